This design comes from an exercise in tuning for small area, a short achievable clock period and few clock cycles per item on the open sky130 flow, not from production work.
Where RTL was checked, it was by simulation tests only, not by an equivalence proof against the original.
Runs are listed by start time; runs that overlapped did not see each other's results, and the first one shown may already differ from the original design.
Not every run is shown, and edits may drop behaviour that the tests do not exercise.
The RTL of runs 2 to 7, 11 to 13, 22 and 27 was laid out without a check of its function.
Power figures rest on the tool's default switching activity, not on a simulated workload.

--- flow/config.mk ---
export PLATFORM = sky130hd
export DESIGN_NAME = int8_vector_l2_norm
export DESIGN_NICKNAME = int8_vector_l2_norm
export VERILOG_FILES = /design/flow/design.v
export SDC_FILE = /design/flow/constraint.sdc
export NUM_CORES = 4
export LEC_CHECK = 0
export CAP_MARGIN = 20
export CORE_MARGIN = 2
export CORE_UTILIZATION = 40
export SLEW_MARGIN = 20
--- flow/constraint.sdc ---
create_clock -name core_clock -period 6.5 [get_ports {clk_i}]
set_input_delay 1.3000 -clock core_clock [delete_from_list [all_inputs] [get_ports {clk_i}]]
set_output_delay 1.3000 -clock core_clock [all_outputs]
set_load 0.01 [all_outputs]
--- flow/design.v ---
package ivl2n_pkg;
  localparam int LANES             = 8;
  localparam int SAMPLE_W          = 8;
  localparam int LANE_CNT_W        = 4;
  localparam int SQ_W              = 2 * SAMPLE_W - 1;
  localparam int ADD_W             = SQ_W + $clog2(LANES + 1);
  localparam int MAX_ELEMENTS_LOG2 = 24;
  localparam int CNT_W             = MAX_ELEMENTS_LOG2 + 1;
  localparam int SUM_W             = 39;
  localparam int FRACTION_BITS     = 8;
  localparam int NORM_W            = 28;
  localparam int RAD_W             = 2 * NORM_W;
  localparam int REM_W             = NORM_W + 3;
  localparam int STEP_W            = $clog2(NORM_W);
  localparam logic [CNT_W-1:0] MAX_ELEMENTS = {1'b1, {MAX_ELEMENTS_LOG2{1'b0}}};
  localparam logic [SUM_W-1:0] SUM_BOUND    =
      SUM_W'(MAX_ELEMENTS) << (2 * (SAMPLE_W - 1));
  localparam logic [LANE_CNT_W-1:0] LANE_LIMIT = LANE_CNT_W'(LANES);
  typedef enum logic [1:0] {
    SQ_IDLE,
    SQ_RUN,
    SQ_DONE
  } sq_state_e;
  typedef struct packed {
    logic                  valid;
    logic                  last;
    logic [LANE_CNT_W-1:0] lanes;
  } chunk_ctl_t;
  typedef struct packed {
    logic             valid;
    logic [SUM_W-1:0] sum;
    logic             ovf;
  } acc_res_t;
  typedef struct packed {
    logic [SUM_W-1:0]  sum;
    logic [NORM_W-1:0] norm;
    logic              ovf;
  } norm_res_t;
endpackage
import ivl2n_pkg::*;
module ivl2n_lane
(
  input  logic                       clk_i,
  input  logic signed [SAMPLE_W-1:0] sample_i,
  input  logic                       en_i,
  output logic [SQ_W-1:0]            sq_o
);
  logic signed [2*SAMPLE_W-1:0] prod;
  logic [SQ_W-1:0]              sq_d, sq_q;
  assign prod = sample_i * sample_i;
  assign sq_d = en_i ? prod[SQ_W-1:0] : '0;
  always_ff @(posedge clk_i) begin
    sq_q <= sq_d;
  end
  assign sq_o = sq_q;
endmodule
import ivl2n_pkg::*;
module ivl2n_merge
(
  input  logic                       clk_i,
  input  logic                       rst_ni,
  input  ivl2n_pkg::chunk_ctl_t      ctl_i,
  input  logic [LANES-1:0][SQ_W-1:0] sq_i,
  output ivl2n_pkg::acc_res_t        res_o
);
  logic [ADD_W-1:0] add_d, add_q;
  ivl2n_pkg::chunk_ctl_t       ctl_q;
  logic [SUM_W-1:0] sum_d, sum_q, acc;
  logic [CNT_W-1:0] cnt_d, cnt_q;
  logic [CNT_W:0]   cnt_sum;
  logic             ovf_d, ovf_q;
  ivl2n_pkg::acc_res_t         res_d, res_q;
  always_comb begin
    add_d = '0;
    for (int k = 0; k < LANES; k++) begin
      add_d = add_d + ADD_W'(sq_i[k]);
    end
  end
  always_ff @(posedge clk_i) begin
    add_q <= add_d;
  end
  always_ff @(posedge clk_i or negedge rst_ni) begin
    if (!rst_ni) begin
      ctl_q <= '0;
    end else begin
      ctl_q <= ctl_i;
    end
  end
  always_comb begin
    cnt_sum = {1'b0, cnt_q} + (CNT_W + 1)'(ctl_q.lanes);
    acc     = sum_q + SUM_W'(add_q);
    ovf_d   = ovf_q;
    if (cnt_sum > {1'b0, MAX_ELEMENTS}) begin
      ovf_d = 1'b1;
      sum_d = SUM_BOUND;
      cnt_d = MAX_ELEMENTS;
    end else begin
      cnt_d = cnt_sum[CNT_W-1:0];
      if (ovf_q || acc > SUM_BOUND) begin
        sum_d = SUM_BOUND;
      end else begin
        sum_d = acc;
      end
    end
    res_d.valid = ctl_q.valid && ctl_q.last;
    res_d.sum   = sum_d;
    res_d.ovf   = ovf_d;
  end
  always_ff @(posedge clk_i or negedge rst_ni) begin
    if (!rst_ni) begin
      sum_q <= '0;
      cnt_q <= '0;
      ovf_q <= 1'b0;
      res_q <= '0;
    end else begin
      res_q.valid <= res_d.valid;
      if (res_d.valid) begin
        res_q.sum <= res_d.sum;
        res_q.ovf <= res_d.ovf;
      end
      if (ctl_q.valid) begin
        if (ctl_q.last) begin
          sum_q <= '0;
          cnt_q <= '0;
          ovf_q <= 1'b0;
        end else begin
          sum_q <= sum_d;
          cnt_q <= cnt_d;
          ovf_q <= ovf_d;
        end
      end
    end
  end
  assign res_o = res_q;
endmodule
import ivl2n_pkg::*;
module ivl2n_sqrt
(
  input  logic      clk_i,
  input  logic      rst_ni,
  input  ivl2n_pkg::acc_res_t  acc_i,
  input  logic      take_i,
  output logic      done_o,
  output ivl2n_pkg::norm_res_t res_o
);
  ivl2n_pkg::sq_state_e          state_q, state_d;
  logic               load, iter;
  logic [RAD_W-1:0]   rad_q;
  logic [REM_W-1:0]   rem_q, rem_sh, trial, rem_d;
  logic [NORM_W-1:0]  root_q;
  logic [STEP_W-1:0]  step_q;
  logic [SUM_W-1:0]   sum_q;
  logic               ovf_q;
  logic               ge;
  always_ff @(posedge clk_i or negedge rst_ni) begin
    if (!rst_ni) begin
      state_q <= SQ_IDLE;
    end else begin
      state_q <= state_d;
    end
  end
  always_comb begin
    state_d = state_q;
    load    = 1'b0;
    iter    = 1'b0;
    done_o  = 1'b0;
    case (state_q)
      SQ_IDLE: begin
        if (acc_i.valid) begin
          load    = 1'b1;
          state_d = SQ_RUN;
        end
      end
      SQ_RUN: begin
        iter = 1'b1;
        if (step_q == STEP_W'(NORM_W - 1)) begin
          state_d = SQ_DONE;
        end
      end
      SQ_DONE: begin
        done_o = 1'b1;
        if (take_i) begin
          state_d = SQ_IDLE;
        end
      end
      default: state_d = SQ_IDLE;
    endcase
  end
  assign rem_sh = {rem_q[REM_W-3:0], rad_q[RAD_W-1 -: 2]};
  assign trial  = {1'b0, root_q, 2'b01};
  assign ge     = rem_sh >= trial;
  assign rem_d  = ge ? rem_sh - trial : rem_sh;
  always_ff @(posedge clk_i) begin
    if (load) begin
      rad_q  <= RAD_W'(acc_i.sum) << (2 * FRACTION_BITS);
      rem_q  <= '0;
      root_q <= '0;
      step_q <= '0;
      sum_q  <= acc_i.sum;
      ovf_q  <= acc_i.ovf;
    end else if (iter) begin
      rad_q  <= rad_q << 2;
      rem_q  <= rem_d;
      root_q <= {root_q[NORM_W-2:0], ge};
      step_q <= step_q + STEP_W'(1);
    end
  end
  assign res_o.sum  = sum_q;
  assign res_o.norm = root_q;
  assign res_o.ovf  = ovf_q;
endmodule
import ivl2n_pkg::*;
module int8_vector_l2_norm
(
  input  logic        clk_i,
  input  logic        rst_ni,
  input  logic        in_valid,
  output logic        in_ready,
  input  logic [7:0]  in_sample_0,
  input  logic [7:0]  in_sample_1,
  input  logic [7:0]  in_sample_2,
  input  logic [7:0]  in_sample_3,
  input  logic [7:0]  in_sample_4,
  input  logic [7:0]  in_sample_5,
  input  logic [7:0]  in_sample_6,
  input  logic [7:0]  in_sample_7,
  input  logic [3:0]  in_lane_count,
  input  logic        in_last,
  output logic        out_valid,
  input  logic        out_ready,
  output logic [38:0] out_sum_of_squares,
  output logic [27:0] out_norm_fixed,
  output logic        out_overflow
);
  logic [LANES-1:0][SAMPLE_W-1:0] samples;
  logic [LANES-1:0][SQ_W-1:0]     sq;
  logic [LANE_CNT_W-1:0]          lanes_clamped;
  logic                           accept;
  ivl2n_pkg::chunk_ctl_t                     ctl_q;
  ivl2n_pkg::acc_res_t                       acc;
  ivl2n_pkg::norm_res_t                      root_res, out_q;
  logic                           root_done, take;
  logic                           busy_q, out_valid_q;
  assign samples = {in_sample_7, in_sample_6, in_sample_5, in_sample_4,
                    in_sample_3, in_sample_2, in_sample_1, in_sample_0};
  assign in_ready    = !busy_q;
  assign accept        = in_valid && !busy_q;
  assign lanes_clamped = (in_lane_count > LANE_LIMIT) ? LANE_LIMIT : in_lane_count;
  for (genvar k = 0; k < LANES; k++) begin : g_lane
    ivl2n_lane u_lane (
      .clk_i    (clk_i),
      .sample_i (samples[k]),
      .en_i     (lanes_clamped > LANE_CNT_W'(k)),
      .sq_o     (sq[k])
    );
  end
  always_ff @(posedge clk_i or negedge rst_ni) begin
    if (!rst_ni) begin
      ctl_q <= '0;
    end else begin
      ctl_q.valid <= accept;
      ctl_q.last  <= in_last;
      ctl_q.lanes <= lanes_clamped;
    end
  end
  ivl2n_merge u_merge (
    .clk_i  (clk_i),
    .rst_ni (rst_ni),
    .ctl_i  (ctl_q),
    .sq_i   (sq),
    .res_o  (acc)
  );
  ivl2n_sqrt u_sqrt (
    .clk_i  (clk_i),
    .rst_ni (rst_ni),
    .acc_i  (acc),
    .take_i (take),
    .done_o (root_done),
    .res_o  (root_res)
  );
  assign take = root_done && (!out_valid_q || out_ready);
  always_ff @(posedge clk_i or negedge rst_ni) begin
    if (!rst_ni) begin
      busy_q      <= 1'b0;
      out_valid_q <= 1'b0;
    end else begin
      if (accept && in_last) begin
        busy_q <= 1'b1;
      end else if (take) begin
        busy_q <= 1'b0;
      end
      if (take) begin
        out_valid_q <= 1'b1;
      end else if (out_ready) begin
        out_valid_q <= 1'b0;
      end
    end
  end
  always_ff @(posedge clk_i) begin
    if (take) begin
      out_q <= root_res;
    end
  end
  assign out_valid = out_valid_q;
  assign out_sum_of_squares = out_q.sum;
  assign out_norm_fixed = out_q.norm;
  assign out_overflow = out_q.ovf;
endmodule
--- flow/run.sh ---
#!/bin/bash
# synth_recipe.tcl (not shown) runs the flow's synth.tcl, then flattens the netlist and writes it again
# the make line also repeats each setting of config.mk as NAME=value (left out here)
make -C /OpenROAD-flow-scripts/flow DESIGN_CONFIG=/design/flow/config.mk WORK_HOME=/design/flow/orfs CLKGATE_MAP_FILE= SYNTH_SCRIPT=/design/flow/synth_recipe.tcl finish
==> results.py, run 1 <==
metrics = {
    "outcome": {
        "status": "finished clean",
    },
    "setup_path": {
        "r2r_start": "g_lane[0].u_lane.sq_q[3]$_SDFF_PP0_",
        "crit_required_ns": 6.99,
        "worst_setup_path_end_kind": "flip-flop",
        "r2r_cells": 25,
        "cpPeakStageDelay_ns": 0.53,
        "path_max_fanout": 7,
        "crit_family": "adder cells",
        "worstPathArrival_ns": 6.51,
        "rr_endpoint": "u_merge.add_q[16]$_DFF_P_",
        "path_common_cell": "o21a_1",
        "startpoint_type": "flip-flop",
        "ff2ff_setup_slack_ns": 0.48,
        "critPathBufInv": 2,
        "slowest_stage": "fa_1",
        "worstSetupPathType": "reg -> reg",
    },
    "logic_synthesis": {
        "syn_inst": 3750,
        "synth-seq-cells": 463,
        "synth_ff_type": "dfxtp_1",
        "yosysWarnings": 4,
        "synth-edff-count": 147,
        "yosysUniqueCellTypes": 87,
        "syn_area_per_cell_um2": 9.88,
        "syn_area_mm2": 0.0371,
        "synthArstFlopShare_pct": 26.3,
        "seq_area_frac_synth_pct": 30.6,
    },
    "placed_design": {
        "dp.cells": 5073,
        "routabilityCongestion": 0.883,
        "portBuffers": 142,
        "hpwlAfterDp_mm": 62.7,
    },
    "grt": {
        "antenna_found_initial": 0,
        "overflow": 0,
        "gr-usage-all-layers_pct": 17.2,
        "grt_pass1_vias": 25931,
        "grt_max_degree": 88,
        "grt_pass1_wl_mm": 134,
    },
    "route": {
        "first_pass_iters": 7,
        "initialDrtViolationCount": 1273,
        "avgRoutedWirePerCell_um": 15.2,
        "drc": 0,
        "antenna_left": 0,
        "vias": 25073,
        "drt-total-wl_mm": 78.7,
        "viasPerCell": 4.85,
    },
    "run": {
        "drv_cap": 0,
    },
    "sta": {
        "slew_headroom_pct": 34.4,
        "slew_viol_final": 0,
        "tightest_slew_ns": 0.980,
        "setup_viol": 0,
        "fin_crit_sh_pct": 92.6,
        "finalSetupTns_ns": 0,
        "finalHoldViolations": 0,
        "max_freq_mhz": 166,
        "skew_ns": 0.0476,
        "period_minus_slack_ns": 6.02,
        "rsz0062_at_grt": "no",
    },
    "cells_and_area": {
        "diodes": 0,
        "stdcell_count": 5169,
        "fin_nets": 4658,
        "final_util_pct": 45.5,
        "layout_commonest_cell": "inv_1",
        "area.growth.synth_to_final_pct": 12.7,
        "layout-drive-gt1-share_pct": 4.97,
        "final_cell_mix": "inv_1, fa_1, nand2_1",
    },
    "cts": {
        "clk_latency_ns": 0.61,
        "clock_path_buffers": 3,
        "cts_resized": 0,
        "cts_tree": "built",
        "clockRootBuffer": "clkbuf_16",
        "cts_buffers": 51,
        "path_clk_slew_ns": 0.06,
        "post_cts_buffers": 0,
        "cts_max_level": 2,
        "clock_sinks": 463,
        "cts_hold_buf": 0,
    },
    "floorplan": {
        "pin_count": 143,
        "die_area_mm2": 0.0951,
        "start_util_pct": 40.4,
        "chipWidth_um": 308,
        "dieHeight_um": 308,
        "coreArea_mm2": 0.0918,
        "row_count": 111,
    },
    "worst_hold_path": {
        "worstHoldStart": "ctl_q[3]$_DFF_PN0_",
        "hold_depth": 0,
        "worstHoldEndpoint": "u_merge.ctl_q[3]$_DFF_PN0_",
        "holdCritPathClass": "reg -> reg",
    },
}
==> layout make-up <==
type	instances	area (µm²)
clock inverters	26	220
flip-flops and latches	463	11400
clock buffers	70	1480
well taps	1243	1560
multi-input cells	2555	23000
inverters	605	2270
fillers	8718	50000
repair buffers	207	1910
==> synth_stat cells, types with 54 or more instances <==
cell type / count / area, µm²
clkbuf_1: 111 / 417
nand2_1: 339 / 1270
and2_1: 155 / 970
nor2_1: 162 / 608
ha_1: 284 / 3550
dfrtp_1: 122 / 3050
xnor2_1: 143 / 1250
xor2_1: 58 / 508
nor2b_1: 77 / 482
o21ai_0: 171 / 856
a21oi_1: 150 / 751
inv_1: 605 / 2270
edfxtp_1: 147 / 4410
a22o_1: 54 / 473
fa_1: 418 / 8370
dfxtp_1: 194 / 3880
nand3_1: 73 / 365
==> per-stage QoR <==
stage | cell area [µm²] | hold slack, ns | setup WS, ns
floorplan | 37100 | 0.331 | 0.537
global placement | 40000 | 0.333 | 0.300
detailed placement | 40000 | 0.335 | 0.225
CTS | 41700 | 0.341 | 0.236
global route | 41800 | 0.353 | 0.0615
finish | 41800 | 0.338 | 0.480
==> how the worst max path moves through the flow <==
stage	startpoint	slack (ns)	endpoint	cells after the start
after global placement	g_lane[0].u_lane.sq_q[3]$_SDFF_PP0_	0.30	u_merge.add_q[16]$_DFF_P_	25
after CTS	g_lane[0].u_lane.sq_q[3]$_SDFF_PP0_	0.24	u_merge.add_q[17]$_DFF_P_	23
after detailed placement	in_sample_5[5]	0.22	g_lane[5].u_lane.sq_q[14]$_SDFF_PP0_	20
final	g_lane[0].u_lane.sq_q[3]$_SDFF_PP0_	0.48	u_merge.add_q[16]$_DFF_P_	25
after global routing	g_lane[0].u_lane.sq_q[3]$_SDFF_PP0_	0.06	u_merge.add_q[16]$_DFF_P_	25
after floorplan	g_lane[0].u_lane.sq_q[3]$_SDFF_PP0_	0.54	u_merge.add_q[16]$_DFF_P_	23
==> kinds of logic after synthesis <==
group,Yosys count,share of synthesized area (%)
and+or+nand+nor,1029,13.9
adders and majority gates,702,32.2
buffers and inverters,735,7.57
AOI/OAI and AO/OA,605,10.6
other,1,0.0101
DFF,463,30.6
muxes,14,0.378
xor gates and xnor gates,201,4.75
==> flip-flops by register name, indices dropped and copies added, names as in the netlist <==
register	flops
busy_q	1
u_sqrt.ovf_q	1
u_sqrt.rad_q	40
u_sqrt.step_q	5
u_sqrt.sum_q	39
out_valid_q	1
u_merge.res_q	41
u_merge.add_q	19
ctl_q	6
out_q	68
u_sqrt.root_q	28
u_sqrt.state_q	2
u_merge.ctl_q	6
u_merge.ovf_q	1
u_sqrt.rem_q	29
g_lane.u_lane.sq_q	112
u_merge.sum_q	39
u_merge.cnt_q	25
==> routing by layer <==
layer	part of all wire (%)	vias up	track usage, %
li1	-	12482	-
met1	47	12159	23.5
met2	48	363	29.6
met3	3.2	69	1.88
met4	1.8	0	3.71
met5	0	-	0
Testbench counts, summed over its fixed seeds: cycles 77,632, vectors 1,600.
Power of run 1 is left out: the tool's default activity adds up to more than one toggle a clock period on the data nets, which glitch-free logic cannot reach.
==> run 2, diff against run 1 <==
==> flow/design.v (replaced) <==
package ivl2n_pkg;
  localparam int LANES             = 8;
  localparam int SAMPLE_W          = 8;
  localparam int LANE_CNT_W        = 4;
  localparam int SSQ_W             = 18;    
  localparam int MAX_ELEMENTS_LOG2 = 24;
  localparam int CNT_W             = MAX_ELEMENTS_LOG2 + 1;
  localparam int SUM_W             = 39;
  localparam int NORM_W            = 28;
  localparam int REM_W             = NORM_W;   
  localparam int STEP_W            = 5;
  localparam logic [CNT_W-1:0] MAX_ELEMENTS = {1'b1, {MAX_ELEMENTS_LOG2{1'b0}}};
  localparam logic [SUM_W-1:0] SUM_BOUND    = {1'b1, {(SUM_W-1){1'b0}}};
endpackage
import ivl2n_pkg::*;
module ivl2n_lane
(
  input  logic                           clk_i,
  input  logic [LANES-1:0][SAMPLE_W-1:0] mag_i,
  output logic [SSQ_W-1:0]               ssq_o
);
  logic [58:0] st1_q;
  logic p1;
  logic p2;
  logic p3;
  logic p4;
  logic p5;
  logic p6;
  logic p7;
  logic p8;
  logic p9;
  logic p10;
  logic p11;
  logic p12;
  logic p13;
  logic p14;
  logic p15;
  logic p16;
  logic p17;
  logic p18;
  logic p19;
  logic p20;
  logic p21;
  logic p22;
  logic p23;
  logic p24;
  logic p25;
  logic p26;
  logic p27;
  logic p28;
  logic p29;
  logic p30;
  logic p31;
  logic p32;
  logic p33;
  logic p34;
  logic p35;
  logic p36;
  logic p37;
  logic p38;
  logic p39;
  logic p40;
  logic p41;
  logic p42;
  logic p43;
  logic p44;
  logic p45;
  logic p46;
  logic p47;
  logic p48;
  logic p49;
  logic p50;
  logic p51;
  logic p52;
  logic p53;
  logic p54;
  logic p55;
  logic p56;
  logic p57;
  logic p58;
  logic p59;
  logic p60;
  logic p61;
  logic p62;
  logic p63;
  logic p64;
  logic p65;
  logic p66;
  logic p67;
  logic p68;
  logic p69;
  logic p70;
  logic p71;
  logic p72;
  logic p73;
  logic p74;
  logic p75;
  logic p76;
  logic p77;
  logic p78;
  logic p79;
  logic p80;
  logic p81;
  logic p82;
  logic p83;
  logic p84;
  logic p85;
  logic p86;
  logic p87;
  logic p88;
  logic p89;
  logic p90;
  logic p91;
  logic p92;
  logic p93;
  logic p94;
  logic p95;
  logic p96;
  logic p97;
  logic p98;
  logic p99;
  logic p100;
  logic p101;
  logic p102;
  logic p103;
  logic p104;
  logic p105;
  logic p106;
  logic p107;
  logic p108;
  logic p109;
  logic p110;
  logic p111;
  logic p112;
  logic p113;
  logic p114;
  logic p115;
  logic p116;
  logic p117;
  logic p118;
  logic p119;
  logic p120;
  logic p121;
  logic p122;
  logic p123;
  logic p124;
  logic p125;
  logic p126;
  logic p127;
  logic p128;
  logic p129;
  logic p130;
  logic p131;
  logic p132;
  logic p133;
  logic p134;
  logic p135;
  logic p136;
  logic p137;
  logic p138;
  logic p139;
  logic p140;
  logic p141;
  logic p142;
  logic p143;
  logic p144;
  logic p145;
  logic p146;
  logic p147;
  logic p148;
  logic p149;
  logic p150;
  logic p151;
  logic p152;
  logic p153;
  logic p154;
  logic p155;
  logic p156;
  logic p157;
  logic p158;
  logic p159;
  logic p160;
  logic p161;
  logic p162;
  logic p163;
  logic p164;
  logic p165;
  logic p166;
  logic p167;
  logic p168;
  logic p169;
  logic p170;
  logic p171;
  logic p172;
  logic p173;
  logic p174;
  logic p175;
  logic p176;
  logic p177;
  logic p178;
  logic p179;
  logic p180;
  logic p181;
  logic p182;
  logic p183;
  logic p184;
  logic p185;
  logic p186;
  logic p187;
  logic p188;
  logic p189;
  logic p190;
  logic p191;
  logic p192;
  logic p193;
  logic p194;
  logic p195;
  logic p196;
  logic p197;
  logic p198;
  logic p199;
  logic p200;
  logic p201;
  logic p202;
  logic p203;
  logic p204;
  logic p205;
  logic p206;
  logic p207;
  logic p208;
  logic p209;
  logic p210;
  logic p211;
  logic p212;
  logic p213;
  logic p214;
  logic p215;
  logic p216;
  logic s217;
  logic c218;
  logic s219;
  logic c220;
  logic s221;
  logic c222;
  logic s223;
  logic c224;
  logic s225;
  logic c226;
  logic s227;
  logic c228;
  logic s229;
  logic c230;
  logic s231;
  logic c232;
  logic s233;
  logic c234;
  logic s235;
  logic c236;
  logic s237;
  logic c238;
  logic s239;
  logic c240;
  logic s241;
  logic c242;
  logic s243;
  logic c244;
  logic s245;
  logic c246;
  logic s247;
  logic c248;
  logic s249;
  logic c250;
  logic s251;
  logic c252;
  logic s253;
  logic c254;
  logic s255;
  logic c256;
  logic s257;
  logic c258;
  logic s259;
  logic c260;
  logic s261;
  logic c262;
  logic s263;
  logic c264;
  logic s265;
  logic c266;
  logic s267;
  logic c268;
  logic s269;
  logic c270;
  logic s271;
  logic c272;
  logic s273;
  logic c274;
  logic s275;
  logic c276;
  logic s277;
  logic c278;
  logic s279;
  logic c280;
  logic s281;
  logic c282;
  logic s283;
  logic c284;
  logic s285;
  logic c286;
  logic s287;
  logic c288;
  logic s289;
  logic c290;
  logic s291;
  logic c292;
  logic s293;
  logic c294;
  logic s295;
  logic c296;
  logic s297;
  logic c298;
  logic s299;
  logic c300;
  logic s301;
  logic c302;
  logic s303;
  logic c304;
  logic s305;
  logic c306;
  logic s307;
  logic c308;
  logic s309;
  logic c310;
  logic s311;
  logic c312;
  logic s313;
  logic c314;
  logic s315;
  logic c316;
  logic s317;
  logic c318;
  logic s319;
  logic c320;
  logic s321;
  logic c322;
  logic s323;
  logic c324;
  logic s325;
  logic c326;
  logic s327;
  logic c328;
  logic s329;
  logic c330;
  logic s331;
  logic c332;
  logic s333;
  logic c334;
  logic s335;
  logic c336;
  logic s337;
  logic c338;
  logic s339;
  logic c340;
  logic s341;
  logic c342;
  logic s343;
  logic c344;
  logic s345;
  logic c346;
  logic s347;
  logic c348;
  logic s349;
  logic c350;
  logic s351;
  logic c352;
  logic s353;
  logic c354;
  logic s355;
  logic c356;
  logic s357;
  logic c358;
  logic s359;
  logic c360;
  logic s361;
  logic c362;
  logic s363;
  logic c364;
  logic s365;
  logic c366;
  logic s367;
  logic c368;
  logic s369;
  logic c370;
  logic s371;
  logic c372;
  logic s373;
  logic c374;
  logic s375;
  logic c376;
  logic s377;
  logic c378;
  logic s379;
  logic c380;
  logic s381;
  logic c382;
  logic s383;
  logic c384;
  logic s385;
  logic c386;
  logic s387;
  logic c388;
  logic s389;
  logic c390;
  logic s391;
  logic c392;
  logic s393;
  logic c394;
  logic s395;
  logic c396;
  logic s397;
  logic c398;
  logic s399;
  logic c400;
  logic s401;
  logic c402;
  logic s403;
  logic c404;
  logic s405;
  logic c406;
  logic s407;
  logic c408;
  logic s409;
  logic c410;
  logic s411;
  logic c412;
  logic s413;
  logic c414;
  logic s415;
  logic c416;
  logic s417;
  logic c418;
  logic s419;
  logic c420;
  logic s421;
  logic c422;
  logic s423;
  logic c424;
  logic s425;
  logic c426;
  logic s427;
  logic c428;
  logic s429;
  logic c430;
  logic s431;
  logic c432;
  logic s433;
  logic c434;
  logic s435;
  logic c436;
  logic s437;
  logic c438;
  logic s439;
  logic c440;
  logic s441;
  logic c442;
  logic s443;
  logic c444;
  logic s445;
  logic c446;
  logic s447;
  logic c448;
  logic s449;
  logic c450;
  logic s451;
  logic c452;
  logic s453;
  logic c454;
  logic s455;
  logic c456;
  logic s457;
  logic c458;
  logic s459;
  logic c460;
  logic s461;
  logic c462;
  logic s463;
  logic c464;
  logic s465;
  logic c466;
  logic s467;
  logic c468;
  logic s469;
  logic c470;
  logic s471;
  logic c472;
  logic s473;
  logic c474;
  logic s475;
  logic c476;
  logic s477;
  logic c478;
  logic s479;
  logic c480;
  logic s481;
  logic c482;
  logic s483;
  logic c484;
  logic s485;
  logic c486;
  logic s487;
  logic c488;
  logic s489;
  logic c490;
  logic s491;
  logic c492;
  logic s493;
  logic c494;
  logic s495;
  logic c496;
  logic s497;
  logic c498;
  logic s499;
  logic c500;
  logic s501;
  logic c502;
  logic s503;
  logic c504;
  logic s505;
  logic c506;
  logic s507;
  logic c508;
  logic s509;
  logic c510;
  logic s511;
  logic c512;
  logic s513;
  logic c514;
  logic s515;
  logic c516;
  logic s517;
  logic c518;
  logic s519;
  logic c520;
  logic s521;
  logic c522;
  logic s523;
  logic c524;
  logic s525;
  logic c526;
  logic s527;
  logic c528;
  logic s529;
  logic c530;
  logic s531;
  logic c532;
  logic s533;
  logic c534;
  logic s535;
  logic c536;
  logic s537;
  logic c538;
  logic s539;
  logic c540;
  logic s541;
  logic c542;
  logic s543;
  logic c544;
  logic s545;
  logic c546;
  logic s547;
  logic c548;
  logic s549;
  logic c550;
  logic s551;
  logic c552;
  logic s553;
  logic c554;
  logic s555;
  logic c556;
  logic s557;
  logic c558;
  logic s559;
  logic c560;
  logic s561;
  logic c562;
  logic s563;
  logic c564;
  logic s565;
  logic c566;
  logic s567;
  logic c568;
  logic s569;
  logic c570;
  logic s571;
  logic c572;
  logic s573;
  logic c574;
  logic s575;
  logic c576;
  logic s577;
  logic c578;
  logic s579;
  logic c580;
  logic s581;
  logic c582;
  logic s583;
  logic c584;
  logic s585;
  logic c586;
  logic s587;
  logic c588;
  logic s589;
  logic c590;
  logic s591;
  logic c592;
  logic s593;
  logic c594;
  logic s595;
  logic c596;
  logic s597;
  logic c598;
  logic s599;
  logic c600;
  logic s601;
  logic c602;
  logic s603;
  logic c604;
  logic s605;
  logic c606;
  logic s607;
  logic c608;
  logic s609;
  logic c610;
  logic s611;
  logic c612;
  logic s613;
  logic c614;
  logic s615;
  logic c616;
  logic s617;
  logic c618;
  logic s619;
  logic c620;
  logic s621;
  logic c622;
  logic s623;
  logic c624;
  logic s625;
  logic c626;
  logic s627;
  logic c628;
  logic s629;
  logic c630;
  logic [17:0] row_a, row_b;
  assign p1 = mag_i[0][1] & ~mag_i[0][0];
  assign p2 = mag_i[0][1] & mag_i[0][0];
  assign p3 = mag_i[0][2] & ~mag_i[0][1];
  assign p4 = mag_i[0][2] & mag_i[0][1];
  assign p5 = mag_i[0][3] & ~mag_i[0][2];
  assign p6 = mag_i[0][3] & mag_i[0][2];
  assign p7 = mag_i[0][4] & ~mag_i[0][3];
  assign p8 = mag_i[0][4] & mag_i[0][3];
  assign p9 = mag_i[0][5] & ~mag_i[0][4];
  assign p10 = mag_i[0][5] & mag_i[0][4];
  assign p11 = mag_i[0][6] & ~mag_i[0][5];
  assign p12 = mag_i[0][6] & mag_i[0][5];
  assign p13 = mag_i[0][0] & mag_i[0][2];
  assign p14 = mag_i[0][0] & mag_i[0][3];
  assign p15 = mag_i[0][0] & mag_i[0][4];
  assign p16 = mag_i[0][0] & mag_i[0][5];
  assign p17 = mag_i[0][0] & mag_i[0][6];
  assign p18 = mag_i[0][1] & mag_i[0][3];
  assign p19 = mag_i[0][1] & mag_i[0][4];
  assign p20 = mag_i[0][1] & mag_i[0][5];
  assign p21 = mag_i[0][1] & mag_i[0][6];
  assign p22 = mag_i[0][2] & mag_i[0][4];
  assign p23 = mag_i[0][2] & mag_i[0][5];
  assign p24 = mag_i[0][2] & mag_i[0][6];
  assign p25 = mag_i[0][3] & mag_i[0][5];
  assign p26 = mag_i[0][3] & mag_i[0][6];
  assign p27 = mag_i[0][4] & mag_i[0][6];
  assign p28 = mag_i[1][1] & ~mag_i[1][0];
  assign p29 = mag_i[1][1] & mag_i[1][0];
  assign p30 = mag_i[1][2] & ~mag_i[1][1];
  assign p31 = mag_i[1][2] & mag_i[1][1];
  assign p32 = mag_i[1][3] & ~mag_i[1][2];
  assign p33 = mag_i[1][3] & mag_i[1][2];
  assign p34 = mag_i[1][4] & ~mag_i[1][3];
  assign p35 = mag_i[1][4] & mag_i[1][3];
  assign p36 = mag_i[1][5] & ~mag_i[1][4];
  assign p37 = mag_i[1][5] & mag_i[1][4];
  assign p38 = mag_i[1][6] & ~mag_i[1][5];
  assign p39 = mag_i[1][6] & mag_i[1][5];
  assign p40 = mag_i[1][0] & mag_i[1][2];
  assign p41 = mag_i[1][0] & mag_i[1][3];
  assign p42 = mag_i[1][0] & mag_i[1][4];
  assign p43 = mag_i[1][0] & mag_i[1][5];
  assign p44 = mag_i[1][0] & mag_i[1][6];
  assign p45 = mag_i[1][1] & mag_i[1][3];
  assign p46 = mag_i[1][1] & mag_i[1][4];
  assign p47 = mag_i[1][1] & mag_i[1][5];
  assign p48 = mag_i[1][1] & mag_i[1][6];
  assign p49 = mag_i[1][2] & mag_i[1][4];
  assign p50 = mag_i[1][2] & mag_i[1][5];
  assign p51 = mag_i[1][2] & mag_i[1][6];
  assign p52 = mag_i[1][3] & mag_i[1][5];
  assign p53 = mag_i[1][3] & mag_i[1][6];
  assign p54 = mag_i[1][4] & mag_i[1][6];
  assign p55 = mag_i[2][1] & ~mag_i[2][0];
  assign p56 = mag_i[2][1] & mag_i[2][0];
  assign p57 = mag_i[2][2] & ~mag_i[2][1];
  assign p58 = mag_i[2][2] & mag_i[2][1];
  assign p59 = mag_i[2][3] & ~mag_i[2][2];
  assign p60 = mag_i[2][3] & mag_i[2][2];
  assign p61 = mag_i[2][4] & ~mag_i[2][3];
  assign p62 = mag_i[2][4] & mag_i[2][3];
  assign p63 = mag_i[2][5] & ~mag_i[2][4];
  assign p64 = mag_i[2][5] & mag_i[2][4];
  assign p65 = mag_i[2][6] & ~mag_i[2][5];
  assign p66 = mag_i[2][6] & mag_i[2][5];
  assign p67 = mag_i[2][0] & mag_i[2][2];
  assign p68 = mag_i[2][0] & mag_i[2][3];
  assign p69 = mag_i[2][0] & mag_i[2][4];
  assign p70 = mag_i[2][0] & mag_i[2][5];
  assign p71 = mag_i[2][0] & mag_i[2][6];
  assign p72 = mag_i[2][1] & mag_i[2][3];
  assign p73 = mag_i[2][1] & mag_i[2][4];
  assign p74 = mag_i[2][1] & mag_i[2][5];
  assign p75 = mag_i[2][1] & mag_i[2][6];
  assign p76 = mag_i[2][2] & mag_i[2][4];
  assign p77 = mag_i[2][2] & mag_i[2][5];
  assign p78 = mag_i[2][2] & mag_i[2][6];
  assign p79 = mag_i[2][3] & mag_i[2][5];
  assign p80 = mag_i[2][3] & mag_i[2][6];
  assign p81 = mag_i[2][4] & mag_i[2][6];
  assign p82 = mag_i[3][1] & ~mag_i[3][0];
  assign p83 = mag_i[3][1] & mag_i[3][0];
  assign p84 = mag_i[3][2] & ~mag_i[3][1];
  assign p85 = mag_i[3][2] & mag_i[3][1];
  assign p86 = mag_i[3][3] & ~mag_i[3][2];
  assign p87 = mag_i[3][3] & mag_i[3][2];
  assign p88 = mag_i[3][4] & ~mag_i[3][3];
  assign p89 = mag_i[3][4] & mag_i[3][3];
  assign p90 = mag_i[3][5] & ~mag_i[3][4];
  assign p91 = mag_i[3][5] & mag_i[3][4];
  assign p92 = mag_i[3][6] & ~mag_i[3][5];
  assign p93 = mag_i[3][6] & mag_i[3][5];
  assign p94 = mag_i[3][0] & mag_i[3][2];
  assign p95 = mag_i[3][0] & mag_i[3][3];
  assign p96 = mag_i[3][0] & mag_i[3][4];
  assign p97 = mag_i[3][0] & mag_i[3][5];
  assign p98 = mag_i[3][0] & mag_i[3][6];
  assign p99 = mag_i[3][1] & mag_i[3][3];
  assign p100 = mag_i[3][1] & mag_i[3][4];
  assign p101 = mag_i[3][1] & mag_i[3][5];
  assign p102 = mag_i[3][1] & mag_i[3][6];
  assign p103 = mag_i[3][2] & mag_i[3][4];
  assign p104 = mag_i[3][2] & mag_i[3][5];
  assign p105 = mag_i[3][2] & mag_i[3][6];
  assign p106 = mag_i[3][3] & mag_i[3][5];
  assign p107 = mag_i[3][3] & mag_i[3][6];
  assign p108 = mag_i[3][4] & mag_i[3][6];
  assign p109 = mag_i[4][1] & ~mag_i[4][0];
  assign p110 = mag_i[4][1] & mag_i[4][0];
  assign p111 = mag_i[4][2] & ~mag_i[4][1];
  assign p112 = mag_i[4][2] & mag_i[4][1];
  assign p113 = mag_i[4][3] & ~mag_i[4][2];
  assign p114 = mag_i[4][3] & mag_i[4][2];
  assign p115 = mag_i[4][4] & ~mag_i[4][3];
  assign p116 = mag_i[4][4] & mag_i[4][3];
  assign p117 = mag_i[4][5] & ~mag_i[4][4];
  assign p118 = mag_i[4][5] & mag_i[4][4];
  assign p119 = mag_i[4][6] & ~mag_i[4][5];
  assign p120 = mag_i[4][6] & mag_i[4][5];
  assign p121 = mag_i[4][0] & mag_i[4][2];
  assign p122 = mag_i[4][0] & mag_i[4][3];
  assign p123 = mag_i[4][0] & mag_i[4][4];
  assign p124 = mag_i[4][0] & mag_i[4][5];
  assign p125 = mag_i[4][0] & mag_i[4][6];
  assign p126 = mag_i[4][1] & mag_i[4][3];
  assign p127 = mag_i[4][1] & mag_i[4][4];
  assign p128 = mag_i[4][1] & mag_i[4][5];
  assign p129 = mag_i[4][1] & mag_i[4][6];
  assign p130 = mag_i[4][2] & mag_i[4][4];
  assign p131 = mag_i[4][2] & mag_i[4][5];
  assign p132 = mag_i[4][2] & mag_i[4][6];
  assign p133 = mag_i[4][3] & mag_i[4][5];
  assign p134 = mag_i[4][3] & mag_i[4][6];
  assign p135 = mag_i[4][4] & mag_i[4][6];
  assign p136 = mag_i[5][1] & ~mag_i[5][0];
  assign p137 = mag_i[5][1] & mag_i[5][0];
  assign p138 = mag_i[5][2] & ~mag_i[5][1];
  assign p139 = mag_i[5][2] & mag_i[5][1];
  assign p140 = mag_i[5][3] & ~mag_i[5][2];
  assign p141 = mag_i[5][3] & mag_i[5][2];
  assign p142 = mag_i[5][4] & ~mag_i[5][3];
  assign p143 = mag_i[5][4] & mag_i[5][3];
  assign p144 = mag_i[5][5] & ~mag_i[5][4];
  assign p145 = mag_i[5][5] & mag_i[5][4];
  assign p146 = mag_i[5][6] & ~mag_i[5][5];
  assign p147 = mag_i[5][6] & mag_i[5][5];
  assign p148 = mag_i[5][0] & mag_i[5][2];
  assign p149 = mag_i[5][0] & mag_i[5][3];
  assign p150 = mag_i[5][0] & mag_i[5][4];
  assign p151 = mag_i[5][0] & mag_i[5][5];
  assign p152 = mag_i[5][0] & mag_i[5][6];
  assign p153 = mag_i[5][1] & mag_i[5][3];
  assign p154 = mag_i[5][1] & mag_i[5][4];
  assign p155 = mag_i[5][1] & mag_i[5][5];
  assign p156 = mag_i[5][1] & mag_i[5][6];
  assign p157 = mag_i[5][2] & mag_i[5][4];
  assign p158 = mag_i[5][2] & mag_i[5][5];
  assign p159 = mag_i[5][2] & mag_i[5][6];
  assign p160 = mag_i[5][3] & mag_i[5][5];
  assign p161 = mag_i[5][3] & mag_i[5][6];
  assign p162 = mag_i[5][4] & mag_i[5][6];
  assign p163 = mag_i[6][1] & ~mag_i[6][0];
  assign p164 = mag_i[6][1] & mag_i[6][0];
  assign p165 = mag_i[6][2] & ~mag_i[6][1];
  assign p166 = mag_i[6][2] & mag_i[6][1];
  assign p167 = mag_i[6][3] & ~mag_i[6][2];
  assign p168 = mag_i[6][3] & mag_i[6][2];
  assign p169 = mag_i[6][4] & ~mag_i[6][3];
  assign p170 = mag_i[6][4] & mag_i[6][3];
  assign p171 = mag_i[6][5] & ~mag_i[6][4];
  assign p172 = mag_i[6][5] & mag_i[6][4];
  assign p173 = mag_i[6][6] & ~mag_i[6][5];
  assign p174 = mag_i[6][6] & mag_i[6][5];
  assign p175 = mag_i[6][0] & mag_i[6][2];
  assign p176 = mag_i[6][0] & mag_i[6][3];
  assign p177 = mag_i[6][0] & mag_i[6][4];
  assign p178 = mag_i[6][0] & mag_i[6][5];
  assign p179 = mag_i[6][0] & mag_i[6][6];
  assign p180 = mag_i[6][1] & mag_i[6][3];
  assign p181 = mag_i[6][1] & mag_i[6][4];
  assign p182 = mag_i[6][1] & mag_i[6][5];
  assign p183 = mag_i[6][1] & mag_i[6][6];
  assign p184 = mag_i[6][2] & mag_i[6][4];
  assign p185 = mag_i[6][2] & mag_i[6][5];
  assign p186 = mag_i[6][2] & mag_i[6][6];
  assign p187 = mag_i[6][3] & mag_i[6][5];
  assign p188 = mag_i[6][3] & mag_i[6][6];
  assign p189 = mag_i[6][4] & mag_i[6][6];
  assign p190 = mag_i[7][1] & ~mag_i[7][0];
  assign p191 = mag_i[7][1] & mag_i[7][0];
  assign p192 = mag_i[7][2] & ~mag_i[7][1];
  assign p193 = mag_i[7][2] & mag_i[7][1];
  assign p194 = mag_i[7][3] & ~mag_i[7][2];
  assign p195 = mag_i[7][3] & mag_i[7][2];
  assign p196 = mag_i[7][4] & ~mag_i[7][3];
  assign p197 = mag_i[7][4] & mag_i[7][3];
  assign p198 = mag_i[7][5] & ~mag_i[7][4];
  assign p199 = mag_i[7][5] & mag_i[7][4];
  assign p200 = mag_i[7][6] & ~mag_i[7][5];
  assign p201 = mag_i[7][6] & mag_i[7][5];
  assign p202 = mag_i[7][0] & mag_i[7][2];
  assign p203 = mag_i[7][0] & mag_i[7][3];
  assign p204 = mag_i[7][0] & mag_i[7][4];
  assign p205 = mag_i[7][0] & mag_i[7][5];
  assign p206 = mag_i[7][0] & mag_i[7][6];
  assign p207 = mag_i[7][1] & mag_i[7][3];
  assign p208 = mag_i[7][1] & mag_i[7][4];
  assign p209 = mag_i[7][1] & mag_i[7][5];
  assign p210 = mag_i[7][1] & mag_i[7][6];
  assign p211 = mag_i[7][2] & mag_i[7][4];
  assign p212 = mag_i[7][2] & mag_i[7][5];
  assign p213 = mag_i[7][2] & mag_i[7][6];
  assign p214 = mag_i[7][3] & mag_i[7][5];
  assign p215 = mag_i[7][3] & mag_i[7][6];
  assign p216 = mag_i[7][4] & mag_i[7][6];
  assign {c218, s217} = 2'(mag_i[0][0]) + 2'(mag_i[1][0]) + 2'(mag_i[2][0]);
  assign {c220, s219} = 2'(mag_i[3][0]) + 2'(mag_i[4][0]) + 2'(mag_i[5][0]);
  assign {c222, s221} = 2'(p1) + 2'(p28) + 2'(p55);
  assign {c224, s223} = 2'(p82) + 2'(p109) + 2'(p136);
  assign {c226, s225} = 2'(p2) + 2'(p13) + 2'(p29);
  assign {c228, s227} = 2'(p40) + 2'(p56) + 2'(p67);
  assign {c230, s229} = 2'(p83) + 2'(p94) + 2'(p110);
  assign {c232, s231} = 2'(p121) + 2'(p137) + 2'(p148);
  assign {c234, s233} = 2'(p164) + 2'(p175) + 2'(p191);
  assign {c236, s235} = 2'(p3) + 2'(p14) + 2'(p30);
  assign {c238, s237} = 2'(p41) + 2'(p57) + 2'(p68);
  assign {c240, s239} = 2'(p84) + 2'(p95) + 2'(p111);
  assign {c242, s241} = 2'(p122) + 2'(p138) + 2'(p149);
  assign {c244, s243} = 2'(p165) + 2'(p176) + 2'(p192);
  assign {c246, s245} = 2'(p4) + 2'(p15) + 2'(p18);
  assign {c248, s247} = 2'(p31) + 2'(p42) + 2'(p45);
  assign {c250, s249} = 2'(p58) + 2'(p69) + 2'(p72);
  assign {c252, s251} = 2'(p85) + 2'(p96) + 2'(p99);
  assign {c254, s253} = 2'(p112) + 2'(p123) + 2'(p126);
  assign {c256, s255} = 2'(p139) + 2'(p150) + 2'(p153);
  assign {c258, s257} = 2'(p166) + 2'(p177) + 2'(p180);
  assign {c260, s259} = 2'(p193) + 2'(p204) + 2'(p207);
  assign {c262, s261} = 2'(p5) + 2'(p16) + 2'(p19);
  assign {c264, s263} = 2'(p32) + 2'(p43) + 2'(p46);
  assign {c266, s265} = 2'(p59) + 2'(p70) + 2'(p73);
  assign {c268, s267} = 2'(p86) + 2'(p97) + 2'(p100);
  assign {c270, s269} = 2'(p113) + 2'(p124) + 2'(p127);
  assign {c272, s271} = 2'(p140) + 2'(p151) + 2'(p154);
  assign {c274, s273} = 2'(p167) + 2'(p178) + 2'(p181);
  assign {c276, s275} = 2'(p194) + 2'(p205) + 2'(p208);
  assign {c278, s277} = 2'(p6) + 2'(p17) + 2'(p20);
  assign {c280, s279} = 2'(p22) + 2'(p33) + 2'(p44);
  assign {c282, s281} = 2'(p47) + 2'(p49) + 2'(p60);
  assign {c284, s283} = 2'(p71) + 2'(p74) + 2'(p76);
  assign {c286, s285} = 2'(p87) + 2'(p98) + 2'(p101);
  assign {c288, s287} = 2'(p103) + 2'(p114) + 2'(p125);
  assign {c290, s289} = 2'(p128) + 2'(p130) + 2'(p141);
  assign {c292, s291} = 2'(p152) + 2'(p155) + 2'(p157);
  assign {c294, s293} = 2'(p168) + 2'(p179) + 2'(p182);
  assign {c296, s295} = 2'(p184) + 2'(p195) + 2'(p206);
  assign {c298, s297} = 2'(p7) + 2'(p21) + 2'(p23);
  assign {c300, s299} = 2'(p34) + 2'(p48) + 2'(p50);
  assign {c302, s301} = 2'(p61) + 2'(p75) + 2'(p77);
  assign {c304, s303} = 2'(p88) + 2'(p102) + 2'(p104);
  assign {c306, s305} = 2'(p115) + 2'(p129) + 2'(p131);
  assign {c308, s307} = 2'(p142) + 2'(p156) + 2'(p158);
  assign {c310, s309} = 2'(p169) + 2'(p183) + 2'(p185);
  assign {c312, s311} = 2'(p196) + 2'(p210) + 2'(p212);
  assign {c314, s313} = 2'(p8) + 2'(p24) + 2'(p25);
  assign {c316, s315} = 2'(p35) + 2'(p51) + 2'(p52);
  assign {c318, s317} = 2'(p62) + 2'(p78) + 2'(p79);
  assign {c320, s319} = 2'(p89) + 2'(p105) + 2'(p106);
  assign {c322, s321} = 2'(p116) + 2'(p132) + 2'(p133);
  assign {c324, s323} = 2'(p143) + 2'(p159) + 2'(p160);
  assign {c326, s325} = 2'(p170) + 2'(p186) + 2'(p187);
  assign {c328, s327} = 2'(p197) + 2'(p213) + 2'(p214);
  assign {c330, s329} = 2'(p9) + 2'(p26) + 2'(p36);
  assign {c332, s331} = 2'(p53) + 2'(p63) + 2'(p80);
  assign {c334, s333} = 2'(p90) + 2'(p107) + 2'(p117);
  assign {c336, s335} = 2'(p134) + 2'(p144) + 2'(p161);
  assign {c338, s337} = 2'(p171) + 2'(p188) + 2'(p198);
  assign {c340, s339} = 2'(p10) + 2'(p27) + 2'(p37);
  assign {c342, s341} = 2'(p54) + 2'(p64) + 2'(p81);
  assign {c344, s343} = 2'(p91) + 2'(p108) + 2'(p118);
  assign {c346, s345} = 2'(p135) + 2'(p145) + 2'(p162);
  assign {c348, s347} = 2'(p172) + 2'(p189) + 2'(p199);
  assign {c350, s349} = 2'(p11) + 2'(p38) + 2'(p65);
  assign {c352, s351} = 2'(p92) + 2'(p119) + 2'(p146);
  assign {c354, s353} = 2'(p12) + 2'(p39) + 2'(p66);
  assign {c356, s355} = 2'(p93) + 2'(p120) + 2'(p147);
  assign {c358, s357} = 2'(mag_i[0][7]) + 2'(mag_i[1][7]) + 2'(mag_i[2][7]);
  assign {c360, s359} = 2'(mag_i[3][7]) + 2'(mag_i[4][7]) + 2'(mag_i[5][7]);
  assign {c362, s361} = 2'(s217) + 2'(s219) + 2'(mag_i[6][0]);
  assign {c364, s363} = 2'(s221) + 2'(s223) + 2'(p163);
  assign {c366, s365} = 2'(c222) + 2'(c224) + 2'(s225);
  assign {c368, s367} = 2'(s227) + 2'(s229) + 2'(s231);
  assign {c370, s369} = 2'(c226) + 2'(c228) + 2'(c230);
  assign {c372, s371} = 2'(c232) + 2'(c234) + 2'(s235);
  assign {c374, s373} = 2'(s237) + 2'(s239) + 2'(s241);
  assign {c376, s375} = 2'(c236) + 2'(c238) + 2'(c240);
  assign {c378, s377} = 2'(c242) + 2'(c244) + 2'(s245);
  assign {c380, s379} = 2'(s247) + 2'(s249) + 2'(s251);
  assign {c382, s381} = 2'(s253) + 2'(s255) + 2'(s257);
  assign {c384, s383} = 2'(c246) + 2'(c248) + 2'(c250);
  assign {c386, s385} = 2'(c252) + 2'(c254) + 2'(c256);
  assign {c388, s387} = 2'(c258) + 2'(c260) + 2'(s261);
  assign {c390, s389} = 2'(s263) + 2'(s265) + 2'(s267);
  assign {c392, s391} = 2'(s269) + 2'(s271) + 2'(s273);
  assign {c394, s393} = 2'(c262) + 2'(c264) + 2'(c266);
  assign {c396, s395} = 2'(c268) + 2'(c270) + 2'(c272);
  assign {c398, s397} = 2'(c274) + 2'(c276) + 2'(s277);
  assign {c400, s399} = 2'(s279) + 2'(s281) + 2'(s283);
  assign {c402, s401} = 2'(s285) + 2'(s287) + 2'(s289);
  assign {c404, s403} = 2'(s291) + 2'(s293) + 2'(s295);
  assign {c406, s405} = 2'(c278) + 2'(c280) + 2'(c282);
  assign {c408, s407} = 2'(c284) + 2'(c286) + 2'(c288);
  assign {c410, s409} = 2'(c290) + 2'(c292) + 2'(c294);
  assign {c412, s411} = 2'(c296) + 2'(s297) + 2'(s299);
  assign {c414, s413} = 2'(s301) + 2'(s303) + 2'(s305);
  assign {c416, s415} = 2'(s307) + 2'(s309) + 2'(s311);
  assign {c418, s417} = 2'(c298) + 2'(c300) + 2'(c302);
  assign {c420, s419} = 2'(c304) + 2'(c306) + 2'(c308);
  assign {c422, s421} = 2'(c310) + 2'(c312) + 2'(s313);
  assign {c424, s423} = 2'(s315) + 2'(s317) + 2'(s319);
  assign {c426, s425} = 2'(s321) + 2'(s323) + 2'(s325);
  assign {c428, s427} = 2'(c314) + 2'(c316) + 2'(c318);
  assign {c430, s429} = 2'(c320) + 2'(c322) + 2'(c324);
  assign {c432, s431} = 2'(c326) + 2'(c328) + 2'(s329);
  assign {c434, s433} = 2'(s331) + 2'(s333) + 2'(s335);
  assign {c436, s435} = 2'(c330) + 2'(c332) + 2'(c334);
  assign {c438, s437} = 2'(c336) + 2'(c338) + 2'(s339);
  assign {c440, s439} = 2'(s341) + 2'(s343) + 2'(s345);
  assign {c442, s441} = 2'(c340) + 2'(c342) + 2'(c344);
  assign {c444, s443} = 2'(c346) + 2'(c348) + 2'(s349);
  assign {c446, s445} = 2'(s351) + 2'(p173) + 2'(p200);
  assign {c448, s447} = 2'(c350) + 2'(c352) + 2'(s353);
  assign {c450, s449} = 2'(s355) + 2'(p174) + 2'(p201);
  assign {c452, s451} = 2'(c354) + 2'(c356) + 2'(s357);
  assign {c454, s453} = 2'(s359) + 2'(mag_i[6][7]) + 2'(mag_i[7][7]);
  assign {c456, s455} = 2'(c362) + 2'(c218) + 2'(c220);
  assign {c458, s457} = 2'(c364) + 2'(s365) + 2'(s367);
  assign {c460, s459} = 2'(c366) + 2'(c368) + 2'(s369);
  assign {c462, s461} = 2'(s371) + 2'(s373) + 2'(s243);
  assign {c464, s463} = 2'(c370) + 2'(c372) + 2'(c374);
  assign {c466, s465} = 2'(s375) + 2'(s377) + 2'(s379);
  assign {c468, s467} = 2'(c376) + 2'(c378) + 2'(c380);
  assign {c470, s469} = 2'(c382) + 2'(s383) + 2'(s385);
  assign {c472, s471} = 2'(s387) + 2'(s389) + 2'(s391);
  assign {c474, s473} = 2'(c384) + 2'(c386) + 2'(c388);
  assign {c476, s475} = 2'(c390) + 2'(c392) + 2'(s393);
  assign {c478, s477} = 2'(s395) + 2'(s397) + 2'(s399);
  assign {c480, s479} = 2'(s401) + 2'(s403) + 2'(p209);
  assign {c482, s481} = 2'(c394) + 2'(c396) + 2'(c398);
  assign {c484, s483} = 2'(c400) + 2'(c402) + 2'(c404);
  assign {c486, s485} = 2'(s405) + 2'(s407) + 2'(s409);
  assign {c488, s487} = 2'(s411) + 2'(s413) + 2'(s415);
  assign {c490, s489} = 2'(c406) + 2'(c408) + 2'(c410);
  assign {c492, s491} = 2'(c412) + 2'(c414) + 2'(c416);
  assign {c494, s493} = 2'(s417) + 2'(s419) + 2'(s421);
  assign {c496, s495} = 2'(s423) + 2'(s425) + 2'(s327);
  assign {c498, s497} = 2'(c418) + 2'(c420) + 2'(c422);
  assign {c500, s499} = 2'(c424) + 2'(c426) + 2'(s427);
  assign {c502, s501} = 2'(s429) + 2'(s431) + 2'(s433);
  assign {c504, s503} = 2'(c428) + 2'(c430) + 2'(c432);
  assign {c506, s505} = 2'(c434) + 2'(s435) + 2'(s437);
  assign {c508, s507} = 2'(s439) + 2'(s347) + 2'(p216);
  assign {c510, s509} = 2'(c436) + 2'(c438) + 2'(c440);
  assign {c512, s511} = 2'(s441) + 2'(s443) + 2'(s445);
  assign {c514, s513} = 2'(c442) + 2'(c444) + 2'(c446);
  assign {c516, s515} = 2'(c448) + 2'(c450) + 2'(s451);
  assign {c518, s517} = 2'(c452) + 2'(c454) + 2'(c358);
  assign {c520, s519} = 2'(c456) + 2'(s363) + 2'(p190);
  assign {c522, s521} = 2'(s457) + 2'(s233) + 2'(p202);
  assign {c524, s523} = 2'(c458) + 2'(s459) + 2'(s461);
  assign {c526, s525} = 2'(c460) + 2'(c462) + 2'(s463);
  assign {c528, s527} = 2'(s465) + 2'(s381) + 2'(s259);
  assign {c530, s529} = 2'(c464) + 2'(c466) + 2'(s467);
  assign {c532, s531} = 2'(s469) + 2'(s471) + 2'(s275);
  assign {c534, s533} = 2'(c468) + 2'(c470) + 2'(c472);
  assign {c536, s535} = 2'(s473) + 2'(s475) + 2'(s477);
  assign {c538, s537} = 2'(c474) + 2'(c476) + 2'(c478);
  assign {c540, s539} = 2'(c480) + 2'(s481) + 2'(s483);
  assign {c542, s541} = 2'(c482) + 2'(c484) + 2'(c486);
  assign {c544, s543} = 2'(c488) + 2'(s489) + 2'(s491);
  assign {c546, s545} = 2'(c490) + 2'(c492) + 2'(c494);
  assign {c548, s547} = 2'(c496) + 2'(s497) + 2'(s499);
  assign {c550, s549} = 2'(s501) + 2'(s337) + 2'(p215);
  assign {c552, s551} = 2'(c498) + 2'(c500) + 2'(c502);
  assign {c554, s553} = 2'(s503) + 2'(s505) + 2'(s507);
  assign {c556, s555} = 2'(c504) + 2'(c506) + 2'(c508);
  assign {c558, s557} = 2'(c510) + 2'(c512) + 2'(s513);
  assign {c560, s559} = 2'(c514) + 2'(s515) + 2'(s453);
  assign {c562, s561} = 2'(c516) + 2'(s517) + 2'(c360);
  assign {c564, s563} = 2'(st1_q[16]) + 2'(st1_q[17]) + 2'(st1_q[18]);
  assign {c566, s565} = 2'(st1_q[22]) + 2'(st1_q[23]) + 2'(st1_q[24]);
  assign {c568, s567} = 2'(st1_q[25]) + 2'(st1_q[26]);
  assign {c570, s569} = 2'(st1_q[28]) + 2'(st1_q[29]) + 2'(st1_q[30]);
  assign {c572, s571} = 2'(st1_q[31]) + 2'(st1_q[32]) + 2'(st1_q[33]);
  assign {c574, s573} = 2'(st1_q[34]) + 2'(st1_q[35]) + 2'(st1_q[36]);
  assign {c576, s575} = 2'(st1_q[37]) + 2'(st1_q[38]);
  assign {c578, s577} = 2'(st1_q[39]) + 2'(st1_q[40]) + 2'(st1_q[41]);
  assign {c580, s579} = 2'(st1_q[42]) + 2'(st1_q[43]);
  assign {c582, s581} = 2'(st1_q[44]) + 2'(st1_q[45]) + 2'(st1_q[46]);
  assign {c584, s583} = 2'(st1_q[47]) + 2'(st1_q[48]);
  assign {c586, s585} = 2'(st1_q[49]) + 2'(st1_q[50]) + 2'(st1_q[51]);
  assign {c588, s587} = 2'(st1_q[12]) + 2'(st1_q[13]);
  assign {c590, s589} = 2'(s563) + 2'(st1_q[19]) + 2'(st1_q[20]);
  assign {c592, s591} = 2'(s565) + 2'(s567) + 2'(st1_q[27]);
  assign {c594, s593} = 2'(s569) + 2'(s571) + 2'(c566);
  assign {c596, s595} = 2'(s573) + 2'(s575) + 2'(c570);
  assign {c598, s597} = 2'(s577) + 2'(s579) + 2'(c574);
  assign {c600, s599} = 2'(s581) + 2'(s583) + 2'(c578);
  assign {c602, s601} = 2'(s585) + 2'(st1_q[52]) + 2'(c582);
  assign {c604, s603} = 2'(st1_q[53]) + 2'(st1_q[54]);
  assign {c606, s605} = 2'(st1_q[6]) + 2'(st1_q[7]);
  assign {c608, s607} = 2'(st1_q[9]) + 2'(st1_q[10]) + 2'(st1_q[11]);
  assign {c610, s609} = 2'(s587) + 2'(st1_q[14]) + 2'(st1_q[15]);
  assign {c612, s611} = 2'(s589) + 2'(st1_q[21]) + 2'(c588);
  assign {c614, s613} = 2'(s591) + 2'(c564) + 2'(c590);
  assign {c616, s615} = 2'(s593) + 2'(c568) + 2'(c592);
  assign {c618, s617} = 2'(s595) + 2'(c572) + 2'(c594);
  assign {c620, s619} = 2'(s597) + 2'(c576) + 2'(c596);
  assign {c622, s621} = 2'(s599) + 2'(c580) + 2'(c598);
  assign {c624, s623} = 2'(s601) + 2'(c584) + 2'(c600);
  assign {c626, s625} = 2'(s603) + 2'(c586) + 2'(c602);
  assign {c628, s627} = 2'(st1_q[55]) + 2'(st1_q[56]) + 2'(c604);
  assign {c630, s629} = 2'(st1_q[57]) + 2'(st1_q[58]);
  assign row_a = {c630, s629, s627, s625, s623, s621, s619, s617, s615, s613, s611, s609, s607, s605, st1_q[4], st1_q[3], st1_q[2], st1_q[0]};
  assign row_b = {1'b0, c628, c626, c624, c622, c620, c618, c616, c614, c612, c610, c608, c606, st1_q[8], st1_q[5], 1'b0, 1'b0, st1_q[1]};
  always_ff @(posedge clk_i) begin
    st1_q <= {c518, c562, s561, c560, s559, c558, s449, s447, s557, c556, s511, s509, s555, c554, c552, s553, s551, c550, c548, c546, s549, s547, s545, c544, c542, s495, s493, s543, s541, c540, c538, s487, s485, s539, s537, c536, c534, p211, s479, s535, s533, c532, c530, s531, s529, c528, c526, s527, s525, c524, p203, s523, c522, s521, c520, s519, s455, mag_i[7][0], s361};
    ssq_o <= row_a + row_b;
  end
endmodule
import ivl2n_pkg::*;
module ivl2n_merge
(
  input  logic                  clk_i,
  input  logic                  rst_ni,
  input  logic                  valid_i,    
  input  logic                  last_i,
  input  logic [LANE_CNT_W-1:0] lanes_i,
  input  logic [SSQ_W-1:0]      ssq_i,
  input  logic                  free_i,     
  output logic                  avail_o,    
  output logic [SUM_W-1:0]      sum_o,
  output logic                  ovf_o,
  output logic                  fin_d_o,    
  output logic                  hold_d_o
);
  logic [SUM_W-1:0] acc_q, base_sum, fin_sum;
  logic [CNT_W-1:0] cnt_q, base_cnt, cnt_sum;
  logic             ovf_q, base_ovf, ovf_d;
  logic             first_q, fin_q, fin_d;
  logic [SUM_W-1:0] hold_sum_q;
  logic             hold_ovf_q, hold_q, hold_d;
  logic             load, hold_load;
  assign base_sum = first_q ? '0 : acc_q;
  assign base_cnt = first_q ? '0 : cnt_q;
  assign base_ovf = !first_q && ovf_q;
  assign cnt_sum  = base_cnt + CNT_W'(lanes_i);
  assign ovf_d    = base_ovf || (cnt_sum[CNT_W-1] && cnt_sum[CNT_W-2:0] != '0);
  assign fin_sum  = ovf_q ? SUM_BOUND : acc_q;
  assign avail_o  = hold_q || fin_q;
  assign sum_o    = hold_q ? hold_sum_q : fin_sum;
  assign ovf_o    = hold_q ? hold_ovf_q : ovf_q;
  assign load     = free_i && avail_o;
  assign hold_load = fin_q && (hold_q ? load : !free_i);
  assign hold_d   = hold_q ? (!load || fin_q) : (fin_q && !free_i);
  assign fin_d    = (valid_i && last_i) || (fin_q && hold_q && !load);
  assign fin_d_o  = fin_d;
  assign hold_d_o = hold_d;
  always_ff @(posedge clk_i or negedge rst_ni) begin
    if (!rst_ni) begin
      first_q <= 1'b1;
      fin_q   <= 1'b0;
      hold_q  <= 1'b0;
    end else begin
      if (valid_i) first_q <= last_i;
      fin_q  <= fin_d;
      hold_q <= hold_d;
    end
  end
  always_ff @(posedge clk_i) begin
    if (valid_i) begin
      acc_q <= base_sum + SUM_W'(ssq_i);
      cnt_q <= cnt_sum;
      ovf_q <= ovf_d;
    end
    if (hold_load) begin
      hold_sum_q <= fin_sum;
      hold_ovf_q <= ovf_q;
    end
  end
endmodule
import ivl2n_pkg::*;
module ivl2n_sqrt
(
  input  logic              clk_i,
  input  logic              rst_ni,
  input  logic              avail_i,     
  input  logic [SUM_W-1:0]  sum_i,
  input  logic              ovf_i,
  input  logic              out_ready_i,
  output logic              free_o,      
  output logic              idle_d_o,    
  output logic              out_valid_o,
  output logic [SUM_W-1:0]  sum_o,
  output logic [NORM_W-1:0] norm_o,
  output logic              ovf_o
);
  logic              run_q, done_q, load, last_step;
  logic [SUM_W-1:0]  sum_q;
  logic              ovf_q;
  logic [REM_W-1:0]  rem_q;
  logic [NORM_W-1:0] root_q;
  logic [STEP_W-1:0] step_q, start, step_dec;
  logic [1:0]        pair_q, pair_start, pair_dec;
  logic [19:0]       nz, top;
  logic [29:0]       rem_sh, diff;
  logic              ge;
  logic [39:0]       in_ext, sum_ext;
  assign in_ext  = {1'b0, sum_i};
  assign sum_ext = {1'b0, sum_q};
  always_comb begin
    for (int j = 0; j < 20; j++) nz[j] = in_ext[2*j+1 -: 2] != 2'b00;
    for (int j = 0; j < 20; j++) begin
      top[j] = nz[j];
      for (int i = j + 1; i < 20; i++) top[j] = top[j] && !nz[i];
    end
    start      = '0;
    pair_start = '0;
    for (int j = 0; j < 20; j++) begin
      if (top[j]) start = start | STEP_W'(j + 8);
      pair_start = pair_start | (top[j] ? in_ext[2*j+1 -: 2] : 2'b00);
    end
  end
  assign step_dec = step_q - STEP_W'(1);
  always_comb begin
    pair_dec = 2'b00;
    for (int j = 8; j < 28; j++) begin
      if (step_dec == STEP_W'(j)) pair_dec = sum_ext[2*j-15 -: 2];
    end
  end
  assign rem_sh = {rem_q, pair_q};
  assign diff   = rem_sh - {1'b0, root_q[26:0], 2'b01};
  assign ge     = !diff[29];
  assign last_step = (step_q == '0);
  assign free_o    = !run_q && (!done_q || out_ready_i);
  assign load      = avail_i && free_o;
  assign idle_d_o  = !load && !(run_q) && (!done_q || out_ready_i);
  always_ff @(posedge clk_i or negedge rst_ni) begin
    if (!rst_ni) begin
      run_q  <= 1'b0;
      done_q <= 1'b0;
    end else begin
      if (load) begin
        run_q  <= 1'b1;
        done_q <= 1'b0;
      end else if (run_q) begin
        if (last_step) begin
          run_q  <= 1'b0;
          done_q <= 1'b1;
        end
      end else if (out_ready_i) begin
        done_q <= 1'b0;
      end
    end
  end
  always_ff @(posedge clk_i) begin
    if (load) begin
      sum_q  <= sum_i;
      ovf_q  <= ovf_i;
      rem_q  <= '0;
      root_q <= '0;
      step_q <= start;
      pair_q <= pair_start;
    end else if (run_q) begin
      rem_q  <= ge ? diff[REM_W-1:0] : rem_sh[REM_W-1:0];
      root_q <= {root_q[NORM_W-2:0], ge};
      step_q <= step_dec;
      pair_q <= pair_dec;
    end
  end
  assign out_valid_o = done_q;
  assign sum_o       = sum_q;
  assign norm_o      = root_q;
  assign ovf_o       = ovf_q;
endmodule
import ivl2n_pkg::*;
module int8_vector_l2_norm
(
  input  logic        clk_i,
  input  logic        rst_ni,
  input  logic        in_valid,
  output logic        in_ready,
  input  logic [7:0]  in_sample_0,
  input  logic [7:0]  in_sample_1,
  input  logic [7:0]  in_sample_2,
  input  logic [7:0]  in_sample_3,
  input  logic [7:0]  in_sample_4,
  input  logic [7:0]  in_sample_5,
  input  logic [7:0]  in_sample_6,
  input  logic [7:0]  in_sample_7,
  input  logic [3:0]  in_lane_count,
  input  logic        in_last,
  output logic        out_valid,
  input  logic        out_ready,
  output logic [38:0] out_sum_of_squares,
  output logic [27:0] out_norm_fixed,
  output logic        out_overflow
);
  logic [LANES-1:0][SAMPLE_W-1:0] samples, mag;
  logic [LANE_CNT_W-1:0]          lanes_clamped;
  logic                           accept, in_ready_q, in_ready_d;
  logic [LANES-1:0][SAMPLE_W-1:0] a_mag_q;
  logic [LANE_CNT_W-1:0]          a_lanes_q, b1_lanes_q, b2_lanes_q;
  logic                           a_valid_q, b1_valid_q, b2_valid_q;
  logic                           a_last_q, b1_last_q, b2_last_q;
  logic                           a_lastv_d;
  logic [SSQ_W-1:0]               ssq;
  logic                           avail, free, fin_d, hold_d, idle_d;
  logic [SUM_W-1:0]               fin_sum;
  logic                           fin_ovf;
  logic [2:0]                     owed_d;
  assign samples = {in_sample_7, in_sample_6, in_sample_5, in_sample_4,
                    in_sample_3, in_sample_2, in_sample_1, in_sample_0};
  assign accept        = in_valid && in_ready_q;
  assign lanes_clamped = (in_lane_count > 4'd8) ? 4'd8 : in_lane_count;
  for (genvar k = 0; k < LANES; k++) begin : g_mag
    assign mag[k] = (in_lane_count <= 4'(k)) ? 8'd0 :
                    samples[k][7] ? 8'(-samples[k]) : samples[k];
  end
  assign a_lastv_d = accept && in_last;
  assign owed_d    = 3'(a_lastv_d) + 3'(a_valid_q && a_last_q) + 3'(b1_valid_q && b1_last_q)
                   + 3'(fin_d) + 3'(hold_d);
  assign in_ready_d = (owed_d <= 3'd1) || (owed_d == 3'd2 && idle_d);
  assign idle_d    = free && !avail;
  always_ff @(posedge clk_i or negedge rst_ni) begin
    if (!rst_ni) begin
      in_ready_q <= 1'b1;
      a_valid_q  <= 1'b0;
      b1_valid_q <= 1'b0;
      b2_valid_q <= 1'b0;
    end else begin
      in_ready_q <= in_ready_d;
      a_valid_q  <= accept;
      b1_valid_q <= a_valid_q;
      b2_valid_q <= b1_valid_q;
    end
  end
  always_ff @(posedge clk_i) begin
    a_mag_q    <= mag;
    a_lanes_q  <= lanes_clamped;
    a_last_q   <= in_last;
    b1_lanes_q <= a_lanes_q;
    b1_last_q  <= a_last_q;
    b2_lanes_q <= b1_lanes_q;
    b2_last_q  <= b1_last_q;
  end
  assign in_ready = in_ready_q;
  ivl2n_lane u_lane (
    .clk_i (clk_i),
    .mag_i (a_mag_q),
    .ssq_o (ssq)
  );
  ivl2n_merge u_merge (
    .clk_i    (clk_i),
    .rst_ni   (rst_ni),
    .valid_i  (b2_valid_q),
    .last_i   (b2_last_q),
    .lanes_i  (b2_lanes_q),
    .ssq_i    (ssq),
    .free_i   (free),
    .avail_o  (avail),
    .sum_o    (fin_sum),
    .ovf_o    (fin_ovf),
    .fin_d_o  (fin_d),
    .hold_d_o (hold_d)
  );
  ivl2n_sqrt u_sqrt (
    .clk_i       (clk_i),
    .rst_ni      (rst_ni),
    .avail_i     (avail),
    .sum_i       (fin_sum),
    .ovf_i       (fin_ovf),
    .out_ready_i (out_ready),
    .free_o      (free),
    .idle_d_o    (),
    .out_valid_o (out_valid),
    .sum_o       (out_sum_of_squares),
    .norm_o      (out_norm_fixed),
    .ovf_o       (out_overflow)
  );
endmodule
--- a/flow/config.mk
+++ b/flow/config.mk
@@ -7,2 +7,3 @@
 export LEC_CHECK = 0
+export ABC_CLOCK_PERIOD_IN_PS = 3000
 export CAP_MARGIN = 20
==> run 2 against run 1 <==
  * First-iteration DRC count is 27% lower
  * Area after synthesis shrank 33%
  * Design area down 31%
  * Highest routed layer unchanged
  * Critical path depth decreased by 13
  * Clock skew down 0.022 ns
  * Synthesized cell count down 33%
  * Flip-flop and latch count fell by 90
  * Still clean on timing, DRC and antenna
==> results.py, run 2 <==
metrics = {
    "outcome": {
        "status": "finished clean",
    },
    "setup_path": {
        "worstSetupPathType": "reg -> reg",
        "path_max_fanout": 71,
        "worst_setup_path_end_kind": "flip-flop",
        "startpoint_type": "flip-flop",
        "worstPathArrival_ns": 4.50,
        "crit_required_ns": 6.81,
    },
    "floorplan": {
        "start_util_pct": 40.4,
        "row_count": 91,
        "dieHeight_um": 253,
        "pin_count": 143,
        "die_area_mm2": 0.0642,
        "chipWidth_um": 253,
        "coreArea_mm2": 0.0616,
    },
    "cells_and_area": {
        "diodes": 0,
        "final_cell_mix": "inv_1, dfxtp_1, fa_1",
        "largest_reg_flops": 64,
        "fin_nets": 3001,
        "layout_commonest_cell": "inv_1",
        "reg_top3": "a_mag_q (64), u_lane.st1_q (59)",
        "layout-drive-gt1-share_pct": 5.99,
        "area.growth.synth_to_final_pct": 15.4,
        "top_register": "a_mag_q",
    },
    "route": {
        "initialDrtViolationCount": 929,
        "antenna_left": 0,
        "viasPerCell": 5.00,
        "vias": 17522,
        "first_pass_iters": 8,
        "drc": 0,
        "drt-total-wl_mm": 58.0,
        "avgRoutedWirePerCell_um": 16.5,
    },
    "sta": {
        "fin_crit_sh_pct": 64.5,
        "slew_headroom_pct": 37.7,
        "skew_ns": 0.0257,
        "setup_viol": 0,
        "finalSetupTns_ns": 0,
        "rsz0062_at_grt": "no",
        "finalHoldViolations": 0,
        "tightest_slew_ns": 0.924,
        "period_minus_slack_ns": 4.19,
        "slew_viol_final": 0,
        "max_freq_mhz": 239,
    },
    "cts": {
        "cts_resized": 0,
        "post_cts_buffers": 0,
        "path_clk_slew_ns": 0.07,
        "clockRootBuffer": "clkbuf_16",
        "cts_hold_buf": 0,
        "cts_buffers": 44,
        "cts_max_level": 2,
        "clock_path_buffers": 3,
        "clock_sinks": 373,
        "clk_latency_ns": 0.58,
        "cts_tree": "built",
    },
    "logic_synthesis": {
        "synthTopCellsByArea": "edfxtp_1, dfxtp_1, fa_1",
        "syn_area_mm2": 0.0249,
        "yosysWarnings": 4,
        "seq_area_frac_synth_pct": 36.3,
        "synth_ff_type": "dfxtp_1",
        "synth.top_cells.by_count": "inv_1, dfxtp_1, fa_1",
        "synth-edff-count": 152,
        "synth_top_area_share_pct": 18.4,
        "yosysTopAreaCell": "edfxtp_1",
        "yosysMostFrequentCell": "inv_1",
        "yosysUniqueCellTypes": 96,
        "syn_inst": 2496,
        "synthArstFlopShare_pct": 2.41,
        "syn_area_per_cell_um2": 9.96,
        "synth-seq-cells": 373,
    },
    "grt": {
        "antenna_found_initial": 0,
        "grt_max_degree": 72,
        "overflow": 0,
        "grt_pass1_wl_mm": 93.7,
        "gr-usage-all-layers_pct": 18.3,
        "grt_pass1_vias": 17929,
    },
    "placed_design": {
        "hpwlAfterDp_mm": 46.0,
        "portBuffers": 142,
        "routabilityCongestion": 0.877,
    },
    "run": {
        "drv_cap": 0,
    },
    "worst_hold_path": {
        "holdCritPathClass": "reg -> reg",
    },
}
==> run 2: cell types whose count changed after synthesis, moves of 81 or more <==
| cell | delta |
|---|---|
| inv_1 | -245 |
| fa_1 | -215 |
| nand2_1 | -215 |
| ha_1 | -194 |
| dfrtp_1 | -115 |
| o21ai_0 | -84 |
| a21oi_1 | -81 |
==> run 2: logic make-up after synthesis <==
kind of cell,after synthesis,synth area share [%]
adder cells (fa/ha/maj),293,20.9
buffers and inverters,422,6.48
multiplexers,91,3.86
AND/OR/NAND/NOR,827,17.9
AO/OA/AOI/OAI,367,10.2
XOR/XNOR,123,4.36
flip-flops,373,36.3
==> run 2: per-layer routing <==
| layer | vias up | wire, µm | global-route usage (%) |
|---|---|---|---|
| li1 | 8573 | - | - |
| met1 | 8486 | 25000 | 22.8 |
| met2 | 366 | 28900 | 32.4 |
| met3 | 97 | 2250 | 2.43 |
| met4 | 0 | 1880 | 6.58 |
| met5 | - | 0 | 0 |
==> run 2: cell type report <==
cell class | count | area, µm²
multi-input combinational | 1701 | 14200
tap | 837 | 1050
fill | 5750 | 32900
clock buffer | 55 | 1200
sequential | 373 | 9040
clock inverter | 25 | 318
timing repair buffer | 152 | 1500
inverter | 363 | 1360
==> run 2: path summary, 6_finish.rpt <==
path                                             start                  endpoint  cells after the start  slack (ns)
max in group asynchronous                       rst_ni  u_merge.hold_q$_DFF_PN0_                      1        5.01
min in group asynchronous                       rst_ni    u_sqrt.run_q$_DFF_PN0_                      1        1.09
setup / recovery           u_merge.first_q$_DFFE_PN1P_   u_merge.ovf_q$_DFFE_PP_                     12        2.31
hold reg to reg                a_lanes_q[2]$_SDFF_PN0_     b1_lanes_q[2]$_DFF_P_                      0        0.32
hold / removal                 a_lanes_q[2]$_SDFF_PN0_     b1_lanes_q[2]$_DFF_P_                      0        0.32
setup reg to reg           u_merge.first_q$_DFFE_PN1P_   u_merge.ovf_q$_DFFE_PP_                     12        2.31
==> run 2: per-stage QoR <==
step | utilization, % | setup slack (ns) | std cells | instance area [µm²] | hold WS [ns]
after floorplan | - | 2.22 | 2496 | 24900 | 0.310
after global placement | 44.1 | 2.26 | 3426 | 27200 | 0.314
after detailed placement | 44.1 | 2.14 | 3426 | 27200 | 0.314
after CTS | 46.6 | 2.26 | 3506 | 28700 | 0.323
after global routing | 46.6 | 1.96 | 3506 | 28700 | 0.328
final | 46.6 | 2.31 | 3506 | 28700 | 0.320
==> run 2: critical path: stages (launching register included) <==
cell and delay [ns]:
dfstp_2 0.55, buf_4 0.59, nor2b_1 0.12, ha_1 0.24
fa_1 0.42, a21o_1 0.19, a21oi_1 0.47, nor3b_1 0.14
xnor2_1 0.16, nor2_1 0.06, or4_1 0.52, nor4_1 0.29
a41oi_1 0.15
Power of run 2 is not shown: the default activity estimate is doubtful for this run.
==> run 3, diff against run 2 <==
--- a/flow/config.mk
+++ b/flow/config.mk
@@ -11,2 +11,3 @@
 export CORE_UTILIZATION = 40
+export SETUP_SLACK_MARGIN = 3.5
 export SLEW_MARGIN = 20
==> run 3 against run 2 <==
  * Via count is 3.5% higher
  * Synthesized cell count unchanged
  * Global-route usage is 0.67 points higher
  * Core utilization up 2.6 points
  * Non-clock buffer count up 77
  * Worst setup slack gained 0.75 ns
  * Clock-buffer cell count up 3
  * Flip-flop and latch count stayed put
  * Hold slack better by 0.0064 ns
  * Design area increased by 5.5%
  * Sequential share of layout area fell by 1.3 points
  * Register-to-register slack gained 0.75 ns
  * Critical endpoint is now u_merge.acc_q[26]$_DFFE_PP_
  * Highest routed layer unchanged
==> results.py, run 3 <==
metrics = {
    "outcome": {
        "status": "finished clean",
    },
    "grt": {
        "antenna_found_initial": 0,
        "overflow": 0,
        "grt_max_degree": 68,
        "grt_pass1_vias": 18687,
        "gr-usage-all-layers_pct": 19.0,
        "grt_pass1_wl_mm": 97.2,
    },
    "route": {
        "initialDrtViolationCount": 992,
        "viasPerCell": 5.06,
        "antenna_left": 0,
        "vias": 18130,
        "first_pass_iters": 7,
        "drt-total-wl_mm": 61.5,
        "avgRoutedWirePerCell_um": 17.2,
        "drc": 0,
    },
    "logic_synthesis": {
        "syn_area_per_cell_um2": 9.96,
        "synth_ff_type": "dfxtp_1",
        "syn_area_mm2": 0.0249,
        "yosysWarnings": 4,
        "synth_top_area_share_pct": 18.4,
        "yosysUniqueCellTypes": 96,
        "seq_area_frac_synth_pct": 36.3,
        "syn_inst": 2496,
        "synth.top_cells.by_count": "inv_1, dfxtp_1, fa_1",
        "yosysMostFrequentCell": "inv_1",
        "yosysTopAreaCell": "edfxtp_1",
        "synthTopCellsByArea": "edfxtp_1, dfxtp_1, fa_1",
        "synth-seq-cells": 373,
        "synthArstFlopShare_pct": 2.41,
        "synth-edff-count": 152,
    },
    "cts": {
        "path_clk_slew_ns": 0.06,
        "cts_tree": "built",
        "clock_sinks": 373,
        "cts_buffers": 42,
        "clk_latency_ns": 0.57,
        "clock_path_buffers": 3,
        "cts_max_level": 2,
        "clockRootBuffer": "clkbuf_16",
    },
    "cells_and_area": {
        "diodes": 0,
        "top_register": "a_mag_q",
        "final_cell_mix": "inv_1, fa_1, nor2_1",
        "reg_top3": "a_mag_q (64), u_lane.st1_q (59)",
        "largest_reg_flops": 64,
        "layout-drive-gt1-share_pct": 14.9,
        "stdcell_count": 3580,
        "area.growth.synth_to_final_pct": 21.8,
        "fin_nets": 3076,
        "layout_commonest_cell": "inv_1",
    },
    "setup_path": {
        "ff2ff_setup_slack_ns": 3.06,
        "worstPathArrival_ns": 3.77,
        "cp.depth": 12,
        "r2r_start": "u_merge.first_q$_DFFE_PN1P_",
        "worstSetupPathType": "reg -> reg",
        "crit_family": "compound AO/OA/AOI/OAI gates",
        "critPathBufInv": 2,
        "startpoint_type": "flip-flop",
        "rr_endpoint": "u_merge.acc_q[26]$_DFFE_PP_",
        "worst_setup_path_end_kind": "flip-flop",
        "cpPeakStageDelay_ns": 0.68,
        "crit_required_ns": 6.82,
        "path_cells": "buf_6 -> clkinvlp_4 -> nand2_4 -> fa_2 -> nor2b_2 -> o31a_1 -> o221a_1 -> o31a_1 -> o211a_4 -> o311ai_4 -> a21boi_1 -> mux2_1",
        "path_common_cell": "o31a_1",
        "r2r_cells": 12,
        "slowest_stage": "dfstp_4",
        "path_max_fanout": 6,
    },
    "sta": {
        "max_freq_mhz": 290,
        "fin_crit_sh_pct": 53.0,
        "worst_slack_ns": 3.06,
        "tightest_slew_ns": 1.00,
        "finalSetupTns_ns": 0,
        "slew_headroom_pct": 33.1,
        "period_minus_slack_ns": 3.44,
        "finalHoldViolations": 0,
        "setup_viol": 0,
        "skew_ns": 0.0203,
        "rsz0062_at_grt": "yes",
        "slew_viol_final": 0,
    },
    "floorplan": {
        "row_count": 91,
        "start_util_pct": 40.4,
        "chipWidth_um": 253,
        "pin_count": 143,
        "coreArea_mm2": 0.0616,
        "dieHeight_um": 253,
        "die_area_mm2": 0.0642,
    },
    "worst_hold_path": {
        "worstHoldStart": "b1_lanes_q[0]$_DFF_P_",
        "hold_depth": 0,
        "worstHoldEndpoint": "b2_lanes_q[0]$_DFF_P_",
        "holdCritPathClass": "reg -> reg",
    },
    "placed_design": {
        "dp.cells": 3426,
        "routabilityCongestion": 0.897,
        "dp_slack_ns": 2.02,
        "hpwlAfterDp_mm": 45.4,
        "portBuffers": 142,
    },
    "run": {
        "drv_cap": 0,
    },
}
run 3: changes by cell type in the layout (fill, tap and decap cells not counted), moves of 12 or more:
cell,before,now
dfxtp_1,212,162
a21oi_1,69,48
dfxtp_4,0,12
inv_1,360,344
buf_4,10,52
buf_6,0,22
inv_2,1,13
o21ai_0,86,73
dfxtp_2,0,38
a21oi_2,1,16
ha_1,90,75
run 3: per-layer routing:
layer / GRT usage, % / vias to the layer above / share of wire (%)
met5: 0 / - / 0
met4: 6.83 / 0 / 3.1
met3: 2.18 / 114 / 3.7
li1: - / 8716 / -
met2: 34.4 / 396 / 51
met1: 23.1 / 8904 / 42
run 3: worst max path at each step:
stage	slack, ns	to	start
finish	3.06	u_merge.acc_q[26]$_DFFE_PP_	u_merge.first_q$_DFFE_PN1P_
global route	2.96	u_merge.acc_q[26]$_DFFE_PP_	u_merge.first_q$_DFFE_PN1P_
CTS	3.11	u_merge.acc_q[26]$_DFFE_PP_	u_merge.first_q$_DFFE_PN1P_
detailed placement	2.02	u_merge.acc_q[35]$_DFFE_PP_	u_merge.first_q$_DFFE_PN1P_
global placement	2.17	u_merge.acc_q[29]$_DFFE_PP_	u_merge.first_q$_DFFE_PN1P_
floorplan	2.92	u_merge.acc_q[28]$_DFFE_PP_	u_merge.first_q$_DFFE_PN1P_
run 3: cell families after synthesis:
group                      Yosys count  share of synthesized area (%)
AOI/OAI and AO/OA                  367                           10.2
and+or+nand+nor                    827                           17.9
buffers and inverters              422                           6.48
DFF                                373                           36.3
muxes                               91                           3.86
xor gates and xnor gates           123                           4.36
adders and majority gates          293                           20.9
run 3: worst reg2reg max path, stage by stage, from the launching register on:
cell and delay (ns):
dfstp_4 0.68, buf_6 0.12, clkinvlp_4 0.12, nand2_4 0.10, fa_2 0.21, nor2b_2 0.05, o31a_1 0.25, o221a_1 0.28
o31a_1 0.29, o211a_4 0.27, o311ai_4 0.38, a21boi_1 0.13, mux2_1 0.32
run 3: layout make-up:
class                   count  area [µm²]
well taps                 837        1050
flip-flops and latches    373        9140
inverters                 363        1400
clock buffers              58        1190
clock inverters            19         193
multi-input cells        1701       15000
fillers                  5615       31300
repair buffers            229        2320
run 3: timing repair:
item	4_1_cts	5_1_grt
setup buffers	44	28
cloned	3	2
gates resized for setup	100	147
pin swaps	54	90
hold buffers	0	0
setup endpoints to repair	132	81
run 3: per-stage QoR:
stage	utilization (%)	instance area [µm²]	hold slack [ns]
3_5_place_dp	44.5	27400	0.313
4_1_cts	48.0	29600	0.327
5_1_grt	49.1	30300	0.331
3_3_place_gp	44.5	27400	0.311
2_1_floorplan	-	25100	0.310
6_report	49.1	30300	0.327
Power of run 3 is not shown: the default activity estimate is doubtful for this run.
==> run 4, diff against run 3 <==
--- a/flow/design.v
+++ b/flow/design.v
@@ -22,2 +22,3 @@
   logic [58:0] st1_q;
+  logic [43:0] st2_q;
   logic p1;
@@ -1063,19 +1064,20 @@
   assign {c604, s603} = 2'(st1_q[53]) + 2'(st1_q[54]);
-  assign {c606, s605} = 2'(st1_q[6]) + 2'(st1_q[7]);
-  assign {c608, s607} = 2'(st1_q[9]) + 2'(st1_q[10]) + 2'(st1_q[11]);
-  assign {c610, s609} = 2'(s587) + 2'(st1_q[14]) + 2'(st1_q[15]);
-  assign {c612, s611} = 2'(s589) + 2'(st1_q[21]) + 2'(c588);
-  assign {c614, s613} = 2'(s591) + 2'(c564) + 2'(c590);
-  assign {c616, s615} = 2'(s593) + 2'(c568) + 2'(c592);
-  assign {c618, s617} = 2'(s595) + 2'(c572) + 2'(c594);
-  assign {c620, s619} = 2'(s597) + 2'(c576) + 2'(c596);
-  assign {c622, s621} = 2'(s599) + 2'(c580) + 2'(c598);
-  assign {c624, s623} = 2'(s601) + 2'(c584) + 2'(c600);
-  assign {c626, s625} = 2'(s603) + 2'(c586) + 2'(c602);
-  assign {c628, s627} = 2'(st1_q[55]) + 2'(st1_q[56]) + 2'(c604);
-  assign {c630, s629} = 2'(st1_q[57]) + 2'(st1_q[58]);
-  assign row_a = {c630, s629, s627, s625, s623, s621, s619, s617, s615, s613, s611, s609, s607, s605, st1_q[4], st1_q[3], st1_q[2], st1_q[0]};
-  assign row_b = {1'b0, c628, c626, c624, c622, c620, c618, c616, c614, c612, c610, c608, c606, st1_q[8], st1_q[5], 1'b0, 1'b0, st1_q[1]};
+  assign {c606, s605} = 2'(st2_q[6]) + 2'(st2_q[7]);
+  assign {c608, s607} = 2'(st2_q[9]) + 2'(st2_q[10]) + 2'(st2_q[11]);
+  assign {c610, s609} = 2'(st2_q[12]) + 2'(st2_q[13]) + 2'(st2_q[14]);
+  assign {c612, s611} = 2'(st2_q[15]) + 2'(st2_q[16]) + 2'(st2_q[17]);
+  assign {c614, s613} = 2'(st2_q[18]) + 2'(st2_q[19]) + 2'(st2_q[20]);
+  assign {c616, s615} = 2'(st2_q[21]) + 2'(st2_q[22]) + 2'(st2_q[23]);
+  assign {c618, s617} = 2'(st2_q[24]) + 2'(st2_q[25]) + 2'(st2_q[26]);
+  assign {c620, s619} = 2'(st2_q[27]) + 2'(st2_q[28]) + 2'(st2_q[29]);
+  assign {c622, s621} = 2'(st2_q[30]) + 2'(st2_q[31]) + 2'(st2_q[32]);
+  assign {c624, s623} = 2'(st2_q[33]) + 2'(st2_q[34]) + 2'(st2_q[35]);
+  assign {c626, s625} = 2'(st2_q[36]) + 2'(st2_q[37]) + 2'(st2_q[38]);
+  assign {c628, s627} = 2'(st2_q[39]) + 2'(st2_q[40]) + 2'(st2_q[41]);
+  assign {c630, s629} = 2'(st2_q[42]) + 2'(st2_q[43]);
+  assign row_a = {c630, s629, s627, s625, s623, s621, s619, s617, s615, s613, s611, s609, s607, s605, st2_q[4], st2_q[3], st2_q[2], st2_q[0]};
+  assign row_b = {1'b0, c628, c626, c624, c622, c620, c618, c616, c614, c612, c610, c608, c606, st2_q[8], st2_q[5], 1'b0, 1'b0, st2_q[1]};
   always_ff @(posedge clk_i) begin
     st1_q <= {c518, c562, s561, c560, s559, c558, s449, s447, s557, c556, s511, s509, s555, c554, c552, s553, s551, c550, c548, c546, s549, s547, s545, c544, c542, s495, s493, s543, s541, c540, c538, s487, s485, s539, s537, c536, c534, p211, s479, s535, s533, c532, c530, s531, s529, c528, c526, s527, s525, c524, p203, s523, c522, s521, c520, s519, s455, mag_i[7][0], s361};
+    st2_q <= {st1_q[58], st1_q[57], c604, st1_q[56], st1_q[55], c602, c586, s603, c600, c584, s601, c598, c580, s599, c596, c576, s597, c594, c572, s595, c592, c568, s593, c590, c564, s591, c588, st1_q[21], s589, st1_q[15], st1_q[14], s587, st1_q[11], st1_q[10], st1_q[9], st1_q[8], st1_q[7], st1_q[6], st1_q[5], st1_q[4], st1_q[3], st1_q[2], st1_q[1], st1_q[0]};
     ssq_o <= row_a + row_b;
@@ -1102,3 +1104,5 @@
   logic             ovf_q, base_ovf, ovf_d;
-  logic             first_q, fin_q, fin_d;
+  logic             cont_q, fin_q, fin_d;
+  logic [18:0]      lo_sum;
+  logic [20:0]      hi_inc;
   logic [SUM_W-1:0] hold_sum_q;
@@ -1106,5 +1110,7 @@
   logic             load, hold_load;
-  assign base_sum = first_q ? '0 : acc_q;
-  assign base_cnt = first_q ? '0 : cnt_q;
-  assign base_ovf = !first_q && ovf_q;
+  assign base_sum = cont_q ? acc_q : '0;
+  assign base_cnt = cont_q ? cnt_q : '0;
+  assign base_ovf = cont_q && ovf_q;
+  assign lo_sum   = {1'b0, base_sum[17:0]} + {1'b0, ssq_i};
+  assign hi_inc   = base_sum[38:18] + 21'd1;
   assign cnt_sum  = base_cnt + CNT_W'(lanes_i);
@@ -1123,3 +1129,3 @@
     if (!rst_ni) begin
-      first_q <= 1'b1;
+      cont_q  <= 1'b0;
       fin_q   <= 1'b0;
@@ -1127,3 +1133,3 @@
     end else begin
-      if (valid_i) first_q <= last_i;
+      if (valid_i) cont_q <= !last_i;
       fin_q  <= fin_d;
@@ -1134,3 +1140,3 @@
     if (valid_i) begin
-      acc_q <= base_sum + SUM_W'(ssq_i);
+      acc_q <= {lo_sum[18] ? hi_inc : base_sum[38:18], lo_sum[17:0]};
       cnt_q <= cnt_sum;
@@ -1154,3 +1160,2 @@
   output logic              free_o,      
-  output logic              idle_d_o,    
   output logic              out_valid_o,
@@ -1199,3 +1204,2 @@
   assign load      = avail_i && free_o;
-  assign idle_d_o  = !load && !(run_q) && (!done_q || out_ready_i);
   always_ff @(posedge clk_i or negedge rst_ni) begin
@@ -1220,14 +1224,13 @@
     if (load) begin
-      sum_q  <= sum_i;
-      ovf_q  <= ovf_i;
-      rem_q  <= '0;
+      sum_q <= sum_i;
+      ovf_q <= ovf_i;
+    end
+    if (load) begin
       root_q <= '0;
-      step_q <= start;
-      pair_q <= pair_start;
     end else if (run_q) begin
-      rem_q  <= ge ? diff[REM_W-1:0] : rem_sh[REM_W-1:0];
       root_q <= {root_q[NORM_W-2:0], ge};
-      step_q <= step_dec;
-      pair_q <= pair_dec;
     end
+    rem_q  <= load ? '0 : (ge ? diff[REM_W-1:0] : rem_sh[REM_W-1:0]);
+    step_q <= load ? start : step_dec;
+    pair_q <= load ? pair_start : pair_dec;
   end
@@ -1265,5 +1268,5 @@
   logic [LANES-1:0][SAMPLE_W-1:0] a_mag_q;
-  logic [LANE_CNT_W-1:0]          a_lanes_q, b1_lanes_q, b2_lanes_q;
-  logic                           a_valid_q, b1_valid_q, b2_valid_q;
-  logic                           a_last_q, b1_last_q, b2_last_q;
+  logic [LANE_CNT_W-1:0]          a_lanes_q, b1_lanes_q, b2_lanes_q, b3_lanes_q;
+  logic                           a_valid_q, b1_valid_q, b2_valid_q, b3_valid_q;
+  logic                           a_last_q, b1_last_q, b2_last_q, b3_last_q;
   logic                           a_lastv_d;
@@ -1273,3 +1276,4 @@
   logic                           fin_ovf;
-  logic [2:0]                     owed_d;
+  logic [5:0]                     owe;
+  logic                           owe_le1, owe_eq2;
   assign samples = {in_sample_7, in_sample_6, in_sample_5, in_sample_4,
@@ -1283,5 +1287,19 @@
   assign a_lastv_d = accept && in_last;
-  assign owed_d    = 3'(a_lastv_d) + 3'(a_valid_q && a_last_q) + 3'(b1_valid_q && b1_last_q)
-                   + 3'(fin_d) + 3'(hold_d);
-  assign in_ready_d = (owed_d <= 3'd1) || (owed_d == 3'd2 && idle_d);
+  assign owe = {a_lastv_d, a_valid_q && a_last_q, b1_valid_q && b1_last_q,
+                b2_valid_q && b2_last_q, fin_d, hold_d};
+  always_comb begin
+    owe_le1 = 1'b1;
+    owe_eq2 = 1'b0;
+    for (int i = 0; i < 6; i++) begin
+      for (int j = i + 1; j < 6; j++) begin
+        if (owe[i] && owe[j]) owe_le1 = 1'b0;
+      end
+    end
+    for (int i = 0; i < 6; i++) begin
+      for (int j = i + 1; j < 6; j++) begin
+        if (owe[i] && owe[j] && (owe & ~((6'd1 << i) | (6'd1 << j))) == '0) owe_eq2 = 1'b1;
+      end
+    end
+  end
+  assign in_ready_d = owe_le1 || (owe_eq2 && idle_d);
   assign idle_d    = free && !avail;
@@ -1293,2 +1311,3 @@
       b2_valid_q <= 1'b0;
+      b3_valid_q <= 1'b0;
     end else begin
@@ -1298,2 +1317,3 @@
       b2_valid_q <= b1_valid_q;
+      b3_valid_q <= b2_valid_q;
     end
@@ -1308,2 +1328,4 @@
     b2_last_q  <= b1_last_q;
+    b3_lanes_q <= b2_lanes_q;
+    b3_last_q  <= b2_last_q;
   end
@@ -1318,5 +1340,5 @@
     .rst_ni   (rst_ni),
-    .valid_i  (b2_valid_q),
-    .last_i   (b2_last_q),
-    .lanes_i  (b2_lanes_q),
+    .valid_i  (b3_valid_q),
+    .last_i   (b3_last_q),
+    .lanes_i  (b3_lanes_q),
     .ssq_i    (ssq),
@@ -1337,3 +1359,2 @@
     .free_o      (free),
-    .idle_d_o    (),
     .out_valid_o (out_valid),
--- a/flow/config.mk
+++ b/flow/config.mk
@@ -7,3 +7,3 @@
 export LEC_CHECK = 0
-export ABC_CLOCK_PERIOD_IN_PS = 3000
+export ABC_CLOCK_PERIOD_IN_PS = 2700
 export CAP_MARGIN = 20
@@ -11,3 +11,3 @@
 export CORE_UTILIZATION = 40
-export SETUP_SLACK_MARGIN = 3.5
+export SETUP_SLACK_MARGIN = 3.8
 export SLEW_MARGIN = 20
==> run 4 against run 3 <==
  * Still clean
  * Final cell count grew 3.5%
  * Design area grew 7.4%
  * Critical path type unchanged
  * Non-clock buffer count grew 63
==> results.py, run 4 <==
metrics = {
    "logic_synthesis": {
        "synth_ff_type": "dfxtp_1",
        "synth-simple-area-share_pct": 17.6,
        "yosysMostFrequentCell": "inv_1",
        "synth.top_cells.by_count": "inv_1, dfxtp_1, nor2_1",
        "yosys.area_share.xor_xnor_pct": 4.20,
        "syn_inst": 2538,
        "synthTopCellsByArea": "dfxtp_1, edfxtp_1, fa_1",
        "synth-adder-area-share_pct": 20.3,
        "yosysWarnings": 4,
        "synth_comb_area_leader": "adder cells",
        "yosysUniqueCellTypes": 90,
        "synth-seq-cells": 423,
        "syn_area_mm2": 0.0254,
        "synth_top_area_share_pct": 21.2,
        "synth_compound_area_share_pct": 9.22,
        "synthArstFlopShare_pct": 2.36,
        "syn_area_per_cell_um2": 9.99,
        "synth_mux_area_share_pct": 3.26,
        "synth-edff-count": 145,
        "yosysTopAreaCell": "dfxtp_1",
        "seq_area_frac_synth_pct": 39.3,
    },
    "route": {
        "drt-total-wl_mm": 62.7,
        "viasPerCell": 5.01,
        "antenna_left": 0,
        "initialDrtViolationCount": 841,
        "avgRoutedWirePerCell_um": 16.9,
        "vias": 18580,
        "drc": 0,
        "first_pass_iters": 5,
    },
    "sta": {
        "finalSetupTns_ns": 0,
        "hold_slack_ns": 0.316,
        "fin_crit_sh_pct": 51.1,
        "max_freq_mhz": 301,
        "slew_viol_final": 0,
        "setup_viol": 0,
        "slew_headroom_pct": 41.6,
        "rsz0062_at_grt": "yes",
        "skew_ns": 0.0178,
        "tightest_slew_ns": 0.871,
        "period_minus_slack_ns": 3.32,
        "finalHoldViolations": 0,
    },
    "grt": {
        "gr-usage-all-layers_pct": 18.8,
        "grt_pass1_vias": 19261,
        "antenna_found_initial": 0,
        "grt_pass1_wl_mm": 100,
        "overflow": 0,
        "grt_max_degree": 70,
    },
    "setup_path": {
        "endpoint": "u_merge.ovf_q$_DFFE_PP_",
        "worstSetupPathType": "reg -> reg",
        "worstPathArrival_ns": 3.64,
        "path_max_fanout": 6,
        "worst_setup_path_end_kind": "flip-flop",
        "rr_endpoint": "u_merge.ovf_q$_DFFE_PP_",
        "r2r_cells": 16,
        "ff2ff_setup_slack_ns": 3.18,
        "timing.critical_path.from": "u_merge.cont_q$_DFFE_PN0P_",
        "crit_required_ns": 6.82,
        "r2r_start": "u_merge.cont_q$_DFFE_PN0P_",
        "startpoint_type": "flip-flop",
    },
    "cts": {
        "clock_sinks": 423,
        "cts_buffers": 47,
        "clk_latency_ns": 0.59,
        "path_clk_slew_ns": 0.06,
        "clock_path_buffers": 3,
        "cts_tree": "built",
        "cts_max_level": 2,
        "clockRootBuffer": "clkbuf_16",
    },
    "cells_and_area": {
        "reg_top3": "a_mag_q (64), u_lane.st1_q (59), u_lane.st2_q (44)",
        "diodes": 0,
        "finalInstanceArea_mm2": 0.0325,
        "layout_commonest_cell": "inv_1",
        "top_register": "a_mag_q",
        "largest_reg_flops": 64,
        "final_util_pct": 51.8,
        "nFillCells": 5634,
        "fin_nets": 3183,
        "layout-drive-gt1-share_pct": 25.8,
        "area.growth.synth_to_final_pct": 28.3,
        "final_cell_mix": "inv_1, nor2_1, dfxtp_1",
    },
    "pwr": {
        "total_power_mw": 16.6,
        "max-vdd-ir-drop_v": 0.000409,
        "leakage_nw": 13.6,
        "p_per_area_mw_per_mm2": 510,
    },
    "floorplan": {
        "dieHeight_um": 256,
        "die_area_mm2": 0.0654,
        "pin_count": 143,
        "coreArea_mm2": 0.0629,
        "row_count": 92,
        "chipWidth_um": 256,
        "start_util_pct": 40.3,
    },
    "worst_hold_path": {
        "hold_depth": 0,
        "holdCritPathClass": "reg -> reg",
    },
    "placed_design": {
        "routabilityCongestion": 0.893,
        "hpwlAfterDp_mm": 45.7,
        "dpl_cell_area_mm2": 0.0280,
        "portBuffers": 142,
    },
    "run": {
        "drv_cap": 0,
    },
    "outcome": {
        "status": "finished clean",
    },
}
run 4: cell count changes after synthesis, sizes merged, moves of 12 or more:
cell / delta
and2: +26
a21o: -17
nor2: +24
a21oi: +45
a211oi: -12
nand2: +34
dfxtp: +56
inv: -20
nor2b: -37
run 4: power breakdown:
part / switching, mW / total [mW] / leakage (nW) / internal, mW
Clock: 1.11 / 2.81 / 0.819 / 1.71
Sequential: 0.643 / 4.53 / 3.73 / 3.89
Combinational: 4.83 / 9.24 / 9.06 / 4.41
Total: 6.58 / 16.6 / 13.6 / 10.0
run 4: repair_timing:
action | in CTS | in global routing
setup buffers | 83 | 51
setup endpoints to repair | 277 | 134
resized for setup | 388 | 218
cloned | 5 | 1
pin swaps | 121 | 120
hold buffers | 0 | 0
run 4: metal layers:
layer / vias up / track usage, % / routed length, µm
li1: 8916 / - / -
met1: 9146 / 23.0 / 26200
met2: 383 / 34.1 / 32200
met3: 135 / 2.49 / 2100
met4: 0 / 6.63 / 2210
met5: - / 0 / 0
run 4: critical path, cell delays in order (launching register included):
cell	delay, ns
dfrtp_4	0.46
buf_12	0.14
and2_4	0.15
ha_4	0.12
inv_2	0.03
fa_2	0.33
nor2b_1	0.13
o21ai_1	0.09
nand2b_1	0.09
nand4_1	0.12
buf_6	0.17
nor4_4	0.27
xnor2_1	0.15
nor2_1	0.08
or4_4	0.45
nor4_4	0.15
a21oi_1	0.09
run 4: cells by family after synthesis:
group / after synthesis
buffers and inverters: 401
XOR/XNOR: 120
AND/OR/NAND/NOR: 860
adder cells (fa/ha/maj): 292
flip-flops: 423
AO/OA/AOI/OAI: 364
multiplexers: 78
run 4: through the flow:
| stage | setup WS [ns] | cells |
|---|---|---|
| 6_report | 3.18 | 3705 |
| 4_1_cts | 3.22 | 3653 |
| 3_5_place_dp | 2.32 | 3478 |
| 2_1_floorplan | 3.08 | 2538 |
| 5_1_grt | 3.02 | 3705 |
| 3_3_place_gp | 2.31 | 3478 |
run 4: worst min-delay path by stage:
stage | start | endpoint
after floorplan | a_lanes_q[0]$_SDFF_PN0_ | b1_lanes_q[0]$_DFF_P_
after global placement | u_lane.st1_q[9]$_DFF_P_ | u_lane.st2_q[9]$_DFF_P_
after detailed placement | b2_lanes_q[3]$_DFF_P_ | b3_lanes_q[3]$_DFF_P_
after CTS | u_lane.st1_q[11]$_DFF_P_ | u_lane.st2_q[11]$_DFF_P_
after global routing | u_lane.st1_q[2]$_DFF_P_ | u_lane.st2_q[2]$_DFF_P_
final | u_lane.st1_q[2]$_DFF_P_ | u_lane.st2_q[2]$_DFF_P_
run 4: final cells by class:
cell class                 count  area, µm²  share of cell area (%)
multi-input combinational   1714      15400                    47.4
sequential                   423      10200                    31.3
timing repair buffer         292       2900                    8.93
inverter                     343       1320                    4.06
clock buffer                  57       1310                    4.02
tap                          846       1060                    3.25
clock inverter                30        344                    1.06
==> run 5, diff against run 4 <==
--- a/flow/config.mk
+++ b/flow/config.mk
@@ -10,3 +10,3 @@
 export CORE_MARGIN = 2
-export CORE_UTILIZATION = 40
+export CORE_UTILIZATION = 60
 export SETUP_SLACK_MARGIN = 3.8
==> run 5 against run 4 <==
  * Hold slack gained 0.0084 ns
  * Routed wire length down 1.7%
  * First-iteration DRC count up 27%
  * Clock skew fell by 0.0017 ns
  * Still clean
  * Worst setup slack worse by 0.050 ns
  * Largest cell class unchanged
  * Fmax shrank 1.5%
  * Clock power shrank 9.6%
  * Synthesized cell count stayed put
  * Via count grew 0.41%
  * Clock-buffer cell count grew 10
==> results.py, run 5 <==
metrics = {
    "setup_path": {
        "worstSetupPathType": "reg -> reg",
        "r2r_start": "u_merge.cont_q$_DFFE_PN0P_",
        "worstPathArrival_ns": 3.69,
        "path_max_fanout": 3,
        "ff2ff_setup_slack_ns": 3.13,
        "rr_endpoint": "u_merge.ovf_q$_DFFE_PP_",
        "timing.critical_path.from": "u_merge.cont_q$_DFFE_PN0P_",
        "endpoint": "u_merge.ovf_q$_DFFE_PP_",
        "crit_required_ns": 6.82,
        "worst_setup_path_end_kind": "flip-flop",
        "startpoint_type": "flip-flop",
        "r2r_cells": 16,
    },
    "sta": {
        "tightest_slew_ns": 0.927,
        "slew_viol_final": 0,
        "hold_slack_ns": 0.324,
        "period_minus_slack_ns": 3.37,
        "finalHoldViolations": 0,
        "fin_crit_sh_pct": 51.8,
        "skew_ns": 0.0161,
        "worst_slack_ns": 3.13,
        "finalSetupTns_ns": 0,
        "max_freq_mhz": 297,
        "slew_headroom_pct": 38.2,
        "rsz0062_at_grt": "yes",
        "setup_viol": 0,
    },
    "route": {
        "viasPerCell": 5.51,
        "vias": 18657,
        "drt-total-wl_mm": 61.6,
        "initialDrtViolationCount": 1067,
        "antenna_left": 0,
        "avgRoutedWirePerCell_um": 18.2,
        "drc": 0,
        "first_pass_iters": 5,
    },
    "floorplan": {
        "pin_count": 143,
        "dieHeight_um": 210,
        "coreArea_mm2": 0.0419,
        "chipWidth_um": 210,
        "start_util_pct": 60.6,
        "row_count": 75,
        "die_area_mm2": 0.0439,
    },
    "logic_synthesis": {
        "synthTopCellsByArea": "dfxtp_1, edfxtp_1, fa_1",
        "synth-seq-cells": 423,
        "syn_area_mm2": 0.0254,
        "yosysMostFrequentCell": "inv_1",
        "synth.top_cells.by_count": "inv_1, dfxtp_1, nor2_1",
        "synth_top_area_share_pct": 21.2,
        "seq_area_frac_synth_pct": 39.3,
        "syn_area_per_cell_um2": 9.99,
        "yosysUniqueCellTypes": 90,
        "yosysTopAreaCell": "dfxtp_1",
        "synth_ff_type": "dfxtp_1",
        "synth-edff-count": 145,
        "synthArstFlopShare_pct": 2.36,
        "syn_inst": 2538,
        "yosysWarnings": 4,
    },
    "pwr": {
        "max-vdd-ir-drop_v": 0.000388,
        "leakage_nw": 13.4,
        "p_per_area_mw_per_mm2": 514,
        "total_power_mw": 16.3,
    },
    "cells_and_area": {
        "largest_reg_flops": 64,
        "area.growth.synth_to_final_pct": 25.5,
        "layout-drive-gt1-share_pct": 24.8,
        "multi_input_comb_area_mm2": 0.0154,
        "nFillCells": 2921,
        "stdcell_count": 3387,
        "layout_commonest_cell": "inv_1",
        "final_util_pct": 76.0,
        "final_cell_mix": "inv_1, nor2_1, dfxtp_1",
        "finalInstanceArea_mm2": 0.0318,
        "top_register": "a_mag_q",
        "diodes": 0,
        "ff_latch_area_mm2": 0.0102,
        "reg_top3": "a_mag_q (64), u_lane.st1_q (59), u_lane.st2_q (44)",
        "fin_nets": 3174,
    },
    "placed_design": {
        "dpl_cell_area_mm2": 0.0276,
        "routabilityCongestion": 0.906,
        "hpwlAfterDp_mm": 43.6,
        "dp.cells": 3170,
        "portBuffers": 142,
        "dp_slack_ns": 2.24,
    },
    "run": {
        "drv_cap": 0,
    },
    "cts": {
        "clk_latency_ns": 0.58,
        "cts_max_level": 2,
        "clockRootBuffer": "clkbuf_16",
        "path_clk_slew_ns": 0.06,
        "cts_buffers": 44,
        "cts_tree": "built",
        "clock_sinks": 423,
        "clock_path_buffers": 3,
    },
    "outcome": {
        "status": "finished clean",
    },
    "grt": {
        "grt_pass1_vias": 19074,
        "gr-usage-all-layers_pct": 27.7,
        "overflow": 0,
        "grt_pass1_wl_mm": 96.4,
        "grt_max_degree": 69,
        "antenna_found_initial": 0,
    },
    "worst_hold_path": {
        "holdCritPathClass": "reg -> reg",
    },
}
## run 5: cell counts after synthesis
No cell type changed its count.
## run 5: worst max-delay path, stage by stage (launching register included)
cell and delay, ns:
dfrtp_4 0.43, buf_12 0.14, and2_4 0.15, ha_4 0.13, inv_2 0.03, fa_2 0.34
nor2b_2 0.14, o21ai_1 0.07, nand2b_1 0.11, nand4_1 0.16, buf_4 0.20, nor2_2 0.14
xnor2_1 0.16, nor2_1 0.08, or4_4 0.56, nor4_4 0.15, a21oi_1 0.11
## run 5: power by group
group	internal, mW	total, mW	switching, mW
combinational	4.37	9.20	4.83
clock	1.50	2.54	1.05
sequential	3.90	4.60	0.700
total	9.77	16.3	6.58
## run 5: worst min-delay path by stage
stage,cells past startpoint,endpoint,startpoint
final,0,u_lane.st2_q[1]$_DFF_P_,u_lane.st1_q[1]$_DFF_P_
after global routing,0,u_lane.st2_q[1]$_DFF_P_,u_lane.st1_q[1]$_DFF_P_
after CTS,0,u_lane.st2_q[40]$_DFF_P_,u_lane.st1_q[56]$_DFF_P_
after detailed placement,0,b1_lanes_q[1]$_DFF_P_,a_lanes_q[1]$_SDFF_PN0_
after global placement,0,u_lane.st2_q[11]$_DFF_P_,u_lane.st1_q[11]$_DFF_P_
after floorplan,0,b1_lanes_q[0]$_DFF_P_,a_lanes_q[0]$_SDFF_PN0_
## run 5: routing by layer
layer	share of wire (%)	wire length [µm]	up-vias	track usage, %
met5	0	0	-	0
met2	52	32200	495	50.8
met3	3.6	2210	155	3.01
met1	39	24000	9105	32.4
met4	5.2	3230	0	13.7
li1	-	-	8902	-
## run 5: cells by family after synthesis
logic type	count (synthesis)	share of synthesized area (%)
xor+xnor	120	4.20
flops	423	39.3
simple gates	860	17.6
buf+inv	401	6.07
compound gates	364	9.22
mux	78	3.26
fa+ha+maj	292	20.3
## run 5: final cells by class
class	instances	area share (%)
multi-input cells	1714	48.4
inverters	343	4.15
flip-flops and latches	423	32.0
well taps	539	2.12
clock buffers	67	4.05
clock inverters	15	0.554
repair buffers	286	8.70
## run 5: what timing repair did
item | CTS | global route
pin swaps | 126 | 131
setup endpoints to repair | 295 | 115
hold buffers | 0 | 0
hold endpoints to repair | 0 | 0
cloned | 4 | 0
resized for setup | 363 | 233
setup buffers | 85 | 46
==> run 6, diff against run 5 <==
--- a/flow/design.v
+++ b/flow/design.v
@@ -18,2 +18,3 @@
   input  logic                           clk_i,
+  input  logic                           valid_i,   
   input  logic [LANES-1:0][SAMPLE_W-1:0] mag_i,
@@ -1082,3 +1083,3 @@
     st2_q <= {st1_q[58], st1_q[57], c604, st1_q[56], st1_q[55], c602, c586, s603, c600, c584, s601, c598, c580, s599, c596, c576, s597, c594, c572, s595, c592, c568, s593, c590, c564, s591, c588, st1_q[21], s589, st1_q[15], st1_q[14], s587, st1_q[11], st1_q[10], st1_q[9], st1_q[8], st1_q[7], st1_q[6], st1_q[5], st1_q[4], st1_q[3], st1_q[2], st1_q[1], st1_q[0]};
-    ssq_o <= row_a + row_b;
+    ssq_o <= valid_i ? row_a + row_b : '0;
   end
@@ -1091,5 +1092,6 @@
   input  logic                  valid_i,    
+  input  logic                  valid_nx_i,  
   input  logic                  last_i,
   input  logic [LANE_CNT_W-1:0] lanes_i,
-  input  logic [SSQ_W-1:0]      ssq_i,
+  input  logic [SSQ_W-1:0]      ssq_i,      
   input  logic                  free_i,     
@@ -1101,6 +1103,6 @@
 );
-  logic [SUM_W-1:0] acc_q, base_sum, fin_sum;
-  logic [CNT_W-1:0] cnt_q, base_cnt, cnt_sum;
-  logic             ovf_q, base_ovf, ovf_d;
-  logic             cont_q, fin_q, fin_d;
+  logic [SUM_W-1:0] acc_q, sum_d, fin_sum;
+  logic [CNT_W-1:0] cnt_q, cnt_sum, cnt_d;
+  logic             ovf_q, ovf_d;
+  logic             first_q, first_d, clr_q, clr_d, fin_q, fin_d;
   logic [18:0]      lo_sum;
@@ -1110,9 +1112,11 @@
   logic             load, hold_load;
-  assign base_sum = cont_q ? acc_q : '0;
-  assign base_cnt = cont_q ? cnt_q : '0;
-  assign base_ovf = cont_q && ovf_q;
-  assign lo_sum   = {1'b0, base_sum[17:0]} + {1'b0, ssq_i};
-  assign hi_inc   = base_sum[38:18] + 21'd1;
-  assign cnt_sum  = base_cnt + CNT_W'(lanes_i);
-  assign ovf_d    = base_ovf || (cnt_sum[CNT_W-1] && cnt_sum[CNT_W-2:0] != '0);
+  assign first_d  = valid_i ? last_i : first_q;
+  assign clr_d    = valid_nx_i && first_d;
+  assign lo_sum   = {1'b0, acc_q[17:0]} + {1'b0, ssq_i};
+  assign hi_inc   = acc_q[38:18] + 21'd1;
+  assign sum_d    = clr_q ? SUM_W'(ssq_i)
+                  : {lo_sum[18] ? hi_inc : acc_q[38:18], lo_sum[17:0]};
+  assign cnt_sum  = cnt_q + CNT_W'(lanes_i);
+  assign cnt_d    = clr_q ? CNT_W'(lanes_i) : cnt_sum;
+  assign ovf_d    = !clr_q && (ovf_q || (cnt_sum[CNT_W-1] && cnt_sum[CNT_W-2:0] != '0));
   assign fin_sum  = ovf_q ? SUM_BOUND : acc_q;
@@ -1129,3 +1133,4 @@
     if (!rst_ni) begin
-      cont_q  <= 1'b0;
+      first_q <= 1'b1;
+      clr_q   <= 1'b0;
       fin_q   <= 1'b0;
@@ -1133,3 +1138,4 @@
     end else begin
-      if (valid_i) cont_q <= !last_i;
+      first_q <= first_d;
+      clr_q   <= clr_d;
       fin_q  <= fin_d;
@@ -1139,7 +1145,5 @@
   always_ff @(posedge clk_i) begin
-    if (valid_i) begin
-      acc_q <= {lo_sum[18] ? hi_inc : base_sum[38:18], lo_sum[17:0]};
-      cnt_q <= cnt_sum;
-      ovf_q <= ovf_d;
-    end
+    acc_q <= sum_d;
+    cnt_q <= cnt_d;
+    ovf_q <= ovf_d;
     if (hold_load) begin
@@ -1165,2 +1169,4 @@
 );
+  localparam int WIN = 3;               
+  localparam int PADW = 40 + 2 * WIN;
   logic              run_q, done_q, load, last_step;
@@ -1168,14 +1174,19 @@
   logic              ovf_q;
-  logic [REM_W-1:0]  rem_q;
+  logic [REM_W-1:0]  rem_q, rem_init;
   logic [NORM_W-1:0] root_q;
-  logic [STEP_W-1:0] step_q, start, step_dec;
-  logic [1:0]        pair_q, pair_start, pair_dec;
+  logic [STEP_W-1:0] step_q, step_init, step_dec;
+  logic [1:0]        pair_q, pair_init, pair_dec;
+  logic [PADW-1:0]   in_pad;
+  logic [39:0]       sum_ext;
   logic [19:0]       nz, top;
+  logic              none;
+  logic [2*WIN-1:0]  win;
+  logic [WIN-1:0]    win_root;
+  logic [WIN:0]      win_rem;
   logic [29:0]       rem_sh, diff;
   logic              ge;
-  logic [39:0]       in_ext, sum_ext;
-  assign in_ext  = {1'b0, sum_i};
+  assign in_pad  = {1'b0, sum_i, {(2*WIN){1'b0}}};
   assign sum_ext = {1'b0, sum_q};
   always_comb begin
-    for (int j = 0; j < 20; j++) nz[j] = in_ext[2*j+1 -: 2] != 2'b00;
+    for (int j = 0; j < 20; j++) nz[j] = in_pad[2*j+1+2*WIN -: 2] != 2'b00;
     for (int j = 0; j < 20; j++) begin
@@ -1184,8 +1195,18 @@
     end
-    start      = '0;
-    pair_start = '0;
+    none      = (nz == '0);
+    step_init = none ? STEP_W'(8 - WIN) : '0;
+    win       = '0;
+    pair_init = '0;
     for (int j = 0; j < 20; j++) begin
-      if (top[j]) start = start | STEP_W'(j + 8);
-      pair_start = pair_start | (top[j] ? in_ext[2*j+1 -: 2] : 2'b00);
+      if (top[j]) step_init = step_init | STEP_W'(j + 8 - WIN);
+      win       = win | (top[j] ? in_pad[2*j+1+2*WIN -: 2*WIN] : '0);
+      pair_init = pair_init | (top[j] ? in_pad[2*j+1 -: 2] : 2'b00);
+    end
+  end
+  always_comb begin
+    win_root = '0;
+    for (int r = 1; r < (1 << WIN); r++) begin
+      if ((r * r) <= int'(win)) win_root = WIN'(r);
     end
+    win_rem = (WIN+1)'(int'(win) - int'(win_root) * int'(win_root));
   end
@@ -1228,3 +1249,3 @@
     if (load) begin
-      root_q <= '0;
+      root_q <= NORM_W'(win_root);
     end else if (run_q) begin
@@ -1232,5 +1253,5 @@
     end
-    rem_q  <= load ? '0 : (ge ? diff[REM_W-1:0] : rem_sh[REM_W-1:0]);
-    step_q <= load ? start : step_dec;
-    pair_q <= load ? pair_start : pair_dec;
+    rem_q  <= load ? REM_W'(win_rem) : (ge ? diff[REM_W-1:0] : rem_sh[REM_W-1:0]);
+    step_q <= load ? step_init : step_dec;
+    pair_q <= load ? pair_init : pair_dec;
   end
@@ -1328,3 +1349,3 @@
     b2_last_q  <= b1_last_q;
-    b3_lanes_q <= b2_lanes_q;
+    b3_lanes_q <= b2_valid_q ? b2_lanes_q : '0;
     b3_last_q  <= b2_last_q;
@@ -1333,4 +1354,5 @@
   ivl2n_lane u_lane (
-    .clk_i (clk_i),
-    .mag_i (a_mag_q),
+    .clk_i   (clk_i),
+    .valid_i (b2_valid_q),
+    .mag_i   (a_mag_q),
     .ssq_o (ssq)
@@ -1340,3 +1362,4 @@
     .rst_ni   (rst_ni),
-    .valid_i  (b3_valid_q),
+    .valid_i    (b3_valid_q),
+    .valid_nx_i (b2_valid_q),
     .last_i   (b3_last_q),
--- a/flow/config.mk
+++ b/flow/config.mk
@@ -7,3 +7,3 @@
 export LEC_CHECK = 0
-export ABC_CLOCK_PERIOD_IN_PS = 2700
+export ABC_CLOCK_PERIOD_IN_PS = 2000
 export CAP_MARGIN = 20
==> run 6 against run 5 <==
  * Still clean on timing, DRC and antenna
  * Register-to-register slack worse by 0.86 ns
  * Worst setup slack worse by 0.86 ns
  * Clock-buffer cell count down 8
==> results.py, run 6 <==
metrics = {
    "sta": {
        "slew_headroom_pct": 33.9,
        "skew_ns": 0.0271,
        "slew_viol_final": 0,
        "hold_slack_ns": 0.322,
        "rsz0062_at_grt": "yes",
        "max_freq_mhz": 236,
        "setup_viol": 0,
        "finalHoldViolations": 0,
        "period_minus_slack_ns": 4.23,
        "tightest_slew_ns": 0.991,
        "worst_slack_ns": 2.27,
        "fin_crit_sh_pct": 65.1,
        "finalSetupTns_ns": 0,
    },
    "setup_path": {
        "ff2ff_setup_slack_ns": 2.27,
        "critPathBufInv": 3,
        "slowest_stage": "dfrtp_4",
        "crit_required_ns": 6.96,
        "worst_setup_path_end_kind": "flip-flop",
        "startpoint_type": "flip-flop",
        "worstPathArrival_ns": 4.69,
        "worstSetupPathType": "reg -> reg",
        "r2r_cells": 16,
        "cpPeakStageDelay_ns": 0.49,
        "path_max_fanout": 26,
        "rr_endpoint": "u_sqrt.rem_q[3]$_DFF_P_",
        "crit_family": "compound AO/OA/AOI/OAI gates",
        "path_cells": "buf_4 -> buf_12 -> mux2_2 -> a221o_1 -> a221o_1 -> or4_4 -> a221o_1 -> or3_1 -> o211a_4 -> ha_4 -> inv_2 -> o21ai_0 -> nand2b_1 -> mux2i_1 -> xnor2_1 -> o21ai_1",
        "r2r_start": "u_merge.hold_q$_DFF_PN0_",
        "path_common_cell": "a221o_1",
    },
    "grt": {
        "grt_use_met1_pct": 38.2,
        "grt_max_degree": 83,
        "grt_pass1_wl_mm": 109,
        "grt.busiest_layer": "met2",
        "use_met3_pct": 3.86,
        "overflow": 0,
        "gr-usage-all-layers_pct": 30.8,
        "antenna_found_initial": 0,
        "grt_pass1_vias": 21134,
        "met2_usage_pct": 54.0,
    },
    "logic_synthesis": {
        "synth_ff_type": "dfxtp_1",
        "yosysWarnings": 4,
        "syn_area_per_cell_um2": 9.50,
        "synth-seq-cells": 424,
        "synthArstFlopShare_pct": 2.59,
        "yosysTopAreaCell": "dfxtp_1",
        "yosysMostFrequentCell": "inv_1",
        "syn_inst": 2739,
        "syn_area_mm2": 0.0260,
        "synthTopCellsByArea": "dfxtp_1, fa_1, edfxtp_1",
        "seq_area_frac_synth_pct": 36.0,
        "synth.top_cells.by_count": "inv_1, dfxtp_1, nor2_1",
        "yosysUniqueCellTypes": 82,
        "synth-edff-count": 83,
        "synth_top_area_share_pct": 25.4,
    },
    "outcome": {
        "status": "finished clean",
    },
    "worst_hold_path": {
        "hold_depth": 0,
        "holdCritPathClass": "reg -> reg",
        "worstHoldStart": "a_lanes_q[2]$_SDFF_PN0_",
        "worstHoldEndpoint": "b1_lanes_q[2]$_DFF_P_",
    },
    "route": {
        "avgRoutedWirePerCell_um": 19.4,
        "initialDrtViolationCount": 1660,
        "vias": 21047,
        "antenna_left": 0,
        "drc": 0,
        "drt-total-wl_mm": 71.7,
        "viasPerCell": 5.71,
        "first_pass_iters": 5,
    },
    "cts": {
        "cts_buffers": 47,
        "cts_hold_buf": 0,
        "cts_max_level": 2,
        "clk_latency_ns": 0.60,
        "clock_path_buffers": 3,
        "clockRootBuffer": "clkbuf_16",
        "cts_tree": "built",
        "clock_sinks": 424,
        "path_clk_slew_ns": 0.06,
    },
    "placed_design": {
        "dp_slack_ns": 1.33,
        "hpwlAfterDp_mm": 48.4,
        "routabilityCongestion": 0.926,
        "portBuffers": 142,
    },
    "floorplan": {
        "dieHeight_um": 212,
        "row_count": 76,
        "die_area_mm2": 0.0451,
        "coreArea_mm2": 0.0430,
        "pin_count": 143,
        "chipWidth_um": 212,
        "start_util_pct": 60.5,
    },
    "run": {
        "drv_cap": 0,
    },
    "cells_and_area": {
        "top_register": "a_mag_q",
        "diodes": 0,
        "area.growth.synth_to_final_pct": 29.8,
        "fin_nets": 3432,
        "layout-drive-gt1-share_pct": 25.9,
        "final_cell_mix": "inv_1, dfxtp_1, nor2_1",
        "layout_commonest_cell": "inv_1",
        "reg_top3": "a_mag_q (64), u_lane.st1_q (59), u_lane.st2_q (44)",
        "largest_reg_flops": 64,
    },
}
==> run 6: cell count changes after synthesis, moves of 10 or more <==
cell | before | now
a21o_1 | 11 | 23
a21oi_1 | 114 | 83
a221o_1 | 0 | 10
and3_1 | 12 | 23
dfxtp_1 | 268 | 330
edfxtp_1 | 145 | 83
inv_1 | 341 | 377
mux2_2 | 32 | 19
mux2i_1 | 44 | 69
nand2_1 | 159 | 142
nor2_1 | 213 | 245
o21ai_0 | 67 | 111
xor2_1 | 44 | 64
==> run 6: final cells by class <==
cell class / count / area, µm²
clock buffer: 59 / 1310
clock inverter: 27 / 329
fill: 2716 / 9200
inverter: 378 / 1450
multi-input combinational: 1874 / 17100
sequential: 424 / 9590
tap: 585 / 732
timing repair buffer: 340 / 3240
timing repair inverter: 1 / 8.76
==> run 6: logic make-up (layout without fill, tap and decap cells) <==
kind of cell / Yosys count / in the layout / share of synthesized area (%)
fa+ha+maj: 296 / 296 / 20.0
flops: 424 / 424 / 36.0
compound gates: 434 / 434 / 11.0
buf+inv: 444 / 805 / 6.57
xor+xnor: 141 / 141 / 4.75
mux: 88 / 88 / 3.48
simple gates: 912 / 915 / 18.2
==> run 6: worst max path at each step <==
stage                        startpoint                       to  slack (ns)  cells past startpoint
2_1_floorplan  u_merge.hold_q$_DFF_PN0_  u_sqrt.rem_q[3]$_DFF_P_        2.73                     16
3_3_place_gp   u_merge.hold_q$_DFF_PN0_  u_sqrt.rem_q[3]$_DFF_P_        1.42                     19
3_5_place_dp   u_merge.hold_q$_DFF_PN0_  u_sqrt.rem_q[3]$_DFF_P_        1.33                     20
4_1_cts        u_merge.hold_q$_DFF_PN0_  u_sqrt.rem_q[3]$_DFF_P_        2.37                     17
5_1_grt           u_merge.ovf_q$_DFF_P_  u_sqrt.rem_q[3]$_DFF_P_        2.14                     17
6_report       u_merge.hold_q$_DFF_PN0_  u_sqrt.rem_q[3]$_DFF_P_        2.27                     16
==> run 6: timing repair <==
action / in CTS / in global routing
gates resized for setup: 471 / 235
endpoints found under the setup margin: 271 / 103
cloned: 5 / 2
setup buffers: 134 / 54
pin swaps: 159 / 156
hold endpoints to repair: 0 / 0
==> run 6: layer usage <==
layer | wire length [µm] | vias up | share of wire (%)
li1 | - | 9742 | -
met1 | 28400 | 10336 | 40
met2 | 36400 | 743 | 51
met3 | 3370 | 226 | 4.7
met4 | 3420 | 0 | 4.8
met5 | 0 | - | 0
==> run 6: per-stage QoR <==
stage	area, µm²	util [%]	std cells
global placement	28500	66.2	3407
floorplan	26600	-	2739
detailed placement	28500	66.2	3407
CTS	32500	75.6	3632
finish	33800	78.6	3688
global route	33800	78.6	3688
Power of run 6 is not shown: the default activity estimate is doubtful for this run.
==> run 7, diff against run 6 <==
--- a/flow/config.mk
+++ b/flow/config.mk
@@ -7,3 +7,3 @@
 export LEC_CHECK = 0
-export ABC_CLOCK_PERIOD_IN_PS = 2000
+export ABC_CLOCK_PERIOD_IN_PS = 2700
 export CAP_MARGIN = 20
==> run 7 against run 6 <==
  * Critical path depth unchanged
  * Clock skew did not move
  * Die area unchanged
  * Global-route usage is the same
  * Clock-buffer cell count unchanged
  * Core utilization stayed put
  * Register-to-register slack barely moved
  * Final cell count unchanged
  * Via count unchanged
  * Hold slack stayed put
==> results.py, run 7 <==
metrics = {
    "setup_path": {
        "path_max_fanout": 26,
        "rr_endpoint": "u_sqrt.rem_q[3]$_DFF_P_",
        "crit_required_ns": 6.96,
        "worst_setup_path_end_kind": "flip-flop",
        "r2r_start": "u_merge.hold_q$_DFF_PN0_",
        "worstPathArrival_ns": 4.69,
        "worstSetupPathType": "reg -> reg",
        "startpoint_type": "flip-flop",
        "timing.critical_path.from": "u_merge.hold_q$_DFF_PN0_",
        "r2r_cells": 16,
        "ff2ff_setup_slack_ns": 2.27,
    },
    "route": {
        "initialDrtViolationCount": 1660,
        "vias": 21047,
        "drt-total-wl_mm": 71.7,
        "avgRoutedWirePerCell_um": 19.4,
        "viasPerCell": 5.71,
        "drc": 0,
        "first_pass_iters": 5,
        "antenna_left": 0,
    },
    "cells_and_area": {
        "stdcell_count": 3688,
        "diodes": 0,
        "reg_top3": "a_mag_q (64), u_lane.st1_q (59), u_lane.st2_q (44)",
        "top_register": "a_mag_q",
        "layout_commonest_cell": "inv_1",
        "area.growth.synth_to_final_pct": 29.8,
        "layout-drive-gt1-share_pct": 25.9,
        "final_cell_mix": "inv_1, dfxtp_1, nor2_1",
        "largest_reg_flops": 64,
        "nFillCells": 2716,
        "fin_nets": 3432,
    },
    "floorplan": {
        "die_area_mm2": 0.0451,
        "dieHeight_um": 212,
        "row_count": 76,
        "chipWidth_um": 212,
        "start_util_pct": 60.5,
        "pin_count": 143,
        "coreArea_mm2": 0.0430,
    },
    "cts": {
        "clock_path_buffers": 3,
        "cts_max_level": 2,
        "path_clk_slew_ns": 0.06,
        "clockRootBuffer": "clkbuf_16",
        "clock_sinks": 424,
        "cts_hold_buf": 0,
        "cts_tree": "built",
        "clk_latency_ns": 0.60,
        "cts_buffers": 47,
    },
    "sta": {
        "rsz0062_at_grt": "yes",
        "worst_slack_ns": 2.27,
        "finalSetupTns_ns": 0,
        "period_minus_slack_ns": 4.23,
        "setup_viol": 0,
        "tightest_slew_ns": 0.991,
        "slew_viol_final": 0,
        "max_freq_mhz": 236,
        "slew_headroom_pct": 33.9,
        "fin_crit_sh_pct": 65.1,
        "finalHoldViolations": 0,
        "skew_ns": 0.0271,
    },
    "worst_hold_path": {
        "hold_depth": 0,
        "worstHoldStart": "a_lanes_q[2]$_SDFF_PN0_",
        "worstHoldEndpoint": "b1_lanes_q[2]$_DFF_P_",
        "holdCritPathClass": "reg -> reg",
    },
    "logic_synthesis": {
        "synthArstFlopShare_pct": 2.59,
        "syn_area_per_cell_um2": 9.50,
        "synth-seq-cells": 424,
        "syn_area_mm2": 0.0260,
        "synth-edff-count": 83,
        "synth_ff_type": "dfxtp_1",
        "yosysTopAreaCell": "dfxtp_1",
        "yosysMostFrequentCell": "inv_1",
        "seq_area_frac_synth_pct": 36.0,
        "synth.top_cells.by_count": "inv_1, dfxtp_1, nor2_1",
        "yosysUniqueCellTypes": 82,
        "synthTopCellsByArea": "dfxtp_1, fa_1, edfxtp_1",
        "yosysWarnings": 4,
        "syn_inst": 2739,
        "synth_top_area_share_pct": 25.4,
    },
    "grt": {
        "grt_pass1_wl_mm": 109,
        "gr-usage-all-layers_pct": 30.8,
        "grt_max_degree": 83,
        "overflow": 0,
        "grt_pass1_vias": 21134,
        "antenna_found_initial": 0,
    },
    "placed_design": {
        "portBuffers": 142,
        "dp_slack_ns": 1.33,
        "dp.cells": 3407,
        "routabilityCongestion": 0.926,
        "hpwlAfterDp_mm": 48.4,
    },
    "run": {
        "drv_cap": 0,
    },
    "outcome": {
        "status": "finished clean",
    },
}
-- run 7: worst max-delay path: stages (launching register included) --
cell and delay [ns]:
dfrtp_4 0.49, buf_4 0.14, buf_12 0.17, mux2_2 0.44
a221o_1 0.38, a221o_1 0.29, or4_4 0.44, a221o_1 0.31
or3_1 0.33, o211a_4 0.27, ha_4 0.18, inv_2 0.07
o21ai_0 0.11, nand2b_1 0.10, mux2i_1 0.08, xnor2_1 0.18
o21ai_1 0.10
-- run 7: kinds of logic (layout without fill, tap and decap cells) --
group | count (synthesis) | after routing | synth area share [%]
multiplexers | 88 | 88 | 3.48
AO/OA/AOI/OAI | 434 | 434 | 11.0
adder cells (fa/ha/maj) | 296 | 296 | 20.0
buffers and inverters | 444 | 805 | 6.57
AND/OR/NAND/NOR | 912 | 915 | 18.2
flip-flops | 424 | 424 | 36.0
XOR/XNOR | 141 | 141 | 4.75
-- run 7: stage by stage --
step / area (µm²) / util (%) / hold WS, ns
detailed placement: 28500 / 66.2 / 0.312
global placement: 28500 / 66.2 / 0.310
global route: 33800 / 78.6 / 0.327
CTS: 32500 / 75.6 / 0.325
finish: 33800 / 78.6 / 0.322
floorplan: 26600 / - / 0.310
-- run 7: area by class of cell --
class                   count  area [µm²]  share of cell area (%)
clock buffers              59        1310                    3.88
clock inverters            27         329                   0.974
inverters                 378        1450                    4.29
multi-input cells        1874       17100                    50.7
flip-flops and latches    424        9590                    28.4
well taps                 585         732                    2.17
repair buffers            340        3240                    9.60
repair inverters            1        8.76                  0.0259
-- run 7: how the worst max path moves through the flow --
| stage | endpoint | slack, ns | depth (start not counted) |
|---|---|---|---|
| finish | u_sqrt.rem_q[3]$_DFF_P_ | 2.27 | 16 |
| global placement | u_sqrt.rem_q[3]$_DFF_P_ | 1.42 | 19 |
| detailed placement | u_sqrt.rem_q[3]$_DFF_P_ | 1.33 | 20 |
| floorplan | u_sqrt.rem_q[3]$_DFF_P_ | 2.73 | 16 |
| global route | u_sqrt.rem_q[3]$_DFF_P_ | 2.14 | 17 |
| CTS | u_sqrt.rem_q[3]$_DFF_P_ | 2.37 | 17 |
-- run 7: metal layers --
metal	GRT usage [%]	share of wire [%]	up-vias
met5	0	0	-
met4	13.7	4.8	0
met3	3.86	4.7	226
met2	54.0	51	743
met1	38.2	40	10336
li1	-	-	9742
-- run 7: what timing repair did --
item                                    CTS  global route
pin swaps                               159           156
gates cloned                              5             2
endpoints found under the setup margin  271           103
resized for setup                       471           235
setup buffers                           134            54
endpoints found under the hold margin     0             0
Power of run 7 is not shown: the default activity estimate is doubtful for this run.
==> run 8, diff against run 7 <==
--- a/flow/design.v
+++ b/flow/design.v
@@ -11,2 +11,3 @@
   localparam int STEP_W            = 5;
+  localparam int WIN               = 3;      
   localparam logic [CNT_W-1:0] MAX_ELEMENTS = {1'b1, {MAX_ELEMENTS_LOG2{1'b0}}};
@@ -1091,3 +1092,3 @@
   input  logic                  rst_ni,
-  input  logic                  valid_i,    
+  input  logic                  valid_i,     
   input  logic                  valid_nx_i,  
@@ -1095,19 +1096,32 @@
   input  logic [LANE_CNT_W-1:0] lanes_i,
-  input  logic [SSQ_W-1:0]      ssq_i,      
-  input  logic                  free_i,     
-  output logic                  avail_o,    
+  input  logic [SSQ_W-1:0]      ssq_i,       
+  input  logic                  free_i,      
+  output logic                  avail_o,     
   output logic [SUM_W-1:0]      sum_o,
   output logic                  ovf_o,
-  output logic                  fin_d_o,    
+  output logic [WIN-1:0]        root_o,      
+  output logic [WIN:0]          rem_o,       
+  output logic [STEP_W-1:0]     step_o,      
+  output logic [1:0]            pair_o,
+  output logic                  fin_d_o,     
   output logic                  hold_d_o
 );
-  logic [SUM_W-1:0] acc_q, sum_d, fin_sum;
-  logic [CNT_W-1:0] cnt_q, cnt_sum, cnt_d;
-  logic             ovf_q, ovf_d;
-  logic             first_q, first_d, clr_q, clr_d, fin_q, fin_d;
-  logic [18:0]      lo_sum;
-  logic [20:0]      hi_inc;
-  logic [SUM_W-1:0] hold_sum_q;
-  logic             hold_ovf_q, hold_q, hold_d;
-  logic             load, hold_load;
+  localparam int PADW = 40 + 2 * WIN;
+  logic [SUM_W-1:0]  acc_q, sum_d, fin_sum;
+  logic [CNT_W-1:0]  cnt_q, cnt_sum, cnt_d;
+  logic              ovf_q, ovf_d;
+  logic              first_q, first_d, clr_q, clr_d, fin_q, fin_d;
+  logic [18:0]       lo_sum;
+  logic [20:0]       hi_inc;
+  logic              hold_q, hold_d, load, hold_load;
+  logic [SUM_W-1:0]  hold_sum_q;
+  logic              hold_ovf_q;
+  logic [WIN-1:0]    hold_root_q, win_root;
+  logic [WIN:0]      hold_rem_q, win_rem;
+  logic [STEP_W-1:0] hold_step_q, step_init;
+  logic [1:0]        hold_pair_q, pair_init;
+  logic [PADW-1:0]   pad;
+  logic [19:0]       nz, top;
+  logic              none;
+  logic [2*WIN-1:0]  win;
   assign first_d  = valid_i ? last_i : first_q;
@@ -1122,11 +1136,37 @@
   assign fin_sum  = ovf_q ? SUM_BOUND : acc_q;
-  assign avail_o  = hold_q || fin_q;
-  assign sum_o    = hold_q ? hold_sum_q : fin_sum;
-  assign ovf_o    = hold_q ? hold_ovf_q : ovf_q;
-  assign load     = free_i && avail_o;
-  assign hold_load = fin_q && (hold_q ? load : !free_i);
-  assign hold_d   = hold_q ? (!load || fin_q) : (fin_q && !free_i);
-  assign fin_d    = (valid_i && last_i) || (fin_q && hold_q && !load);
-  assign fin_d_o  = fin_d;
-  assign hold_d_o = hold_d;
+  assign pad = {1'b0, fin_sum, {(2*WIN){1'b0}}};
+  always_comb begin
+    for (int j = 0; j < 20; j++) nz[j] = pad[2*j+1+2*WIN -: 2] != 2'b00;
+    for (int j = 0; j < 20; j++) begin
+      top[j] = nz[j];
+      for (int i = j + 1; i < 20; i++) top[j] = top[j] && !nz[i];
+    end
+    none      = (nz == '0);
+    step_init = none ? STEP_W'(8 - WIN) : '0;
+    win       = '0;
+    pair_init = '0;
+    for (int j = 0; j < 20; j++) begin
+      if (top[j]) step_init = step_init | STEP_W'(j + 8 - WIN);
+      win       = win | (top[j] ? pad[2*j+1+2*WIN -: 2*WIN] : '0);
+      pair_init = pair_init | (top[j] ? pad[2*j+1 -: 2] : 2'b00);
+    end
+    win_root = '0;
+    for (int r = 1; r < (1 << WIN); r++) begin
+      if ((r * r) <= int'(win)) win_root = WIN'(r);
+    end
+    win_rem = (WIN+1)'(int'(win) - int'(win_root) * int'(win_root));
+  end
+  assign avail_o   = hold_q;
+  assign sum_o     = hold_sum_q;
+  assign ovf_o     = hold_ovf_q;
+  assign root_o    = hold_root_q;
+  assign rem_o     = hold_rem_q;
+  assign step_o    = hold_step_q;
+  assign pair_o    = hold_pair_q;
+  assign load      = free_i && hold_q;
+  assign hold_load = fin_q && (!hold_q || load);
+  assign hold_d    = hold_load || (hold_q && !load);
+  assign fin_d     = (valid_i && last_i) || (fin_q && !hold_load);
+  assign fin_d_o   = fin_d;
+  assign hold_d_o  = hold_d;
   always_ff @(posedge clk_i or negedge rst_ni) begin
@@ -1140,4 +1180,4 @@
       clr_q   <= clr_d;
-      fin_q  <= fin_d;
-      hold_q <= hold_d;
+      fin_q   <= fin_d;
+      hold_q  <= hold_d;
     end
@@ -1149,4 +1189,8 @@
     if (hold_load) begin
-      hold_sum_q <= fin_sum;
-      hold_ovf_q <= ovf_q;
+      hold_sum_q  <= fin_sum;
+      hold_ovf_q  <= ovf_q;
+      hold_root_q <= win_root;
+      hold_rem_q  <= win_rem;
+      hold_step_q <= step_init;
+      hold_pair_q <= pair_init;
     end
@@ -1162,2 +1206,6 @@
   input  logic              ovf_i,
+  input  logic [WIN-1:0]    root_i,      
+  input  logic [WIN:0]      rem_i,       
+  input  logic [STEP_W-1:0] step_i,      
+  input  logic [1:0]        pair_i,
   input  logic              out_ready_i,
@@ -1169,4 +1217,2 @@
 );
-  localparam int WIN = 3;               
-  localparam int PADW = 40 + 2 * WIN;
   logic              run_q, done_q, load, last_step;
@@ -1174,40 +1220,10 @@
   logic              ovf_q;
-  logic [REM_W-1:0]  rem_q, rem_init;
+  logic [28:0]       rem_q;          
   logic [NORM_W-1:0] root_q;
-  logic [STEP_W-1:0] step_q, step_init, step_dec;
-  logic [1:0]        pair_q, pair_init, pair_dec;
-  logic [PADW-1:0]   in_pad;
+  logic [STEP_W-1:0] step_q, step_dec;
+  logic [1:0]        pair_q, pair_dec;
   logic [39:0]       sum_ext;
-  logic [19:0]       nz, top;
-  logic              none;
-  logic [2*WIN-1:0]  win;
-  logic [WIN-1:0]    win_root;
-  logic [WIN:0]      win_rem;
-  logic [29:0]       rem_sh, diff;
-  logic              ge;
-  assign in_pad  = {1'b0, sum_i, {(2*WIN){1'b0}}};
+  logic [31:0]       rem_sh, addend, rem_nx;
+  logic              neg, ge;
   assign sum_ext = {1'b0, sum_q};
-  always_comb begin
-    for (int j = 0; j < 20; j++) nz[j] = in_pad[2*j+1+2*WIN -: 2] != 2'b00;
-    for (int j = 0; j < 20; j++) begin
-      top[j] = nz[j];
-      for (int i = j + 1; i < 20; i++) top[j] = top[j] && !nz[i];
-    end
-    none      = (nz == '0);
-    step_init = none ? STEP_W'(8 - WIN) : '0;
-    win       = '0;
-    pair_init = '0;
-    for (int j = 0; j < 20; j++) begin
-      if (top[j]) step_init = step_init | STEP_W'(j + 8 - WIN);
-      win       = win | (top[j] ? in_pad[2*j+1+2*WIN -: 2*WIN] : '0);
-      pair_init = pair_init | (top[j] ? in_pad[2*j+1 -: 2] : 2'b00);
-    end
-  end
-  always_comb begin
-    win_root = '0;
-    for (int r = 1; r < (1 << WIN); r++) begin
-      if ((r * r) <= int'(win)) win_root = WIN'(r);
-    end
-    win_rem = (WIN+1)'(int'(win) - int'(win_root) * int'(win_root));
-  end
   assign step_dec = step_q - STEP_W'(1);
@@ -1219,5 +1235,7 @@
   end
-  assign rem_sh = {rem_q, pair_q};
-  assign diff   = rem_sh - {1'b0, root_q[26:0], 2'b01};
-  assign ge     = !diff[29];
+  assign neg    = rem_q[28];
+  assign rem_sh = {{1{neg}}, rem_q, pair_q};
+  assign addend = {{2{!neg}}, root_q ^ {NORM_W{!neg}}, 2'b11};
+  assign rem_nx = rem_sh + addend;
+  assign ge     = !rem_nx[31];
   assign last_step = (step_q == '0);
@@ -1249,3 +1267,3 @@
     if (load) begin
-      root_q <= NORM_W'(win_root);
+      root_q <= NORM_W'(root_i);
     end else if (run_q) begin
@@ -1253,5 +1271,5 @@
     end
-    rem_q  <= load ? REM_W'(win_rem) : (ge ? diff[REM_W-1:0] : rem_sh[REM_W-1:0]);
-    step_q <= load ? step_init : step_dec;
-    pair_q <= load ? pair_init : pair_dec;
+    rem_q  <= load ? 29'(rem_i) : rem_nx[28:0];
+    step_q <= load ? step_i : step_dec;
+    pair_q <= load ? pair_i : pair_dec;
   end
@@ -1297,2 +1315,6 @@
   logic                           fin_ovf;
+  logic [WIN-1:0]                 fin_root;
+  logic [WIN:0]                   fin_rem;
+  logic [STEP_W-1:0]              fin_step;
+  logic [1:0]                     fin_pair;
   logic [5:0]                     owe;
@@ -1371,2 +1393,6 @@
     .ovf_o    (fin_ovf),
+    .root_o   (fin_root),
+    .rem_o    (fin_rem),
+    .step_o   (fin_step),
+    .pair_o   (fin_pair),
     .fin_d_o  (fin_d),
@@ -1380,2 +1406,6 @@
     .ovf_i       (fin_ovf),
+    .root_i      (fin_root),
+    .rem_i       (fin_rem),
+    .step_i      (fin_step),
+    .pair_i      (fin_pair),
     .out_ready_i (out_ready),
--- a/flow/config.mk
+++ b/flow/config.mk
@@ -7,3 +7,2 @@
 export LEC_CHECK = 0
-export ABC_CLOCK_PERIOD_IN_PS = 2700
 export CAP_MARGIN = 20
==> run 8 against run 7 <==
  * Fmax up 20%
  * Flip-flop and latch count rose by 15
  * Final cell count down 2.5%
  * First-iteration DRC count is 2.7% lower
  * Critical path depth decreased by 1
  * Routed wire length is 3.1% lower
  * Via count is 3.1% lower
  * Core utilization shrank 2.2 points
  * Die area shrank 0.20%
  * Register-to-register slack improved by 0.71 ns
  * Synthesized cell count decreased by 2.8%
  * Critical path type unchanged
  * Critical endpoint is now u_merge.hold_rem_q[3]$_DFFE_PP_
==> results.py, run 8 <==
metrics = {
    "outcome": {
        "status": "finished clean",
    },
    "route": {
        "m1WireLength_mm": 28.3,
        "met3_length_mm": 3.92,
        "highest_layer": "met4",
        "route.met2.wl_mm": 34.5,
        "avgRoutedWirePerCell_um": 19.3,
        "first_pass_iters": 7,
        "viasPerCell": 5.67,
        "drc": 0,
        "initialDrtViolationCount": 1615,
        "drt-total-wl_mm": 69.4,
        "antenna_left": 0,
        "vias": 20388,
    },
    "logic_synthesis": {
        "yosysTopAreaCell": "dfxtp_1",
        "synthTopCellsByArea": "dfxtp_1, fa_1, edfxtp_1",
        "synth_top_area_share_pct": 25.5,
        "yosysWarnings": 4,
        "syn_area_mm2": 0.0260,
        "syn_inst": 2663,
        "synth_ff_type": "dfxtp_1",
        "seq_area_frac_synth_pct": 37.8,
        "synth.top_cells.by_count": "dfxtp_1, inv_1, nor2_1",
        "yosysUniqueCellTypes": 94,
        "syn_area_per_cell_um2": 9.75,
        "yosysMostFrequentCell": "dfxtp_1",
        "synthArstFlopShare_pct": 2.51,
        "synth-seq-cells": 439,
        "synth-edff-count": 97,
    },
    "pwr": {
        "p_comb_share_pct": 54.2,
        "p_int_mw": 9.93,
        "max-vdd-ir-drop_v": 0.000412,
        "leakage_nw": 14.0,
        "p_per_area_mw_per_mm2": 516,
        "clockPowerShare_pct": 17.2,
        "total_power_mw": 16.9,
        "sequentialPowerShare_pct": 28.6,
        "p_switching_mw": 6.96,
        "p_sw_share_pct": 41.2,
    },
    "floorplan": {
        "coreArea_mm2": 0.0429,
        "chipWidth_um": 212,
        "start_util_pct": 60.6,
        "die_area_mm2": 0.0450,
        "dieHeight_um": 212,
        "row_count": 76,
        "pin_count": 143,
    },
    "setup_path": {
        "startpoint_type": "flip-flop",
        "worst_setup_path_end_kind": "flip-flop",
        "worstPathArrival_ns": 3.86,
        "crit_required_ns": 6.84,
        "r2r_start": "u_merge.acc_q[38]$_SDFFE_PP0P_",
        "timing.critical_path.from": "u_merge.acc_q[38]$_SDFFE_PP0P_",
        "path_max_fanout": 8,
        "worstSetupPathType": "reg -> reg",
    },
    "worst_hold_path": {
        "holdCritPathClass": "reg -> reg",
        "worstHoldStart": "u_lane.st1_q[6]$_DFF_P_",
    },
    "cts": {
        "clk_latency_ns": 0.59,
        "clock_path_buffers": 3,
        "cts_hold_buf": 0,
        "cts_max_level": 2,
        "clockRootBuffer": "clkbuf_16",
        "cts_buffers": 48,
        "clock_sinks": 439,
        "path_clk_slew_ns": 0.06,
        "cts_tree": "built",
    },
    "cells_and_area": {
        "largest_reg_flops": 64,
        "reg_top3": "a_mag_q (64), u_lane.st1_q (59), u_lane.st2_q (44)",
        "fin_nets": 3340,
        "final_util_pct": 76.4,
        "top_register": "a_mag_q",
        "diodes": 0,
        "layout_commonest_cell": "inv_1",
        "layout-drive-gt1-share_pct": 24.4,
        "stdcell_count": 3595,
        "finalInstanceArea_mm2": 0.0328,
        "area.growth.synth_to_final_pct": 26.2,
        "final_cell_mix": "inv_1, dfxtp_1, nor2_1",
    },
    "sta": {
        "setup_viol": 0,
        "slew_headroom_pct": 36.5,
        "tightest_slew_ns": 0.948,
        "max_freq_mhz": 284,
        "hold_slack_ns": 0.324,
        "finalSetupTns_ns": 0,
        "skew_ns": 0.0160,
        "worst_slack_ns": 2.98,
        "fin_crit_sh_pct": 54.2,
        "rsz0062_at_grt": "yes",
        "slew_viol_final": 0,
        "finalHoldViolations": 0,
        "period_minus_slack_ns": 3.52,
    },
    "placed_design": {
        "dp.cells": 3327,
        "portBuffers": 142,
        "dpl_cell_area_mm2": 0.0280,
        "dp_slack_ns": 2.15,
        "routabilityCongestion": 0.932,
        "hpwlAfterDp_mm": 48.3,
    },
    "grt": {
        "antenna_found_initial": 0,
        "grt_pass1_wl_mm": 108,
        "gr-usage-all-layers_pct": 30.5,
        "overflow": 0,
        "grt_pass1_vias": 20748,
        "grt_max_degree": 68,
    },
    "run": {
        "drv_cap": 0,
    },
}
run 8: logic make-up (layout without fill, tap and decap cells):
kind of cell    Yosys count  in the layout  share of synthesized area (%)
compound gates          422            422                           10.5
fa+ha+maj               295            295                           20.0
mux                      44             44                           1.72
xor+xnor                157            157                           5.30
flops                   439            439                           37.8
simple gates            907            907                           18.7
buf+inv                 399            746                           5.99
run 8: final timing paths:
kind	to	depth (start not counted)	slack, ns
worst max-delay path	u_merge.hold_rem_q[3]$_DFFE_PP_	15	2.98
worst min-delay path	u_lane.st2_q[6]$_DFF_P_	0	0.32
worst max register to register	u_merge.hold_rem_q[3]$_DFFE_PP_	15	2.98
worst min register to register	u_lane.st2_q[6]$_DFF_P_	0	0.32
max in group asynchronous	u_merge.clr_q$_DFF_PN0_	1	5.07
min in group asynchronous	u_sqrt.done_q$_DFFE_PN0P_	1	1.05
run 8: power by group through the flow:
stage	clock network [mW]	registers [mW]	logic, mW
3_3_place_gp	0	4.79	6.78
3_5_place_dp	0	4.84	6.99
2_1_floorplan	0	4.44	5.47
4_1_cts	2.96	4.78	8.08
5_1_grt	3.07	4.93	10.1
6_report	2.91	4.83	9.16
run 8: critical path, cell delays in order (launching register included):
cell      delay (ns)
dfxtp_4         0.37
nor4_4          0.39
nand4_4         0.16
buf_4           0.21
or3_4           0.40
nor2_4          0.16
a221oi_2        0.09
o2111a_2        0.33
buf_4           0.15
a31oi_2         0.14
o221a_4         0.24
ha_4            0.15
nand2_1         0.06
a21o_1          0.16
mux2i_1         0.17
xnor2_1         0.09
run 8: layout make-up:
type / count / area, µm²
Timing Repair Buffer: 328 / 3070
Tap cell: 585 / 732
Sequential cell: 439 / 10100
Clock buffer: 69 / 1390
Timing Repair inverter: 1 / 8.76
Fill cell: 2835 / 10100
Clock inverter: 18 / 308
Inverter: 330 / 1250
Multi-Input combinational cell: 1825 / 15900
run 8: layer usage:
layer | vias to the layer above | global-route usage (%)
met1 | 9986 | 39.1
met2 | 746 | 52.9
met4 | 0 | 11.0
li1 | 9449 | -
met5 | - | 0
met3 | 207 | 4.31
run 8: timing repair:
| item | in CTS | in global routing |
|---|---|---|
| setup endpoints to repair | 281 | 187 |
| pin swaps | 148 | 154 |
| resized for setup | 404 | 238 |
| cloned | 4 | 1 |
| setup buffers | 110 | 66 |
| hold endpoints to repair | 0 | 0 |
Testbench counts for the RTL of run 8, summed over its fixed seeds: cycles 29,676, vectors 1,600.
==> run 9, diff against run 8 <==
--- a/flow/config.mk
+++ b/flow/config.mk
@@ -10,3 +10,3 @@
 export CORE_UTILIZATION = 60
-export SETUP_SLACK_MARGIN = 3.8
+export SETUP_SLACK_MARGIN = 3.5
 export SLEW_MARGIN = 20
==> run 9 against run 8 <==
  * Still clean
  * Sequential power hardly changed
  * Area after synthesis is the same
  * Register-to-register slack is essentially flat
  * Power is 6.7% lower
  * Synthesized cell count stayed put
  * Clock power decreased by 2%
  * Fmax rose by 0.28%
  * Sequential share of layout area rose by 1.2 points
  * Hold slack got worse by 0.00061 ns
  * Critical path type unchanged
  * Largest cell class unchanged
==> results.py, run 9 <==
metrics = {
    "route": {
        "viasPerCell": 5.59,
        "antenna_left": 0,
        "first_pass_iters": 5,
        "drc": 0,
        "vias": 19642,
        "initialDrtViolationCount": 1462,
        "avgRoutedWirePerCell_um": 18.3,
        "drt-total-wl_mm": 64.4,
    },
    "pwr": {
        "p_comb_share_pct": 51.5,
        "p_switching_mw": 6.44,
        "p_sw_share_pct": 40.9,
        "clockPowerShare_pct": 18.0,
        "sequentialPowerShare_pct": 30.5,
        "leakage_nw": 13.2,
        "p_int_mw": 9.32,
        "total_power_mw": 15.8,
        "p_per_area_mw_per_mm2": 504,
        "max-vdd-ir-drop_v": 0.000299,
    },
    "outcome": {
        "status": "finished clean",
    },
    "setup_path": {
        "path_max_fanout": 7,
        "worst_setup_path_end_kind": "flip-flop",
        "r2r_start": "u_merge.ovf_q$_DFF_P_",
        "crit_required_ns": 6.84,
        "startpoint_type": "flip-flop",
        "worstSetupPathType": "reg -> reg",
        "worstPathArrival_ns": 3.85,
        "timing.critical_path.from": "u_merge.ovf_q$_DFF_P_",
    },
    "worst_hold_path": {
        "holdCritPathClass": "reg -> reg",
        "worstHoldStart": "u_lane.st1_q[14]$_DFF_P_",
    },
    "floorplan": {
        "row_count": 76,
        "chipWidth_um": 212,
        "die_area_mm2": 0.0450,
        "pin_count": 143,
        "start_util_pct": 60.6,
        "dieHeight_um": 212,
        "coreArea_mm2": 0.0429,
    },
    "cells_and_area": {
        "diodes": 0,
        "fin_nets": 3258,
        "area.growth.synth_to_final_pct": 20.4,
        "reg_top3": "a_mag_q (64), u_lane.st1_q (59), u_lane.st2_q (44)",
        "layout-drive-gt1-share_pct": 15.0,
        "top_register": "a_mag_q",
        "layout_commonest_cell": "inv_1",
        "final_cell_mix": "inv_1, dfxtp_1, nor2_1",
        "largest_reg_flops": 64,
    },
    "logic_synthesis": {
        "synth-adder-area-share_pct": 20.0,
        "syn_area_per_cell_um2": 9.75,
        "yosysTopAreaCell": "dfxtp_1",
        "synth_compound_area_share_pct": 10.5,
        "synth-seq-cells": 439,
        "syn_area_mm2": 0.0260,
        "synth_mux_area_share_pct": 1.72,
        "seq_area_frac_synth_pct": 37.8,
        "synthTopCellsByArea": "dfxtp_1, fa_1, edfxtp_1",
        "synth.top_cells.by_count": "dfxtp_1, inv_1, nor2_1",
        "yosysMostFrequentCell": "dfxtp_1",
        "yosysWarnings": 4,
        "yosysUniqueCellTypes": 94,
        "synth_comb_area_leader": "adder cells",
        "synthArstFlopShare_pct": 2.51,
        "synth_top_area_share_pct": 25.5,
        "synth-simple-area-share_pct": 18.7,
        "synth-edff-count": 97,
        "synth_ff_type": "dfxtp_1",
        "syn_inst": 2663,
        "yosys.area_share.xor_xnor_pct": 5.30,
    },
    "sta": {
        "finalHoldViolations": 0,
        "skew_ns": 0.0155,
        "max_freq_mhz": 285,
        "finalSetupTns_ns": 0,
        "fin_crit_sh_pct": 54.1,
        "period_minus_slack_ns": 3.51,
        "slew_headroom_pct": 27.6,
        "setup_viol": 0,
        "slew_viol_final": 0,
        "tightest_slew_ns": 1.08,
        "rsz0062_at_grt": "yes",
        "worst_slack_ns": 2.99,
    },
    "grt": {
        "gr-usage-all-layers_pct": 29.0,
        "grt_pass1_vias": 19661,
        "overflow": 0,
        "antenna_found_initial": 0,
        "grt_pass1_wl_mm": 102,
        "grt_max_degree": 81,
    },
    "placed_design": {
        "hpwlAfterDp_mm": 47.3,
        "dp_slack_ns": 2.30,
        "routabilityCongestion": 0.918,
        "portBuffers": 142,
    },
    "cts": {
        "cts_buffers": 48,
        "clock_sinks": 439,
        "path_clk_slew_ns": 0.06,
        "cts_max_level": 2,
        "clockRootBuffer": "clkbuf_16",
        "cts_tree": "built",
        "clk_latency_ns": 0.58,
        "clock_path_buffers": 3,
    },
    "run": {
        "drv_cap": 0,
    },
}
## run 9: cells by family after synthesis
logic type | after synthesis
xor+xnor | 157
simple gates | 907
compound gates | 422
buf+inv | 399
fa+ha+maj | 295
mux | 44
flops | 439
## run 9: layout make-up
cell class              instances  area (µm²)
clock buffers                  60        1310
clock inverters                28         367
fillers                      3066       11600
inverters                     330        1240
multi-input cells            1826       15300
flip-flops and latches        439        9990
well taps                     585         732
repair buffers                246        2300
## run 9: routing by layer
metal | vias up | global-route usage [%] | wire length (µm)
met3 | 118 | 4.61 | 3520
met5 | - | 0 | 0
met2 | 576 | 47.9 | 30700
met4 | 0 | 9.06 | 1740
li1 | 9291 | - | -
met1 | 9657 | 39.4 | 28400
## run 9: path summary, 6_finish.rpt
kind / endpoint / slack [ns] / depth (start not counted)
min in group asynchronous: u_sqrt.done_q$_DFFE_PN0P_ / 1.05 / 1
worst max-delay path: u_merge.hold_rem_q[1]$_DFFE_PP_ / 2.99 / 13
worst max register to register: u_merge.hold_rem_q[1]$_DFFE_PP_ / 2.99 / 13
worst min-delay path: u_lane.st2_q[13]$_DFF_P_ / 0.32 / 0
worst min register to register: u_lane.st2_q[13]$_DFF_P_ / 0.32 / 0
max in group asynchronous: u_merge.clr_q$_DFF_PN0_ / 5.07 / 1
## run 9: critical path, stage by stage (launching register included)
cell and delay [ns]:
dfxtp_4 0.42, nor4_4 0.07, buf_4 0.14, buf_4 0.13
nand2_1 0.22, nor2_2 0.15, a221oi_2 0.41, a21oi_1 0.17
nor4_4 0.41, nand4_1 0.22, o221a_4 0.32, mux2_4 0.33
ha_4 0.26, inv_2 0.03
## run 9: per-stage QoR
step / hold WS, ns / std cells / utilization [%] / cell area, µm²
after CTS: 0.324 / 3480 / 71.2 / 30500
after global routing: 0.331 / 3514 / 72.9 / 31300
after floorplan: 0.310 / 2663 / - / 26000
after global placement: 0.311 / 3330 / 65.1 / 27900
final: 0.323 / 3514 / 72.9 / 31300
after detailed placement: 0.312 / 3330 / 65.1 / 27900
## run 9: power by group through the flow
stage / Combinational [mW] / Sequential, mW / Clock, mW
global route: 9.05 / 4.91 / 3.00
global placement: 6.75 / 4.76 / 0
finish: 8.12 / 4.80 / 2.84
CTS: 7.62 / 4.76 / 2.90
floorplan: 5.39 / 4.43 / 0
detailed placement: 6.96 / 4.79 / 0
## run 9: timing repair
item,CTS,global route
setup buffers,59,33
setup endpoints to repair,104,59
pin swaps,44,62
gates cloned,3,1
hold buffers,0,0
resized for setup,126,165
==> run 10, diff against run 9 <==
--- a/flow/design.v
+++ b/flow/design.v
@@ -1118,9 +1118,9 @@
   logic              hold_ovf_q;
-  logic [WIN-1:0]    hold_root_q, win_root;
-  logic [WIN:0]      hold_rem_q, win_rem;
-  logic [STEP_W-1:0] hold_step_q, step_init;
-  logic [1:0]        hold_pair_q, pair_init;
+  logic [WIN-1:0]    win_root;
+  logic [WIN:0]      win_rem;
+  logic [STEP_W-1:0] step_init;
+  logic [1:0]        pair_init;
   logic [PADW-1:0]   pad;
-  logic [19:0]       nz, top;
-  logic              none;
+  logic [39:0]       fin_ext;
+  logic [19:0]       nz, top, hold_top_q;
   logic [2*WIN-1:0]  win;
@@ -1136,5 +1136,5 @@
   assign fin_sum  = ovf_q ? SUM_BOUND : acc_q;
-  assign pad = {1'b0, fin_sum, {(2*WIN){1'b0}}};
+  assign fin_ext = {1'b0, fin_sum};
   always_comb begin
-    for (int j = 0; j < 20; j++) nz[j] = pad[2*j+1+2*WIN -: 2] != 2'b00;
+    for (int j = 0; j < 20; j++) nz[j] = fin_ext[2*j+1 -: 2] != 2'b00;
     for (int j = 0; j < 20; j++) begin
@@ -1143,4 +1143,6 @@
     end
-    none      = (nz == '0);
-    step_init = none ? STEP_W'(8 - WIN) : '0;
+  end
+  assign pad = {1'b0, hold_sum_q, {(2*WIN){1'b0}}};
+  always_comb begin
+    step_init = (hold_top_q == '0) ? STEP_W'(8 - WIN) : '0;
     win       = '0;
@@ -1148,5 +1150,5 @@
     for (int j = 0; j < 20; j++) begin
-      if (top[j]) step_init = step_init | STEP_W'(j + 8 - WIN);
-      win       = win | (top[j] ? pad[2*j+1+2*WIN -: 2*WIN] : '0);
-      pair_init = pair_init | (top[j] ? pad[2*j+1 -: 2] : 2'b00);
+      if (hold_top_q[j]) step_init = step_init | STEP_W'(j + 8 - WIN);
+      win       = win | (hold_top_q[j] ? pad[2*j+1+2*WIN -: 2*WIN] : '0);
+      pair_init = pair_init | (hold_top_q[j] ? pad[2*j+1 -: 2] : 2'b00);
     end
@@ -1161,6 +1163,6 @@
   assign ovf_o     = hold_ovf_q;
-  assign root_o    = hold_root_q;
-  assign rem_o     = hold_rem_q;
-  assign step_o    = hold_step_q;
-  assign pair_o    = hold_pair_q;
+  assign root_o    = win_root;
+  assign rem_o     = win_rem;
+  assign step_o    = step_init;
+  assign pair_o    = pair_init;
   assign load      = free_i && hold_q;
@@ -1191,6 +1193,3 @@
       hold_ovf_q  <= ovf_q;
-      hold_root_q <= win_root;
-      hold_rem_q  <= win_rem;
-      hold_step_q <= step_init;
-      hold_pair_q <= pair_init;
+      hold_top_q  <= top;
     end
@@ -1350,3 +1349,3 @@
     if (!rst_ni) begin
-      in_ready_q <= 1'b1;
+      in_ready_q <= 1'b0;
       a_valid_q  <= 1'b0;
==> run 10 against run 9 <==
  * Clock power fell by 2%
  * Sequential share of layout area rose by 0.79 points
  * Synthesized cell count fell by 2.1%
  * Area after synthesis fell by 0.48%
  * Core utilization fell by 1.2 points
  * Register-to-register slack improved by 0.46 ns
  * Clock-buffer cell count rose by 7
  * First-iteration DRC count fell by 25%
  * Highest routed layer unchanged
  * Fmax rose by 15%
  * Non-clock buffer count rose by 9
  * Worst setup slack improved by 0.46 ns
  * Critical path type unchanged
==> results.py, run 10 <==
metrics = {
    "setup_path": {
        "worst_setup_path_end_kind": "flip-flop",
        "path_max_fanout": 6,
        "crit_required_ns": 6.97,
        "startpoint_type": "flip-flop",
        "worstSetupPathType": "reg -> reg",
        "worstPathArrival_ns": 3.52,
        "ff2ff_setup_slack_ns": 3.45,
    },
    "grt": {
        "grt_pass1_wl_mm": 100,
        "gr-usage-all-layers_pct": 28.6,
        "grt_max_degree": 75,
        "grt_pass1_vias": 19523,
        "antenna_found_initial": 0,
        "overflow": 0,
    },
    "cells_and_area": {
        "layout_commonest_cell": "inv_1",
        "ff_latch_area_mm2": 0.0100,
        "nFillCells": 3202,
        "diodes": 0,
        "stdcell_count": 3424,
        "layout-drive-gt1-share_pct": 12.5,
        "multi_input_comb_area_mm2": 0.0148,
        "fin_nets": 3207,
        "final_cell_mix": "inv_1, dfxtp_1, nor2_1",
        "area.growth.synth_to_final_pct": 18.7,
        "largest_reg_flops": 64,
        "top_register": "a_mag_q",
        "reg_top3": "a_mag_q (64), u_lane.st1_q (59), u_lane.st2_q (44)",
    },
    "sta": {
        "max_freq_mhz": 328,
        "rsz0062_at_grt": "yes",
        "hold_slack_ns": 0.325,
        "tightest_slew_ns": 0.978,
        "period_minus_slack_ns": 3.05,
        "setup_viol": 0,
        "fin_crit_sh_pct": 47.0,
        "slew_viol_final": 0,
        "skew_ns": 0.0235,
        "finalHoldViolations": 0,
        "worst_slack_ns": 3.45,
        "finalSetupTns_ns": 0,
        "slew_headroom_pct": 34.5,
    },
    "route": {
        "drt-total-wl_mm": 64.0,
        "antenna_left": 0,
        "avgRoutedWirePerCell_um": 18.7,
        "drc": 0,
        "vias": 19134,
        "initialDrtViolationCount": 1091,
        "viasPerCell": 5.59,
        "first_pass_iters": 5,
    },
    "pwr": {
        "max-vdd-ir-drop_v": 0.000307,
        "leakage_nw": 13.1,
        "p_per_area_mw_per_mm2": 484,
        "total_power_mw": 14.9,
    },
    "floorplan": {
        "row_count": 76,
        "start_util_pct": 60.4,
        "dieHeight_um": 212,
        "die_area_mm2": 0.0447,
        "pin_count": 143,
        "coreArea_mm2": 0.0428,
        "chipWidth_um": 212,
    },
    "placed_design": {
        "dp_slack_ns": 2.45,
        "routabilityCongestion": 0.927,
        "hpwlAfterDp_mm": 47.8,
        "portBuffers": 142,
        "dp.cells": 3231,
    },
    "logic_synthesis": {
        "yosysMostFrequentCell": "dfxtp_1",
        "syn_inst": 2606,
        "synth-edff-count": 102,
        "yosysWarnings": 4,
        "synthTopCellsByArea": "dfxtp_1, fa_1, edfxtp_1",
        "yosysTopAreaCell": "dfxtp_1",
        "seq_area_frac_synth_pct": 38.6,
        "synthArstFlopShare_pct": 2.48,
        "syn_area_per_cell_um2": 9.92,
        "synth-seq-cells": 444,
        "synth_ff_type": "dfxtp_1",
        "yosysUniqueCellTypes": 92,
        "synth_top_area_share_pct": 25.6,
        "synth.top_cells.by_count": "dfxtp_1, inv_1, nor2_1",
        "syn_area_mm2": 0.0258,
    },
    "cts": {
        "cts_tree": "built",
        "clk_latency_ns": 0.60,
        "clockRootBuffer": "clkbuf_16",
        "path_clk_slew_ns": 0.06,
        "clock_sinks": 444,
        "clock_path_buffers": 3,
        "cts_buffers": 47,
        "cts_max_level": 2,
    },
    "worst_hold_path": {
        "holdCritPathClass": "reg -> reg",
    },
    "outcome": {
        "status": "finished clean",
    },
    "run": {
        "drv_cap": 0,
    },
}
## run 10: changes by cell type after synthesis, moves of 11 or more
cell | before | now
inv_1 | 329 | 312
nand2_1 | 132 | 143
or3_1 | 30 | 9
nor2b_1 | 91 | 104
o21ai_0 | 113 | 52
nand2b_1 | 40 | 23
nand3_1 | 28 | 44
a22oi_1 | 10 | 42
a21oi_1 | 105 | 76
## run 10: critical path, cell delays in order (launching register included)
cell and delay [ns]:
edfxtp_1 0.50, buf_4 0.20, a221oi_1 0.26, and3_1 0.23, nand4_2 0.10, or3_4 0.43
a211oi_2 0.22, nor2_1 0.09, nand2_1 0.11, ha_4 0.17, inv_1 0.05, o41ai_2 0.32
xnor2_1 0.17, a21oi_1 0.09
## run 10: layer usage
metal | vias up | track usage [%] | share of wire (%)
li1 | 9109 | - | -
met4 | 0 | 15.0 | 5.7
met3 | 199 | 3.74 | 3.6
met5 | - | 0 | 0
met1 | 9288 | 32.5 | 38
met2 | 538 | 52.4 | 52
## run 10: layout make-up
cell class,count,share of cell area [%]
Clock buffer,67,4.68
Clock inverter,20,0.714
Inverter,312,3.86
Multi-Input combinational cell,1780,48.3
Sequential cell,444,32.8
Tap cell,546,2.23
Timing Repair Buffer,255,7.47
## run 10: logic make-up (layout without fill, tap and decap cells)
logic type	after synthesis	count (layout)	synth area share (%)
AO/OA/AOI/OAI	379	380	10.4
buffers and inverters	383	654	5.86
adder cells (fa/ha/maj)	294	294	20.1
XOR/XNOR	160	160	5.42
AND/OR/NAND/NOR	900	900	17.8
multiplexers	46	46	1.83
flip-flops	444	444	38.6
## run 10: final timing paths
check | start | end | depth (start not counted)
worst max register to register | u_merge.hold_top_q[11]$_DFFE_PP_ | u_sqrt.rem_q[3]$_DFF_P_ | 13
worst min register to register | b1_lanes_q[3]$_DFF_P_ | b2_lanes_q[3]$_DFF_P_ | 0
worst min-delay path | b1_lanes_q[3]$_DFF_P_ | b2_lanes_q[3]$_DFF_P_ | 0
max in group asynchronous | rst_ni | u_merge.clr_q$_DFF_PN0_ | 1
worst max-delay path | u_merge.hold_top_q[11]$_DFFE_PP_ | u_sqrt.rem_q[3]$_DFF_P_ | 13
min in group asynchronous | rst_ni | u_sqrt.run_q$_DFF_PN0_ | 1
## run 10: what timing repair did
action,4_1_cts,5_1_grt
resized for setup,38,116
setup buffers,66,39
pin swaps,12,51
setup endpoints to repair,139,79
hold buffers,0,0
cloned,1,0
## run 10: power by group
part | switching (mW) | internal, mW | leakage [nW] | total, mW
Sequential | 0.795 | 3.86 | 3.84 | 4.66
Clock | 1.15 | 1.64 | 0.814 | 2.79
Combinational | 4.03 | 3.38 | 8.48 | 7.41
## run 10: through the flow
stage	util [%]	instance area (µm²)
floorplan	-	25900
global placement	64.7	27700
detailed placement	64.7	27700
CTS	70.0	30000
global route	71.7	30700
finish	71.7	30700
Testbench counts for the RTL of run 10, summed over its fixed seeds: cycles 29,676, vectors 1,600.
==> run 11, diff against run 10 <==
--- a/flow/design.v
+++ b/flow/design.v
@@ -872,209 +872,209 @@
   assign p216 = mag_i[7][4] & mag_i[7][6];
-  assign {c218, s217} = 2'(mag_i[0][0]) + 2'(mag_i[1][0]) + 2'(mag_i[2][0]);
-  assign {c220, s219} = 2'(mag_i[3][0]) + 2'(mag_i[4][0]) + 2'(mag_i[5][0]);
-  assign {c222, s221} = 2'(p1) + 2'(p28) + 2'(p55);
-  assign {c224, s223} = 2'(p82) + 2'(p109) + 2'(p136);
-  assign {c226, s225} = 2'(p2) + 2'(p13) + 2'(p29);
-  assign {c228, s227} = 2'(p40) + 2'(p56) + 2'(p67);
-  assign {c230, s229} = 2'(p83) + 2'(p94) + 2'(p110);
-  assign {c232, s231} = 2'(p121) + 2'(p137) + 2'(p148);
-  assign {c234, s233} = 2'(p164) + 2'(p175) + 2'(p191);
-  assign {c236, s235} = 2'(p3) + 2'(p14) + 2'(p30);
-  assign {c238, s237} = 2'(p41) + 2'(p57) + 2'(p68);
-  assign {c240, s239} = 2'(p84) + 2'(p95) + 2'(p111);
-  assign {c242, s241} = 2'(p122) + 2'(p138) + 2'(p149);
-  assign {c244, s243} = 2'(p165) + 2'(p176) + 2'(p192);
-  assign {c246, s245} = 2'(p4) + 2'(p15) + 2'(p18);
-  assign {c248, s247} = 2'(p31) + 2'(p42) + 2'(p45);
-  assign {c250, s249} = 2'(p58) + 2'(p69) + 2'(p72);
-  assign {c252, s251} = 2'(p85) + 2'(p96) + 2'(p99);
-  assign {c254, s253} = 2'(p112) + 2'(p123) + 2'(p126);
-  assign {c256, s255} = 2'(p139) + 2'(p150) + 2'(p153);
-  assign {c258, s257} = 2'(p166) + 2'(p177) + 2'(p180);
-  assign {c260, s259} = 2'(p193) + 2'(p204) + 2'(p207);
-  assign {c262, s261} = 2'(p5) + 2'(p16) + 2'(p19);
-  assign {c264, s263} = 2'(p32) + 2'(p43) + 2'(p46);
-  assign {c266, s265} = 2'(p59) + 2'(p70) + 2'(p73);
-  assign {c268, s267} = 2'(p86) + 2'(p97) + 2'(p100);
-  assign {c270, s269} = 2'(p113) + 2'(p124) + 2'(p127);
-  assign {c272, s271} = 2'(p140) + 2'(p151) + 2'(p154);
-  assign {c274, s273} = 2'(p167) + 2'(p178) + 2'(p181);
-  assign {c276, s275} = 2'(p194) + 2'(p205) + 2'(p208);
-  assign {c278, s277} = 2'(p6) + 2'(p17) + 2'(p20);
-  assign {c280, s279} = 2'(p22) + 2'(p33) + 2'(p44);
-  assign {c282, s281} = 2'(p47) + 2'(p49) + 2'(p60);
-  assign {c284, s283} = 2'(p71) + 2'(p74) + 2'(p76);
-  assign {c286, s285} = 2'(p87) + 2'(p98) + 2'(p101);
-  assign {c288, s287} = 2'(p103) + 2'(p114) + 2'(p125);
-  assign {c290, s289} = 2'(p128) + 2'(p130) + 2'(p141);
-  assign {c292, s291} = 2'(p152) + 2'(p155) + 2'(p157);
-  assign {c294, s293} = 2'(p168) + 2'(p179) + 2'(p182);
-  assign {c296, s295} = 2'(p184) + 2'(p195) + 2'(p206);
-  assign {c298, s297} = 2'(p7) + 2'(p21) + 2'(p23);
-  assign {c300, s299} = 2'(p34) + 2'(p48) + 2'(p50);
-  assign {c302, s301} = 2'(p61) + 2'(p75) + 2'(p77);
-  assign {c304, s303} = 2'(p88) + 2'(p102) + 2'(p104);
-  assign {c306, s305} = 2'(p115) + 2'(p129) + 2'(p131);
-  assign {c308, s307} = 2'(p142) + 2'(p156) + 2'(p158);
-  assign {c310, s309} = 2'(p169) + 2'(p183) + 2'(p185);
-  assign {c312, s311} = 2'(p196) + 2'(p210) + 2'(p212);
-  assign {c314, s313} = 2'(p8) + 2'(p24) + 2'(p25);
-  assign {c316, s315} = 2'(p35) + 2'(p51) + 2'(p52);
-  assign {c318, s317} = 2'(p62) + 2'(p78) + 2'(p79);
-  assign {c320, s319} = 2'(p89) + 2'(p105) + 2'(p106);
-  assign {c322, s321} = 2'(p116) + 2'(p132) + 2'(p133);
-  assign {c324, s323} = 2'(p143) + 2'(p159) + 2'(p160);
-  assign {c326, s325} = 2'(p170) + 2'(p186) + 2'(p187);
-  assign {c328, s327} = 2'(p197) + 2'(p213) + 2'(p214);
-  assign {c330, s329} = 2'(p9) + 2'(p26) + 2'(p36);
-  assign {c332, s331} = 2'(p53) + 2'(p63) + 2'(p80);
-  assign {c334, s333} = 2'(p90) + 2'(p107) + 2'(p117);
-  assign {c336, s335} = 2'(p134) + 2'(p144) + 2'(p161);
-  assign {c338, s337} = 2'(p171) + 2'(p188) + 2'(p198);
-  assign {c340, s339} = 2'(p10) + 2'(p27) + 2'(p37);
-  assign {c342, s341} = 2'(p54) + 2'(p64) + 2'(p81);
-  assign {c344, s343} = 2'(p91) + 2'(p108) + 2'(p118);
-  assign {c346, s345} = 2'(p135) + 2'(p145) + 2'(p162);
-  assign {c348, s347} = 2'(p172) + 2'(p189) + 2'(p199);
-  assign {c350, s349} = 2'(p11) + 2'(p38) + 2'(p65);
-  assign {c352, s351} = 2'(p92) + 2'(p119) + 2'(p146);
-  assign {c354, s353} = 2'(p12) + 2'(p39) + 2'(p66);
-  assign {c356, s355} = 2'(p93) + 2'(p120) + 2'(p147);
-  assign {c358, s357} = 2'(mag_i[0][7]) + 2'(mag_i[1][7]) + 2'(mag_i[2][7]);
-  assign {c360, s359} = 2'(mag_i[3][7]) + 2'(mag_i[4][7]) + 2'(mag_i[5][7]);
-  assign {c362, s361} = 2'(s217) + 2'(s219) + 2'(mag_i[6][0]);
-  assign {c364, s363} = 2'(s221) + 2'(s223) + 2'(p163);
-  assign {c366, s365} = 2'(c222) + 2'(c224) + 2'(s225);
-  assign {c368, s367} = 2'(s227) + 2'(s229) + 2'(s231);
-  assign {c370, s369} = 2'(c226) + 2'(c228) + 2'(c230);
-  assign {c372, s371} = 2'(c232) + 2'(c234) + 2'(s235);
-  assign {c374, s373} = 2'(s237) + 2'(s239) + 2'(s241);
-  assign {c376, s375} = 2'(c236) + 2'(c238) + 2'(c240);
-  assign {c378, s377} = 2'(c242) + 2'(c244) + 2'(s245);
-  assign {c380, s379} = 2'(s247) + 2'(s249) + 2'(s251);
-  assign {c382, s381} = 2'(s253) + 2'(s255) + 2'(s257);
-  assign {c384, s383} = 2'(c246) + 2'(c248) + 2'(c250);
-  assign {c386, s385} = 2'(c252) + 2'(c254) + 2'(c256);
-  assign {c388, s387} = 2'(c258) + 2'(c260) + 2'(s261);
-  assign {c390, s389} = 2'(s263) + 2'(s265) + 2'(s267);
-  assign {c392, s391} = 2'(s269) + 2'(s271) + 2'(s273);
-  assign {c394, s393} = 2'(c262) + 2'(c264) + 2'(c266);
-  assign {c396, s395} = 2'(c268) + 2'(c270) + 2'(c272);
-  assign {c398, s397} = 2'(c274) + 2'(c276) + 2'(s277);
-  assign {c400, s399} = 2'(s279) + 2'(s281) + 2'(s283);
-  assign {c402, s401} = 2'(s285) + 2'(s287) + 2'(s289);
-  assign {c404, s403} = 2'(s291) + 2'(s293) + 2'(s295);
-  assign {c406, s405} = 2'(c278) + 2'(c280) + 2'(c282);
-  assign {c408, s407} = 2'(c284) + 2'(c286) + 2'(c288);
-  assign {c410, s409} = 2'(c290) + 2'(c292) + 2'(c294);
-  assign {c412, s411} = 2'(c296) + 2'(s297) + 2'(s299);
-  assign {c414, s413} = 2'(s301) + 2'(s303) + 2'(s305);
-  assign {c416, s415} = 2'(s307) + 2'(s309) + 2'(s311);
-  assign {c418, s417} = 2'(c298) + 2'(c300) + 2'(c302);
-  assign {c420, s419} = 2'(c304) + 2'(c306) + 2'(c308);
-  assign {c422, s421} = 2'(c310) + 2'(c312) + 2'(s313);
-  assign {c424, s423} = 2'(s315) + 2'(s317) + 2'(s319);
-  assign {c426, s425} = 2'(s321) + 2'(s323) + 2'(s325);
-  assign {c428, s427} = 2'(c314) + 2'(c316) + 2'(c318);
-  assign {c430, s429} = 2'(c320) + 2'(c322) + 2'(c324);
-  assign {c432, s431} = 2'(c326) + 2'(c328) + 2'(s329);
-  assign {c434, s433} = 2'(s331) + 2'(s333) + 2'(s335);
-  assign {c436, s435} = 2'(c330) + 2'(c332) + 2'(c334);
-  assign {c438, s437} = 2'(c336) + 2'(c338) + 2'(s339);
-  assign {c440, s439} = 2'(s341) + 2'(s343) + 2'(s345);
-  assign {c442, s441} = 2'(c340) + 2'(c342) + 2'(c344);
-  assign {c444, s443} = 2'(c346) + 2'(c348) + 2'(s349);
-  assign {c446, s445} = 2'(s351) + 2'(p173) + 2'(p200);
-  assign {c448, s447} = 2'(c350) + 2'(c352) + 2'(s353);
-  assign {c450, s449} = 2'(s355) + 2'(p174) + 2'(p201);
-  assign {c452, s451} = 2'(c354) + 2'(c356) + 2'(s357);
-  assign {c454, s453} = 2'(s359) + 2'(mag_i[6][7]) + 2'(mag_i[7][7]);
-  assign {c456, s455} = 2'(c362) + 2'(c218) + 2'(c220);
-  assign {c458, s457} = 2'(c364) + 2'(s365) + 2'(s367);
-  assign {c460, s459} = 2'(c366) + 2'(c368) + 2'(s369);
-  assign {c462, s461} = 2'(s371) + 2'(s373) + 2'(s243);
-  assign {c464, s463} = 2'(c370) + 2'(c372) + 2'(c374);
-  assign {c466, s465} = 2'(s375) + 2'(s377) + 2'(s379);
-  assign {c468, s467} = 2'(c376) + 2'(c378) + 2'(c380);
-  assign {c470, s469} = 2'(c382) + 2'(s383) + 2'(s385);
-  assign {c472, s471} = 2'(s387) + 2'(s389) + 2'(s391);
-  assign {c474, s473} = 2'(c384) + 2'(c386) + 2'(c388);
-  assign {c476, s475} = 2'(c390) + 2'(c392) + 2'(s393);
-  assign {c478, s477} = 2'(s395) + 2'(s397) + 2'(s399);
-  assign {c480, s479} = 2'(s401) + 2'(s403) + 2'(p209);
-  assign {c482, s481} = 2'(c394) + 2'(c396) + 2'(c398);
-  assign {c484, s483} = 2'(c400) + 2'(c402) + 2'(c404);
-  assign {c486, s485} = 2'(s405) + 2'(s407) + 2'(s409);
-  assign {c488, s487} = 2'(s411) + 2'(s413) + 2'(s415);
-  assign {c490, s489} = 2'(c406) + 2'(c408) + 2'(c410);
-  assign {c492, s491} = 2'(c412) + 2'(c414) + 2'(c416);
-  assign {c494, s493} = 2'(s417) + 2'(s419) + 2'(s421);
-  assign {c496, s495} = 2'(s423) + 2'(s425) + 2'(s327);
-  assign {c498, s497} = 2'(c418) + 2'(c420) + 2'(c422);
-  assign {c500, s499} = 2'(c424) + 2'(c426) + 2'(s427);
-  assign {c502, s501} = 2'(s429) + 2'(s431) + 2'(s433);
-  assign {c504, s503} = 2'(c428) + 2'(c430) + 2'(c432);
-  assign {c506, s505} = 2'(c434) + 2'(s435) + 2'(s437);
-  assign {c508, s507} = 2'(s439) + 2'(s347) + 2'(p216);
-  assign {c510, s509} = 2'(c436) + 2'(c438) + 2'(c440);
-  assign {c512, s511} = 2'(s441) + 2'(s443) + 2'(s445);
-  assign {c514, s513} = 2'(c442) + 2'(c444) + 2'(c446);
-  assign {c516, s515} = 2'(c448) + 2'(c450) + 2'(s451);
-  assign {c518, s517} = 2'(c452) + 2'(c454) + 2'(c358);
-  assign {c520, s519} = 2'(c456) + 2'(s363) + 2'(p190);
-  assign {c522, s521} = 2'(s457) + 2'(s233) + 2'(p202);
-  assign {c524, s523} = 2'(c458) + 2'(s459) + 2'(s461);
-  assign {c526, s525} = 2'(c460) + 2'(c462) + 2'(s463);
-  assign {c528, s527} = 2'(s465) + 2'(s381) + 2'(s259);
-  assign {c530, s529} = 2'(c464) + 2'(c466) + 2'(s467);
-  assign {c532, s531} = 2'(s469) + 2'(s471) + 2'(s275);
-  assign {c534, s533} = 2'(c468) + 2'(c470) + 2'(c472);
-  assign {c536, s535} = 2'(s473) + 2'(s475) + 2'(s477);
-  assign {c538, s537} = 2'(c474) + 2'(c476) + 2'(c478);
-  assign {c540, s539} = 2'(c480) + 2'(s481) + 2'(s483);
-  assign {c542, s541} = 2'(c482) + 2'(c484) + 2'(c486);
-  assign {c544, s543} = 2'(c488) + 2'(s489) + 2'(s491);
-  assign {c546, s545} = 2'(c490) + 2'(c492) + 2'(c494);
-  assign {c548, s547} = 2'(c496) + 2'(s497) + 2'(s499);
-  assign {c550, s549} = 2'(s501) + 2'(s337) + 2'(p215);
-  assign {c552, s551} = 2'(c498) + 2'(c500) + 2'(c502);
-  assign {c554, s553} = 2'(s503) + 2'(s505) + 2'(s507);
-  assign {c556, s555} = 2'(c504) + 2'(c506) + 2'(c508);
-  assign {c558, s557} = 2'(c510) + 2'(c512) + 2'(s513);
-  assign {c560, s559} = 2'(c514) + 2'(s515) + 2'(s453);
-  assign {c562, s561} = 2'(c516) + 2'(s517) + 2'(c360);
-  assign {c564, s563} = 2'(st1_q[16]) + 2'(st1_q[17]) + 2'(st1_q[18]);
-  assign {c566, s565} = 2'(st1_q[22]) + 2'(st1_q[23]) + 2'(st1_q[24]);
-  assign {c568, s567} = 2'(st1_q[25]) + 2'(st1_q[26]);
-  assign {c570, s569} = 2'(st1_q[28]) + 2'(st1_q[29]) + 2'(st1_q[30]);
-  assign {c572, s571} = 2'(st1_q[31]) + 2'(st1_q[32]) + 2'(st1_q[33]);
-  assign {c574, s573} = 2'(st1_q[34]) + 2'(st1_q[35]) + 2'(st1_q[36]);
-  assign {c576, s575} = 2'(st1_q[37]) + 2'(st1_q[38]);
-  assign {c578, s577} = 2'(st1_q[39]) + 2'(st1_q[40]) + 2'(st1_q[41]);
-  assign {c580, s579} = 2'(st1_q[42]) + 2'(st1_q[43]);
-  assign {c582, s581} = 2'(st1_q[44]) + 2'(st1_q[45]) + 2'(st1_q[46]);
-  assign {c584, s583} = 2'(st1_q[47]) + 2'(st1_q[48]);
-  assign {c586, s585} = 2'(st1_q[49]) + 2'(st1_q[50]) + 2'(st1_q[51]);
-  assign {c588, s587} = 2'(st1_q[12]) + 2'(st1_q[13]);
-  assign {c590, s589} = 2'(s563) + 2'(st1_q[19]) + 2'(st1_q[20]);
-  assign {c592, s591} = 2'(s565) + 2'(s567) + 2'(st1_q[27]);
-  assign {c594, s593} = 2'(s569) + 2'(s571) + 2'(c566);
-  assign {c596, s595} = 2'(s573) + 2'(s575) + 2'(c570);
-  assign {c598, s597} = 2'(s577) + 2'(s579) + 2'(c574);
-  assign {c600, s599} = 2'(s581) + 2'(s583) + 2'(c578);
-  assign {c602, s601} = 2'(s585) + 2'(st1_q[52]) + 2'(c582);
-  assign {c604, s603} = 2'(st1_q[53]) + 2'(st1_q[54]);
-  assign {c606, s605} = 2'(st2_q[6]) + 2'(st2_q[7]);
-  assign {c608, s607} = 2'(st2_q[9]) + 2'(st2_q[10]) + 2'(st2_q[11]);
-  assign {c610, s609} = 2'(st2_q[12]) + 2'(st2_q[13]) + 2'(st2_q[14]);
-  assign {c612, s611} = 2'(st2_q[15]) + 2'(st2_q[16]) + 2'(st2_q[17]);
-  assign {c614, s613} = 2'(st2_q[18]) + 2'(st2_q[19]) + 2'(st2_q[20]);
-  assign {c616, s615} = 2'(st2_q[21]) + 2'(st2_q[22]) + 2'(st2_q[23]);
-  assign {c618, s617} = 2'(st2_q[24]) + 2'(st2_q[25]) + 2'(st2_q[26]);
-  assign {c620, s619} = 2'(st2_q[27]) + 2'(st2_q[28]) + 2'(st2_q[29]);
-  assign {c622, s621} = 2'(st2_q[30]) + 2'(st2_q[31]) + 2'(st2_q[32]);
-  assign {c624, s623} = 2'(st2_q[33]) + 2'(st2_q[34]) + 2'(st2_q[35]);
-  assign {c626, s625} = 2'(st2_q[36]) + 2'(st2_q[37]) + 2'(st2_q[38]);
-  assign {c628, s627} = 2'(st2_q[39]) + 2'(st2_q[40]) + 2'(st2_q[41]);
-  assign {c630, s629} = 2'(st2_q[42]) + 2'(st2_q[43]);
+  ivl2n_fa u_s217 (.a_i(mag_i[0][0]), .b_i(mag_i[1][0]), .c_i(mag_i[2][0]), .s_o(s217), .c_o(c218));
+  ivl2n_fa u_s219 (.a_i(mag_i[3][0]), .b_i(mag_i[4][0]), .c_i(mag_i[5][0]), .s_o(s219), .c_o(c220));
+  ivl2n_fa u_s221 (.a_i(p1), .b_i(p28), .c_i(p55), .s_o(s221), .c_o(c222));
+  ivl2n_fa u_s223 (.a_i(p82), .b_i(p109), .c_i(p136), .s_o(s223), .c_o(c224));
+  ivl2n_fa u_s225 (.a_i(p2), .b_i(p13), .c_i(p29), .s_o(s225), .c_o(c226));
+  ivl2n_fa u_s227 (.a_i(p40), .b_i(p56), .c_i(p67), .s_o(s227), .c_o(c228));
+  ivl2n_fa u_s229 (.a_i(p83), .b_i(p94), .c_i(p110), .s_o(s229), .c_o(c230));
+  ivl2n_fa u_s231 (.a_i(p121), .b_i(p137), .c_i(p148), .s_o(s231), .c_o(c232));
+  ivl2n_fa u_s233 (.a_i(p164), .b_i(p175), .c_i(p191), .s_o(s233), .c_o(c234));
+  ivl2n_fa u_s235 (.a_i(p3), .b_i(p14), .c_i(p30), .s_o(s235), .c_o(c236));
+  ivl2n_fa u_s237 (.a_i(p41), .b_i(p57), .c_i(p68), .s_o(s237), .c_o(c238));
+  ivl2n_fa u_s239 (.a_i(p84), .b_i(p95), .c_i(p111), .s_o(s239), .c_o(c240));
+  ivl2n_fa u_s241 (.a_i(p122), .b_i(p138), .c_i(p149), .s_o(s241), .c_o(c242));
+  ivl2n_fa u_s243 (.a_i(p165), .b_i(p176), .c_i(p192), .s_o(s243), .c_o(c244));
+  ivl2n_fa u_s245 (.a_i(p4), .b_i(p15), .c_i(p18), .s_o(s245), .c_o(c246));
+  ivl2n_fa u_s247 (.a_i(p31), .b_i(p42), .c_i(p45), .s_o(s247), .c_o(c248));
+  ivl2n_fa u_s249 (.a_i(p58), .b_i(p69), .c_i(p72), .s_o(s249), .c_o(c250));
+  ivl2n_fa u_s251 (.a_i(p85), .b_i(p96), .c_i(p99), .s_o(s251), .c_o(c252));
+  ivl2n_fa u_s253 (.a_i(p112), .b_i(p123), .c_i(p126), .s_o(s253), .c_o(c254));
+  ivl2n_fa u_s255 (.a_i(p139), .b_i(p150), .c_i(p153), .s_o(s255), .c_o(c256));
+  ivl2n_fa u_s257 (.a_i(p166), .b_i(p177), .c_i(p180), .s_o(s257), .c_o(c258));
+  ivl2n_fa u_s259 (.a_i(p193), .b_i(p204), .c_i(p207), .s_o(s259), .c_o(c260));
+  ivl2n_fa u_s261 (.a_i(p5), .b_i(p16), .c_i(p19), .s_o(s261), .c_o(c262));
+  ivl2n_fa u_s263 (.a_i(p32), .b_i(p43), .c_i(p46), .s_o(s263), .c_o(c264));
+  ivl2n_fa u_s265 (.a_i(p59), .b_i(p70), .c_i(p73), .s_o(s265), .c_o(c266));
+  ivl2n_fa u_s267 (.a_i(p86), .b_i(p97), .c_i(p100), .s_o(s267), .c_o(c268));
+  ivl2n_fa u_s269 (.a_i(p113), .b_i(p124), .c_i(p127), .s_o(s269), .c_o(c270));
+  ivl2n_fa u_s271 (.a_i(p140), .b_i(p151), .c_i(p154), .s_o(s271), .c_o(c272));
+  ivl2n_fa u_s273 (.a_i(p167), .b_i(p178), .c_i(p181), .s_o(s273), .c_o(c274));
+  ivl2n_fa u_s275 (.a_i(p194), .b_i(p205), .c_i(p208), .s_o(s275), .c_o(c276));
+  ivl2n_fa u_s277 (.a_i(p6), .b_i(p17), .c_i(p20), .s_o(s277), .c_o(c278));
+  ivl2n_fa u_s279 (.a_i(p22), .b_i(p33), .c_i(p44), .s_o(s279), .c_o(c280));
+  ivl2n_fa u_s281 (.a_i(p47), .b_i(p49), .c_i(p60), .s_o(s281), .c_o(c282));
+  ivl2n_fa u_s283 (.a_i(p71), .b_i(p74), .c_i(p76), .s_o(s283), .c_o(c284));
+  ivl2n_fa u_s285 (.a_i(p87), .b_i(p98), .c_i(p101), .s_o(s285), .c_o(c286));
+  ivl2n_fa u_s287 (.a_i(p103), .b_i(p114), .c_i(p125), .s_o(s287), .c_o(c288));
+  ivl2n_fa u_s289 (.a_i(p128), .b_i(p130), .c_i(p141), .s_o(s289), .c_o(c290));
+  ivl2n_fa u_s291 (.a_i(p152), .b_i(p155), .c_i(p157), .s_o(s291), .c_o(c292));
+  ivl2n_fa u_s293 (.a_i(p168), .b_i(p179), .c_i(p182), .s_o(s293), .c_o(c294));
+  ivl2n_fa u_s295 (.a_i(p184), .b_i(p195), .c_i(p206), .s_o(s295), .c_o(c296));
+  ivl2n_fa u_s297 (.a_i(p7), .b_i(p21), .c_i(p23), .s_o(s297), .c_o(c298));
+  ivl2n_fa u_s299 (.a_i(p34), .b_i(p48), .c_i(p50), .s_o(s299), .c_o(c300));
+  ivl2n_fa u_s301 (.a_i(p61), .b_i(p75), .c_i(p77), .s_o(s301), .c_o(c302));
+  ivl2n_fa u_s303 (.a_i(p88), .b_i(p102), .c_i(p104), .s_o(s303), .c_o(c304));
+  ivl2n_fa u_s305 (.a_i(p115), .b_i(p129), .c_i(p131), .s_o(s305), .c_o(c306));
+  ivl2n_fa u_s307 (.a_i(p142), .b_i(p156), .c_i(p158), .s_o(s307), .c_o(c308));
+  ivl2n_fa u_s309 (.a_i(p169), .b_i(p183), .c_i(p185), .s_o(s309), .c_o(c310));
+  ivl2n_fa u_s311 (.a_i(p196), .b_i(p210), .c_i(p212), .s_o(s311), .c_o(c312));
+  ivl2n_fa u_s313 (.a_i(p8), .b_i(p24), .c_i(p25), .s_o(s313), .c_o(c314));
+  ivl2n_fa u_s315 (.a_i(p35), .b_i(p51), .c_i(p52), .s_o(s315), .c_o(c316));
+  ivl2n_fa u_s317 (.a_i(p62), .b_i(p78), .c_i(p79), .s_o(s317), .c_o(c318));
+  ivl2n_fa u_s319 (.a_i(p89), .b_i(p105), .c_i(p106), .s_o(s319), .c_o(c320));
+  ivl2n_fa u_s321 (.a_i(p116), .b_i(p132), .c_i(p133), .s_o(s321), .c_o(c322));
+  ivl2n_fa u_s323 (.a_i(p143), .b_i(p159), .c_i(p160), .s_o(s323), .c_o(c324));
+  ivl2n_fa u_s325 (.a_i(p170), .b_i(p186), .c_i(p187), .s_o(s325), .c_o(c326));
+  ivl2n_fa u_s327 (.a_i(p197), .b_i(p213), .c_i(p214), .s_o(s327), .c_o(c328));
+  ivl2n_fa u_s329 (.a_i(p9), .b_i(p26), .c_i(p36), .s_o(s329), .c_o(c330));
+  ivl2n_fa u_s331 (.a_i(p53), .b_i(p63), .c_i(p80), .s_o(s331), .c_o(c332));
+  ivl2n_fa u_s333 (.a_i(p90), .b_i(p107), .c_i(p117), .s_o(s333), .c_o(c334));
+  ivl2n_fa u_s335 (.a_i(p134), .b_i(p144), .c_i(p161), .s_o(s335), .c_o(c336));
+  ivl2n_fa u_s337 (.a_i(p171), .b_i(p188), .c_i(p198), .s_o(s337), .c_o(c338));
+  ivl2n_fa u_s339 (.a_i(p10), .b_i(p27), .c_i(p37), .s_o(s339), .c_o(c340));
+  ivl2n_fa u_s341 (.a_i(p54), .b_i(p64), .c_i(p81), .s_o(s341), .c_o(c342));
+  ivl2n_fa u_s343 (.a_i(p91), .b_i(p108), .c_i(p118), .s_o(s343), .c_o(c344));
+  ivl2n_fa u_s345 (.a_i(p135), .b_i(p145), .c_i(p162), .s_o(s345), .c_o(c346));
+  ivl2n_fa u_s347 (.a_i(p172), .b_i(p189), .c_i(p199), .s_o(s347), .c_o(c348));
+  ivl2n_fa u_s349 (.a_i(p11), .b_i(p38), .c_i(p65), .s_o(s349), .c_o(c350));
+  ivl2n_fa u_s351 (.a_i(p92), .b_i(p119), .c_i(p146), .s_o(s351), .c_o(c352));
+  ivl2n_fa u_s353 (.a_i(p12), .b_i(p39), .c_i(p66), .s_o(s353), .c_o(c354));
+  ivl2n_fa u_s355 (.a_i(p93), .b_i(p120), .c_i(p147), .s_o(s355), .c_o(c356));
+  ivl2n_fa u_s357 (.a_i(mag_i[0][7]), .b_i(mag_i[1][7]), .c_i(mag_i[2][7]), .s_o(s357), .c_o(c358));
+  ivl2n_fa u_s359 (.a_i(mag_i[3][7]), .b_i(mag_i[4][7]), .c_i(mag_i[5][7]), .s_o(s359), .c_o(c360));
+  ivl2n_fa u_s361 (.a_i(s217), .b_i(s219), .c_i(mag_i[6][0]), .s_o(s361), .c_o(c362));
+  ivl2n_fa u_s363 (.a_i(s221), .b_i(s223), .c_i(p163), .s_o(s363), .c_o(c364));
+  ivl2n_fa u_s365 (.a_i(c222), .b_i(c224), .c_i(s225), .s_o(s365), .c_o(c366));
+  ivl2n_fa u_s367 (.a_i(s227), .b_i(s229), .c_i(s231), .s_o(s367), .c_o(c368));
+  ivl2n_fa u_s369 (.a_i(c226), .b_i(c228), .c_i(c230), .s_o(s369), .c_o(c370));
+  ivl2n_fa u_s371 (.a_i(c232), .b_i(c234), .c_i(s235), .s_o(s371), .c_o(c372));
+  ivl2n_fa u_s373 (.a_i(s237), .b_i(s239), .c_i(s241), .s_o(s373), .c_o(c374));
+  ivl2n_fa u_s375 (.a_i(c236), .b_i(c238), .c_i(c240), .s_o(s375), .c_o(c376));
+  ivl2n_fa u_s377 (.a_i(c242), .b_i(c244), .c_i(s245), .s_o(s377), .c_o(c378));
+  ivl2n_fa u_s379 (.a_i(s247), .b_i(s249), .c_i(s251), .s_o(s379), .c_o(c380));
+  ivl2n_fa u_s381 (.a_i(s253), .b_i(s255), .c_i(s257), .s_o(s381), .c_o(c382));
+  ivl2n_fa u_s383 (.a_i(c246), .b_i(c248), .c_i(c250), .s_o(s383), .c_o(c384));
+  ivl2n_fa u_s385 (.a_i(c252), .b_i(c254), .c_i(c256), .s_o(s385), .c_o(c386));
+  ivl2n_fa u_s387 (.a_i(c258), .b_i(c260), .c_i(s261), .s_o(s387), .c_o(c388));
+  ivl2n_fa u_s389 (.a_i(s263), .b_i(s265), .c_i(s267), .s_o(s389), .c_o(c390));
+  ivl2n_fa u_s391 (.a_i(s269), .b_i(s271), .c_i(s273), .s_o(s391), .c_o(c392));
+  ivl2n_fa u_s393 (.a_i(c262), .b_i(c264), .c_i(c266), .s_o(s393), .c_o(c394));
+  ivl2n_fa u_s395 (.a_i(c268), .b_i(c270), .c_i(c272), .s_o(s395), .c_o(c396));
+  ivl2n_fa u_s397 (.a_i(c274), .b_i(c276), .c_i(s277), .s_o(s397), .c_o(c398));
+  ivl2n_fa u_s399 (.a_i(s279), .b_i(s281), .c_i(s283), .s_o(s399), .c_o(c400));
+  ivl2n_fa u_s401 (.a_i(s285), .b_i(s287), .c_i(s289), .s_o(s401), .c_o(c402));
+  ivl2n_fa u_s403 (.a_i(s291), .b_i(s293), .c_i(s295), .s_o(s403), .c_o(c404));
+  ivl2n_fa u_s405 (.a_i(c278), .b_i(c280), .c_i(c282), .s_o(s405), .c_o(c406));
+  ivl2n_fa u_s407 (.a_i(c284), .b_i(c286), .c_i(c288), .s_o(s407), .c_o(c408));
+  ivl2n_fa u_s409 (.a_i(c290), .b_i(c292), .c_i(c294), .s_o(s409), .c_o(c410));
+  ivl2n_fa u_s411 (.a_i(c296), .b_i(s297), .c_i(s299), .s_o(s411), .c_o(c412));
+  ivl2n_fa u_s413 (.a_i(s301), .b_i(s303), .c_i(s305), .s_o(s413), .c_o(c414));
+  ivl2n_fa u_s415 (.a_i(s307), .b_i(s309), .c_i(s311), .s_o(s415), .c_o(c416));
+  ivl2n_fa u_s417 (.a_i(c298), .b_i(c300), .c_i(c302), .s_o(s417), .c_o(c418));
+  ivl2n_fa u_s419 (.a_i(c304), .b_i(c306), .c_i(c308), .s_o(s419), .c_o(c420));
+  ivl2n_fa u_s421 (.a_i(c310), .b_i(c312), .c_i(s313), .s_o(s421), .c_o(c422));
+  ivl2n_fa u_s423 (.a_i(s315), .b_i(s317), .c_i(s319), .s_o(s423), .c_o(c424));
+  ivl2n_fa u_s425 (.a_i(s321), .b_i(s323), .c_i(s325), .s_o(s425), .c_o(c426));
+  ivl2n_fa u_s427 (.a_i(c314), .b_i(c316), .c_i(c318), .s_o(s427), .c_o(c428));
+  ivl2n_fa u_s429 (.a_i(c320), .b_i(c322), .c_i(c324), .s_o(s429), .c_o(c430));
+  ivl2n_fa u_s431 (.a_i(c326), .b_i(c328), .c_i(s329), .s_o(s431), .c_o(c432));
+  ivl2n_fa u_s433 (.a_i(s331), .b_i(s333), .c_i(s335), .s_o(s433), .c_o(c434));
+  ivl2n_fa u_s435 (.a_i(c330), .b_i(c332), .c_i(c334), .s_o(s435), .c_o(c436));
+  ivl2n_fa u_s437 (.a_i(c336), .b_i(c338), .c_i(s339), .s_o(s437), .c_o(c438));
+  ivl2n_fa u_s439 (.a_i(s341), .b_i(s343), .c_i(s345), .s_o(s439), .c_o(c440));
+  ivl2n_fa u_s441 (.a_i(c340), .b_i(c342), .c_i(c344), .s_o(s441), .c_o(c442));
+  ivl2n_fa u_s443 (.a_i(c346), .b_i(c348), .c_i(s349), .s_o(s443), .c_o(c444));
+  ivl2n_fa u_s445 (.a_i(s351), .b_i(p173), .c_i(p200), .s_o(s445), .c_o(c446));
+  ivl2n_fa u_s447 (.a_i(c350), .b_i(c352), .c_i(s353), .s_o(s447), .c_o(c448));
+  ivl2n_fa u_s449 (.a_i(s355), .b_i(p174), .c_i(p201), .s_o(s449), .c_o(c450));
+  ivl2n_fa u_s451 (.a_i(c354), .b_i(c356), .c_i(s357), .s_o(s451), .c_o(c452));
+  ivl2n_fa u_s453 (.a_i(s359), .b_i(mag_i[6][7]), .c_i(mag_i[7][7]), .s_o(s453), .c_o(c454));
+  ivl2n_fa u_s455 (.a_i(c362), .b_i(c218), .c_i(c220), .s_o(s455), .c_o(c456));
+  ivl2n_fa u_s457 (.a_i(c364), .b_i(s365), .c_i(s367), .s_o(s457), .c_o(c458));
+  ivl2n_fa u_s459 (.a_i(c366), .b_i(c368), .c_i(s369), .s_o(s459), .c_o(c460));
+  ivl2n_fa u_s461 (.a_i(s371), .b_i(s373), .c_i(s243), .s_o(s461), .c_o(c462));
+  ivl2n_fa u_s463 (.a_i(c370), .b_i(c372), .c_i(c374), .s_o(s463), .c_o(c464));
+  ivl2n_fa u_s465 (.a_i(s375), .b_i(s377), .c_i(s379), .s_o(s465), .c_o(c466));
+  ivl2n_fa u_s467 (.a_i(c376), .b_i(c378), .c_i(c380), .s_o(s467), .c_o(c468));
+  ivl2n_fa u_s469 (.a_i(c382), .b_i(s383), .c_i(s385), .s_o(s469), .c_o(c470));
+  ivl2n_fa u_s471 (.a_i(s387), .b_i(s389), .c_i(s391), .s_o(s471), .c_o(c472));
+  ivl2n_fa u_s473 (.a_i(c384), .b_i(c386), .c_i(c388), .s_o(s473), .c_o(c474));
+  ivl2n_fa u_s475 (.a_i(c390), .b_i(c392), .c_i(s393), .s_o(s475), .c_o(c476));
+  ivl2n_fa u_s477 (.a_i(s395), .b_i(s397), .c_i(s399), .s_o(s477), .c_o(c478));
+  ivl2n_fa u_s479 (.a_i(s401), .b_i(s403), .c_i(p209), .s_o(s479), .c_o(c480));
+  ivl2n_fa u_s481 (.a_i(c394), .b_i(c396), .c_i(c398), .s_o(s481), .c_o(c482));
+  ivl2n_fa u_s483 (.a_i(c400), .b_i(c402), .c_i(c404), .s_o(s483), .c_o(c484));
+  ivl2n_fa u_s485 (.a_i(s405), .b_i(s407), .c_i(s409), .s_o(s485), .c_o(c486));
+  ivl2n_fa u_s487 (.a_i(s411), .b_i(s413), .c_i(s415), .s_o(s487), .c_o(c488));
+  ivl2n_fa u_s489 (.a_i(c406), .b_i(c408), .c_i(c410), .s_o(s489), .c_o(c490));
+  ivl2n_fa u_s491 (.a_i(c412), .b_i(c414), .c_i(c416), .s_o(s491), .c_o(c492));
+  ivl2n_fa u_s493 (.a_i(s417), .b_i(s419), .c_i(s421), .s_o(s493), .c_o(c494));
+  ivl2n_fa u_s495 (.a_i(s423), .b_i(s425), .c_i(s327), .s_o(s495), .c_o(c496));
+  ivl2n_fa u_s497 (.a_i(c418), .b_i(c420), .c_i(c422), .s_o(s497), .c_o(c498));
+  ivl2n_fa u_s499 (.a_i(c424), .b_i(c426), .c_i(s427), .s_o(s499), .c_o(c500));
+  ivl2n_fa u_s501 (.a_i(s429), .b_i(s431), .c_i(s433), .s_o(s501), .c_o(c502));
+  ivl2n_fa u_s503 (.a_i(c428), .b_i(c430), .c_i(c432), .s_o(s503), .c_o(c504));
+  ivl2n_fa u_s505 (.a_i(c434), .b_i(s435), .c_i(s437), .s_o(s505), .c_o(c506));
+  ivl2n_fa u_s507 (.a_i(s439), .b_i(s347), .c_i(p216), .s_o(s507), .c_o(c508));
+  ivl2n_fa u_s509 (.a_i(c436), .b_i(c438), .c_i(c440), .s_o(s509), .c_o(c510));
+  ivl2n_fa u_s511 (.a_i(s441), .b_i(s443), .c_i(s445), .s_o(s511), .c_o(c512));
+  ivl2n_fa u_s513 (.a_i(c442), .b_i(c444), .c_i(c446), .s_o(s513), .c_o(c514));
+  ivl2n_fa u_s515 (.a_i(c448), .b_i(c450), .c_i(s451), .s_o(s515), .c_o(c516));
+  ivl2n_fa u_s517 (.a_i(c452), .b_i(c454), .c_i(c358), .s_o(s517), .c_o(c518));
+  ivl2n_fa u_s519 (.a_i(c456), .b_i(s363), .c_i(p190), .s_o(s519), .c_o(c520));
+  ivl2n_fa u_s521 (.a_i(s457), .b_i(s233), .c_i(p202), .s_o(s521), .c_o(c522));
+  ivl2n_fa u_s523 (.a_i(c458), .b_i(s459), .c_i(s461), .s_o(s523), .c_o(c524));
+  ivl2n_fa u_s525 (.a_i(c460), .b_i(c462), .c_i(s463), .s_o(s525), .c_o(c526));
+  ivl2n_fa u_s527 (.a_i(s465), .b_i(s381), .c_i(s259), .s_o(s527), .c_o(c528));
+  ivl2n_fa u_s529 (.a_i(c464), .b_i(c466), .c_i(s467), .s_o(s529), .c_o(c530));
+  ivl2n_fa u_s531 (.a_i(s469), .b_i(s471), .c_i(s275), .s_o(s531), .c_o(c532));
+  ivl2n_fa u_s533 (.a_i(c468), .b_i(c470), .c_i(c472), .s_o(s533), .c_o(c534));
+  ivl2n_fa u_s535 (.a_i(s473), .b_i(s475), .c_i(s477), .s_o(s535), .c_o(c536));
+  ivl2n_fa u_s537 (.a_i(c474), .b_i(c476), .c_i(c478), .s_o(s537), .c_o(c538));
+  ivl2n_fa u_s539 (.a_i(c480), .b_i(s481), .c_i(s483), .s_o(s539), .c_o(c540));
+  ivl2n_fa u_s541 (.a_i(c482), .b_i(c484), .c_i(c486), .s_o(s541), .c_o(c542));
+  ivl2n_fa u_s543 (.a_i(c488), .b_i(s489), .c_i(s491), .s_o(s543), .c_o(c544));
+  ivl2n_fa u_s545 (.a_i(c490), .b_i(c492), .c_i(c494), .s_o(s545), .c_o(c546));
+  ivl2n_fa u_s547 (.a_i(c496), .b_i(s497), .c_i(s499), .s_o(s547), .c_o(c548));
+  ivl2n_fa u_s549 (.a_i(s501), .b_i(s337), .c_i(p215), .s_o(s549), .c_o(c550));
+  ivl2n_fa u_s551 (.a_i(c498), .b_i(c500), .c_i(c502), .s_o(s551), .c_o(c552));
+  ivl2n_fa u_s553 (.a_i(s503), .b_i(s505), .c_i(s507), .s_o(s553), .c_o(c554));
+  ivl2n_fa u_s555 (.a_i(c504), .b_i(c506), .c_i(c508), .s_o(s555), .c_o(c556));
+  ivl2n_fa u_s557 (.a_i(c510), .b_i(c512), .c_i(s513), .s_o(s557), .c_o(c558));
+  ivl2n_fa u_s559 (.a_i(c514), .b_i(s515), .c_i(s453), .s_o(s559), .c_o(c560));
+  ivl2n_fa u_s561 (.a_i(c516), .b_i(s517), .c_i(c360), .s_o(s561), .c_o(c562));
+  ivl2n_fa u_s563 (.a_i(st1_q[16]), .b_i(st1_q[17]), .c_i(st1_q[18]), .s_o(s563), .c_o(c564));
+  ivl2n_fa u_s565 (.a_i(st1_q[22]), .b_i(st1_q[23]), .c_i(st1_q[24]), .s_o(s565), .c_o(c566));
+  ivl2n_ha u_s567 (.a_i(st1_q[25]), .b_i(st1_q[26]), .s_o(s567), .c_o(c568));
+  ivl2n_fa u_s569 (.a_i(st1_q[28]), .b_i(st1_q[29]), .c_i(st1_q[30]), .s_o(s569), .c_o(c570));
+  ivl2n_fa u_s571 (.a_i(st1_q[31]), .b_i(st1_q[32]), .c_i(st1_q[33]), .s_o(s571), .c_o(c572));
+  ivl2n_fa u_s573 (.a_i(st1_q[34]), .b_i(st1_q[35]), .c_i(st1_q[36]), .s_o(s573), .c_o(c574));
+  ivl2n_ha u_s575 (.a_i(st1_q[37]), .b_i(st1_q[38]), .s_o(s575), .c_o(c576));
+  ivl2n_fa u_s577 (.a_i(st1_q[39]), .b_i(st1_q[40]), .c_i(st1_q[41]), .s_o(s577), .c_o(c578));
+  ivl2n_ha u_s579 (.a_i(st1_q[42]), .b_i(st1_q[43]), .s_o(s579), .c_o(c580));
+  ivl2n_fa u_s581 (.a_i(st1_q[44]), .b_i(st1_q[45]), .c_i(st1_q[46]), .s_o(s581), .c_o(c582));
+  ivl2n_ha u_s583 (.a_i(st1_q[47]), .b_i(st1_q[48]), .s_o(s583), .c_o(c584));
+  ivl2n_fa u_s585 (.a_i(st1_q[49]), .b_i(st1_q[50]), .c_i(st1_q[51]), .s_o(s585), .c_o(c586));
+  ivl2n_ha u_s587 (.a_i(st1_q[12]), .b_i(st1_q[13]), .s_o(s587), .c_o(c588));
+  ivl2n_fa u_s589 (.a_i(s563), .b_i(st1_q[19]), .c_i(st1_q[20]), .s_o(s589), .c_o(c590));
+  ivl2n_fa u_s591 (.a_i(s565), .b_i(s567), .c_i(st1_q[27]), .s_o(s591), .c_o(c592));
+  ivl2n_fa u_s593 (.a_i(s569), .b_i(s571), .c_i(c566), .s_o(s593), .c_o(c594));
+  ivl2n_fa u_s595 (.a_i(s573), .b_i(s575), .c_i(c570), .s_o(s595), .c_o(c596));
+  ivl2n_fa u_s597 (.a_i(s577), .b_i(s579), .c_i(c574), .s_o(s597), .c_o(c598));
+  ivl2n_fa u_s599 (.a_i(s581), .b_i(s583), .c_i(c578), .s_o(s599), .c_o(c600));
+  ivl2n_fa u_s601 (.a_i(s585), .b_i(st1_q[52]), .c_i(c582), .s_o(s601), .c_o(c602));
+  ivl2n_ha u_s603 (.a_i(st1_q[53]), .b_i(st1_q[54]), .s_o(s603), .c_o(c604));
+  ivl2n_ha u_s605 (.a_i(st2_q[6]), .b_i(st2_q[7]), .s_o(s605), .c_o(c606));
+  ivl2n_fa u_s607 (.a_i(st2_q[9]), .b_i(st2_q[10]), .c_i(st2_q[11]), .s_o(s607), .c_o(c608));
+  ivl2n_fa u_s609 (.a_i(st2_q[12]), .b_i(st2_q[13]), .c_i(st2_q[14]), .s_o(s609), .c_o(c610));
+  ivl2n_fa u_s611 (.a_i(st2_q[15]), .b_i(st2_q[16]), .c_i(st2_q[17]), .s_o(s611), .c_o(c612));
+  ivl2n_fa u_s613 (.a_i(st2_q[18]), .b_i(st2_q[19]), .c_i(st2_q[20]), .s_o(s613), .c_o(c614));
+  ivl2n_fa u_s615 (.a_i(st2_q[21]), .b_i(st2_q[22]), .c_i(st2_q[23]), .s_o(s615), .c_o(c616));
+  ivl2n_fa u_s617 (.a_i(st2_q[24]), .b_i(st2_q[25]), .c_i(st2_q[26]), .s_o(s617), .c_o(c618));
+  ivl2n_fa u_s619 (.a_i(st2_q[27]), .b_i(st2_q[28]), .c_i(st2_q[29]), .s_o(s619), .c_o(c620));
+  ivl2n_fa u_s621 (.a_i(st2_q[30]), .b_i(st2_q[31]), .c_i(st2_q[32]), .s_o(s621), .c_o(c622));
+  ivl2n_fa u_s623 (.a_i(st2_q[33]), .b_i(st2_q[34]), .c_i(st2_q[35]), .s_o(s623), .c_o(c624));
+  ivl2n_fa u_s625 (.a_i(st2_q[36]), .b_i(st2_q[37]), .c_i(st2_q[38]), .s_o(s625), .c_o(c626));
+  ivl2n_fa u_s627 (.a_i(st2_q[39]), .b_i(st2_q[40]), .c_i(st2_q[41]), .s_o(s627), .c_o(c628));
+  ivl2n_ha u_s629 (.a_i(st2_q[42]), .b_i(st2_q[43]), .s_o(s629), .c_o(c630));
   assign row_a = {c630, s629, s627, s625, s623, s621, s619, s617, s615, s613, s611, s609, s607, s605, st2_q[4], st2_q[3], st2_q[2], st2_q[0]};
@@ -1087,2 +1087,21 @@
 endmodule
+module ivl2n_fa
+(
+  input  logic a_i,
+  input  logic b_i,
+  input  logic c_i,
+  output logic s_o,
+  output logic c_o
+);
+  assign {c_o, s_o} = 2'(a_i) + 2'(b_i) + 2'(c_i);
+endmodule
+module ivl2n_ha
+(
+  input  logic a_i,
+  input  logic b_i,
+  output logic s_o,
+  output logic c_o
+);
+  assign {c_o, s_o} = 2'(a_i) + 2'(b_i);
+endmodule
 import ivl2n_pkg::*;
--- a/flow/config.mk
+++ b/flow/config.mk
@@ -12 +12,3 @@
 export SLEW_MARGIN = 20
+export SYNTH_HIERARCHICAL = 1
+export SYNTH_MINIMUM_KEEP_SIZE = 0
==> run 11 against run 10 <==
  * Core utilization grew 0.27 points
  * Highest routed layer unchanged
  * Critical path type unchanged
  * Critical path depth grew 3
  * Fmax shrank 2.3%
  * Final cell count shrank 7.1%
==> results.py, run 11 <==
metrics = {
    "floorplan": {
        "die_area_mm2": 0.0436,
        "chipWidth_um": 209,
        "row_count": 74,
        "dieHeight_um": 209,
        "coreArea_mm2": 0.0411,
        "start_util_pct": 61.2,
        "pin_count": 143,
    },
    "pwr": {
        "p_int_mw": 8.81,
        "leakage_nw": 12.1,
        "p_per_area_mw_per_mm2": 501,
        "p_comb_share_pct": 50.2,
        "max-vdd-ir-drop_v": 0.000289,
        "p_sw_share_pct": 40.5,
        "p_switching_mw": 6.00,
        "clockPowerShare_pct": 18.4,
        "sequentialPowerShare_pct": 31.5,
    },
    "sta": {
        "finalHoldViolations": 0,
        "setup_viol": 0,
        "skew_ns": 0.0163,
        "fin_crit_sh_pct": 48.1,
        "period_minus_slack_ns": 3.12,
        "rsz0062_at_grt": "yes",
        "finalSetupTns_ns": 0,
        "slew_headroom_pct": 24.1,
        "hold_slack_ns": 0.325,
        "tightest_slew_ns": 1.13,
        "max_freq_mhz": 320,
        "slew_viol_final": 0,
    },
    "cells_and_area": {
        "diodes": 0,
        "finalInstanceArea_mm2": 0.0296,
        "stdcell_count": 3180,
        "layout_commonest_cell": "dfxtp_1",
        "top_register": "a_mag_q",
        "final_cell_mix": "dfxtp_1, nor2_1, fa_1",
        "final_util_pct": 72.0,
        "fin_nets": 2977,
        "reg_top3": "a_mag_q (64), u_lane.st1_q (59), u_lane.st2_q (44)",
        "layout-drive-gt1-share_pct": 10.3,
        "largest_reg_flops": 64,
        "area.growth.synth_to_final_pct": 17.6,
    },
    "cts": {
        "cts_buffers": 47,
        "clock_sinks": 444,
        "cts_tree": "built",
        "clockRootBuffer": "clkbuf_16",
        "cts_hold_buf": 0,
        "path_clk_slew_ns": 0.07,
        "clock_path_buffers": 3,
        "cts_max_level": 2,
        "clk_latency_ns": 0.58,
    },
    "logic_synthesis": {
        "synthTopCellsByArea": "dfxtp_1, fa_1, edfxtp_1",
        "synth.top_cells.by_count": "dfxtp_1, nor2_1, fa_1",
        "syn_area_mm2": 0.0251,
        "synth-edff-count": 102,
        "synthArstFlopShare_pct": 2.48,
        "yosysTopAreaCell": "dfxtp_1",
        "synth_ff_type": "dfxtp_1",
        "yosysMostFrequentCell": "dfxtp_1",
        "seq_area_frac_synth_pct": 39.6,
        "synth_top_area_share_pct": 26.4,
        "yosysWarnings": 10,
        "yosysUniqueCellTypes": 97,
        "syn_inst": 2398,
        "synth-seq-cells": 444,
        "syn_area_per_cell_um2": 10.5,
    },
    "grt": {
        "grt_pass1_vias": 19299,
        "overflow": 0,
        "gr-usage-all-layers_pct": 28.8,
        "antenna_found_initial": 0,
        "grt_pass1_wl_mm": 99.7,
        "grt_max_degree": 81,
    },
    "setup_path": {
        "ff2ff_setup_slack_ns": 3.38,
        "startpoint_type": "flip-flop",
        "timing.critical_path.from": "u_merge.hold_top_q[3]$_DFFE_PP_",
        "worstSetupPathType": "reg -> reg",
        "crit_required_ns": 6.94,
        "rr_endpoint": "u_sqrt.rem_q[3]$_DFF_P_",
        "r2r_start": "u_merge.hold_top_q[3]$_DFFE_PP_",
        "path_max_fanout": 4,
        "worstPathArrival_ns": 3.57,
        "r2r_cells": 16,
        "endpoint": "u_sqrt.rem_q[3]$_DFF_P_",
        "worst_setup_path_end_kind": "flip-flop",
    },
    "route": {
        "drt-total-wl_mm": 62.5,
        "avgRoutedWirePerCell_um": 19.7,
        "vias": 18449,
        "drc": 0,
        "antenna_left": 0,
        "initialDrtViolationCount": 1103,
        "first_pass_iters": 5,
        "viasPerCell": 5.80,
    },
    "placed_design": {
        "hpwlAfterDp_mm": 46.3,
        "portBuffers": 142,
        "routabilityCongestion": 0.950,
        "dpl_cell_area_mm2": 0.0270,
        "dp.cells": 3007,
    },
    "worst_hold_path": {
        "holdCritPathClass": "reg -> reg",
    },
    "run": {
        "drv_cap": 0,
    },
    "outcome": {
        "status": "finished clean",
    },
}
[run 11: cell types whose count changed after synthesis, moves of 12 or more]
cell,delta
nor2_1,-41
nor3_1,-18
inv_1,-253
clkbuf_1,+13
nand2_1,+21
o21ai_0,+33
mux2i_1,-14
xnor2_1,+12
[run 11: metal layers]
layer  part of all wire [%]  GRT usage [%]
met1                     38           31.8
met2                     53           54.9
met3                    3.9           3.37
met4                    4.9           13.5
met5                      0              0
[run 11: worst max-delay path, cell delays in order (launching register included)]
cell and delay (ns):
edfxtp_1 0.45, buf_4 0.19, a22o_1 0.21, a221oi_2 0.20, nand4_1 0.14, nor2_2 0.18
nand3_2 0.10, a21boi_2 0.18, ha_1 0.31, inv_2 0.05, ha_4 0.26, a21oi_2 0.15
xor2_1 0.16, mux2i_1 0.10, xnor2_1 0.13, nor2_1 0.12, a21oi_1 0.05
[run 11: repair_timing]
action                                  4_1_cts  5_1_grt
resized for setup                            39       32
pin swaps                                    13       10
endpoints found under the setup margin       94       86
endpoints found under the hold margin         0        0
setup buffers                                67       15
gates cloned                                  2        2
[run 11: power groups by stage]
stage | Combinational (mW) | Clock, mW | Sequential [mW]
after floorplan | 5.42 | 0 | 4.41
after global placement | 6.75 | 0 | 4.71
after detailed placement | 6.98 | 0 | 4.74
after CTS | 7.24 | 2.77 | 4.66
after global routing | 8.31 | 2.88 | 4.76
final | 7.43 | 2.72 | 4.66
[run 11: layout make-up]
| cell class | count | area [µm²] |
|---|---|---|
| clock buffers | 58 | 1300 |
| fillers | 3010 | 11500 |
| flip-flops and latches | 444 | 9970 |
| well taps | 532 | 666 |
| inverters | 61 | 235 |
| repair buffers | 234 | 2180 |
| multi-input cells | 1822 | 14900 |
| clock inverters | 29 | 287 |
[run 11: kinds of logic (layout without fill, tap and decap cells)]
family / Yosys count / count (layout) / share of synthesized area [%]
simple gates: 917 / 918 / 19.6
fa+ha+maj: 294 / 294 / 20.6
compound gates: 418 / 420 / 11.2
mux: 28 / 28 / 1.14
xor+xnor: 162 / 162 / 5.64
buf+inv: 135 / 382 / 2.12
flops: 444 / 444 / 39.6
[run 11: worst min-delay path by stage]
stage	startpoint	end	slack, ns	cells past startpoint
floorplan	a_lanes_q[0]$_SDFF_PN0_	b1_lanes_q[0]$_DFF_P_	0.31	0
global placement	u_lane.st1_q[21]$_DFF_P_	u_lane.st2_q[16]$_DFF_P_	0.31	0
detailed placement	u_lane.st1_q[21]$_DFF_P_	u_lane.st2_q[16]$_DFF_P_	0.31	0
CTS	u_lane.st1_q[10]$_DFF_P_	u_lane.st2_q[10]$_DFF_P_	0.32	0
global route	u_lane.st1_q[6]$_DFF_P_	u_lane.st2_q[6]$_DFF_P_	0.33	0
finish	a_lanes_q[2]$_SDFF_PN0_	b1_lanes_q[2]$_DFF_P_	0.33	0
[run 11: modules after synthesis, one instance, submodules excluded]
module               cells inside  copies in the design  flops+latches
ivl2n_sqrt                    605                     1            106
int8_vector_l2_norm           339                     1             89
ivl2n_fa                        1                   199              0
ivl2n_merge                   777                     1            128
ivl2n_ha                        1                     8              0
ivl2n_lane                    470                     1            121
[run 11: metrics by stage]
stage / worst slack (ns) / total power [mW]
6_report: 3.38 / 14.8
5_1_grt: 3.29 / 16.0
4_1_cts: 3.50 / 14.7
3_5_place_dp: 2.17 / 11.7
3_3_place_gp: 2.23 / 11.5
2_1_floorplan: 3.51 / 9.83
==> run 12, diff against run 11 <==
==> flow/flow/run.sh (new file) <==
#!/bin/bash
# The standard layout (standard.sh, unchanged synthesis and steps), with the port
# buffers that global placement inserts made from the plain buffer family (sky130_fd_sc_hd__buf_1,
# which repair may upsize) instead of the tool's default pick, a delay buffer.
set -euo pipefail
export BUFFER_PORTS_ARGS="-buffer_cell sky130_fd_sc_hd__buf_1"
bash standard.sh > standard.log 2>&1
==> flow/standard.sh (new file) <==
#!/bin/bash
# synth_recipe.tcl (not shown) runs the flow's synth.tcl, then flattens the netlist and writes it again
# the make line also repeats each setting of config.mk as NAME=value (left out here)
make -C /OpenROAD-flow-scripts/flow DESIGN_CONFIG=/design/flow/config.mk WORK_HOME=/design/flow/orfs CLKGATE_MAP_FILE= SYNTH_SCRIPT=/design/flow/synth_recipe.tcl "${@:-finish}"
--- a/flow/config.mk
+++ b/flow/config.mk
@@ -10,2 +10,3 @@
 export CORE_UTILIZATION = 60
+export CTS_BUF_LIST = sky130_fd_sc_hd__clkbuf_8
 export SETUP_SLACK_MARGIN = 3.5
removed: flow/run.sh
==> run 12 against run 11 <==
  * Clock power decreased by 6%
  * Critical path depth decreased by 2
  * Clock-buffer cell count increased by 34
  * Combinational power decreased by 3.4%
  * Synthesized cell count unchanged
  * Hold slack got worse by 0.00072 ns
  * Largest power group unchanged
  * Sequential power about the same
  * Routed wire length decreased by 1.8%
  * Clock skew increased by 0.010 ns
  * Power decreased by 2.8%
  * First-iteration DRC count decreased by 0.91%
  * Highest routed layer unchanged
  * Via count increased by 0.73%
==> results.py, run 12 <==
metrics = {
    "cells_and_area": {
        "ff_latch_area_mm2": 0.00997,
        "reg_top3": "a_mag_q (64), u_lane.st1_q (59), u_lane.st2_q (44)",
        "final_cell_mix": "dfxtp_1, nor2_1, fa_1",
        "multi_input_comb_area_mm2": 0.0149,
        "largest_reg_flops": 64,
        "diodes": 0,
        "stdcell_count": 3232,
        "nFillCells": 3125,
        "area.growth.synth_to_final_pct": 13.9,
        "layout-drive-gt1-share_pct": 11.6,
        "layout_commonest_cell": "dfxtp_1",
        "top_register": "a_mag_q",
        "fin_nets": 3007,
    },
    "worst_hold_path": {
        "holdCritPathClass": "reg -> reg",
    },
    "logic_synthesis": {
        "syn_area_per_cell_um2": 10.5,
        "yosysUniqueCellTypes": 97,
        "synth_ff_type": "dfxtp_1",
        "synth-edff-count": 102,
        "synth_top_area_share_pct": 26.4,
        "yosysMostFrequentCell": "dfxtp_1",
        "seq_area_frac_synth_pct": 39.6,
        "yosysTopAreaCell": "dfxtp_1",
        "yosysWarnings": 10,
        "synthTopCellsByArea": "dfxtp_1, fa_1, edfxtp_1",
        "syn_inst": 2398,
        "synthArstFlopShare_pct": 2.48,
        "synth-seq-cells": 444,
        "syn_area_mm2": 0.0251,
        "synth.top_cells.by_count": "dfxtp_1, nor2_1, fa_1",
    },
    "pwr": {
        "p_per_area_mw_per_mm2": 503,
        "max-vdd-ir-drop_v": 0.000280,
        "leakage_nw": 11.9,
    },
    "sta": {
        "skew_ns": 0.0265,
        "setup_viol": 0,
        "period_minus_slack_ns": 3.10,
        "max_freq_mhz": 322,
        "finalSetupTns_ns": 0,
        "fin_crit_sh_pct": 47.8,
        "tightest_slew_ns": 0.991,
        "slew_headroom_pct": 33.3,
        "hold_slack_ns": 0.325,
        "finalHoldViolations": 0,
        "slew_viol_final": 0,
        "rsz0062_at_grt": "yes",
    },
    "placed_design": {
        "routabilityCongestion": 0.934,
        "hpwlAfterDp_mm": 46.3,
        "dp.cells": 3009,
        "portBuffers": 142,
    },
    "cts": {
        "cts_max_level": 3,
        "cts_hold_buf": 0,
        "cts_buffers": 75,
        "clock_sinks": 444,
        "path_clk_slew_ns": 0.06,
        "cts_tree": "built",
        "clk_latency_ns": 0.64,
        "clock_path_buffers": 3,
        "clockRootBuffer": "clkbuf_8",
    },
    "floorplan": {
        "die_area_mm2": 0.0436,
        "dieHeight_um": 209,
        "row_count": 74,
        "start_util_pct": 61.2,
        "chipWidth_um": 209,
        "coreArea_mm2": 0.0411,
        "pin_count": 143,
    },
    "setup_path": {
        "crit_required_ns": 7.06,
        "path_max_fanout": 4,
        "worstSetupPathType": "reg -> reg",
        "startpoint_type": "flip-flop",
        "worst_setup_path_end_kind": "flip-flop",
        "worstPathArrival_ns": 3.66,
    },
    "grt": {
        "grt_pass1_vias": 19085,
        "antenna_found_initial": 0,
        "gr-usage-all-layers_pct": 28.0,
        "grt_pass1_wl_mm": 97.2,
        "grt_max_degree": 83,
        "overflow": 0,
    },
    "route": {
        "first_pass_iters": 5,
        "initialDrtViolationCount": 1093,
        "avgRoutedWirePerCell_um": 19.0,
        "antenna_left": 0,
        "drt-total-wl_mm": 61.4,
        "vias": 18584,
        "drc": 0,
        "viasPerCell": 5.75,
    },
    "outcome": {
        "status": "finished clean",
    },
    "run": {
        "drv_cap": 0,
    },
}
## run 12: cell counts after synthesis
No cell type changed its count.
## run 12: stage by stage
stage	setup slack [ns]	area, µm²	total power, mW	utilization, %
2_1_floorplan	3.51	25200	9.83	-
3_3_place_gp	2.97	26100	11.3	63.6
3_5_place_dp	2.91	26100	11.6	63.6
4_1_cts	3.42	28200	14.3	68.6
5_1_grt	3.28	28700	15.5	69.7
6_report	3.40	28700	14.4	69.7
## run 12: per-layer routing
metal | vias up | global-route usage, % | routed length [µm]
met1 | 8985 | 30.6 | 23200
met2 | 585 | 52.9 | 32900
met5 | - | 0 | 0
met3 | 174 | 4.18 | 2470
li1 | 8840 | - | -
met4 | 0 | 13.6 | 2820
## run 12: logic make-up (layout without fill, tap and decap cells)
group	Yosys count	count (layout)	share of synthesized area, %
AOI/OAI and AO/OA	418	420	11.2
xor gates and xnor gates	162	162	5.64
adders and majority gates	294	294	20.6
DFF	444	444	39.6
muxes	28	28	1.14
buffers and inverters	135	435	2.12
and+or+nand+nor	917	917	19.6
## run 12: final cells by class
type	instances	area share, %
clock inverter	45	1.14
tap	532	2.32
sequential	444	34.8
inverter	61	0.803
multi-input combinational	1821	52.0
timing repair buffer	237	4.48
clock buffer	92	4.42
## run 12: critical path, cell delays in order (launching register included)
cell	delay (ns)
edfxtp_1	0.45
buf_4	0.18
a222oi_1	0.27
nand4_1	0.19
nor2_4	0.20
mux2_2	0.38
a2bb2oi_4	0.22
nand2_2	0.09
ha_4	0.31
a21oi_4	0.06
xor2_1	0.16
mux2i_1	0.18
xnor2_1	0.14
nor2_1	0.06
a21oi_1	0.14
## run 12: final timing paths
kind                                                   from                        to  slack, ns  cells past startpoint
min reg2reg                        u_lane.st1_q[56]$_DFF_P_  u_lane.st2_q[40]$_DFF_P_       0.32                      0
max reg2reg                u_merge.hold_top_q[18]$_DFFE_PP_   u_sqrt.rem_q[3]$_DFF_P_       3.40                     14
min in group asynchronous                            rst_ni      b3_valid_q$_DFF_PN0_       0.64                      1
max                        u_merge.hold_top_q[18]$_DFFE_PP_   u_sqrt.rem_q[3]$_DFF_P_       3.40                     14
min                                u_lane.st1_q[56]$_DFF_P_  u_lane.st2_q[40]$_DFF_P_       0.32                      0
max in group asynchronous                            rst_ni   u_merge.clr_q$_DFF_PN0_       5.45                      1
## run 12: Yosys stat by module (local to each module, per instance)
module | cell area (µm²) | flip-flops and latches
int8_vector_l2_norm | 3440 | 89
ivl2n_fa | 20.0 | 0
ivl2n_ha | 12.5 | 0
ivl2n_lane | 4710 | 121
ivl2n_merge | 7290 | 128
ivl2n_sqrt | 5620 | 106
## run 12: timing repair
item / 4_1_cts / 5_1_grt
gates resized for setup: 19 / 44
hold endpoints to repair: 0 / 0
setup buffers: 51 / 33
pin swaps: 6 / 25
cloned: 0 / 2
endpoints found under the setup margin: 36 / 31
## run 12: report_power, final
| part | switching, mW | total [mW] | internal [mW] | leakage [nW] |
|---|---|---|---|---|
| registers | 0.801 | 4.65 | 3.85 | 3.84 |
| logic | 4.03 | 7.18 | 3.15 | 7.15 |
| clock network | 1.12 | 2.57 | 1.45 | 0.877 |
| total | 5.95 | 14.4 | 8.45 | 11.9 |
==> run 13, diff against run 12 <==
--- a/flow/design.v
+++ b/flow/design.v
@@ -1143,4 +1143,6 @@
   logic [39:0]       fin_ext;
-  logic [19:0]       nz, top, hold_top_q;
-  logic [2*WIN-1:0]  win;
+  logic [19:0]       nz, top;
+  logic [2*WIN-1:0]  win, hold_win_q;
+  logic [STEP_W-1:0] hold_step_q;
+  logic [1:0]        hold_pair_q;
   assign first_d  = valid_i ? last_i : first_q;
@@ -1155,3 +1157,3 @@
   assign fin_sum  = ovf_q ? SUM_BOUND : acc_q;
-  assign fin_ext = {1'b0, fin_sum};
+  assign fin_ext = {1'b0, acc_q};
   always_comb begin
@@ -1159,9 +1161,9 @@
     for (int j = 0; j < 20; j++) begin
-      top[j] = nz[j];
-      for (int i = j + 1; i < 20; i++) top[j] = top[j] && !nz[i];
+      top[j] = ovf_q ? (j == 19) : nz[j];
+      for (int i = j + 1; i < 20; i++) top[j] = top[j] && (ovf_q || !nz[i]);
     end
   end
-  assign pad = {1'b0, hold_sum_q, {(2*WIN){1'b0}}};
+  assign pad = {1'b0, fin_sum, {(2*WIN){1'b0}}};
   always_comb begin
-    step_init = (hold_top_q == '0) ? STEP_W'(8 - WIN) : '0;
+    step_init = (top == '0) ? STEP_W'(8 - WIN) : '0;
     win       = '0;
@@ -1169,11 +1171,75 @@
     for (int j = 0; j < 20; j++) begin
-      if (hold_top_q[j]) step_init = step_init | STEP_W'(j + 8 - WIN);
-      win       = win | (hold_top_q[j] ? pad[2*j+1+2*WIN -: 2*WIN] : '0);
-      pair_init = pair_init | (hold_top_q[j] ? pad[2*j+1 -: 2] : 2'b00);
+      if (top[j]) step_init = step_init | STEP_W'(j + 8 - WIN);
+      win       = win | (top[j] ? pad[2*j+1+2*WIN -: 2*WIN] : '0);
+      pair_init = pair_init | (top[j] ? pad[2*j+1 -: 2] : 2'b00);
     end
-    win_root = '0;
-    for (int r = 1; r < (1 << WIN); r++) begin
-      if ((r * r) <= int'(win)) win_root = WIN'(r);
-    end
-    win_rem = (WIN+1)'(int'(win) - int'(win_root) * int'(win_root));
+  end
+  always_comb begin
+    case (hold_win_q)
+      6'd0: begin win_root = 3'd0; win_rem = 4'd0; end
+      6'd1: begin win_root = 3'd1; win_rem = 4'd0; end
+      6'd2: begin win_root = 3'd1; win_rem = 4'd1; end
+      6'd3: begin win_root = 3'd1; win_rem = 4'd2; end
+      6'd4: begin win_root = 3'd2; win_rem = 4'd0; end
+      6'd5: begin win_root = 3'd2; win_rem = 4'd1; end
+      6'd6: begin win_root = 3'd2; win_rem = 4'd2; end
+      6'd7: begin win_root = 3'd2; win_rem = 4'd3; end
+      6'd8: begin win_root = 3'd2; win_rem = 4'd4; end
+      6'd9: begin win_root = 3'd3; win_rem = 4'd0; end
+      6'd10: begin win_root = 3'd3; win_rem = 4'd1; end
+      6'd11: begin win_root = 3'd3; win_rem = 4'd2; end
+      6'd12: begin win_root = 3'd3; win_rem = 4'd3; end
+      6'd13: begin win_root = 3'd3; win_rem = 4'd4; end
+      6'd14: begin win_root = 3'd3; win_rem = 4'd5; end
+      6'd15: begin win_root = 3'd3; win_rem = 4'd6; end
+      6'd16: begin win_root = 3'd4; win_rem = 4'd0; end
+      6'd17: begin win_root = 3'd4; win_rem = 4'd1; end
+      6'd18: begin win_root = 3'd4; win_rem = 4'd2; end
+      6'd19: begin win_root = 3'd4; win_rem = 4'd3; end
+      6'd20: begin win_root = 3'd4; win_rem = 4'd4; end
+      6'd21: begin win_root = 3'd4; win_rem = 4'd5; end
+      6'd22: begin win_root = 3'd4; win_rem = 4'd6; end
+      6'd23: begin win_root = 3'd4; win_rem = 4'd7; end
+      6'd24: begin win_root = 3'd4; win_rem = 4'd8; end
+      6'd25: begin win_root = 3'd5; win_rem = 4'd0; end
+      6'd26: begin win_root = 3'd5; win_rem = 4'd1; end
+      6'd27: begin win_root = 3'd5; win_rem = 4'd2; end
+      6'd28: begin win_root = 3'd5; win_rem = 4'd3; end
+      6'd29: begin win_root = 3'd5; win_rem = 4'd4; end
+      6'd30: begin win_root = 3'd5; win_rem = 4'd5; end
+      6'd31: begin win_root = 3'd5; win_rem = 4'd6; end
+      6'd32: begin win_root = 3'd5; win_rem = 4'd7; end
+      6'd33: begin win_root = 3'd5; win_rem = 4'd8; end
+      6'd34: begin win_root = 3'd5; win_rem = 4'd9; end
+      6'd35: begin win_root = 3'd5; win_rem = 4'd10; end
+      6'd36: begin win_root = 3'd6; win_rem = 4'd0; end
+      6'd37: begin win_root = 3'd6; win_rem = 4'd1; end
+      6'd38: begin win_root = 3'd6; win_rem = 4'd2; end
+      6'd39: begin win_root = 3'd6; win_rem = 4'd3; end
+      6'd40: begin win_root = 3'd6; win_rem = 4'd4; end
+      6'd41: begin win_root = 3'd6; win_rem = 4'd5; end
+      6'd42: begin win_root = 3'd6; win_rem = 4'd6; end
+      6'd43: begin win_root = 3'd6; win_rem = 4'd7; end
+      6'd44: begin win_root = 3'd6; win_rem = 4'd8; end
+      6'd45: begin win_root = 3'd6; win_rem = 4'd9; end
+      6'd46: begin win_root = 3'd6; win_rem = 4'd10; end
+      6'd47: begin win_root = 3'd6; win_rem = 4'd11; end
+      6'd48: begin win_root = 3'd6; win_rem = 4'd12; end
+      6'd49: begin win_root = 3'd7; win_rem = 4'd0; end
+      6'd50: begin win_root = 3'd7; win_rem = 4'd1; end
+      6'd51: begin win_root = 3'd7; win_rem = 4'd2; end
+      6'd52: begin win_root = 3'd7; win_rem = 4'd3; end
+      6'd53: begin win_root = 3'd7; win_rem = 4'd4; end
+      6'd54: begin win_root = 3'd7; win_rem = 4'd5; end
+      6'd55: begin win_root = 3'd7; win_rem = 4'd6; end
+      6'd56: begin win_root = 3'd7; win_rem = 4'd7; end
+      6'd57: begin win_root = 3'd7; win_rem = 4'd8; end
+      6'd58: begin win_root = 3'd7; win_rem = 4'd9; end
+      6'd59: begin win_root = 3'd7; win_rem = 4'd10; end
+      6'd60: begin win_root = 3'd7; win_rem = 4'd11; end
+      6'd61: begin win_root = 3'd7; win_rem = 4'd12; end
+      6'd62: begin win_root = 3'd7; win_rem = 4'd13; end
+      6'd63: begin win_root = 3'd7; win_rem = 4'd14; end
+      default: begin win_root = 3'd0; win_rem = 4'd0; end
+    endcase
   end
@@ -1184,4 +1250,4 @@
   assign rem_o     = win_rem;
-  assign step_o    = step_init;
-  assign pair_o    = pair_init;
+  assign step_o    = hold_step_q;
+  assign pair_o    = hold_pair_q;
   assign load      = free_i && hold_q;
@@ -1212,3 +1278,5 @@
       hold_ovf_q  <= ovf_q;
-      hold_top_q  <= top;
+      hold_win_q  <= win;
+      hold_step_q <= step_init;
+      hold_pair_q <= pair_init;
     end
--- a/flow/config.mk
+++ b/flow/config.mk
@@ -10,3 +10,2 @@
 export CORE_UTILIZATION = 60
-export CTS_BUF_LIST = sky130_fd_sc_hd__clkbuf_8
 export SETUP_SLACK_MARGIN = 3.5
==> run 13 against run 12 <==
  * Core utilization about the same
  * Hold slack got worse by 0.0036 ns
  * Clock-buffer cell count shrank 33
  * Critical path type unchanged
  * Die area rose by 2.7%
  * Highest routed layer unchanged
  * Clock skew shrank 0.0033 ns
==> results.py, run 13 <==
metrics = {
    "sta": {
        "setup_viol": 0,
        "hold_slack_ns": 0.321,
        "max_freq_mhz": 316,
        "period_minus_slack_ns": 3.16,
        "finalHoldViolations": 0,
        "tightest_slew_ns": 0.964,
        "fin_crit_sh_pct": 48.7,
        "slew_headroom_pct": 35.7,
        "skew_ns": 0.0232,
        "slew_viol_final": 0,
        "rsz0062_at_grt": "yes",
        "finalSetupTns_ns": 0,
    },
    "logic_synthesis": {
        "synth_top_area_share_pct": 26.2,
        "syn_area_mm2": 0.0258,
        "synthArstFlopShare_pct": 2.47,
        "seq_area_frac_synth_pct": 38.4,
        "syn_area_per_cell_um2": 10.3,
        "synth-seq-cells": 445,
        "synth_ff_type": "dfxtp_1",
        "yosysTopAreaCell": "dfxtp_1",
        "synth.top_cells.by_count": "dfxtp_1, nor2_1, fa_1",
        "yosysUniqueCellTypes": 111,
        "syn_inst": 2520,
        "synthTopCellsByArea": "dfxtp_1, fa_1, edfxtp_1",
        "synth-edff-count": 96,
        "yosysMostFrequentCell": "dfxtp_1",
        "yosysWarnings": 10,
    },
    "floorplan": {
        "chipWidth_um": 212,
        "row_count": 76,
        "die_area_mm2": 0.0447,
        "pin_count": 143,
        "coreArea_mm2": 0.0428,
        "start_util_pct": 60.4,
        "dieHeight_um": 212,
    },
    "cells_and_area": {
        "fin_nets": 3090,
        "largest_reg_flops": 64,
        "area.growth.synth_to_final_pct": 15.5,
        "diodes": 0,
        "layout_commonest_cell": "dfxtp_1",
        "top_register": "a_mag_q",
        "final_cell_mix": "dfxtp_1, nor2_1, fa_1",
        "reg_top3": "a_mag_q (64), u_lane.st1_q (59), u_lane.st2_q (44)",
        "stdcell_count": 3304,
        "layout-drive-gt1-share_pct": 13.2,
    },
    "placed_design": {
        "routabilityCongestion": 0.942,
        "dp.cells": 3143,
        "portBuffers": 142,
        "hpwlAfterDp_mm": 48.7,
    },
    "cts": {
        "clock_path_buffers": 3,
        "cts_max_level": 2,
        "clk_latency_ns": 0.59,
        "cts_buffers": 47,
        "cts_tree": "built",
        "clock_sinks": 445,
        "path_clk_slew_ns": 0.06,
        "clockRootBuffer": "clkbuf_16",
        "cts_hold_buf": 0,
    },
    "pwr": {
        "p_per_area_mw_per_mm2": 541,
        "leakage_nw": 12.2,
        "total_power_mw": 16.1,
        "max-vdd-ir-drop_v": 0.000299,
    },
    "route": {
        "initialDrtViolationCount": 1693,
        "drc": 0,
        "first_pass_iters": 6,
        "viasPerCell": 5.98,
        "drt-total-wl_mm": 65.1,
        "vias": 19758,
        "antenna_left": 0,
        "avgRoutedWirePerCell_um": 19.7,
    },
    "outcome": {
        "status": "finished clean",
    },
    "setup_path": {
        "r2r_start": "u_merge.acc_q[35]$_SDFFE_PP0P_",
        "worstPathArrival_ns": 3.65,
        "ff2ff_setup_slack_ns": 3.34,
        "r2r_cells": 15,
        "crit_required_ns": 6.98,
        "path_max_fanout": 7,
        "worst_setup_path_end_kind": "flip-flop",
        "worstSetupPathType": "reg -> reg",
        "startpoint_type": "flip-flop",
        "rr_endpoint": "u_merge.rem_o[1]$_DFF_P_",
        "timing.critical_path.from": "u_merge.acc_q[35]$_SDFFE_PP0P_",
    },
    "worst_hold_path": {
        "hold_depth": 0,
        "worstHoldEndpoint": "b2_lanes_q[0]$_DFF_P_",
        "holdCritPathClass": "reg -> reg",
        "worstHoldStart": "b1_lanes_q[0]$_DFF_P_",
    },
    "grt": {
        "grt_pass1_wl_mm": 104,
        "gr-usage-all-layers_pct": 29.5,
        "grt_pass1_vias": 19812,
        "overflow": 0,
        "grt_max_degree": 84,
        "antenna_found_initial": 0,
    },
    "run": {
        "drv_cap": 0,
    },
}
[run 13: cell count changes after synthesis, moves of 9 or more]
cell / delta
nand2_1: +19
nor2b_1: -9
xnor2_1: -18
a22oi_1: -33
a21oi_1: +10
clkbuf_1: -15
xor2_1: +11
nor2_1: +31
o21ai_0: +14
nand3_1: +9
buf_2: +14
a211oi_1: +9
inv_1: +12
[run 13: per-stage QoR]
step	cell area (µm²)	worst slack, ns	util (%)
detailed placement	26900	2.42	62.9
global placement	26900	2.40	62.9
floorplan	25900	3.23	-
global route	29800	3.27	69.7
finish	29800	3.34	69.7
CTS	29400	3.30	68.6
[run 13: final cells by class]
class                   count  area, µm²
fillers                  3245      12900
well taps                 546        683
repair buffers            226       1240
clock inverters            26        277
multi-input cells        1929      16000
flip-flops and latches    445      10000
clock buffers              59       1260
inverters                  73        314
[run 13: critical path: stages, from the launching register on]
cell	delay, ns
dfxtp_4	0.38
nor4_4	0.26
buf_4	0.19
nand2_4	0.07
nor4_4	0.23
buf_6	0.18
and2_4	0.16
a32o_2	0.21
a2111oi_4	0.07
o21ai_2	0.11
mux2_4	0.21
inv_4	0.06
ha_4	0.27
nor3_2	0.04
or4_1	0.48
o21a_1	0.12
[run 13: routing by layer]
metal,vias up,part of all wire [%],GRT usage (%)
met1,9660,43,39.8
met4,0,3.4,10.2
met2,752,47,48.7
li1,9194,-,-
met3,152,6.4,4.67
met5,-,0,0
[run 13: per-module statistics from Yosys (local to each module, per instance)]
module / cells inside / cell area, µm²
int8_vector_l2_norm: 339 / 3440
ivl2n_ha: 1 / 12.5
ivl2n_fa: 1 / 20.0
ivl2n_merge: 899 / 7980
ivl2n_sqrt: 605 / 5620
ivl2n_lane: 470 / 4710
[run 13: worst max-delay path by stage]
stage | to | slack [ns] | depth (start not counted)
6_report | u_merge.rem_o[1]$_DFF_P_ | 3.34 | 15
5_1_grt | u_merge.rem_o[1]$_DFF_P_ | 3.27 | 13
4_1_cts | u_merge.rem_o[1]$_DFF_P_ | 3.30 | 14
3_5_place_dp | u_merge.rem_o[1]$_DFF_P_ | 2.42 | 13
3_3_place_gp | u_merge.rem_o[1]$_DFF_P_ | 2.40 | 13
2_1_floorplan | u_merge.rem_o[1]$_DFF_P_ | 3.23 | 15
[run 13: kinds of logic (layout without fill, tap and decap cells)]
| family | count (synthesis) | count (layout) | share of synthesized area (%) |
|---|---|---|---|
| AO/OA/AOI/OAI | 463 | 463 | 12.3 |
| multiplexers | 33 | 33 | 1.37 |
| XOR/XNOR | 155 | 155 | 5.25 |
| adder cells (fa/ha/maj) | 296 | 296 | 20.2 |
| buffers and inverters | 147 | 384 | 2.32 |
| flip-flops | 445 | 445 | 38.4 |
| AND/OR/NAND/NOR | 981 | 982 | 20.2 |
[run 13: timing repair]
| item | 4_1_cts | 5_1_grt |
|---|---|---|
| setup buffers | 46 | 28 |
| pin swaps | 33 | 28 |
| setup endpoints to repair | 94 | 48 |
| gates resized for setup | 149 | 61 |
| cloned | 1 | 1 |
[run 13: power by group]
group | total (mW) | switching, mW | leakage (nW) | internal, mW
clock | 2.66 | 1.11 | 0.765 | 1.55
combinational | 8.51 | 4.85 | 7.63 | 3.66
sequential | 4.97 | 0.978 | 3.85 | 3.99
total | 16.1 | 6.94 | 12.2 | 9.20
==> run 14, diff against run 13 <==
==> flow/design.v: back to that of run 10 <==
--- a/flow/config.mk
+++ b/flow/config.mk
@@ -12,3 +12 @@
 export SLEW_MARGIN = 20
-export SYNTH_HIERARCHICAL = 1
-export SYNTH_MINIMUM_KEEP_SIZE = 0
==> run 14 against run 13 <==
  * Clock power is 5% higher
  * Clock-buffer cell count is 13 higher
  * Highest routed layer unchanged
  * Non-clock buffer count is 17 lower
  * Still clean
==> results.py, run 14 <==
metrics = {
    "pwr": {
        "p_per_area_mw_per_mm2": 488,
        "total_power_mw": 14.3,
        "max-vdd-ir-drop_v": 0.000258,
        "leakage_nw": 12.5,
    },
    "route": {
        "avgRoutedWirePerCell_um": 18.6,
        "initialDrtViolationCount": 1247,
        "met3_length_mm": 2.55,
        "first_pass_iters": 6,
        "route.met2.wl_mm": 32.2,
        "m1WireLength_mm": 24.2,
        "drt-total-wl_mm": 62.7,
        "vias": 18884,
        "viasPerCell": 5.59,
        "highest_layer": "met4",
        "antenna_left": 0,
        "drc": 0,
    },
    "cts": {
        "cts_tree": "built",
        "cts_hold_buf": 0,
        "path_clk_slew_ns": 0.06,
        "clock_path_buffers": 3,
        "cts_buffers": 48,
        "cts_max_level": 2,
        "clock_sinks": 444,
        "clk_latency_ns": 0.58,
        "clockRootBuffer": "clkbuf_16",
    },
    "cells_and_area": {
        "diodes": 0,
        "final_cell_mix": "inv_1, dfxtp_1, nor2_1",
        "area.growth.synth_to_final_pct": 13.1,
        "layout_commonest_cell": "inv_1",
        "layout-drive-gt1-share_pct": 10.2,
        "top_register": "a_mag_q",
        "nFillCells": 3372,
        "reg_top3": "a_mag_q (64), u_lane.st1_q (59), u_lane.st2_q (44)",
        "fin_nets": 3161,
        "stdcell_count": 3379,
        "largest_reg_flops": 64,
    },
    "grt": {
        "grt_pass1_vias": 19134,
        "antenna_found_initial": 0,
        "grt_max_degree": 91,
        "overflow": 0,
        "gr-usage-all-layers_pct": 28.7,
        "grt_pass1_wl_mm": 100,
    },
    "logic_synthesis": {
        "synthTopCellsByArea": "dfxtp_1, fa_1, edfxtp_1",
        "synth-seq-cells": 444,
        "yosysWarnings": 4,
        "synth-edff-count": 102,
        "synthArstFlopShare_pct": 2.48,
        "synth_top_area_share_pct": 25.6,
        "yosysTopAreaCell": "dfxtp_1",
        "yosysUniqueCellTypes": 92,
        "syn_inst": 2606,
        "synth_ff_type": "dfxtp_1",
        "syn_area_mm2": 0.0258,
        "syn_area_per_cell_um2": 9.92,
        "synth.top_cells.by_count": "dfxtp_1, inv_1, nor2_1",
        "yosysMostFrequentCell": "dfxtp_1",
        "seq_area_frac_synth_pct": 38.6,
    },
    "setup_path": {
        "startpoint_type": "flip-flop",
        "worstSetupPathType": "reg -> reg",
        "crit_required_ns": 7.01,
        "r2r_cells": 14,
        "path_max_fanout": 6,
        "worst_setup_path_end_kind": "flip-flop",
        "worstPathArrival_ns": 3.55,
    },
    "outcome": {
        "status": "finished clean",
    },
    "sta": {
        "finalSetupTns_ns": 0,
        "finalHoldViolations": 0,
        "max_freq_mhz": 329,
        "worst_slack_ns": 3.46,
        "skew_ns": 0.0122,
        "rsz0062_at_grt": "yes",
        "setup_viol": 0,
        "fin_crit_sh_pct": 46.7,
        "tightest_slew_ns": 1.09,
        "slew_viol_final": 0,
        "period_minus_slack_ns": 3.04,
        "slew_headroom_pct": 27.2,
    },
    "run": {
        "drv_cap": 0,
    },
    "floorplan": {
        "coreArea_mm2": 0.0428,
        "start_util_pct": 60.4,
        "row_count": 76,
        "pin_count": 143,
        "dieHeight_um": 212,
        "die_area_mm2": 0.0447,
        "chipWidth_um": 212,
    },
    "placed_design": {
        "dp.cells": 3230,
        "dp_slack_ns": 2.36,
        "portBuffers": 142,
        "hpwlAfterDp_mm": 47.3,
        "routabilityCongestion": 0.979,
    },
    "worst_hold_path": {
        "holdCritPathClass": "reg -> reg",
        "hold_depth": 0,
    },
}
## run 14: logic make-up after synthesis
logic type / after synthesis / share of synthesized area [%]
xor+xnor: 160 / 5.42
flops: 444 / 38.6
simple gates: 900 / 17.8
buf+inv: 383 / 5.86
mux: 46 / 1.83
fa+ha+maj: 294 / 20.1
compound gates: 379 / 10.4
## run 14: worst paths after layout
check / slack [ns] / from / to
min reg2reg: 0.32 / u_lane.st1_q[6]$_DFF_P_ / u_lane.st2_q[6]$_DFF_P_
max: 3.46 / u_merge.hold_top_q[9]$_DFFE_PP_ / u_sqrt.rem_q[2]$_DFF_P_
max reg2reg: 3.46 / u_merge.hold_top_q[9]$_DFFE_PP_ / u_sqrt.rem_q[2]$_DFF_P_
max in group asynchronous: 5.20 / rst_ni / u_merge.clr_q$_DFF_PN0_
min: 0.32 / u_lane.st1_q[6]$_DFF_P_ / u_lane.st2_q[6]$_DFF_P_
min in group asynchronous: 0.78 / rst_ni / a_valid_q$_DFF_PN0_
## run 14: layout make-up
type / count / area, µm² / share of cell area (%)
well taps: 546 / 683 / 2.34
clock buffers: 72 / 1450 / 4.95
clock inverters: 17 / 181 / 0.621
flip-flops and latches: 444 / 10000 / 34.4
inverters: 312 / 1180 / 4.05
repair buffers: 209 / 1050 / 3.58
multi-input cells: 1779 / 14600 / 50.1
## run 14: stage by stage
step	util (%)	area, µm²	hold slack (ns)
floorplan	-	25900	0.310
global placement	62.6	26800	0.310
detailed placement	62.6	26800	0.312
CTS	67.3	28800	0.325
global route	68.3	29200	0.329
finish	68.3	29200	0.325
## run 14: report_power, final
part / switching (mW) / internal [mW]
Clock: 1.12 / 1.66
Sequential: 0.796 / 3.86
Combinational: 3.83 / 3.01
Total: 5.75 / 8.53
## run 14: worst max-delay path, stage by stage (launching register included)
cell,delay (ns)
edfxtp_1,0.46
buf_6,0.18
a22o_1,0.19
a221oi_1,0.20
and3_1,0.25
nand4_4,0.10
or3_4,0.42
a211oi_2,0.18
nor2_1,0.08
buf_4,0.15
ha_4,0.15
ha_1,0.21
xnor2_1,0.17
nor2_1,0.07
a21oi_1,0.14
## run 14: timing repair
action | in CTS | in global routing
gates resized for setup | 41 | 72
pin swaps | 15 | 23
gates cloned | 0 | 0
setup buffers | 32 | 28
setup endpoints to repair | 76 | 65
## run 14: routing by layer
metal | global-route usage (%) | up-vias
met3 | 3.86 | 178
met4 | 15.5 | 0
met1 | 33.1 | 9160
li1 | - | 9010
met2 | 51.8 | 536
met5 | 0 | -
Testbench counts for the RTL of run 14, summed over its fixed seeds: cycles 29,676, vectors 1,600.
==> run 15, diff against run 14 <==
--- a/flow/design.v
+++ b/flow/design.v
@@ -872,209 +872,209 @@
   assign p216 = mag_i[7][4] & mag_i[7][6];
-  assign {c218, s217} = 2'(mag_i[0][0]) + 2'(mag_i[1][0]) + 2'(mag_i[2][0]);
-  assign {c220, s219} = 2'(mag_i[3][0]) + 2'(mag_i[4][0]) + 2'(mag_i[5][0]);
-  assign {c222, s221} = 2'(p1) + 2'(p28) + 2'(p55);
-  assign {c224, s223} = 2'(p82) + 2'(p109) + 2'(p136);
-  assign {c226, s225} = 2'(p2) + 2'(p13) + 2'(p29);
-  assign {c228, s227} = 2'(p40) + 2'(p56) + 2'(p67);
-  assign {c230, s229} = 2'(p83) + 2'(p94) + 2'(p110);
-  assign {c232, s231} = 2'(p121) + 2'(p137) + 2'(p148);
-  assign {c234, s233} = 2'(p164) + 2'(p175) + 2'(p191);
-  assign {c236, s235} = 2'(p3) + 2'(p14) + 2'(p30);
-  assign {c238, s237} = 2'(p41) + 2'(p57) + 2'(p68);
-  assign {c240, s239} = 2'(p84) + 2'(p95) + 2'(p111);
-  assign {c242, s241} = 2'(p122) + 2'(p138) + 2'(p149);
-  assign {c244, s243} = 2'(p165) + 2'(p176) + 2'(p192);
-  assign {c246, s245} = 2'(p4) + 2'(p15) + 2'(p18);
-  assign {c248, s247} = 2'(p31) + 2'(p42) + 2'(p45);
-  assign {c250, s249} = 2'(p58) + 2'(p69) + 2'(p72);
-  assign {c252, s251} = 2'(p85) + 2'(p96) + 2'(p99);
-  assign {c254, s253} = 2'(p112) + 2'(p123) + 2'(p126);
-  assign {c256, s255} = 2'(p139) + 2'(p150) + 2'(p153);
-  assign {c258, s257} = 2'(p166) + 2'(p177) + 2'(p180);
-  assign {c260, s259} = 2'(p193) + 2'(p204) + 2'(p207);
-  assign {c262, s261} = 2'(p5) + 2'(p16) + 2'(p19);
-  assign {c264, s263} = 2'(p32) + 2'(p43) + 2'(p46);
-  assign {c266, s265} = 2'(p59) + 2'(p70) + 2'(p73);
-  assign {c268, s267} = 2'(p86) + 2'(p97) + 2'(p100);
-  assign {c270, s269} = 2'(p113) + 2'(p124) + 2'(p127);
-  assign {c272, s271} = 2'(p140) + 2'(p151) + 2'(p154);
-  assign {c274, s273} = 2'(p167) + 2'(p178) + 2'(p181);
-  assign {c276, s275} = 2'(p194) + 2'(p205) + 2'(p208);
-  assign {c278, s277} = 2'(p6) + 2'(p17) + 2'(p20);
-  assign {c280, s279} = 2'(p22) + 2'(p33) + 2'(p44);
-  assign {c282, s281} = 2'(p47) + 2'(p49) + 2'(p60);
-  assign {c284, s283} = 2'(p71) + 2'(p74) + 2'(p76);
-  assign {c286, s285} = 2'(p87) + 2'(p98) + 2'(p101);
-  assign {c288, s287} = 2'(p103) + 2'(p114) + 2'(p125);
-  assign {c290, s289} = 2'(p128) + 2'(p130) + 2'(p141);
-  assign {c292, s291} = 2'(p152) + 2'(p155) + 2'(p157);
-  assign {c294, s293} = 2'(p168) + 2'(p179) + 2'(p182);
-  assign {c296, s295} = 2'(p184) + 2'(p195) + 2'(p206);
-  assign {c298, s297} = 2'(p7) + 2'(p21) + 2'(p23);
-  assign {c300, s299} = 2'(p34) + 2'(p48) + 2'(p50);
-  assign {c302, s301} = 2'(p61) + 2'(p75) + 2'(p77);
-  assign {c304, s303} = 2'(p88) + 2'(p102) + 2'(p104);
-  assign {c306, s305} = 2'(p115) + 2'(p129) + 2'(p131);
-  assign {c308, s307} = 2'(p142) + 2'(p156) + 2'(p158);
-  assign {c310, s309} = 2'(p169) + 2'(p183) + 2'(p185);
-  assign {c312, s311} = 2'(p196) + 2'(p210) + 2'(p212);
-  assign {c314, s313} = 2'(p8) + 2'(p24) + 2'(p25);
-  assign {c316, s315} = 2'(p35) + 2'(p51) + 2'(p52);
-  assign {c318, s317} = 2'(p62) + 2'(p78) + 2'(p79);
-  assign {c320, s319} = 2'(p89) + 2'(p105) + 2'(p106);
-  assign {c322, s321} = 2'(p116) + 2'(p132) + 2'(p133);
-  assign {c324, s323} = 2'(p143) + 2'(p159) + 2'(p160);
-  assign {c326, s325} = 2'(p170) + 2'(p186) + 2'(p187);
-  assign {c328, s327} = 2'(p197) + 2'(p213) + 2'(p214);
-  assign {c330, s329} = 2'(p9) + 2'(p26) + 2'(p36);
-  assign {c332, s331} = 2'(p53) + 2'(p63) + 2'(p80);
-  assign {c334, s333} = 2'(p90) + 2'(p107) + 2'(p117);
-  assign {c336, s335} = 2'(p134) + 2'(p144) + 2'(p161);
-  assign {c338, s337} = 2'(p171) + 2'(p188) + 2'(p198);
-  assign {c340, s339} = 2'(p10) + 2'(p27) + 2'(p37);
-  assign {c342, s341} = 2'(p54) + 2'(p64) + 2'(p81);
-  assign {c344, s343} = 2'(p91) + 2'(p108) + 2'(p118);
-  assign {c346, s345} = 2'(p135) + 2'(p145) + 2'(p162);
-  assign {c348, s347} = 2'(p172) + 2'(p189) + 2'(p199);
-  assign {c350, s349} = 2'(p11) + 2'(p38) + 2'(p65);
-  assign {c352, s351} = 2'(p92) + 2'(p119) + 2'(p146);
-  assign {c354, s353} = 2'(p12) + 2'(p39) + 2'(p66);
-  assign {c356, s355} = 2'(p93) + 2'(p120) + 2'(p147);
-  assign {c358, s357} = 2'(mag_i[0][7]) + 2'(mag_i[1][7]) + 2'(mag_i[2][7]);
-  assign {c360, s359} = 2'(mag_i[3][7]) + 2'(mag_i[4][7]) + 2'(mag_i[5][7]);
-  assign {c362, s361} = 2'(s217) + 2'(s219) + 2'(mag_i[6][0]);
-  assign {c364, s363} = 2'(s221) + 2'(s223) + 2'(p163);
-  assign {c366, s365} = 2'(c222) + 2'(c224) + 2'(s225);
-  assign {c368, s367} = 2'(s227) + 2'(s229) + 2'(s231);
-  assign {c370, s369} = 2'(c226) + 2'(c228) + 2'(c230);
-  assign {c372, s371} = 2'(c232) + 2'(c234) + 2'(s235);
-  assign {c374, s373} = 2'(s237) + 2'(s239) + 2'(s241);
-  assign {c376, s375} = 2'(c236) + 2'(c238) + 2'(c240);
-  assign {c378, s377} = 2'(c242) + 2'(c244) + 2'(s245);
-  assign {c380, s379} = 2'(s247) + 2'(s249) + 2'(s251);
-  assign {c382, s381} = 2'(s253) + 2'(s255) + 2'(s257);
-  assign {c384, s383} = 2'(c246) + 2'(c248) + 2'(c250);
-  assign {c386, s385} = 2'(c252) + 2'(c254) + 2'(c256);
-  assign {c388, s387} = 2'(c258) + 2'(c260) + 2'(s261);
-  assign {c390, s389} = 2'(s263) + 2'(s265) + 2'(s267);
-  assign {c392, s391} = 2'(s269) + 2'(s271) + 2'(s273);
-  assign {c394, s393} = 2'(c262) + 2'(c264) + 2'(c266);
-  assign {c396, s395} = 2'(c268) + 2'(c270) + 2'(c272);
-  assign {c398, s397} = 2'(c274) + 2'(c276) + 2'(s277);
-  assign {c400, s399} = 2'(s279) + 2'(s281) + 2'(s283);
-  assign {c402, s401} = 2'(s285) + 2'(s287) + 2'(s289);
-  assign {c404, s403} = 2'(s291) + 2'(s293) + 2'(s295);
-  assign {c406, s405} = 2'(c278) + 2'(c280) + 2'(c282);
-  assign {c408, s407} = 2'(c284) + 2'(c286) + 2'(c288);
-  assign {c410, s409} = 2'(c290) + 2'(c292) + 2'(c294);
-  assign {c412, s411} = 2'(c296) + 2'(s297) + 2'(s299);
-  assign {c414, s413} = 2'(s301) + 2'(s303) + 2'(s305);
-  assign {c416, s415} = 2'(s307) + 2'(s309) + 2'(s311);
-  assign {c418, s417} = 2'(c298) + 2'(c300) + 2'(c302);
-  assign {c420, s419} = 2'(c304) + 2'(c306) + 2'(c308);
-  assign {c422, s421} = 2'(c310) + 2'(c312) + 2'(s313);
-  assign {c424, s423} = 2'(s315) + 2'(s317) + 2'(s319);
-  assign {c426, s425} = 2'(s321) + 2'(s323) + 2'(s325);
-  assign {c428, s427} = 2'(c314) + 2'(c316) + 2'(c318);
-  assign {c430, s429} = 2'(c320) + 2'(c322) + 2'(c324);
-  assign {c432, s431} = 2'(c326) + 2'(c328) + 2'(s329);
-  assign {c434, s433} = 2'(s331) + 2'(s333) + 2'(s335);
-  assign {c436, s435} = 2'(c330) + 2'(c332) + 2'(c334);
-  assign {c438, s437} = 2'(c336) + 2'(c338) + 2'(s339);
-  assign {c440, s439} = 2'(s341) + 2'(s343) + 2'(s345);
-  assign {c442, s441} = 2'(c340) + 2'(c342) + 2'(c344);
-  assign {c444, s443} = 2'(c346) + 2'(c348) + 2'(s349);
-  assign {c446, s445} = 2'(s351) + 2'(p173) + 2'(p200);
-  assign {c448, s447} = 2'(c350) + 2'(c352) + 2'(s353);
-  assign {c450, s449} = 2'(s355) + 2'(p174) + 2'(p201);
-  assign {c452, s451} = 2'(c354) + 2'(c356) + 2'(s357);
-  assign {c454, s453} = 2'(s359) + 2'(mag_i[6][7]) + 2'(mag_i[7][7]);
-  assign {c456, s455} = 2'(c362) + 2'(c218) + 2'(c220);
-  assign {c458, s457} = 2'(c364) + 2'(s365) + 2'(s367);
-  assign {c460, s459} = 2'(c366) + 2'(c368) + 2'(s369);
-  assign {c462, s461} = 2'(s371) + 2'(s373) + 2'(s243);
-  assign {c464, s463} = 2'(c370) + 2'(c372) + 2'(c374);
-  assign {c466, s465} = 2'(s375) + 2'(s377) + 2'(s379);
-  assign {c468, s467} = 2'(c376) + 2'(c378) + 2'(c380);
-  assign {c470, s469} = 2'(c382) + 2'(s383) + 2'(s385);
-  assign {c472, s471} = 2'(s387) + 2'(s389) + 2'(s391);
-  assign {c474, s473} = 2'(c384) + 2'(c386) + 2'(c388);
-  assign {c476, s475} = 2'(c390) + 2'(c392) + 2'(s393);
-  assign {c478, s477} = 2'(s395) + 2'(s397) + 2'(s399);
-  assign {c480, s479} = 2'(s401) + 2'(s403) + 2'(p209);
-  assign {c482, s481} = 2'(c394) + 2'(c396) + 2'(c398);
-  assign {c484, s483} = 2'(c400) + 2'(c402) + 2'(c404);
-  assign {c486, s485} = 2'(s405) + 2'(s407) + 2'(s409);
-  assign {c488, s487} = 2'(s411) + 2'(s413) + 2'(s415);
-  assign {c490, s489} = 2'(c406) + 2'(c408) + 2'(c410);
-  assign {c492, s491} = 2'(c412) + 2'(c414) + 2'(c416);
-  assign {c494, s493} = 2'(s417) + 2'(s419) + 2'(s421);
-  assign {c496, s495} = 2'(s423) + 2'(s425) + 2'(s327);
-  assign {c498, s497} = 2'(c418) + 2'(c420) + 2'(c422);
-  assign {c500, s499} = 2'(c424) + 2'(c426) + 2'(s427);
-  assign {c502, s501} = 2'(s429) + 2'(s431) + 2'(s433);
-  assign {c504, s503} = 2'(c428) + 2'(c430) + 2'(c432);
-  assign {c506, s505} = 2'(c434) + 2'(s435) + 2'(s437);
-  assign {c508, s507} = 2'(s439) + 2'(s347) + 2'(p216);
-  assign {c510, s509} = 2'(c436) + 2'(c438) + 2'(c440);
-  assign {c512, s511} = 2'(s441) + 2'(s443) + 2'(s445);
-  assign {c514, s513} = 2'(c442) + 2'(c444) + 2'(c446);
-  assign {c516, s515} = 2'(c448) + 2'(c450) + 2'(s451);
-  assign {c518, s517} = 2'(c452) + 2'(c454) + 2'(c358);
-  assign {c520, s519} = 2'(c456) + 2'(s363) + 2'(p190);
-  assign {c522, s521} = 2'(s457) + 2'(s233) + 2'(p202);
-  assign {c524, s523} = 2'(c458) + 2'(s459) + 2'(s461);
-  assign {c526, s525} = 2'(c460) + 2'(c462) + 2'(s463);
-  assign {c528, s527} = 2'(s465) + 2'(s381) + 2'(s259);
-  assign {c530, s529} = 2'(c464) + 2'(c466) + 2'(s467);
-  assign {c532, s531} = 2'(s469) + 2'(s471) + 2'(s275);
-  assign {c534, s533} = 2'(c468) + 2'(c470) + 2'(c472);
-  assign {c536, s535} = 2'(s473) + 2'(s475) + 2'(s477);
-  assign {c538, s537} = 2'(c474) + 2'(c476) + 2'(c478);
-  assign {c540, s539} = 2'(c480) + 2'(s481) + 2'(s483);
-  assign {c542, s541} = 2'(c482) + 2'(c484) + 2'(c486);
-  assign {c544, s543} = 2'(c488) + 2'(s489) + 2'(s491);
-  assign {c546, s545} = 2'(c490) + 2'(c492) + 2'(c494);
-  assign {c548, s547} = 2'(c496) + 2'(s497) + 2'(s499);
-  assign {c550, s549} = 2'(s501) + 2'(s337) + 2'(p215);
-  assign {c552, s551} = 2'(c498) + 2'(c500) + 2'(c502);
-  assign {c554, s553} = 2'(s503) + 2'(s505) + 2'(s507);
-  assign {c556, s555} = 2'(c504) + 2'(c506) + 2'(c508);
-  assign {c558, s557} = 2'(c510) + 2'(c512) + 2'(s513);
-  assign {c560, s559} = 2'(c514) + 2'(s515) + 2'(s453);
-  assign {c562, s561} = 2'(c516) + 2'(s517) + 2'(c360);
-  assign {c564, s563} = 2'(st1_q[16]) + 2'(st1_q[17]) + 2'(st1_q[18]);
-  assign {c566, s565} = 2'(st1_q[22]) + 2'(st1_q[23]) + 2'(st1_q[24]);
-  assign {c568, s567} = 2'(st1_q[25]) + 2'(st1_q[26]);
-  assign {c570, s569} = 2'(st1_q[28]) + 2'(st1_q[29]) + 2'(st1_q[30]);
-  assign {c572, s571} = 2'(st1_q[31]) + 2'(st1_q[32]) + 2'(st1_q[33]);
-  assign {c574, s573} = 2'(st1_q[34]) + 2'(st1_q[35]) + 2'(st1_q[36]);
-  assign {c576, s575} = 2'(st1_q[37]) + 2'(st1_q[38]);
-  assign {c578, s577} = 2'(st1_q[39]) + 2'(st1_q[40]) + 2'(st1_q[41]);
-  assign {c580, s579} = 2'(st1_q[42]) + 2'(st1_q[43]);
-  assign {c582, s581} = 2'(st1_q[44]) + 2'(st1_q[45]) + 2'(st1_q[46]);
-  assign {c584, s583} = 2'(st1_q[47]) + 2'(st1_q[48]);
-  assign {c586, s585} = 2'(st1_q[49]) + 2'(st1_q[50]) + 2'(st1_q[51]);
-  assign {c588, s587} = 2'(st1_q[12]) + 2'(st1_q[13]);
-  assign {c590, s589} = 2'(s563) + 2'(st1_q[19]) + 2'(st1_q[20]);
-  assign {c592, s591} = 2'(s565) + 2'(s567) + 2'(st1_q[27]);
-  assign {c594, s593} = 2'(s569) + 2'(s571) + 2'(c566);
-  assign {c596, s595} = 2'(s573) + 2'(s575) + 2'(c570);
-  assign {c598, s597} = 2'(s577) + 2'(s579) + 2'(c574);
-  assign {c600, s599} = 2'(s581) + 2'(s583) + 2'(c578);
-  assign {c602, s601} = 2'(s585) + 2'(st1_q[52]) + 2'(c582);
-  assign {c604, s603} = 2'(st1_q[53]) + 2'(st1_q[54]);
-  assign {c606, s605} = 2'(st2_q[6]) + 2'(st2_q[7]);
-  assign {c608, s607} = 2'(st2_q[9]) + 2'(st2_q[10]) + 2'(st2_q[11]);
-  assign {c610, s609} = 2'(st2_q[12]) + 2'(st2_q[13]) + 2'(st2_q[14]);
-  assign {c612, s611} = 2'(st2_q[15]) + 2'(st2_q[16]) + 2'(st2_q[17]);
-  assign {c614, s613} = 2'(st2_q[18]) + 2'(st2_q[19]) + 2'(st2_q[20]);
-  assign {c616, s615} = 2'(st2_q[21]) + 2'(st2_q[22]) + 2'(st2_q[23]);
-  assign {c618, s617} = 2'(st2_q[24]) + 2'(st2_q[25]) + 2'(st2_q[26]);
-  assign {c620, s619} = 2'(st2_q[27]) + 2'(st2_q[28]) + 2'(st2_q[29]);
-  assign {c622, s621} = 2'(st2_q[30]) + 2'(st2_q[31]) + 2'(st2_q[32]);
-  assign {c624, s623} = 2'(st2_q[33]) + 2'(st2_q[34]) + 2'(st2_q[35]);
-  assign {c626, s625} = 2'(st2_q[36]) + 2'(st2_q[37]) + 2'(st2_q[38]);
-  assign {c628, s627} = 2'(st2_q[39]) + 2'(st2_q[40]) + 2'(st2_q[41]);
-  assign {c630, s629} = 2'(st2_q[42]) + 2'(st2_q[43]);
+  ivl2n_fa u_s217 (.a_i(mag_i[0][0]), .b_i(mag_i[1][0]), .c_i(mag_i[2][0]), .s_o(s217), .c_o(c218));
+  ivl2n_fa u_s219 (.a_i(mag_i[3][0]), .b_i(mag_i[4][0]), .c_i(mag_i[5][0]), .s_o(s219), .c_o(c220));
+  ivl2n_fa u_s221 (.a_i(p1), .b_i(p28), .c_i(p55), .s_o(s221), .c_o(c222));
+  ivl2n_fa u_s223 (.a_i(p82), .b_i(p109), .c_i(p136), .s_o(s223), .c_o(c224));
+  ivl2n_fa u_s225 (.a_i(p2), .b_i(p13), .c_i(p29), .s_o(s225), .c_o(c226));
+  ivl2n_fa u_s227 (.a_i(p40), .b_i(p56), .c_i(p67), .s_o(s227), .c_o(c228));
+  ivl2n_fa u_s229 (.a_i(p83), .b_i(p94), .c_i(p110), .s_o(s229), .c_o(c230));
+  ivl2n_fa u_s231 (.a_i(p121), .b_i(p137), .c_i(p148), .s_o(s231), .c_o(c232));
+  ivl2n_fa u_s233 (.a_i(p164), .b_i(p175), .c_i(p191), .s_o(s233), .c_o(c234));
+  ivl2n_fa u_s235 (.a_i(p3), .b_i(p14), .c_i(p30), .s_o(s235), .c_o(c236));
+  ivl2n_fa u_s237 (.a_i(p41), .b_i(p57), .c_i(p68), .s_o(s237), .c_o(c238));
+  ivl2n_fa u_s239 (.a_i(p84), .b_i(p95), .c_i(p111), .s_o(s239), .c_o(c240));
+  ivl2n_fa u_s241 (.a_i(p122), .b_i(p138), .c_i(p149), .s_o(s241), .c_o(c242));
+  ivl2n_fa u_s243 (.a_i(p165), .b_i(p176), .c_i(p192), .s_o(s243), .c_o(c244));
+  ivl2n_fa u_s245 (.a_i(p4), .b_i(p15), .c_i(p18), .s_o(s245), .c_o(c246));
+  ivl2n_fa u_s247 (.a_i(p31), .b_i(p42), .c_i(p45), .s_o(s247), .c_o(c248));
+  ivl2n_fa u_s249 (.a_i(p58), .b_i(p69), .c_i(p72), .s_o(s249), .c_o(c250));
+  ivl2n_fa u_s251 (.a_i(p85), .b_i(p96), .c_i(p99), .s_o(s251), .c_o(c252));
+  ivl2n_fa u_s253 (.a_i(p112), .b_i(p123), .c_i(p126), .s_o(s253), .c_o(c254));
+  ivl2n_fa u_s255 (.a_i(p139), .b_i(p150), .c_i(p153), .s_o(s255), .c_o(c256));
+  ivl2n_fa u_s257 (.a_i(p166), .b_i(p177), .c_i(p180), .s_o(s257), .c_o(c258));
+  ivl2n_fa u_s259 (.a_i(p193), .b_i(p204), .c_i(p207), .s_o(s259), .c_o(c260));
+  ivl2n_fa u_s261 (.a_i(p5), .b_i(p16), .c_i(p19), .s_o(s261), .c_o(c262));
+  ivl2n_fa u_s263 (.a_i(p32), .b_i(p43), .c_i(p46), .s_o(s263), .c_o(c264));
+  ivl2n_fa u_s265 (.a_i(p59), .b_i(p70), .c_i(p73), .s_o(s265), .c_o(c266));
+  ivl2n_fa u_s267 (.a_i(p86), .b_i(p97), .c_i(p100), .s_o(s267), .c_o(c268));
+  ivl2n_fa u_s269 (.a_i(p113), .b_i(p124), .c_i(p127), .s_o(s269), .c_o(c270));
+  ivl2n_fa u_s271 (.a_i(p140), .b_i(p151), .c_i(p154), .s_o(s271), .c_o(c272));
+  ivl2n_fa u_s273 (.a_i(p167), .b_i(p178), .c_i(p181), .s_o(s273), .c_o(c274));
+  ivl2n_fa u_s275 (.a_i(p194), .b_i(p205), .c_i(p208), .s_o(s275), .c_o(c276));
+  ivl2n_fa u_s277 (.a_i(p6), .b_i(p17), .c_i(p20), .s_o(s277), .c_o(c278));
+  ivl2n_fa u_s279 (.a_i(p22), .b_i(p33), .c_i(p44), .s_o(s279), .c_o(c280));
+  ivl2n_fa u_s281 (.a_i(p47), .b_i(p49), .c_i(p60), .s_o(s281), .c_o(c282));
+  ivl2n_fa u_s283 (.a_i(p71), .b_i(p74), .c_i(p76), .s_o(s283), .c_o(c284));
+  ivl2n_fa u_s285 (.a_i(p87), .b_i(p98), .c_i(p101), .s_o(s285), .c_o(c286));
+  ivl2n_fa u_s287 (.a_i(p103), .b_i(p114), .c_i(p125), .s_o(s287), .c_o(c288));
+  ivl2n_fa u_s289 (.a_i(p128), .b_i(p130), .c_i(p141), .s_o(s289), .c_o(c290));
+  ivl2n_fa u_s291 (.a_i(p152), .b_i(p155), .c_i(p157), .s_o(s291), .c_o(c292));
+  ivl2n_fa u_s293 (.a_i(p168), .b_i(p179), .c_i(p182), .s_o(s293), .c_o(c294));
+  ivl2n_fa u_s295 (.a_i(p184), .b_i(p195), .c_i(p206), .s_o(s295), .c_o(c296));
+  ivl2n_fa u_s297 (.a_i(p7), .b_i(p21), .c_i(p23), .s_o(s297), .c_o(c298));
+  ivl2n_fa u_s299 (.a_i(p34), .b_i(p48), .c_i(p50), .s_o(s299), .c_o(c300));
+  ivl2n_fa u_s301 (.a_i(p61), .b_i(p75), .c_i(p77), .s_o(s301), .c_o(c302));
+  ivl2n_fa u_s303 (.a_i(p88), .b_i(p102), .c_i(p104), .s_o(s303), .c_o(c304));
+  ivl2n_fa u_s305 (.a_i(p115), .b_i(p129), .c_i(p131), .s_o(s305), .c_o(c306));
+  ivl2n_fa u_s307 (.a_i(p142), .b_i(p156), .c_i(p158), .s_o(s307), .c_o(c308));
+  ivl2n_fa u_s309 (.a_i(p169), .b_i(p183), .c_i(p185), .s_o(s309), .c_o(c310));
+  ivl2n_fa u_s311 (.a_i(p196), .b_i(p210), .c_i(p212), .s_o(s311), .c_o(c312));
+  ivl2n_fa u_s313 (.a_i(p8), .b_i(p24), .c_i(p25), .s_o(s313), .c_o(c314));
+  ivl2n_fa u_s315 (.a_i(p35), .b_i(p51), .c_i(p52), .s_o(s315), .c_o(c316));
+  ivl2n_fa u_s317 (.a_i(p62), .b_i(p78), .c_i(p79), .s_o(s317), .c_o(c318));
+  ivl2n_fa u_s319 (.a_i(p89), .b_i(p105), .c_i(p106), .s_o(s319), .c_o(c320));
+  ivl2n_fa u_s321 (.a_i(p116), .b_i(p132), .c_i(p133), .s_o(s321), .c_o(c322));
+  ivl2n_fa u_s323 (.a_i(p143), .b_i(p159), .c_i(p160), .s_o(s323), .c_o(c324));
+  ivl2n_fa u_s325 (.a_i(p170), .b_i(p186), .c_i(p187), .s_o(s325), .c_o(c326));
+  ivl2n_fa u_s327 (.a_i(p197), .b_i(p213), .c_i(p214), .s_o(s327), .c_o(c328));
+  ivl2n_fa u_s329 (.a_i(p9), .b_i(p26), .c_i(p36), .s_o(s329), .c_o(c330));
+  ivl2n_fa u_s331 (.a_i(p53), .b_i(p63), .c_i(p80), .s_o(s331), .c_o(c332));
+  ivl2n_fa u_s333 (.a_i(p90), .b_i(p107), .c_i(p117), .s_o(s333), .c_o(c334));
+  ivl2n_fa u_s335 (.a_i(p134), .b_i(p144), .c_i(p161), .s_o(s335), .c_o(c336));
+  ivl2n_fa u_s337 (.a_i(p171), .b_i(p188), .c_i(p198), .s_o(s337), .c_o(c338));
+  ivl2n_fa u_s339 (.a_i(p10), .b_i(p27), .c_i(p37), .s_o(s339), .c_o(c340));
+  ivl2n_fa u_s341 (.a_i(p54), .b_i(p64), .c_i(p81), .s_o(s341), .c_o(c342));
+  ivl2n_fa u_s343 (.a_i(p91), .b_i(p108), .c_i(p118), .s_o(s343), .c_o(c344));
+  ivl2n_fa u_s345 (.a_i(p135), .b_i(p145), .c_i(p162), .s_o(s345), .c_o(c346));
+  ivl2n_fa u_s347 (.a_i(p172), .b_i(p189), .c_i(p199), .s_o(s347), .c_o(c348));
+  ivl2n_fa u_s349 (.a_i(p11), .b_i(p38), .c_i(p65), .s_o(s349), .c_o(c350));
+  ivl2n_fa u_s351 (.a_i(p92), .b_i(p119), .c_i(p146), .s_o(s351), .c_o(c352));
+  ivl2n_fa u_s353 (.a_i(p12), .b_i(p39), .c_i(p66), .s_o(s353), .c_o(c354));
+  ivl2n_fa u_s355 (.a_i(p93), .b_i(p120), .c_i(p147), .s_o(s355), .c_o(c356));
+  ivl2n_fa u_s357 (.a_i(mag_i[0][7]), .b_i(mag_i[1][7]), .c_i(mag_i[2][7]), .s_o(s357), .c_o(c358));
+  ivl2n_fa u_s359 (.a_i(mag_i[3][7]), .b_i(mag_i[4][7]), .c_i(mag_i[5][7]), .s_o(s359), .c_o(c360));
+  ivl2n_fa u_s361 (.a_i(s217), .b_i(s219), .c_i(mag_i[6][0]), .s_o(s361), .c_o(c362));
+  ivl2n_fa u_s363 (.a_i(s221), .b_i(s223), .c_i(p163), .s_o(s363), .c_o(c364));
+  ivl2n_fa u_s365 (.a_i(c222), .b_i(c224), .c_i(s225), .s_o(s365), .c_o(c366));
+  ivl2n_fa u_s367 (.a_i(s227), .b_i(s229), .c_i(s231), .s_o(s367), .c_o(c368));
+  ivl2n_fa u_s369 (.a_i(c226), .b_i(c228), .c_i(c230), .s_o(s369), .c_o(c370));
+  ivl2n_fa u_s371 (.a_i(c232), .b_i(c234), .c_i(s235), .s_o(s371), .c_o(c372));
+  ivl2n_fa u_s373 (.a_i(s237), .b_i(s239), .c_i(s241), .s_o(s373), .c_o(c374));
+  ivl2n_fa u_s375 (.a_i(c236), .b_i(c238), .c_i(c240), .s_o(s375), .c_o(c376));
+  ivl2n_fa u_s377 (.a_i(c242), .b_i(c244), .c_i(s245), .s_o(s377), .c_o(c378));
+  ivl2n_fa u_s379 (.a_i(s247), .b_i(s249), .c_i(s251), .s_o(s379), .c_o(c380));
+  ivl2n_fa u_s381 (.a_i(s253), .b_i(s255), .c_i(s257), .s_o(s381), .c_o(c382));
+  ivl2n_fa u_s383 (.a_i(c246), .b_i(c248), .c_i(c250), .s_o(s383), .c_o(c384));
+  ivl2n_fa u_s385 (.a_i(c252), .b_i(c254), .c_i(c256), .s_o(s385), .c_o(c386));
+  ivl2n_fa u_s387 (.a_i(c258), .b_i(c260), .c_i(s261), .s_o(s387), .c_o(c388));
+  ivl2n_fa u_s389 (.a_i(s263), .b_i(s265), .c_i(s267), .s_o(s389), .c_o(c390));
+  ivl2n_fa u_s391 (.a_i(s269), .b_i(s271), .c_i(s273), .s_o(s391), .c_o(c392));
+  ivl2n_fa u_s393 (.a_i(c262), .b_i(c264), .c_i(c266), .s_o(s393), .c_o(c394));
+  ivl2n_fa u_s395 (.a_i(c268), .b_i(c270), .c_i(c272), .s_o(s395), .c_o(c396));
+  ivl2n_fa u_s397 (.a_i(c274), .b_i(c276), .c_i(s277), .s_o(s397), .c_o(c398));
+  ivl2n_fa u_s399 (.a_i(s279), .b_i(s281), .c_i(s283), .s_o(s399), .c_o(c400));
+  ivl2n_fa u_s401 (.a_i(s285), .b_i(s287), .c_i(s289), .s_o(s401), .c_o(c402));
+  ivl2n_fa u_s403 (.a_i(s291), .b_i(s293), .c_i(s295), .s_o(s403), .c_o(c404));
+  ivl2n_fa u_s405 (.a_i(c278), .b_i(c280), .c_i(c282), .s_o(s405), .c_o(c406));
+  ivl2n_fa u_s407 (.a_i(c284), .b_i(c286), .c_i(c288), .s_o(s407), .c_o(c408));
+  ivl2n_fa u_s409 (.a_i(c290), .b_i(c292), .c_i(c294), .s_o(s409), .c_o(c410));
+  ivl2n_fa u_s411 (.a_i(c296), .b_i(s297), .c_i(s299), .s_o(s411), .c_o(c412));
+  ivl2n_fa u_s413 (.a_i(s301), .b_i(s303), .c_i(s305), .s_o(s413), .c_o(c414));
+  ivl2n_fa u_s415 (.a_i(s307), .b_i(s309), .c_i(s311), .s_o(s415), .c_o(c416));
+  ivl2n_fa u_s417 (.a_i(c298), .b_i(c300), .c_i(c302), .s_o(s417), .c_o(c418));
+  ivl2n_fa u_s419 (.a_i(c304), .b_i(c306), .c_i(c308), .s_o(s419), .c_o(c420));
+  ivl2n_fa u_s421 (.a_i(c310), .b_i(c312), .c_i(s313), .s_o(s421), .c_o(c422));
+  ivl2n_fa u_s423 (.a_i(s315), .b_i(s317), .c_i(s319), .s_o(s423), .c_o(c424));
+  ivl2n_fa u_s425 (.a_i(s321), .b_i(s323), .c_i(s325), .s_o(s425), .c_o(c426));
+  ivl2n_fa u_s427 (.a_i(c314), .b_i(c316), .c_i(c318), .s_o(s427), .c_o(c428));
+  ivl2n_fa u_s429 (.a_i(c320), .b_i(c322), .c_i(c324), .s_o(s429), .c_o(c430));
+  ivl2n_fa u_s431 (.a_i(c326), .b_i(c328), .c_i(s329), .s_o(s431), .c_o(c432));
+  ivl2n_fa u_s433 (.a_i(s331), .b_i(s333), .c_i(s335), .s_o(s433), .c_o(c434));
+  ivl2n_fa u_s435 (.a_i(c330), .b_i(c332), .c_i(c334), .s_o(s435), .c_o(c436));
+  ivl2n_fa u_s437 (.a_i(c336), .b_i(c338), .c_i(s339), .s_o(s437), .c_o(c438));
+  ivl2n_fa u_s439 (.a_i(s341), .b_i(s343), .c_i(s345), .s_o(s439), .c_o(c440));
+  ivl2n_fa u_s441 (.a_i(c340), .b_i(c342), .c_i(c344), .s_o(s441), .c_o(c442));
+  ivl2n_fa u_s443 (.a_i(c346), .b_i(c348), .c_i(s349), .s_o(s443), .c_o(c444));
+  ivl2n_fa u_s445 (.a_i(s351), .b_i(p173), .c_i(p200), .s_o(s445), .c_o(c446));
+  ivl2n_fa u_s447 (.a_i(c350), .b_i(c352), .c_i(s353), .s_o(s447), .c_o(c448));
+  ivl2n_fa u_s449 (.a_i(s355), .b_i(p174), .c_i(p201), .s_o(s449), .c_o(c450));
+  ivl2n_fa u_s451 (.a_i(c354), .b_i(c356), .c_i(s357), .s_o(s451), .c_o(c452));
+  ivl2n_fa u_s453 (.a_i(s359), .b_i(mag_i[6][7]), .c_i(mag_i[7][7]), .s_o(s453), .c_o(c454));
+  ivl2n_fa u_s455 (.a_i(c362), .b_i(c218), .c_i(c220), .s_o(s455), .c_o(c456));
+  ivl2n_fa u_s457 (.a_i(c364), .b_i(s365), .c_i(s367), .s_o(s457), .c_o(c458));
+  ivl2n_fa u_s459 (.a_i(c366), .b_i(c368), .c_i(s369), .s_o(s459), .c_o(c460));
+  ivl2n_fa u_s461 (.a_i(s371), .b_i(s373), .c_i(s243), .s_o(s461), .c_o(c462));
+  ivl2n_fa u_s463 (.a_i(c370), .b_i(c372), .c_i(c374), .s_o(s463), .c_o(c464));
+  ivl2n_fa u_s465 (.a_i(s375), .b_i(s377), .c_i(s379), .s_o(s465), .c_o(c466));
+  ivl2n_fa u_s467 (.a_i(c376), .b_i(c378), .c_i(c380), .s_o(s467), .c_o(c468));
+  ivl2n_fa u_s469 (.a_i(c382), .b_i(s383), .c_i(s385), .s_o(s469), .c_o(c470));
+  ivl2n_fa u_s471 (.a_i(s387), .b_i(s389), .c_i(s391), .s_o(s471), .c_o(c472));
+  ivl2n_fa u_s473 (.a_i(c384), .b_i(c386), .c_i(c388), .s_o(s473), .c_o(c474));
+  ivl2n_fa u_s475 (.a_i(c390), .b_i(c392), .c_i(s393), .s_o(s475), .c_o(c476));
+  ivl2n_fa u_s477 (.a_i(s395), .b_i(s397), .c_i(s399), .s_o(s477), .c_o(c478));
+  ivl2n_fa u_s479 (.a_i(s401), .b_i(s403), .c_i(p209), .s_o(s479), .c_o(c480));
+  ivl2n_fa u_s481 (.a_i(c394), .b_i(c396), .c_i(c398), .s_o(s481), .c_o(c482));
+  ivl2n_fa u_s483 (.a_i(c400), .b_i(c402), .c_i(c404), .s_o(s483), .c_o(c484));
+  ivl2n_fa u_s485 (.a_i(s405), .b_i(s407), .c_i(s409), .s_o(s485), .c_o(c486));
+  ivl2n_fa u_s487 (.a_i(s411), .b_i(s413), .c_i(s415), .s_o(s487), .c_o(c488));
+  ivl2n_fa u_s489 (.a_i(c406), .b_i(c408), .c_i(c410), .s_o(s489), .c_o(c490));
+  ivl2n_fa u_s491 (.a_i(c412), .b_i(c414), .c_i(c416), .s_o(s491), .c_o(c492));
+  ivl2n_fa u_s493 (.a_i(s417), .b_i(s419), .c_i(s421), .s_o(s493), .c_o(c494));
+  ivl2n_fa u_s495 (.a_i(s423), .b_i(s425), .c_i(s327), .s_o(s495), .c_o(c496));
+  ivl2n_fa u_s497 (.a_i(c418), .b_i(c420), .c_i(c422), .s_o(s497), .c_o(c498));
+  ivl2n_fa u_s499 (.a_i(c424), .b_i(c426), .c_i(s427), .s_o(s499), .c_o(c500));
+  ivl2n_fa u_s501 (.a_i(s429), .b_i(s431), .c_i(s433), .s_o(s501), .c_o(c502));
+  ivl2n_fa u_s503 (.a_i(c428), .b_i(c430), .c_i(c432), .s_o(s503), .c_o(c504));
+  ivl2n_fa u_s505 (.a_i(c434), .b_i(s435), .c_i(s437), .s_o(s505), .c_o(c506));
+  ivl2n_fa u_s507 (.a_i(s439), .b_i(s347), .c_i(p216), .s_o(s507), .c_o(c508));
+  ivl2n_fa u_s509 (.a_i(c436), .b_i(c438), .c_i(c440), .s_o(s509), .c_o(c510));
+  ivl2n_fa u_s511 (.a_i(s441), .b_i(s443), .c_i(s445), .s_o(s511), .c_o(c512));
+  ivl2n_fa u_s513 (.a_i(c442), .b_i(c444), .c_i(c446), .s_o(s513), .c_o(c514));
+  ivl2n_fa u_s515 (.a_i(c448), .b_i(c450), .c_i(s451), .s_o(s515), .c_o(c516));
+  ivl2n_fa u_s517 (.a_i(c452), .b_i(c454), .c_i(c358), .s_o(s517), .c_o(c518));
+  ivl2n_fa u_s519 (.a_i(c456), .b_i(s363), .c_i(p190), .s_o(s519), .c_o(c520));
+  ivl2n_fa u_s521 (.a_i(s457), .b_i(s233), .c_i(p202), .s_o(s521), .c_o(c522));
+  ivl2n_fa u_s523 (.a_i(c458), .b_i(s459), .c_i(s461), .s_o(s523), .c_o(c524));
+  ivl2n_fa u_s525 (.a_i(c460), .b_i(c462), .c_i(s463), .s_o(s525), .c_o(c526));
+  ivl2n_fa u_s527 (.a_i(s465), .b_i(s381), .c_i(s259), .s_o(s527), .c_o(c528));
+  ivl2n_fa u_s529 (.a_i(c464), .b_i(c466), .c_i(s467), .s_o(s529), .c_o(c530));
+  ivl2n_fa u_s531 (.a_i(s469), .b_i(s471), .c_i(s275), .s_o(s531), .c_o(c532));
+  ivl2n_fa u_s533 (.a_i(c468), .b_i(c470), .c_i(c472), .s_o(s533), .c_o(c534));
+  ivl2n_fa u_s535 (.a_i(s473), .b_i(s475), .c_i(s477), .s_o(s535), .c_o(c536));
+  ivl2n_fa u_s537 (.a_i(c474), .b_i(c476), .c_i(c478), .s_o(s537), .c_o(c538));
+  ivl2n_fa u_s539 (.a_i(c480), .b_i(s481), .c_i(s483), .s_o(s539), .c_o(c540));
+  ivl2n_fa u_s541 (.a_i(c482), .b_i(c484), .c_i(c486), .s_o(s541), .c_o(c542));
+  ivl2n_fa u_s543 (.a_i(c488), .b_i(s489), .c_i(s491), .s_o(s543), .c_o(c544));
+  ivl2n_fa u_s545 (.a_i(c490), .b_i(c492), .c_i(c494), .s_o(s545), .c_o(c546));
+  ivl2n_fa u_s547 (.a_i(c496), .b_i(s497), .c_i(s499), .s_o(s547), .c_o(c548));
+  ivl2n_fa u_s549 (.a_i(s501), .b_i(s337), .c_i(p215), .s_o(s549), .c_o(c550));
+  ivl2n_fa u_s551 (.a_i(c498), .b_i(c500), .c_i(c502), .s_o(s551), .c_o(c552));
+  ivl2n_fa u_s553 (.a_i(s503), .b_i(s505), .c_i(s507), .s_o(s553), .c_o(c554));
+  ivl2n_fa u_s555 (.a_i(c504), .b_i(c506), .c_i(c508), .s_o(s555), .c_o(c556));
+  ivl2n_fa u_s557 (.a_i(c510), .b_i(c512), .c_i(s513), .s_o(s557), .c_o(c558));
+  ivl2n_fa u_s559 (.a_i(c514), .b_i(s515), .c_i(s453), .s_o(s559), .c_o(c560));
+  ivl2n_fa u_s561 (.a_i(c516), .b_i(s517), .c_i(c360), .s_o(s561), .c_o(c562));
+  ivl2n_fa u_s563 (.a_i(st1_q[16]), .b_i(st1_q[17]), .c_i(st1_q[18]), .s_o(s563), .c_o(c564));
+  ivl2n_fa u_s565 (.a_i(st1_q[22]), .b_i(st1_q[23]), .c_i(st1_q[24]), .s_o(s565), .c_o(c566));
+  ivl2n_ha u_s567 (.a_i(st1_q[25]), .b_i(st1_q[26]), .s_o(s567), .c_o(c568));
+  ivl2n_fa u_s569 (.a_i(st1_q[28]), .b_i(st1_q[29]), .c_i(st1_q[30]), .s_o(s569), .c_o(c570));
+  ivl2n_fa u_s571 (.a_i(st1_q[31]), .b_i(st1_q[32]), .c_i(st1_q[33]), .s_o(s571), .c_o(c572));
+  ivl2n_fa u_s573 (.a_i(st1_q[34]), .b_i(st1_q[35]), .c_i(st1_q[36]), .s_o(s573), .c_o(c574));
+  ivl2n_ha u_s575 (.a_i(st1_q[37]), .b_i(st1_q[38]), .s_o(s575), .c_o(c576));
+  ivl2n_fa u_s577 (.a_i(st1_q[39]), .b_i(st1_q[40]), .c_i(st1_q[41]), .s_o(s577), .c_o(c578));
+  ivl2n_ha u_s579 (.a_i(st1_q[42]), .b_i(st1_q[43]), .s_o(s579), .c_o(c580));
+  ivl2n_fa u_s581 (.a_i(st1_q[44]), .b_i(st1_q[45]), .c_i(st1_q[46]), .s_o(s581), .c_o(c582));
+  ivl2n_ha u_s583 (.a_i(st1_q[47]), .b_i(st1_q[48]), .s_o(s583), .c_o(c584));
+  ivl2n_fa u_s585 (.a_i(st1_q[49]), .b_i(st1_q[50]), .c_i(st1_q[51]), .s_o(s585), .c_o(c586));
+  ivl2n_ha u_s587 (.a_i(st1_q[12]), .b_i(st1_q[13]), .s_o(s587), .c_o(c588));
+  ivl2n_fa u_s589 (.a_i(s563), .b_i(st1_q[19]), .c_i(st1_q[20]), .s_o(s589), .c_o(c590));
+  ivl2n_fa u_s591 (.a_i(s565), .b_i(s567), .c_i(st1_q[27]), .s_o(s591), .c_o(c592));
+  ivl2n_fa u_s593 (.a_i(s569), .b_i(s571), .c_i(c566), .s_o(s593), .c_o(c594));
+  ivl2n_fa u_s595 (.a_i(s573), .b_i(s575), .c_i(c570), .s_o(s595), .c_o(c596));
+  ivl2n_fa u_s597 (.a_i(s577), .b_i(s579), .c_i(c574), .s_o(s597), .c_o(c598));
+  ivl2n_fa u_s599 (.a_i(s581), .b_i(s583), .c_i(c578), .s_o(s599), .c_o(c600));
+  ivl2n_fa u_s601 (.a_i(s585), .b_i(st1_q[52]), .c_i(c582), .s_o(s601), .c_o(c602));
+  ivl2n_ha u_s603 (.a_i(st1_q[53]), .b_i(st1_q[54]), .s_o(s603), .c_o(c604));
+  ivl2n_ha u_s605 (.a_i(st2_q[6]), .b_i(st2_q[7]), .s_o(s605), .c_o(c606));
+  ivl2n_fa u_s607 (.a_i(st2_q[9]), .b_i(st2_q[10]), .c_i(st2_q[11]), .s_o(s607), .c_o(c608));
+  ivl2n_fa u_s609 (.a_i(st2_q[12]), .b_i(st2_q[13]), .c_i(st2_q[14]), .s_o(s609), .c_o(c610));
+  ivl2n_fa u_s611 (.a_i(st2_q[15]), .b_i(st2_q[16]), .c_i(st2_q[17]), .s_o(s611), .c_o(c612));
+  ivl2n_fa u_s613 (.a_i(st2_q[18]), .b_i(st2_q[19]), .c_i(st2_q[20]), .s_o(s613), .c_o(c614));
+  ivl2n_fa u_s615 (.a_i(st2_q[21]), .b_i(st2_q[22]), .c_i(st2_q[23]), .s_o(s615), .c_o(c616));
+  ivl2n_fa u_s617 (.a_i(st2_q[24]), .b_i(st2_q[25]), .c_i(st2_q[26]), .s_o(s617), .c_o(c618));
+  ivl2n_fa u_s619 (.a_i(st2_q[27]), .b_i(st2_q[28]), .c_i(st2_q[29]), .s_o(s619), .c_o(c620));
+  ivl2n_fa u_s621 (.a_i(st2_q[30]), .b_i(st2_q[31]), .c_i(st2_q[32]), .s_o(s621), .c_o(c622));
+  ivl2n_fa u_s623 (.a_i(st2_q[33]), .b_i(st2_q[34]), .c_i(st2_q[35]), .s_o(s623), .c_o(c624));
+  ivl2n_fa u_s625 (.a_i(st2_q[36]), .b_i(st2_q[37]), .c_i(st2_q[38]), .s_o(s625), .c_o(c626));
+  ivl2n_fa u_s627 (.a_i(st2_q[39]), .b_i(st2_q[40]), .c_i(st2_q[41]), .s_o(s627), .c_o(c628));
+  ivl2n_ha u_s629 (.a_i(st2_q[42]), .b_i(st2_q[43]), .s_o(s629), .c_o(c630));
   assign row_a = {c630, s629, s627, s625, s623, s621, s619, s617, s615, s613, s611, s609, s607, s605, st2_q[4], st2_q[3], st2_q[2], st2_q[0]};
@@ -1087,2 +1087,21 @@
 endmodule
+module ivl2n_fa
+(
+  input  logic a_i,
+  input  logic b_i,
+  input  logic c_i,
+  output logic s_o,
+  output logic c_o
+);
+  assign {c_o, s_o} = 2'(a_i) + 2'(b_i) + 2'(c_i);
+endmodule
+module ivl2n_ha
+(
+  input  logic a_i,
+  input  logic b_i,
+  output logic s_o,
+  output logic c_o
+);
+  assign {c_o, s_o} = 2'(a_i) + 2'(b_i);
+endmodule
 import ivl2n_pkg::*;
@@ -1154,7 +1173,71 @@
     end
-    win_root = '0;
-    for (int r = 1; r < (1 << WIN); r++) begin
-      if ((r * r) <= int'(win)) win_root = WIN'(r);
-    end
-    win_rem = (WIN+1)'(int'(win) - int'(win_root) * int'(win_root));
+  end
+  always_comb begin
+    case (win)
+        6'd0: begin win_root = 3'd0; win_rem = 4'd0; end
+        6'd1: begin win_root = 3'd1; win_rem = 4'd0; end
+        6'd2: begin win_root = 3'd1; win_rem = 4'd1; end
+        6'd3: begin win_root = 3'd1; win_rem = 4'd2; end
+        6'd4: begin win_root = 3'd2; win_rem = 4'd0; end
+        6'd5: begin win_root = 3'd2; win_rem = 4'd1; end
+        6'd6: begin win_root = 3'd2; win_rem = 4'd2; end
+        6'd7: begin win_root = 3'd2; win_rem = 4'd3; end
+        6'd8: begin win_root = 3'd2; win_rem = 4'd4; end
+        6'd9: begin win_root = 3'd3; win_rem = 4'd0; end
+        6'd10: begin win_root = 3'd3; win_rem = 4'd1; end
+        6'd11: begin win_root = 3'd3; win_rem = 4'd2; end
+        6'd12: begin win_root = 3'd3; win_rem = 4'd3; end
+        6'd13: begin win_root = 3'd3; win_rem = 4'd4; end
+        6'd14: begin win_root = 3'd3; win_rem = 4'd5; end
+        6'd15: begin win_root = 3'd3; win_rem = 4'd6; end
+        6'd16: begin win_root = 3'd4; win_rem = 4'd0; end
+        6'd17: begin win_root = 3'd4; win_rem = 4'd1; end
+        6'd18: begin win_root = 3'd4; win_rem = 4'd2; end
+        6'd19: begin win_root = 3'd4; win_rem = 4'd3; end
+        6'd20: begin win_root = 3'd4; win_rem = 4'd4; end
+        6'd21: begin win_root = 3'd4; win_rem = 4'd5; end
+        6'd22: begin win_root = 3'd4; win_rem = 4'd6; end
+        6'd23: begin win_root = 3'd4; win_rem = 4'd7; end
+        6'd24: begin win_root = 3'd4; win_rem = 4'd8; end
+        6'd25: begin win_root = 3'd5; win_rem = 4'd0; end
+        6'd26: begin win_root = 3'd5; win_rem = 4'd1; end
+        6'd27: begin win_root = 3'd5; win_rem = 4'd2; end
+        6'd28: begin win_root = 3'd5; win_rem = 4'd3; end
+        6'd29: begin win_root = 3'd5; win_rem = 4'd4; end
+        6'd30: begin win_root = 3'd5; win_rem = 4'd5; end
+        6'd31: begin win_root = 3'd5; win_rem = 4'd6; end
+        6'd32: begin win_root = 3'd5; win_rem = 4'd7; end
+        6'd33: begin win_root = 3'd5; win_rem = 4'd8; end
+        6'd34: begin win_root = 3'd5; win_rem = 4'd9; end
+        6'd35: begin win_root = 3'd5; win_rem = 4'd10; end
+        6'd36: begin win_root = 3'd6; win_rem = 4'd0; end
+        6'd37: begin win_root = 3'd6; win_rem = 4'd1; end
+        6'd38: begin win_root = 3'd6; win_rem = 4'd2; end
+        6'd39: begin win_root = 3'd6; win_rem = 4'd3; end
+        6'd40: begin win_root = 3'd6; win_rem = 4'd4; end
+        6'd41: begin win_root = 3'd6; win_rem = 4'd5; end
+        6'd42: begin win_root = 3'd6; win_rem = 4'd6; end
+        6'd43: begin win_root = 3'd6; win_rem = 4'd7; end
+        6'd44: begin win_root = 3'd6; win_rem = 4'd8; end
+        6'd45: begin win_root = 3'd6; win_rem = 4'd9; end
+        6'd46: begin win_root = 3'd6; win_rem = 4'd10; end
+        6'd47: begin win_root = 3'd6; win_rem = 4'd11; end
+        6'd48: begin win_root = 3'd6; win_rem = 4'd12; end
+        6'd49: begin win_root = 3'd7; win_rem = 4'd0; end
+        6'd50: begin win_root = 3'd7; win_rem = 4'd1; end
+        6'd51: begin win_root = 3'd7; win_rem = 4'd2; end
+        6'd52: begin win_root = 3'd7; win_rem = 4'd3; end
+        6'd53: begin win_root = 3'd7; win_rem = 4'd4; end
+        6'd54: begin win_root = 3'd7; win_rem = 4'd5; end
+        6'd55: begin win_root = 3'd7; win_rem = 4'd6; end
+        6'd56: begin win_root = 3'd7; win_rem = 4'd7; end
+        6'd57: begin win_root = 3'd7; win_rem = 4'd8; end
+        6'd58: begin win_root = 3'd7; win_rem = 4'd9; end
+        6'd59: begin win_root = 3'd7; win_rem = 4'd10; end
+        6'd60: begin win_root = 3'd7; win_rem = 4'd11; end
+        6'd61: begin win_root = 3'd7; win_rem = 4'd12; end
+        6'd62: begin win_root = 3'd7; win_rem = 4'd13; end
+        6'd63: begin win_root = 3'd7; win_rem = 4'd14; end
+        default: begin win_root = 3'd0; win_rem = 4'd0; end
+    endcase
   end
--- a/flow/config.mk
+++ b/flow/config.mk
@@ -10,3 +10,6 @@
 export CORE_UTILIZATION = 60
-export SETUP_SLACK_MARGIN = 3.5
+export CTS_BUF_LIST = sky130_fd_sc_hd__clkbuf_8
+export SETUP_SLACK_MARGIN = 3.8
 export SLEW_MARGIN = 20
+export SYNTH_HIERARCHICAL = 1
+export SYNTH_MINIMUM_KEEP_SIZE = 0
==> run 15 against run 14 <==
  * Core utilization is 2.1 points higher
  * Hold slack worse by 0.010 ns
  * Clock-buffer cell count is 11 higher
  * Still clean on timing, DRC and antenna
  * Clock skew is 0.014 ns higher
  * Critical endpoint is now u_merge.acc_q[26]$_SDFFE_PP0P_
  * Via count is 4.0% higher
  * Synthesized cell count is 5.0% lower
  * Routed wire length is 2.3% higher
  * Combinational power is 16% higher
  * Fmax is 12% higher
  * First-iteration DRC count is 41% higher
==> results.py, run 15 <==
metrics = {
    "outcome": {
        "status": "finished clean",
    },
    "logic_synthesis": {
        "synthArstFlopShare_pct": 2.48,
        "synthTopCellsByArea": "dfxtp_1, fa_1, edfxtp_1",
        "yosysMostFrequentCell": "dfxtp_1",
        "syn_inst": 2475,
        "yosysUniqueCellTypes": 103,
        "synth.top_cells.by_count": "dfxtp_1, nor2_1, fa_1",
        "synth-edff-count": 102,
        "syn_area_mm2": 0.0256,
        "syn_area_per_cell_um2": 10.4,
        "synth_ff_type": "dfxtp_1",
        "seq_area_frac_synth_pct": 38.9,
        "synth_top_area_share_pct": 25.9,
        "synth-seq-cells": 444,
        "yosysTopAreaCell": "dfxtp_1",
        "yosysWarnings": 10,
    },
    "grt": {
        "overflow": 0,
        "antenna_found_initial": 0,
        "grt_max_degree": 93,
        "gr-usage-all-layers_pct": 28.8,
        "grt_pass1_vias": 19465,
        "grt_pass1_wl_mm": 101,
    },
    "floorplan": {
        "pin_count": 143,
        "dieHeight_um": 211,
        "start_util_pct": 61.0,
        "chipWidth_um": 211,
        "row_count": 75,
        "die_area_mm2": 0.0444,
        "coreArea_mm2": 0.0420,
    },
    "route": {
        "antenna_left": 0,
        "initialDrtViolationCount": 1754,
        "drt-total-wl_mm": 64.1,
        "vias": 19639,
        "viasPerCell": 5.94,
        "first_pass_iters": 9,
        "avgRoutedWirePerCell_um": 19.4,
        "drc": 0,
    },
    "cells_and_area": {
        "final_cell_mix": "dfxtp_1, nor2_1, fa_1",
        "largest_reg_flops": 64,
        "nFillCells": 3174,
        "top_register": "a_mag_q",
        "reg_top3": "a_mag_q (64), u_lane.st1_q (59), u_lane.st2_q (44)",
        "diodes": 0,
        "stdcell_count": 3309,
        "layout_commonest_cell": "dfxtp_1",
        "fin_nets": 3080,
        "layout-drive-gt1-share_pct": 15.7,
        "area.growth.synth_to_final_pct": 15.4,
    },
    "sta": {
        "rsz0062_at_grt": "yes",
        "setup_viol": 0,
        "skew_ns": 0.0260,
        "finalHoldViolations": 0,
        "finalSetupTns_ns": 0,
        "slew_headroom_pct": 29.4,
        "slew_viol_final": 0,
        "tightest_slew_ns": 1.05,
        "max_freq_mhz": 367,
        "period_minus_slack_ns": 2.72,
        "fin_crit_sh_pct": 41.9,
    },
    "worst_hold_path": {
        "holdCritPathClass": "reg -> reg",
        "worstHoldStart": "a_lanes_q[1]$_SDFF_PN0_",
    },
    "cts": {
        "cts_tree": "built",
        "path_clk_slew_ns": 0.06,
        "cts_hold_buf": 0,
        "clock_sinks": 444,
        "cts_buffers": 73,
        "clock_path_buffers": 3,
        "clockRootBuffer": "clkbuf_8",
        "clk_latency_ns": 0.65,
        "cts_max_level": 3,
    },
    "setup_path": {
        "endpoint": "u_merge.acc_q[26]$_SDFFE_PP0P_",
        "worstPathArrival_ns": 3.28,
        "crit_required_ns": 7.06,
        "startpoint_type": "flip-flop",
        "r2r_cells": 11,
        "ff2ff_setup_slack_ns": 3.78,
        "path_max_fanout": 10,
        "cpPeakStageDelay_ns": 0.47,
        "path_cells": "ha_4 -> inv_2 -> fa_2 -> nor2b_2 -> o2111a_2 -> nor4b_4 -> nor3_4 -> o41ai_4 -> buf_6 -> or4_4 -> a21oi_1",
        "rr_endpoint": "u_merge.acc_q[26]$_SDFFE_PP0P_",
        "worst_setup_path_end_kind": "flip-flop",
        "slowest_stage": "or4_4",
        "timing.critical_path.from": "u_lane.ssq_o[0]$_SDFF_PN0_",
        "worstSetupPathType": "reg -> reg",
        "r2r_start": "u_lane.ssq_o[0]$_SDFF_PN0_",
    },
    "placed_design": {
        "portBuffers": 142,
        "routabilityCongestion": 0.973,
        "hpwlAfterDp_mm": 46.7,
        "dp.cells": 3086,
    },
    "pwr": {
        "p_per_area_mw_per_mm2": 509,
        "max-vdd-ir-drop_v": 0.000293,
        "leakage_nw": 12.2,
    },
    "run": {
        "drv_cap": 0,
    },
}
## run 15: Yosys stat by module (local to each module, per instance)
| module | times used | flip-flops and latches | cell area, µm² |
|---|---|---|---|
| int8_vector_l2_norm | 1 | 89 | 3440 |
| ivl2n_fa | 199 | 0 | 20.0 |
| ivl2n_lane | 1 | 121 | 4710 |
| ivl2n_sqrt | 1 | 106 | 5620 |
| ivl2n_ha | 8 | 0 | 12.5 |
| ivl2n_merge | 1 | 128 | 7780 |
## run 15: layout make-up
type,instances,area (µm²),area share [%]
flip-flops and latches,444,10100,34.2
clock inverters,49,334,1.13
well taps,539,674,2.28
clock buffers,83,1140,3.86
multi-input cells,1890,15700,53.0
repair buffers,242,1400,4.73
inverters,62,234,0.791
## run 15: worst max-delay path, delay by kind of cell (launching register included)
kind / cells / cell delay (ns)
AO/OA/AOI/OAI: 3 / 0.56
adder cells (fa/ha/maj): 2 / 0.52
buffers and inverters: 2 / 0.20
flip-flops: 1 / 0.35
AND/OR/NAND/NOR: 4 / 0.99
## run 15: how the worst min path moves through the flow
stage	end	slack, ns	cells past startpoint
5_1_grt	b1_lanes_q[1]$_DFF_P_	0.32	0
4_1_cts	u_lane.st2_q[40]$_DFF_P_	0.32	0
6_report	b1_lanes_q[1]$_DFF_P_	0.31	0
2_1_floorplan	b1_lanes_q[0]$_DFF_P_	0.31	0
3_3_place_gp	u_lane.st2_q[16]$_DFF_P_	0.31	0
3_5_place_dp	u_lane.st2_q[40]$_DFF_P_	0.31	0
## run 15: power by group
part           internal (mW)  total, mW  switching (mW)
combinational           3.61       7.95            4.35
clock                   1.34       2.45            1.12
sequential              3.85       4.66           0.803
total                   8.80       15.1            6.27
## run 15: cell families (layout without fill, tap and decap cells)
kind of cell / count (synthesis) / in the layout / synth area share, %
simple gates: 951 / 951 / 20.0
compound gates: 469 / 469 / 12.5
flops: 444 / 444 / 38.9
fa+ha+maj: 294 / 294 / 20.2
buf+inv: 141 / 436 / 2.13
xor+xnor: 140 / 140 / 4.78
mux: 36 / 36 / 1.48
## run 15: layer usage
metal / routed length (µm) / part of all wire (%) / vias to the layer above / track usage, %
li1: - / - / 9169 / -
met3: 4110 / 6.4 / 149 / 5.40
met5: 0 / 0 / - / 0
met4: 1820 / 2.8 / 0 / 9.40
met1: 27400 / 43 / 9584 / 39.2
met2: 30800 / 48 / 737 / 46.8
## run 15: stage by stage
step                      power (mW)  hold WS, ns  worst slack (ns)  instance area (µm²)  util [%]
after global placement          11.3        0.310              3.10                26600      63.3
final                           15.1        0.315              3.78                29600      70.4
after CTS                       14.3        0.324              3.74                28600      68.1
after floorplan                 9.81        0.310              3.80                25600         -
after global routing            16.3        0.321              3.66                29600      70.4
after detailed placement        11.6        0.312              3.00                26600      63.3
## run 15: what timing repair did
action | in CTS | in global routing
setup endpoints to repair | 77 | 89
gates cloned | 3 | 0
setup buffers | 33 | 55
gates resized for setup | 110 | 126
pin swaps | 33 | 79
Testbench counts for the RTL of run 15, summed over its fixed seeds: cycles 29,676, vectors 1,600.
==> run 16, diff against run 15 <==
--- a/flow/config.mk
+++ b/flow/config.mk
@@ -11,3 +11,3 @@
 export CTS_BUF_LIST = sky130_fd_sc_hd__clkbuf_8
-export SETUP_SLACK_MARGIN = 3.8
+export SETUP_SLACK_MARGIN = 3.5
 export SLEW_MARGIN = 20
==> run 16 against run 15 <==
  * Still clean on timing, DRC and antenna
  * Clock skew increased by 0.0047 ns
  * Final cell count decreased by 2.1%
  * Sequential power about the same
  * Clock-buffer cell count increased by 5
  * Hold slack improved by 0.0085 ns
  * Worst setup slack got worse by 0.23 ns
  * Fmax decreased by 7.8%
  * Largest power group unchanged
==> results.py, run 16 <==
metrics = {
    "cells_and_area": {
        "ff_latch_area_mm2": 0.00997,
        "layout_commonest_cell": "dfxtp_1",
        "diodes": 0,
        "top_register": "a_mag_q",
        "final_cell_mix": "dfxtp_1, nor2_1, fa_1",
        "stdcell_count": 3238,
        "fin_nets": 3009,
        "layout-drive-gt1-share_pct": 7.82,
        "multi_input_comb_area_mm2": 0.0152,
        "largest_reg_flops": 64,
        "nFillCells": 3339,
        "reg_top3": "a_mag_q (64), u_lane.st1_q (59), u_lane.st2_q (44)",
        "area.growth.synth_to_final_pct": 10.7,
    },
    "floorplan": {
        "coreArea_mm2": 0.0420,
        "row_count": 75,
        "pin_count": 143,
        "dieHeight_um": 211,
        "die_area_mm2": 0.0444,
        "chipWidth_um": 211,
        "start_util_pct": 61.0,
    },
    "setup_path": {
        "r2r_cells": 11,
        "worstSetupPathType": "reg -> reg",
        "r2r_start": "u_merge.hold_top_q[3]$_DFFE_PP_",
        "crit_required_ns": 7.02,
        "worstPathArrival_ns": 3.47,
        "slowest_stage": "edfxtp_1",
        "cpPeakStageDelay_ns": 0.58,
        "path_cells": "a22o_1 -> a221oi_1 -> and3_1 -> and4_2 -> inv_2 -> ha_1 -> o211a_1 -> a211o_1 -> mux2_2 -> nor2_1 -> a21oi_1",
        "path_max_fanout": 9,
        "rr_endpoint": "u_sqrt.rem_q[1]$_DFF_P_",
        "worst_setup_path_end_kind": "flip-flop",
        "startpoint_type": "flip-flop",
        "ff2ff_setup_slack_ns": 3.55,
    },
    "logic_synthesis": {
        "synth-simple-area-share_pct": 20.0,
        "synthArstFlopShare_pct": 2.48,
        "yosysUniqueCellTypes": 103,
        "syn_area_per_cell_um2": 10.4,
        "synthTopCellsByArea": "dfxtp_1, fa_1, edfxtp_1",
        "syn_inst": 2475,
        "synth_ff_type": "dfxtp_1",
        "yosys.area_share.xor_xnor_pct": 4.78,
        "synth-adder-area-share_pct": 20.2,
        "yosysWarnings": 10,
        "yosysMostFrequentCell": "dfxtp_1",
        "synth_top_area_share_pct": 25.9,
        "yosysTopAreaCell": "dfxtp_1",
        "synth-edff-count": 102,
        "synth-seq-cells": 444,
        "synth_comb_area_leader": "adder cells",
        "seq_area_frac_synth_pct": 38.9,
        "syn_area_mm2": 0.0256,
        "synth.top_cells.by_count": "dfxtp_1, nor2_1, fa_1",
        "synth_compound_area_share_pct": 12.5,
        "synth_mux_area_share_pct": 1.48,
    },
    "placed_design": {
        "portBuffers": 142,
        "hpwlAfterDp_mm": 47.0,
        "routabilityCongestion": 0.965,
        "dp.cells": 3086,
    },
    "grt": {
        "antenna_found_initial": 1,
        "gr-usage-all-layers_pct": 28.3,
        "grt_max_degree": 93,
        "grt_pass1_wl_mm": 99.5,
        "grt_pass1_vias": 19205,
        "overflow": 0,
    },
    "pwr": {
        "p_sw_share_pct": 41.3,
        "p_per_area_mw_per_mm2": 503,
        "p_comb_share_pct": 49.1,
        "sequentialPowerShare_pct": 32.7,
        "leakage_nw": 11.7,
        "clockPowerShare_pct": 18.3,
        "p_int_mw": 8.38,
        "p_switching_mw": 5.90,
        "max-vdd-ir-drop_v": 0.000269,
    },
    "outcome": {
        "status": "finished clean",
    },
    "worst_hold_path": {
        "hold_depth": 0,
        "worstHoldStart": "a_lanes_q[0]$_SDFF_PN0_",
        "holdCritPathClass": "reg -> reg",
        "worstHoldEndpoint": "b1_lanes_q[0]$_DFF_P_",
    },
    "run": {
        "drv_cap": 0,
    },
    "sta": {
        "tightest_slew_ns": 0.992,
        "rsz0062_at_grt": "yes",
        "finalSetupTns_ns": 0,
        "finalHoldViolations": 0,
        "setup_viol": 0,
        "skew_ns": 0.0308,
        "fin_crit_sh_pct": 45.4,
        "max_freq_mhz": 339,
        "slew_viol_final": 0,
        "period_minus_slack_ns": 2.95,
        "slew_headroom_pct": 33.6,
    },
    "cts": {
        "clk_latency_ns": 0.65,
        "path_clk_slew_ns": 0.06,
        "clock_path_buffers": 3,
        "cts_hold_buf": 0,
        "cts_tree": "built",
        "clock_sinks": 444,
        "clockRootBuffer": "clkbuf_8",
        "cts_buffers": 75,
        "cts_max_level": 3,
    },
    "route": {
        "first_pass_iters": 6,
        "drc": 0,
        "avgRoutedWirePerCell_um": 19.2,
        "initialDrtViolationCount": 1605,
        "drt-total-wl_mm": 62.2,
        "vias": 19223,
        "antenna_left": 0,
        "viasPerCell": 5.94,
    },
}
[run 16: cell type report]
class                           count  share of cell area, %
Tap cell                          539                   2.38
Multi-Input combinational cell   1890                   53.4
Timing Repair Buffer              169                   2.62
Inverter                           62                  0.820
Clock buffer                       88                   4.27
Sequential cell                   444                   35.2
Clock inverter                     46                   1.33
[run 16: power by group through the flow]
stage | Combinational, mW | Clock (mW) | Sequential [mW]
4_1_cts | 6.92 | 2.67 | 4.68
6_report | 7.01 | 2.61 | 4.67
3_5_place_dp | 6.86 | 0 | 4.73
5_1_grt | 7.90 | 2.77 | 4.77
2_1_floorplan | 5.41 | 0 | 4.40
3_3_place_gp | 6.61 | 0 | 4.71
[run 16: worst max path at each step]
stage | from | cells after the start | slack (ns) | to
finish | u_merge.hold_top_q[3]$_DFFE_PP_ | 11 | 3.55 | u_sqrt.rem_q[1]$_DFF_P_
global route | u_merge.hold_top_q[3]$_DFFE_PP_ | 11 | 3.43 | u_sqrt.rem_q[1]$_DFF_P_
CTS | u_sqrt.rem_q[28]$_SDFF_PP0_ | 11 | 3.37 | u_sqrt.root_q[0]$_DFFE_PP_
detailed placement | u_sqrt.rem_q[28]$_SDFF_PP0_ | 11 | 2.98 | u_sqrt.root_q[0]$_DFFE_PP_
global placement | u_sqrt.rem_q[28]$_SDFF_PP0_ | 11 | 3.10 | u_sqrt.root_q[0]$_DFFE_PP_
floorplan | u_sqrt.rem_q[28]$_SDFF_PP0_ | 12 | 3.52 | u_sqrt.rem_q[28]$_SDFF_PP0_
[run 16: per-module statistics from Yosys (local to each module, per instance)]
module	times used	flops+latches
int8_vector_l2_norm	1	89
ivl2n_ha	8	0
ivl2n_lane	1	121
ivl2n_merge	1	128
ivl2n_sqrt	1	106
ivl2n_fa	199	0
[run 16: metal layers]
metal	up-vias	share of wire, %	track usage [%]
met1	9405	44	38.7
met3	136	6.0	5.31
met2	655	47	45.7
met5	-	0.021	0
met4	2	3.1	9.59
li1	9025	-	-
[run 16: repair_timing]
| item | CTS | global route |
|---|---|---|
| endpoints found under the setup margin | 22 | 25 |
| setup buffers | 0 | 18 |
| resized for setup | 4 | 8 |
| pin swaps | 0 | 2 |
[run 16: metrics by stage]
step | power (mW) | worst slack, ns | util (%) | hold WS, ns | instance area (µm²)
3_3_place_gp | 11.3 | 3.10 | 63.3 | 0.312 | 26600
2_1_floorplan | 9.81 | 3.52 | - | 0.310 | 25600
3_5_place_dp | 11.6 | 2.98 | 63.3 | 0.313 | 26600
4_1_cts | 14.3 | 3.37 | 67.1 | 0.328 | 28200
5_1_grt | 15.4 | 3.43 | 67.5 | 0.333 | 28400
6_report | 14.3 | 3.55 | 67.5 | 0.323 | 28400
[run 16: logic make-up (layout without fill, tap and decap cells)]
family | after synthesis | count (layout)
adder cells (fa/ha/maj) | 294 | 294
buffers and inverters | 141 | 365
flip-flops | 444 | 444
XOR/XNOR | 140 | 140
multiplexers | 36 | 36
AND/OR/NAND/NOR | 951 | 951
AO/OA/AOI/OAI | 469 | 469
[run 16: critical path: cells and delay by family (launching register included)]
| kind | cells | cell delay (ns) |
|---|---|---|
| adders and majority gates | 1 | 0.22 |
| muxes | 1 | 0.26 |
| and+or+nand+nor | 3 | 0.69 |
| DFF | 1 | 0.58 |
| AOI/OAI and AO/OA | 5 | 1.00 |
| buffers and inverters | 1 | 0.09 |
==> run 17, diff against run 16 <==
--- a/flow/design.v
+++ b/flow/design.v
@@ -1155,3 +1155,3 @@
   assign fin_sum  = ovf_q ? SUM_BOUND : acc_q;
-  assign fin_ext = {1'b0, fin_sum};
+  assign fin_ext = {1'b0, acc_q};
   always_comb begin
@@ -1161,2 +1161,3 @@
       for (int i = j + 1; i < 20; i++) top[j] = top[j] && !nz[i];
+      if (ovf_q) top[j] = (j == 19);
     end
--- a/flow/config.mk
+++ b/flow/config.mk
@@ -11,3 +11,3 @@
 export CTS_BUF_LIST = sky130_fd_sc_hd__clkbuf_8
-export SETUP_SLACK_MARGIN = 3.5
+export SETUP_SLACK_MARGIN = 3.8
 export SLEW_MARGIN = 20
==> run 17 against run 16 <==
  * Still clean
  * Via count decreased by 0.67%
  * Sequential share of layout area decreased by 0.33 points
  * Area after synthesis decreased by 0.82%
==> results.py, run 17 <==
metrics = {
    "sta": {
        "finalSetupTns_ns": 0,
        "rsz0062_at_grt": "yes",
        "worst_slack_ns": 3.62,
        "skew_ns": 0.0284,
        "period_minus_slack_ns": 2.88,
        "hold_slack_ns": 0.324,
        "fin_crit_sh_pct": 44.3,
        "tightest_slew_ns": 0.899,
        "slew_headroom_pct": 40.0,
        "setup_viol": 0,
        "finalHoldViolations": 0,
        "slew_viol_final": 0,
        "max_freq_mhz": 348,
    },
    "logic_synthesis": {
        "syn_inst": 2460,
        "synth_ff_type": "dfxtp_1",
        "synthArstFlopShare_pct": 2.48,
        "syn_area_per_cell_um2": 10.3,
        "synth-seq-cells": 444,
        "yosysMostFrequentCell": "dfxtp_1",
        "synth-edff-count": 102,
        "yosysUniqueCellTypes": 100,
        "synth.top_cells.by_count": "dfxtp_1, nor2_1, fa_1",
        "syn_area_mm2": 0.0254,
        "synthTopCellsByArea": "dfxtp_1, fa_1, edfxtp_1",
        "yosysWarnings": 10,
        "synth_top_area_share_pct": 26.1,
        "seq_area_frac_synth_pct": 39.2,
        "yosysTopAreaCell": "dfxtp_1",
    },
    "route": {
        "first_pass_iters": 6,
        "route.met2.wl_mm": 32.9,
        "avgRoutedWirePerCell_um": 19.0,
        "vias": 19095,
        "drt-total-wl_mm": 61.8,
        "drc": 0,
        "antenna_left": 0,
        "m1WireLength_mm": 23.5,
        "viasPerCell": 5.86,
        "met3_length_mm": 2.61,
        "initialDrtViolationCount": 1089,
        "highest_layer": "met4",
    },
    "cts": {
        "path_clk_slew_ns": 0.06,
        "clock_sinks": 444,
        "clk_latency_ns": 0.64,
        "clockRootBuffer": "clkbuf_8",
        "cts_buffers": 73,
        "cts_hold_buf": 0,
        "cts_tree": "built",
        "clock_path_buffers": 3,
        "cts_max_level": 3,
    },
    "grt": {
        "grt_pass1_wl_mm": 97.8,
        "gr-usage-all-layers_pct": 28.1,
        "overflow": 0,
        "antenna_found_initial": 0,
        "grt_max_degree": 85,
        "grt_pass1_vias": 19464,
    },
    "cells_and_area": {
        "top_register": "a_mag_q",
        "largest_reg_flops": 64,
        "layout_commonest_cell": "dfxtp_1",
        "final_cell_mix": "dfxtp_1, nor2_1, fa_1",
        "layout-drive-gt1-share_pct": 13.8,
        "final_util_pct": 69.6,
        "area.growth.synth_to_final_pct": 14.6,
        "fin_nets": 3030,
        "nFillCells": 3240,
        "reg_top3": "a_mag_q (64), u_lane.st1_q (59), u_lane.st2_q (44)",
        "multi_input_comb_area_mm2": 0.0153,
        "diodes": 0,
        "stdcell_count": 3259,
        "ff_latch_area_mm2": 0.0101,
    },
    "floorplan": {
        "coreArea_mm2": 0.0419,
        "start_util_pct": 60.7,
        "die_area_mm2": 0.0440,
        "dieHeight_um": 210,
        "pin_count": 143,
        "chipWidth_um": 210,
        "row_count": 75,
    },
    "placed_design": {
        "dp_slack_ns": 2.78,
        "portBuffers": 142,
        "routabilityCongestion": 0.947,
        "hpwlAfterDp_mm": 46.4,
        "dp.cells": 3071,
    },
    "pwr": {
        "sequentialPowerShare_pct": 32.6,
        "p_int_mw": 8.50,
        "leakage_nw": 11.9,
        "p_switching_mw": 6.03,
        "max-vdd-ir-drop_v": 0.000258,
        "p_sw_share_pct": 41.5,
        "clockPowerShare_pct": 17.2,
        "p_per_area_mw_per_mm2": 499,
        "p_comb_share_pct": 50.2,
    },
    "outcome": {
        "status": "finished clean",
    },
    "setup_path": {
        "path_max_fanout": 8,
        "crit_required_ns": 7.02,
        "worstSetupPathType": "reg -> reg",
        "r2r_start": "u_merge.acc_q[1]$_DFF_P_",
        "worstPathArrival_ns": 3.40,
        "startpoint_type": "flip-flop",
        "r2r_cells": 11,
        "worst_setup_path_end_kind": "flip-flop",
        "rr_endpoint": "u_merge.acc_q[33]$_SDFFE_PP0P_",
        "ff2ff_setup_slack_ns": 3.62,
    },
    "worst_hold_path": {
        "hold_depth": 0,
        "holdCritPathClass": "reg -> reg",
        "worstHoldStart": "u_lane.st1_q[58]$_DFF_P_",
        "worstHoldEndpoint": "u_lane.st2_q[43]$_DFF_P_",
    },
    "run": {
        "drv_cap": 0,
    },
}
## run 17: cell types whose count changed after synthesis, moves of 6 or more
cell | previous run | this run
mux2_1 | 10 | 0
o21ai_1 | 30 | 11
a21oi_1 | 86 | 95
inv_1 | 59 | 67
a22oi_1 | 51 | 57
and3_1 | 32 | 22
or3_1 | 13 | 23
o31ai_1 | 26 | 32
o21ai_0 | 76 | 93
## run 17: timing repair
item	in CTS	in global routing
setup buffers	21	31
endpoints found under the setup margin	124	65
cloned	3	0
pin swaps	32	46
gates resized for setup	120	110
## run 17: final cells by class
type | count | share of cell area [%]
clock inverters | 41 | 0.937
repair buffers | 207 | 4.00
multi-input cells | 1867 | 52.7
flip-flops and latches | 444 | 34.8
clock buffers | 92 | 4.35
well taps | 539 | 2.32
inverters | 69 | 0.906
## run 17: cell families after synthesis
kind of cell               count (synthesis)  synth area share (%)
muxes                                     31                  1.27
and+or+nand+nor                          940                  19.8
adders and majority gates                295                  20.5
DFF                                      444                  39.2
AOI/OAI and AO/OA                        463                  12.2
xor gates and xnor gates                 138                  4.75
buffers and inverters                    149                  2.33
## run 17: power groups by stage
stage	combinational (mW)	sequential (mW)	clock [mW]
after CTS	6.97	4.72	2.56
after detailed placement	6.80	4.78	0
final	7.30	4.74	2.49
after floorplan	5.44	4.42	0
after global routing	8.21	4.83	2.68
after global placement	6.57	4.76	0
## run 17: modules after synthesis (local to each module, per instance)
module	cells	cell area [µm²]	times used
ivl2n_lane	470	4710	1
ivl2n_sqrt	605	5620	1
int8_vector_l2_norm	339	3440	1
ivl2n_fa	1	20.0	199
ivl2n_merge	839	7570	1
ivl2n_ha	1	12.5	8
## run 17: worst max-delay path, stage by stage (launching register included)
cell and delay, ns:
dfxtp_1 0.39, inv_1 0.11, fa_2 0.37, nand2b_4 0.16, a211o_4 0.35, nand3b_4 0.11, a21oi_4 0.06, o31a_1 0.30
buf_12 0.15, buf_8 0.13, nor4_4 0.31, mux2_4 0.33
## run 17: how the worst max path moves through the flow
stage / startpoint / cells after the start / slack, ns / endpoint
global route: u_lane.ssq_o[0]$_SDFF_PN0_ / 12 / 3.55 / u_merge.acc_q[33]$_SDFFE_PP0P_
CTS: u_merge.acc_q[0]$_DFF_P_ / 12 / 3.65 / u_merge.acc_q[33]$_SDFFE_PP0P_
detailed placement: out_ready / 10 / 2.78 / u_sqrt.pair_q[1]$_DFF_P_
global placement: out_ready / 10 / 2.88 / u_sqrt.pair_q[1]$_DFF_P_
floorplan: u_merge.acc_q[0]$_DFF_P_ / 12 / 3.79 / u_merge.acc_q[38]$_SDFFE_PP0P_
finish: u_merge.acc_q[1]$_DFF_P_ / 11 / 3.62 / u_merge.acc_q[33]$_SDFFE_PP0P_
## run 17: stage by stage
step	total power, mW	instance area [µm²]
final	14.5	29100
after global routing	15.7	29100
after CTS	14.2	28500
after detailed placement	11.6	26400
after global placement	11.3	26400
after floorplan	9.85	25500
## run 17: layer usage
| layer | global-route usage (%) | vias to the layer above |
|---|---|---|
| li1 | - | 9030 |
| met1 | 31.0 | 9266 |
| met2 | 52.3 | 611 |
| met3 | 4.23 | 188 |
| met4 | 14.2 | 0 |
| met5 | 0 | - |
Testbench counts for the RTL of run 17, summed over its fixed seeds: cycles 29,676, vectors 1,600.
==> run 18, diff against run 17 <==
--- a/flow/config.mk
+++ b/flow/config.mk
@@ -11,3 +11,3 @@
 export CTS_BUF_LIST = sky130_fd_sc_hd__clkbuf_8
-export SETUP_SLACK_MARGIN = 3.8
+export SETUP_SLACK_MARGIN = 4.2
 export SLEW_MARGIN = 20
==> run 18 against run 17 <==
  * Critical path depth is the same
  * Fmax grew 4.2%
  * Die area is the same
  * Area after synthesis is the same
  * Hold slack got worse by 0.0020 ns
  * Sequential power is 2% higher
  * First-iteration DRC count up 46%
  * Worst setup slack gained 0.12 ns
  * Synthesized cell count stayed put
  * Clock-buffer cell count increased by 6
==> results.py, run 18 <==
metrics = {
    "outcome": {
        "status": "finished clean",
    },
    "floorplan": {
        "coreArea_mm2": 0.0419,
        "die_area_mm2": 0.0440,
        "chipWidth_um": 210,
        "row_count": 75,
        "pin_count": 143,
        "start_util_pct": 60.7,
        "dieHeight_um": 210,
    },
    "route": {
        "avgRoutedWirePerCell_um": 21.0,
        "antenna_left": 0,
        "drc": 0,
        "initialDrtViolationCount": 1587,
        "first_pass_iters": 6,
        "drt-total-wl_mm": 72.1,
        "viasPerCell": 5.97,
        "vias": 20529,
    },
    "cells_and_area": {
        "reg_top3": "a_mag_q (64), u_lane.st1_q (59), u_lane.st2_q (44)",
        "ff_latch_area_mm2": 0.0103,
        "top_register": "a_mag_q",
        "largest_reg_flops": 64,
        "nFillCells": 2655,
        "diodes": 0,
        "multi_input_comb_area_mm2": 0.0171,
        "fin_nets": 3205,
        "area.growth.synth_to_final_pct": 29.4,
        "layout-drive-gt1-share_pct": 35.0,
        "final_cell_mix": "dfxtp_1, nor2_1, buf_4",
        "layout_commonest_cell": "dfxtp_1",
    },
    "cts": {
        "clk_latency_ns": 0.67,
        "cts_buffers": 76,
        "clock_path_buffers": 3,
        "cts_tree": "built",
        "path_clk_slew_ns": 0.06,
        "cts_max_level": 3,
        "clockRootBuffer": "clkbuf_8",
        "clock_sinks": 444,
    },
    "grt": {
        "grt_pass1_wl_mm": 109,
        "antenna_found_initial": 0,
        "grt_pass1_vias": 20569,
        "grt_max_degree": 65,
        "gr-usage-all-layers_pct": 31.6,
        "overflow": 0,
    },
    "pwr": {
        "p_int_mw": 10.4,
        "leakage_nw": 13.3,
        "p_per_area_mw_per_mm2": 542,
        "max-vdd-ir-drop_v": 0.000381,
        "total_power_mw": 17.8,
        "p_comb_share_pct": 57.4,
        "sequentialPowerShare_pct": 27.0,
        "p_sw_share_pct": 41.7,
        "p_switching_mw": 7.43,
        "clockPowerShare_pct": 15.6,
    },
    "logic_synthesis": {
        "yosysUniqueCellTypes": 100,
        "synth_compound_area_share_pct": 12.2,
        "synth_mux_area_share_pct": 1.27,
        "yosysTopAreaCell": "dfxtp_1",
        "synth-seq-cells": 444,
        "syn_area_mm2": 0.0254,
        "seq_area_frac_synth_pct": 39.2,
        "synth_top_area_share_pct": 26.1,
        "synth-edff-count": 102,
        "syn_area_per_cell_um2": 10.3,
        "synth-adder-area-share_pct": 20.5,
        "synth_ff_type": "dfxtp_1",
        "yosysWarnings": 10,
        "synth.top_cells.by_count": "dfxtp_1, nor2_1, fa_1",
        "synthArstFlopShare_pct": 2.48,
        "synth_comb_area_leader": "adder cells",
        "syn_inst": 2460,
        "yosysMostFrequentCell": "dfxtp_1",
        "yosys.area_share.xor_xnor_pct": 4.75,
        "synth-simple-area-share_pct": 19.8,
        "synthTopCellsByArea": "dfxtp_1, fa_1, edfxtp_1",
    },
    "run": {
        "drv_cap": 0,
    },
    "placed_design": {
        "dp_slack_ns": 2.79,
        "routabilityCongestion": 0.957,
        "hpwlAfterDp_mm": 48.1,
        "portBuffers": 142,
    },
    "setup_path": {
        "startpoint_type": "flip-flop",
        "worstPathArrival_ns": 3.17,
        "crit_required_ns": 6.91,
        "worst_setup_path_end_kind": "flip-flop",
        "worstSetupPathType": "reg -> reg",
        "path_max_fanout": 8,
    },
    "sta": {
        "setup_viol": 0,
        "tightest_slew_ns": 0.714,
        "finalHoldViolations": 0,
        "period_minus_slack_ns": 2.76,
        "slew_viol_final": 0,
        "worst_slack_ns": 3.74,
        "max_freq_mhz": 362,
        "hold_slack_ns": 0.322,
        "slew_headroom_pct": 52.4,
        "fin_crit_sh_pct": 42.5,
        "rsz0062_at_grt": "yes",
        "skew_ns": 0.0355,
        "finalSetupTns_ns": 0,
    },
    "worst_hold_path": {
        "holdCritPathClass": "reg -> reg",
    },
}
==> run 18: cell counts after synthesis <==
No cell type changed its count.
==> run 18: cells by family after synthesis <==
family | after synthesis
and+or+nand+nor | 940
AOI/OAI and AO/OA | 463
DFF | 444
adders and majority gates | 295
buffers and inverters | 149
xor gates and xnor gates | 138
muxes | 31
==> run 18: final timing paths <==
path                            depth (start not counted)                         end  slack, ns                   startpoint
max in group asynchronous                               1     u_merge.clr_q$_DFF_PN0_       5.44                       rst_ni
worst max-delay path                                   11  u_sqrt.root_q[0]$_DFFE_PP_       3.74  u_sqrt.rem_q[28]$_SDFF_PP0_
min in group asynchronous                               1      u_sqrt.run_q$_DFF_PN0_       0.62                       rst_ni
worst max register to register                         11  u_sqrt.root_q[0]$_DFFE_PP_       3.74  u_sqrt.rem_q[28]$_SDFF_PP0_
worst min register to register                          0     u_lane.st2_q[8]$_DFF_P_       0.32      u_lane.st1_q[8]$_DFF_P_
worst min-delay path                                    0     u_lane.st2_q[8]$_DFF_P_       0.32      u_lane.st1_q[8]$_DFF_P_
==> run 18: metrics by stage <==
step / utilization (%) / cells / area (µm²)
after floorplan: - / 2460 / 26100
after global placement: 64.4 / 3070 / 27000
after detailed placement: 64.4 / 3070 / 27000
after CTS: 75.3 / 3382 / 31500
after global routing: 78.6 / 3438 / 32900
final: 78.6 / 3438 / 32900
==> run 18: power by group through the flow <==
stage	Sequential (mW)	Clock [mW]	Combinational, mW
after floorplan	4.44	0	5.61
after global placement	4.79	0	6.88
after detailed placement	4.82	0	7.11
after CTS	4.74	2.82	8.64
after global routing	4.92	2.96	11.1
final	4.82	2.78	10.2
==> run 18: timing repair <==
item | CTS | global route
setup buffers | 168 | 54
hold buffers | 0 | 0
cloned | 4 | 2
gates resized for setup | 404 | 232
pin swaps | 155 | 155
setup endpoints to repair | 292 | 241
==> run 18: critical path: stages, from the launching register on <==
cell and delay, ns:
dfxtp_4 0.38, buf_12 0.17, xnor2_2 0.14, ha_1 0.35
a211o_1 0.29, a21oi_2 0.25, nand2_1 0.12, a32oi_2 0.29
o21ai_1 0.12, nor2_2 0.15, a211oi_2 0.09, a21o_1 0.17
==> run 18: final cells by class <==
cell class	instances	area share, %
timing repair buffer	378	8.70
clock inverter	42	1.09
tap	539	2.05
sequential	444	31.2
inverter	69	0.905
clock buffer	98	4.10
multi-input combinational	1868	52.0
==> run 18: Yosys stat by module, one instance, submodules excluded <==
| module | area (µm²) | flops+latches |
|---|---|---|
| ivl2n_lane | 4710 | 121 |
| ivl2n_fa | 20.0 | 0 |
| ivl2n_merge | 7570 | 128 |
| ivl2n_sqrt | 5620 | 106 |
| int8_vector_l2_norm | 3440 | 89 |
| ivl2n_ha | 12.5 | 0 |
==> run 18: metal layers <==
layer	vias up	track usage [%]	part of all wire, %	wire [µm]
met5	-	0	0	0
met1	10021	37.0	37	26800
met2	845	55.8	52	37300
met3	268	5.36	5.7	4120
met4	0	16.9	5.4	3890
li1	9395	-	-	-
==> run 19, diff against run 18 <==
--- a/flow/design.v
+++ b/flow/design.v
@@ -1128,3 +1128,6 @@
   localparam int PADW = 40 + 2 * WIN;
-  logic [SUM_W-1:0]  acc_q, sum_d, fin_sum;
+  logic [17:0]       acc_lo_q;       
+  logic [20:0]       acc_hi_q, hi_d;
+  logic              cy_q;
+  logic [SUM_W-1:0]  acc_sum, fin_sum;
   logic [CNT_W-1:0]  cnt_q, cnt_sum, cnt_d;
@@ -1134,2 +1137,3 @@
   logic [20:0]       hi_inc;
+  logic [19:0]       top_acc;
   logic              hold_q, hold_d, load, hold_load;
@@ -1147,6 +1151,6 @@
   assign clr_d    = valid_nx_i && first_d;
-  assign lo_sum   = {1'b0, acc_q[17:0]} + {1'b0, ssq_i};
-  assign hi_inc   = acc_q[38:18] + 21'd1;
-  assign sum_d    = clr_q ? SUM_W'(ssq_i)
-                  : {lo_sum[18] ? hi_inc : acc_q[38:18], lo_sum[17:0]};
+  assign lo_sum   = {1'b0, clr_q ? 18'd0 : acc_lo_q} + {1'b0, ssq_i};
+  assign hi_inc   = acc_hi_q + 21'(cy_q);
+  assign hi_d     = clr_q ? 21'd0 : hi_inc;
+  assign acc_sum  = {hi_inc, acc_lo_q};
   assign cnt_sum  = cnt_q + CNT_W'(lanes_i);
@@ -1154,4 +1158,4 @@
   assign ovf_d    = !clr_q && (ovf_q || (cnt_sum[CNT_W-1] && cnt_sum[CNT_W-2:0] != '0));
-  assign fin_sum  = ovf_q ? SUM_BOUND : acc_q;
-  assign fin_ext = {1'b0, acc_q};
+  assign fin_sum  = ovf_q ? SUM_BOUND : acc_sum;
+  assign fin_ext = {1'b0, acc_hi_q, acc_lo_q};
   always_comb begin
@@ -1159,6 +1163,9 @@
     for (int j = 0; j < 20; j++) begin
-      top[j] = nz[j];
-      for (int i = j + 1; i < 20; i++) top[j] = top[j] && !nz[i];
-      if (ovf_q) top[j] = (j == 19);
+      top_acc[j] = nz[j];
+      for (int i = j + 1; i < 20; i++) top_acc[j] = top_acc[j] && !nz[i];
     end
+    if (ovf_q) top = 20'd1 << 19;
+    else if (!cy_q) top = top_acc;
+    else if (top_acc[19:9] == '0) top = 20'd1 << 9;
+    else top = {top_acc[18:9], 9'd0, 1'b0} | {top_acc[19], 19'd0};
   end
@@ -1271,3 +1278,5 @@
   always_ff @(posedge clk_i) begin
-    acc_q <= sum_d;
+    acc_lo_q <= lo_sum[17:0];
+    cy_q     <= lo_sum[18];
+    acc_hi_q <= hi_d;
     cnt_q <= cnt_d;
--- a/flow/config.mk
+++ b/flow/config.mk
@@ -11,3 +11,3 @@
 export CTS_BUF_LIST = sky130_fd_sc_hd__clkbuf_8
-export SETUP_SLACK_MARGIN = 4.2
+export SETUP_SLACK_MARGIN = 3.5
 export SLEW_MARGIN = 20
==> run 19 against run 18 <==
  * Die area about the same
  * Highest routed layer unchanged
  * Hold slack better by 0.0022 ns
  * Non-clock buffer count down 220
  * Sequential power about the same
  * Synthesized cell count down 1.6%
  * Core utilization down 11 points
  * Register-to-register slack worse by 0.14 ns
  * Combinational power down about 30%
  * Routed wire length down 12%
  * Power down 18%
==> results.py, run 19 <==
metrics = {
    "outcome": {
        "status": "finished clean",
    },
    "pwr": {
        "p_per_area_mw_per_mm2": 518,
        "p_comb_share_pct": 48.8,
        "p_switching_mw": 6.08,
        "total_power_mw": 14.6,
        "p_sw_share_pct": 41.7,
        "p_int_mw": 8.50,
        "sequentialPowerShare_pct": 33.0,
        "max-vdd-ir-drop_v": 0.000259,
        "leakage_nw": 11.7,
        "clockPowerShare_pct": 18.2,
    },
    "route": {
        "initialDrtViolationCount": 1206,
        "antenna_left": 0,
        "drt-total-wl_mm": 63.2,
        "drc": 0,
        "first_pass_iters": 8,
        "viasPerCell": 5.83,
        "avgRoutedWirePerCell_um": 19.8,
        "vias": 18577,
    },
    "floorplan": {
        "die_area_mm2": 0.0440,
        "coreArea_mm2": 0.0419,
        "start_util_pct": 60.8,
        "row_count": 75,
        "chipWidth_um": 210,
        "dieHeight_um": 210,
        "pin_count": 143,
    },
    "logic_synthesis": {
        "synth-adder-area-share_pct": 20.5,
        "synth_mux_area_share_pct": 1.17,
        "synth_compound_area_share_pct": 11.5,
        "syn_area_mm2": 0.0254,
        "yosys.area_share.xor_xnor_pct": 5.37,
        "synthArstFlopShare_pct": 2.47,
        "seq_area_frac_synth_pct": 39.4,
        "syn_inst": 2420,
        "yosysTopAreaCell": "dfxtp_1",
        "synthTopCellsByArea": "dfxtp_1, fa_1, edfxtp_1",
        "synth-edff-count": 103,
        "synth-simple-area-share_pct": 20.0,
        "syn_area_per_cell_um2": 10.5,
        "yosysUniqueCellTypes": 110,
        "synth-seq-cells": 446,
        "yosysWarnings": 10,
        "yosysMostFrequentCell": "dfxtp_1",
        "synth.top_cells.by_count": "dfxtp_1, nor2_1, fa_1",
        "synth_top_area_share_pct": 26.1,
        "synth_comb_area_leader": "adder cells",
        "synth_ff_type": "dfxtp_1",
    },
    "setup_path": {
        "critPathBufInv": 0,
        "crit_required_ns": 7.00,
        "path_cells": "and2_1 -> fa_1 -> fa_1 -> fa_1 -> fa_1",
        "path_max_fanout": 8,
        "startpoint_type": "flip-flop",
        "crit_family": "adder cells",
        "ff2ff_setup_slack_ns": 3.60,
        "path_common_cell": "fa_1",
        "worstPathArrival_ns": 3.40,
        "slowest_stage": "dfxtp_1",
        "worst_setup_path_end_kind": "flip-flop",
        "cpPeakStageDelay_ns": 0.61,
        "worstSetupPathType": "reg -> reg",
    },
    "sta": {
        "setup_viol": 0,
        "max_freq_mhz": 345,
        "hold_slack_ns": 0.325,
        "slew_headroom_pct": 48.6,
        "finalHoldViolations": 0,
        "period_minus_slack_ns": 2.90,
        "tightest_slew_ns": 0.771,
        "slew_viol_final": 0,
        "worst_slack_ns": 3.60,
        "skew_ns": 0.0305,
        "finalSetupTns_ns": 0,
        "fin_crit_sh_pct": 44.6,
        "rsz0062_at_grt": "no",
    },
    "worst_hold_path": {
        "holdCritPathClass": "reg -> reg",
    },
    "cells_and_area": {
        "nFillCells": 3300,
        "fin_nets": 2951,
        "largest_reg_flops": 64,
        "reg_top3": "a_mag_q (64), u_lane.st1_q (59), u_lane.st2_q (44)",
        "final_cell_mix": "dfxtp_1, nor2_1, fa_1",
        "top_register": "a_mag_q",
        "diodes": 0,
        "layout-drive-gt1-share_pct": 7.83,
        "layout_commonest_cell": "dfxtp_1",
        "area.growth.synth_to_final_pct": 10.6,
    },
    "placed_design": {
        "routabilityCongestion": 0.977,
        "portBuffers": 142,
        "hpwlAfterDp_mm": 48.3,
        "dp_slack_ns": 2.37,
    },
    "grt": {
        "grt_max_degree": 61,
        "gr-usage-all-layers_pct": 29.0,
        "grt_pass1_wl_mm": 100,
        "overflow": 0,
        "grt_pass1_vias": 18966,
        "antenna_found_initial": 0,
    },
    "cts": {
        "cts_buffers": 75,
        "cts_tree": "built",
        "path_clk_slew_ns": 0.06,
        "clock_sinks": 446,
        "clock_path_buffers": 3,
        "clockRootBuffer": "clkbuf_8",
        "cts_max_level": 3,
        "clk_latency_ns": 0.66,
    },
    "run": {
        "drv_cap": 0,
    },
}
-- run 19: cell types whose count changed in the layout (fill, tap and decap cells not counted), sizes merged, moves of 13 or more --
cell and delta:
a22oi -15, buf -183, clkbuf -37, nand2 -30, nand3 +14, nor2 +19, o31ai -14, or4 -16
xnor2 +13
-- run 19: area by class of cell --
| class | instances | area (µm²) | area share, % |
|---|---|---|---|
| Multi-Input combinational cell | 1842 | 14900 | 52.9 |
| Clock buffer | 97 | 1340 | 4.75 |
| Sequential cell | 446 | 10000 | 35.6 |
| Clock inverter | 42 | 304 | 1.08 |
| Tap cell | 539 | 674 | 2.40 |
| Timing Repair Buffer | 158 | 677 | 2.41 |
| Inverter | 60 | 230 | 0.818 |
-- run 19: final timing paths --
| check | depth (start not counted) | startpoint | to |
|---|---|---|---|
| max | 5 | a_mag_q[24]$_SDFF_PP0_ | u_lane.st1_q[11]$_DFF_P_ |
| min | 0 | u_lane.st1_q[11]$_DFF_P_ | u_lane.st2_q[11]$_DFF_P_ |
| max reg2reg | 5 | a_mag_q[24]$_SDFF_PP0_ | u_lane.st1_q[11]$_DFF_P_ |
| min reg2reg | 0 | u_lane.st1_q[11]$_DFF_P_ | u_lane.st2_q[11]$_DFF_P_ |
| max in group asynchronous | 1 | rst_ni | u_merge.clr_q$_DFF_PN0_ |
| min in group asynchronous | 1 | rst_ni | u_sqrt.done_q$_DFFE_PN0P_ |
-- run 19: logic make-up (layout without fill, tap and decap cells) --
| logic type | count (synthesis) | in the layout |
|---|---|---|
| AO/OA/AOI/OAI | 424 | 424 |
| XOR/XNOR | 156 | 156 |
| flip-flops | 446 | 446 |
| AND/OR/NAND/NOR | 939 | 939 |
| buffers and inverters | 132 | 357 |
| multiplexers | 28 | 28 |
| adder cells (fa/ha/maj) | 295 | 295 |
-- run 19: power by group through the flow --
stage	clock network [mW]	logic (mW)	registers [mW]
2_1_floorplan	0	5.48	4.46
3_3_place_gp	0	6.76	4.85
3_5_place_dp	0	6.96	4.88
4_1_cts	2.71	7.02	4.83
5_1_grt	2.82	7.99	4.91
6_report	2.65	7.11	4.81
-- run 19: per-layer routing --
metal / GRT usage (%) / wire (µm) / share of wire (%) / up-vias
met5: 0 / 0 / 0 / -
met3: 4.44 / 3070 / 4.9 / 138
met4: 10.3 / 1860 / 2.9 / 0
li1: - / - / - / 8769
met2: 52.0 / 32300 / 51 / 586
met1: 35.7 / 25900 / 41 / 9084
-- run 19: modules after synthesis, one instance, submodules excluded --
| module | flip-flops and latches | area, µm² | times used | cells |
|---|---|---|---|---|
| ivl2n_merge | 130 | 7570 | 1 | 799 |
| ivl2n_sqrt | 106 | 5620 | 1 | 605 |
| ivl2n_lane | 121 | 4710 | 1 | 470 |
| int8_vector_l2_norm | 89 | 3440 | 1 | 339 |
| ivl2n_fa | 0 | 20.0 | 199 | 1 |
| ivl2n_ha | 0 | 12.5 | 8 | 1 |
-- run 19: timing repair --
item,4_1_cts,5_1_grt
endpoints found under the hold margin,0,0
endpoints found under the setup margin,52,8
resized for setup,6,3
setup buffers,1,8
hold buffers,0,0
-- run 19: through the flow --
stage | std cells | area [µm²] | utilization, %
after floorplan | 2420 | 25400 | -
after global placement | 3036 | 26400 | 63.0
after detailed placement | 3036 | 26400 | 63.0
after CTS | 3176 | 28000 | 67.0
after global routing | 3184 | 28100 | 67.2
final | 3184 | 28100 | 67.2
Testbench counts for the RTL of run 19, summed over its fixed seeds: cycles 29,715, vectors 1,600.
==> run 20, diff against run 19 <==
--- a/flow/design.v
+++ b/flow/design.v
@@ -1128,6 +1128,3 @@
   localparam int PADW = 40 + 2 * WIN;
-  logic [17:0]       acc_lo_q;       
-  logic [20:0]       acc_hi_q, hi_d;
-  logic              cy_q;
-  logic [SUM_W-1:0]  acc_sum, fin_sum;
+  logic [SUM_W-1:0]  acc_q, sum_d, fin_sum;
   logic [CNT_W-1:0]  cnt_q, cnt_sum, cnt_d;
@@ -1137,3 +1134,2 @@
   logic [20:0]       hi_inc;
-  logic [19:0]       top_acc;
   logic              hold_q, hold_d, load, hold_load;
@@ -1151,6 +1147,6 @@
   assign clr_d    = valid_nx_i && first_d;
-  assign lo_sum   = {1'b0, clr_q ? 18'd0 : acc_lo_q} + {1'b0, ssq_i};
-  assign hi_inc   = acc_hi_q + 21'(cy_q);
-  assign hi_d     = clr_q ? 21'd0 : hi_inc;
-  assign acc_sum  = {hi_inc, acc_lo_q};
+  assign lo_sum   = {1'b0, acc_q[17:0]} + {1'b0, ssq_i};
+  assign hi_inc   = acc_q[38:18] + 21'd1;
+  assign sum_d    = clr_q ? SUM_W'(ssq_i)
+                  : {lo_sum[18] ? hi_inc : acc_q[38:18], lo_sum[17:0]};
   assign cnt_sum  = cnt_q + CNT_W'(lanes_i);
@@ -1158,4 +1154,4 @@
   assign ovf_d    = !clr_q && (ovf_q || (cnt_sum[CNT_W-1] && cnt_sum[CNT_W-2:0] != '0));
-  assign fin_sum  = ovf_q ? SUM_BOUND : acc_sum;
-  assign fin_ext = {1'b0, acc_hi_q, acc_lo_q};
+  assign fin_sum  = ovf_q ? SUM_BOUND : acc_q;
+  assign fin_ext = {1'b0, acc_q};
   always_comb begin
@@ -1163,9 +1159,6 @@
     for (int j = 0; j < 20; j++) begin
-      top_acc[j] = nz[j];
-      for (int i = j + 1; i < 20; i++) top_acc[j] = top_acc[j] && !nz[i];
+      top[j] = nz[j];
+      for (int i = j + 1; i < 20; i++) top[j] = top[j] && !nz[i];
+      if (ovf_q) top[j] = (j == 19);
     end
-    if (ovf_q) top = 20'd1 << 19;
-    else if (!cy_q) top = top_acc;
-    else if (top_acc[19:9] == '0) top = 20'd1 << 9;
-    else top = {top_acc[18:9], 9'd0, 1'b0} | {top_acc[19], 19'd0};
   end
@@ -1278,5 +1271,3 @@
   always_ff @(posedge clk_i) begin
-    acc_lo_q <= lo_sum[17:0];
-    cy_q     <= lo_sum[18];
-    acc_hi_q <= hi_d;
+    acc_q <= sum_d;
     cnt_q <= cnt_d;
==> run 20 against run 19 <==
  * Clock power shrank 2%
  * Critical endpoint is now u_merge.acc_q[34]$_SDFFE_PP0P_
  * Critical path type unchanged
  * Clock skew shrank 0.011 ns
  * Final cell count is 1.0% higher
  * Critical path depth is 6 higher
  * Design area barely moved
  * Area after synthesis is essentially flat
  * Sequential power decreased by 2%
  * Register-to-register slack about the same
  * Still clean
  * Core utilization is essentially flat
  * Worst setup slack gained 0.0062 ns
==> results.py, run 20 <==
metrics = {
    "floorplan": {
        "pin_count": 143,
        "row_count": 75,
        "chipWidth_um": 210,
        "die_area_mm2": 0.0440,
        "dieHeight_um": 210,
        "coreArea_mm2": 0.0419,
        "start_util_pct": 60.7,
    },
    "setup_path": {
        "critPathBufInv": 2,
        "crit_required_ns": 7.06,
        "worstPathArrival_ns": 3.45,
        "crit_family": "compound AO/OA/AOI/OAI gates",
        "worst_setup_path_end_kind": "flip-flop",
        "ff2ff_setup_slack_ns": 3.61,
        "r2r_start": "u_merge.acc_q[0]$_DFF_P_",
        "startpoint_type": "flip-flop",
        "slowest_stage": "or4_1",
        "worstSetupPathType": "reg -> reg",
        "path_common_cell": "a21oi_2",
        "cpPeakStageDelay_ns": 0.51,
        "path_cells": "ha_4 -> inv_1 -> fa_2 -> nand2b_1 -> a211o_1 -> nand3b_4 -> a21oi_2 -> o31a_1 -> buf_12 -> or4_1 -> a21oi_2",
        "path_max_fanout": 37,
        "timing.critical_path.from": "u_merge.acc_q[0]$_DFF_P_",
    },
    "grt": {
        "grt_max_degree": 85,
        "antenna_found_initial": 0,
        "grt_pass1_vias": 19452,
        "grt_pass1_wl_mm": 99.0,
        "gr-usage-all-layers_pct": 28.4,
        "overflow": 0,
    },
    "logic_synthesis": {
        "yosysTopAreaCell": "dfxtp_1",
        "syn_inst": 2460,
        "yosysUniqueCellTypes": 100,
        "synth-seq-cells": 444,
        "seq_area_frac_synth_pct": 39.2,
        "synth.top_cells.by_count": "dfxtp_1, nor2_1, fa_1",
        "yosysWarnings": 10,
        "synthTopCellsByArea": "dfxtp_1, fa_1, edfxtp_1",
        "synth_top_area_share_pct": 26.1,
        "yosysMostFrequentCell": "dfxtp_1",
        "synth_ff_type": "dfxtp_1",
        "syn_area_mm2": 0.0254,
        "syn_area_per_cell_um2": 10.3,
        "synthArstFlopShare_pct": 2.48,
        "synth-edff-count": 102,
    },
    "cts": {
        "clock_path_buffers": 3,
        "cts_buffers": 75,
        "cts_max_level": 3,
        "clk_latency_ns": 0.64,
        "cts_hold_buf": 0,
        "clockRootBuffer": "clkbuf_8",
        "path_clk_slew_ns": 0.06,
        "cts_tree": "built",
        "clock_sinks": 444,
    },
    "sta": {
        "tightest_slew_ns": 0.981,
        "period_minus_slack_ns": 2.89,
        "max_freq_mhz": 345,
        "setup_viol": 0,
        "slew_headroom_pct": 34.0,
        "worst_slack_ns": 3.61,
        "fin_crit_sh_pct": 44.5,
        "skew_ns": 0.0200,
        "hold_slack_ns": 0.323,
        "finalHoldViolations": 0,
        "slew_viol_final": 0,
        "rsz0062_at_grt": "no",
        "finalSetupTns_ns": 0,
    },
    "pwr": {
        "leakage_nw": 11.5,
        "clockPowerShare_pct": 18.1,
        "p_int_mw": 8.34,
        "sequentialPowerShare_pct": 33.0,
        "p_switching_mw": 5.97,
        "p_sw_share_pct": 41.7,
        "p_comb_share_pct": 48.9,
        "p_per_area_mw_per_mm2": 509,
        "max-vdd-ir-drop_v": 0.000246,
    },
    "placed_design": {
        "hpwlAfterDp_mm": 47.4,
        "dpl_cell_area_mm2": 0.0264,
        "portBuffers": 142,
        "routabilityCongestion": 0.973,
        "dp_slack_ns": 2.80,
    },
    "cells_and_area": {
        "fin_nets": 2984,
        "layout_commonest_cell": "dfxtp_1",
        "final_cell_mix": "dfxtp_1, nor2_1, fa_1",
        "nFillCells": 3333,
        "layout-drive-gt1-share_pct": 7.51,
        "largest_reg_flops": 64,
        "reg_top3": "a_mag_q (64), u_lane.st1_q (59), u_lane.st2_q (44)",
        "diodes": 0,
        "area.growth.synth_to_final_pct": 10.6,
        "final_util_pct": 67.2,
        "finalInstanceArea_mm2": 0.0281,
        "top_register": "a_mag_q",
    },
    "route": {
        "viasPerCell": 5.84,
        "antenna_left": 0,
        "vias": 18798,
        "drc": 0,
        "avgRoutedWirePerCell_um": 19.1,
        "drt-total-wl_mm": 61.5,
        "initialDrtViolationCount": 1108,
        "first_pass_iters": 6,
    },
    "worst_hold_path": {
        "holdCritPathClass": "reg -> reg",
        "worstHoldStart": "u_lane.st1_q[15]$_DFF_P_",
    },
    "outcome": {
        "status": "finished clean",
    },
    "run": {
        "drv_cap": 0,
    },
}
-- run 20: kinds of logic after synthesis --
group / synth area share (%)
and+or+nand+nor: 19.8
AOI/OAI and AO/OA: 12.2
DFF: 39.2
adders and majority gates: 20.5
buffers and inverters: 2.33
xor gates and xnor gates: 4.75
muxes: 1.27
-- run 20: routing by layer --
layer	up-vias	track usage (%)	wire length, µm
met4	0	14.5	3090
met2	557	52.8	32600
met5	-	0	0
met1	9080	31.3	23500
met3	221	4.56	2430
li1	8940	-	-
-- run 20: cell type report --
type / count / area, µm² / share of cell area, %
Clock inverter: 52 / 389 / 1.38
Timing Repair Buffer: 159 / 693 / 2.46
Inverter: 69 / 262 / 0.930
Sequential cell: 444 / 9970 / 35.5
Tap cell: 539 / 674 / 2.40
Clock buffer: 87 / 1200 / 4.26
Multi-Input combinational cell: 1867 / 14900 / 53.1
-- run 20: Yosys stat by module, one instance, submodules excluded --
module | cell area [µm²] | cells inside | flops+latches | copies in the design
int8_vector_l2_norm | 3440 | 339 | 89 | 1
ivl2n_fa | 20.0 | 1 | 0 | 199
ivl2n_ha | 12.5 | 1 | 0 | 8
ivl2n_lane | 4710 | 470 | 121 | 1
ivl2n_merge | 7570 | 839 | 128 | 1
ivl2n_sqrt | 5620 | 605 | 106 | 1
-- run 20: power groups by stage --
stage / clock network [mW] / registers, mW / logic (mW)
floorplan: 0 / 4.42 / 5.42
global placement: 0 / 4.76 / 6.59
detailed placement: 0 / 4.79 / 6.86
CTS: 2.65 / 4.72 / 6.95
global route: 2.77 / 4.83 / 7.89
finish: 2.59 / 4.73 / 7.00
-- run 20: worst paths after layout --
check                                                 endpoint  cells past startpoint
worst max-delay path            u_merge.acc_q[34]$_SDFFE_PP0P_                     11
worst min-delay path                  u_lane.st2_q[14]$_DFF_P_                      0
worst max register to register  u_merge.acc_q[34]$_SDFFE_PP0P_                     11
worst min register to register        u_lane.st2_q[14]$_DFF_P_                      0
max in group asynchronous              u_merge.clr_q$_DFF_PN0_                      1
min in group asynchronous                 in_ready_q$_DFF_PN0_                      1
-- run 20: worst register-to-register path: cells and delay by family (launching register included) --
kind	cells	cell delay, ns
buffers and inverters	2	0.23
adder cells (fa/ha/maj)	2	0.49
AO/OA/AOI/OAI	4	0.90
flip-flops	1	0.37
AND/OR/NAND/NOR	3	0.81
-- run 20: what timing repair did --
item / in CTS / in global routing
resized for setup: 9 / 15
pin swaps: 1 / 1
setup buffers: 2 / 5
setup endpoints to repair: 27 / 62
-- run 20: through the flow --
| step | power (mW) | instances |
|---|---|---|
| after CTS | 14.3 | 3212 |
| after detailed placement | 11.6 | 3071 |
| after global routing | 15.5 | 3217 |
| final | 14.3 | 3217 |
| after global placement | 11.4 | 3071 |
| after floorplan | 9.84 | 2460 |
Testbench counts for the RTL of run 20, summed over its fixed seeds: cycles 29,676, vectors 1,600.
==> run 21, diff against run 20 <==
--- a/flow/design.v
+++ b/flow/design.v
@@ -1128,3 +1128,6 @@
   localparam int PADW = 40 + 2 * WIN;
-  logic [SUM_W-1:0]  acc_q, sum_d, fin_sum;
+  logic [17:0]       acc_lo_q;       
+  logic [20:0]       acc_hi_q, hi_d;
+  logic              cy_q;
+  logic [SUM_W-1:0]  acc_sum, fin_sum;
   logic [CNT_W-1:0]  cnt_q, cnt_sum, cnt_d;
@@ -1134,2 +1137,3 @@
   logic [20:0]       hi_inc;
+  logic [19:0]       top_acc;
   logic              hold_q, hold_d, load, hold_load;
@@ -1147,6 +1151,6 @@
   assign clr_d    = valid_nx_i && first_d;
-  assign lo_sum   = {1'b0, acc_q[17:0]} + {1'b0, ssq_i};
-  assign hi_inc   = acc_q[38:18] + 21'd1;
-  assign sum_d    = clr_q ? SUM_W'(ssq_i)
-                  : {lo_sum[18] ? hi_inc : acc_q[38:18], lo_sum[17:0]};
+  assign lo_sum   = {1'b0, clr_q ? 18'd0 : acc_lo_q} + {1'b0, ssq_i};
+  assign hi_inc   = acc_hi_q + 21'(cy_q);
+  assign hi_d     = clr_q ? 21'd0 : hi_inc;
+  assign acc_sum  = {hi_inc, acc_lo_q};
   assign cnt_sum  = cnt_q + CNT_W'(lanes_i);
@@ -1154,4 +1158,4 @@
   assign ovf_d    = !clr_q && (ovf_q || (cnt_sum[CNT_W-1] && cnt_sum[CNT_W-2:0] != '0));
-  assign fin_sum  = ovf_q ? SUM_BOUND : acc_q;
-  assign fin_ext = {1'b0, acc_q};
+  assign fin_sum  = ovf_q ? SUM_BOUND : acc_sum;
+  assign fin_ext = {1'b0, acc_hi_q, acc_lo_q};
   always_comb begin
@@ -1159,6 +1163,9 @@
     for (int j = 0; j < 20; j++) begin
-      top[j] = nz[j];
-      for (int i = j + 1; i < 20; i++) top[j] = top[j] && !nz[i];
-      if (ovf_q) top[j] = (j == 19);
+      top_acc[j] = nz[j];
+      for (int i = j + 1; i < 20; i++) top_acc[j] = top_acc[j] && !nz[i];
     end
+    if (ovf_q) top = 20'd1 << 19;
+    else if (!cy_q) top = top_acc;
+    else if (top_acc[19:9] == '0) top = 20'd1 << 9;
+    else top = {top_acc[18:9], 9'd0, 1'b0} | {top_acc[19], 19'd0};
   end
@@ -1271,3 +1278,5 @@
   always_ff @(posedge clk_i) begin
-    acc_q <= sum_d;
+    acc_lo_q <= lo_sum[17:0];
+    cy_q     <= lo_sum[18];
+    acc_hi_q <= hi_d;
     cnt_q <= cnt_d;
--- a/flow/config.mk
+++ b/flow/config.mk
@@ -11,3 +11,3 @@
 export CTS_BUF_LIST = sky130_fd_sc_hd__clkbuf_8
-export SETUP_SLACK_MARGIN = 3.5
+export SETUP_SLACK_MARGIN = 4.0
 export SLEW_MARGIN = 20
==> run 21 against run 20 <==
  * Still clean
  * Design area grew 10%
  * Final cell count rose by 3.6%
  * Die area is essentially flat
  * Routed wire length rose by 8.2%
  * Global-route usage rose by 1.1 points
  * Critical path depth is 6 lower
  * Flip-flop and latch count increased by 2
  * First-iteration DRC count up 58%
  * Area after synthesis hardly changed
  * Via count increased by 5.4%
  * Critical endpoint is now u_lane.st1_q[19]$_DFF_P_
  * Largest cell class unchanged
  * Largest power group unchanged
==> results.py, run 21 <==
metrics = {
    "floorplan": {
        "start_util_pct": 60.8,
        "coreArea_mm2": 0.0419,
        "dieHeight_um": 210,
        "pin_count": 143,
        "row_count": 75,
        "die_area_mm2": 0.0440,
        "chipWidth_um": 210,
    },
    "sta": {
        "fin_crit_sh_pct": 42.2,
        "skew_ns": 0.0270,
        "slew_viol_final": 0,
        "tightest_slew_ns": 1.11,
        "finalSetupTns_ns": 0,
        "period_minus_slack_ns": 2.74,
        "setup_viol": 0,
        "slew_headroom_pct": 25.9,
        "max_freq_mhz": 365,
        "rsz0062_at_grt": "yes",
        "finalHoldViolations": 0,
    },
    "setup_path": {
        "rr_endpoint": "u_lane.st1_q[19]$_DFF_P_",
        "endpoint": "u_lane.st1_q[19]$_DFF_P_",
        "cp.depth": 5,
        "r2r_start": "a_mag_q[20]$_SDFF_PP0_",
        "worstSetupPathType": "reg -> reg",
        "ff2ff_setup_slack_ns": 3.76,
        "crit_family": "adder cells",
        "worstPathArrival_ns": 3.26,
        "crit_required_ns": 7.01,
        "cpPeakStageDelay_ns": 0.59,
        "critPathBufInv": 0,
        "path_max_fanout": 8,
        "timing.critical_path.from": "a_mag_q[20]$_SDFF_PP0_",
        "r2r_cells": 5,
        "slowest_stage": "fa_1",
        "worst_setup_path_end_kind": "flip-flop",
        "startpoint_type": "flip-flop",
        "path_cells": "and2_4 -> fa_1 -> fa_2 -> fa_2 -> fa_1",
    },
    "logic_synthesis": {
        "synth-edff-count": 103,
        "syn_inst": 2420,
        "yosysMostFrequentCell": "dfxtp_1",
        "seq_area_frac_synth_pct": 39.4,
        "yosysWarnings": 10,
        "yosysTopAreaCell": "dfxtp_1",
        "synthTopCellsByArea": "dfxtp_1, fa_1, edfxtp_1",
        "syn_area_per_cell_um2": 10.5,
        "synth_ff_type": "dfxtp_1",
        "synthArstFlopShare_pct": 2.47,
        "synth.top_cells.by_count": "dfxtp_1, nor2_1, fa_1",
        "yosysUniqueCellTypes": 110,
        "syn_area_mm2": 0.0254,
        "synth-seq-cells": 446,
        "synth_top_area_share_pct": 26.1,
    },
    "cells_and_area": {
        "stdcell_count": 3332,
        "reg_top3": "a_mag_q (64), u_lane.st1_q (59), u_lane.st2_q (44)",
        "top_register": "a_mag_q",
        "final_cell_mix": "dfxtp_1, nor2_1, and2_1, buf_4, nand2_1",
        "finalInstanceArea_mm2": 0.0309,
        "layout_commonest_cell": "dfxtp_1",
        "area.growth.synth_to_final_pct": 21.7,
        "diodes": 0,
        "layout-drive-gt1-share_pct": 28.9,
        "fin_nets": 3101,
        "final_util_pct": 73.9,
        "largest_reg_flops": 64,
    },
    "cts": {
        "cts_buffers": 75,
        "cts_max_level": 3,
        "clock_path_buffers": 3,
        "clk_latency_ns": 0.66,
        "clock_sinks": 446,
        "cts_tree": "built",
        "clockRootBuffer": "clkbuf_8",
        "cts_hold_buf": 0,
        "path_clk_slew_ns": 0.06,
    },
    "route": {
        "viasPerCell": 5.94,
        "drc": 0,
        "vias": 19807,
        "antenna_left": 0,
        "avgRoutedWirePerCell_um": 20.0,
        "first_pass_iters": 7,
        "drt-total-wl_mm": 66.6,
        "initialDrtViolationCount": 1749,
    },
    "grt": {
        "antenna_found_initial": 0,
        "grt_pass1_vias": 19609,
        "overflow": 0,
        "gr-usage-all-layers_pct": 29.5,
        "grt_max_degree": 61,
        "grt_pass1_wl_mm": 103,
    },
    "worst_hold_path": {
        "holdCritPathClass": "reg -> reg",
    },
    "pwr": {
        "p_per_area_mw_per_mm2": 523,
        "leakage_nw": 12.7,
        "max-vdd-ir-drop_v": 0.000305,
        "total_power_mw": 16.2,
    },
    "placed_design": {
        "routabilityCongestion": 0.930,
        "portBuffers": 142,
        "dpl_cell_area_mm2": 0.0265,
        "hpwlAfterDp_mm": 46.3,
        "dp.cells": 3034,
    },
    "run": {
        "drv_cap": 0,
    },
    "outcome": {
        "status": "finished clean",
    },
}
run 21: cell types whose count changed after synthesis, sizes merged, moves of 13 or more:
| cell | change |
|---|---|
| nand2 | -30 |
| nand3 | +14 |
| a22oi | -15 |
| nor2 | +19 |
| o31ai | -14 |
| xnor2 | +13 |
| or4 | -16 |
run 21: worst reg2reg max path, stage by stage (launching register included):
cell and delay (ns):
dfxtp_4 0.40, and2_4 0.18, fa_1 0.59, fa_2 0.46, fa_2 0.56, fa_1 0.42
run 21: power by group:
group          leakage (nW)  internal [mW]  switching (mW)
logic                  7.94           4.12            4.64
clock network         0.900           1.47            1.17
registers              3.89           3.91           0.860
run 21: cell families (layout without fill, tap and decap cells):
group	count (synthesis)	after routing	synth area share [%]
xor gates and xnor gates	156	156	5.37
muxes	28	28	1.17
adders and majority gates	295	295	20.5
DFF	446	446	39.4
and+or+nand+nor	939	940	20.0
buffers and inverters	132	504	2.14
AOI/OAI and AO/OA	424	424	11.5
run 21: per-layer routing:
metal	vias to the layer above	share of wire, %	routed length [µm]	global-route usage [%]
met3	199	6.5	4330	4.73
met5	-	0	0	0
met4	0	3.4	2240	10.2
met1	9725	41	27500	39.4
li1	9080	-	-	-
met2	803	49	32500	49.3
run 21: worst min-delay path by stage:
stage	end	from	depth (start not counted)	slack, ns
global placement	u_lane.st2_q[16]$_DFF_P_	u_lane.st1_q[21]$_DFF_P_	0	0.31
finish	u_lane.st2_q[4]$_DFF_P_	u_lane.st1_q[4]$_DFF_P_	0	0.31
global route	u_lane.st2_q[13]$_DFF_P_	u_lane.st1_q[14]$_DFF_P_	0	0.32
floorplan	b1_lanes_q[0]$_DFF_P_	a_lanes_q[0]$_SDFF_PN0_	0	0.31
CTS	u_lane.st2_q[4]$_DFF_P_	u_lane.st1_q[4]$_DFF_P_	0	0.31
detailed placement	u_lane.st2_q[1]$_DFF_P_	u_lane.st1_q[1]$_DFF_P_	0	0.31
run 21: per-stage QoR:
stage	hold WS, ns	setup WS (ns)
finish	0.313	3.76
global route	0.318	3.71
detailed placement	0.313	2.33
CTS	0.307	3.79
global placement	0.310	2.37
floorplan	0.310	3.90
run 21: cell type report:
class                      instances  area [µm²]
multi-input combinational       1843       16100
fill                            2922       10900
sequential                       446       10300
timing repair buffer             307        2050
clock buffer                     100        1380
tap                              539         674
inverter                          60         253
clock inverter                    37         251
run 21: per-module statistics from Yosys, one instance, submodules excluded:
module / cells inside / cell area [µm²] / flip-flops and latches / times used
ivl2n_lane: 470 / 4710 / 121 / 1
ivl2n_sqrt: 605 / 5620 / 106 / 1
ivl2n_merge: 799 / 7570 / 130 / 1
ivl2n_ha: 1 / 12.5 / 0 / 8
int8_vector_l2_norm: 339 / 3440 / 89 / 1
ivl2n_fa: 1 / 20.0 / 0 / 199
run 21: what timing repair did:
action                                  4_1_cts  5_1_grt
pin swaps                                   103      125
cloned                                        2        1
resized for setup                           300      244
endpoints found under the setup margin      213      217
setup buffers                               103       55
Testbench counts for the RTL of run 21, summed over its fixed seeds: cycles 29,715, vectors 1,600.
==> run 22, diff against run 21 <==
--- a/flow/design.v
+++ b/flow/design.v
@@ -23,3 +23,3 @@
 );
-  logic [58:0] st1_q;
+  logic [80:0] st1_q;
   logic [43:0] st2_q;
@@ -1023,39 +1023,39 @@
   ivl2n_fa u_s517 (.a_i(c452), .b_i(c454), .c_i(c358), .s_o(s517), .c_o(c518));
-  ivl2n_fa u_s519 (.a_i(c456), .b_i(s363), .c_i(p190), .s_o(s519), .c_o(c520));
-  ivl2n_fa u_s521 (.a_i(s457), .b_i(s233), .c_i(p202), .s_o(s521), .c_o(c522));
-  ivl2n_fa u_s523 (.a_i(c458), .b_i(s459), .c_i(s461), .s_o(s523), .c_o(c524));
-  ivl2n_fa u_s525 (.a_i(c460), .b_i(c462), .c_i(s463), .s_o(s525), .c_o(c526));
-  ivl2n_fa u_s527 (.a_i(s465), .b_i(s381), .c_i(s259), .s_o(s527), .c_o(c528));
-  ivl2n_fa u_s529 (.a_i(c464), .b_i(c466), .c_i(s467), .s_o(s529), .c_o(c530));
-  ivl2n_fa u_s531 (.a_i(s469), .b_i(s471), .c_i(s275), .s_o(s531), .c_o(c532));
-  ivl2n_fa u_s533 (.a_i(c468), .b_i(c470), .c_i(c472), .s_o(s533), .c_o(c534));
-  ivl2n_fa u_s535 (.a_i(s473), .b_i(s475), .c_i(s477), .s_o(s535), .c_o(c536));
-  ivl2n_fa u_s537 (.a_i(c474), .b_i(c476), .c_i(c478), .s_o(s537), .c_o(c538));
-  ivl2n_fa u_s539 (.a_i(c480), .b_i(s481), .c_i(s483), .s_o(s539), .c_o(c540));
-  ivl2n_fa u_s541 (.a_i(c482), .b_i(c484), .c_i(c486), .s_o(s541), .c_o(c542));
-  ivl2n_fa u_s543 (.a_i(c488), .b_i(s489), .c_i(s491), .s_o(s543), .c_o(c544));
-  ivl2n_fa u_s545 (.a_i(c490), .b_i(c492), .c_i(c494), .s_o(s545), .c_o(c546));
-  ivl2n_fa u_s547 (.a_i(c496), .b_i(s497), .c_i(s499), .s_o(s547), .c_o(c548));
-  ivl2n_fa u_s549 (.a_i(s501), .b_i(s337), .c_i(p215), .s_o(s549), .c_o(c550));
-  ivl2n_fa u_s551 (.a_i(c498), .b_i(c500), .c_i(c502), .s_o(s551), .c_o(c552));
-  ivl2n_fa u_s553 (.a_i(s503), .b_i(s505), .c_i(s507), .s_o(s553), .c_o(c554));
-  ivl2n_fa u_s555 (.a_i(c504), .b_i(c506), .c_i(c508), .s_o(s555), .c_o(c556));
-  ivl2n_fa u_s557 (.a_i(c510), .b_i(c512), .c_i(s513), .s_o(s557), .c_o(c558));
-  ivl2n_fa u_s559 (.a_i(c514), .b_i(s515), .c_i(s453), .s_o(s559), .c_o(c560));
-  ivl2n_fa u_s561 (.a_i(c516), .b_i(s517), .c_i(c360), .s_o(s561), .c_o(c562));
-  ivl2n_fa u_s563 (.a_i(st1_q[16]), .b_i(st1_q[17]), .c_i(st1_q[18]), .s_o(s563), .c_o(c564));
-  ivl2n_fa u_s565 (.a_i(st1_q[22]), .b_i(st1_q[23]), .c_i(st1_q[24]), .s_o(s565), .c_o(c566));
-  ivl2n_ha u_s567 (.a_i(st1_q[25]), .b_i(st1_q[26]), .s_o(s567), .c_o(c568));
-  ivl2n_fa u_s569 (.a_i(st1_q[28]), .b_i(st1_q[29]), .c_i(st1_q[30]), .s_o(s569), .c_o(c570));
-  ivl2n_fa u_s571 (.a_i(st1_q[31]), .b_i(st1_q[32]), .c_i(st1_q[33]), .s_o(s571), .c_o(c572));
-  ivl2n_fa u_s573 (.a_i(st1_q[34]), .b_i(st1_q[35]), .c_i(st1_q[36]), .s_o(s573), .c_o(c574));
-  ivl2n_ha u_s575 (.a_i(st1_q[37]), .b_i(st1_q[38]), .s_o(s575), .c_o(c576));
-  ivl2n_fa u_s577 (.a_i(st1_q[39]), .b_i(st1_q[40]), .c_i(st1_q[41]), .s_o(s577), .c_o(c578));
-  ivl2n_ha u_s579 (.a_i(st1_q[42]), .b_i(st1_q[43]), .s_o(s579), .c_o(c580));
-  ivl2n_fa u_s581 (.a_i(st1_q[44]), .b_i(st1_q[45]), .c_i(st1_q[46]), .s_o(s581), .c_o(c582));
-  ivl2n_ha u_s583 (.a_i(st1_q[47]), .b_i(st1_q[48]), .s_o(s583), .c_o(c584));
-  ivl2n_fa u_s585 (.a_i(st1_q[49]), .b_i(st1_q[50]), .c_i(st1_q[51]), .s_o(s585), .c_o(c586));
-  ivl2n_ha u_s587 (.a_i(st1_q[12]), .b_i(st1_q[13]), .s_o(s587), .c_o(c588));
-  ivl2n_fa u_s589 (.a_i(s563), .b_i(st1_q[19]), .c_i(st1_q[20]), .s_o(s589), .c_o(c590));
-  ivl2n_fa u_s591 (.a_i(s565), .b_i(s567), .c_i(st1_q[27]), .s_o(s591), .c_o(c592));
+  ivl2n_fa u_s519 (.a_i(st1_q[3]), .b_i(st1_q[4]), .c_i(st1_q[5]), .s_o(s519), .c_o(c520));
+  ivl2n_fa u_s521 (.a_i(st1_q[6]), .b_i(st1_q[7]), .c_i(st1_q[8]), .s_o(s521), .c_o(c522));
+  ivl2n_fa u_s523 (.a_i(st1_q[9]), .b_i(st1_q[10]), .c_i(st1_q[11]), .s_o(s523), .c_o(c524));
+  ivl2n_fa u_s525 (.a_i(st1_q[13]), .b_i(st1_q[14]), .c_i(st1_q[15]), .s_o(s525), .c_o(c526));
+  ivl2n_fa u_s527 (.a_i(st1_q[16]), .b_i(st1_q[17]), .c_i(st1_q[18]), .s_o(s527), .c_o(c528));
+  ivl2n_fa u_s529 (.a_i(st1_q[19]), .b_i(st1_q[20]), .c_i(st1_q[21]), .s_o(s529), .c_o(c530));
+  ivl2n_fa u_s531 (.a_i(st1_q[22]), .b_i(st1_q[23]), .c_i(st1_q[24]), .s_o(s531), .c_o(c532));
+  ivl2n_fa u_s533 (.a_i(st1_q[25]), .b_i(st1_q[26]), .c_i(st1_q[27]), .s_o(s533), .c_o(c534));
+  ivl2n_fa u_s535 (.a_i(st1_q[28]), .b_i(st1_q[29]), .c_i(st1_q[30]), .s_o(s535), .c_o(c536));
+  ivl2n_fa u_s537 (.a_i(st1_q[33]), .b_i(st1_q[34]), .c_i(st1_q[35]), .s_o(s537), .c_o(c538));
+  ivl2n_fa u_s539 (.a_i(st1_q[36]), .b_i(st1_q[37]), .c_i(st1_q[38]), .s_o(s539), .c_o(c540));
+  ivl2n_fa u_s541 (.a_i(st1_q[41]), .b_i(st1_q[42]), .c_i(st1_q[43]), .s_o(s541), .c_o(c542));
+  ivl2n_fa u_s543 (.a_i(st1_q[44]), .b_i(st1_q[45]), .c_i(st1_q[46]), .s_o(s543), .c_o(c544));
+  ivl2n_fa u_s545 (.a_i(st1_q[49]), .b_i(st1_q[50]), .c_i(st1_q[51]), .s_o(s545), .c_o(c546));
+  ivl2n_fa u_s547 (.a_i(st1_q[52]), .b_i(st1_q[53]), .c_i(st1_q[54]), .s_o(s547), .c_o(c548));
+  ivl2n_fa u_s549 (.a_i(st1_q[55]), .b_i(st1_q[56]), .c_i(st1_q[57]), .s_o(s549), .c_o(c550));
+  ivl2n_fa u_s551 (.a_i(st1_q[58]), .b_i(st1_q[59]), .c_i(st1_q[60]), .s_o(s551), .c_o(c552));
+  ivl2n_fa u_s553 (.a_i(st1_q[61]), .b_i(st1_q[62]), .c_i(st1_q[63]), .s_o(s553), .c_o(c554));
+  ivl2n_fa u_s555 (.a_i(st1_q[64]), .b_i(st1_q[65]), .c_i(st1_q[66]), .s_o(s555), .c_o(c556));
+  ivl2n_fa u_s557 (.a_i(st1_q[69]), .b_i(st1_q[70]), .c_i(st1_q[71]), .s_o(s557), .c_o(c558));
+  ivl2n_fa u_s559 (.a_i(st1_q[74]), .b_i(st1_q[75]), .c_i(st1_q[76]), .s_o(s559), .c_o(c560));
+  ivl2n_fa u_s561 (.a_i(st1_q[77]), .b_i(st1_q[78]), .c_i(st1_q[79]), .s_o(s561), .c_o(c562));
+  ivl2n_fa u_s563 (.a_i(c530), .b_i(c532), .c_i(s533), .s_o(s563), .c_o(c564));
+  ivl2n_fa u_s565 (.a_i(c534), .b_i(c536), .c_i(s537), .s_o(s565), .c_o(c566));
+  ivl2n_ha u_s567 (.a_i(s539), .b_i(st1_q[39]), .s_o(s567), .c_o(c568));
+  ivl2n_fa u_s569 (.a_i(c538), .b_i(c540), .c_i(s541), .s_o(s569), .c_o(c570));
+  ivl2n_fa u_s571 (.a_i(s543), .b_i(st1_q[47]), .c_i(st1_q[48]), .s_o(s571), .c_o(c572));
+  ivl2n_fa u_s573 (.a_i(c542), .b_i(c544), .c_i(s545), .s_o(s573), .c_o(c574));
+  ivl2n_ha u_s575 (.a_i(s547), .b_i(s549), .s_o(s575), .c_o(c576));
+  ivl2n_fa u_s577 (.a_i(c546), .b_i(c548), .c_i(c550), .s_o(s577), .c_o(c578));
+  ivl2n_ha u_s579 (.a_i(s551), .b_i(s553), .s_o(s579), .c_o(c580));
+  ivl2n_fa u_s581 (.a_i(c552), .b_i(c554), .c_i(s555), .s_o(s581), .c_o(c582));
+  ivl2n_ha u_s583 (.a_i(st1_q[67]), .b_i(st1_q[68]), .s_o(s583), .c_o(c584));
+  ivl2n_fa u_s585 (.a_i(c556), .b_i(s557), .c_i(st1_q[72]), .s_o(s585), .c_o(c586));
+  ivl2n_ha u_s587 (.a_i(c526), .b_i(c528), .s_o(s587), .c_o(c588));
+  ivl2n_fa u_s589 (.a_i(s563), .b_i(s535), .c_i(st1_q[31]), .s_o(s589), .c_o(c590));
+  ivl2n_fa u_s591 (.a_i(s565), .b_i(s567), .c_i(st1_q[40]), .s_o(s591), .c_o(c592));
   ivl2n_fa u_s593 (.a_i(s569), .b_i(s571), .c_i(c566), .s_o(s593), .c_o(c594));
@@ -1064,4 +1064,4 @@
   ivl2n_fa u_s599 (.a_i(s581), .b_i(s583), .c_i(c578), .s_o(s599), .c_o(c600));
-  ivl2n_fa u_s601 (.a_i(s585), .b_i(st1_q[52]), .c_i(c582), .s_o(s601), .c_o(c602));
-  ivl2n_ha u_s603 (.a_i(st1_q[53]), .b_i(st1_q[54]), .s_o(s603), .c_o(c604));
+  ivl2n_fa u_s601 (.a_i(s585), .b_i(st1_q[73]), .c_i(c582), .s_o(s601), .c_o(c602));
+  ivl2n_ha u_s603 (.a_i(c558), .b_i(s559), .s_o(s603), .c_o(c604));
   ivl2n_ha u_s605 (.a_i(st2_q[6]), .b_i(st2_q[7]), .s_o(s605), .c_o(c606));
@@ -1082,4 +1082,4 @@
   always_ff @(posedge clk_i) begin
-    st1_q <= {c518, c562, s561, c560, s559, c558, s449, s447, s557, c556, s511, s509, s555, c554, c552, s553, s551, c550, c548, c546, s549, s547, s545, c544, c542, s495, s493, s543, s541, c540, c538, s487, s485, s539, s537, c536, c534, p211, s479, s535, s533, c532, c530, s531, s529, c528, c526, s527, s525, c524, p203, s523, c522, s521, c520, s519, s455, mag_i[7][0], s361};
-    st2_q <= {st1_q[58], st1_q[57], c604, st1_q[56], st1_q[55], c602, c586, s603, c600, c584, s601, c598, c580, s599, c596, c576, s597, c594, c572, s595, c592, c568, s593, c590, c564, s591, c588, st1_q[21], s589, st1_q[15], st1_q[14], s587, st1_q[11], st1_q[10], st1_q[9], st1_q[8], st1_q[7], st1_q[6], st1_q[5], st1_q[4], st1_q[3], st1_q[2], st1_q[1], st1_q[0]};
+    st1_q <= {c518, c360, s517, c516, s453, s515, c514, s449, s447, s513, c512, c510, s511, s509, c508, c506, c504, s507, s505, s503, c502, c500, c498, p215, s337, s501, s499, s497, c496, c494, c492, c490, s495, s493, s491, s489, c488, c486, c484, c482, s487, s485, s483, s481, c480, c478, c476, c474, p211, s479, s477, s475, s473, c472, c470, c468, s275, s471, s469, s467, c466, c464, s259, s381, s465, s463, c462, c460, p203, s461, s459, c458, p202, s233, s457, p190, s363, c456, s455, mag_i[7][0], s361};
+    st2_q <= {st1_q[80], c562, c604, s561, c560, c602, c586, s603, c600, c584, s601, c598, c580, s599, c596, c576, s597, c594, c572, s595, c592, c568, s593, c590, c564, s591, c588, st1_q[32], s589, s531, s529, s587, s527, s525, c524, st1_q[12], s523, c522, s521, c520, s519, st1_q[2], st1_q[1], st1_q[0]};
     ssq_o <= valid_i ? row_a + row_b : '0;
==> run 22 against run 21 <==
  * Largest power group unchanged
  * Critical path type unchanged
  * Worst setup slack better by 0.060 ns
  * Register-to-register slack gained 0.06 ns
  * Routed wire length shrank 0.86%
  * Core utilization decreased by 3.3 points
  * Largest cell class unchanged
  * Critical endpoint is now u_sqrt.root_q[0]$_DFFE_PP_
  * Power is 2.4% lower
  * Clock power decreased by 2%
  * Design area shrank 2.3%
  * First-iteration DRC count is 24% lower
  * Sequential share of layout area grew 1.6 points
==> results.py, run 22 <==
metrics = {
    "cells_and_area": {
        "final_util_pct": 70.6,
        "area.growth.synth_to_final_pct": 17.1,
        "top_register": "u_lane.st1_q",
        "layout_commonest_cell": "dfxtp_1",
        "nFillCells": 3265,
        "fin_nets": 3090,
        "diodes": 0,
        "finalInstanceArea_mm2": 0.0302,
        "final_cell_mix": "dfxtp_1, nor2_1, and2_1",
        "layout-drive-gt1-share_pct": 18.3,
        "reg_top3": "u_lane.st1_q (81), a_mag_q (64), u_lane.st2_q (44)",
        "largest_reg_flops": 81,
    },
    "logic_synthesis": {
        "syn_area_per_cell_um2": 10.6,
        "synth_mux_area_share_pct": 1.07,
        "synth_comb_area_leader": "adder cells",
        "synth_compound_area_share_pct": 11.1,
        "yosysWarnings": 10,
        "synthArstFlopShare_pct": 2.35,
        "synth-edff-count": 103,
        "syn_area_mm2": 0.0258,
        "synth_top_area_share_pct": 27.4,
        "yosysUniqueCellTypes": 107,
        "syn_inst": 2439,
        "synth-simple-area-share_pct": 19.6,
        "yosys.area_share.xor_xnor_pct": 5.39,
        "yosysMostFrequentCell": "dfxtp_1",
        "yosysTopAreaCell": "dfxtp_1",
        "synthTopCellsByArea": "dfxtp_1, fa_1, edfxtp_1",
        "synth-adder-area-share_pct": 20.1,
        "synth-seq-cells": 468,
        "synth.top_cells.by_count": "dfxtp_1, nor2_1, and2_1",
        "seq_area_frac_synth_pct": 40.5,
        "synth_ff_type": "dfxtp_1",
    },
    "grt": {
        "overflow": 0,
        "grt_max_degree": 61,
        "antenna_found_initial": 1,
        "grt_pass1_wl_mm": 102,
        "gr-usage-all-layers_pct": 29.4,
        "grt_pass1_vias": 19347,
    },
    "floorplan": {
        "row_count": 76,
        "chipWidth_um": 211,
        "coreArea_mm2": 0.0428,
        "pin_count": 143,
        "die_area_mm2": 0.0447,
        "start_util_pct": 60.3,
        "dieHeight_um": 211,
    },
    "setup_path": {
        "startpoint_type": "flip-flop",
        "r2r_start": "u_sqrt.rem_q[28]$_SDFF_PP0_",
        "worst_setup_path_end_kind": "flip-flop",
        "rr_endpoint": "u_sqrt.root_q[0]$_DFFE_PP_",
        "path_max_fanout": 5,
        "worstSetupPathType": "reg -> reg",
        "r2r_cells": 11,
        "crit_required_ns": 6.91,
        "worstPathArrival_ns": 3.09,
        "ff2ff_setup_slack_ns": 3.82,
    },
    "route": {
        "route.met2.wl_mm": 33.1,
        "m1WireLength_mm": 26.3,
        "initialDrtViolationCount": 1337,
        "highest_layer": "met5",
        "met3_length_mm": 3.59,
        "vias": 19375,
        "avgRoutedWirePerCell_um": 19.9,
        "viasPerCell": 5.83,
        "drt-total-wl_mm": 66.0,
        "drc": 0,
        "antenna_left": 0,
        "first_pass_iters": 7,
    },
    "pwr": {
        "p_sw_share_pct": 41.3,
        "max-vdd-ir-drop_v": 0.000289,
        "p_comb_share_pct": 52.2,
        "leakage_nw": 12.6,
        "total_power_mw": 15.8,
        "clockPowerShare_pct": 16.5,
        "p_per_area_mw_per_mm2": 522,
        "p_int_mw": 9.26,
        "p_switching_mw": 6.52,
        "sequentialPowerShare_pct": 31.3,
    },
    "run": {
        "drv_cap": 0,
    },
    "cts": {
        "cts_tree": "built",
        "clock_path_buffers": 3,
        "path_clk_slew_ns": 0.06,
        "cts_hold_buf": 0,
        "cts_buffers": 79,
        "cts_max_level": 3,
        "clock_sinks": 468,
        "clockRootBuffer": "clkbuf_8",
        "clk_latency_ns": 0.67,
    },
    "sta": {
        "max_freq_mhz": 373,
        "slew_viol_final": 0,
        "tightest_slew_ns": 0.873,
        "rsz0062_at_grt": "yes",
        "slew_headroom_pct": 41.5,
        "finalHoldViolations": 0,
        "fin_crit_sh_pct": 41.3,
        "finalSetupTns_ns": 0,
        "setup_viol": 0,
        "skew_ns": 0.0332,
        "period_minus_slack_ns": 2.68,
    },
    "placed_design": {
        "portBuffers": 142,
        "dpl_cell_area_mm2": 0.0268,
        "hpwlAfterDp_mm": 48.1,
        "routabilityCongestion": 0.933,
    },
    "worst_hold_path": {
        "holdCritPathClass": "reg -> reg",
        "worstHoldStart": "u_lane.st1_q[2]$_DFF_P_",
        "hold_depth": 0,
        "worstHoldEndpoint": "u_lane.st2_q[2]$_DFF_P_",
    },
    "outcome": {
        "status": "finished clean",
    },
}
[run 22: per-module statistics from Yosys (local to each module, per instance)]
| module | cell area [µm²] | times used | flip-flops and latches |
|---|---|---|---|
| int8_vector_l2_norm | 3440 | 1 | 89 |
| ivl2n_fa | 20.0 | 199 | 0 |
| ivl2n_ha | 12.5 | 8 | 0 |
| ivl2n_lane | 5100 | 1 | 143 |
| ivl2n_merge | 7570 | 1 | 130 |
| ivl2n_sqrt | 5620 | 1 | 106 |
[run 22: power by group through the flow]
stage               Clock (mW)  Combinational [mW]  Sequential, mW
floorplan                    0                5.36            4.63
detailed placement           0                6.85            5.00
global route              2.79                9.11            5.05
global placement             0                6.65            4.98
CTS                       2.66                7.60            4.91
finish                    2.60                8.24            4.95
[run 22: cells by family (layout without fill, tap and decap cells)]
kind of cell | after synthesis | count (layout)
xor gates and xnor gates | 159 | 159
adders and majority gates | 295 | 295
DFF | 468 | 468
AOI/OAI and AO/OA | 421 | 421
buffers and inverters | 133 | 470
and+or+nand+nor | 937 | 938
muxes | 26 | 26
[run 22: worst max-delay path by stage]
stage | start | endpoint | slack, ns
floorplan | u_sqrt.rem_q[28]$_SDFF_PP0_ | u_sqrt.root_q[0]$_DFFE_PP_ | 3.90
finish | u_sqrt.rem_q[28]$_SDFF_PP0_ | u_sqrt.root_q[0]$_DFFE_PP_ | 3.82
global placement | out_ready | u_sqrt.sum_q[11]$_DFFE_PP_ | 2.36
detailed placement | out_ready | u_sqrt.ovf_q$_DFFE_PP_ | 2.28
CTS | u_sqrt.sum_q[34]$_DFFE_PP_ | out_sum_of_squares[34] | 3.84
global route | u_sqrt.rem_q[28]$_SDFF_PP0_ | u_sqrt.rem_q[28]$_SDFF_PP0_ | 3.71
[run 22: layer usage]
layer | vias up | track usage (%)
met3 | 201 | 4.57
met1 | 9433 | 35.7
li1 | 9042 | -
met4 | 2 | 13.6
met5 | - | 0
met2 | 697 | 51.3
[run 22: final cells by class]
type	instances	area, µm²	area share (%)
tap	546	683	2.26
sequential	468	10500	34.8
inverter	62	262	0.865
multi-input combinational	1839	15500	51.3
clock inverter	41	251	0.832
timing repair buffer	272	1700	5.61
clock buffer	95	1310	4.33
[run 22: through the flow]
stage / setup slack (ns) / instances / hold WS, ns
2_1_floorplan: 3.90 / 2439 / 0.310
3_3_place_gp: 2.36 / 3062 / 0.311
3_5_place_dp: 2.28 / 3062 / 0.312
4_1_cts: 3.84 / 3280 / 0.326
5_1_grt: 3.71 / 3323 / 0.328
6_report: 3.82 / 3323 / 0.325
[run 22: repair_timing]
item	4_1_cts	5_1_grt
gates resized for setup	134	128
endpoints found under the setup margin	169	170
pin swaps	36	53
setup buffers	81	41
gates cloned	1	2
[run 22: critical path, stage by stage, from the launching register on]
cell and delay, ns:
dfxtp_4 0.38, clkbuf_16 0.17, xnor2_2 0.13, ha_1 0.33, o211ai_1 0.17, a21oi_2 0.12, o31a_1 0.36, a32oi_2 0.24
o21ai_1 0.12, nor2_2 0.16, a211oi_2 0.09, a21o_1 0.17
==> run 23, diff against run 22 <==
==> flow/design.v: back to that of run 19 <==
--- a/flow/config.mk
+++ b/flow/config.mk
@@ -11,3 +11,3 @@
 export CTS_BUF_LIST = sky130_fd_sc_hd__clkbuf_8
-export SETUP_SLACK_MARGIN = 4.0
+export SETUP_SLACK_MARGIN = 3.8
 export SLEW_MARGIN = 20
==> run 23 against run 22 <==
  * Still clean
  * Routed wire length fell by 2.1%
  * Die area fell by 1.5%
  * Synthesized cell count fell by 0.78%
  * Sequential power fell by 3%
  * First-iteration DRC count rose by 18%
  * Non-clock buffer count fell by 71
  * Clock skew fell by 0.0047 ns
  * Critical path type unchanged
  * Worst setup slack got worse by 0.0040 ns
  * Largest cell class unchanged
  * Design area fell by 4.5%
  * Combinational power fell by 7.2%
  * Register-to-register slack barely moved
==> results.py, run 23 <==
metrics = {
    "outcome": {
        "status": "finished clean",
    },
    "grt": {
        "grt_pass1_wl_mm": 103,
        "gr-usage-all-layers_pct": 29.8,
        "grt_max_degree": 61,
        "overflow": 0,
        "antenna_found_initial": 0,
        "grt_pass1_vias": 19437,
    },
    "logic_synthesis": {
        "synth_top_area_share_pct": 26.1,
        "syn_area_per_cell_um2": 10.5,
        "syn_area_mm2": 0.0254,
        "synthTopCellsByArea": "dfxtp_1, fa_1, edfxtp_1",
        "synth.top_cells.by_count": "dfxtp_1, nor2_1, fa_1",
        "syn_inst": 2420,
        "synthArstFlopShare_pct": 2.47,
        "yosysUniqueCellTypes": 110,
        "yosysMostFrequentCell": "dfxtp_1",
        "yosysWarnings": 10,
        "synth-edff-count": 103,
        "synth_ff_type": "dfxtp_1",
        "synth-seq-cells": 446,
        "yosysTopAreaCell": "dfxtp_1",
        "seq_area_frac_synth_pct": 39.4,
    },
    "setup_path": {
        "crit_family": "adder cells",
        "worstSetupPathType": "reg -> reg",
        "slowest_stage": "fa_2",
        "worstPathArrival_ns": 3.22,
        "path_common_cell": "fa_1",
        "critPathBufInv": 0,
        "path_cells": "and2_1 -> fa_1 -> fa_2 -> fa_1 -> fa_1",
        "startpoint_type": "flip-flop",
        "crit_required_ns": 7.03,
        "path_max_fanout": 8,
        "worst_setup_path_end_kind": "flip-flop",
        "cpPeakStageDelay_ns": 0.60,
    },
    "sta": {
        "period_minus_slack_ns": 2.69,
        "max_freq_mhz": 372,
        "setup_viol": 0,
        "fin_crit_sh_pct": 41.3,
        "finalHoldViolations": 0,
        "skew_ns": 0.0284,
        "finalSetupTns_ns": 0,
        "slew_headroom_pct": 44.9,
        "rsz0062_at_grt": "yes",
        "tightest_slew_ns": 0.827,
        "slew_viol_final": 0,
    },
    "route": {
        "initialDrtViolationCount": 1577,
        "antenna_left": 0,
        "viasPerCell": 5.87,
        "vias": 18915,
        "drc": 0,
        "first_pass_iters": 7,
        "avgRoutedWirePerCell_um": 20.0,
        "drt-total-wl_mm": 64.6,
    },
    "pwr": {
        "p_sw_share_pct": 42.2,
        "sequentialPowerShare_pct": 32.0,
        "p_per_area_mw_per_mm2": 518,
        "p_comb_share_pct": 51.1,
        "leakage_nw": 11.9,
        "clockPowerShare_pct": 16.9,
        "p_int_mw": 8.66,
        "p_switching_mw": 6.32,
        "max-vdd-ir-drop_v": 0.000295,
    },
    "floorplan": {
        "chipWidth_um": 210,
        "start_util_pct": 60.8,
        "dieHeight_um": 210,
        "pin_count": 143,
        "coreArea_mm2": 0.0419,
        "die_area_mm2": 0.0440,
        "row_count": 75,
    },
    "cells_and_area": {
        "area.growth.synth_to_final_pct": 13.6,
        "ff_latch_area_mm2": 0.0102,
        "nFillCells": 3187,
        "diodes": 0,
        "fin_nets": 2995,
        "final_cell_mix": "dfxtp_1, nor2_1, fa_1",
        "layout_commonest_cell": "dfxtp_1",
        "reg_top3": "a_mag_q (64), u_lane.st1_q (59), u_lane.st2_q (44)",
        "finalInstanceArea_mm2": 0.0289,
        "layout-drive-gt1-share_pct": 14.3,
        "multi_input_comb_area_mm2": 0.0152,
        "top_register": "a_mag_q",
        "largest_reg_flops": 64,
    },
    "cts": {
        "cts_tree": "built",
        "clockRootBuffer": "clkbuf_8",
        "clock_sinks": 446,
        "clock_path_buffers": 3,
        "path_clk_slew_ns": 0.07,
        "cts_max_level": 3,
        "clk_latency_ns": 0.65,
        "cts_buffers": 75,
    },
    "run": {
        "drv_cap": 0,
    },
    "placed_design": {
        "portBuffers": 142,
        "routabilityCongestion": 0.999,
        "hpwlAfterDp_mm": 48.3,
        "dpl_cell_area_mm2": 0.0264,
    },
    "worst_hold_path": {
        "holdCritPathClass": "reg -> reg",
    },
}
==> run 23: changes by cell type in the layout (fill, tap and decap cells not counted), sizes merged, moves of 8 or more <==
cell / change
buf: -38
a21oi: -8
and2: -10
a21o: +9
dfxtp: -22
clkbuf: -40
==> run 23: power groups by stage <==
stage	Clock (mW)	Sequential [mW]	Combinational, mW
4_1_cts	2.58	4.80	7.18
5_1_grt	2.71	4.89	8.55
3_3_place_gp	0	4.84	6.73
3_5_place_dp	0	4.86	6.94
2_1_floorplan	0	4.46	5.49
6_report	2.53	4.79	7.65
==> run 23: area by class of cell <==
| type | count | area share (%) |
|---|---|---|
| Multi-Input combinational cell | 1843 | 52.7 |
| Sequential cell | 446 | 35.3 |
| Clock buffer | 87 | 4.15 |
| Timing Repair Buffer | 201 | 3.54 |
| Tap cell | 539 | 2.34 |
| Clock inverter | 49 | 1.12 |
| Inverter | 60 | 0.806 |
==> run 23: kinds of logic after synthesis <==
group	Yosys count	synth area share, %
AOI/OAI and AO/OA	424	11.5
xor gates and xnor gates	156	5.37
adders and majority gates	295	20.5
buffers and inverters	132	2.14
DFF	446	39.4
muxes	28	1.17
and+or+nand+nor	939	20.0
==> run 23: modules after synthesis (local to each module, per instance) <==
module,flops+latches,area (µm²),cells,times used
ivl2n_fa,0,20.0,1,199
ivl2n_ha,0,12.5,1,8
ivl2n_merge,130,7570,799,1
ivl2n_lane,121,4710,470,1
ivl2n_sqrt,106,5620,605,1
int8_vector_l2_norm,89,3440,339,1
==> run 23: worst register-to-register path: stages (launching register included) <==
cell and delay, ns:
dfxtp_4 0.38, and2_1 0.18, fa_1 0.51, fa_2 0.60, fa_1 0.44, fa_1 0.45
==> run 23: path summary, 6_finish.rpt <==
check	start	end	slack, ns	depth (start not counted)
max	a_mag_q[4]$_SDFF_PP0_	u_lane.st1_q[19]$_DFF_P_	3.81	5
min	u_lane.st1_q[5]$_DFF_P_	u_lane.st2_q[5]$_DFF_P_	0.32	0
max reg2reg	a_mag_q[4]$_SDFF_PP0_	u_lane.st1_q[19]$_DFF_P_	3.81	5
min reg2reg	u_lane.st1_q[5]$_DFF_P_	u_lane.st2_q[5]$_DFF_P_	0.32	0
max in group asynchronous	rst_ni	u_merge.clr_q$_DFF_PN0_	5.31	1
min in group asynchronous	rst_ni	b2_valid_q$_DFF_PN0_	0.68	1
==> run 23: through the flow <==
stage               setup WS (ns)  power, mW  cells  hold slack (ns)  util (%)
global placement             2.50       11.6   3035            0.310      63.0
detailed placement           2.36       11.8   3035            0.312      63.0
finish                       3.81       15.0   3225            0.324      69.0
global route                 3.72       16.1   3225            0.324      69.0
floorplan                    3.80       9.94   2420            0.310         -
CTS                          3.78       14.6   3185            0.322      67.5
==> run 23: routing by layer <==
metal  global-route usage (%)  wire length (µm)  part of all wire, %
met3                     4.37              3310                  5.1
met2                     53.2             33100                   51
met1                     35.8             25700                   40
met4                     13.2              2450                  3.8
met5                        0                 0                    0
==> run 23: timing repair <==
action	in CTS	in global routing
pin swaps	28	66
hold buffers	0	0
setup endpoints to repair	108	45
setup buffers	13	39
gates resized for setup	109	102
gates cloned	1	1
Testbench counts for the RTL of run 23, summed over its fixed seeds: cycles 29,715, vectors 1,600.
==> run 24, diff against run 23 <==
--- a/flow/config.mk
+++ b/flow/config.mk
@@ -9,3 +9,3 @@
 export CORE_MARGIN = 2
-export CORE_UTILIZATION = 60
+export CORE_UTILIZATION = 70
 export CTS_BUF_LIST = sky130_fd_sc_hd__clkbuf_8
==> run 24 against run 23 <==
  * Hold slack better by 0.00072 ns
  * Register-to-register slack got worse by 0.07 ns
  * Area after synthesis did not move
  * Via count up 2.2%
  * Sequential share of layout area shrank 0.18 points
  * Clock-buffer cell count grew 3
  * Power grew 2.7%
  * Clock power about the same
  * Critical path type unchanged
  * Critical endpoint is now u_sqrt.rem_q[28]$_SDFF_PP0_
  * Largest cell class unchanged
  * Largest power group unchanged
  * Highest routed layer unchanged
==> results.py, run 24 <==
metrics = {
    "grt": {
        "antenna_found_initial": 1,
        "overflow": 0,
        "grt_max_degree": 61,
        "grt_pass1_wl_mm": 102,
        "gr-usage-all-layers_pct": 34.2,
        "grt_pass1_vias": 19436,
    },
    "worst_hold_path": {
        "holdCritPathClass": "reg -> reg",
    },
    "route": {
        "viasPerCell": 6.12,
        "avgRoutedWirePerCell_um": 20.6,
        "drc": 0,
        "antenna_left": 0,
        "initialDrtViolationCount": 1468,
        "drt-total-wl_mm": 65.2,
        "vias": 19338,
        "first_pass_iters": 8,
    },
    "setup_path": {
        "worstPathArrival_ns": 3.32,
        "crit_required_ns": 7.06,
        "worstSetupPathType": "reg -> reg",
        "worst_setup_path_end_kind": "flip-flop",
        "path_max_fanout": 13,
        "startpoint_type": "flip-flop",
    },
    "logic_synthesis": {
        "seq_area_frac_synth_pct": 39.4,
        "synthArstFlopShare_pct": 2.47,
        "syn_inst": 2420,
        "yosysWarnings": 10,
        "yosysMostFrequentCell": "dfxtp_1",
        "yosysTopAreaCell": "dfxtp_1",
        "yosysUniqueCellTypes": 110,
        "synth.top_cells.by_count": "dfxtp_1, nor2_1, fa_1",
        "syn_area_mm2": 0.0254,
        "synth-edff-count": 103,
        "synth_ff_type": "dfxtp_1",
        "synth_top_area_share_pct": 26.1,
        "synthTopCellsByArea": "dfxtp_1, fa_1, edfxtp_1",
        "synth-seq-cells": 446,
        "syn_area_per_cell_um2": 10.5,
    },
    "floorplan": {
        "pin_count": 143,
        "row_count": 69,
        "coreArea_mm2": 0.0357,
        "start_util_pct": 71.3,
        "dieHeight_um": 195,
        "chipWidth_um": 195,
        "die_area_mm2": 0.0379,
    },
    "sta": {
        "period_minus_slack_ns": 2.76,
        "tightest_slew_ns": 0.837,
        "rsz0062_at_grt": "yes",
        "worst_slack_ns": 3.74,
        "finalSetupTns_ns": 0,
        "setup_viol": 0,
        "skew_ns": 0.0199,
        "max_freq_mhz": 362,
        "hold_slack_ns": 0.324,
        "slew_viol_final": 0,
        "fin_crit_sh_pct": 42.5,
        "slew_headroom_pct": 44.2,
        "finalHoldViolations": 0,
    },
    "outcome": {
        "status": "finished clean",
    },
    "pwr": {
        "p_int_mw": 8.87,
        "leakage_nw": 12.0,
        "max-vdd-ir-drop_v": 0.000401,
        "p_sw_share_pct": 42.3,
        "p_switching_mw": 6.51,
        "total_power_mw": 15.4,
        "p_comb_share_pct": 52.4,
        "sequentialPowerShare_pct": 31.2,
        "p_per_area_mw_per_mm2": 531,
        "clockPowerShare_pct": 16.4,
    },
    "cts": {
        "path_clk_slew_ns": 0.07,
        "cts_tree": "built",
        "clk_latency_ns": 0.63,
        "cts_buffers": 72,
        "clockRootBuffer": "clkbuf_8",
        "cts_hold_buf": 0,
        "clock_path_buffers": 3,
        "clock_sinks": 446,
        "cts_max_level": 3,
    },
    "placed_design": {
        "dp_slack_ns": 2.39,
        "routabilityCongestion": 1.04,
        "hpwlAfterDp_mm": 47.0,
        "portBuffers": 142,
        "dp.cells": 2957,
    },
    "cells_and_area": {
        "reg_top3": "a_mag_q (64), u_lane.st1_q (59), u_lane.st2_q (44)",
        "top_register": "a_mag_q",
        "layout_commonest_cell": "dfxtp_1",
        "nFillCells": 2144,
        "layout-drive-gt1-share_pct": 15.2,
        "diodes": 0,
        "ff_latch_area_mm2": 0.0102,
        "stdcell_count": 3158,
        "multi_input_comb_area_mm2": 0.0153,
        "fin_nets": 3006,
        "largest_reg_flops": 64,
        "area.growth.synth_to_final_pct": 13.8,
        "final_cell_mix": "dfxtp_1, nor2_1, and2_1",
    },
    "run": {
        "drv_cap": 0,
    },
}
[run 24: what timing repair did]
action	CTS	global route
pin swaps	19	68
gates resized for setup	100	107
setup buffers	13	55
setup endpoints to repair	112	85
[run 24: modules after synthesis (local to each module, per instance)]
| module | area (µm²) | flops+latches | cells inside | times used |
|---|---|---|---|---|
| int8_vector_l2_norm | 3440 | 89 | 339 | 1 |
| ivl2n_fa | 20.0 | 0 | 1 | 199 |
| ivl2n_ha | 12.5 | 0 | 1 | 8 |
| ivl2n_lane | 4710 | 121 | 470 | 1 |
| ivl2n_merge | 7570 | 130 | 799 | 1 |
| ivl2n_sqrt | 5620 | 106 | 605 | 1 |
[run 24: cell families (layout without fill, tap and decap cells)]
| family | Yosys count | in the layout | share of synthesized area, % |
|---|---|---|---|
| fa+ha+maj | 295 | 295 | 20.5 |
| xor+xnor | 156 | 156 | 5.37 |
| buf+inv | 132 | 409 | 2.14 |
| simple gates | 939 | 939 | 20.0 |
| compound gates | 424 | 424 | 11.5 |
| mux | 28 | 28 | 1.17 |
| flops | 446 | 446 | 39.4 |
[run 24: final timing paths]
check,from,endpoint,slack (ns),cells past startpoint
min in group asynchronous,rst_ni,b3_valid_q$_DFF_PN0_,0.68,1
min reg2reg,u_lane.st1_q[21]$_DFF_P_,u_lane.st2_q[16]$_DFF_P_,0.32,0
max in group asynchronous,rst_ni,u_merge.clr_q$_DFF_PN0_,5.32,1
max,u_sqrt.rem_q[28]$_SDFF_PP0_,u_sqrt.rem_q[28]$_SDFF_PP0_,3.74,11
max reg2reg,u_sqrt.rem_q[28]$_SDFF_PP0_,u_sqrt.rem_q[28]$_SDFF_PP0_,3.74,11
min,u_lane.st1_q[21]$_DFF_P_,u_lane.st2_q[16]$_DFF_P_,0.32,0
[run 24: worst max-delay path, cell delays in order (launching register included)]
cell and delay, ns:
dfxtp_4 0.37, buf_12 0.16, xnor2_1 0.14, ha_1 0.37
a22o_1 0.25, nor4_4 0.28, o211a_1 0.21, a41oi_2 0.06
a21oi_2 0.25, o22ai_2 0.10, or4_1 0.41, nand3_1 0.10
[run 24: power by group through the flow]
stage               registers (mW)  logic (mW)  clock network [mW]
floorplan                     4.46        5.49                   0
global placement              4.81        6.68                   0
detailed placement            4.84        6.98                   0
CTS                           4.76        7.19                2.55
global route                  4.88        8.85                2.68
finish                        4.79        8.06                2.52
[run 24: final cells by class]
cell class	count	share of cell area (%)
clock buffer	90	4.28
clock inverter	43	0.999
inverter	60	0.804
multi-input combinational	1842	52.9
sequential	446	35.1
tap	461	1.99
timing repair buffer	216	3.89
[run 24: metrics by stage]
stage               area, µm²  util [%]
floorplan               25400         -
global placement        26300      73.7
detailed placement      26300      73.7
CTS                     28100      78.8
global route            28900      81.2
finish                  28900      81.2
[run 24: layer usage]
metal / GRT usage (%) / share of wire [%] / up-vias
li1: - / - / 8877
met1: 42.0 / 39 / 9343
met2: 59.7 / 50 / 897
met3: 6.06 / 6.6 / 221
met4: 14.4 / 4.0 / 0
met5: 0 / 0 / -
==> run 25, diff against run 24 <==
--- a/flow/config.mk
+++ b/flow/config.mk
@@ -9,5 +9,5 @@
 export CORE_MARGIN = 2
-export CORE_UTILIZATION = 70
+export CORE_UTILIZATION = 60
 export CTS_BUF_LIST = sky130_fd_sc_hd__clkbuf_8
-export SETUP_SLACK_MARGIN = 3.8
+export SETUP_SLACK_MARGIN = 3.7
 export SLEW_MARGIN = 20
==> run 25 against run 24 <==
  * Routed wire length shrank 4.0%
  * Sequential power barely moved
  * First-iteration DRC count is 8.8% lower
  * Die area up 16%
  * Clock power grew 2%
  * Flip-flop and latch count unchanged
  * Sequential share of layout area grew 0.55 points
  * Area after synthesis is the same
  * Power is 4.4% lower
  * Hold slack got worse by 0.00086 ns
  * Combinational power shrank 9.1%
  * Critical endpoint is now u_lane.st1_q[43]$_DFF_P_
==> results.py, run 25 <==
metrics = {
    "outcome": {
        "status": "finished clean",
    },
    "route": {
        "initialDrtViolationCount": 1339,
        "drc": 0,
        "drt-total-wl_mm": 62.6,
        "antenna_left": 0,
        "highest_layer": "met4",
        "avgRoutedWirePerCell_um": 19.6,
        "route.met2.wl_mm": 32.1,
        "vias": 18488,
        "m1WireLength_mm": 25.6,
        "viasPerCell": 5.80,
        "first_pass_iters": 6,
        "met3_length_mm": 2.84,
    },
    "setup_path": {
        "cpPeakStageDelay_ns": 0.57,
        "ff2ff_setup_slack_ns": 3.76,
        "startpoint_type": "flip-flop",
        "worstSetupPathType": "reg -> reg",
        "worstPathArrival_ns": 3.27,
        "slowest_stage": "fa_1",
        "r2r_cells": 5,
        "path_max_fanout": 7,
        "worst_setup_path_end_kind": "flip-flop",
        "critPathBufInv": 0,
        "crit_required_ns": 7.03,
        "crit_family": "adder cells",
        "path_common_cell": "fa_1",
        "path_cells": "and2_1 -> fa_1 -> fa_1 -> fa_1 -> fa_1",
        "cp.depth": 5,
    },
    "worst_hold_path": {
        "holdCritPathClass": "reg -> reg",
        "hold_depth": 0,
    },
    "cells_and_area": {
        "layout_commonest_cell": "dfxtp_1",
        "top_register": "a_mag_q",
        "diodes": 0,
        "final_cell_mix": "dfxtp_1, nor2_1, fa_1",
        "fin_nets": 2957,
        "reg_top3": "a_mag_q (64), u_lane.st1_q (59), u_lane.st2_q (44)",
        "largest_reg_flops": 64,
        "layout-drive-gt1-share_pct": 10.7,
        "stdcell_count": 3185,
        "area.growth.synth_to_final_pct": 11.3,
        "final_util_pct": 67.6,
    },
    "cts": {
        "cts_buffers": 74,
        "clock_path_buffers": 3,
        "clk_latency_ns": 0.65,
        "path_clk_slew_ns": 0.06,
        "cts_max_level": 3,
        "cts_tree": "built",
        "clock_sinks": 446,
        "clockRootBuffer": "clkbuf_8",
        "cts_hold_buf": 0,
    },
    "pwr": {
        "max-vdd-ir-drop_v": 0.000275,
        "clockPowerShare_pct": 17.6,
        "p_per_area_mw_per_mm2": 519,
        "p_switching_mw": 6.13,
        "p_comb_share_pct": 49.9,
        "p_int_mw": 8.56,
        "p_sw_share_pct": 41.7,
        "leakage_nw": 11.7,
        "sequentialPowerShare_pct": 32.5,
    },
    "sta": {
        "max_freq_mhz": 365,
        "slew_headroom_pct": 46.3,
        "rsz0062_at_grt": "yes",
        "fin_crit_sh_pct": 42.1,
        "hold_slack_ns": 0.324,
        "period_minus_slack_ns": 2.74,
        "worst_slack_ns": 3.76,
        "slew_viol_final": 0,
        "setup_viol": 0,
        "tightest_slew_ns": 0.806,
        "finalHoldViolations": 0,
        "finalSetupTns_ns": 0,
        "skew_ns": 0.0237,
    },
    "logic_synthesis": {
        "synth-seq-cells": 446,
        "synth_ff_type": "dfxtp_1",
        "synth_top_area_share_pct": 26.1,
        "yosysUniqueCellTypes": 110,
        "synth.top_cells.by_count": "dfxtp_1, nor2_1, fa_1",
        "synth-edff-count": 103,
        "yosysMostFrequentCell": "dfxtp_1",
        "synthArstFlopShare_pct": 2.47,
        "syn_area_per_cell_um2": 10.5,
        "syn_inst": 2420,
        "synthTopCellsByArea": "dfxtp_1, fa_1, edfxtp_1",
        "yosysWarnings": 10,
        "syn_area_mm2": 0.0254,
        "seq_area_frac_synth_pct": 39.4,
        "yosysTopAreaCell": "dfxtp_1",
    },
    "grt": {
        "grt_pass1_wl_mm": 99.7,
        "overflow": 0,
        "grt_max_degree": 61,
        "grt_pass1_vias": 18915,
        "gr-usage-all-layers_pct": 28.8,
        "antenna_found_initial": 0,
    },
    "placed_design": {
        "hpwlAfterDp_mm": 47.9,
        "dp_slack_ns": 2.41,
        "dp.cells": 3035,
        "routabilityCongestion": 0.964,
        "portBuffers": 142,
    },
    "floorplan": {
        "chipWidth_um": 210,
        "dieHeight_um": 210,
        "pin_count": 143,
        "row_count": 75,
        "coreArea_mm2": 0.0419,
        "start_util_pct": 60.8,
        "die_area_mm2": 0.0440,
    },
    "run": {
        "drv_cap": 0,
    },
}
-- run 25: worst reg2reg max path, cell delays in order (launching register included) --
cell,delay [ns]
dfxtp_1,0.37
and2_1,0.21
fa_1,0.53
fa_1,0.53
fa_1,0.57
fa_1,0.42
-- run 25: cell type report --
type / instances / area (µm²)
sequential: 446 / 10100
timing repair buffer: 165 / 743
fill: 3356 / 13600
tap: 539 / 674
inverter: 60 / 238
clock buffer: 92 / 1270
multi-input combinational: 1842 / 15000
clock inverter: 41 / 297
-- run 25: cells by family after synthesis --
| logic type | synth area share (%) |
|---|---|
| buffers and inverters | 2.14 |
| AND/OR/NAND/NOR | 20.0 |
| AO/OA/AOI/OAI | 11.5 |
| adder cells (fa/ha/maj) | 20.5 |
| multiplexers | 1.17 |
| flip-flops | 39.4 |
| XOR/XNOR | 5.37 |
-- run 25: Yosys stat by module, one instance, submodules excluded --
module,area [µm²],flip-flops and latches,cells inside
ivl2n_merge,7570,130,799
int8_vector_l2_norm,3440,89,339
ivl2n_ha,12.5,0,1
ivl2n_lane,4710,121,470
ivl2n_fa,20.0,0,1
ivl2n_sqrt,5620,106,605
-- run 25: stage by stage --
stage | power [mW] | cell area [µm²]
3_3_place_gp | 11.6 | 26400
4_1_cts | 14.5 | 28000
3_5_place_dp | 11.8 | 26400
6_report | 14.7 | 28300
2_1_floorplan | 9.94 | 25400
5_1_grt | 15.8 | 28300
-- run 25: power groups by stage --
stage	Clock [mW]	Sequential (mW)	Combinational, mW
floorplan	0	4.46	5.48
global placement	0	4.81	6.78
detailed placement	0	4.83	6.96
CTS	2.65	4.78	7.09
global route	2.77	4.88	8.20
finish	2.58	4.78	7.33
-- run 25: final timing paths --
kind / endpoint / from
max: u_lane.st1_q[43]$_DFF_P_ / a_mag_q[14]$_SDFF_PP0_
min: b1_lanes_q[1]$_DFF_P_ / a_lanes_q[1]$_SDFF_PN0_
max reg2reg: u_lane.st1_q[43]$_DFF_P_ / a_mag_q[14]$_SDFF_PP0_
min reg2reg: b1_lanes_q[1]$_DFF_P_ / a_lanes_q[1]$_SDFF_PN0_
max in group asynchronous: u_merge.clr_q$_DFF_PN0_ / rst_ni
min in group asynchronous: u_sqrt.run_q$_DFF_PN0_ / rst_ni
-- run 25: metal layers --
metal  vias to the layer above  track usage [%]
met5                         -                0
met4                         0             11.3
met3                       153             3.88
met2                       579             51.8
met1                      8981             35.1
li1                       8775                -
-- run 25: repair_timing --
item,in CTS,in global routing
pin swaps,3,10
setup buffers,2,14
cloned,1,0
setup endpoints to repair,92,58
resized for setup,37,58
==> run 26, diff against run 25 <==
--- a/flow/config.mk
+++ b/flow/config.mk
@@ -10,4 +10,5 @@
 export CORE_UTILIZATION = 60
-export CTS_BUF_LIST = sky130_fd_sc_hd__clkbuf_8
-export SETUP_SLACK_MARGIN = 3.7
+export CTS_BUF_LIST = sky130_fd_sc_hd__clkbuf_16
+export CTS_CLUSTER_SIZE = 40
+export SETUP_SLACK_MARGIN = 3.8
 export SLEW_MARGIN = 20
==> run 26 against run 25 <==
  * Still clean
  * Final cell count about the same
  * First-iteration DRC count increased by 8.7%
  * Fmax increased by 1.4%
  * Via count increased by 1.9%
  * Flip-flop and latch count unchanged
  * Synthesized cell count unchanged
  * Critical path type unchanged
  * Largest power group unchanged
==> results.py, run 26 <==
metrics = {
    "outcome": {
        "status": "finished clean",
    },
    "pwr": {
        "p_per_area_mw_per_mm2": 523,
        "max-vdd-ir-drop_v": 0.000348,
        "leakage_nw": 11.8,
    },
    "route": {
        "avgRoutedWirePerCell_um": 20.2,
        "drt-total-wl_mm": 64.4,
        "m1WireLength_mm": 25.4,
        "initialDrtViolationCount": 1455,
        "highest_layer": "met4",
        "viasPerCell": 5.92,
        "vias": 18842,
        "antenna_left": 0,
        "met3_length_mm": 3.32,
        "first_pass_iters": 7,
        "drc": 0,
        "route.met2.wl_mm": 32.9,
    },
    "worst_hold_path": {
        "worstHoldEndpoint": "u_lane.st2_q[39]$_DFF_P_",
        "holdCritPathClass": "reg -> reg",
        "worstHoldStart": "u_lane.st1_q[55]$_DFF_P_",
        "hold_depth": 0,
    },
    "placed_design": {
        "dp_slack_ns": 2.36,
        "routabilityCongestion": 0.999,
        "hpwlAfterDp_mm": 48.3,
        "dpl_cell_area_mm2": 0.0264,
        "portBuffers": 142,
    },
    "logic_synthesis": {
        "synth_ff_type": "dfxtp_1",
        "yosysMostFrequentCell": "dfxtp_1",
        "syn_area_per_cell_um2": 10.5,
        "synthArstFlopShare_pct": 2.47,
        "syn_inst": 2420,
        "synth-edff-count": 103,
        "yosysUniqueCellTypes": 110,
        "yosysTopAreaCell": "dfxtp_1",
        "yosysWarnings": 10,
        "synth.top_cells.by_count": "dfxtp_1, nor2_1, fa_1",
        "seq_area_frac_synth_pct": 39.4,
        "synth-seq-cells": 446,
        "syn_area_mm2": 0.0254,
        "synthTopCellsByArea": "dfxtp_1, fa_1, edfxtp_1",
        "synth_top_area_share_pct": 26.1,
    },
    "floorplan": {
        "chipWidth_um": 210,
        "coreArea_mm2": 0.0419,
        "dieHeight_um": 210,
        "pin_count": 143,
        "die_area_mm2": 0.0440,
        "row_count": 75,
        "start_util_pct": 60.8,
    },
    "sta": {
        "fin_crit_sh_pct": 41.5,
        "finalSetupTns_ns": 0,
        "rsz0062_at_grt": "yes",
        "tightest_slew_ns": 0.804,
        "finalHoldViolations": 0,
        "worst_slack_ns": 3.80,
        "skew_ns": 0.0252,
        "slew_viol_final": 0,
        "period_minus_slack_ns": 2.70,
        "hold_slack_ns": 0.325,
        "slew_headroom_pct": 46.4,
        "max_freq_mhz": 370,
        "setup_viol": 0,
    },
    "run": {
        "drv_cap": 0,
    },
    "setup_path": {
        "worstSetupPathType": "reg -> reg",
        "crit_required_ns": 7.01,
        "r2r_cells": 11,
        "worst_setup_path_end_kind": "flip-flop",
        "startpoint_type": "flip-flop",
        "r2r_start": "u_sqrt.rem_q[28]$_SDFF_PP0_",
        "path_max_fanout": 6,
        "ff2ff_setup_slack_ns": 3.80,
        "worstPathArrival_ns": 3.21,
        "rr_endpoint": "u_sqrt.rem_q[28]$_SDFF_PP0_",
    },
    "grt": {
        "gr-usage-all-layers_pct": 29.5,
        "antenna_found_initial": 0,
        "grt_pass1_wl_mm": 102,
        "grt_max_degree": 61,
        "grt_pass1_vias": 19079,
        "overflow": 0,
    },
    "cells_and_area": {
        "reg_top3": "a_mag_q (64), u_lane.st1_q (59), u_lane.st2_q (44)",
        "area.growth.synth_to_final_pct": 13.5,
        "layout-drive-gt1-share_pct": 13.8,
        "layout_commonest_cell": "dfxtp_1",
        "multi_input_comb_area_mm2": 0.0153,
        "final_cell_mix": "dfxtp_1, nor2_1, fa_1",
        "ff_latch_area_mm2": 0.0102,
        "diodes": 0,
        "nFillCells": 3188,
        "top_register": "a_mag_q",
        "largest_reg_flops": 64,
        "fin_nets": 2977,
        "final_util_pct": 68.9,
        "finalInstanceArea_mm2": 0.0288,
    },
    "cts": {
        "cts_buffers": 47,
        "clockRootBuffer": "clkbuf_16",
        "path_clk_slew_ns": 0.06,
        "cts_hold_buf": 0,
        "cts_max_level": 2,
        "clock_sinks": 446,
        "cts_tree": "built",
        "clk_latency_ns": 0.59,
        "clock_path_buffers": 3,
    },
}
run 26: changes by cell type in the layout (fill, tap and decap cells not counted), moves of 6 or more:
cell       previous run  this run
clkbuf_8             92         0
clkbuf_16             0        47
buf_4                21        63
dfxtp_4               4        37
dfxtp_2              47        20
fa_1                200       181
fa_2                  1        20
nor2b_1             103        87
nor2b_2               6        22
and2_1              194       180
and2_4                1        15
inv_1                74        66
dfxtp_1             281       275
run 26: final cells by class:
cell class	instances	share of cell area, %
Sequential cell	446	35.3
Clock buffer	47	4.08
Inverter	60	0.807
Timing Repair Buffer	211	3.75
Multi-Input combinational cell	1843	52.9
Clock inverter	38	0.841
Tap cell	539	2.34
run 26: per-module statistics from Yosys (local to each module, per instance):
module | flops+latches | cells inside
int8_vector_l2_norm | 89 | 339
ivl2n_fa | 0 | 1
ivl2n_ha | 0 | 1
ivl2n_lane | 121 | 470
ivl2n_merge | 130 | 799
ivl2n_sqrt | 106 | 605
run 26: logic make-up after synthesis:
group / Yosys count / synth area share, %
adders and majority gates: 295 / 20.5
AOI/OAI and AO/OA: 424 / 11.5
xor gates and xnor gates: 156 / 5.37
muxes: 28 / 1.17
buffers and inverters: 132 / 2.14
and+or+nand+nor: 939 / 20.0
DFF: 446 / 39.4
run 26: per-stage QoR:
step	std cells	total power, mW
5_1_grt	3184	16.2
4_1_cts	3134	14.5
3_5_place_dp	3035	11.8
2_1_floorplan	2420	9.94
3_3_place_gp	3035	11.6
6_report	3184	15.1
run 26: power breakdown:
group	switching, mW	internal (mW)	total [mW]	leakage [nW]
logic	4.31	3.47	7.78	7.18
clock network	1.13	1.37	2.50	0.720
registers	0.912	3.88	4.80	3.88
total	6.36	8.72	15.1	11.8
run 26: worst max path at each step:
stage / startpoint / endpoint / slack (ns)
final: u_sqrt.rem_q[28]$_SDFF_PP0_ / u_sqrt.rem_q[28]$_SDFF_PP0_ / 3.80
after global routing: u_sqrt.rem_q[28]$_SDFF_PP0_ / u_sqrt.rem_q[28]$_SDFF_PP0_ / 3.67
after CTS: a_mag_q[43]$_SDFF_PP0_ / u_lane.st1_q[7]$_DFF_P_ / 3.80
after detailed placement: out_ready / u_sqrt.sum_q[19]$_DFFE_PP_ / 2.36
after global placement: out_ready / u_sqrt.ovf_q$_DFFE_PP_ / 2.50
after floorplan: u_sqrt.rem_q[28]$_SDFF_PP0_ / u_sqrt.root_q[0]$_DFFE_PP_ / 3.80
run 26: critical path, cell delays in order, from the launching register on:
cell       delay, ns
dfxtp_4         0.36
buf_6           0.14
xnor2_1         0.12
ha_1            0.39
a21oi_2         0.20
nand2_2         0.11
o2111ai_4       0.21
a41oi_2         0.18
a21oi_2         0.21
o22ai_2         0.11
or4_1           0.49
nand3_1         0.10
run 26: layer usage:
layer  vias up  global-route usage (%)
li1       8819                       -
met1      9185                    35.6
met2       647                    52.8
met3       191                    4.11
met4         0                    12.7
met5         -                       0
run 26: what timing repair did:
item                       CTS  global route
gates cloned                 1             0
setup endpoints to repair  109            77
resized for setup           99           120
setup buffers               13            50
hold endpoints to repair     0             0
pin swaps                   24            83
==> run 27, diff against run 26 <==
==> flow/design.v: back to that of run 22 <==
--- a/flow/config.mk
+++ b/flow/config.mk
@@ -10,4 +10,3 @@
 export CORE_UTILIZATION = 60
-export CTS_BUF_LIST = sky130_fd_sc_hd__clkbuf_16
-export CTS_CLUSTER_SIZE = 40
+export CTS_BUF_LIST = sky130_fd_sc_hd__clkbuf_8
 export SETUP_SLACK_MARGIN = 3.8
==> run 27 against run 26 <==
  * Core utilization is 0.39 points lower
  * Combinational power fell by 0.5%
  * Hold slack gained 0.0011 ns
  * Largest cell class unchanged
  * Highest routed layer unchanged
==> results.py, run 27 <==
metrics = {
    "logic_synthesis": {
        "yosysMostFrequentCell": "dfxtp_1",
        "yosysUniqueCellTypes": 107,
        "syn_inst": 2439,
        "yosysTopAreaCell": "dfxtp_1",
        "yosysWarnings": 10,
        "syn_area_per_cell_um2": 10.6,
        "syn_area_mm2": 0.0258,
        "synthTopCellsByArea": "dfxtp_1, fa_1, edfxtp_1",
        "synth.top_cells.by_count": "dfxtp_1, nor2_1, and2_1",
        "synth-seq-cells": 468,
        "synthArstFlopShare_pct": 2.35,
        "synth-edff-count": 103,
        "synth_ff_type": "dfxtp_1",
        "seq_area_frac_synth_pct": 40.5,
        "synth_top_area_share_pct": 27.4,
    },
    "grt": {
        "grt_max_degree": 61,
        "antenna_found_initial": 1,
        "grt_pass1_vias": 19133,
        "overflow": 0,
        "gr-usage-all-layers_pct": 28.5,
        "grt_pass1_wl_mm": 99.4,
    },
    "floorplan": {
        "start_util_pct": 60.3,
        "chipWidth_um": 211,
        "pin_count": 143,
        "dieHeight_um": 211,
        "coreArea_mm2": 0.0428,
        "die_area_mm2": 0.0447,
        "row_count": 76,
    },
    "cells_and_area": {
        "area.growth.synth_to_final_pct": 13.6,
        "largest_reg_flops": 81,
        "final_util_pct": 68.5,
        "fin_nets": 3026,
        "final_cell_mix": "dfxtp_1, nor2_1, and2_1",
        "reg_top3": "u_lane.st1_q (81), a_mag_q (64), u_lane.st2_q (44)",
        "layout-drive-gt1-share_pct": 11.3,
        "layout_commonest_cell": "dfxtp_1",
        "stdcell_count": 3271,
        "top_register": "u_lane.st1_q",
    },
    "setup_path": {
        "worstPathArrival_ns": 3.36,
        "path_cells": "buf_12 -> xnor2_4 -> ha_4 -> a22o_1 -> nor4_4 -> o211a_1 -> a41oi_2 -> a21oi_2 -> o22ai_2 -> or4_1 -> nand3_1",
        "crit_family": "compound AO/OA/AOI/OAI gates",
        "crit_required_ns": 7.09,
        "cpPeakStageDelay_ns": 0.48,
        "critPathBufInv": 1,
        "slowest_stage": "or4_1",
        "worstSetupPathType": "reg -> reg",
        "startpoint_type": "flip-flop",
        "worst_setup_path_end_kind": "flip-flop",
        "path_max_fanout": 7,
    },
    "pwr": {
        "leakage_nw": 12.1,
        "p_int_mw": 8.97,
        "p_sw_share_pct": 41.1,
        "p_switching_mw": 6.25,
        "p_per_area_mw_per_mm2": 519,
        "max-vdd-ir-drop_v": 0.000295,
        "sequentialPowerShare_pct": 32.3,
        "clockPowerShare_pct": 16.9,
        "p_comb_share_pct": 50.9,
    },
    "sta": {
        "skew_ns": 0.0262,
        "period_minus_slack_ns": 2.77,
        "finalSetupTns_ns": 0,
        "tightest_slew_ns": 0.894,
        "rsz0062_at_grt": "yes",
        "slew_headroom_pct": 40.2,
        "fin_crit_sh_pct": 42.6,
        "finalHoldViolations": 0,
        "max_freq_mhz": 362,
        "setup_viol": 0,
        "slew_viol_final": 0,
    },
    "placed_design": {
        "dp.cells": 3062,
        "portBuffers": 142,
        "hpwlAfterDp_mm": 46.4,
        "routabilityCongestion": 0.948,
    },
    "cts": {
        "cts_max_level": 3,
        "clockRootBuffer": "clkbuf_8",
        "cts_buffers": 81,
        "path_clk_slew_ns": 0.06,
        "cts_tree": "built",
        "cts_hold_buf": 0,
        "clk_latency_ns": 0.65,
        "clock_path_buffers": 3,
        "clock_sinks": 468,
    },
    "route": {
        "vias": 19018,
        "avgRoutedWirePerCell_um": 19.3,
        "viasPerCell": 5.81,
        "drc": 0,
        "drt-total-wl_mm": 63.2,
        "first_pass_iters": 8,
        "antenna_left": 0,
        "initialDrtViolationCount": 1392,
    },
    "outcome": {
        "status": "finished clean",
    },
    "worst_hold_path": {
        "holdCritPathClass": "reg -> reg",
    },
    "run": {
        "drv_cap": 0,
    },
}
run 27: cell types whose count changed in the layout (fill, tap and decap cells not counted), moves of 22 or more:
cell       before  now
clkbuf_8        0   95
dfxtp_1       275  352
clkbuf_16      47    0
dfxtp_4        37    1
inv_1          66   90
and2_1        180  202
run 27: per-module statistics from Yosys (local to each module, per instance):
module	area, µm²	cells inside	flip-flops and latches
int8_vector_l2_norm	3440	339	89
ivl2n_fa	20.0	1	0
ivl2n_ha	12.5	1	0
ivl2n_lane	5100	489	143
ivl2n_merge	7570	799	130
ivl2n_sqrt	5620	605	106
run 27: area by class of cell:
type                       instances  area [µm²]
clock buffer                      95        1310
timing repair buffer             207        1110
antenna                            1        2.50
fill                            3328       13500
tap                              546         683
multi-input combinational       1838       15200
sequential                       468       10500
clock inverter                    54         275
inverter                          62         240
run 27: final timing paths:
kind | cells after the start | slack [ns] | start | to
worst min-delay path | 0 | 0.33 | u_lane.st1_q[1]$_DFF_P_ | u_lane.st2_q[1]$_DFF_P_
worst min register to register | 0 | 0.33 | u_lane.st1_q[1]$_DFF_P_ | u_lane.st2_q[1]$_DFF_P_
worst max register to register | 11 | 3.73 | u_sqrt.rem_q[28]$_SDFF_PP0_ | u_sqrt.rem_q[28]$_SDFF_PP0_
max in group asynchronous | 1 | 5.34 | rst_ni | u_merge.clr_q$_DFF_PN0_
min in group asynchronous | 1 | 0.66 | rst_ni | u_sqrt.done_q$_DFFE_PN0P_
worst max-delay path | 11 | 3.73 | u_sqrt.rem_q[28]$_SDFF_PP0_ | u_sqrt.rem_q[28]$_SDFF_PP0_
run 27: power by group through the flow:
stage	Clock, mW	Sequential (mW)	Combinational (mW)
floorplan	0	4.62	5.33
global placement	0	4.91	6.51
detailed placement	0	4.94	6.72
CTS	2.64	4.87	7.11
global route	2.77	5.02	8.62
finish	2.57	4.91	7.74
run 27: routing by layer:
layer,wire (µm),vias to the layer above,track usage [%]
li1,-,8932,-
met1,25600,9209,35.4
met2,31700,714,49.2
met3,3680,163,5.27
met4,2230,0,11.6
met5,0,-,0
run 27: through the flow:
stage / instance area, µm² / hold WS (ns) / worst slack (ns) / total power [mW]
2_1_floorplan: 25800 / 0.310 / 3.80 / 9.96
3_3_place_gp: 26800 / 0.310 / 2.43 / 11.4
3_5_place_dp: 26800 / 0.313 / 2.30 / 11.7
4_1_cts: 28700 / 0.326 / 3.80 / 14.6
5_1_grt: 29300 / 0.335 / 3.64 / 16.4
6_report: 29300 / 0.326 / 3.73 / 15.2
run 27: logic make-up after synthesis:
logic type | after synthesis | share of synthesized area [%]
compound gates | 421 | 11.1
xor+xnor | 159 | 5.39
fa+ha+maj | 295 | 20.1
buf+inv | 133 | 2.11
flops | 468 | 40.5
mux | 26 | 1.07
simple gates | 937 | 19.6
run 27: timing repair:
action                                  in CTS  in global routing
resized for setup                           38                 54
cloned                                       3                  0
endpoints found under the setup margin      85                 24
setup buffers                               19                 37
pin swaps                                   20                 51
run 27: worst register-to-register path, stage by stage, from the launching register on:
cell,delay (ns)
dfxtp_4,0.42
buf_12,0.19
xnor2_4,0.15
ha_4,0.24
a22o_1,0.25
nor4_4,0.27
o211a_1,0.21
a41oi_2,0.06
a21oi_2,0.22
o22ai_2,0.11
or4_1,0.48
nand3_1,0.10
==> run 28, diff against run 27 <==
==> flow/design.v: back to that of run 19 <==
--- a/flow/config.mk
+++ b/flow/config.mk
@@ -15 +15,2 @@
 export SYNTH_MINIMUM_KEEP_SIZE = 0
+export TNS_END_PERCENT = 20
==> run 28 against run 27 <==
  * Still clean on timing, DRC and antenna
  * Combinational power down 2%
  * First-iteration DRC count rose by 12%
  * Critical path depth stayed put
  * Area after synthesis down 1.5%
==> results.py, run 28 <==
metrics = {
    "outcome": {
        "status": "finished clean",
    },
    "pwr": {
        "p_per_area_mw_per_mm2": 518,
        "max-vdd-ir-drop_v": 0.000287,
        "total_power_mw": 14.9,
        "leakage_nw": 11.9,
    },
    "logic_synthesis": {
        "yosysTopAreaCell": "dfxtp_1",
        "synth_top_area_share_pct": 26.1,
        "synthArstFlopShare_pct": 2.47,
        "seq_area_frac_synth_pct": 39.4,
        "yosysMostFrequentCell": "dfxtp_1",
        "syn_inst": 2420,
        "synth-seq-cells": 446,
        "synth-edff-count": 103,
        "synth.top_cells.by_count": "dfxtp_1, nor2_1, fa_1",
        "syn_area_mm2": 0.0254,
        "yosysUniqueCellTypes": 110,
        "synthTopCellsByArea": "dfxtp_1, fa_1, edfxtp_1",
        "synth_ff_type": "dfxtp_1",
        "yosysWarnings": 10,
        "syn_area_per_cell_um2": 10.5,
    },
    "grt": {
        "grt_pass1_wl_mm": 99.1,
        "grt_max_degree": 61,
        "gr-usage-all-layers_pct": 28.6,
        "overflow": 0,
        "antenna_found_initial": 0,
        "grt_pass1_vias": 18848,
    },
    "sta": {
        "tightest_slew_ns": 0.823,
        "finalHoldViolations": 0,
        "max_freq_mhz": 366,
        "slew_headroom_pct": 45.1,
        "setup_viol": 0,
        "rsz0062_at_grt": "yes",
        "hold_slack_ns": 0.323,
        "fin_crit_sh_pct": 42.0,
        "skew_ns": 0.0262,
        "period_minus_slack_ns": 2.73,
        "slew_viol_final": 0,
        "finalSetupTns_ns": 0,
    },
    "route": {
        "first_pass_iters": 7,
        "vias": 18685,
        "drt-total-wl_mm": 63.4,
        "viasPerCell": 5.79,
        "avgRoutedWirePerCell_um": 19.7,
        "route.met2.wl_mm": 32.6,
        "initialDrtViolationCount": 1559,
        "drc": 0,
        "m1WireLength_mm": 26.0,
        "antenna_left": 0,
        "highest_layer": "met4",
        "met3_length_mm": 2.71,
    },
    "floorplan": {
        "row_count": 75,
        "start_util_pct": 60.8,
        "dieHeight_um": 210,
        "pin_count": 143,
        "coreArea_mm2": 0.0419,
        "chipWidth_um": 210,
        "die_area_mm2": 0.0440,
    },
    "cts": {
        "clockRootBuffer": "clkbuf_8",
        "path_clk_slew_ns": 0.06,
        "cts_max_level": 3,
        "cts_buffers": 74,
        "cts_tree": "built",
        "clk_latency_ns": 0.65,
        "clock_sinks": 446,
        "clock_path_buffers": 3,
    },
    "setup_path": {
        "path_max_fanout": 7,
        "ff2ff_setup_slack_ns": 3.77,
        "worstPathArrival_ns": 3.13,
        "worstSetupPathType": "reg -> reg",
        "crit_required_ns": 6.90,
        "worst_setup_path_end_kind": "flip-flop",
        "startpoint_type": "flip-flop",
    },
    "cells_and_area": {
        "final_cell_mix": "dfxtp_1, nor2_1, fa_1",
        "reg_top3": "a_mag_q (64), u_lane.st1_q (59), u_lane.st2_q (44)",
        "fin_nets": 2998,
        "area.growth.synth_to_final_pct": 13.4,
        "largest_reg_flops": 64,
        "layout-drive-gt1-share_pct": 13.4,
        "layout_commonest_cell": "dfxtp_1",
        "top_register": "a_mag_q",
        "diodes": 0,
    },
    "worst_hold_path": {
        "holdCritPathClass": "reg -> reg",
    },
    "placed_design": {
        "portBuffers": 142,
        "hpwlAfterDp_mm": 47.9,
        "routabilityCongestion": 0.964,
    },
    "run": {
        "drv_cap": 0,
    },
}
-- run 28: cell count changes after synthesis, sizes merged, moves of 3 or more --
| cell | before | now |
|---|---|---|
| nor2 | 223 | 228 |
| dfxtp | 354 | 332 |
| a21o | 11 | 20 |
| and2 | 206 | 197 |
| a21boi | 7 | 3 |
| o21ai | 97 | 94 |
| nand2b | 25 | 28 |
| and3 | 25 | 32 |
| xor2 | 60 | 57 |
| a31oi | 10 | 13 |
| a21oi | 97 | 89 |
-- run 28: through the flow --
| stage | cell area [µm²] | setup WS, ns | utilization (%) | cells |
|---|---|---|---|---|
| after CTS | 27900 | 3.54 | 66.8 | 3168 |
| after floorplan | 25400 | 3.73 | - | 2420 |
| after global placement | 26400 | 2.46 | 63.0 | 3035 |
| final | 28800 | 3.77 | 68.9 | 3226 |
| after detailed placement | 26400 | 2.41 | 63.0 | 3035 |
| after global routing | 28800 | 3.66 | 68.9 | 3226 |
-- run 28: power breakdown --
| group | internal [mW] | total (mW) | switching [mW] | leakage [nW] |
|---|---|---|---|---|
| Clock | 1.44 | 2.59 | 1.14 | 0.867 |
| Sequential | 3.89 | 4.77 | 0.890 | 3.87 |
| Combinational | 3.38 | 7.57 | 4.19 | 7.17 |
-- run 28: cells by family after synthesis --
logic type	Yosys count	share of synthesized area (%)
adders and majority gates	295	20.5
DFF	446	39.4
buffers and inverters	132	2.14
xor gates and xnor gates	156	5.37
and+or+nand+nor	939	20.0
AOI/OAI and AO/OA	424	11.5
muxes	28	1.17
-- run 28: metal layers --
metal  global-route usage [%]  up-vias
met4                     11.5        0
li1                         -     8854
met2                     51.2      553
met5                        0        -
met3                     3.89      155
met1                     34.9     9123
-- run 28: worst paths after layout --
path	from	end	cells after the start
setup / recovery	u_sqrt.rem_q[28]$_SDFF_PP0_	u_sqrt.root_q[0]$_DFFE_PP_	11
hold / removal	a_lanes_q[1]$_SDFF_PN0_	b1_lanes_q[1]$_DFF_P_	0
setup reg to reg	u_sqrt.rem_q[28]$_SDFF_PP0_	u_sqrt.root_q[0]$_DFFE_PP_	11
hold reg to reg	a_lanes_q[1]$_SDFF_PN0_	b1_lanes_q[1]$_DFF_P_	0
max in group asynchronous	rst_ni	u_merge.clr_q$_DFF_PN0_	1
min in group asynchronous	rst_ni	u_sqrt.run_q$_DFF_PN0_	1
-- run 28: critical path: stages, from the launching register on --
cell,delay (ns)
dfxtp_4,0.38
buf_12,0.15
buf_4,0.13
xnor2_1,0.12
ha_2,0.21
or3_1,0.35
o31a_1,0.35
a32oi_2,0.24
o21ai_1,0.09
nor2_1,0.18
a211oi_1,0.11
a21o_1,0.17
-- run 28: layout make-up --
type | count | area, µm²
clock buffer | 92 | 1270
multi-input combinational | 1842 | 15100
fill | 3293 | 13000
sequential | 446 | 10200
inverter | 60 | 233
clock inverter | 41 | 297
timing repair buffer | 206 | 1070
tap | 539 | 674
-- run 28: Yosys stat by module (local to each module, per instance) --
module / times used / area [µm²] / flops+latches
ivl2n_fa: 199 / 20.0 / 0
ivl2n_merge: 1 / 7570 / 130
ivl2n_sqrt: 1 / 5620 / 106
int8_vector_l2_norm: 1 / 3440 / 89
ivl2n_ha: 8 / 12.5 / 0
ivl2n_lane: 1 / 4710 / 121
-- run 28: repair_timing --
| item | CTS | global route |
|---|---|---|
| hold buffers | 0 | 0 |
| pin swaps | 0 | 53 |
| resized for setup | 4 | 164 |
| setup endpoints to repair | 113 | 107 |
| gates cloned | 0 | 2 |
| setup buffers | 0 | 56 |
Testbench counts for the RTL of run 28, summed over its fixed seeds: cycles 29,715, vectors 1,600.
==> run 29, diff against run 28 <==
--- a/flow/design.v
+++ b/flow/design.v
@@ -9,6 +9,4 @@
   localparam int NORM_W            = 28;
-  localparam int REM_W             = NORM_W;   
   localparam int STEP_W            = 5;
-  localparam int WIN               = 3;      
-  localparam logic [CNT_W-1:0] MAX_ELEMENTS = {1'b1, {MAX_ELEMENTS_LOG2{1'b0}}};
+  localparam int WIN               = 3;
   localparam logic [SUM_W-1:0] SUM_BOUND    = {1'b1, {(SUM_W-1){1'b0}}};
@@ -1471,22 +1469,22 @@
     .mag_i   (a_mag_q),
-    .ssq_o (ssq)
+    .ssq_o   (ssq)
   );
   ivl2n_merge u_merge (
-    .clk_i    (clk_i),
-    .rst_ni   (rst_ni),
+    .clk_i      (clk_i),
+    .rst_ni     (rst_ni),
     .valid_i    (b3_valid_q),
     .valid_nx_i (b2_valid_q),
-    .last_i   (b3_last_q),
-    .lanes_i  (b3_lanes_q),
-    .ssq_i    (ssq),
-    .free_i   (free),
-    .avail_o  (avail),
-    .sum_o    (fin_sum),
-    .ovf_o    (fin_ovf),
-    .root_o   (fin_root),
-    .rem_o    (fin_rem),
-    .step_o   (fin_step),
-    .pair_o   (fin_pair),
-    .fin_d_o  (fin_d),
-    .hold_d_o (hold_d)
+    .last_i     (b3_last_q),
+    .lanes_i    (b3_lanes_q),
+    .ssq_i      (ssq),
+    .free_i     (free),
+    .avail_o    (avail),
+    .sum_o      (fin_sum),
+    .ovf_o      (fin_ovf),
+    .root_o     (fin_root),
+    .rem_o      (fin_rem),
+    .step_o     (fin_step),
+    .pair_o     (fin_pair),
+    .fin_d_o    (fin_d),
+    .hold_d_o   (hold_d)
   );
--- a/flow/config.mk
+++ b/flow/config.mk
@@ -9,3 +9,3 @@
 export CORE_MARGIN = 2
-export CORE_UTILIZATION = 60
+export CORE_UTILIZATION = 65
 export CTS_BUF_LIST = sky130_fd_sc_hd__clkbuf_8
@@ -15,2 +15 @@
 export SYNTH_MINIMUM_KEEP_SIZE = 0
-export TNS_END_PERCENT = 20
==> run 29 against run 28 <==
  * Still clean
  * Synthesized cell count is the same
  * Die area fell by 7.5%
  * Clock skew up 0.0088 ns
  * Clock-buffer cell count fell by 4
  * Global-route usage grew 3.1 points
  * Register-to-register slack got worse by 0.05 ns
  * Sequential share of layout area barely moved
  * Combinational power up 2%
  * Sequential power about the same
  * Routed wire length is 2.1% higher
  * Flip-flop and latch count is the same
  * Core utilization rose by 5.8 points
  * Critical path type unchanged
  * Largest cell class unchanged
==> results.py, run 29 <==
metrics = {
    "cells_and_area": {
        "layout_commonest_cell": "dfxtp_1",
        "reg_top3": "a_mag_q (64), u_lane.st1_q (59), u_lane.st2_q (44)",
        "final_cell_mix": "dfxtp_1, nor2_1, and2_1",
        "top_register": "a_mag_q",
        "layout-drive-gt1-share_pct": 14.7,
        "largest_reg_flops": 64,
        "finalInstanceArea_mm2": 0.0289,
        "diodes": 0,
        "final_util_pct": 74.7,
        "area.growth.synth_to_final_pct": 13.6,
        "fin_nets": 2995,
    },
    "logic_synthesis": {
        "syn_area_mm2": 0.0254,
        "yosysWarnings": 10,
        "yosysUniqueCellTypes": 110,
        "synth-seq-cells": 446,
        "synth-edff-count": 103,
        "synth_top_area_share_pct": 26.1,
        "yosysMostFrequentCell": "dfxtp_1",
        "syn_inst": 2420,
        "synthTopCellsByArea": "dfxtp_1, fa_1, edfxtp_1",
        "seq_area_frac_synth_pct": 39.4,
        "yosysTopAreaCell": "dfxtp_1",
        "synthArstFlopShare_pct": 2.47,
        "synth_ff_type": "dfxtp_1",
        "syn_area_per_cell_um2": 10.5,
        "synth.top_cells.by_count": "dfxtp_1, nor2_1, fa_1",
    },
    "floorplan": {
        "row_count": 72,
        "start_util_pct": 65.8,
        "dieHeight_um": 202,
        "chipWidth_um": 202,
        "pin_count": 143,
        "die_area_mm2": 0.0407,
        "coreArea_mm2": 0.0386,
    },
    "cts": {
        "cts_hold_buf": 0,
        "clockRootBuffer": "clkbuf_8",
        "path_clk_slew_ns": 0.06,
        "clk_latency_ns": 0.64,
        "cts_buffers": 73,
        "cts_tree": "built",
        "cts_max_level": 3,
        "clock_path_buffers": 3,
        "clock_sinks": 446,
    },
    "route": {
        "drt-total-wl_mm": 64.7,
        "initialDrtViolationCount": 1455,
        "vias": 19262,
        "first_pass_iters": 8,
        "avgRoutedWirePerCell_um": 20.2,
        "viasPerCell": 6.02,
        "antenna_left": 0,
        "drc": 0,
    },
    "setup_path": {
        "worstSetupPathType": "reg -> reg",
        "path_max_fanout": 8,
        "startpoint_type": "flip-flop",
        "worst_setup_path_end_kind": "flip-flop",
        "worstPathArrival_ns": 3.27,
        "crit_required_ns": 6.99,
        "ff2ff_setup_slack_ns": 3.72,
    },
    "pwr": {
        "max-vdd-ir-drop_v": 0.000380,
        "p_per_area_mw_per_mm2": 520,
        "leakage_nw": 11.9,
        "total_power_mw": 15.0,
    },
    "grt": {
        "grt_max_degree": 61,
        "gr-usage-all-layers_pct": 31.7,
        "overflow": 0,
        "grt_pass1_wl_mm": 102,
        "antenna_found_initial": 1,
        "grt_pass1_vias": 19036,
    },
    "sta": {
        "slew_headroom_pct": 43.5,
        "max_freq_mhz": 359,
        "skew_ns": 0.0350,
        "finalSetupTns_ns": 0,
        "rsz0062_at_grt": "yes",
        "tightest_slew_ns": 0.844,
        "fin_crit_sh_pct": 42.8,
        "setup_viol": 0,
        "slew_viol_final": 0,
        "period_minus_slack_ns": 2.78,
        "finalHoldViolations": 0,
    },
    "outcome": {
        "status": "finished clean",
    },
    "run": {
        "drv_cap": 0,
    },
    "placed_design": {
        "routabilityCongestion": 0.937,
        "portBuffers": 142,
        "dpl_cell_area_mm2": 0.0263,
        "hpwlAfterDp_mm": 47.6,
    },
    "worst_hold_path": {
        "holdCritPathClass": "reg -> reg",
    },
}
-- run 29: cell types whose count changed in the layout (fill, tap and decap cells not counted), moves of 8 or more --
| cell | previous run | this run |
|---|---|---|
| dfxtp_4 | 31 | 39 |
| nor2b_2 | 11 | 21 |
| inv_1 | 74 | 87 |
| nor2b_1 | 96 | 87 |
| fa_2 | 7 | 25 |
| fa_1 | 194 | 176 |
-- run 29: where the power goes --
group,switching [mW],total (mW),internal (mW),leakage [nW]
logic,4.31,7.71,3.40,7.13
registers,0.872,4.76,3.89,3.88
clock network,1.11,2.54,1.43,0.883
total,6.29,15.0,8.71,11.9
-- run 29: Yosys stat by module (local to each module, per instance) --
| module | flops+latches | copies in the design |
|---|---|---|
| ivl2n_ha | 0 | 8 |
| ivl2n_lane | 121 | 1 |
| ivl2n_merge | 130 | 1 |
| int8_vector_l2_norm | 89 | 1 |
| ivl2n_sqrt | 106 | 1 |
| ivl2n_fa | 0 | 199 |
-- run 29: repair_timing --
action                                  4_1_cts  5_1_grt
gates resized for setup                      91      129
pin swaps                                    28       60
setup buffers                                18       38
endpoints found under the setup margin      115       82
endpoints found under the hold margin         0        0
-- run 29: routing by layer --
layer  track usage, %  up-vias  wire (µm)
met1             41.0     9405      26200
met2             52.4      798      31100
met4             15.5        0       3260
met5                0        -          0
li1                 -     8845          -
met3             4.80      214       4250
-- run 29: through the flow --
| stage | cells | hold slack, ns | worst slack [ns] |
|---|---|---|---|
| 6_report | 3201 | 0.326 | 3.72 |
| 5_1_grt | 3201 | 0.328 | 3.64 |
| 4_1_cts | 3163 | 0.324 | 3.74 |
| 3_5_place_dp | 3014 | 0.313 | 2.48 |
| 3_3_place_gp | 3014 | 0.310 | 2.51 |
| 2_1_floorplan | 2420 | 0.310 | 3.80 |
-- run 29: cell families after synthesis --
family                     share of synthesized area (%)
buffers and inverters                               2.14
AOI/OAI and AO/OA                                   11.5
DFF                                                 39.4
xor gates and xnor gates                            5.37
and+or+nand+nor                                     20.0
adders and majority gates                           20.5
muxes                                               1.17
-- run 29: worst paths after layout --
kind | from | end | cells past startpoint
min in group asynchronous | rst_ni | u_merge.clr_q$_DFF_PN0_ | 1
min reg2reg | b1_lanes_q[3]$_DFF_P_ | b2_lanes_q[3]$_DFF_P_ | 0
max in group asynchronous | rst_ni | u_merge.clr_q$_DFF_PN0_ | 1
min | b1_lanes_q[3]$_DFF_P_ | b2_lanes_q[3]$_DFF_P_ | 0
max | a_mag_q[0]$_SDFF_PP0_ | u_lane.st1_q[5]$_DFF_P_ | 5
max reg2reg | a_mag_q[0]$_SDFF_PP0_ | u_lane.st1_q[5]$_DFF_P_ | 5
-- run 29: final cells by class --
cell class	count	area [µm²]
Tap cell	518	648
Fill cell	2702	9770
Inverter	60	233
Clock buffer	88	1210
Multi-Input combinational cell	1842	15200
Clock inverter	43	319
Sequential cell	446	10200
Timing Repair Buffer	204	1040
-- run 29: worst max-delay path, stage by stage, from the launching register on --
cell,delay [ns]
dfxtp_4,0.38
and2_1,0.19
fa_1,0.59
fa_1,0.50
fa_2,0.58
fa_1,0.43
Testbench counts for the RTL of run 29, summed over its fixed seeds: cycles 29,715, vectors 1,600.
==> run 30, diff against run 29 <==
--- a/flow/config.mk
+++ b/flow/config.mk
@@ -9,3 +9,3 @@
 export CORE_MARGIN = 2
-export CORE_UTILIZATION = 65
+export CORE_UTILIZATION = 50
 export CTS_BUF_LIST = sky130_fd_sc_hd__clkbuf_8
==> run 30 against run 29 <==
  * Still clean on timing, DRC and antenna
  * First-iteration DRC count decreased by 21%
  * Flip-flop and latch count unchanged
  * Global-route usage decreased by 7.9 points
  * Power decreased by 0.86%
  * Via count decreased by 3.5%
  * Hold slack got worse by 0.0019 ns
  * Synthesized cell count unchanged
  * Critical path type unchanged
  * Largest cell class unchanged
==> results.py, run 30 <==
metrics = {
    "logic_synthesis": {
        "synth.top_cells.by_count": "dfxtp_1, nor2_1, fa_1",
        "yosysMostFrequentCell": "dfxtp_1",
        "synth_ff_type": "dfxtp_1",
        "synthArstFlopShare_pct": 2.47,
        "syn_area_per_cell_um2": 10.5,
        "yosysUniqueCellTypes": 110,
        "syn_inst": 2420,
        "yosysWarnings": 10,
        "synth_top_area_share_pct": 26.1,
        "syn_area_mm2": 0.0254,
        "seq_area_frac_synth_pct": 39.4,
        "synth-seq-cells": 446,
        "synth-edff-count": 103,
        "yosysTopAreaCell": "dfxtp_1",
        "synthTopCellsByArea": "dfxtp_1, fa_1, edfxtp_1",
    },
    "sta": {
        "slew_headroom_pct": 43.1,
        "finalSetupTns_ns": 0,
        "max_freq_mhz": 371,
        "setup_viol": 0,
        "period_minus_slack_ns": 2.69,
        "fin_crit_sh_pct": 41.4,
        "tightest_slew_ns": 0.853,
        "skew_ns": 0.0300,
        "finalHoldViolations": 0,
        "rsz0062_at_grt": "yes",
        "slew_viol_final": 0,
    },
    "setup_path": {
        "slowest_stage": "fa_2",
        "crit_family": "adder cells",
        "worst_setup_path_end_kind": "flip-flop",
        "path_common_cell": "fa_1",
        "startpoint_type": "flip-flop",
        "worstSetupPathType": "reg -> reg",
        "worstPathArrival_ns": 3.21,
        "crit_required_ns": 7.02,
        "cpPeakStageDelay_ns": 0.58,
        "critPathBufInv": 0,
        "path_max_fanout": 8,
        "path_cells": "and2_1 -> fa_2 -> fa_1 -> fa_1 -> fa_1",
    },
    "floorplan": {
        "start_util_pct": 50.7,
        "row_count": 82,
        "chipWidth_um": 230,
        "die_area_mm2": 0.0527,
        "coreArea_mm2": 0.0502,
        "pin_count": 143,
        "dieHeight_um": 230,
    },
    "placed_design": {
        "hpwlAfterDp_mm": 47.6,
        "portBuffers": 142,
        "routabilityCongestion": 0.943,
    },
    "cts": {
        "path_clk_slew_ns": 0.05,
        "clk_latency_ns": 0.67,
        "cts_max_level": 3,
        "clockRootBuffer": "clkbuf_8",
        "clock_sinks": 446,
        "cts_tree": "built",
        "cts_hold_buf": 0,
        "cts_buffers": 78,
        "clock_path_buffers": 3,
    },
    "grt": {
        "grt_pass1_wl_mm": 99.7,
        "grt_pass1_vias": 19225,
        "grt_max_degree": 61,
        "overflow": 0,
        "gr-usage-all-layers_pct": 23.8,
        "antenna_found_initial": 1,
    },
    "pwr": {
        "max-vdd-ir-drop_v": 0.000227,
        "p_per_area_mw_per_mm2": 511,
        "leakage_nw": 11.9,
    },
    "run": {
        "drv_cap": 0,
    },
    "route": {
        "avgRoutedWirePerCell_um": 18.7,
        "antenna_left": 0,
        "initialDrtViolationCount": 1155,
        "first_pass_iters": 6,
        "drt-total-wl_mm": 63.0,
        "drc": 0,
        "vias": 18583,
        "viasPerCell": 5.53,
    },
    "cells_and_area": {
        "largest_reg_flops": 64,
        "layout-drive-gt1-share_pct": 14.3,
        "top_register": "a_mag_q",
        "fin_nets": 2997,
        "final_util_pct": 58.0,
        "ff_latch_area_mm2": 0.0102,
        "final_cell_mix": "dfxtp_1, nor2_1, and2_1",
        "nFillCells": 4318,
        "area.growth.synth_to_final_pct": 14.5,
        "layout_commonest_cell": "dfxtp_1",
        "multi_input_comb_area_mm2": 0.0152,
        "reg_top3": "a_mag_q (64), u_lane.st1_q (59), u_lane.st2_q (44)",
    },
    "outcome": {
        "status": "finished clean",
    },
    "worst_hold_path": {
        "holdCritPathClass": "reg -> reg",
    },
}
run 30: cell counts after synthesis:
Identical to the previous run, type by type.
run 30: stage by stage:
step           setup slack (ns)  cells  cell area [µm²]  power, mW  hold WS [ns]
3_3_place_gp               2.79   3169            26500       11.5         0.310
2_1_floorplan              3.80   2420            25400       9.94         0.310
4_1_cts                    3.70   3323            28400       14.4         0.322
6_report                   3.81   3363            29100       14.9         0.324
3_5_place_dp               2.80   3169            26500       11.7         0.312
5_1_grt                    3.68   3363            29100       16.1         0.328
run 30: worst paths after layout:
path / startpoint / end / slack [ns] / cells after the start
setup / recovery: a_mag_q[18]$_SDFF_PP0_ / u_lane.st1_q[11]$_DFF_P_ / 3.81 / 5
max in group asynchronous: rst_ni / u_merge.clr_q$_DFF_PN0_ / 5.45 / 1
hold reg to reg: b1_lanes_q[0]$_DFF_P_ / b2_lanes_q[0]$_DFF_P_ / 0.32 / 0
min in group asynchronous: rst_ni / b1_valid_q$_DFF_PN0_ / 0.61 / 1
hold / removal: b1_lanes_q[0]$_DFF_P_ / b2_lanes_q[0]$_DFF_P_ / 0.32 / 0
setup reg to reg: a_mag_q[18]$_SDFF_PP0_ / u_lane.st1_q[11]$_DFF_P_ / 3.81 / 5
run 30: what timing repair did:
action	in CTS	in global routing
endpoints found under the setup margin	108	49
pin swaps	12	63
setup buffers	12	38
gates cloned	1	1
gates resized for setup	81	122
run 30: where the power goes:
group	total [mW]	switching [mW]	leakage [nW]	internal (mW)
clock	2.51	1.17	0.907	1.34
sequential	4.74	0.854	3.88	3.89
combinational	7.62	4.20	7.16	3.42
run 30: final cells by class:
class,instances,area share [%]
diodes,1,0.00860
clock buffers,92,4.35
clock inverters,49,0.967
inverters,60,0.791
multi-input cells,1842,52.4
flip-flops and latches,446,35.0
well taps,672,2.89
repair buffers,201,3.65
run 30: per-layer routing:
layer	vias up	part of all wire (%)	track usage, %
met2	543	52	43.3
met1	8986	39	26.9
met3	201	4.1	4.10
li1	8853	-	-
met5	-	0	0
met4	0	4.7	11.6
run 30: logic make-up after synthesis:
kind of cell	count (synthesis)	synth area share (%)
XOR/XNOR	156	5.37
adder cells (fa/ha/maj)	295	20.5
AO/OA/AOI/OAI	424	11.5
flip-flops	446	39.4
buffers and inverters	132	2.14
multiplexers	28	1.17
AND/OR/NAND/NOR	939	20.0
run 30: Yosys stat by module (local to each module, per instance):
module	flops+latches	cell area, µm²
ivl2n_ha	0	12.5
ivl2n_fa	0	20.0
ivl2n_merge	130	7570
ivl2n_sqrt	106	5620
int8_vector_l2_norm	89	3440
ivl2n_lane	121	4710

## afterwards: timing with drivers on the ports
The flow's constraints put no driver on any port. The routed layouts listed below were extracted and timed again, unchanged, in two steps. Step 1, drivers: a clkbuf_16 drives clk_i and a buf_2 each remaining input, both assumed. Step 2, shift: input delay + t, output delay - t, t = (earliest + latest rising clock arrival at the registers) / 2. This alone moves slack from input paths to output paths. Three values: no drivers, after step 1, after step 2; two values: the first two.
run	shift t [ns]	setup slack, ns	slew at the worst register clock pin (ns)	worst slew at a driven data input, ns	cell pins on the clock port's net
run 1	0.646	0.480 / 0.480 / 0.205	0.07 / 0.07	0.05	1
run 2	0.623	2.308 / 2.308 / 2.170	0.07 / 0.07	0.05	1
run 3	0.619	3.056 / 3.056 / 3.020	0.07 / 0.07	0.05	1
run 4	0.641	3.182 / 3.182 / 3.182	0.06 / 0.06	0.04	1
run 5	0.629	3.132 / 3.132 / 3.132	0.06 / 0.06	0.04	1
run 6	0.649	2.268 / 2.268 / 2.268	0.07 / 0.07	0.05	1
run 7	0.649	2.268 / 2.268 / 2.268	0.07 / 0.07	0.05	1
run 8	0.643	2.976 / 2.976 / 2.976	0.06 / 0.06	0.04	1
run 9	0.635	2.985 / 2.985 / 2.985	0.06 / 0.06	0.04	1
run 10	0.643	3.447 / 3.447 / 3.013	0.07 / 0.07	0.05	1
run 11	0.631	3.376 / 3.376 / 3.015	0.07 / 0.07	0.05	1
run 12	0.681	3.396 / 3.396 / 2.881	0.06 / 0.06	0.05	1
run 13	0.639	3.336 / 3.336 / 2.891	0.06 / 0.06	0.03	1
run 14	0.638	3.462 / 3.462 / 3.194	0.07 / 0.07	0.05	1
run 15	0.695	3.777 / 3.776 / 3.327	0.07 / 0.07	0.06	1
run 16	0.693	3.547 / 3.547 / 3.202	0.07 / 0.07	0.04	1
run 17	0.676	3.624 / 3.624 / 3.283	0.06 / 0.06	0.04	1
run 18	0.704	3.739 / 3.739 / 3.623	0.07 / 0.07	0.05	1
run 19	0.693	3.599 / 3.599 / 3.017	0.08 / 0.08	0.08	1
run 20	0.689	3.605 / 3.605 / 3.121	0.07 / 0.07	0.05	1
run 21	0.700	3.757 / 3.757 / 3.403	0.07 / 0.07	0.05	1
run 22	0.704	3.817 / 3.817 / 3.438	0.07 / 0.07	0.05	1
run 23	0.695	3.813 / 3.813 / 3.277	0.07 / 0.07	0.07	1
run 24	0.677	3.738 / 3.695 / 3.348	0.07 / 0.07	0.04	1
run 25	0.696	3.764 / 3.764 / 3.247	0.06 / 0.06	0.08	1
run 26	0.641	3.800 / 3.800 / 3.322	0.07 / 0.07	0.08	1
run 27	0.699	3.734 / 3.734 / 3.273	0.06 / 0.06	0.07	1
run 28	0.699	3.769 / 3.719 / 3.181	0.06 / 0.06	0.07	1
run 29	0.679	3.717 / 3.717 / 3.339	0.07 / 0.07	0.04	1
run 30	0.708	3.807 / 3.782 / 3.249	0.07 / 0.07	0.04	1
After both steps every run listed still meets setup and hold. For run 28, which loses most, drivers alone change the setup slack by -0.050 ns; drivers and shift together by -0.588 ns.
